Context: an optimization exercise on an open-source flow, tuned for small area and a short achievable clock period. The choices shown serve that exercise and are no tape-out recipe.
The RTL was checked by simulation tests, not by an equivalence proof against the original design.
The runs stand in the order in which they began. Some may have run side by side, so a run need not build on the results above it, and the first need not be the original design.
The series may have gaps, and a smaller design here may also do less where the tests do not look.
No activity file was given, so power comes from the tool's default toggle rates.

## flow/design.v

```verilog
package cnn_pkg;
    localparam int DATA_W   = 21;
    localparam int POOL_W   = DATA_W - 1;
    localparam int MAX_W    = 256;
    localparam int DIM_W    = 9;
    localparam int LB_DEPTH = MAX_W / 2;
    localparam int LB_AW    = $clog2(LB_DEPTH);
    localparam logic [DIM_W-1:0] MAX_W_DIM = DIM_W'(MAX_W);
    typedef enum logic {
        IDLE = 1'b0,
        RUN  = 1'b1
    } state_t;
endpackage
import cnn_pkg::*;
module pool_line_buffer
(
    input  logic              clk,
    input  logic              we,
    input  logic [LB_AW-1:0]  waddr,
    input  logic [POOL_W-1:0] wdata,
    input  logic              re,
    input  logic [LB_AW-1:0]  raddr,
    output logic [POOL_W-1:0] rdata
);
    logic [POOL_W-1:0] mem [LB_DEPTH];
    always_ff @(posedge clk) begin
        if (we) begin
            mem[waddr] <= wdata;
        end
        if (re) begin
            rdata <= mem[raddr];
        end
    end
endmodule
import cnn_pkg::*;
module relu_maxpool
(
    input  logic              clk,
    input  logic              rst,
    input  logic              clear,
    input  logic              start,
    input  logic [DIM_W-1:0]  map_width,
    input  logic [DIM_W-1:0]  map_height,
    input  logic [DATA_W-1:0] in_data,
    input  logic              in_valid,
    output logic [POOL_W-1:0] out,
    output logic              done,
    output logic              frame_done,
    output logic              busy,
    output logic              cfg_err
);
    cnn_pkg::state_t    state_q, state_d;
    logic [DIM_W-1:0]   w_q, h_q, col_q, row_q;
    logic [POOL_W-1:0]  hold_q, out_q;
    logic               done_q, frame_done_q, busy_q, cfg_err_q;
    logic               accept, last_col, last_row, frame_end, dims_ok;
    logic [POOL_W-1:0]  v, pm, win;
    logic               lb_we, lb_re;
    logic [LB_AW-1:0]   lb_addr;
    logic [POOL_W-1:0]  lb_rdata;
    always_comb begin
        v         = in_data[DATA_W-1] ? '0 : in_data[DATA_W-2:0];
        pm        = (hold_q >= v) ? hold_q : v;
        win       = (pm >= lb_rdata) ? pm : lb_rdata;
        accept    = (state_q == RUN) && in_valid;
        last_col  = (col_q == w_q - DIM_W'(1));
        last_row  = (row_q == h_q - DIM_W'(1));
        frame_end = accept && last_col && last_row;
        dims_ok   = (map_width >= DIM_W'(2)) && (map_width <= MAX_W_DIM) &&
                    (map_height >= DIM_W'(2));
        lb_addr   = col_q[LB_AW:1];
        lb_we     = accept && col_q[0] && !row_q[0] && !last_row;
        lb_re     = accept && !col_q[0] && row_q[0];
    end
    always_comb begin
        state_d = state_q;
        case (state_q)
            IDLE: if (start && dims_ok) state_d = RUN;
            RUN:  if (frame_end)            state_d = IDLE;
            default: state_d = IDLE;
        endcase
    end
    always_ff @(posedge clk) begin
        if (rst || clear) begin
            state_q      <= IDLE;
            w_q          <= '0;
            h_q          <= '0;
            col_q        <= '0;
            row_q        <= '0;
            hold_q       <= '0;
            out_q        <= '0;
            done_q       <= 1'b0;
            frame_done_q <= 1'b0;
            busy_q       <= 1'b0;
            if (rst) begin
                cfg_err_q <= 1'b0;
            end
        end else begin
            state_q      <= state_d;
            done_q       <= 1'b0;
            frame_done_q <= 1'b0;
            if (state_q == IDLE && start) begin
                if (dims_ok) begin
                    w_q       <= map_width;
                    h_q       <= map_height;
                    col_q     <= '0;
                    row_q     <= '0;
                    busy_q    <= 1'b1;
                    cfg_err_q <= 1'b0;
                end else begin
                    cfg_err_q <= 1'b1;
                end
            end
            if (accept) begin
                if (last_col) begin
                    col_q <= '0;
                    row_q <= last_row ? '0 : row_q + DIM_W'(1);
                end else begin
                    col_q <= col_q + DIM_W'(1);
                end
                if (!col_q[0]) begin
                    hold_q <= v;
                end else if (row_q[0]) begin
                    out_q  <= win;
                    done_q <= 1'b1;
                end
                if (frame_end) begin
                    frame_done_q <= 1'b1;
                    busy_q       <= 1'b0;
                end
            end
        end
    end
    pool_line_buffer u_line_buf (
        .clk   (clk),
        .we    (lb_we),
        .waddr (lb_addr),
        .wdata (pm),
        .re    (lb_re),
        .raddr (lb_addr),
        .rdata (lb_rdata)
    );
    assign out        = out_q;
    assign done       = done_q;
    assign frame_done = frame_done_q;
    assign busy       = busy_q;
    assign cfg_err    = cfg_err_q;
endmodule
```

## flow/constraint.sdc

```tcl
create_clock -name core_clock -period 5.5 [get_ports {clk}]
set_input_delay 1.1000 -clock core_clock [delete_from_list [all_inputs] [get_ports {clk}]]
set_output_delay 1.1000 -clock core_clock [all_outputs]
set_load 0.01 [all_outputs]
```

## flow/run.sh

```bash
#!/bin/bash
# synth_recipe.tcl (not shown) runs the flow's synth.tcl, then flattens the netlist and writes it again
# the make line also repeats each setting of config.mk as NAME=value (left out here)
make -C /OpenROAD-flow-scripts/flow DESIGN_CONFIG=/design/flow/config.mk WORK_HOME=/design/flow/orfs CLKGATE_MAP_FILE= SYNTH_SCRIPT=/design/flow/synth_recipe.tcl finish
```

## flow/config.mk

```make
export PLATFORM = sky130hd
export DESIGN_NAME = relu_maxpool
export DESIGN_NICKNAME = relu_maxpool
export VERILOG_FILES = /design/flow/design.v
export SDC_FILE = /design/flow/constraint.sdc
export NUM_CORES = 4
export LEC_CHECK = 0
export CAP_MARGIN = 20
export CORE_MARGIN = 2
export CORE_UTILIZATION = 40
export SLEW_MARGIN = 20
```

==> impl_metrics.tcl, run 1 <==
set metrics [dict create \
    yosysUniqueCellTypes 88 \
    syn_nets 6265 \
    cap_violations 0 \
    reg2reg_to "u_line_buf.rdata[10]$_DFFE_PP_" \
    yosysTopAreaCellShare_pct 74.9 \
    overflow 0 \
    numPortBuffers 67 \
    place_ws_ps 151 \
    cts_tree "done" \
    seq_power_share_pct 53.6 \
    fin_crit_sh_pct 85.6 \
    rsz0062_at_grt "false" \
    dieArea_sq_mm 0.263 \
    drive_gt1_share_pct 19.3 \
    synth_top_cells_by_count "edfxtp_1, mux2i_1, nor2_1" \
    via_per_inst 6.45 \
    reg2reg_setup_slack_ps 790 \
    finalNetCount 6753 \
    switching_share_pct 20.0 \
    p_leak_uw 0.0383 \
    fp.dieH_microns 513 \
    synth_edf_count 2581 \
    synthToLayoutAreaGrowth_pct 16.8 \
    yosys_warnings 2 \
    floorplan.initialDensity_pct 40.2 \
    synthCells 6177 \
    holdPathStages 1 \
    placed_area_sq_mm 0.112 \
    finalHoldViolCount 0 \
    power_frac_comb_pct 1.6 \
    hp-start "out_q[6]$_SDFFE_PP0P_" \
    cp_slowest_stage_delay_ps 940 \
    min_to "out_q[6]$_SDFFE_PP0P_" \
    synthArstFlopShare_pct 0 \
    cts_buffers 289 \
    end_kind "register" \
    p_clk_share_pct 44.8 \
    critPathArrivalTime_ps 5530 \
    post_cts_buffers 0 \
    skew_ps 79.0 \
    worst_pin_slew_ps 1320 \
    synth_area_leaders "edfxtp_1, mux2i_1, a22oi_1" \
    ctsResizeCount 0 \
    power.switching_uw 8300 \
    dr.first_iter.drc_count 12700 \
    syn_avg_cell_area_sq_um 16.8 \
    ys_ff_latch 2661 \
    slowest_stage "dfxtp_4" \
    hold_buffers 0 \
    slew_headroom_pct 11.1 \
    crit_top_cell "buf_4" \
    p_int_uw 33200 \
    holdCritPathClass "reg2reg" \
    grt_pass1_wl_microns 524000 \
    crit_fanout 31 \
    routed_wl_microns 386000 \
    fin_util_pct 47.0 \
    finalSetupTns_ps 0 \
    finalSetupViolations 0 \
    worst-path-buf-inv 3 \
    grt_start_max_net_pins 130 \
    synthFlopType "edfxtp_1" \
    path_cells "buf_4 -> and3b_4 -> buf_4 -> a22o_1 -> a211oi_1 -> a2bb2oi_1 -> o22ai_1 -> or4_1 -> o211ai_1 -> buf_4" \
    outcome "complete, no violations" \
    cts_root_buf "clkbuf_16" \
    htreeDepth 5 \
    clkTransAtPathRegs_ps 60 \
    first_pass_iters 8 \
    die_w_microns 513 \
    fin_area_sq_mm 0.121 \
    rr_worst_depth 10 \
    cts_num_sinks 2661 \
    insertion_delay_ps 960 \
    detail-route-antenna-nets 0 \
    max_freq_mhz 212 \
    ir_drop_uv 356 \
    yosysTopAreaCell "edfxtp_1" \
    grt_pass1_vias 62000 \
    worst-setup-path-type "reg2reg" \
    p_per_area_mw_per_mm2 343 \
    num_io_pins 68 \
    yosysSeqAreaShare_pct 76.4 \
    p_total_uw 41500 \
    detailed_place_hpwl_microns 231000 \
    core_area_sq_mm 0.257 \
    setup.worst_path.start_class "register" \
    clockBufferDepth 4 \
    num_vias 66100 \
    drcViolationCount 0 \
    cp_top_family "compound AO/OA/AOI/OAI gates" \
    drv_slew 0 \
    period_minus_slack_ps 4710 \
    wire_per_inst_microns 37.6 \
    required_ps 6320 \
    synth_most_common_cell "edfxtp_1" \
    rows 186 \
    timing.rr.start "col_q[2]$_SDFFE_PP0P_" \
    antenna_found_initial 23 \
    place.gp.congestion 0.994 \
    synth.cell_area_sq_mm 0.103 \
    layout_setup_ws_ps 791 \
    track_usage_pct 28.6 \
]
## registers in the layout, indices dropped and copies added, names as in the netlist
signal / cells
u_line_buf.mem: 2560
hold_q: 20
out_q: 20
u_line_buf.rdata: 20
col_q: 9
h_q: 9
row_q: 9
w_q: 9
busy_q: 1
cfg_err_q: 1
done_q: 1
frame_done_q: 1
state_q: 1
## metal layers
layer	up-vias	routed length, microns	global-route usage [%]
met5	-	142	0.731
met4	8	26400	16.8
met3	974	51400	7.67
met2	5159	168000	42.4
met1	33900	140000	37.8
li1	26100	-	-
## layout by cell type, fill, tap and decap left out, types with 26 or more instances in the layout
cell and instances:
edfxtp_1 2581, buf_4 492, mux2i_1 384, a22oi_1 327, clkbuf_16 293, a21oi_1 255, nor2_1 243, a221oi_1 238
nand2_1 223, o21ai_0 159, o22ai_1 135, mux2_2 132, nor2_2 132, dfxtp_1 75, clkbuf_1 70, clkdlybuf4s50_1 67
a22o_1 59, buf_12 57, clkinv_1 52, inv_1 49, a31oi_1 49, a211oi_1 44, ha_1 42, clkinv_2 38
mux4_2 35, a222oi_1 34, nand3_1 33, nor3_1 32, o2bb2ai_1 32, o211ai_1 29, a221o_1 29, nand4_1 26
o221ai_1 26
## power groups by stage
stage	registers, uW	logic (uW)	clock network (uW)
2_1_floorplan	22700	288	0
5_1_grt	22200	668	19400
6_report	22200	645	18600
3_3_place_gp	22700	610	0
3_5_place_dp	22700	629	0
4_1_cts	22200	631	18700
## area by class of cell
class,instances,area [sq um]
diodes,10,25.0
repair buffers,617,5520
multi-input cells,3042,23000
flip-flops and latches,2661,79100
clock buffers,363,7590
fillers,21600,136000
clock inverters,123,1170
well taps,3384,4230
inverters,54,210
## how the worst max path moves through the flow
| stage | from | end | slack [ps] | depth (start not counted) |
|---|---|---|---|---|
| 3_3_place_gp | in_data[20] | out_q[0]$_SDFFE_PP0P_ | 120 | 19 |
| 6_report | col_q[2]$_SDFFE_PP0P_ | u_line_buf.rdata[10]$_DFFE_PP_ | 790 | 10 |
| 5_1_grt | in_data[20] | out_q[19]$_SDFFE_PP0P_ | 910 | 19 |
| 4_1_cts | in_data[20] | out_q[18]$_SDFFE_PP0P_ | 1140 | 19 |
| 2_1_floorplan | in_data[20] | out_q[9]$_SDFFE_PP0P_ | -370 | 18 |
| 3_5_place_dp | in_data[20] | out_q[8]$_SDFFE_PP0P_ | 150 | 19 |
## per-stage QoR
step                hold WS (ps)  std cells
global route                 503      10200
floorplan                    451       6177
CTS                          488      10200
global placement             473       9757
finish                       485      10300
detailed placement           476       9757
## kinds of logic after synthesis
group | synth area share [%]
flops | 76.4
compound gates | 10.9
simple gates | 3.66
mux | 6.12
buf+inv | 2.14
fa+ha+maj | 0.532
xor+xnor | 0.213
==> inputs of run 2 (changes only) <==
==> flow/design.v (replaced) <==
package cnn_pkg;
    localparam int DATA_W   = 21;
    localparam int POOL_W   = DATA_W - 1;
    localparam int MAX_W    = 256;
    localparam int DIM_W    = 9;
    localparam int LB_DEPTH = MAX_W / 2;
    localparam int LB_AW    = $clog2(LB_DEPTH);
    localparam logic [DIM_W-1:0] MAX_W_DIM = DIM_W'(MAX_W);
    typedef enum logic {
        IDLE = 1'b0,
        RUN  = 1'b1
    } state_t;
endpackage
import cnn_pkg::*;
module pool_line_buffer
(
    input  logic              clk,
    input  logic              sh,
    input  logic [POOL_W-1:0] din,
    input  logic [7:0]        fsel,
    input  logic [15:0]       csel,
    output logic [POOL_W-1:0] tap
);
    localparam int NF = 8;
    localparam int NC = 119;
    logic [POOL_W-1:0] f [NF];
    logic [POOL_W-1:0] c [NC];
    logic [POOL_W-1:0] g;
    always_comb begin
        g = '0;
        for (int i = 0; i < NF; i++) begin
            g = g | (f[i] & {POOL_W{fsel[i]}});
        end
        tap = g & {POOL_W{csel[0]}};
        for (int a = 1; a < 16; a++) begin
            tap = tap | (c[8*a-2] & {POOL_W{csel[a]}});
        end
    end
    always_ff @(posedge clk) begin
        if (sh) begin
            f[0] <= din;
            for (int i = 1; i < NF; i++) begin
                f[i] <= f[i-1];
            end
            c[0] <= g;
            for (int j = 1; j < NC; j++) begin
                c[j] <= c[j-1];
            end
        end
    end
endmodule
import cnn_pkg::*;
module relu_maxpool
(
    input  logic              clk,
    input  logic              rst,
    input  logic              clear,
    input  logic              start,
    input  logic [DIM_W-1:0]  map_width,
    input  logic [DIM_W-1:0]  map_height,
    input  logic [DATA_W-1:0] in_data,
    input  logic              in_valid,
    output logic [POOL_W-1:0] out,
    output logic              done,
    output logic              frame_done,
    output logic              busy,
    output logic              cfg_err
);
    logic               busy_q, done_q, frame_done_q, cfg_err_q;
    logic [DIM_W-1:0]   w_q, ccnt_q, rcnt_q;      
    logic               lastc_q, lastr_q, codd_q, rodd_q;
    logic [POOL_W-1:0]  hv_q;                     
    logic               hsel_q;                   
    logic [POOL_W-1:0]  wv_q;                     
    logic               wsel_q;                   
    logic               sh_q;                     
    logic [POOL_W-1:0]  lb_q;                     
    logic [POOL_W-1:0]  oa_q, ob_q;               
    logic               osel_q;
    logic [7:0]         fsel_q;
    logic [15:0]        csel_q;
    logic               p1_q;
    logic               accept, pair_ev, even_ev, dims_ok;
    logic [POOL_W-1:0]  vraw, lb, lbg, m, pend, tap;
    logic               neg, hsel_d, osel_d;
    logic [7:0]         sp1;
    logic [7:0]         fsel_d;
    logic [15:0]        csel_d;
    always_comb begin
        vraw    = in_data[POOL_W-1:0];
        neg     = in_data[DATA_W-1];
        accept  = busy_q && in_valid;
        pair_ev = accept && codd_q;
        even_ev = accept && !codd_q;
        dims_ok = (map_width >= DIM_W'(2)) && (map_width <= MAX_W_DIM) &&
                  (map_height >= DIM_W'(2));
        lb      = (p1_q && sh_q) ? pend : lb_q;
        lbg     = rodd_q ? lb : '0;
        hsel_d  = neg || (lbg > vraw);
        m       = hsel_q ? lbg : hv_q;
        osel_d  = neg || (m >= vraw);
        pend    = wsel_q ? (hsel_q ? '0 : hv_q) : wv_q;
    end
    always_comb begin
        sp1    = {1'b0, w_q[7:1]} - 8'd1;    
        if (w_q[8]) sp1 = 8'd127;
        fsel_d = '0;
        csel_d = '0;
        if (sp1 <= 8'd8) begin
            fsel_d[sp1[2:0] - 3'd1] = 1'b1;
            csel_d[0] = 1'b1;
        end else begin
            fsel_d[sp1[2:0]] = 1'b1;
            csel_d[sp1[6:3]] = 1'b1;
        end
    end
    always_ff @(posedge clk) begin
        fsel_q <= fsel_d;
        csel_q <= csel_d;
        p1_q   <= (sp1 == 8'd0);
    end
    always_ff @(posedge clk) begin
        if (rst || clear) begin
            busy_q       <= 1'b0;
            done_q       <= 1'b0;
            frame_done_q <= 1'b0;
            osel_q       <= 1'b0;
            ob_q         <= '0;
            if (rst) begin
                cfg_err_q <= 1'b0;
            end
        end else begin
            done_q       <= pair_ev && rodd_q;
            frame_done_q <= accept && lastc_q && lastr_q;
            if (!busy_q && start) begin
                if (dims_ok) begin
                    busy_q    <= 1'b1;
                    cfg_err_q <= 1'b0;
                end else begin
                    cfg_err_q <= 1'b1;
                end
            end
            if (accept && lastc_q && lastr_q) begin
                busy_q <= 1'b0;
            end
            if (pair_ev && rodd_q) begin
                osel_q <= osel_d;
                ob_q   <= vraw;
            end
        end
    end
    always_ff @(posedge clk) begin
        if (!busy_q && start) begin
            w_q     <= map_width;
            ccnt_q  <= map_width;
            rcnt_q  <= map_height;
            lastc_q <= 1'b0;
            lastr_q <= 1'b0;
            codd_q  <= 1'b0;
            rodd_q  <= 1'b0;
        end else if (accept) begin
            if (lastc_q) begin
                ccnt_q  <= w_q;
                lastc_q <= 1'b0;
                codd_q  <= 1'b0;
                rcnt_q  <= rcnt_q - DIM_W'(1);
                lastr_q <= (rcnt_q == DIM_W'(2));
                rodd_q  <= !rodd_q;
            end else begin
                ccnt_q  <= ccnt_q - DIM_W'(1);
                lastc_q <= (ccnt_q == DIM_W'(2));
                codd_q  <= !codd_q;
            end
        end
        if (even_ev) begin
            hv_q   <= vraw;
            hsel_q <= hsel_d;
        end
        if (pair_ev) begin
            wv_q   <= vraw;
            wsel_q <= osel_d;
            if (rodd_q) begin
                oa_q <= m;
            end
        end
        sh_q <= pair_ev;
        if (p1_q ? sh_q : pair_ev) begin
            lb_q <= p1_q ? pend : tap;
        end
    end
    pool_line_buffer u_line_buf (
        .clk  (clk),
        .sh   (sh_q),
        .din  (pend),
        .fsel (fsel_q),
        .csel (csel_q),
        .tap  (tap)
    );
    assign out        = osel_q ? oa_q : ob_q;
    assign done       = done_q;
    assign frame_done = frame_done_q;
    assign busy       = busy_q;
    assign cfg_err    = cfg_err_q;
endmodule
==> run 2 against run 1 <==
  * Via count decreased by 47%
  * Critical path depth decreased by 8
  * Still clean on timing, DRC and antenna
  * Clock skew fell by 56 ps
  * Cell count shrank 32%
  * Worst setup slack better by 940 ps
  * Sequential share of layout area up 16 points
  * Synthesized area decreased by 16%
  * Largest power group unchanged
  * Clock power decreased by 12%
  * Non-clock buffer count is 484 lower
  * Core utilization is 1.2 points lower
  * Largest cell class unchanged
==> impl_metrics.tcl, run 2 <==
set metrics [dict create \
    outcome "complete, no violations" \
    p_int_uw 31900 \
    worst_pin_slew_ps 1100 \
    rr_worst_depth 3 \
    final_cells 7016 \
    finalHoldViolCount 0 \
    holdPathStages 0 \
    final_common_cell "edfxtp_1" \
    placed_area_sq_mm 0.0915 \
    floorplan.initialDensity_pct 40.1 \
    synth_edf_count 2650 \
    drcViolationCount 0 \
    setup.worst_path.start_class "register" \
    antenna_found_initial 4 \
    layout_setup_ws_ps 1730 \
    yosysTopAreaCellShare_pct 91.5 \
    clkTransAtPathRegs_ps 60 \
    die_w_microns 470 \
    grt_pass1_wl_microns 212000 \
    overflow 0 \
    clockBufferDepth 3 \
    cts_buffers 235 \
    detail-route-antenna-nets 0 \
    synth.cell_area_sq_mm 0.0870 \
    hold_buffers 0 \
    yosysTopAreaCell "edfxtp_1" \
    crit_fanout 21 \
    ctsResizeCount 0 \
    yosysSeqAreaShare_pct 92.7 \
    finalSetupTns_ps 0 \
    first_pass_iters 5 \
    numPortBuffers 67 \
    drv_slew 0 \
    synth_most_common_cell "edfxtp_1" \
    p_leak_uw 0.0265 \
    htreeDepth 4 \
    synthArstFlopShare_pct 0 \
    synth_area_leaders "edfxtp_1, a22oi_1, dfxtp_1" \
    cts_tree "done" \
    grt_start_max_net_pins 201 \
    synth_top_cells_by_count "edfxtp_1, a22oi_1, a21oi_1, nand2_1, clkbuf_1" \
    cts_root_buf "clkbuf_16" \
    post_cts_buffers 0 \
    critPathArrivalTime_ps 2670 \
    period_minus_slack_ps 3770 \
    switching_share_pct 19.4 \
    track_usage_pct 12.7 \
    routed_wl_microns 145000 \
    seq_power_share_pct 56.6 \
    power_frac_comb_pct 1.8 \
    place.gp.congestion 0.789 \
    p_clk_share_pct 41.6 \
    regMostFlops "u_line_buf.c" \
    syn_nets 3773 \
    rsz0062_at_grt "false" \
    num_vias 34800 \
    end_kind "output pin" \
    p_per_area_mw_per_mm2 398 \
    via_per_inst 4.97 \
    core_area_sq_mm 0.217 \
    slew_headroom_pct 26.8 \
    drive_gt1_share_pct 11.0 \
    reg_top3 "u_line_buf.c (2380), u_line_buf.f (160)" \
    max_freq_mhz 266 \
    synthToLayoutAreaGrowth_pct 14.2 \
    num_io_pins 68 \
    skew_ps 23.4 \
    fin_area_sq_mm 0.0993 \
    most-common-layout-cells "edfxtp_1, clkbuf_16, a22oi_1" \
    cap_violations 0 \
    syn_avg_cell_area_sq_um 23.6 \
    dr.first_iter.drc_count 4038 \
    synthCells 3681 \
    ys_ff_latch 2704 \
    insertion_delay_ps 860 \
    rows 171 \
    largest_reg_flops 2380 \
    worst-setup-path-type "reg2out" \
    cts_num_sinks 2704 \
    yosys_warnings 4 \
    grt_pass1_vias 33600 \
    detailed_place_hpwl_microns 77200 \
    yosysUniqueCellTypes 56 \
    holdCritPathClass "reg2reg" \
    required_ps 4400 \
    finalNetCount 4057 \
    dp.cells 6579 \
    finalSetupViolations 0 \
    dieArea_sq_mm 0.221 \
    place_ws_ps 1700 \
    ir_drop_uv 280 \
    synthFlopType "edfxtp_1" \
    fp.dieH_microns 470 \
    wire_per_inst_microns 20.6 \
    power.switching_uw 7660 \
    fin_crit_sh_pct 68.5 \
]
## run 2: changes by cell type after synthesis, sizes merged, moves of 52 or more
cell and delta:
a21oi -164, mux2i -378, a221oi -232, o21ai -150
edfxtp +69, nor2 -332, a22oi -121, clkbuf -87
a22o -52, nand2 -137, mux2 -112, buf -247
o22ai -135
## run 2: cell families after synthesis
| family | count (synthesis) | synth area share [%] |
|---|---|---|
| buffers and inverters | 142 | 0.656 |
| AO/OA/AOI/OAI | 430 | 3.49 |
| multiplexers | 47 | 0.572 |
| XOR/XNOR | 17 | 0.171 |
| adder cells (fa/ha/maj) | 48 | 0.690 |
| AND/OR/NAND/NOR | 293 | 1.72 |
| flip-flops | 2704 | 92.7 |
## run 2: power by group through the flow
stage	sequential, uW	combinational, uW	clock [uW]
3_3_place_gp	22800	706	0
2_1_floorplan	22800	335	0
6_report	22400	708	16400
5_1_grt	22400	765	17700
4_1_cts	22400	718	16900
3_5_place_dp	22800	715	0
## run 2: final cells by class
type | count | area, sq um
Inverter | 56 | 210
Fill cell | 17700 | 117000
Antenna cell | 1 | 2.50
Clock buffer | 281 | 6150
Tap cell | 2854 | 3570
Sequential cell | 2704 | 80700
Timing Repair Buffer | 133 | 1330
Multi-Input combinational cell | 835 | 5790
Clock inverter | 152 | 1590
## run 2: path summary, 6_finish.rpt
kind,from,to,slack (ps)
setup / recovery,osel_q$_SDFFE_PP0P_,out[14],1730
hold / removal,u_line_buf.c[104][12]$_DFFE_PP_,u_line_buf.c[105][12]$_DFFE_PP_,410
setup reg to reg,sh_q$_DFF_P_,u_line_buf.c[88][2]$_DFFE_PP_,1940
hold reg to reg,u_line_buf.c[104][12]$_DFFE_PP_,u_line_buf.c[105][12]$_DFFE_PP_,410
## run 2: worst max-delay path, cell delays in order (launching register included)
cell and delay (ps):
dfxtp_1 860, mux2_2 450, clkdlybuf4s50_1 500
## run 2: metal layers
metal	wire, microns	up-vias	part of all wire, %	global-route usage (%)
met3	8740	241	6.0	2.86
li1	-	15500	-	-
met5	0	-	0	0
met4	4050	0	2.8	4.56
met2	60900	945	42	17.5
met1	70900	18200	49	19.7
## run 2: stage by stage
stage	power (uW)	hold WS (ps)	util (%)
3_5_place_dp	23600	405	42.2
2_1_floorplan	23200	400	-
3_3_place_gp	23600	400	42.2
5_1_grt	40800	407	45.8
6_report	39600	406	45.8
4_1_cts	40000	408	45.8
==> inputs of run 3 (changes only) <==
--- a/flow/design.v
+++ b/flow/design.v
@@ -77,4 +77,3 @@
     logic [POOL_W-1:0]  lb_q;                     
-    logic [POOL_W-1:0]  oa_q, ob_q;               
-    logic               osel_q;
+    logic [POOL_W-1:0]  out_q;
     logic [7:0]         fsel_q;
@@ -82,3 +81,3 @@
     logic               p1_q;
-    logic               accept, pair_ev, even_ev, dims_ok;
+    logic               accept, pair_ev, dims_ok;
     logic [POOL_W-1:0]  vraw, lb, lbg, m, pend, tap;
@@ -93,3 +92,2 @@
         pair_ev = accept && codd_q;
-        even_ev = accept && !codd_q;
         dims_ok = (map_width >= DIM_W'(2)) && (map_width <= MAX_W_DIM) &&
@@ -126,4 +124,3 @@
             frame_done_q <= 1'b0;
-            osel_q       <= 1'b0;
-            ob_q         <= '0;
+            out_q        <= '0;
             if (rst) begin
@@ -146,4 +143,3 @@
             if (pair_ev && rodd_q) begin
-                osel_q <= osel_d;
-                ob_q   <= vraw;
+                out_q <= osel_d ? m : vraw;
             end
@@ -174,3 +170,3 @@
         end
-        if (even_ev) begin
+        if (!codd_q) begin
             hv_q   <= vraw;
@@ -178,8 +174,5 @@
         end
-        if (pair_ev) begin
+        if (codd_q) begin
             wv_q   <= vraw;
             wsel_q <= osel_d;
-            if (rodd_q) begin
-                oa_q <= m;
-            end
         end
@@ -198,3 +191,3 @@
     );
-    assign out        = osel_q ? oa_q : ob_q;
+    assign out        = out_q;
     assign done       = done_q;
--- a/flow/config.mk
+++ b/flow/config.mk
@@ -10,2 +10,3 @@
 export CORE_UTILIZATION = 40
+export SETUP_SLACK_MARGIN = 3.0
 export SLEW_MARGIN = 20
==> run 3 against run 2 <==
  * Sequential power barely moved
  * Final area rose by 1.2%
  * Largest cell class unchanged
  * Cell count is 1.7% higher
  * Clock skew barely moved
  * Worst setup slack gained 730 ps
  * Critical path type is now reg2reg
  * Critical endpoint is now out_q[10]$_SDFFE_PP0P_
  * Synthesized area down 0.31%
  * Die area shrank 0.31%
  * Count of clock-buffer cells in the layout rose by 3
  * Core utilization rose by 0.94 points
  * Register-to-register slack better by 520 ps
==> impl_metrics.tcl, run 3 <==
set metrics [dict create \
    outcome "complete, no violations" \
    synth-xor-area-share_pct 0.202 \
    reg2reg_setup_slack_ps 2460 \
    synthCells 3749 \
    rows 170 \
    worst-setup-path-type "reg2reg" \
    synth.cell_area_sq_mm 0.0867 \
    finalSetupTns_ps 0 \
    htreeDepth 4 \
    grt_start_max_net_pins 210 \
    use_met1_pct 20.2 \
    period_minus_slack_ps 3040 \
    insertion_delay_ps 850 \
    routed_wl_microns 149000 \
    met2_usage_pct 18.4 \
    die_w_microns 470 \
    synthToLayoutAreaGrowth_pct 15.9 \
    synth_area_leaders "edfxtp_1, a22oi_1, dfxtp_1" \
    drcViolationCount 0 \
    p_leak_uw 0.0268 \
    core_area_sq_mm 0.215 \
    synthArstFlopShare_pct 0 \
    skew_ps 23.5 \
    timing.rr.start "hsel_q$_DFFE_PN_" \
    crit_path_end "out_q[10]$_SDFFE_PP0P_" \
    cp-startpoint "hsel_q$_DFFE_PN_" \
    reg2reg_to "out_q[10]$_SDFFE_PP0P_" \
    finalSetupViolations 0 \
    setup.worst_path.start_class "register" \
    final_common_cell "edfxtp_1" \
    synth_most_common_cell "edfxtp_1" \
    critPathArrivalTime_ps 3810 \
    drive_gt1_share_pct 14.8 \
    slew_headroom_pct 25.3 \
    crit_top_cell "buf_4" \
    clkTransAtPathRegs_ps 70 \
    yosysTopAreaCell "edfxtp_1" \
    syn_nets 3841 \
    fp.dieH_microns 470 \
    cts_num_sinks 2683 \
    worst-path-buf-inv 4 \
    grt_use_met3_pct 2.80 \
    yosysSeqAreaShare_pct 92.3 \
    synth_top_cells_by_count "edfxtp_1, a22oi_1, nand2_1" \
    max_freq_mhz 329 \
    synth_edf_count 2630 \
    yosys_warnings 4 \
    floorplan.initialDensity_pct 40.3 \
    worst_pin_slew_ps 1120 \
    cts_tree "done" \
    num_io_pins 68 \
    clockBufferDepth 3 \
    detailed_place_hpwl_microns 77500 \
    cp.depth 14 \
    regMostFlops "u_line_buf.c" \
    via_per_inst 5.01 \
    end_kind "register" \
    hold_buffers 0 \
    first_pass_iters 6 \
    antenna_found_initial 3 \
    most-common-layout-cells "edfxtp_1, clkbuf_16, a22oi_1" \
    numPortBuffers 67 \
    place.gp.congestion 0.790 \
    holdCritPathClass "reg2reg" \
    ir_drop_uv 278 \
    detail-route-antenna-nets 0 \
    cap_violations 0 \
    path_cells "buf_8 -> buf_4 -> nand3b_1 -> a31o_2 -> o22ai_4 -> ha_4 -> o21a_1 -> nor2_1 -> o311ai_2 -> a211oi_2 -> buf_4 -> buf_6 -> or3_1 -> o211ai_1" \
    synth-compound-area-share_pct 3.59 \
    grt_pass1_wl_microns 217000 \
    required_ps 6270 \
    dieArea_sq_mm 0.221 \
    cts_root_buf "clkbuf_16" \
    fin_util_pct 46.8 \
    yosysTopAreaCellShare_pct 91.1 \
    rr_worst_depth 14 \
    gr-max-usage-layer "met1" \
    p_total_uw 40000 \
    grt_pass1_vias 34400 \
    num_vias 35800 \
    synthFlopType "edfxtp_1" \
    crit_fanout 5 \
    finalNetCount 4184 \
    fill_cells 17400 \
    reg_top3 "u_line_buf.c (2380), u_line_buf.f (160)" \
    largest_reg_flops 2380 \
    syn_avg_cell_area_sq_um 23.1 \
    p_per_area_mw_per_mm2 398 \
    finalHoldViolCount 0 \
    synth_comb_area_leader "compound AO/OA/AOI/OAI gates" \
    cts_buffers 236 \
    rsz0062_at_grt "true" \
    ys_ff_latch 2683 \
    wire_per_inst_microns 20.9 \
    cp_slowest_stage_delay_ps 460 \
    slowest_stage "edfxtp_1" \
    cp_top_family "compound AO/OA/AOI/OAI gates" \
    fin_crit_sh_pct 55.3 \
    overflow 0 \
    drv_slew 0 \
    yosysUniqueCellTypes 66 \
    synthAdderAreaFrac_pct 0.692 \
    synthSimpleGateAreaFrac_pct 2.43 \
    dr.first_iter.drc_count 4503 \
    track_usage_pct 13.1 \
    muxShareOfSynthArea_pct 0.0721 \
]
-- run 3: cell count changes after synthesis, moves of 20 or more --
| cell | delta |
|---|---|
| edfxtp_1 | -20 |
| mux2_2 | -20 |
| nand3b_1 | +22 |
| mux2i_1 | -21 |
| a21o_1 | -23 |
| o211ai_1 | +20 |
-- run 3: worst register-to-register path: stages, from the launching register on --
cell and delay [ps]:
edfxtp_1 460, buf_8 170, buf_4 130, nand3b_1 190
a31o_2 260, o22ai_4 160, ha_4 190, o21a_1 110
nor2_1 50, o311ai_2 330, a211oi_2 130, buf_4 180
buf_6 130, or3_1 380, o211ai_1 100
-- run 3: worst min-delay path by stage --
stage / cells after the start / end / start
2_1_floorplan: 0 / u_line_buf.c[100][0]$_DFFE_PP_ / u_line_buf.c[99][0]$_DFFE_PP_
3_3_place_gp: 0 / u_line_buf.c[102][2]$_DFFE_PP_ / u_line_buf.c[101][2]$_DFFE_PP_
3_5_place_dp: 0 / u_line_buf.c[100][9]$_DFFE_PP_ / u_line_buf.c[99][9]$_DFFE_PP_
4_1_cts: 0 / u_line_buf.c[9][7]$_DFFE_PP_ / u_line_buf.c[8][7]$_DFFE_PP_
5_1_grt: 0 / u_line_buf.c[114][14]$_DFFE_PP_ / u_line_buf.c[113][14]$_DFFE_PP_
6_report: 0 / u_line_buf.c[108][8]$_DFFE_PP_ / u_line_buf.c[107][8]$_DFFE_PP_
-- run 3: layout make-up --
| cell class | instances | area [sq um] | share of cell area (%) |
|---|---|---|---|
| inverter | 71 | 267 | 0.265 |
| clock buffer | 284 | 6200 | 6.17 |
| tap | 2838 | 3550 | 3.53 |
| timing repair buffer | 199 | 2110 | 2.10 |
| sequential | 2683 | 80100 | 79.6 |
| antenna | 2 | 5.00 | 0.00498 |
| multi-input combinational | 901 | 6540 | 6.50 |
| clock inverter | 158 | 1810 | 1.80 |
-- run 3: where the power goes --
group / switching [uW] / internal (uW)
logic: 595 / 320
clock network: 7130 / 9730
registers: 64.7 / 22200
total: 7790 / 32200
-- run 3: metrics by stage --
| step | hold WS, ps | std cells | setup WS, ps | instance area, sq um |
|---|---|---|---|---|
| floorplan | 400 | 3749 | -15150 | 86800 |
| global placement | 400 | 6613 | 1470 | 91200 |
| detailed placement | 405 | 6613 | 1500 | 91200 |
| CTS | 396 | 7115 | 2550 | 100000 |
| global route | 410 | 7135 | 2270 | 101000 |
| finish | 400 | 7136 | 2460 | 101000 |
-- run 3: layer usage --
| layer | up-vias | routed length, microns |
|---|---|---|
| li1 | 15800 | - |
| met3 | 273 | 9390 |
| met2 | 1112 | 64100 |
| met1 | 18500 | 71900 |
| met4 | 0 | 3640 |
| met5 | - | 0 |
-- run 3: cells by family (layout without fill, tap and decap cells) --
family	Yosys count	count (layout)
buffers and inverters	166	712
other	0	2
adder cells (fa/ha/maj)	48	48
multiplexers	6	6
AND/OR/NAND/NOR	381	382
AO/OA/AOI/OAI	445	445
XOR/XNOR	20	20
flip-flops	2683	2683
-- run 3: repair_timing --
| item | CTS | global route |
|---|---|---|
| pin swaps | 59 | 30 |
| setup buffers | 48 | 14 |
| cloned | 12 | 3 |
| gates resized for setup | 196 | 55 |
| setup endpoints to repair | 1898 | 677 |
==> inputs of run 4 (changes only) <==
--- a/flow/config.mk
+++ b/flow/config.mk
@@ -9,3 +9,3 @@
 export CORE_MARGIN = 2
-export CORE_UTILIZATION = 40
+export CORE_UTILIZATION = 70
 export SETUP_SLACK_MARGIN = 3.0
==> run 4 against run 3 <==
  * The run now fails in global routing
  * Synthesized area stayed put
  * Synthesized cell count stayed put
==> impl_metrics.tcl, run 4 <==
set metrics [dict create \
    yosys_warnings 4 \
    yosysTopAreaCell "edfxtp_1" \
    synth.cell_area_sq_mm 0.0867 \
    cts_num_sinks 2683 \
    crit_endpoint "hsel_q$_DFFE_PN_/D" \
    ys_ff_latch 2683 \
    hold_buffers 0 \
    fp.dieH_microns 356 \
    detailed_place_hpwl_microns 81300 \
    yosysSeqAreaShare_pct 92.3 \
    synth_most_common_cell "edfxtp_1" \
    outcome "stopped before the end" \
    grt_start_max_net_pins 110 \
    num_io_pins 68 \
    htreeDepth 4 \
    numPortBuffers 67 \
    error_line "[ERROR DPL-0033] detailed placement checks failed during check placement." \
    synthFlopType "edfxtp_1" \
    floorplan.initialDensity_pct 70.3 \
    syn_avg_cell_area_sq_um 23.1 \
    die_w_microns 356 \
    placed_area_sq_mm 0.0897 \
    synth_top_cells_by_count "edfxtp_1, a22oi_1, nand2_1" \
    syn_nets 3841 \
    synthCells 3749 \
    place_ws_ps 1570 \
    clockBufferDepth 3 \
    cts_buffers 236 \
    place.gp.congestion 0.860 \
    antenna_found_initial 4 \
    cts_root_buf "clkbuf_16" \
    worst-ep-kind "sequential cell input" \
    synth_area_leaders "edfxtp_1, a22oi_1, dfxtp_1" \
    yosysUniqueCellTypes 66 \
    rows 129 \
    synthArstFlopShare_pct 0 \
    yosysTopAreaCellShare_pct 91.1 \
    stop_stage "global routing" \
    synth_edf_count 2630 \
]
[run 4: cell families after synthesis]
logic type	count (synthesis)	share of synthesized area, %
AOI/OAI and AO/OA	445	3.59
xor gates and xnor gates	20	0.202
adders and majority gates	48	0.692
buffers and inverters	166	0.741
DFF	2683	92.3
muxes	6	0.0721
and+or+nand+nor	381	2.43
[run 4: through the flow]
step | hold WS [ps] | total power, uW | instances
after detailed placement | 405 | 23500 | 5422
after floorplan | 400 | 23100 | 3749
after global placement | 400 | 23500 | 5421
after CTS | 387 | 40500 | 5899
[run 4: worst max-delay path by stage]
| stage | from | to | slack, ps |
|---|---|---|---|
| after floorplan | sh_q$_DFF_P_ | wsel_q$_DFFE_PP_ | -15150 |
| after global placement | in_data[7] | wsel_q$_DFFE_PP_ | 920 |
| after detailed placement | sh_q$_DFF_P_ | out_q[16]$_SDFFE_PP0P_ | 1570 |
| after CTS | hsel_q$_DFFE_PN_ | out_q[4]$_SDFFE_PP0P_ | 2400 |
[run 4: repair_timing]
| item | CTS |
|---|---|
| resized for setup | 203 |
| cloned | 13 |
| setup endpoints to repair | 2322 |
| setup buffers | 29 |
| pin swaps | 21 |
[run 4: power by group through the flow]
stage / clock network [uW] / registers [uW] / logic, uW
floorplan: 0 / 22700 / 403
global placement: 0 / 22700 / 753
detailed placement: 0 / 22700 / 777
CTS: 17300 / 22300 / 883
==> inputs of run 5 (changes only) <==
--- a/flow/design.v
+++ b/flow/design.v
@@ -71,9 +71,7 @@
     logic               lastc_q, lastr_q, codd_q, rodd_q;
-    logic [POOL_W-1:0]  hv_q;                     
-    logic               hsel_q;                   
-    logic [POOL_W-1:0]  wv_q;                     
-    logic               wsel_q;                   
-    logic               sh_q;                     
+    logic [POOL_W-1:0]  m_q;                      
+    logic [POOL_W-1:0]  pm_q;                     
     logic [POOL_W-1:0]  lb_q;                     
     logic [POOL_W-1:0]  out_q;
+    logic               sh_q;                     
     logic [7:0]         fsel_q;
@@ -82,4 +80,4 @@
     logic               accept, pair_ev, dims_ok;
-    logic [POOL_W-1:0]  vraw, lb, lbg, m, pend, tap;
-    logic               neg, hsel_d, osel_d;
+    logic [POOL_W-1:0]  vraw, lbg, m_d, pm_d, lb_d, tap;
+    logic               neg, msel, psel;
     logic [7:0]         sp1;
@@ -94,8 +92,8 @@
                   (map_height >= DIM_W'(2));
-        lb      = (p1_q && sh_q) ? pend : lb_q;
-        lbg     = rodd_q ? lb : '0;
-        hsel_d  = neg || (lbg > vraw);
-        m       = hsel_q ? lbg : hv_q;
-        osel_d  = neg || (m >= vraw);
-        pend    = wsel_q ? (hsel_q ? '0 : hv_q) : wv_q;
+        lbg     = rodd_q ? lb_q : '0;
+        msel    = neg || (lbg > vraw);
+        m_d     = msel ? lbg : vraw;
+        psel    = neg || (m_q >= vraw);
+        pm_d    = psel ? m_q : vraw;
+        lb_d    = (p1_q && psel) ? m_q : (p1_q ? vraw : tap);
     end
@@ -143,3 +141,3 @@
             if (pair_ev && rodd_q) begin
-                out_q <= osel_d ? m : vraw;
+                out_q <= pm_d;
             end
@@ -171,13 +169,9 @@
         if (!codd_q) begin
-            hv_q   <= vraw;
-            hsel_q <= hsel_d;
+            m_q <= m_d;
         end
         if (codd_q) begin
-            wv_q   <= vraw;
-            wsel_q <= osel_d;
+            pm_q <= pm_d;
+            lb_q <= lb_d;
         end
         sh_q <= pair_ev;
-        if (p1_q ? sh_q : pair_ev) begin
-            lb_q <= p1_q ? pend : tap;
-        end
     end
@@ -186,3 +180,3 @@
         .sh   (sh_q),
-        .din  (pend),
+        .din  (pm_q),
         .fsel (fsel_q),
--- a/flow/config.mk
+++ b/flow/config.mk
@@ -9,4 +9,4 @@
 export CORE_MARGIN = 2
-export CORE_UTILIZATION = 70
-export SETUP_SLACK_MARGIN = 3.0
+export CORE_UTILIZATION = 40
+export SETUP_SLACK_MARGIN = 3.1
 export SLEW_MARGIN = 20
==> run 5 against run 4 <==
  * The run now finishes clean
  * Synthesized cell count decreased by 3.6%
  * Synthesized area is 0.82% lower
==> impl_metrics.tcl, run 5 <==
set metrics [dict create \
    holdCritPathClass "reg2reg" \
    crit_fanout 6 \
    cap_violations 0 \
    ys_ff_latch 2681 \
    synthToLayoutAreaGrowth_pct 16.9 \
    drive_gt1_share_pct 17.7 \
    overflow 0 \
    htreeDepth 4 \
    synth.cell_area_sq_mm 0.0860 \
    finalHoldViolCount 0 \
    antenna_found_initial 17 \
    setup.worst_path.start_class "register" \
    cts_tree "done" \
    grt_pass1_wl_microns 226000 \
    skew_ps 26.2 \
    cts_buffers 239 \
    hold_buffers 0 \
    cts_root_buf "clkbuf_16" \
    place.gp.congestion 0.781 \
    rsz0062_at_grt "true" \
    holdWs_ps 399 \
    fill_cells 17200 \
    worst_pin_slew_ps 988 \
    most-common-layout-cells "edfxtp_1, clkbuf_16, a22oi_1" \
    finalSetupViolations 0 \
    floorplan.initialDensity_pct 40.2 \
    hp-start "u_line_buf.c[67][5]$_DFFE_PP_" \
    timing.rr.start "rodd_q$_SDFFE_PP0P_" \
    synthAdderAreaFrac_pct 0.742 \
    synth_edf_count 2628 \
    clockBufferDepth 3 \
    wire_per_inst_microns 22.6 \
    regMostFlops "u_line_buf.c" \
    synthSimpleGateAreaFrac_pct 1.64 \
    p_per_area_mw_per_mm2 391 \
    cts_num_sinks 2681 \
    first_pass_iters 5 \
    fp.dieH_microns 468 \
    ir_drop_uv 343 \
    synthCells 3615 \
    yosysTopAreaCellShare_pct 91.7 \
    dieArea_sq_mm 0.219 \
    yosys_warnings 4 \
    drcViolationCount 0 \
    detailed_place_hpwl_microns 82900 \
    final_common_cell "edfxtp_1" \
    critPathArrivalTime_ps 3380 \
    outcome "complete, no violations" \
    synth_area_leaders "edfxtp_1, a22oi_1, dfxtp_1" \
    synth_most_common_cell "edfxtp_1" \
    muxShareOfSynthArea_pct 0.284 \
    largest_reg_flops 2380 \
    finalNetCount 4084 \
    reg_top3 "u_line_buf.c (2380), u_line_buf.f (160)" \
    p_total_uw 39400 \
    routed_wl_microns 159000 \
    core_area_sq_mm 0.214 \
    clkTransAtPathRegs_ps 60 \
    synth_comb_area_leader "compound AO/OA/AOI/OAI gates" \
    p_leak_uw 0.0266 \
    detail-route-antenna-nets 0 \
    insertion_delay_ps 850 \
    num_io_pins 68 \
    synth-xor-area-share_pct 0.173 \
    end_kind "register" \
    max_freq_mhz 356 \
    yosysSeqAreaShare_pct 93.0 \
    numPortBuffers 67 \
    via_per_inst 5.08 \
    grt_pass1_vias 34100 \
    yosysTopAreaCell "edfxtp_1" \
    drv_slew 0 \
    syn_avg_cell_area_sq_um 23.8 \
    num_vias 35800 \
    synthArstFlopShare_pct 0 \
    synthFlopType "edfxtp_1" \
    period_minus_slack_ps 2810 \
    syn_nets 3710 \
    slew_headroom_pct 34.1 \
    fin_crit_sh_pct 51.1 \
    grt_start_max_net_pins 189 \
    track_usage_pct 14.0 \
    synth-compound-area-share_pct 3.64 \
    yosysUniqueCellTypes 62 \
    cp-startpoint "rodd_q$_SDFFE_PP0P_" \
    dr.first_iter.drc_count 4621 \
    rows 170 \
    die_w_microns 468 \
    worst-setup-path-type "reg2reg" \
    synth_top_cells_by_count "edfxtp_1, a22oi_1, clkbuf_1" \
    finalSetupTns_ps 0 \
    required_ps 6070 \
]
==> run 5: metrics by stage <==
step	worst slack [ps]	cell area, sq um	std cells	util (%)
2_1_floorplan	-12700	86000	3615	-
3_3_place_gp	1230	90700	6502	42.3
3_5_place_dp	1140	90700	6502	42.4
4_1_cts	2880	99800	7005	46.6
5_1_grt	2630	101000	7037	47.0
6_report	2690	101000	7037	47.0
==> run 5: kinds of logic after synthesis <==
family | after synthesis
and+or+nand+nor | 267
xor gates and xnor gates | 17
AOI/OAI and AO/OA | 453
muxes | 22
DFF | 2681
buffers and inverters | 124
adders and majority gates | 51
==> run 5: critical path: stages (launching register included) <==
cell	delay (ps)
dfxtp_4	380
buf_12	150
and2_4	170
ha_4	210
a211oi_2	260
o211ai_1	140
o221ai_1	210
nand3_1	120
o211ai_1	230
buf_4	200
buf_8	150
mux2_4	310
==> run 5: layout make-up <==
cell class | count | area [sq um] | area share [%]
clock buffers | 296 | 6320 | 6.28
repair inverters | 2 | 12.5 | 0.0124
multi-input cells | 819 | 6960 | 6.91
flip-flops and latches | 2681 | 80100 | 79.6
clock inverters | 152 | 1310 | 1.30
inverters | 39 | 154 | 0.153
well taps | 2838 | 3550 | 3.53
repair buffers | 207 | 2220 | 2.21
diodes | 3 | 7.51 | 0.00746
==> run 5: repair_timing <==
action,4_1_cts,5_1_grt
gates cloned,13,3
setup buffers,42,26
gates resized for setup,387,125
setup endpoints to repair,139,850
pin swaps,31,73
==> run 5: worst paths after layout <==
| check | to | slack [ps] | cells after the start |
|---|---|---|---|
| worst max-delay path | m_q[4]$_DFFE_PN_ | 2690 | 11 |
| worst min-delay path | u_line_buf.c[68][5]$_DFFE_PP_ | 400 | 0 |
| worst max register to register | m_q[4]$_DFFE_PN_ | 2690 | 11 |
| worst min register to register | u_line_buf.c[68][5]$_DFFE_PP_ | 400 | 0 |
==> run 5: routing by layer <==
metal	global-route usage, %	routed length (microns)
met3	3.01	10600
met2	19.6	69000
met4	5.22	5310
met5	0	12
met1	21.4	74100
==> run 5: where the power goes <==
part / switching [uW] / internal [uW] / leakage (uW)
Combinational: 642 / 359 / 0.00361
Clock: 7100 / 9030 / 0.00374
Sequential: 70.4 / 22200 / 0.0193
==> inputs of run 6 (changes only) <==
--- a/flow/config.mk
+++ b/flow/config.mk
@@ -9,3 +9,3 @@
 export CORE_MARGIN = 2
-export CORE_UTILIZATION = 40
+export CORE_UTILIZATION = 55
 export SETUP_SLACK_MARGIN = 3.1
==> run 6 against run 5 <==
  * Largest power group unchanged
  * Core utilization rose by 17 points
  * Flip-flop and latch count did not move
  * Global-route usage rose by 4.9 points
  * Fmax rose by 3.5%
  * Critical path depth did not move
  * Clock skew rose by 16 ps
  * Routed wire length fell by 3.8%
  * Via count barely moved
  * Total power rose by 3.2%
  * Die area fell by 27%
  * Combinational power barely moved
==> impl_metrics.tcl, run 6 <==
set metrics [dict create \
    hold_buffers 0 \
    detail-route-antenna-nets 0 \
    clkTransAtPathRegs_ps 60 \
    synth_area_leaders "edfxtp_1, a22oi_1, dfxtp_1" \
    yosys_warnings 4 \
    floorplan.initialDensity_pct 55.2 \
    holdCritPathClass "reg2reg" \
    synthCells 3615 \
    synth-compound-area-share_pct 3.64 \
    regMostFlops "u_line_buf.c" \
    drcViolationCount 0 \
    muxShareOfSynthArea_pct 0.284 \
    synth_edf_count 2628 \
    rows 145 \
    dp.cells 5721 \
    cts_buffers 275 \
    track_usage_pct 18.9 \
    finalNetCount 4119 \
    cts_num_sinks 2681 \
    p_per_area_mw_per_mm2 405 \
    numPortBuffers 67 \
    fin_crit_sh_pct 49.3 \
    cts_tree "done" \
    seq_area_sq_mm 0.0801 \
    worst-path-buf-inv 4 \
    via_per_inst 5.71 \
    worst-setup-path-type "in2reg" \
    synth.cell_area_sq_mm 0.0860 \
    grt_pass1_vias 33700 \
    slew_headroom_pct 30.4 \
    period_minus_slack_ps 2710 \
    yosysTopAreaCellShare_pct 91.7 \
    fin_util_pct 64.5 \
    syn_nets 3710 \
    yosysTopAreaCell "edfxtp_1" \
    cp_top_family "buffers and inverters" \
    ir_drop_uv 316 \
    htreeDepth 5 \
    insertion_delay_ps 880 \
    final_cells 6269 \
    cts_root_buf "clkbuf_16" \
    synthSimpleGateAreaFrac_pct 1.64 \
    end_kind "register" \
    overflow 0 \
    rsz0062_at_grt "true" \
    detailed_place_hpwl_microns 78300 \
    synth_top_cells_by_count "edfxtp_1, a22oi_1, clkbuf_1" \
    drive_gt1_share_pct 18.3 \
    setup.worst_path.start_class "input port" \
    required_ps 6110 \
    worst_pin_slew_ps 1040 \
    first_pass_iters 5 \
    cp_slowest_stage_delay_ps 330 \
    path_cells "clkdlybuf4s15_2 -> inv_2 -> ha_1 -> nand4_1 -> o211ai_1 -> o221ai_2 -> nand3_1 -> o211ai_1 -> buf_4 -> buf_12 -> mux2_4" \
    final_common_cell "edfxtp_1" \
    num_io_pins 68 \
    placed_area_sq_mm 0.0897 \
    antenna_found_initial 6 \
    outcome "complete, no violations" \
    critPathArrivalTime_ps 3320 \
    most-common-layout-cells "edfxtp_1, clkbuf_16, a22oi_1" \
    num_vias 35800 \
    ys_ff_latch 2681 \
    synthArstFlopShare_pct 0 \
    fill_cells 9992 \
    finalSetupViolations 0 \
    clockBufferDepth 4 \
    fin_area_sq_mm 0.100 \
    place.gp.congestion 0.812 \
    drv_slew 0 \
    reg_top3 "u_line_buf.c (2380), u_line_buf.f (160)" \
    holdWs_ps 394 \
    grt_pass1_wl_microns 218000 \
    syn_avg_cell_area_sq_um 23.8 \
    skew_ps 41.9 \
    finalSetupTns_ps 0 \
    slowest_stage "ha_1" \
    synthToLayoutAreaGrowth_pct 16.8 \
    routed_wl_microns 153000 \
    cap_violations 0 \
    largest_reg_flops 2380 \
    multi_input_area_sq_mm 0.00703 \
    dieArea_sq_mm 0.160 \
    finalHoldViolCount 0 \
    dr.first_iter.drc_count 3964 \
    crit_top_cell "o211ai_1" \
    synthFlopType "edfxtp_1" \
    crit_fanout 8 \
    core_area_sq_mm 0.156 \
    synth_comb_area_leader "compound AO/OA/AOI/OAI gates" \
    yosysUniqueCellTypes 62 \
    die_w_microns 399 \
    yosysSeqAreaShare_pct 93.0 \
    synth-xor-area-share_pct 0.173 \
    max_freq_mhz 368 \
    synth_most_common_cell "edfxtp_1" \
    synthAdderAreaFrac_pct 0.742 \
    wire_per_inst_microns 24.4 \
    fp.dieH_microns 399 \
    grt_start_max_net_pins 223 \
    p_leak_uw 0.0270 \
]
## run 6: cell counts after synthesis
No cell type changed its count.
## run 6: per-stage QoR
step	power (uW)	setup slack, ps
2_1_floorplan	23100	-12700
3_3_place_gp	23500	1220
3_5_place_dp	23500	1100
4_1_cts	41000	2930
5_1_grt	42000	2750
6_report	40600	2790
## run 6: worst reg2reg max path: cells and delay by family (launching register included)
family	cells	cell delay, ps
AOI/OAI and AO/OA	4	820
adders and majority gates	1	210
buffers and inverters	2	320
DFF	1	440
muxes	1	310
and+or+nand+nor	2	340
## run 6: final cells by class
class | count | share of cell area (%)
Antenna cell | 2 | 0.00498
Clock buffer | 340 | 7.24
Clock inverter | 122 | 1.07
Inverter | 39 | 0.153
Multi-Input combinational cell | 817 | 7.00
Sequential cell | 2681 | 79.7
Tap cell | 2058 | 2.56
Timing Repair Buffer | 209 | 2.25
Timing Repair inverter | 1 | 0.00498
## run 6: kinds of logic after synthesis
| kind of cell | count (synthesis) |
|---|---|
| flops | 2681 |
| compound gates | 453 |
| simple gates | 267 |
| buf+inv | 124 |
| fa+ha+maj | 51 |
| mux | 22 |
| xor+xnor | 17 |
## run 6: worst paths after layout
check	from	end	slack [ps]	cells past startpoint
worst max-delay path	in_data[7]	m_q[12]$_DFFE_PN_	2790	11
worst max register to register	rodd_q$_SDFFE_PP0P_	m_q[12]$_DFFE_PN_	2820	10
worst min register to register	u_line_buf.c[7][12]$_DFFE_PP_	u_line_buf.c[8][12]$_DFFE_PP_	390	0
worst min-delay path	u_line_buf.c[7][12]$_DFFE_PP_	u_line_buf.c[8][12]$_DFFE_PP_	390	0
## run 6: what timing repair did
action	CTS	global route
setup endpoints to repair	211	133
gates cloned	12	1
setup buffers	40	29
pin swaps	47	62
gates resized for setup	412	111
## run 6: per-layer routing
layer  up-vias  track usage, %  share of wire (%)
met5         -               0              0.015
met4         4            6.65                3.0
met3       317            5.40                7.9
met2      1267            24.9                 42
met1     18600            30.3                 47
li1      15600               -                  -
## run 6: power breakdown
part	switching, uW	internal, uW
clock network	7130	10200
registers	67.7	22200
logic	656	368
total	7860	32800
==> inputs of run 7 (changes only) <==
--- a/flow/design.v
+++ b/flow/design.v
@@ -80,4 +80,4 @@
     logic               accept, pair_ev, dims_ok;
-    logic [POOL_W-1:0]  vraw, lbg, m_d, pm_d, lb_d, tap;
-    logic               neg, msel, psel;
+    logic [POOL_W-1:0]  vraw, vrelu, m_d, pm_d, lb_d, tap;
+    logic               neg, lb_use, lastp_q;
     logic [7:0]         sp1;
@@ -92,9 +92,8 @@
                   (map_height >= DIM_W'(2));
-        lbg     = rodd_q ? lb_q : '0;
-        msel    = neg || (lbg > vraw);
-        m_d     = msel ? lbg : vraw;
-        psel    = neg || (m_q >= vraw);
-        pm_d    = psel ? m_q : vraw;
-        lb_d    = (p1_q && psel) ? m_q : (p1_q ? vraw : tap);
-    end
+        vrelu   = neg ? '0 : vraw;
+        lb_use  = busy_q && (rodd_q ^ lastp_q);
+        lb_d    = lb_use ? (p1_q ? pm_d : tap) : '0;
+    end
+    pool_max u_max_even (.a(lb_q), .b(vrelu), .y(m_d));
+    pool_max u_max_odd  (.a(m_q),  .b(vrelu), .y(pm_d));
     always_comb begin
@@ -151,2 +150,3 @@
             lastc_q <= 1'b0;
+            lastp_q <= (map_width <= DIM_W'(3));
             lastr_q <= 1'b0;
@@ -158,2 +158,3 @@
                 lastc_q <= 1'b0;
+                lastp_q <= (w_q <= DIM_W'(3));
                 codd_q  <= 1'b0;
@@ -165,2 +166,3 @@
                 lastc_q <= (ccnt_q == DIM_W'(2));
+                lastp_q <= (ccnt_q <= DIM_W'(3));
                 codd_q  <= !codd_q;
@@ -173,2 +175,4 @@
             pm_q <= pm_d;
+        end
+        if (codd_q || !busy_q) begin
             lb_q <= lb_d;
@@ -191 +195,31 @@
 endmodule
+module pool_max
+(
+    input  logic [POOL_W-1:0] a,
+    input  logic [POOL_W-1:0] b,
+    output logic [POOL_W-1:0] y
+);
+    localparam int LV = $clog2(POOL_W);
+    logic [POOL_W-1:0] gt [LV+1];
+    logic [POOL_W-1:0] lt [LV+1];
+    assign gt[0] = a & ~b;
+    assign lt[0] = ~a & b;
+    for (genvar k = 0; k < LV; k++) begin : g_lv
+        for (genvar i = 0; i < POOL_W; i++) begin : g_bit
+            if (i + (1 << k) < POOL_W) begin : g_comb
+                assign gt[k+1][i] = gt[k][i+(1<<k)] | (~lt[k][i+(1<<k)] & gt[k][i]);
+                assign lt[k+1][i] = lt[k][i+(1<<k)] | (~gt[k][i+(1<<k)] & lt[k][i]);
+            end else begin : g_pass
+                assign gt[k+1][i] = gt[k][i];
+                assign lt[k+1][i] = lt[k][i];
+            end
+        end
+    end
+    for (genvar i = 0; i < POOL_W; i++) begin : g_out
+        if (i == POOL_W - 1) begin : g_top
+            assign y[i] = a[i] | b[i];
+        end else begin : g_low
+            assign y[i] = (a[i] & ~lt[LV][i+1]) | (b[i] & ~gt[LV][i+1]);
+        end
+    end
+endmodule
--- a/flow/config.mk
+++ b/flow/config.mk
@@ -9,4 +9,4 @@
 export CORE_MARGIN = 2
-export CORE_UTILIZATION = 55
-export SETUP_SLACK_MARGIN = 3.1
+export CORE_UTILIZATION = 50
+export SETUP_SLACK_MARGIN = 3.2
 export SLEW_MARGIN = 20
==> run 7 against run 6 <==
  * Count of clock-buffer cells in the layout decreased by 10
  * First-iteration DRC count up 13%
  * Cell count grew 15%
==> impl_metrics.tcl, run 7 <==
set metrics [dict create \
    slew_headroom_pct 28.6 \
    synth_area_leaders "edfxtp_1, a22oi_1, dfxtp_1" \
    cts_tree "done" \
    drive_gt1_share_pct 21.5 \
    switching_share_pct 20.4 \
    fin_util_pct 59.5 \
    cap_violations 0 \
    power.switching_uw 8630 \
    outcome "complete, no violations" \
    num_io_pins 68 \
    routed_wl_microns 176000 \
    finalSetupTns_ps 0 \
    synthToLayoutAreaGrowth_pct 18.2 \
    place.gp.congestion 0.909 \
    power_frac_comb_pct 4.6 \
    yosys_warnings 7 \
    track_usage_pct 19.1 \
    ys_ff_latch 2682 \
    syn_avg_cell_area_sq_um 21.4 \
    detailed_place_hpwl_microns 98600 \
    required_ps 6070 \
    detail-route-antenna-nets 0 \
    p_clk_share_pct 42.6 \
    p_int_uw 33600 \
    worst-setup-path-type "in2reg" \
    yosysTopAreaCellShare_pct 89.0 \
    period_minus_slack_ps 2650 \
    reg2reg_setup_slack_ps 2920 \
    overflow 0 \
    antenna_found_initial 11 \
    reg_top3 "u_line_buf.c (2380), u_line_buf.f (160)" \
    cts_num_sinks 2682 \
    grt_pass1_wl_microns 252000 \
    dr.first_iter.drc_count 4476 \
    yosysTopAreaCell "edfxtp_1" \
    ir_drop_uv 335 \
    synth.cell_area_sq_mm 0.0888 \
    timing.rr.start "m_q[10]$_DFFE_PN_" \
    floorplan.initialDensity_pct 50.3 \
    p_leak_uw 0.0287 \
    synth_most_common_cell "edfxtp_1" \
    reg2reg_to "lb_q[2]$_SDFFCE_PN0P_" \
    yosysUniqueCellTypes 91 \
    finalHoldViolCount 0 \
    yosysSeqAreaShare_pct 90.1 \
    synthArstFlopShare_pct 0 \
    grt_pass1_vias 38100 \
    fill_cells 12700 \
    drcViolationCount 0 \
    wire_per_inst_microns 24.6 \
    regMostFlops "u_line_buf.c" \
    finalNetCount 4704 \
    finalSetupViolations 0 \
    cp_slowest_stage_delay_ps 430 \
    crit_path_end "lb_q[2]$_SDFFCE_PN0P_" \
    path_cells "clkdlybuf4s15_2 -> nor2b_1 -> a21oi_2 -> o22ai_1 -> a311o_1 -> o41ai_1 -> o21ai_0 -> a32oi_2 -> a211oi_2" \
    die_w_microns 425 \
    p_per_area_mw_per_mm2 403 \
    worst-path-buf-inv 1 \
    crit_fanout 10 \
    synthFlopType "edfxtp_1" \
    multi_input_area_sq_mm 0.00971 \
    final_common_cell "edfxtp_1" \
    first_pass_iters 6 \
    critPathArrivalTime_ps 3220 \
    syn_nets 4199 \
    rr_worst_depth 9 \
    clkTransAtPathRegs_ps 60 \
    max_freq_mhz 377 \
    skew_ps 65.2 \
    placed_area_sq_mm 0.0927 \
    drv_slew 0 \
    seq_power_share_pct 52.8 \
    largest_reg_flops 2380 \
    cp.depth 9 \
    dieArea_sq_mm 0.181 \
    num_vias 40300 \
    core_area_sq_mm 0.176 \
    fin_crit_sh_pct 48.2 \
    synth_edf_count 2629 \
    via_per_inst 5.61 \
    setup.worst_path.start_class "input port" \
    most-common-layout-cells "edfxtp_1, clkbuf_16, buf_4" \
    grt_start_max_net_pins 192 \
    cp_top_family "compound AO/OA/AOI/OAI gates" \
    numPortBuffers 67 \
    holdCritPathClass "reg2reg" \
    rows 154 \
    rsz0062_at_grt "true" \
    htreeDepth 5 \
    seq_area_sq_mm 0.0801 \
    worst_pin_slew_ps 1070 \
    synthCells 4145 \
    slowest_stage "a311o_1" \
    cts_root_buf "clkbuf_16" \
    cp-startpoint "in_data[7]" \
    end_kind "register" \
    synth_top_cells_by_count "edfxtp_1, a22oi_1, a21oi_1" \
    fp.dieH_microns 425 \
    fin_area_sq_mm 0.105 \
    insertion_delay_ps 900 \
    cts_buffers 277 \
    clockBufferDepth 4 \
]
run 7: changes by cell type in the layout (fill, tap and decap cells not counted), sizes merged, moves of 30 or more:
| cell | previous run | this run |
|---|---|---|
| nor2 | 35 | 131 |
| a211oi | 25 | 63 |
| nand2 | 57 | 116 |
| buf | 168 | 301 |
| nand2b | 3 | 45 |
| nor2b | 5 | 38 |
| a21oi | 60 | 137 |
| ha | 51 | 10 |
| o21ai | 60 | 133 |
| a31oi | 42 | 12 |
| inv | 43 | 81 |
run 7: through the flow:
| step | setup WS (ps) | hold slack (ps) | instances | power [uW] |
|---|---|---|---|---|
| after floorplan | -12700 | 400 | 4145 | 23500 |
| after global placement | 1170 | 400 | 6509 | 24100 |
| after detailed placement | 1150 | 405 | 6509 | 24100 |
| after CTS | 2730 | 350 | 7127 | 42600 |
| after global routing | 2820 | 368 | 7184 | 43700 |
| final | 2850 | 351 | 7185 | 42300 |
run 7: cell families after synthesis:
| kind of cell | count (synthesis) | synth area share [%] |
|---|---|---|
| compound gates | 727 | 5.58 |
| xor+xnor | 22 | 0.217 |
| fa+ha+maj | 38 | 0.461 |
| buf+inv | 193 | 0.871 |
| flops | 2682 | 90.1 |
| mux | 2 | 0.0268 |
| simple gates | 481 | 2.70 |
run 7: power by group through the flow:
stage,Clock [uW],Sequential [uW],Combinational [uW]
2_1_floorplan,0,22700,804
3_3_place_gp,0,22800,1320
3_5_place_dp,0,22800,1320
4_1_cts,18500,22300,1760
5_1_grt,19300,22300,2070
6_report,18000,22300,1960
run 7: worst min-delay path by stage:
stage                                              start                         endpoint  slack [ps]  cells past startpoint
after global routing       u_line_buf.c[68][9]$_DFFE_PP_    u_line_buf.c[69][9]$_DFFE_PP_         370                      0
after floorplan            u_line_buf.c[99][0]$_DFFE_PP_   u_line_buf.c[100][0]$_DFFE_PP_         400                      0
after global placement    u_line_buf.c[16][14]$_DFFE_PP_   u_line_buf.c[17][14]$_DFFE_PP_         400                      0
after detailed placement  u_line_buf.c[99][17]$_DFFE_PP_  u_line_buf.c[100][17]$_DFFE_PP_         400                      0
final                      u_line_buf.c[68][9]$_DFFE_PP_    u_line_buf.c[69][9]$_DFFE_PP_         350                      0
after CTS                  u_line_buf.c[68][9]$_DFFE_PP_    u_line_buf.c[69][9]$_DFFE_PP_         350                      0
run 7: area by class of cell:
cell class | instances | share of cell area, %
timing repair buffer | 337 | 3.00
clock buffer | 330 | 6.94
antenna | 3 | 0.00715
timing repair inverter | 3 | 0.0191
inverter | 79 | 0.300
multi-input combinational | 1270 | 9.25
sequential | 2682 | 76.4
clock inverter | 141 | 1.34
tap | 2340 | 2.79
run 7: worst register-to-register path, delay by kind of cell (launching register included):
family | cells | cell delay [ps]
flops | 1 | 480
buf+inv | 1 | 190
compound gates | 7 | 1350
simple gates | 1 | 270
run 7: repair_timing:
action / 4_1_cts / 5_1_grt
pin swaps: 73 / 68
cloned: 5 / 2
setup buffers: 142 / 53
hold buffers: 0 / 0
setup endpoints to repair: 1056 / 139
resized for setup: 538 / 209
run 7: layer usage:
layer,up-vias,routed length (microns),track usage [%]
li1,17700,-,-
met1,20900,83700,30.0
met2,1323,76400,26.8
met3,315,10700,3.46
met4,0,5630,7.01
met5,-,0,0
==> inputs of run 8 (changes only) <==
--- a/flow/config.mk
+++ b/flow/config.mk
@@ -7,2 +7,3 @@
 export LEC_CHECK = 0
+export ABC_CLOCK_PERIOD_IN_PS = 1500
 export CAP_MARGIN = 20
==> run 8 against run 7 <==
  * Combinational power hardly changed
  * Core utilization stayed put
  * Still clean
  * Critical endpoint unchanged
  * Sequential power hardly changed
  * First-iteration DRC count stayed put
  * Final area stayed put
  * Worst setup slack stayed put
  * Hold slack stayed put
  * Sequential share of layout area stayed put
  * Critical path depth stayed put
  * Die area stayed put
  * Cell count stayed put
==> impl_metrics.tcl, run 8 <==
set metrics [dict create \
    hold_buffers 0 \
    routed_wl_microns 176000 \
    seq_power_share_pct 52.8 \
    fill_cells 12700 \
    worst-setup-path-type "in2reg" \
    regMostFlops "u_line_buf.c" \
    yosysSeqAreaShare_pct 90.1 \
    skew_ps 65.2 \
    wire_per_inst_microns 24.6 \
    via_per_inst 5.61 \
    synthToLayoutAreaGrowth_pct 18.2 \
    p_leak_uw 0.0287 \
    cap_violations 0 \
    outcome "complete, no violations" \
    die_w_microns 425 \
    synthCells 4145 \
    htreeDepth 5 \
    yosysUniqueCellTypes 91 \
    clkTransAtPathRegs_ps 60 \
    finalSetupTns_ps 0 \
    syn_nets 4199 \
    switching_share_pct 20.4 \
    grt_pass1_wl_microns 252000 \
    antenna_found_initial 11 \
    crit_fanout 10 \
    ir_drop_uv 335 \
    slowest_stage "a311o_1" \
    insertion_delay_ps 900 \
    drv_slew 0 \
    finalHoldViolCount 0 \
    largest_reg_flops 2380 \
    critPathArrivalTime_ps 3220 \
    first_pass_iters 6 \
    power_frac_comb_pct 4.6 \
    grt_start_max_net_pins 192 \
    dieArea_sq_mm 0.181 \
    clockBufferDepth 4 \
    numPortBuffers 67 \
    final_cells 7185 \
    synth.cell_area_sq_mm 0.0888 \
    reg_top3 "u_line_buf.c (2380), u_line_buf.f (160)" \
    cp_slowest_stage_delay_ps 430 \
    yosys_warnings 7 \
    synth_area_leaders "edfxtp_1, a22oi_1, dfxtp_1" \
    p_int_uw 33600 \
    finalNetCount 4704 \
    core_area_sq_mm 0.176 \
    cts_root_buf "clkbuf_16" \
    num_vias 40300 \
    synth_edf_count 2629 \
    setup.worst_path.start_class "input port" \
    detailed_place_hpwl_microns 98600 \
    ys_ff_latch 2682 \
    cts_tree "done" \
    required_ps 6070 \
    cts_num_sinks 2682 \
    track_usage_pct 19.1 \
    rsz0062_at_grt "true" \
    p_per_area_mw_per_mm2 403 \
    dp.cells 6509 \
    cts_buffers 277 \
    end_kind "register" \
    final_common_cell "edfxtp_1" \
    drcViolationCount 0 \
    syn_avg_cell_area_sq_um 21.4 \
    synth_top_cells_by_count "edfxtp_1, a22oi_1, a21oi_1" \
    dr.first_iter.drc_count 4476 \
    yosysTopAreaCell "edfxtp_1" \
    overflow 0 \
    synthArstFlopShare_pct 0 \
    max_freq_mhz 377 \
    floorplan.initialDensity_pct 50.3 \
    synth_most_common_cell "edfxtp_1" \
    yosysTopAreaCellShare_pct 89.0 \
    fp.dieH_microns 425 \
    grt_pass1_vias 38100 \
    rows 154 \
    place.gp.congestion 0.909 \
    fin_crit_sh_pct 48.2 \
    period_minus_slack_ps 2650 \
    finalSetupViolations 0 \
    drive_gt1_share_pct 21.5 \
    path_cells "clkdlybuf4s15_2 -> nor2b_1 -> a21oi_2 -> o22ai_1 -> a311o_1 -> o41ai_1 -> o21ai_0 -> a32oi_2 -> a211oi_2" \
    num_io_pins 68 \
    p_clk_share_pct 42.6 \
    slew_headroom_pct 28.6 \
    most-common-layout-cells "edfxtp_1, clkbuf_16, buf_4" \
    synthFlopType "edfxtp_1" \
    detail-route-antenna-nets 0 \
    holdCritPathClass "reg2reg" \
    power.switching_uw 8630 \
    worst_pin_slew_ps 1070 \
]
## run 8: cell counts after synthesis
No cell type changed its count.
## run 8: area by class of cell
type	count	area, sq um	area share (%)
Antenna cell	3	7.51	0.00715
Clock inverter	141	1400	1.34
Sequential cell	2682	80100	76.4
Timing Repair inverter	3	20.0	0.0191
Multi-Input combinational cell	1270	9710	9.25
Tap cell	2340	2930	2.79
Clock buffer	330	7280	6.94
Inverter	79	315	0.300
Timing Repair Buffer	337	3150	3.00
## run 8: critical path: cells and delay by family
kind | cells | cell delay (ps)
AO/OA/AOI/OAI | 7 | 1630
buffers and inverters | 1 | 280
AND/OR/NAND/NOR | 1 | 210
## run 8: path summary, 6_finish.rpt
check	slack, ps	depth (start not counted)	to	from
setup / recovery	2850	9	lb_q[2]$_SDFFCE_PN0P_	in_data[7]
hold / removal	350	0	u_line_buf.c[69][9]$_DFFE_PP_	u_line_buf.c[68][9]$_DFFE_PP_
setup reg to reg	2920	9	lb_q[2]$_SDFFCE_PN0P_	m_q[10]$_DFFE_PN_
hold reg to reg	350	0	u_line_buf.c[69][9]$_DFFE_PP_	u_line_buf.c[68][9]$_DFFE_PP_
## run 8: metal layers
| metal | vias up | part of all wire (%) | GRT usage (%) |
|---|---|---|---|
| li1 | 17700 | - | - |
| met1 | 20900 | 47 | 30.0 |
| met2 | 1323 | 43 | 26.8 |
| met3 | 315 | 6.1 | 3.46 |
| met4 | 0 | 3.2 | 7.01 |
| met5 | - | 0 | 0 |
## run 8: power groups by stage
stage	clock [uW]	sequential, uW	combinational (uW)
global route	19300	22300	2070
finish	18000	22300	1960
floorplan	0	22700	804
CTS	18500	22300	1760
global placement	0	22800	1320
detailed placement	0	22800	1320
## run 8: what timing repair did
action	in CTS	in global routing
gates cloned	5	2
gates resized for setup	538	209
setup endpoints to repair	1056	139
pin swaps	73	68
setup buffers	142	53
## run 8: kinds of logic (layout without fill, tap and decap cells)
family / after synthesis / count (layout) / synth area share (%)
AO/OA/AOI/OAI: 727 / 727 / 5.58
XOR/XNOR: 22 / 22 / 0.217
adder cells (fa/ha/maj): 38 / 38 / 0.461
buffers and inverters: 193 / 890 / 0.871
flip-flops: 2682 / 2682 / 90.1
multiplexers: 2 / 2 / 0.0268
other: 0 / 3 / 0
AND/OR/NAND/NOR: 481 / 481 / 2.70
## run 8: metrics by stage
step / worst slack (ps) / total power (uW) / util, % / instance area [sq um] / hold WS (ps)
floorplan: -12700 / 23500 / - / 88800 / 400
global placement: 1170 / 24100 / 52.6 / 92700 / 400
detailed placement: 1150 / 24100 / 52.6 / 92700 / 405
CTS: 2730 / 42600 / 58.9 / 104000 / 350
global route: 2820 / 43700 / 59.5 / 105000 / 368
finish: 2850 / 42300 / 59.5 / 105000 / 351
==> inputs of run 9 (changes only) <==
--- a/flow/config.mk
+++ b/flow/config.mk
@@ -7,3 +7,2 @@
 export LEC_CHECK = 0
-export ABC_CLOCK_PERIOD_IN_PS = 1500
 export CAP_MARGIN = 20
@@ -11,2 +10,4 @@
 export CORE_UTILIZATION = 50
+export CTS_CLUSTER_DIAMETER = 120
+export CTS_CLUSTER_SIZE = 30
 export SETUP_SLACK_MARGIN = 3.2
==> run 9 against run 8 <==
  * Synthesized cell count is the same
  * Critical endpoint unchanged
  * Still clean
  * Critical path type unchanged
  * First-iteration DRC count fell by 0.60%
  * Largest power group unchanged
  * Critical path depth is the same
  * Sequential share of layout area up 4.6 points
  * Worst setup slack worse by 21 ps
  * Core utilization fell by 3.4 points
==> impl_metrics.tcl, run 9 <==
set metrics [dict create \
    wl_met2_microns 74400 \
    hold_buffers 0 \
    reg_top3 "u_line_buf.c (2380), u_line_buf.f (160)" \
    first_pass_iters 5 \
    largest_reg_flops 2380 \
    regMostFlops "u_line_buf.c" \
    drcViolationCount 0 \
    synth_most_common_cell "edfxtp_1" \
    p_leak_uw 0.0257 \
    worst-setup-path-type "in2reg" \
    grt_start_max_net_pins 192 \
    ir_drop_uv 276 \
    period_minus_slack_ps 2670 \
    p_clk_share_pct 27.2 \
    syn_nets 4199 \
    wl_met1_microns 82400 \
    yosysSeqAreaShare_pct 90.1 \
    synthArstFlopShare_pct 0 \
    cts_buffers 100 \
    core_area_sq_mm 0.176 \
    insertion_delay_ps 770 \
    antenna_found_initial 6 \
    rows 154 \
    final_common_cell "edfxtp_1" \
    most-common-layout-cells "edfxtp_1, buf_4, a22oi_1" \
    cts_root_buf "clkbuf_16" \
    drive_gt1_share_pct 17.1 \
    synth.cell_area_sq_mm 0.0888 \
    finalHoldViolCount 0 \
    fp.dieH_microns 425 \
    ys_ff_latch 2682 \
    clkTransAtPathRegs_ps 110 \
    synthFlopType "edfxtp_1" \
    grt_pass1_vias 36000 \
    crit_fanout 10 \
    switching_share_pct 20.7 \
    synthCells 4145 \
    synth_top_cells_by_count "edfxtp_1, a22oi_1, a21oi_1" \
    detailed_place_hpwl_microns 98600 \
    drv_slew 0 \
    grt_pass1_wl_microns 242000 \
    via_per_inst 5.67 \
    cap_violations 0 \
    power_frac_comb_pct 5.7 \
    power.switching_uw 6880 \
    wire_per_inst_microns 24.9 \
    detail-route-antenna-nets 0 \
    dieArea_sq_mm 0.181 \
    dr.first_iter.drc_count 4449 \
    p_int_uw 26300 \
    end_kind "register" \
    yosysTopAreaCellShare_pct 89.0 \
    overflow 0 \
    yosysTopAreaCell "edfxtp_1" \
    setup.worst_path.start_class "input port" \
    finalSetupViolations 0 \
    finalSetupTns_ps 0 \
    rsz0062_at_grt "true" \
    dp.cells 6509 \
    finalNetCount 4521 \
    routed_wl_microns 170000 \
    die_w_microns 425 \
    wl_met3_microns 8510 \
    place.gp.congestion 0.909 \
    final_cells 6844 \
    numPortBuffers 67 \
    outcome "complete, no violations" \
    critPathArrivalTime_ps 3140 \
    clockBufferDepth 3 \
    seq_power_share_pct 67.1 \
    top_layer_used "met4" \
    yosysUniqueCellTypes 91 \
    yosys_warnings 7 \
    syn_avg_cell_area_sq_um 21.4 \
    p_per_area_mw_per_mm2 336 \
    skew_ps 35.6 \
    fin_crit_sh_pct 48.6 \
    track_usage_pct 18.3 \
    max_freq_mhz 374 \
    cts_tree "done" \
    holdCritPathClass "reg2reg" \
    num_io_pins 68 \
    num_vias 38800 \
    synth_area_leaders "edfxtp_1, a22oi_1, dfxtp_1" \
    synthToLayoutAreaGrowth_pct 11.6 \
    synth_edf_count 2629 \
    htreeDepth 3 \
    slew_headroom_pct 29.1 \
    worst_pin_slew_ps 1060 \
    required_ps 5970 \
    floorplan.initialDensity_pct 50.3 \
    cts_num_sinks 2682 \
]
## run 9: cells by family (layout without fill, tap and decap cells)
kind of cell,after synthesis,count (layout),synth area share (%)
other cells,0,4,0
fa+ha+maj,38,38,0.461
simple gates,481,482,2.70
flops,2682,2682,90.1
mux,2,2,0.0268
buf+inv,193,547,0.871
xor+xnor,22,22,0.217
compound gates,727,727,5.58
## run 9: final timing paths
check | slack (ps) | to | depth (start not counted) | startpoint
worst max-delay path | 2830 | lb_q[2]$_SDFFCE_PN0P_ | 9 | in_data[7]
worst min register to register | 420 | u_line_buf.c[116][18]$_DFFE_PP_ | 0 | u_line_buf.c[115][18]$_DFFE_PP_
worst max register to register | 2910 | lb_q[2]$_SDFFCE_PN0P_ | 8 | m_q[9]$_DFFE_PN_
worst min-delay path | 420 | u_line_buf.c[116][18]$_DFFE_PP_ | 0 | u_line_buf.c[115][18]$_DFFE_PP_
## run 9: layer usage
metal	track usage [%]	vias to the layer above
li1	-	17100
met2	26.1	1048
met4	5.73	0
met1	29.6	20500
met5	0	-
met3	2.23	189
## run 9: area by class of cell
class	count	area, sq um
tap	2340	2930
fill	13200	77300
timing repair inverter	3	20.0
inverter	79	328
multi-input combinational	1271	9770
sequential	2682	80100
clock buffer	126	2640
antenna	4	10.0
timing repair buffer	330	3070
clock inverter	9	118
## run 9: stage by stage
stage | utilization, % | total power, uW | setup WS, ps | hold slack [ps] | area, sq um
final | 56.2 | 33200 | 2830 | 418 | 99000
after global routing | 56.2 | 34400 | 2800 | 422 | 99000
after CTS | 55.4 | 33400 | 2920 | 414 | 97700
after detailed placement | 52.6 | 24100 | 1150 | 405 | 92700
after global placement | 52.6 | 24100 | 1170 | 400 | 92700
after floorplan | - | 23500 | -12700 | 400 | 88800
## run 9: repair_timing
action | in CTS | in global routing
resized for setup | 540 | 217
setup buffers | 130 | 58
hold endpoints to repair | 0 | 0
pin swaps | 61 | 73
setup endpoints to repair | 1011 | 117
gates cloned | 8 | 0
## run 9: critical path, stage by stage
cell             delay, ps
clkdlybuf4s15_2        270
nor2b_2                220
a21oi_2                220
o22ai_1                120
a311o_1                400
o41ai_1                330
o21ai_1                120
a32oi_2                250
a211oi_1               110
## run 9: power by group through the flow
stage               logic [uW]  registers, uW  clock network, uW
floorplan                  804          22700                  0
global placement          1320          22800                  0
detailed placement        1320          22800                  0
CTS                       1700          22300               9460
global route              2010          22300              10100
finish                    1900          22300               9040
==> inputs of run 10 (changes only) <==
--- a/flow/config.mk
+++ b/flow/config.mk
@@ -10,4 +10,4 @@
 export CORE_UTILIZATION = 50
-export CTS_CLUSTER_DIAMETER = 120
-export CTS_CLUSTER_SIZE = 30
+export CTS_BUF_LIST = sky130_fd_sc_hd__clkbuf_8
+export CTS_CLUSTER_SIZE = 25
 export SETUP_SLACK_MARGIN = 3.2
==> run 10 against run 9 <==
  * Clock power up 64%
  * Register-to-register slack worse by 40 ps
  * Highest routed layer unchanged
  * Hold slack worse by 61 ps
  * Clock skew up 41 ps
  * Via count up 5.5%
  * Fmax about the same
  * Combinational power up 8%
  * Count of clock-buffer cells in the layout up 304
  * Final area up 5.2%
  * Critical path type is now reg2out
  * Still clean on timing, DRC and antenna
  * Total power up 18%
  * Sequential power about the same
  * Routed wire length up 4.8%
==> impl_metrics.tcl, run 10 <==
set metrics [dict create \
    cts_num_sinks 2682 \
    synth.cell_area_sq_mm 0.0888 \
    outcome "complete, no violations" \
    worst-setup-path-type "reg2out" \
    numPortBuffers 67 \
    placed_area_sq_mm 0.0927 \
    synthArstFlopShare_pct 0 \
    synth-xor-area-share_pct 0.217 \
    worst-path-buf-inv 1 \
    path_cells "buf_6" \
    floorplan.initialDensity_pct 50.3 \
    worst_pin_slew_ps 1150 \
    most-common-layout-cells "edfxtp_1, clkbuf_8, buf_4" \
    synth_area_leaders "edfxtp_1, a22oi_1, dfxtp_1" \
    p_int_uw 30600 \
    hold_buffers 0 \
    drv_slew 0 \
    synthSimpleGateAreaFrac_pct 2.70 \
    finalSetupTns_ps 0 \
    cts_root_buf "clkbuf_8" \
    reg_top3 "u_line_buf.c (2380), u_line_buf.f (160)" \
    ys_ff_latch 2682 \
    ir_drop_uv 287 \
    synth_most_common_cell "edfxtp_1" \
    grt_pass1_vias 39200 \
    via_per_inst 5.49 \
    num_io_pins 68 \
    syn_nets 4199 \
    setup.worst_path.start_class "register" \
    synth_comb_area_leader "compound AO/OA/AOI/OAI gates" \
    synth-compound-area-share_pct 5.58 \
    fp.dieH_microns 425 \
    first_pass_iters 5 \
    critPathArrivalTime_ps 1570 \
    finalSetupViolations 0 \
    clkTransAtPathRegs_ps 60 \
    skew_ps 76.6 \
    cap_violations 0 \
    yosysSeqAreaShare_pct 90.1 \
    yosysTopAreaCell "edfxtp_1" \
    clockBufferDepth 4 \
    dp.cells 6509 \
    core_area_sq_mm 0.176 \
    detail-route-antenna-nets 0 \
    insertion_delay_ps 1060 \
    num_vias 40900 \
    synthAdderAreaFrac_pct 0.461 \
    rsz0062_at_grt "true" \
    reg2reg_setup_slack_ps 2870 \
    dr.first_iter.drc_count 4241 \
    wire_per_inst_microns 23.9 \
    fin_area_sq_mm 0.104 \
    yosysTopAreaCellShare_pct 89.0 \
    syn_avg_cell_area_sq_um 21.4 \
    antenna_found_initial 10 \
    synthFlopType "edfxtp_1" \
    regMostFlops "u_line_buf.c" \
    muxShareOfSynthArea_pct 0.0268 \
    synthToLayoutAreaGrowth_pct 17.4 \
    max_freq_mhz 374 \
    power.switching_uw 8650 \
    switching_share_pct 22.1 \
    final_cells 7464 \
    synth_top_cells_by_count "edfxtp_1, a22oi_1, a21oi_1" \
    synth_edf_count 2629 \
    fin_crit_sh_pct 48.6 \
    rows 154 \
    detailed_place_hpwl_microns 98600 \
    place.gp.congestion 0.909 \
    htreeDepth 5 \
    slowest_stage "dfxtp_4" \
    track_usage_pct 19.3 \
    synthCells 4145 \
    finalNetCount 4854 \
    overflow 0 \
    cts_buffers 416 \
    p_leak_uw 0.0288 \
    p_per_area_mw_per_mm2 376 \
    cp_slowest_stage_delay_ps 390 \
    required_ps 4400 \
    drive_gt1_share_pct 23.6 \
    power_frac_comb_pct 5.2 \
    grt_pass1_wl_microns 255000 \
    yosys_warnings 7 \
    slew_headroom_pct 23.0 \
    largest_reg_flops 2380 \
    final_common_cell "edfxtp_1" \
    drcViolationCount 0 \
    routed_wl_microns 178000 \
    end_kind "output pin" \
    dieArea_sq_mm 0.181 \
    finalHoldViolCount 0 \
    cp_top_family "flip-flops" \
    p_clk_share_pct 37.8 \
    holdCritPathClass "reg2reg" \
    yosysUniqueCellTypes 91 \
    grt_start_max_net_pins 192 \
    die_w_microns 425 \
    period_minus_slack_ps 2670 \
    seq_power_share_pct 56.9 \
    crit_fanout 2 \
    cts_tree "done" \
]
==> run 10: cell count changes in the layout (fill, tap and decap cells not counted), sizes merged <==
cell	change
buf	+5
bufinv	+7
clkbuf	+306
clkdlybuf4s15	+6
clkdlybuf4s18	+1
clkinv	+152
clkinvlp	+6
diode	+4
dlygate4sd2	+3
dlymetal6s2s	+1
inv	+129
==> run 10: routing by layer <==
layer  global-route usage, %  part of all wire (%)
met1                    30.0                    47
met2                    26.8                    43
met3                    4.02                   6.1
met4                    7.67                   3.3
met5                       0                     0
==> run 10: repair_timing <==
| action | in CTS | in global routing |
|---|---|---|
| pin swaps | 117 | 130 |
| cloned | 4 | 2 |
| setup endpoints to repair | 1107 | 105 |
| setup buffers | 146 | 61 |
| gates resized for setup | 525 | 263 |
==> run 10: path summary, 6_finish.rpt <==
check | from | endpoint | depth (start not counted)
setup reg to reg | w_q[4]$_DFFE_PP_ | fsel_q[0]$_DFF_P_ | 8
hold / removal | u_line_buf.c[2][3]$_DFFE_PP_ | u_line_buf.c[3][3]$_DFFE_PP_ | 0
setup / recovery | out_q[16]$_SDFFE_PP0P_ | out[16] | 1
hold reg to reg | u_line_buf.c[2][3]$_DFFE_PP_ | u_line_buf.c[3][3]$_DFFE_PP_ | 0
==> run 10: cells by family after synthesis <==
group | count (synthesis)
fa+ha+maj | 38
simple gates | 481
flops | 2682
compound gates | 727
buf+inv | 193
mux | 2
xor+xnor | 22
==> run 10: cell type report <==
| type | count | area [sq um] |
|---|---|---|
| sequential | 2682 | 80100 |
| fill | 12900 | 72200 |
| multi-input combinational | 1271 | 10100 |
| clock buffer | 430 | 5920 |
| timing repair buffer | 348 | 3310 |
| tap | 2340 | 2930 |
| clock inverter | 304 | 1420 |
| inverter | 79 | 327 |
| antenna | 8 | 20.0 |
| timing repair inverter | 2 | 12.5 |
==> run 10: stage by stage <==
step,worst slack (ps),utilization (%),hold slack [ps],power [uW]
floorplan,-12700,-,400,23500
global placement,1170,52.6,400,24100
detailed placement,1150,52.6,405,24100
CTS,2700,58.2,354,39500
global route,2730,59.1,368,40800
finish,2830,59.1,357,39200
==> run 10: power groups by stage <==
stage	clock network [uW]	registers [uW]	logic, uW
after floorplan	0	22700	804
after global placement	0	22800	1320
after detailed placement	0	22800	1320
after CTS	15400	22300	1780
after global routing	16300	22300	2160
final	14800	22300	2050
==> inputs of run 11 (changes only) <==
--- a/flow/design.v
+++ b/flow/design.v
@@ -80,5 +80,6 @@
     logic               accept, pair_ev, dims_ok;
-    logic [POOL_W-1:0]  vraw, vrelu, m_d, pm_d, lb_d, tap;
+    logic [POOL_W-1:0]  vraw, vrelu, m_d, pm_d, lb_d, lbv, tap;
     logic               neg, lb_use, lastp_q;
-    logic [7:0]         sp1;
+    logic [6:0]         sp1_q;
+    logic               rsel_q;                   
     logic [7:0]         fsel_d;
@@ -94,23 +95,23 @@
         lb_use  = busy_q && (rodd_q ^ lastp_q);
-        lb_d    = lb_use ? (p1_q ? pm_d : tap) : '0;
-    end
-    pool_max u_max_even (.a(lb_q), .b(vrelu), .y(m_d));
+        lb_d    = (lb_use && !p1_q) ? tap : '0;
+        lbv     = rsel_q ? pm_q : lb_q;
+    end
+    pool_max u_max_even (.a(lbv),  .b(vrelu), .y(m_d));
     pool_max u_max_odd  (.a(m_q),  .b(vrelu), .y(pm_d));
     always_comb begin
-        sp1    = {1'b0, w_q[7:1]} - 8'd1;    
-        if (w_q[8]) sp1 = 8'd127;
         fsel_d = '0;
         csel_d = '0;
-        if (sp1 <= 8'd8) begin
-            fsel_d[sp1[2:0] - 3'd1] = 1'b1;
+        if (sp1_q <= 7'd8) begin
+            fsel_d[sp1_q[2:0] - 3'd1] = 1'b1;
             csel_d[0] = 1'b1;
         end else begin
-            fsel_d[sp1[2:0]] = 1'b1;
-            csel_d[sp1[6:3]] = 1'b1;
-        end
-    end
-    always_ff @(posedge clk) begin
+            fsel_d[sp1_q[2:0]] = 1'b1;
+            csel_d[sp1_q[6:3]] = 1'b1;
+        end
+    end
+    always_ff @(posedge clk) begin
+        sp1_q  <= w_q[8] ? 7'd127 : w_q[7:1] - 7'd1;    
+        p1_q   <= (w_q[8:1] == 8'd1);
         fsel_q <= fsel_d;
         csel_q <= csel_d;
-        p1_q   <= (sp1 == 8'd0);
     end
@@ -154,2 +155,3 @@
             rodd_q  <= 1'b0;
+            rsel_q  <= 1'b0;
         end else if (accept) begin
@@ -163,2 +165,3 @@
                 rodd_q  <= !rodd_q;
+                rsel_q  <= p1_q && !rodd_q;
             end else begin
--- a/flow/config.mk
+++ b/flow/config.mk
@@ -10,4 +10,4 @@
 export CORE_UTILIZATION = 50
-export CTS_BUF_LIST = sky130_fd_sc_hd__clkbuf_8
-export CTS_CLUSTER_SIZE = 25
+export CTS_CLUSTER_DIAMETER = 120
+export CTS_CLUSTER_SIZE = 30
 export SETUP_SLACK_MARGIN = 3.2
==> run 11 against run 10 <==
  * Final area shrank 4.9%
  * Cell count shrank 9.1%
  * Count of clock-buffer cells in the layout shrank 309
  * Flip-flop and latch count grew 8
  * Sequential power is essentially flat
  * Die area is essentially flat
  * Sequential share of layout area grew 4.1 points
  * Non-clock buffer count shrank 25
  * Total power shrank 15%
  * Worst setup slack lost 37 ps
  * Hold slack gained 55 ps
  * Critical path depth grew 8
  * Critical endpoint is now pm_q[0]$_DFFE_PP_
  * Largest cell class unchanged
  * Highest routed layer is now met5
==> impl_metrics.tcl, run 11 <==
set metrics [dict create \
    critPathArrivalTime_ps 3230 \
    finalNetCount 4478 \
    layout_setup_ws_ps 2790 \
    max_freq_mhz 369 \
    rsz0062_at_grt "true" \
    synth_area_leaders "edfxtp_1, a22oi_1, dfxtp_1" \
    core_area_sq_mm 0.176 \
    clkTransAtPathRegs_ps 110 \
    ys_ff_latch 2690 \
    regMostFlops "u_line_buf.c" \
    worst-setup-path-type "in2reg" \
    dieArea_sq_mm 0.181 \
    drv_slew 0 \
    fp.dieH_microns 425 \
    synth.cell_area_sq_mm 0.0888 \
    synth_top_cells_by_count "edfxtp_1, a22oi_1, nor2_1" \
    yosysUniqueCellTypes 80 \
    fin_area_sq_mm 0.0990 \
    slew_headroom_pct 27.1 \
    yosysTopAreaCell "edfxtp_1" \
    cts_buffers 100 \
    synthToLayoutAreaGrowth_pct 11.5 \
    outcome "complete, no violations" \
    reg_top3 "u_line_buf.c (2380), u_line_buf.f (160)" \
    use_met1_pct 28.9 \
    syn_nets 4162 \
    fin_crit_sh_pct 49.2 \
    yosysTopAreaCellShare_pct 88.9 \
    insertion_delay_ps 760 \
    synthArstFlopShare_pct 0 \
    grt_use_met3_pct 2.33 \
    grt_pass1_wl_microns 237000 \
    via_per_inst 5.65 \
    drive_gt1_share_pct 16.6 \
    cts_root_buf "clkbuf_16" \
    synthCells 4104 \
    p_per_area_mw_per_mm2 335 \
    finalSetupViolations 0 \
    worst_pin_slew_ps 1090 \
    placed_area_sq_mm 0.0927 \
    path_cells "clkdlybuf4s15_2 -> nand2b_1 -> maj3_1 -> nor2_2 -> o21ai_2 -> o31a_1 -> o21a_1 -> o311a_1 -> or2_1" \
    slowest_stage "maj3_1" \
    antenna_found_initial 3 \
    place_ws_ps 959 \
    place.gp.congestion 0.842 \
    yosys_warnings 7 \
    clockBufferDepth 3 \
    crit_fanout 11 \
    most-common-layout-cells "edfxtp_1, a22oi_1, buf_4" \
    cts_tree "done" \
    drcViolationCount 0 \
    detailed_place_hpwl_microns 93900 \
    cap_violations 0 \
    met2_usage_pct 25.3 \
    period_minus_slack_ps 2710 \
    final_common_cell "edfxtp_1" \
    cp_slowest_stage_delay_ps 400 \
    p_total_uw 33100 \
    finalHoldViolCount 0 \
    htreeDepth 3 \
    floorplan.initialDensity_pct 50.4 \
    synth_most_common_cell "edfxtp_1" \
    syn_avg_cell_area_sq_um 21.6 \
    detail-route-antenna-nets 0 \
    synth_edf_count 2629 \
    worst-path-buf-inv 1 \
    cp_top_family "compound AO/OA/AOI/OAI gates" \
    synthFlopType "edfxtp_1" \
    dr.first_iter.drc_count 5091 \
    grt_pass1_vias 35600 \
    numPortBuffers 67 \
    finalSetupTns_ps 0 \
    required_ps 6020 \
    track_usage_pct 17.8 \
    rows 154 \
    routed_wl_microns 165000 \
    first_pass_iters 6 \
    holdCritPathClass "reg2reg" \
    p_leak_uw 0.0258 \
    ir_drop_uv 246 \
    setup.worst_path.start_class "input port" \
    die_w_microns 425 \
    end_kind "register" \
    overflow 0 \
    yosysSeqAreaShare_pct 90.3 \
    num_io_pins 68 \
    wire_per_inst_microns 24.4 \
    skew_ps 30.1 \
    largest_reg_flops 2380 \
    gr-max-usage-layer "met1" \
    cts_num_sinks 2690 \
    grt_start_max_net_pins 198 \
    num_vias 38300 \
]
==> run 11: cell type report <==
| cell class | instances | area, sq um |
|---|---|---|
| tap | 2340 | 2930 |
| fill | 13100 | 77300 |
| clock inverter | 7 | 93.8 |
| antenna | 1 | 2.50 |
| inverter | 54 | 221 |
| sequential | 2690 | 80200 |
| clock buffer | 121 | 2650 |
| multi-input combinational | 1248 | 9610 |
| timing repair inverter | 3 | 20.0 |
| timing repair buffer | 323 | 3260 |
==> run 11: per-layer routing <==
metal  part of all wire [%]  vias up  wire length, microns
met5                 0.0054        -                     9
met4                    2.7        2                  4390
met3                    5.4      202                  8910
met2                     43     1043                 71700
met1                     49    20100                 80400
li1                       -    17000                     -
==> run 11: path summary, 6_finish.rpt <==
check,end,startpoint,cells after the start,slack [ps]
hold reg to reg,u_line_buf.c[3][9]$_DFFE_PP_,u_line_buf.c[2][9]$_DFFE_PP_,0,410
setup / recovery,pm_q[0]$_DFFE_PP_,in_data[7],9,2790
setup reg to reg,pm_q[0]$_DFFE_PP_,m_q[17]$_DFFE_PN_,8,2810
hold / removal,u_line_buf.c[3][9]$_DFFE_PP_,u_line_buf.c[2][9]$_DFFE_PP_,0,410
==> run 11: per-stage QoR <==
stage	hold slack, ps	cells	utilization [%]
after detailed placement	405	6467	52.6
after CTS	413	6732	55.5
after floorplan	400	4104	-
after global placement	400	6467	52.6
after global routing	420	6786	56.2
final	412	6787	56.2
==> run 11: logic make-up after synthesis <==
kind of cell / Yosys count / synth area share [%]
compound gates: 642 / 5.10
xor+xnor: 26 / 0.256
fa+ha+maj: 38 / 0.471
buf+inv: 166 / 0.747
flops: 2690 / 90.3
mux: 26 / 0.306
simple gates: 516 / 2.85
==> run 11: power breakdown <==
| part | total (uW) | internal (uW) | switching [uW] |
|---|---|---|---|
| Clock | 9060 | 3460 | 5600 |
| Combinational | 1750 | 696 | 1050 |
| Sequential | 22300 | 22200 | 110 |
| Total | 33100 | 26400 | 6760 |
==> run 11: repair_timing <==
action,CTS,global route
cloned,9,0
pin swaps,91,81
setup buffers,128,53
resized for setup,548,157
hold buffers,0,0
endpoints found under the setup margin,1153,526
==> inputs of run 12 (changes only) <==
--- a/flow/config.mk
+++ b/flow/config.mk
@@ -7,3 +7,3 @@
 export LEC_CHECK = 0
-export CAP_MARGIN = 20
+export CAP_MARGIN = 0
 export CORE_MARGIN = 2
@@ -13,2 +13,2 @@
 export SETUP_SLACK_MARGIN = 3.2
-export SLEW_MARGIN = 20
+export SLEW_MARGIN = 0
==> run 12 against run 11 <==
  * Highest routed layer unchanged
  * Non-clock buffer count is 1 lower
  * Sequential share of layout area hardly changed
  * Critical path depth stayed put
  * Fmax is 0.36% higher
==> impl_metrics.tcl, run 12 <==
set metrics [dict create \
    rows 154 \
    cts_root_buf "clkbuf_16" \
    ir_drop_uv 248 \
    yosysSeqAreaShare_pct 90.3 \
    cp_slowest_stage_delay_ps 360 \
    slew_headroom_pct 29.5 \
    final_common_cell "edfxtp_1" \
    p_per_area_mw_per_mm2 335 \
    fin_crit_sh_pct 49.1 \
    crit_top_cell "o21a_1" \
    reg_top3 "u_line_buf.c (2380), u_line_buf.f (160)" \
    max_freq_mhz 371 \
    worst_pin_slew_ps 1050 \
    cts_num_sinks 2690 \
    worst-path-buf-inv 2 \
    core_area_sq_mm 0.176 \
    num_io_pins 68 \
    via_per_inst 5.67 \
    regMostFlops "u_line_buf.c" \
    insertion_delay_ps 770 \
    syn_avg_cell_area_sq_um 21.6 \
    ys_ff_latch 2690 \
    grt_pass1_vias 35600 \
    crit_fanout 7 \
    synthArstFlopShare_pct 0 \
    detail-route-antenna-nets 0 \
    place.gp.congestion 0.842 \
    num_vias 38500 \
    drive_gt1_share_pct 16.6 \
    period_minus_slack_ps 2700 \
    cap_violations 0 \
    rsz0062_at_grt "true" \
    grt_pass1_wl_microns 237000 \
    p_total_uw 33200 \
    drv_slew 0 \
    critPathArrivalTime_ps 3220 \
    clockBufferDepth 3 \
    htreeDepth 3 \
    worst-setup-path-type "in2reg" \
    yosysTopAreaCellShare_pct 88.9 \
    holdCritPathClass "reg2reg" \
    first_pass_iters 6 \
    yosysTopAreaCell "edfxtp_1" \
    finalHoldViolCount 0 \
    p_leak_uw 0.0258 \
    fp.dieH_microns 425 \
    dieArea_sq_mm 0.181 \
    cp_top_family "compound AO/OA/AOI/OAI gates" \
    synth.cell_area_sq_mm 0.0888 \
    slowest_stage "maj3_2" \
    dr.first_iter.drc_count 5095 \
    track_usage_pct 17.8 \
    synth_area_leaders "edfxtp_1, a22oi_1, dfxtp_1" \
    outcome "complete, no violations" \
    synth_most_common_cell "edfxtp_1" \
    die_w_microns 425 \
    synthToLayoutAreaGrowth_pct 11.5 \
    skew_ps 31.1 \
    numPortBuffers 67 \
    path_cells "buf_2 -> inv_2 -> o21a_1 -> a221o_1 -> maj3_2 -> a211o_1 -> o21a_1 -> o311a_1 -> or2_1" \
    floorplan.initialDensity_pct 50.4 \
    finalNetCount 4477 \
    cts_tree "done" \
    synth_edf_count 2629 \
    syn_nets 4162 \
    wire_per_inst_microns 24.4 \
    fin_util_pct 56.2 \
    required_ps 6030 \
    diodes 0 \
    largest_reg_flops 2380 \
    antenna_found_initial 3 \
    yosys_warnings 7 \
    setup.worst_path.start_class "input port" \
    end_kind "register" \
    detailed_place_hpwl_microns 93900 \
    most-common-layout-cells "edfxtp_1, a22oi_1, buf_4" \
    cts_buffers 100 \
    synthCells 4104 \
    overflow 0 \
    synth_top_cells_by_count "edfxtp_1, a22oi_1, nor2_1" \
    clkTransAtPathRegs_ps 110 \
    finalSetupViolations 0 \
    routed_wl_microns 166000 \
    finalSetupTns_ps 0 \
    synthFlopType "edfxtp_1" \
    drcViolationCount 0 \
    yosysUniqueCellTypes 80 \
    grt_start_max_net_pins 198 \
]
## run 12: layer usage
layer / part of all wire [%] / GRT usage [%] / vias to the layer above
met5: 0.0054 / 0 / -
li1: - / - / 17000
met3: 5.3 / 2.33 / 212
met1: 49 / 28.9 / 20100
met2: 43 / 25.3 / 1105
met4: 2.7 / 5.27 / 2
## run 12: power breakdown
part	total (uW)	internal (uW)	switching, uW
clock	9060	3460	5600
sequential	22300	22200	110
combinational	1750	696	1050
## run 12: area by class of cell
class                           instances  area, sq um
Clock buffer                          121         2650
Timing Repair Buffer                  322         3260
Tap cell                             2340         2930
Timing Repair inverter                  3         20.0
Inverter                               54          221
Clock inverter                          7         93.8
Fill cell                           13100        77300
Multi-Input combinational cell       1248         9610
Sequential cell                      2690        80200
## run 12: timing repair
item,4_1_cts,5_1_grt
pin swaps,91,87
setup buffers,128,53
resized for setup,548,161
endpoints found under the hold margin,0,0
cloned,9,0
endpoints found under the setup margin,1153,528
hold buffers,0,0
## run 12: cell families after synthesis
group	count (synthesis)	synth area share, %
muxes	26	0.306
xor gates and xnor gates	26	0.256
buffers and inverters	166	0.747
AOI/OAI and AO/OA	642	5.10
DFF	2690	90.3
adders and majority gates	38	0.471
and+or+nand+nor	516	2.85
## run 12: per-stage QoR
step                hold slack (ps)  std cells  setup slack [ps]  instance area, sq um
floorplan                       400       4104            -12700                 88800
global placement                400       6467               993                 92700
detailed placement              405       6467               959                 92700
CTS                             413       6732              2830                 97900
global route                    420       6785              2750                 99000
finish                          407       6785              2800                 99000
## run 12: final timing paths
path | start | to | slack, ps | cells after the start
setup / recovery | in_data[18] | pm_q[0]$_DFFE_PP_ | 2800 | 9
hold / removal | u_line_buf.c[2][9]$_DFFE_PP_ | u_line_buf.c[3][9]$_DFFE_PP_ | 410 | 0
setup reg to reg | rsel_q$_SDFFE_PP0P_ | m_q[1]$_DFFE_PN_ | 2810 | 13
hold reg to reg | u_line_buf.c[2][9]$_DFFE_PP_ | u_line_buf.c[3][9]$_DFFE_PP_ | 410 | 0
==> inputs of run 13 (changes only) <==
--- a/flow/design.v
+++ b/flow/design.v
@@ -80,3 +80,3 @@
     logic               accept, pair_ev, dims_ok;
-    logic [POOL_W-1:0]  vraw, vrelu, m_d, pm_d, lb_d, lbv, tap;
+    logic [POOL_W-1:0]  vraw, m_d, pm_d, lb_d, lbv, tap;
     logic               neg, lb_use, lastp_q;
@@ -93,3 +93,2 @@
                   (map_height >= DIM_W'(2));
-        vrelu   = neg ? '0 : vraw;
         lb_use  = busy_q && (rodd_q ^ lastp_q);
@@ -98,4 +97,4 @@
     end
-    pool_max u_max_even (.a(lbv),  .b(vrelu), .y(m_d));
-    pool_max u_max_odd  (.a(m_q),  .b(vrelu), .y(pm_d));
+    pool_max u_max_even (.a(lbv), .v(vraw), .neg(neg), .y(m_d));
+    pool_max u_max_odd  (.a(m_q), .v(vraw), .neg(neg), .y(pm_d));
     always_comb begin
@@ -201,3 +200,4 @@
     input  logic [POOL_W-1:0] a,
-    input  logic [POOL_W-1:0] b,
+    input  logic [POOL_W-1:0] v,
+    input  logic              neg,
     output logic [POOL_W-1:0] y
@@ -205,6 +205,7 @@
     localparam int LV = $clog2(POOL_W);
-    logic [POOL_W-1:0] gt [LV+1];
-    logic [POOL_W-1:0] lt [LV+1];
-    assign gt[0] = a & ~b;
-    assign lt[0] = ~a & b;
+    logic [POOL_W-1:0] g [LV+1];
+    logic [POOL_W-1:0] e [LV+1];
+    for (genvar i = 0; i < POOL_W; i++) begin : g_bit0
+        pool_max_bit u_b (.a(a[i]), .v(v[i]), .neg(neg), .g(g[0][i]), .e(e[0][i]));
+    end
     for (genvar k = 0; k < LV; k++) begin : g_lv
@@ -212,7 +213,14 @@
             if (i + (1 << k) < POOL_W) begin : g_comb
-                assign gt[k+1][i] = gt[k][i+(1<<k)] | (~lt[k][i+(1<<k)] & gt[k][i]);
-                assign lt[k+1][i] = lt[k][i+(1<<k)] | (~gt[k][i+(1<<k)] & lt[k][i]);
+                if (k % 2 == 0) begin : g_t
+                    pool_max_ct u_c (.gh(g[k][i+(1<<k)]), .eh(e[k][i+(1<<k)]),
+                                     .gl(g[k][i]), .el(e[k][i]),
+                                     .gn(g[k+1][i]), .en(e[k+1][i]));
+                end else begin : g_n
+                    pool_max_cn u_c (.gnh(g[k][i+(1<<k)]), .enh(e[k][i+(1<<k)]),
+                                     .gnl(g[k][i]), .enl(e[k][i]),
+                                     .g(g[k+1][i]), .e(e[k+1][i]));
+                end
             end else begin : g_pass
-                assign gt[k+1][i] = gt[k][i];
-                assign lt[k+1][i] = lt[k][i];
+                pool_max_inv u_i (.a(g[k][i]), .y(g[k+1][i]));
+                pool_max_inv u_j (.a(e[k][i]), .y(e[k+1][i]));
             end
@@ -222,7 +230,68 @@
         if (i == POOL_W - 1) begin : g_top
-            assign y[i] = a[i] | b[i];
-        end else begin : g_low
-            assign y[i] = (a[i] & ~lt[LV][i+1]) | (b[i] & ~gt[LV][i+1]);
-        end
-    end
-endmodule
+            assign y[i] = a[i] | (v[i] & ~neg);
+        end else if (LV % 2 == 1) begin : g_low
+            pool_max_out u_o (.a(a[i]), .v(v[i]), .neg(neg),
+                              .gn(g[LV][i+1]), .en(e[LV][i+1]), .y(y[i]));
+        end else begin : g_low_t
+            pool_max_out u_o (.a(a[i]), .v(v[i]), .neg(neg),
+                              .gn(~g[LV][i+1]), .en(~e[LV][i+1]), .y(y[i]));
+        end
+    end
+endmodule
+module pool_max_bit
+(
+    input  logic a,
+    input  logic v,
+    input  logic neg,
+    output logic g,
+    output logic e
+);
+    logic b;
+    assign b = v & ~neg;
+    assign g = a & ~b;
+    assign e = ~(a ^ b);
+endmodule
+module pool_max_ct
+(
+    input  logic gh,
+    input  logic eh,
+    input  logic gl,
+    input  logic el,
+    output logic gn,
+    output logic en
+);
+    assign gn = ~(gh | (eh & gl));
+    assign en = ~(eh & el);
+endmodule
+module pool_max_cn
+(
+    input  logic gnh,
+    input  logic enh,
+    input  logic gnl,
+    input  logic enl,
+    output logic g,
+    output logic e
+);
+    assign g = ~(gnh & (enh | gnl));
+    assign e = ~(enh | enl);
+endmodule
+module pool_max_inv
+(
+    input  logic a,
+    output logic y
+);
+    assign y = ~a;
+endmodule
+module pool_max_out
+(
+    input  logic a,
+    input  logic v,
+    input  logic neg,
+    input  logic gn,
+    input  logic en,
+    output logic y
+);
+    logic b;
+    assign b = v & ~neg;
+    assign y = (a & ~(gn & en)) | (b & gn);
+endmodule
--- a/flow/config.mk
+++ b/flow/config.mk
@@ -7,3 +7,3 @@
 export LEC_CHECK = 0
-export CAP_MARGIN = 0
+export CAP_MARGIN = 20
 export CORE_MARGIN = 2
@@ -13,2 +13,3 @@
 export SETUP_SLACK_MARGIN = 3.2
-export SLEW_MARGIN = 0
+export SLEW_MARGIN = 20
+export SYNTH_HIERARCHICAL = 1
==> run 13 against run 12 <==
  * Critical endpoint is now m_q[6]$_DFFE_PN_
  * Die area down 0.60%
  * Synthesized cell count is 3.1% lower
  * Cell count shrank 3.7%
  * Critical path depth rose by 2
  * Sequential power about the same
  * Clock skew increased by 11 ps
  * Still clean on timing, DRC and antenna
==> impl_metrics.tcl, run 13 <==
set metrics [dict create \
    outcome "complete, no violations" \
    max_freq_mhz 403 \
    syn_nets 4071 \
    min_to "u_line_buf.c[13][9]$_DFFE_PP_" \
    drcViolationCount 0 \
    synth_most_common_cell "edfxtp_1" \
    fill_cells 13200 \
    detail-route-antenna-nets 0 \
    final_common_cell "edfxtp_1" \
    dieArea_sq_mm 0.180 \
    grt_start_max_net_pins 191 \
    rsz0062_at_grt "true" \
    slew_headroom_pct 27.6 \
    cap_violations 0 \
    synth_edf_count 2629 \
    core_area_sq_mm 0.176 \
    holdPathStages 0 \
    rr_worst_depth 11 \
    hp-start "u_line_buf.c[12][9]$_DFFE_PP_" \
    gr-max-usage-layer "met1" \
    numPortBuffers 67 \
    synthArstFlopShare_pct 0 \
    holdWs_ps 396 \
    synth.cell_area_sq_mm 0.0883 \
    drive_gt1_share_pct 13.5 \
    synthFlopType "edfxtp_1" \
    p_per_area_mw_per_mm2 341 \
    final_cells 6537 \
    cts_tree "done" \
    detailed_place_hpwl_microns 85400 \
    clkTransAtPathRegs_ps 120 \
    met2_usage_pct 22.9 \
    track_usage_pct 16.3 \
    grt_use_met3_pct 2.98 \
    clockBufferDepth 3 \
    ir_drop_uv 252 \
    period_minus_slack_ps 2480 \
    most-common-layout-cells "edfxtp_1, a22oi_1, inv_1" \
    largest_reg_flops 2380 \
    die_w_microns 424 \
    hold_buffers 0 \
    cts_root_buf "clkbuf_16" \
    dp.cells 6370 \
    reg2reg_to "m_q[6]$_DFFE_PN_" \
    critPathArrivalTime_ps 2980 \
    worst-setup-path-type "reg2reg" \
    skew_ps 42.5 \
    timing.rr.start "rsel_q$_SDFFE_PP0P_" \
    syn_avg_cell_area_sq_um 22.2 \
    num_vias 35400 \
    rows 154 \
    first_pass_iters 5 \
    worst_pin_slew_ps 1090 \
    dr.first_iter.drc_count 4140 \
    wire_per_inst_microns 23.1 \
    routed_wl_microns 151000 \
    reg2reg_setup_slack_ps 3020 \
    cp-startpoint "rsel_q$_SDFFE_PP0P_" \
    finalHoldViolCount 0 \
    end_kind "register" \
    yosysTopAreaCellShare_pct 89.4 \
    use_met1_pct 26.3 \
    fp.dieH_microns 424 \
    fin_crit_sh_pct 45.1 \
    finalSetupTns_ps 0 \
    synth_top_cells_by_count "edfxtp_1, a22oi_1, nand2_1" \
    synth_area_leaders "edfxtp_1, a22oi_1, dfxtp_1" \
    num_io_pins 68 \
    yosysSeqAreaShare_pct 90.8 \
    synthToLayoutAreaGrowth_pct 9.23 \
    htreeDepth 3 \
    required_ps 6000 \
    antenna_found_initial 7 \
    grt_pass1_vias 33200 \
    ys_ff_latch 2690 \
    cts_num_sinks 2690 \
    setup.worst_path.start_class "register" \
    yosysTopAreaCell "edfxtp_1" \
    insertion_delay_ps 770 \
    finalSetupViolations 0 \
    place.gp.congestion 0.810 \
    reg_top3 "u_line_buf.c (2380), u_line_buf.f (160)" \
    yosysUniqueCellTypes 58 \
    p_leak_uw 0.0253 \
    crit_fanout 6 \
    synthCells 3975 \
    regMostFlops "u_line_buf.c" \
    cts_buffers 100 \
    overflow 0 \
    holdCritPathClass "reg2reg" \
    drv_slew 0 \
    grt_pass1_wl_microns 216000 \
    yosys_warnings 13 \
    via_per_inst 5.42 \
    floorplan.initialDensity_pct 50.2 \
    finalNetCount 4270 \
]
[run 13: how the worst max path moves through the flow]
stage | end | slack [ps] | cells after the start
2_1_floorplan | u_line_buf.c[0][0]$_DFFE_PP_ | -12700 | 0
3_3_place_gp | out_q[2]$_SDFFE_PP0P_ | 1650 | 12
3_5_place_dp | out_q[2]$_SDFFE_PP0P_ | 1660 | 12
4_1_cts | busy | 2900 | 1
5_1_grt | m_q[2]$_DFFE_PN_ | 2960 | 10
6_report | m_q[6]$_DFFE_PN_ | 3020 | 11
[run 13: cell families (layout without fill, tap and decap cells)]
kind of cell	Yosys count	count (layout)	synth area share, %
and+or+nand+nor	458	458	2.46
buffers and inverters	247	467	1.11
AOI/OAI and AO/OA	481	481	4.34
DFF	2690	2690	90.8
muxes	27	27	0.336
xor gates and xnor gates	20	20	0.198
other	0	2	0
adders and majority gates	52	52	0.737
[run 13: per-layer routing]
layer	wire length, microns	share of wire [%]
met1	73400	49
met2	65400	43
met3	8650	5.7
met4	3590	2.4
met5	0	0
[run 13: layout make-up]
class / count / area [sq um] / area share (%)
multi-input cells: 1038 / 8040 / 8.33
flip-flops and latches: 2690 / 80300 / 83.2
inverters: 179 / 677 / 0.702
clock inverters: 10 / 218 / 0.226
well taps: 2340 / 2930 / 3.04
diodes: 2 / 5.00 / 0.00519
clock buffers: 113 / 2550 / 2.65
repair buffers: 165 / 1740 / 1.80
[run 13: power breakdown]
group	total [uW]	leakage, uW	switching, uW	internal, uW
logic	1400	0.00445	885	519
clock network	9090	0.00134	5650	3440
registers	22400	0.0195	157	22300
total	32900	0.0253	6690	26200
[run 13: critical path, cell delays in order (launching register included)]
cell     delay (ps)
dfxtp_4         440
buf_12          160
mux2_4          350
ha_4            260
a21oi_4         200
o21ai_2          90
buf_4           150
a21oi_4         150
o21ai_2          80
inv_2            70
nand2_1          50
a32o_1          200
[run 13: per-stage QoR]
step                      instance area, sq um  worst slack [ps]  power, uW  util, %
after global routing                     96400              2960      34100     54.9
final                                    96400              3020      32900     54.9
after floorplan                          88300            -12700      23600        -
after detailed placement                 92200              1660      24100     52.5
after global placement                   92200              1650      24100     52.5
after CTS                                96100              2900      33200     54.7
[run 13: what timing repair did]
| action | in CTS | in global routing |
|---|---|---|
| pin swaps | 97 | 38 |
| gates cloned | 2 | 1 |
| setup endpoints to repair | 1170 | 259 |
| setup buffers | 31 | 8 |
| resized for setup | 358 | 103 |
[run 13: modules after synthesis (local to each module, per instance)]
| module | area [sq um] | times used | cells inside | flops+latches |
|---|---|---|---|---|
| pool_max_out | 17.5 | 38 | 3 | 0 |
| pool_max | 11.3 | 2 | 2 | 0 |
| pool_max_inv | 3.75 | 124 | 1 | 0 |
| pool_max_bit | 18.8 | 38 | 2 | 0 |
| pool_line_buffer | 78700 | 1 | 2888 | 2540 |
| pool_max_ct | 12.5 | 72 | 2 | 0 |
| relu_maxpool | 6090 | 1 | 513 | 150 |
| pool_max_cn | 12.5 | 56 | 2 | 0 |
==> inputs of run 14 (changes only) <==
--- a/flow/config.mk
+++ b/flow/config.mk
@@ -14,2 +14 @@
 export SLEW_MARGIN = 20
-export SYNTH_HIERARCHICAL = 1
==> run 14 against run 13 <==
  * Non-clock buffer count is 41 higher
  * Still clean
  * Highest routed layer is now met5
  * Clock power is essentially flat
  * Flip-flop and latch count unchanged
  * Routed wire length increased by 0.74%
  * Largest cell class unchanged
  * Sequential share of layout area rose by 0.68 points
  * First-iteration DRC count increased by 11%
  * Fmax decreased by 6.0%
==> impl_metrics.tcl, run 14 <==
set metrics [dict create \
    outcome "complete, no violations" \
    worst_pin_slew_ps 1060 \
    finalNetCount 4066 \
    cts_buffers 100 \
    track_usage_pct 16.7 \
    ir_drop_uv 251 \
    clkTransAtPathRegs_ps 110 \
    num_vias 34800 \
    fp.dieH_microns 421 \
    top_layer_used "met5" \
    skew_ps 39.9 \
    grt_start_max_net_pins 184 \
    synth_top_cells_by_count "edfxtp_1, a22oi_1, o21ai_0" \
    max_freq_mhz 379 \
    synth-xor-area-share_pct 0.252 \
    required_ps 6140 \
    cp_top_family "compound AO/OA/AOI/OAI gates" \
    drv_slew 0 \
    yosysTopAreaCellShare_pct 90.9 \
    core_area_sq_mm 0.172 \
    wire_per_inst_microns 24.1 \
    insertion_delay_ps 760 \
    synth-compound-area-share_pct 3.61 \
    place.gp.congestion 0.792 \
    cts_root_buf "clkbuf_16" \
    setup.worst_path.start_class "input port" \
    detailed_place_hpwl_microns 85800 \
    syn_nets 3828 \
    path_cells "buf_12 -> buf_8 -> nand2b_4 -> ha_4 -> and3b_2 -> a221o_1 -> a21o_1 -> or3_1 -> a22o_1 -> o21ba_1" \
    most-common-layout-cells "edfxtp_1, a22oi_1, clkbuf_16" \
    p_per_area_mw_per_mm2 342 \
    end_kind "register" \
    critPathArrivalTime_ps 3280 \
    synthAdderAreaFrac_pct 0.807 \
    floorplan.initialDensity_pct 50.4 \
    antenna_found_initial 7 \
    first_pass_iters 5 \
    wl_met1_microns 72600 \
    synth_area_leaders "edfxtp_1, a22oi_1, dfxtp_1" \
    synth_most_common_cell "edfxtp_1" \
    num_io_pins 68 \
    grt_pass1_wl_microns 215000 \
    rsz0062_at_grt "true" \
    holdCritPathClass "reg2reg" \
    worst-setup-path-type "in2reg" \
    via_per_inst 5.50 \
    slowest_stage "a221o_1" \
    finalHoldViolCount 0 \
    slew_headroom_pct 29.2 \
    syn_avg_cell_area_sq_um 23.3 \
    synthFlopType "edfxtp_1" \
    clockBufferDepth 3 \
    grt_pass1_vias 32300 \
    drcViolationCount 0 \
    worst-path-buf-inv 2 \
    wl_met2_microns 66400 \
    finalSetupTns_ps 0 \
    dieArea_sq_mm 0.177 \
    wl_met3_microns 8880 \
    drive_gt1_share_pct 12.5 \
    period_minus_slack_ps 2640 \
    synth.cell_area_sq_mm 0.0868 \
    fin_crit_sh_pct 48.0 \
    cp_slowest_stage_delay_ps 370 \
    synth_edf_count 2629 \
    ys_ff_latch 2690 \
    synthArstFlopShare_pct 0 \
    cap_violations 0 \
    p_leak_uw 0.0246 \
    final_common_cell "edfxtp_1" \
    fin_util_pct 55.6 \
    crit_fanout 8 \
    dr.first_iter.drc_count 4601 \
    rows 152 \
    muxShareOfSynthArea_pct 0.306 \
    finalSetupViolations 0 \
    numPortBuffers 67 \
    htreeDepth 3 \
    cts_num_sinks 2690 \
    die_w_microns 421 \
    regMostFlops "u_line_buf.c" \
    synth_comb_area_leader "compound AO/OA/AOI/OAI gates" \
    yosysTopAreaCell "edfxtp_1" \
    yosysUniqueCellTypes 60 \
    yosys_warnings 7 \
    routed_wl_microns 152000 \
    reg_top3 "u_line_buf.c (2380), u_line_buf.f (160)" \
    largest_reg_flops 2380 \
    synthCells 3728 \
    detail-route-antenna-nets 0 \
    cts_tree "done" \
    yosysSeqAreaShare_pct 92.4 \
    overflow 0 \
    synthSimpleGateAreaFrac_pct 2.21 \
    synthToLayoutAreaGrowth_pct 10.2 \
]
==> run 14: cell count changes after synthesis, moves of 29 or more <==
cell / previous run / this run
o21ai_0: 17 / 80
a21oi_2: 73 / 0
a32o_1: 38 / 1
inv_1: 176 / 36
a21oi_1: 36 / 65
nand2_1: 181 / 71
o21ai_2: 56 / 0
==> run 14: worst register-to-register path, delay by kind of cell, from the launching register on <==
kind	cells	cell delay, ps
AO/OA/AOI/OAI	3	590
multiplexers	1	340
buffers and inverters	2	320
adder cells (fa/ha/maj)	1	220
AND/OR/NAND/NOR	3	450
flip-flops	1	430
==> run 14: layout make-up <==
type                       instances  area, sq um
antenna                            3         7.51
clock buffer                     130         2680
clock inverter                     6         96.3
fill                           12700        76500
inverter                          36          140
multi-input combinational        932         7380
sequential                      2690        80300
tap                             2310         2890
timing repair buffer             206         2180
==> run 14: stage by stage <==
stage                     worst slack (ps)  cell area [sq um]  total power [uW]  std cells  hold slack (ps)
after floorplan                     -12700              86800             23300       3728              400
after global placement                1020              90800             23800       6095              400
after detailed placement              1070              90800             23800       6095              405
after CTS                             2940              95100             33000       6287              409
after global routing                  2800              95600             33800       6312              419
final                                 2860              95600             32700       6313              413
==> run 14: per-layer routing <==
layer,vias to the layer above,global-route usage [%]
met5,-,0
met1,18300,26.6
met3,189,3.01
met4,2,4.85
met2,871,23.8
li1,15400,-
==> run 14: cells by family after synthesis <==
family / count (synthesis)
AOI/OAI and AO/OA: 457
adders and majority gates: 56
buffers and inverters: 106
xor gates and xnor gates: 25
muxes: 24
DFF: 2690
and+or+nand+nor: 370
==> run 14: where the power goes <==
group | internal (uW) | switching [uW]
sequential | 22200 | 105
clock | 3480 | 5610
combinational | 497 | 766
total | 26200 | 6480
==> run 14: worst paths after layout <==
check,cells after the start,start,to,slack (ps)
setup / recovery,10,in_data[20],out_q[6]$_SDFFE_PP0P_,2860
hold / removal,0,u_line_buf.c[26][0]$_DFFE_PP_,u_line_buf.c[27][0]$_DFFE_PP_,410
setup reg to reg,10,rsel_q$_SDFFE_PP0P_,m_q[1]$_DFFE_PN_,2900
hold reg to reg,0,u_line_buf.c[26][0]$_DFFE_PP_,u_line_buf.c[27][0]$_DFFE_PP_,410
==> run 14: repair_timing <==
item,CTS,global route
gates cloned,3,0
hold buffers,0,0
gates resized for setup,406,81
endpoints found under the setup margin,1614,247
setup buffers,53,23
pin swaps,63,42
==> inputs of run 15 (changes only) <==
--- a/flow/design.v
+++ b/flow/design.v
@@ -80,6 +80,5 @@
     logic               accept, pair_ev, dims_ok;
-    logic [POOL_W-1:0]  vraw, m_d, pm_d, lb_d, lbv, tap;
-    logic               neg, lb_use, lastp_q;
+    logic [POOL_W-1:0]  vraw, m_d, pm_d, lb_d, tap;
+    logic               neg, lb_use, lb_pm, lb_tap, lastp_q;
     logic [6:0]         sp1_q;
-    logic               rsel_q;                   
     logic [7:0]         fsel_d;
@@ -94,7 +93,9 @@
         lb_use  = busy_q && (rodd_q ^ lastp_q);
-        lb_d    = (lb_use && !p1_q) ? tap : '0;
-        lbv     = rsel_q ? pm_q : lb_q;
+        lb_pm   = lb_use && p1_q;
+        lb_tap  = lb_use && !p1_q;
     end
-    pool_max u_max_even (.a(lbv), .v(vraw), .neg(neg), .y(m_d));
-    pool_max u_max_odd  (.a(m_q), .v(vraw), .neg(neg), .y(pm_d));
+    pool_max #(.GATED(1'b0)) u_max_even (.a(lb_q), .v(vraw), .neg(neg), .y(m_d),
+                                         .k(1'b0), .t('0), .kt(1'b0), .yk());
+    pool_max #(.GATED(1'b1)) u_max_odd  (.a(m_q),  .v(vraw), .neg(neg), .y(pm_d),
+                                         .k(lb_pm), .t(tap), .kt(lb_tap), .yk(lb_d));
     always_comb begin
@@ -154,3 +155,2 @@
             rodd_q  <= 1'b0;
-            rsel_q  <= 1'b0;
         end else if (accept) begin
@@ -164,3 +164,2 @@
                 rodd_q  <= !rodd_q;
-                rsel_q  <= p1_q && !rodd_q;
             end else begin
@@ -198,2 +197,5 @@
 module pool_max
+#(
+    parameter bit GATED = 1'b0
+)
 (
@@ -202,5 +204,9 @@
     input  logic              neg,
-    output logic [POOL_W-1:0] y
+    output logic [POOL_W-1:0] y,
+    input  logic              k,
+    input  logic [POOL_W-1:0] t,
+    input  logic              kt,
+    output logic [POOL_W-1:0] yk
 );
-    localparam int LV = $clog2(POOL_W);
+    localparam int LV = $clog2(POOL_W);    
     logic [POOL_W-1:0] g [LV+1];
@@ -230,9 +236,14 @@
         if (i == POOL_W - 1) begin : g_top
-            assign y[i] = a[i] | (v[i] & ~neg);
-        end else if (LV % 2 == 1) begin : g_low
+            assign y[i]  = a[i] | (v[i] & ~neg);
+            assign yk[i] = GATED ? ((k & y[i]) | (kt & t[i])) : 1'b0;
+        end else begin : g_low
             pool_max_out u_o (.a(a[i]), .v(v[i]), .neg(neg),
                               .gn(g[LV][i+1]), .en(e[LV][i+1]), .y(y[i]));
-        end else begin : g_low_t
-            pool_max_out u_o (.a(a[i]), .v(v[i]), .neg(neg),
-                              .gn(~g[LV][i+1]), .en(~e[LV][i+1]), .y(y[i]));
+            if (GATED) begin : g_k
+                pool_max_outk u_k (.a(a[i]), .v(v[i]), .neg(neg),
+                                   .gn(g[LV][i+1]), .en(e[LV][i+1]),
+                                   .k(k), .t(t[i]), .kt(kt), .y(yk[i]));
+            end else begin : g_nk
+                assign yk[i] = 1'b0;
+            end
         end
@@ -297 +308,17 @@
 endmodule
+module pool_max_outk
+(
+    input  logic a,
+    input  logic v,
+    input  logic neg,
+    input  logic gn,
+    input  logic en,
+    input  logic k,
+    input  logic t,
+    input  logic kt,
+    output logic y
+);
+    logic b;
+    assign b = v & ~neg;
+    assign y = (k & a & ~(gn & en)) | (k & b & gn) | (kt & t);
+endmodule
--- a/flow/config.mk
+++ b/flow/config.mk
@@ -14 +14,2 @@
 export SLEW_MARGIN = 20
+export SYNTH_HIERARCHICAL = 1
==> run 15 against run 14 <==
  * Via count grew 4.4%
  * Global-route usage up 0.17 points
  * Worst setup slack gained 200 ps
  * Critical path type is now reg2out
  * Core utilization decreased by 0.73 points
  * Sequential share of layout area is 0.92 points lower
  * Clock power fell by 0.4%
  * Still clean on timing, DRC and antenna
==> impl_metrics.tcl, run 15 <==
set metrics [dict create \
    outcome "complete, no violations" \
    slew_headroom_pct 27.3 \
    antenna_found_initial 14 \
    cp_slowest_stage_delay_ps 450 \
    crit_fanout 2 \
    slowest_stage "dfxtp_4" \
    cts_num_sinks 2689 \
    cap_violations 0 \
    hold_buffers 0 \
    drcViolationCount 0 \
    setup.worst_path.start_class "register" \
    ir_drop_uv 268 \
    core_area_sq_mm 0.176 \
    drive_gt1_share_pct 12.7 \
    numPortBuffers 67 \
    cts_tree "done" \
    dieArea_sq_mm 0.181 \
    finalSetupViolations 0 \
    die_w_microns 425 \
    fp.dieH_microns 425 \
    worst-path-buf-inv 1 \
    final_common_cell "edfxtp_1" \
    insertion_delay_ps 760 \
    required_ps 4400 \
    end_kind "output pin" \
    fill_cells 13200 \
    rows 154 \
    cts_root_buf "clkbuf_16" \
    num_vias 36300 \
    period_minus_slack_ps 2440 \
    holdCritPathClass "reg2reg" \
    regMostFlops "u_line_buf.c" \
    placed_area_sq_mm 0.0928 \
    cp_top_family "flip-flops" \
    max_freq_mhz 410 \
    synthToLayoutAreaGrowth_pct 8.98 \
    path_cells "buf_6" \
    final_cells 6612 \
    clkTransAtPathRegs_ps 120 \
    multi_input_area_sq_mm 0.00829 \
    largest_reg_flops 2380 \
    finalNetCount 4338 \
    p_leak_uw 0.0254 \
    rsz0062_at_grt "true" \
    wire_per_inst_microns 23.7 \
    finalSetupTns_ps 0 \
    cts_buffers 100 \
    clockBufferDepth 3 \
    drv_slew 0 \
    fin_area_sq_mm 0.0967 \
    yosys_warnings 16 \
    detailed_place_hpwl_microns 90600 \
    diodes 0 \
    first_pass_iters 5 \
    dp.cells 6447 \
    synth.cell_area_sq_mm 0.0887 \
    fin_crit_sh_pct 44.4 \
    worst_pin_slew_ps 1090 \
    p_per_area_mw_per_mm2 340 \
    synthCells 4043 \
    detail-route-antenna-nets 0 \
    grt_pass1_wl_microns 225000 \
    skew_ps 32.9 \
    place.gp.congestion 0.874 \
    worst-setup-path-type "reg2out" \
    via_per_inst 5.49 \
    seq_area_sq_mm 0.0803 \
    floorplan.initialDensity_pct 50.3 \
    grt_start_max_net_pins 198 \
    reg_top3 "u_line_buf.c (2380), u_line_buf.f (160)" \
    htreeDepth 3 \
    syn_nets 4140 \
    critPathArrivalTime_ps 1340 \
    syn_avg_cell_area_sq_um 21.9 \
    finalHoldViolCount 0 \
    most-common-layout-cells "edfxtp_1, a22oi_1, nand2_1" \
    overflow 0 \
    grt_pass1_vias 34000 \
    num_io_pins 68 \
    dr.first_iter.drc_count 4106 \
    routed_wl_microns 157000 \
    track_usage_pct 16.9 \
]
[run 15: cell types whose count changed in the layout (fill, tap and decap cells not counted), moves of 32 or more]
cell	change
a21oi_2	+39
a32o_1	+33
buf_4	-32
inv_1	+145
nand2_1	+136
o21ai_0	-33
o21ai_2	+36
[run 15: through the flow]
stage,total power (uW),hold WS (ps),worst slack (ps),util (%)
after floorplan,23700,400,-12700,-
after global placement,24100,400,1490,52.6
after detailed placement,24100,405,1470,52.6
after CTS,33200,412,2990,54.5
after global routing,34100,412,3010,54.8
final,32900,411,3060,54.8
[run 15: metal layers]
metal / routed length (microns) / vias to the layer above / GRT usage (%)
met3: 6850 / 169 / 2.09
met1: 75400 / 19100 / 26.4
met2: 71400 / 755 / 25.5
met4: 3330 / 10 / 4.24
li1: - / 16200 / -
met5: 74 / - / 0
[run 15: worst paths after layout]
check                                               startpoint                             end  slack [ps]  cells after the start
worst max-delay path                    out_q[12]$_SDFFE_PP0P_                         out[12]        3060                      1
worst min-delay path            u_line_buf.c[40][11]$_DFFE_PP_  u_line_buf.c[41][11]$_DFFE_PP_         410                      0
worst max register to register               m_q[12]$_DFFE_PN_           out_q[2]$_SDFFE_PP0P_        3260                     10
worst min register to register  u_line_buf.c[40][11]$_DFFE_PP_  u_line_buf.c[41][11]$_DFFE_PP_         410                      0
[run 15: where the power goes]
part / internal (uW) / switching [uW]
combinational: 554 / 951
clock: 3420 / 5630
sequential: 22200 / 109
total: 26200 / 6690
[run 15: repair_timing]
item                       CTS  global route
gates resized for setup    319           107
setup endpoints to repair  190           590
setup buffers               14            12
pin swaps                   25            36
cloned                       3             3
[run 15: area by class of cell]
| class | instances | share of cell area, % |
|---|---|---|
| Multi-Input combinational cell | 1105 | 8.58 |
| Clock inverter | 8 | 0.116 |
| Tap cell | 2340 | 3.03 |
| Timing Repair inverter | 1 | 0.00518 |
| Timing Repair Buffer | 163 | 1.85 |
| Inverter | 181 | 0.710 |
| Clock buffer | 125 | 2.71 |
| Sequential cell | 2689 | 83.0 |
==> inputs of run 16 (changes only) <==
--- a/flow/config.mk
+++ b/flow/config.mk
@@ -9,6 +9,6 @@
 export CORE_MARGIN = 2
-export CORE_UTILIZATION = 50
+export CORE_UTILIZATION = 60
 export CTS_CLUSTER_DIAMETER = 120
 export CTS_CLUSTER_SIZE = 30
-export SETUP_SLACK_MARGIN = 3.2
+export SETUP_SLACK_MARGIN = 3.3
 export SLEW_MARGIN = 20
==> run 16 against run 15 <==
  * Still clean on timing, DRC and antenna
  * Via count down 0.79%
  * Core utilization rose by 11 points
  * Combinational power up 9.9%
  * Critical path depth is the same
  * Sequential power barely moved
  * Fmax rose by 2.5%
  * Clock power down 0.7%
  * Sequential share of layout area down 0.14 points
  * Largest power group unchanged
  * Highest routed layer is now met4
==> impl_metrics.tcl, run 16 <==
set metrics [dict create \
    hp-start "u_line_buf.c[29][18]$_DFFE_PP_" \
    detailed_place_hpwl_microns 87200 \
    reg2reg_setup_slack_ps 3250 \
    yosys_warnings 16 \
    finalHoldViolCount 0 \
    fp.dieH_microns 389 \
    hold_buffers 0 \
    final_common_cell "edfxtp_1" \
    synthToLayoutAreaGrowth_pct 9.13 \
    cp_slowest_stage_delay_ps 380 \
    switching_share_pct 20.3 \
    worst-setup-path-type "reg2out" \
    syn_nets 4140 \
    setup.worst_path.start_class "register" \
    p_clk_share_pct 27.2 \
    holdCritPathClass "reg2reg" \
    cts_tree "done" \
    holdPathStages 0 \
    synth.cell_area_sq_mm 0.0887 \
    reg2reg_to "lb_q[6]$_DFFE_PP_" \
    regMostFlops "u_line_buf.c" \
    grt_pass1_wl_microns 221000 \
    clockBufferDepth 3 \
    cap_violations 0 \
    timing.rr.start "csel_q[2]$_SDFF_PN0_" \
    power_frac_comb_pct 5.0 \
    required_ps 4400 \
    outcome "complete, no violations" \
    ir_drop_uv 283 \
    drive_gt1_share_pct 14.4 \
    core_area_sq_mm 0.147 \
    drv_slew 0 \
    routed_wl_microns 155000 \
    p_int_uw 26300 \
    rr_worst_depth 8 \
    path_cells "buf_2" \
    floorplan.initialDensity_pct 60.2 \
    holdWs_ps 410 \
    antenna_found_initial 6 \
    seq_power_share_pct 67.7 \
    slowest_stage "edfxtp_1" \
    drcViolationCount 0 \
    crit_fanout 1 \
    period_minus_slack_ps 2380 \
    track_usage_pct 20.1 \
    largest_reg_flops 2380 \
    p_leak_uw 0.0256 \
    dieArea_sq_mm 0.151 \
    overflow 0 \
    die_w_microns 389 \
    most-common-layout-cells "edfxtp_1, a22oi_1, nand2_1" \
    slew_headroom_pct 25.4 \
    grt_pass1_vias 33500 \
    cts_num_sinks 2689 \
    wire_per_inst_microns 24.9 \
    grt_start_max_net_pins 209 \
    htreeDepth 3 \
    cts_buffers 100 \
    dr.first_iter.drc_count 3848 \
    worst-path-buf-inv 1 \
    critPathArrivalTime_ps 1280 \
    finalSetupViolations 0 \
    insertion_delay_ps 760 \
    clkTransAtPathRegs_ps 120 \
    num_vias 36000 \
    finalSetupTns_ps 0 \
    finalNetCount 4351 \
    reg_top3 "u_line_buf.c (2380), u_line_buf.f (160)" \
    numPortBuffers 67 \
    end_kind "output pin" \
    cts_root_buf "clkbuf_16" \
    cp_top_family "flip-flops" \
    worst_pin_slew_ps 1120 \
    power.switching_uw 6700 \
    syn_avg_cell_area_sq_um 21.9 \
    detail-route-antenna-nets 0 \
    num_io_pins 68 \
    via_per_inst 5.79 \
    fin_crit_sh_pct 43.3 \
    skew_ps 42.2 \
    rows 141 \
    min_to "u_line_buf.c[30][18]$_DFFE_PP_" \
    first_pass_iters 5 \
    rsz0062_at_grt "true" \
    synthCells 4043 \
    place.gp.congestion 0.859 \
    max_freq_mhz 420 \
    p_per_area_mw_per_mm2 341 \
]
==> run 16: how the worst max path moves through the flow <==
stage | start | to | slack (ps) | cells past startpoint
after floorplan | sh_q$_DFF_P_ | u_line_buf.c[0][0]$_DFFE_PP_ | -12700 | 0
after global placement | in_data[20] | out_q[2]$_SDFFE_PP0P_ | 1630 | 12
after detailed placement | in_data[20] | out_q[0]$_SDFFE_PP0P_ | 1650 | 12
after CTS | cfg_err_q$_SDFFCE_PP0P_ | cfg_err | 3050 | 1
after global routing | cfg_err_q$_SDFFCE_PP0P_ | cfg_err | 3030 | 1
final | cfg_err_q$_SDFFCE_PP0P_ | cfg_err | 3120 | 1
==> run 16: power by group through the flow <==
stage	combinational (uW)	clock, uW	sequential (uW)
floorplan	842	0	22800
detailed placement	1370	0	22800
global route	1780	9960	22400
CTS	1500	9370	22400
finish	1660	8990	22400
global placement	1360	0	22800
==> run 16: cell type report <==
type | instances | area (sq um)
inverters | 181 | 683
diodes | 1 | 2.50
fillers | 9602 | 50500
flip-flops and latches | 2689 | 80200
clock inverters | 6 | 101
multi-input cells | 1105 | 8740
clock buffers | 126 | 2640
repair buffers | 177 | 2010
well taps | 1930 | 2410
==> run 16: layer usage <==
metal  GRT usage (%)  vias up  routed length [microns]
met5               0        -                        0
met4            5.11        0                     3820
met3            2.99      170                     8130
met2            28.9      845                    68600
met1            33.0    18700                    74400
li1                -    16200                        -
==> run 16: repair_timing <==
item	4_1_cts	5_1_grt
pin swaps	40	75
gates resized for setup	372	139
endpoints found under the setup margin	1493	107
gates cloned	1	4
setup buffers	20	17
==> run 16: metrics by stage <==
step | setup WS (ps) | cell area, sq um | std cells | utilization, % | total power (uW)
2_1_floorplan | -12700 | 88700 | 4043 | - | 23700
3_3_place_gp | 1630 | 92300 | 6040 | 62.6 | 24200
3_5_place_dp | 1650 | 92300 | 6040 | 62.6 | 24200
4_1_cts | 3050 | 95800 | 6193 | 65.1 | 33200
5_1_grt | 3030 | 96800 | 6214 | 65.7 | 34100
6_report | 3120 | 96800 | 6215 | 65.7 | 33000
==> inputs of run 17 (changes only) <==
--- a/flow/design.v
+++ b/flow/design.v
@@ -19,19 +19,26 @@
     input  logic [POOL_W-1:0] din,
-    input  logic [7:0]        fsel,
-    input  logic [15:0]       csel,
+    input  logic [3:0]        fsel,
+    input  logic [3:0]        dsel,
+    input  logic [7:0]        csel,
     output logic [POOL_W-1:0] tap
 );
-    localparam int NF = 8;
-    localparam int NC = 119;
+    localparam int NF = 4;
+    localparam int ND = 12;
+    localparam int NC = 111;
     logic [POOL_W-1:0] f [NF];
+    logic [POOL_W-1:0] d [ND];
     logic [POOL_W-1:0] c [NC];
-    logic [POOL_W-1:0] g;
+    logic [POOL_W-1:0] g1, g2;
     always_comb begin
-        g = '0;
+        g1 = '0;
         for (int i = 0; i < NF; i++) begin
-            g = g | (f[i] & {POOL_W{fsel[i]}});
+            g1 = g1 | (f[i] & {POOL_W{fsel[i]}});
         end
-        tap = g & {POOL_W{csel[0]}};
-        for (int a = 1; a < 16; a++) begin
-            tap = tap | (c[8*a-2] & {POOL_W{csel[a]}});
+        g2 = g1 & {POOL_W{dsel[0]}};
+        for (int b = 1; b < 4; b++) begin
+            g2 = g2 | (d[4*b-1] & {POOL_W{dsel[b]}});
+        end
+        tap = g2 & {POOL_W{csel[0]}};
+        for (int a = 1; a < 8; a++) begin
+            tap = tap | (c[16*a-2] & {POOL_W{csel[a]}});
         end
@@ -44,3 +51,7 @@
             end
-            c[0] <= g;
+            d[0] <= g1;
+            for (int j = 1; j < ND; j++) begin
+                d[j] <= d[j-1];
+            end
+            c[0] <= g2;
             for (int j = 1; j < NC; j++) begin
@@ -76,4 +87,4 @@
     logic               sh_q;                     
-    logic [7:0]         fsel_q;
-    logic [15:0]        csel_q;
+    logic [3:0]         fsel_q, dsel_q;
+    logic [7:0]         csel_q;
     logic               p1_q;
@@ -82,5 +93,5 @@
     logic               neg, lb_use, lb_pm, lb_tap, lastp_q;
-    logic [6:0]         sp1_q;
-    logic [7:0]         fsel_d;
-    logic [15:0]        csel_d;
+    logic [6:0]         sx_q;
+    logic [3:0]         fsel_d, dsel_d;
+    logic [7:0]         csel_d;
     always_comb begin
@@ -102,15 +113,19 @@
         fsel_d = '0;
+        dsel_d = '0;
         csel_d = '0;
-        if (sp1_q <= 7'd8) begin
-            fsel_d[sp1_q[2:0] - 3'd1] = 1'b1;
-            csel_d[0] = 1'b1;
-        end else begin
-            fsel_d[sp1_q[2:0]] = 1'b1;
-            csel_d[sp1_q[6:3]] = 1'b1;
-        end
+        fsel_d[sx_q[1:0]] = 1'b1;
+        dsel_d[sx_q[3:2]] = 1'b1;
+        csel_d[sx_q[6:4]] = 1'b1;
     end
     always_ff @(posedge clk) begin
-        sp1_q  <= w_q[8] ? 7'd127 : w_q[7:1] - 7'd1;    
+        if (w_q[8]) begin
+            sx_q <= 7'd127;
+        end else if (w_q[7:1] <= 7'd17) begin
+            sx_q <= w_q[7:1] - 7'd2;
+        end else begin
+            sx_q <= w_q[7:1] - 7'd1;
+        end
         p1_q   <= (w_q[8:1] == 8'd1);
         fsel_q <= fsel_d;
+        dsel_q <= dsel_d;
         csel_q <= csel_d;
@@ -187,2 +202,3 @@
         .fsel (fsel_q),
+        .dsel (dsel_q),
         .csel (csel_q),
==> run 17 against run 16 <==
  * Sequential power about the same
  * Critical path type unchanged
  * Critical path depth unchanged
  * Core utilization about the same
  * Routed wire length fell by 13%
  * Combinational power fell by 12%
  * Cell count fell by 2.0%
==> impl_metrics.tcl, run 17 <==
set metrics [dict create \
    syn_avg_cell_area_sq_um 22.3 \
    dr.first_iter.drc_count 3772 \
    met2_usage_pct 24.3 \
    setup.worst_path.start_class "register" \
    clkTransAtPathRegs_ps 120 \
    worst-path-buf-inv 1 \
    synthCells 3919 \
    reg2reg_setup_slack_ps 3210 \
    detailed_place_hpwl_microns 74200 \
    num_vias 34200 \
    required_ps 4400 \
    grt_use_met3_pct 2.57 \
    rr_worst_depth 7 \
    period_minus_slack_ps 2390 \
    reg2reg_to "lb_q[13]$_DFFE_PP_" \
    rsz0062_at_grt "true" \
    syn_nets 4013 \
    clockBufferDepth 3 \
    routed_wl_microns 134000 \
    max_freq_mhz 418 \
    holdWs_ps 403 \
    yosys_warnings 17 \
    drive_gt1_share_pct 13.6 \
    insertion_delay_ps 730 \
    reg_top3 "u_line_buf.c (2220), u_line_buf.d (240), u_line_buf.f (80)" \
    core_area_sq_mm 0.145 \
    finalSetupViolations 0 \
    finalSetupTns_ps 0 \
    grt_pass1_wl_microns 195000 \
    min_to "u_line_buf.c[83][15]$_DFFE_PP_" \
    num_io_pins 68 \
    cts_tree "done" \
    path_cells "buf_2" \
    antenna_found_initial 2 \
    slew_headroom_pct 29.1 \
    ir_drop_uv 274 \
    layout_setup_ws_ps 3110 \
    gr-max-usage-layer "met1" \
    place_ws_ps 1580 \
    worst_pin_slew_ps 1060 \
    holdCritPathClass "reg2reg" \
    place.gp.congestion 0.856 \
    hp-start "u_line_buf.c[82][15]$_DFFE_PP_" \
    wire_per_inst_microns 22.0 \
    cap_violations 0 \
    final_common_cell "edfxtp_1" \
    p_per_area_mw_per_mm2 343 \
    track_usage_pct 17.6 \
    cp_slowest_stage_delay_ps 400 \
    cp_top_family "flip-flops" \
    grt_pass1_vias 31900 \
    drv_slew 0 \
    p_leak_uw 0.0259 \
    timing.rr.start "csel_q[1]$_DFF_P_" \
    fin_crit_sh_pct 43.5 \
    most-common-layout-cells "edfxtp_1, nand2_1, inv_1" \
    cts_num_sinks 2681 \
    rows 140 \
    regMostFlops "u_line_buf.c" \
    skew_ps 23.9 \
    finalNetCount 4222 \
    slowest_stage "edfxtp_1" \
    use_met1_pct 29.8 \
    fin_util_pct 65.7 \
    first_pass_iters 5 \
    end_kind "output pin" \
    cp.depth 1 \
    drcViolationCount 0 \
    worst-setup-path-type "reg2out" \
    cts_root_buf "clkbuf_16" \
    grt_start_max_net_pins 202 \
    crit_fanout 1 \
    cts_buffers 100 \
    fp.dieH_microns 386 \
    overflow 0 \
    finalHoldViolCount 0 \
    floorplan.initialDensity_pct 60.3 \
    dieArea_sq_mm 0.149 \
    die_w_microns 386 \
    via_per_inst 5.62 \
    detail-route-antenna-nets 0 \
    numPortBuffers 67 \
    synth.cell_area_sq_mm 0.0876 \
    outcome "complete, no violations" \
    synthToLayoutAreaGrowth_pct 9.01 \
    htreeDepth 3 \
    largest_reg_flops 2220 \
    critPathArrivalTime_ps 1290 \
    holdPathStages 0 \
]
## run 17: metal layers
metal / wire length (microns) / vias up
met5: 0 / -
met4: 3200 / 0
met3: 5750 / 149
met2: 57000 / 645
met1: 68300 / 17800
li1: - / 15600
## run 17: final cells by class
type	count	area (sq um)
antenna	3	7.51
clock inverter	7	110
multi-input combinational	1012	7740
clock buffer	135	2680
timing repair buffer	157	1800
sequential	2681	80100
inverter	176	666
tap	1917	2400
fill	9426	49700
## run 17: through the flow
step / area, sq um / total power (uW) / instances
final: 95500 / 32800 / 6088
after global routing: 95500 / 33900 / 6085
after CTS: 94600 / 33000 / 6071
after detailed placement: 91000 / 24000 / 5907
after global placement: 91000 / 24000 / 5906
after floorplan: 87600 / 23600 / 3919
## run 17: where the power goes
group / leakage [uW] / internal, uW / switching [uW]
sequential: 0.0200 / 22200 / 129
clock: 0.00135 / 3480 / 5520
combinational: 0.00460 / 567 / 892
## run 17: what timing repair did
| item | CTS | global route |
|---|---|---|
| setup endpoints to repair | 1747 | 1091 |
| gates cloned | 2 | 4 |
| setup buffers | 20 | 10 |
| hold buffers | 0 | 0 |
| pin swaps | 52 | 56 |
| gates resized for setup | 351 | 136 |
## run 17: worst max path at each step
| stage | from | to | slack, ps |
|---|---|---|---|
| detailed placement | in_data[20] | out_q[1]$_SDFFE_PP0P_ | 1580 |
| global placement | in_data[20] | out_q[1]$_SDFFE_PP0P_ | 1580 |
| floorplan | sh_q$_DFF_P_ | u_line_buf.c[0][0]$_DFFE_PP_ | -12700 |
| CTS | cfg_err_q$_SDFFCE_PP0P_ | cfg_err | 3040 |
| global route | cfg_err_q$_SDFFCE_PP0P_ | cfg_err | 3030 |
| finish | cfg_err_q$_SDFFCE_PP0P_ | cfg_err | 3110 |
## run 17: worst register-to-register path: stages, from the launching register on
cell,delay (ps)
dfxtp_4,370
buf_12,130
buf_12,150
a222oi_1,530
nand3_2,250
a221o_1,390
nand2_2,120
o211ai_2,110
==> inputs of run 18 (changes only) <==
--- a/flow/design.v
+++ b/flow/design.v
@@ -83,6 +83,4 @@
     logic [POOL_W-1:0]  m_q;                      
-    logic [POOL_W-1:0]  pm_q;                     
     logic [POOL_W-1:0]  lb_q;                     
     logic [POOL_W-1:0]  out_q;
-    logic               sh_q;                     
     logic [3:0]         fsel_q, dsel_q;
@@ -189,5 +187,2 @@
         end
-        if (codd_q) begin
-            pm_q <= pm_d;
-        end
         if (codd_q || !busy_q) begin
@@ -195,3 +190,2 @@
         end
-        sh_q <= pair_ev;
     end
@@ -199,4 +193,4 @@
         .clk  (clk),
-        .sh   (sh_q),
-        .din  (pm_q),
+        .sh   (pair_ev),
+        .din  (pm_d),
         .fsel (fsel_q),
==> run 18 against run 17 <==
  * Still clean on timing, DRC and antenna
  * Global-route usage increased by 1.2 points
  * Cell count grew 0.56%
  * Hold slack hardly changed
  * Critical endpoint unchanged
  * Largest power group unchanged
  * Highest routed layer is now met5
==> impl_metrics.tcl, run 18 <==
set metrics [dict create \
    fin_area_sq_mm 0.0967 \
    setup.worst_path.start_class "register" \
    slew_headroom_pct 36.7 \
    rsz0062_at_grt "true" \
    required_ps 4400 \
    slowest_stage "edfxtp_1" \
    syn_nets 3989 \
    detail-route-antenna-nets 0 \
    die_w_microns 385 \
    hold_buffers 0 \
    drive_gt1_share_pct 16.3 \
    synthToLayoutAreaGrowth_pct 11.2 \
    p_per_area_mw_per_mm2 338 \
    numPortBuffers 67 \
    cp_slowest_stage_delay_ps 390 \
    finalSetupViolations 0 \
    clkTransAtPathRegs_ps 120 \
    fp.dieH_microns 385 \
    yosys_warnings 17 \
    place.gp.congestion 0.835 \
    regMostFlops "u_line_buf.c" \
    overflow 0 \
    synth.cell_area_sq_mm 0.0870 \
    use_met1_pct 32.3 \
    worst_pin_slew_ps 947 \
    dr.first_iter.drc_count 3733 \
    fin_util_pct 67.3 \
    syn_avg_cell_area_sq_um 22.3 \
    end_kind "output pin" \
    reg_top3 "u_line_buf.c (2220), u_line_buf.d (240), u_line_buf.f (80)" \
    period_minus_slack_ps 2390 \
    finalNetCount 4273 \
    largest_reg_flops 2220 \
    synthCells 3895 \
    finalSetupTns_ps 0 \
    core_area_sq_mm 0.144 \
    grt_start_max_net_pins 182 \
    via_per_inst 5.70 \
    insertion_delay_ps 750 \
    critPathArrivalTime_ps 1290 \
    rows 139 \
    most-common-layout-cells "edfxtp_1, nand2_1, inv_1" \
    cts_root_buf "clkbuf_16" \
    dieArea_sq_mm 0.148 \
    grt_pass1_vias 33200 \
    clockBufferDepth 3 \
    cap_violations 0 \
    num_io_pins 68 \
    routed_wl_microns 143000 \
    outcome "complete, no violations" \
    ir_drop_uv 254 \
    detailed_place_hpwl_microns 79300 \
    first_pass_iters 7 \
    grt_pass1_wl_microns 207000 \
    placed_area_sq_mm 0.0905 \
    cts_num_sinks 2660 \
    antenna_found_initial 9 \
    cts_tree "done" \
    crit_fanout 1 \
    path_cells "buf_2" \
    fin_crit_sh_pct 43.5 \
    met2_usage_pct 26.4 \
    cp_top_family "flip-flops" \
    grt_use_met3_pct 2.47 \
    track_usage_pct 18.8 \
    cts_buffers 99 \
    finalHoldViolCount 0 \
    max_freq_mhz 418 \
    htreeDepth 3 \
    p_total_uw 32600 \
    gr-max-usage-layer "met1" \
    skew_ps 40.3 \
    wire_per_inst_microns 23.3 \
    worst-path-buf-inv 1 \
    final_common_cell "edfxtp_1" \
    p_leak_uw 0.0267 \
    floorplan.initialDensity_pct 60.5 \
    num_vias 34900 \
    drv_slew 0 \
    fill_cells 9195 \
    drcViolationCount 0 \
    holdCritPathClass "reg2reg" \
    worst-setup-path-type "reg2out" \
]
## run 18: cell count changes in the layout (fill, tap and decap cells not counted), sizes merged, moves of 3 or more
cell,delta
nor2,-4
clkinv,+3
bufbuf,+4
clkbuf,+9
edfxtp,-20
inv,-4
clkinvlp,+4
o21ai,+3
buf,+55
## run 18: per-layer routing
layer  wire [microns]  part of all wire [%]
met3             7720                   5.4
met5               13                0.0091
met1            71000                    50
met2            61300                    43
met4             2440                   1.7
## run 18: power breakdown
group	total (uW)	switching [uW]	internal [uW]
Clock	8870	5430	3440
Combinational	1660	1020	641
Sequential	22100	96.0	22000
Total	32600	6540	26100
## run 18: timing repair
| item | 4_1_cts | 5_1_grt |
|---|---|---|
| gates cloned | 19 | 19 |
| setup buffers | 34 | 28 |
| pin swaps | 78 | 107 |
| resized for setup | 494 | 139 |
| endpoints found under the setup margin | 2698 | 1381 |
## run 18: layout make-up
type / instances / area [sq um] / area share [%]
Multi-Input combinational cell: 1011 / 8170 / 8.45
Antenna cell: 1 / 2.50 / 0.00259
Sequential cell: 2660 / 79500 / 82.2
Tap cell: 1903 / 2380 / 2.46
Clock buffer: 131 / 2640 / 2.73
Clock inverter: 9 / 155 / 0.161
Timing Repair Buffer: 230 / 3180 / 3.29
Timing Repair inverter: 2 / 12.5 / 0.0129
Inverter: 175 / 664 / 0.687
## run 18: final timing paths
kind / slack (ps) / depth (start not counted) / end / from
worst min-delay path: 400 / 0 / u_line_buf.c[104][4]$_DFFE_PP_ / u_line_buf.c[103][4]$_DFFE_PP_
worst max register to register: 3230 / 7 / lb_q[12]$_DFFE_PP_ / csel_q[1]$_DFF_P_
worst max-delay path: 3110 / 1 / cfg_err / cfg_err_q$_SDFFCE_PP0P_
worst min register to register: 400 / 0 / u_line_buf.c[104][4]$_DFFE_PP_ / u_line_buf.c[103][4]$_DFFE_PP_
## run 18: through the flow
stage | cells | worst slack [ps] | hold slack (ps)
2_1_floorplan | 3895 | -34980 | 400
6_report | 6122 | 3110 | 402
3_5_place_dp | 5881 | 1530 | 405
4_1_cts | 6074 | 3050 | 400
3_3_place_gp | 5880 | 1600 | 400
5_1_grt | 6121 | 3040 | 410
## run 18: worst register-to-register path, delay by kind of cell (launching register included)
family	cells	cell delay (ps)
AO/OA/AOI/OAI	3	930
buffers and inverters	2	320
flip-flops	1	370
AND/OR/NAND/NOR	2	380
==> inputs of run 19 (changes only) <==
--- a/flow/config.mk
+++ b/flow/config.mk
@@ -12,3 +12,3 @@
 export CTS_CLUSTER_SIZE = 30
-export SETUP_SLACK_MARGIN = 3.3
+export SETUP_SLACK_MARGIN = 3.0
 export SLEW_MARGIN = 20
==> run 19 against run 18 <==
  * Clock skew hardly changed
  * Global-route usage is 0.43 points lower
  * Sequential power hardly changed
  * Non-clock buffer count is 65 lower
  * Via count is 1.3% lower
  * Core utilization is 1.6 points lower
  * Register-to-register slack worse by 170 ps
  * Combinational power is 18% lower
  * Hold slack better by 4.7 ps
  * Critical endpoint is now lb_q[1]$_DFFE_PP_
  * Highest routed layer is now met4
==> impl_metrics.tcl, run 19 <==
set metrics [dict create \
    detail-route-antenna-nets 0 \
    holdPathStages 0 \
    hold_buffers 0 \
    finalSetupViolations 0 \
    p_clk_share_pct 27.4 \
    ir_drop_uv 252 \
    regMostFlops "u_line_buf.c" \
    power.switching_uw 6400 \
    diodes 0 \
    insertion_delay_ps 750 \
    clkTransAtPathRegs_ps 110 \
    dieArea_sq_mm 0.148 \
    min_to "u_line_buf.c[2][6]$_DFFE_PP_" \
    setup.worst_path.start_class "input port" \
    met2_usage_pct 25.5 \
    via_per_inst 5.69 \
    cts_root_buf "clkbuf_16" \
    seq_power_share_pct 68.4 \
    skew_ps 40.0 \
    finalSetupTns_ps 0 \
    wire_per_inst_microns 22.9 \
    syn_avg_cell_area_sq_um 22.3 \
    reg_top3 "u_line_buf.c (2220), u_line_buf.d (240), u_line_buf.f (80)" \
    cts_tree "done" \
    power_frac_comb_pct 4.2 \
    num_vias 34400 \
    finalNetCount 4208 \
    use_met1_pct 31.9 \
    p_leak_uw 0.0258 \
    p_per_area_mw_per_mm2 343 \
    gr-max-usage-layer "met1" \
    reg2reg_to "lb_q[12]$_DFFE_PP_" \
    holdCritPathClass "reg2reg" \
    required_ps 6020 \
    crit_fanout 5 \
    period_minus_slack_ps 2550 \
    fin_crit_sh_pct 46.4 \
    hp-start "u_line_buf.c[1][6]$_DFFE_PP_" \
    most-common-layout-cells "edfxtp_1, nand2_1, inv_1" \
    synth.cell_area_sq_mm 0.0870 \
    htreeDepth 3 \
    dr.first_iter.drc_count 3690 \
    clockBufferDepth 3 \
    largest_reg_flops 2220 \
    worst_pin_slew_ps 989 \
    place_ws_ps 1530 \
    drcViolationCount 0 \
    grt_start_max_net_pins 207 \
    track_usage_pct 18.4 \
    fill_cells 9430 \
    grt_pass1_vias 32700 \
    p_int_uw 25900 \
    die_w_microns 385 \
    timing.rr.start "csel_q[3]$_DFF_P_" \
    core_area_sq_mm 0.144 \
    cp-startpoint "in_data[8]" \
    num_io_pins 68 \
    layout_setup_ws_ps 2950 \
    grt_use_met3_pct 2.23 \
    end_kind "register" \
    numPortBuffers 67 \
    reg2reg_setup_slack_ps 3060 \
    fp.dieH_microns 385 \
    synthToLayoutAreaGrowth_pct 8.49 \
    final_common_cell "edfxtp_1" \
    rows 139 \
    worst-setup-path-type "in2reg" \
    slew_headroom_pct 34.0 \
    synthCells 3895 \
    detailed_place_hpwl_microns 79300 \
    floorplan.initialDensity_pct 60.5 \
    place.gp.congestion 0.835 \
    routed_wl_microns 138000 \
    yosys_warnings 17 \
    drv_slew 0 \
    first_pass_iters 5 \
    cts_num_sinks 2660 \
    rr_worst_depth 6 \
    p_total_uw 32300 \
    cts_buffers 99 \
    syn_nets 3989 \
    cap_violations 0 \
    switching_share_pct 19.8 \
    drive_gt1_share_pct 11.5 \
    overflow 0 \
    antenna_found_initial 8 \
    max_freq_mhz 392 \
    grt_pass1_wl_microns 203000 \
    outcome "complete, no violations" \
    finalHoldViolCount 0 \
    critPathArrivalTime_ps 3070 \
    rsz0062_at_grt "true" \
]
## run 19: stage by stage
step | hold WS, ps | instances | instance area, sq um | utilization (%)
5_1_grt | 410 | 6056 | 94300 | 65.7
6_report | 407 | 6056 | 94300 | 65.7
4_1_cts | 400 | 6036 | 93700 | 65.2
2_1_floorplan | 400 | 3895 | 87000 | -
3_3_place_gp | 400 | 5880 | 90500 | 63.0
3_5_place_dp | 405 | 5881 | 90500 | 63.0
## run 19: metal layers
layer / vias up / part of all wire, %
met3: 144 / 4.9
li1: 15500 / -
met5: - / 0
met2: 884 / 42
met4: 0 / 1.8
met1: 17900 / 51
## run 19: what timing repair did
| action | 4_1_cts | 5_1_grt |
|---|---|---|
| pin swaps | 1 | 25 |
| gates resized for setup | 204 | 100 |
| setup buffers | 7 | 11 |
| endpoints found under the setup margin | 2599 | 1576 |
| cloned | 8 | 9 |
## run 19: final cells by class
class | count | area [sq um] | area share (%)
flip-flops and latches | 2660 | 79400 | 84.2
multi-input cells | 1011 | 7050 | 7.48
clock buffers | 131 | 2640 | 2.80
well taps | 1903 | 2380 | 2.52
repair buffers | 165 | 2000 | 2.12
inverters | 175 | 664 | 0.704
clock inverters | 9 | 155 | 0.164
repair inverters | 2 | 12.5 | 0.0133
## run 19: how the worst max path moves through the flow
stage,endpoint,slack [ps],cells after the start
finish,lb_q[1]$_DFFE_PP_,2950,10
global route,u_line_buf.c[16][13]$_DFFE_PP_,2910,5
CTS,busy,2850,1
global placement,u_line_buf.c[85][15]$_DFFE_PP_,1600,6
detailed placement,u_line_buf.c[90][19]$_DFFE_PP_,1530,6
floorplan,out_q[19]$_SDFFE_PP0P_,-34980,6
## run 19: power groups by stage
stage | combinational (uW) | clock, uW | sequential [uW]
floorplan | 822 | 0 | 22600
global placement | 1250 | 0 | 22600
detailed placement | 1260 | 0 | 22600
CTS | 1270 | 9260 | 22100
global route | 1480 | 9850 | 22100
finish | 1360 | 8860 | 22100
## run 19: worst max-delay path, cell delays in order
cell,delay [ps]
clkdlybuf4s15_2,290
nand2b_1,100
ha_2,390
nand2_2,140
o21ai_4,200
a21oi_2,60
o21ai_2,180
a21oi_4,90
and2_1,170
o211ai_4,340
==> inputs of run 20 (changes only) <==
--- a/flow/design.v
+++ b/flow/design.v
@@ -83,4 +83,6 @@
     logic [POOL_W-1:0]  m_q;                      
+    logic [POOL_W-1:0]  pm_q;                     
     logic [POOL_W-1:0]  lb_q;                     
     logic [POOL_W-1:0]  out_q;
+    logic               sh_q;                     
     logic [3:0]         fsel_q, dsel_q;
@@ -187,2 +189,5 @@
         end
+        if (codd_q) begin
+            pm_q <= pm_d;
+        end
         if (codd_q || !busy_q) begin
@@ -190,2 +195,3 @@
         end
+        sh_q <= pair_ev;
     end
@@ -193,4 +199,4 @@
         .clk  (clk),
-        .sh   (pair_ev),
-        .din  (pm_d),
+        .sh   (sh_q),
+        .din  (pm_q),
         .fsel (fsel_q),
--- a/flow/config.mk
+++ b/flow/config.mk
@@ -9,6 +9,7 @@
 export CORE_MARGIN = 2
-export CORE_UTILIZATION = 60
+export CORE_UTILIZATION = 70
 export CTS_CLUSTER_DIAMETER = 120
 export CTS_CLUSTER_SIZE = 30
-export SETUP_SLACK_MARGIN = 3.0
+export PLACE_DENSITY = 0.78
+export SETUP_SLACK_MARGIN = 3.3
 export SLEW_MARGIN = 20
==> run 20 against run 19 <==
  * Still clean on timing, DRC and antenna
  * Hold slack gained 3.4 ps
  * Combinational power is 18% higher
  * First-iteration DRC count grew 22%
  * Register-to-register slack improved by 140 ps
  * Clock power rose by 0.9%
  * Cell count fell by 4.3%
  * Final area grew 1.3%
  * Fmax rose by 6.5%
  * Total power rose by 1.8%
  * Die area shrank 14%
  * Clock skew down 5.4 ps
  * Sequential power hardly changed
==> impl_metrics.tcl, run 20 <==
set metrics [dict create \
    num_vias 35700 \
    finalNetCount 4223 \
    routed_wl_microns 155000 \
    end_kind "register" \
    holdWs_ps 410 \
    cap_violations 0 \
    fill_cells 6296 \
    finalSetupViolations 0 \
    final_common_cell "edfxtp_1" \
    diodes 0 \
    overflow 0 \
    rows 129 \
    p_per_area_mw_per_mm2 344 \
    drive_gt1_share_pct 15.2 \
    critPathArrivalTime_ps 2890 \
    cts_root_buf "clkbuf_16" \
    first_pass_iters 6 \
    floorplan.initialDensity_pct 70.7 \
    wire_per_inst_microns 26.8 \
    clkTransAtPathRegs_ps 120 \
    synth.cell_area_sq_mm 0.0876 \
    syn_nets 4013 \
    insertion_delay_ps 750 \
    clockBufferDepth 3 \
    slew_headroom_pct 23.7 \
    via_per_inst 6.15 \
    setup.worst_path.start_class "input port" \
    grt_pass1_wl_microns 220000 \
    hold_buffers 0 \
    holdCritPathClass "reg2reg" \
    track_usage_pct 23.8 \
    p_leak_uw 0.0261 \
    ir_drop_uv 369 \
    grt_pass1_vias 34400 \
    antenna_found_initial 2 \
    syn_avg_cell_area_sq_um 22.3 \
    drcViolationCount 0 \
    crit_fanout 17 \
    num_io_pins 68 \
    cts_buffers 99 \
    worst_pin_slew_ps 1140 \
    reg_top3 "u_line_buf.c (2220), u_line_buf.d (240), u_line_buf.f (80)" \
    skew_ps 34.7 \
    fp.dieH_microns 358 \
    synthCells 3919 \
    period_minus_slack_ps 2390 \
    largest_reg_flops 2220 \
    regMostFlops "u_line_buf.c" \
    drv_slew 0 \
    dieArea_sq_mm 0.128 \
    yosys_warnings 17 \
    fin_crit_sh_pct 43.5 \
    htreeDepth 3 \
    most-common-layout-cells "edfxtp_1, nand2_1, inv_1" \
    cts_num_sinks 2681 \
    numPortBuffers 67 \
    required_ps 6000 \
    worst-setup-path-type "in2reg" \
    detailed_place_hpwl_microns 81200 \
    place.gp.congestion 0.869 \
    synthToLayoutAreaGrowth_pct 9.08 \
    die_w_microns 358 \
    cts_tree "done" \
    outcome "complete, no violations" \
    core_area_sq_mm 0.124 \
    finalHoldViolCount 0 \
    detail-route-antenna-nets 0 \
    max_freq_mhz 418 \
    grt_start_max_net_pins 207 \
    dr.first_iter.drc_count 4508 \
    rsz0062_at_grt "true" \
    finalSetupTns_ps 0 \
]
## run 20: what timing repair did
action / in CTS / in global routing
gates resized for setup: 406 / 179
setup buffers: 23 / 11
endpoints found under the hold margin: 0 / 0
pin swaps: 63 / 106
gates cloned: 5 / 6
setup endpoints to repair: 1852 / 334
## run 20: routing by layer
| metal | global-route usage, % | part of all wire, % | wire length, microns | vias to the layer above |
|---|---|---|---|---|
| li1 | - | - | - | 15600 |
| met1 | 36.9 | 42 | 65900 | 18300 |
| met2 | 36.9 | 48 | 74700 | 1564 |
| met3 | 2.84 | 6.8 | 10500 | 200 |
| met4 | 6.88 | 2.7 | 4210 | 2 |
| met5 | 0 | 0.0071 | 11 | - |
## run 20: layout make-up
| class | instances | area (sq um) | share of cell area [%] |
|---|---|---|---|
| Clock buffer | 126 | 2600 | 2.72 |
| Clock inverter | 7 | 90.1 | 0.0943 |
| Inverter | 176 | 666 | 0.697 |
| Multi-Input combinational cell | 1012 | 8170 | 8.55 |
| Sequential cell | 2681 | 80100 | 83.8 |
| Tap cell | 1637 | 2050 | 2.14 |
| Timing Repair Buffer | 159 | 1910 | 1.99 |
## run 20: power by group
group	switching (uW)	internal, uW	total (uW)
Sequential	155	22200	22400
Combinational	979	634	1610
Clock	5550	3390	8940
Total	6690	26200	32900
## run 20: worst max-delay path: stages
cell and delay (ps):
bufbuf_16 260, bufbuf_16 280, nand2b_4 140, ha_2 180, a21oi_2 170, o21ai_2 80
a21oi_2 150, o21ai_2 80, a21oi_2 160, nand2_1 60, a32o_1 200
## run 20: metrics by stage
step / instance area, sq um / utilization, % / cells / power (uW) / setup slack, ps
finish: 95500 / 77.1 / 5798 / 32900 / 3110
global route: 95500 / 77.1 / 5798 / 33800 / 3070
CTS: 94600 / 76.3 / 5781 / 32900 / 3090
detailed placement: 90600 / 73.1 / 5620 / 24000 / 1600
global placement: 90600 / 73.1 / 5620 / 23900 / 1660
floorplan: 87600 / - / 3919 / 23600 / -12700
## run 20: worst paths after layout
| kind | startpoint | cells past startpoint | slack [ps] | to |
|---|---|---|---|---|
| worst max-delay path | in_data[20] | 11 | 3110 | m_q[0]$_DFFE_PN_ |
| worst min-delay path | u_line_buf.c[93][11]$_DFFE_PP_ | 0 | 410 | u_line_buf.c[94][11]$_DFFE_PP_ |
| worst max register to register | m_q[12]$_DFFE_PN_ | 10 | 3200 | out_q[2]$_SDFFE_PP0P_ |
| worst min register to register | u_line_buf.c[93][11]$_DFFE_PP_ | 0 | 410 | u_line_buf.c[94][11]$_DFFE_PP_ |
==> inputs of run 21 (changes only) <==
--- a/flow/design.v
+++ b/flow/design.v
@@ -107,6 +107,5 @@
     end
-    pool_max #(.GATED(1'b0)) u_max_even (.a(lb_q), .v(vraw), .neg(neg), .y(m_d),
-                                         .k(1'b0), .t('0), .kt(1'b0), .yk());
-    pool_max #(.GATED(1'b1)) u_max_odd  (.a(m_q),  .v(vraw), .neg(neg), .y(pm_d),
-                                         .k(lb_pm), .t(tap), .kt(lb_tap), .yk(lb_d));
+    pool_max   u_max_even (.a(lb_q), .v(vraw), .neg(neg), .y(m_d));
+    pool_max_k u_max_odd  (.a(m_q),  .v(vraw), .neg(neg), .y(pm_d),
+                           .k(lb_pm), .t(tap), .kt(lb_tap), .yk(lb_d));
     always_comb begin
@@ -212,6 +211,3 @@
 endmodule
-module pool_max
-#(
-    parameter bit GATED = 1'b0
-)
+module pool_max_pfx
 (
@@ -220,11 +216,19 @@
     input  logic              neg,
-    output logic [POOL_W-1:0] y,
-    input  logic              k,
-    input  logic [POOL_W-1:0] t,
-    input  logic              kt,
-    output logic [POOL_W-1:0] yk
+    output logic [POOL_W-1:0] gn,
+    output logic [POOL_W-1:0] en
 );
     localparam int LV = $clog2(POOL_W);    
+    function automatic integer done_lv;
+        input integer i;
+        integer k;
+        begin
+            done_lv = 0;
+            for (k = 0; k <= LV; k = k + 1) begin
+                if (i + (1 << k) < POOL_W) done_lv = k + 1;
+            end
+        end
+    endfunction
     logic [POOL_W-1:0] g [LV+1];
     logic [POOL_W-1:0] e [LV+1];
+    logic [POOL_W-1:0] gx, ex;             
     for (genvar i = 0; i < POOL_W; i++) begin : g_bit0
@@ -232,2 +236,11 @@
     end
+    for (genvar i = 0; i < POOL_W; i++) begin : g_inv
+        if (done_lv(i) < LV) begin : g_x
+            pool_max_inv u_i (.a(g[done_lv(i)][i]), .y(gx[i]));
+            pool_max_inv u_j (.a(e[done_lv(i)][i]), .y(ex[i]));
+        end else begin : g_nx
+            assign gx[i] = 1'b0;
+            assign ex[i] = 1'b0;
+        end
+    end
     for (genvar k = 0; k < LV; k++) begin : g_lv
@@ -244,5 +257,8 @@
                 end
-            end else begin : g_pass
-                pool_max_inv u_i (.a(g[k][i]), .y(g[k+1][i]));
-                pool_max_inv u_j (.a(e[k][i]), .y(e[k+1][i]));
+            end else if ((k + 1 - done_lv(i)) % 2 == 0) begin : g_same
+                assign g[k+1][i] = g[done_lv(i)][i];
+                assign e[k+1][i] = e[done_lv(i)][i];
+            end else begin : g_flip
+                assign g[k+1][i] = gx[i];
+                assign e[k+1][i] = ex[i];
             end
@@ -250,18 +266,43 @@
     end
-    for (genvar i = 0; i < POOL_W; i++) begin : g_out
-        if (i == POOL_W - 1) begin : g_top
-            assign y[i]  = a[i] | (v[i] & ~neg);
-            assign yk[i] = GATED ? ((k & y[i]) | (kt & t[i])) : 1'b0;
-        end else begin : g_low
-            pool_max_out u_o (.a(a[i]), .v(v[i]), .neg(neg),
-                              .gn(g[LV][i+1]), .en(e[LV][i+1]), .y(y[i]));
-            if (GATED) begin : g_k
-                pool_max_outk u_k (.a(a[i]), .v(v[i]), .neg(neg),
-                                   .gn(g[LV][i+1]), .en(e[LV][i+1]),
-                                   .k(k), .t(t[i]), .kt(kt), .y(yk[i]));
-            end else begin : g_nk
-                assign yk[i] = 1'b0;
-            end
-        end
+    for (genvar i = 0; i < POOL_W - 1; i++) begin : g_out
+        assign gn[i] = g[LV][i+1];
+        assign en[i] = e[LV][i+1];
+    end
+    assign gn[POOL_W-1] = 1'b1;
+    assign en[POOL_W-1] = 1'b0;
+endmodule
+module pool_max
+(
+    input  logic [POOL_W-1:0] a,
+    input  logic [POOL_W-1:0] v,
+    input  logic              neg,
+    output logic [POOL_W-1:0] y
+);
+    logic [POOL_W-1:0] gn, en;
+    pool_max_pfx u_p (.a(a), .v(v), .neg(neg), .gn(gn), .en(en));
+    for (genvar i = 0; i < POOL_W - 1; i++) begin : g_out
+        pool_max_out u_o (.a(a[i]), .v(v[i]), .neg(neg), .gn(gn[i]), .en(en[i]), .y(y[i]));
+    end
+    assign y[POOL_W-1] = a[POOL_W-1] | (v[POOL_W-1] & ~neg);
+endmodule
+module pool_max_k
+(
+    input  logic [POOL_W-1:0] a,
+    input  logic [POOL_W-1:0] v,
+    input  logic              neg,
+    output logic [POOL_W-1:0] y,
+    input  logic              k,
+    input  logic [POOL_W-1:0] t,
+    input  logic              kt,
+    output logic [POOL_W-1:0] yk
+);
+    logic [POOL_W-1:0] gn, en;
+    pool_max_pfx u_p (.a(a), .v(v), .neg(neg), .gn(gn), .en(en));
+    for (genvar i = 0; i < POOL_W - 1; i++) begin : g_out
+        pool_max_out u_o (.a(a[i]), .v(v[i]), .neg(neg), .gn(gn[i]), .en(en[i]), .y(y[i]));
+        pool_max_outk u_k (.a(a[i]), .v(v[i]), .neg(neg), .gn(gn[i]), .en(en[i]),
+                           .k(k), .t(t[i]), .kt(kt), .y(yk[i]));
     end
+    assign y[POOL_W-1]  = a[POOL_W-1] | (v[POOL_W-1] & ~neg);
+    assign yk[POOL_W-1] = (k & y[POOL_W-1]) | (kt & t[POOL_W-1]);
 endmodule
--- a/flow/config.mk
+++ b/flow/config.mk
@@ -9,6 +9,5 @@
 export CORE_MARGIN = 2
-export CORE_UTILIZATION = 70
+export CORE_UTILIZATION = 60
 export CTS_CLUSTER_DIAMETER = 120
 export CTS_CLUSTER_SIZE = 30
-export PLACE_DENSITY = 0.78
 export SETUP_SLACK_MARGIN = 3.3
==> run 21 against run 20 <==
  * Count of clock-buffer cells in the layout is 5 higher
  * Still clean
  * Hold slack about the same
  * Critical path depth increased by 1
  * Fmax down 4.9%
  * Die area increased by 16%
  * Worst setup slack got worse by 120 ps
  * Clock skew grew 1.2 ps
  * Critical endpoint is now m_q[2]$_DFFE_PN_
  * Final area rose by 0.73%
  * Clock power about the same
  * Total power is 0.14% higher
==> impl_metrics.tcl, run 21 <==
set metrics [dict create \
    outcome "complete, no violations" \
    holdCritPathClass "reg2reg" \
    cts_root_buf "clkbuf_16" \
    dr.first_iter.drc_count 3726 \
    grt_pass1_vias 33000 \
    worst-setup-path-type "in2reg" \
    finalNetCount 4200 \
    syn_avg_cell_area_sq_um 22.6 \
    worst_pin_slew_ps 1060 \
    grt_use_met3_pct 2.67 \
    p_per_area_mw_per_mm2 342 \
    cts_num_sinks 2681 \
    track_usage_pct 18.4 \
    regMostFlops "u_line_buf.c" \
    cap_violations 0 \
    synthCells 3878 \
    insertion_delay_ps 750 \
    drcViolationCount 0 \
    end_kind "register" \
    die_w_microns 386 \
    synth.cell_area_sq_mm 0.0875 \
    num_io_pins 68 \
    yosys_warnings 16 \
    p_total_uw 33000 \
    most-common-layout-cells "edfxtp_1, nand2_1, clkbuf_16" \
    p_leak_uw 0.0260 \
    clockBufferDepth 3 \
    gr-max-usage-layer "met1" \
    grt_pass1_wl_microns 204000 \
    routed_wl_microns 140000 \
    finalSetupViolations 0 \
    final_common_cell "edfxtp_1" \
    drive_gt1_share_pct 16.1 \
    fill_cells 9185 \
    critPathArrivalTime_ps 3020 \
    wire_per_inst_microns 23.1 \
    cts_tree "done" \
    period_minus_slack_ps 2520 \
    rows 140 \
    htreeDepth 3 \
    finalHoldViolCount 0 \
    use_met1_pct 30.4 \
    diodes 0 \
    core_area_sq_mm 0.145 \
    first_pass_iters 6 \
    overflow 0 \
    finalSetupTns_ps 0 \
    grt_start_max_net_pins 196 \
    via_per_inst 5.68 \
    clkTransAtPathRegs_ps 110 \
    largest_reg_flops 2220 \
    synthToLayoutAreaGrowth_pct 9.92 \
    slew_headroom_pct 29.2 \
    cts_buffers 100 \
    detail-route-antenna-nets 0 \
    numPortBuffers 67 \
    detailed_place_hpwl_microns 75700 \
    floorplan.initialDensity_pct 60.3 \
    syn_nets 3972 \
    num_vias 34400 \
    rsz0062_at_grt "true" \
    drv_slew 0 \
    crit_fanout 8 \
    met2_usage_pct 25.9 \
    reg2reg_setup_slack_ps 3150 \
    max_freq_mhz 397 \
    required_ps 6010 \
    place.gp.congestion 0.847 \
    fp.dieH_microns 386 \
    reg_top3 "u_line_buf.c (2220), u_line_buf.d (240), u_line_buf.f (80)" \
    antenna_found_initial 6 \
    skew_ps 35.9 \
    fin_crit_sh_pct 45.8 \
    dieArea_sq_mm 0.149 \
    ir_drop_uv 258 \
    setup.worst_path.start_class "input port" \
]
-- run 21: cell type report --
type | instances | area (sq um) | area share (%)
inverter | 102 | 405 | 0.421
tap | 1917 | 2400 | 2.49
sequential | 2681 | 80100 | 83.2
timing repair buffer | 204 | 2220 | 2.31
multi-input combinational | 1017 | 8300 | 8.63
clock inverter | 8 | 170 | 0.177
clock buffer | 131 | 2660 | 2.77
-- run 21: where the power goes --
| group | internal, uW | switching (uW) | total, uW |
|---|---|---|---|
| Clock | 3480 | 5480 | 8960 |
| Sequential | 22200 | 134 | 22300 |
| Combinational | 673 | 989 | 1660 |
| Total | 26300 | 6600 | 33000 |
-- run 21: what timing repair did --
item / in CTS / in global routing
gates cloned: 5 / 0
setup buffers: 58 / 27
setup endpoints to repair: 1097 / 81
gates resized for setup: 482 / 115
pin swaps: 107 / 116
endpoints found under the hold margin: 0 / 0
hold buffers: 0 / 0
-- run 21: per-layer routing --
layer  up-vias  part of all wire, %
li1      15600                    -
met1     17900                   49
met2       774                   43
met3       177                  4.3
met4         0                  2.9
met5         -                    0
-- run 21: metrics by stage --
stage	hold WS, ps	area [sq um]	cells	setup slack (ps)	util [%]
after floorplan	400	87500	3878	-12700	-
after global placement	400	90700	5831	1400	62.5
after detailed placement	405	90700	5831	1350	62.5
after CTS	406	95500	6033	3050	65.8
after global routing	409	96200	6060	3020	66.3
final	410	96200	6060	2980	66.3
-- run 21: worst paths after layout --
check / startpoint / end / cells past startpoint
setup reg to reg: csel_q[1]$_DFF_P_ / lb_q[9]$_DFFE_PP_ / 8
hold / removal: u_line_buf.c[83][13]$_DFFE_PP_ / u_line_buf.c[84][13]$_DFFE_PP_ / 0
setup / recovery: in_data[20] / m_q[2]$_DFFE_PN_ / 12
hold reg to reg: u_line_buf.c[83][13]$_DFFE_PP_ / u_line_buf.c[84][13]$_DFFE_PP_ / 0
-- run 21: worst max-delay path, cell delays in order --
cell and delay, ps:
buf_16 130, buf_12 140, buf_12 130, nand2b_4 140, ha_4 270, a21oi_4 170, o21ai_2 80, a21oi_2 200
o21ai_2 100, a21oi_4 230, nand2_1 80, a32o_1 210
==> inputs of run 22 (changes only) <==
--- a/flow/config.mk
+++ b/flow/config.mk
@@ -10,4 +10,4 @@
 export CORE_UTILIZATION = 60
-export CTS_CLUSTER_DIAMETER = 120
-export CTS_CLUSTER_SIZE = 30
+export CTS_CLUSTER_DIAMETER = 100
+export CTS_CLUSTER_SIZE = 25
 export SETUP_SLACK_MARGIN = 3.3
==> run 22 against run 21 <==
  * Largest cell class unchanged
  * Routed wire length up 0.52%
  * Synthesized area is the same
  * Clock power up 7.5%
  * Critical path type unchanged
  * Register-to-register slack barely moved
==> impl_metrics.tcl, run 22 <==
set metrics [dict create \
    wl_met2_microns 61800 \
    rows 140 \
    grt_start_max_net_pins 196 \
    hp-start "u_line_buf.c[4][19]$_DFFE_PP_" \
    fp.dieH_microns 386 \
    final_common_cell "edfxtp_1" \
    dieArea_sq_mm 0.149 \
    synthCells 3878 \
    worst-setup-path-type "in2reg" \
    cap_violations 0 \
    crit_fanout 7 \
    insertion_delay_ps 750 \
    cts_buffers 118 \
    reg_top3 "u_line_buf.c (2220), u_line_buf.d (240), u_line_buf.f (80)" \
    synth.cell_area_sq_mm 0.0875 \
    rr_worst_depth 8 \
    overflow 0 \
    regMostFlops "u_line_buf.c" \
    finalSetupTns_ps 0 \
    ir_drop_uv 245 \
    wl_met3_microns 6130 \
    finalHoldViolCount 0 \
    required_ps 6010 \
    skew_ps 32.8 \
    largest_reg_flops 2220 \
    numPortBuffers 67 \
    hold_buffers 0 \
    htreeDepth 3 \
    first_pass_iters 6 \
    p_total_uw 33600 \
    cts_num_sinks 2681 \
    wl_met1_microns 69400 \
    period_minus_slack_ps 2460 \
    yosys_warnings 16 \
    num_io_pins 68 \
    reg2reg_setup_slack_ps 3160 \
    syn_avg_cell_area_sq_um 22.6 \
    drive_gt1_share_pct 16.5 \
    syn_nets 3972 \
    outcome "complete, no violations" \
    core_area_sq_mm 0.145 \
    synthToLayoutAreaGrowth_pct 10.5 \
    detailed_place_hpwl_microns 75700 \
    p_per_area_mw_per_mm2 347 \
    reg2reg_to "lb_q[16]$_DFFE_PP_" \
    grt_pass1_wl_microns 207000 \
    floorplan.initialDensity_pct 60.3 \
    end_kind "register" \
    fin_util_pct 66.6 \
    holdPathStages 0 \
    top_layer_used "met4" \
    fin_crit_sh_pct 44.7 \
    clockBufferDepth 3 \
    detail-route-antenna-nets 0 \
    via_per_inst 5.65 \
    finalNetCount 4217 \
    most-common-layout-cells "edfxtp_1, nand2_1, clkbuf_16" \
    track_usage_pct 18.6 \
    critPathArrivalTime_ps 2970 \
    grt_pass1_vias 33400 \
    routed_wl_microns 140000 \
    antenna_found_initial 5 \
    cts_tree "done" \
    dr.first_iter.drc_count 3563 \
    place.gp.congestion 0.847 \
    drcViolationCount 0 \
    max_freq_mhz 407 \
    rsz0062_at_grt "true" \
    min_to "u_line_buf.c[5][19]$_DFFE_PP_" \
    finalSetupViolations 0 \
    num_vias 34400 \
    cts_root_buf "clkbuf_16" \
    slew_headroom_pct 23.3 \
    worst_pin_slew_ps 1150 \
    drv_slew 0 \
    holdCritPathClass "reg2reg" \
    p_leak_uw 0.0263 \
    die_w_microns 386 \
    wire_per_inst_microns 23.1 \
    timing.rr.start "csel_q[1]$_DFF_P_" \
    clkTransAtPathRegs_ps 100 \
    setup.worst_path.start_class "input port" \
]
[run 22: area by class of cell]
cell class                 instances  area, sq um
fill                            9125        48400
tap                             1917         2400
inverter                         102          400
multi-input combinational       1017         8340
sequential                      2681        80100
antenna                            1         2.50
clock inverter                     9          134
clock buffer                     148         3130
timing repair buffer             203         2310
[run 22: worst max-delay path by stage]
stage	end	slack, ps	depth (start not counted)	start
after global routing	out[5]	3050	1	out_q[5]$_SDFFE_PP0P_
after CTS	out[7]	3050	1	out_q[7]$_SDFFE_PP0P_
after detailed placement	m_q[2]$_DFFE_PN_	1350	12	in_data[20]
after floorplan	u_line_buf.c[0][0]$_DFFE_PP_	-12700	0	sh_q$_DFF_P_
after global placement	m_q[2]$_DFFE_PN_	1400	12	in_data[20]
final	m_q[2]$_DFFE_PN_	3040	12	in_data[20]
[run 22: per-layer routing]
metal / track usage [%] / vias to the layer above
met5: 0 / -
met4: 5.56 / 0
met3: 2.52 / 172
met2: 26.4 / 752
met1: 30.7 / 17800
li1: - / 15600
[run 22: stage by stage]
step                      std cells  hold slack, ps  instance area [sq um]  worst slack [ps]
after global routing           6077             396                  96800              3050
final                          6078             397                  96800              3040
after detailed placement       5831             405                  90700              1350
after global placement         5831             400                  90700              1400
after floorplan                3878             400                  87500            -12700
after CTS                      6062             397                  96300              3050
[run 22: worst max-delay path, cell delays in order]
cell and delay (ps):
buf_16 140, buf_12 150, buf_12 130, nand2b_4 140, ha_4 240, a21oi_4 180
o21ai_2 100, a21oi_2 190, o21ai_2 110, a21oi_4 190, nand2_1 80, a32o_1 210
[run 22: repair_timing]
item,CTS,global route
gates cloned,9,0
resized for setup,498,119
pin swaps,115,129
endpoints found under the setup margin,1053,79
setup buffers,65,15
[run 22: power breakdown]
| group | switching [uW] | total, uW | internal (uW) |
|---|---|---|---|
| Clock | 5600 | 9630 | 4030 |
| Combinational | 990 | 1650 | 664 |
| Sequential | 135 | 22300 | 22200 |
==> inputs of run 23 (changes only) <==
--- a/flow/design.v
+++ b/flow/design.v
@@ -215,3 +215,2 @@
     input  logic [POOL_W-1:0] v,
-    input  logic              neg,
     output logic [POOL_W-1:0] gn,
@@ -234,3 +233,3 @@
     for (genvar i = 0; i < POOL_W; i++) begin : g_bit0
-        pool_max_bit u_b (.a(a[i]), .v(v[i]), .neg(neg), .g(g[0][i]), .e(e[0][i]));
+        pool_max_bit u_b (.a(a[i]), .v(v[i]), .g(g[0][i]), .e(e[0][i]));
     end
@@ -281,3 +280,3 @@
     logic [POOL_W-1:0] gn, en;
-    pool_max_pfx u_p (.a(a), .v(v), .neg(neg), .gn(gn), .en(en));
+    pool_max_pfx u_p (.a(a), .v(v), .gn(gn), .en(en));
     for (genvar i = 0; i < POOL_W - 1; i++) begin : g_out
@@ -299,3 +298,3 @@
     logic [POOL_W-1:0] gn, en;
-    pool_max_pfx u_p (.a(a), .v(v), .neg(neg), .gn(gn), .en(en));
+    pool_max_pfx u_p (.a(a), .v(v), .gn(gn), .en(en));
     for (genvar i = 0; i < POOL_W - 1; i++) begin : g_out
@@ -312,3 +311,2 @@
     input  logic v,
-    input  logic neg,
     output logic g,
@@ -316,6 +314,4 @@
 );
-    logic b;
-    assign b = v & ~neg;
-    assign g = a & ~b;
-    assign e = ~(a ^ b);
+    assign g = a & ~v;
+    assign e = ~(a ^ v);
 endmodule
@@ -361,5 +357,3 @@
 );
-    logic b;
-    assign b = v & ~neg;
-    assign y = (a & ~(gn & en)) | (b & gn);
+    assign y = (a & (neg | ~(gn & en))) | (v & gn & ~neg);
 endmodule
@@ -377,5 +371,3 @@
 );
-    logic b;
-    assign b = v & ~neg;
-    assign y = (k & a & ~(gn & en)) | (k & b & gn) | (kt & t);
+    assign y = (k & a & (neg | ~(gn & en))) | (k & v & gn & ~neg) | (kt & t);
 endmodule
--- a/flow/config.mk
+++ b/flow/config.mk
@@ -10,4 +10,4 @@
 export CORE_UTILIZATION = 60
-export CTS_CLUSTER_DIAMETER = 100
-export CTS_CLUSTER_SIZE = 25
+export CTS_CLUSTER_DIAMETER = 120
+export CTS_CLUSTER_SIZE = 30
 export SETUP_SLACK_MARGIN = 3.3
==> run 23 against run 22 <==
  * Still clean on timing, DRC and antenna
  * Via count down 0.29%
  * First-iteration DRC count down 4.1%
  * Final area down 1.6%
  * Routed wire length down 2.5%
  * Count of clock-buffer cells in the layout down 24
  * Total power down 3.5%
  * Hold slack better by 1.6 ps
  * Worst setup slack better by 100 ps
  * Die area up 0.11%
  * Synthesized area up 0.11%
  * Sequential share of layout area up 1.3 points
  * Largest cell class unchanged
  * Largest power group unchanged
  * Highest routed layer unchanged
==> impl_metrics.tcl, run 23 <==
set metrics [dict create \
    outcome "complete, no violations" \
    finalHoldViolCount 0 \
    end_kind "output pin" \
    seq_area_sq_mm 0.0801 \
    required_ps 4400 \
    detailed_place_hpwl_microns 74900 \
    dr.first_iter.drc_count 3418 \
    drcViolationCount 0 \
    cap_violations 0 \
    htreeDepth 3 \
    place_ws_ps 1640 \
    cts_buffers 100 \
    min_to "u_line_buf.c[99][0]$_DFFE_PP_" \
    cts_root_buf "clkbuf_16" \
    track_usage_pct 18.0 \
    max_freq_mhz 425 \
    holdWs_ps 399 \
    period_minus_slack_ps 2350 \
    regMostFlops "u_line_buf.c" \
    syn_nets 3972 \
    finalNetCount 4161 \
    final_common_cell "edfxtp_1" \
    rr_worst_depth 7 \
    rows 140 \
    holdCritPathClass "reg2reg" \
    multi_input_area_sq_mm 0.00758 \
    p_per_area_mw_per_mm2 340 \
    drv_slew 0 \
    most-common-layout-cells "edfxtp_1, nand2_1, inv_1" \
    floorplan.initialDensity_pct 60.3 \
    p_leak_uw 0.0255 \
    synthToLayoutAreaGrowth_pct 8.70 \
    via_per_inst 5.70 \
    rsz0062_at_grt "true" \
    synthCells 3878 \
    skew_ps 26.6 \
    reg_top3 "u_line_buf.c (2220), u_line_buf.d (240), u_line_buf.f (80)" \
    hp-start "u_line_buf.c[98][0]$_DFFE_PP_" \
    cp_top_family "flip-flops" \
    largest_reg_flops 2220 \
    cp.depth 1 \
    wire_per_inst_microns 22.8 \
    holdPathStages 0 \
    grt_start_max_net_pins 234 \
    reg2reg_to "lb_q[15]$_DFFE_PP_" \
    num_io_pins 68 \
    layout_setup_ws_ps 3150 \
    cts_tree "done" \
    reg2reg_setup_slack_ps 3210 \
    finalSetupTns_ps 0 \
    cts_num_sinks 2681 \
    clockBufferDepth 3 \
    fin_area_sq_mm 0.0953 \
    slowest_stage "dfxtp_4" \
    drive_gt1_share_pct 13.8 \
    worst_pin_slew_ps 881 \
    num_vias 34300 \
    core_area_sq_mm 0.145 \
    setup.worst_path.start_class "register" \
    detail-route-antenna-nets 0 \
    cp_slowest_stage_delay_ps 410 \
    grt_pass1_wl_microns 203000 \
    clkTransAtPathRegs_ps 110 \
    fp.dieH_microns 386 \
    finalSetupViolations 0 \
    worst-path-buf-inv 1 \
    placed_area_sq_mm 0.0908 \
    synth.cell_area_sq_mm 0.0876 \
    fill_cells 9417 \
    critPathArrivalTime_ps 1250 \
    fin_crit_sh_pct 42.8 \
    slew_headroom_pct 41.3 \
    insertion_delay_ps 720 \
    ir_drop_uv 251 \
    crit_fanout 2 \
    overflow 0 \
    place.gp.congestion 0.825 \
    grt_pass1_vias 33100 \
    fin_util_pct 65.5 \
    worst-setup-path-type "reg2out" \
    routed_wl_microns 137000 \
    path_cells "buf_6" \
    hold_buffers 0 \
    syn_avg_cell_area_sq_um 22.6 \
    numPortBuffers 67 \
    die_w_microns 386 \
    dieArea_sq_mm 0.149 \
    timing.rr.start "csel_q[1]$_DFF_P_" \
    antenna_found_initial 3 \
    yosys_warnings 16 \
    first_pass_iters 6 \
]
==> run 23: cell count changes in the layout (fill, tap and decap cells not counted), sizes merged <==
cell and delta:
inv +36, dlygate4sd2 -1, nand2b -38, and2 -20, bufbuf -3, clkdlybuf4s15 -2, clkbuf -25, nand3b +38
and3b +19, nand2 -38, buf -30, clkinvlp -1
==> run 23: how the worst max path moves through the flow <==
stage	start	to	slack [ps]
after floorplan	sh_q$_DFF_P_	u_line_buf.c[0][0]$_DFFE_PP_	-12700
after global placement	in_data[19]	out_q[4]$_SDFFE_PP0P_	1610
after detailed placement	in_data[19]	out_q[4]$_SDFFE_PP0P_	1640
after CTS	busy_q$_SDFFE_PP0P_	busy	2980
after global routing	cfg_err_q$_SDFFCE_PP0P_	cfg_err	3080
final	out_q[1]$_SDFFE_PP0P_	out[1]	3150
==> run 23: area by class of cell <==
cell class                 instances  share of cell area (%)
sequential                      2681                    84.1
multi-input combinational        978                    7.96
clock buffer                     124                    2.79
tap                             1917                    2.52
timing repair buffer             166                    1.97
inverter                         140                   0.566
clock inverter                     6                   0.129
antenna                            1                 0.00263
==> run 23: what timing repair did <==
action / CTS / global route
setup buffers: 35 / 14
setup endpoints to repair: 719 / 494
cloned: 2 / 3
gates resized for setup: 387 / 114
pin swaps: 39 / 64
==> run 23: power by group <==
group	internal, uW	switching [uW]
Clock	3470	5450
Combinational	463	714
Sequential	22200	142
==> run 23: metal layers <==
layer / part of all wire (%) / vias up / track usage (%) / wire [microns]
met5: 0 / - / 0 / 0
met4: 2.1 / 0 / 4.79 / 2850
met3: 4.8 / 143 / 2.51 / 6620
met2: 44 / 708 / 25.8 / 60400
met1: 49 / 17900 / 29.6 / 67000
li1: - / 15500 / - / -
==> run 23: stage by stage <==
step	total power, uW	std cells
after floorplan	23400	3878
after global placement	23700	5826
after detailed placement	23700	5827
after CTS	32700	5994
after global routing	33600	6012
final	32400	6013
==> inputs of run 24 (changes only) <==
--- a/flow/config.mk
+++ b/flow/config.mk
@@ -12,3 +12,3 @@
 export CTS_CLUSTER_SIZE = 30
-export SETUP_SLACK_MARGIN = 3.3
+export SETUP_SLACK_MARGIN = 3.5
 export SLEW_MARGIN = 20
==> run 24 against run 23 <==
  * First-iteration DRC count rose by 2.5%
  * Final area rose by 1.0%
  * Via count rose by 1.1%
  * Count of clock-buffer cells in the layout did not move
  * Critical endpoint unchanged
  * Combinational power rose by 11%
  * Hold slack barely moved
  * Clock skew barely moved
  * Still clean
  * Cell count rose by 0.75%
  * Sequential power barely moved
  * Sequential share of layout area fell by 0.86 points
  * Flip-flop and latch count did not move
==> impl_metrics.tcl, run 24 <==
set metrics [dict create \
    outcome "complete, no violations" \
    end_kind "output pin" \
    placed_area_sq_mm 0.0908 \
    period_minus_slack_ps 2360 \
    cp.depth 1 \
    insertion_delay_ps 720 \
    cts_root_buf "clkbuf_16" \
    largest_reg_flops 2220 \
    cp_top_family "flip-flops" \
    grt_pass1_wl_microns 205000 \
    p_leak_uw 0.0259 \
    grt_pass1_vias 33400 \
    regMostFlops "u_line_buf.c" \
    holdPathStages 0 \
    fin_area_sq_mm 0.0962 \
    worst-setup-path-type "reg2out" \
    p_per_area_mw_per_mm2 338 \
    detail-route-antenna-nets 0 \
    overflow 0 \
    cp_slowest_stage_delay_ps 410 \
    core_area_sq_mm 0.145 \
    num_vias 34600 \
    seq_area_sq_mm 0.0801 \
    slowest_stage "dfxtp_4" \
    antenna_found_initial 3 \
    syn_nets 3972 \
    rr_worst_depth 7 \
    routed_wl_microns 138000 \
    setup.worst_path.start_class "register" \
    dr.first_iter.drc_count 3504 \
    min_to "u_line_buf.c[99][0]$_DFFE_PP_" \
    critPathArrivalTime_ps 1260 \
    finalHoldViolCount 0 \
    worst-path-buf-inv 1 \
    numPortBuffers 67 \
    detailed_place_hpwl_microns 74900 \
    num_io_pins 68 \
    via_per_inst 5.72 \
    rsz0062_at_grt "true" \
    synthCells 3878 \
    place.gp.congestion 0.825 \
    synth.cell_area_sq_mm 0.0876 \
    synthToLayoutAreaGrowth_pct 9.82 \
    finalSetupTns_ps 0 \
    finalNetCount 4206 \
    drive_gt1_share_pct 16.2 \
    clockBufferDepth 3 \
    max_freq_mhz 425 \
    grt_start_max_net_pins 234 \
    ir_drop_uv 249 \
    die_w_microns 386 \
    required_ps 4400 \
    slew_headroom_pct 35.3 \
    track_usage_pct 18.2 \
    syn_avg_cell_area_sq_um 22.6 \
    holdCritPathClass "reg2reg" \
    worst_pin_slew_ps 970 \
    drcViolationCount 0 \
    most-common-layout-cells "edfxtp_1, nand2_1, inv_1" \
    hp-start "u_line_buf.c[98][0]$_DFFE_PP_" \
    cts_tree "done" \
    fp.dieH_microns 386 \
    skew_ps 26.8 \
    floorplan.initialDensity_pct 60.3 \
    final_common_cell "edfxtp_1" \
    fin_crit_sh_pct 42.8 \
    multi_input_area_sq_mm 0.00809 \
    cap_violations 0 \
    dieArea_sq_mm 0.149 \
    clkTransAtPathRegs_ps 110 \
    reg2reg_to "lb_q[19]$_DFFE_PP_" \
    path_cells "buf_6" \
    fill_cells 9316 \
    wire_per_inst_microns 22.8 \
    reg2reg_setup_slack_ps 3240 \
    timing.rr.start "csel_q[1]$_DFF_P_" \
    crit_fanout 2 \
    yosys_warnings 16 \
    first_pass_iters 7 \
    reg_top3 "u_line_buf.c (2220), u_line_buf.d (240), u_line_buf.f (80)" \
    htreeDepth 3 \
    cts_buffers 100 \
    finalSetupViolations 0 \
    cts_num_sinks 2681 \
    drv_slew 0 \
    rows 140 \
]
==> run 24: report_power, final <==
group	total, uW	internal [uW]	switching [uW]
registers	22300	22200	137
clock network	8920	3470	5460
logic	1310	538	777
==> run 24: how the worst max path moves through the flow <==
stage | from | endpoint | slack [ps]
after floorplan | sh_q$_DFF_P_ | u_line_buf.c[0][0]$_DFFE_PP_ | -12700
after global placement | in_data[19] | out_q[4]$_SDFFE_PP0P_ | 1610
after detailed placement | in_data[19] | out_q[4]$_SDFFE_PP0P_ | 1640
after CTS | out_q[9]$_SDFFE_PP0P_ | out[9] | 3080
after global routing | out_q[1]$_SDFFE_PP0P_ | out[1] | 3080
final | out_q[1]$_SDFFE_PP0P_ | out[1] | 3140
==> run 24: repair_timing <==
action / CTS / global route
setup buffers: 72 / 22
setup endpoints to repair: 1838 / 427
cloned: 4 / 1
pin swaps: 130 / 89
hold buffers: 0 / 0
gates resized for setup: 560 / 90
==> run 24: layout make-up <==
cell class	count	share of cell area, %
Multi-Input combinational cell	979	8.41
Inverter	140	0.564
Clock buffer	124	2.76
Antenna cell	1	0.00260
Timing Repair Buffer	209	2.43
Tap cell	1917	2.49
Clock inverter	6	0.127
Sequential cell	2681	83.2
Timing Repair inverter	1	0.00650
==> run 24: metal layers <==
metal | vias up | track usage (%) | wire length (microns)
met5 | - | 0 | 0
met4 | 0 | 4.99 | 3110
met3 | 153 | 2.46 | 6430
met2 | 716 | 26.1 | 60900
met1 | 18200 | 29.9 | 67500
li1 | 15600 | - | -
==> run 24: metrics by stage <==
step	hold WS (ps)	utilization, %	std cells	total power [uW]	setup WS [ps]
6_report	399	66.2	6058	32600	3140
5_1_grt	411	66.2	6058	33700	3080
4_1_cts	401	65.8	6033	32900	3080
3_5_place_dp	405	62.4	5827	23700	1640
3_3_place_gp	400	62.4	5826	23700	1610
2_1_floorplan	400	-	3878	23400	-12700
==> inputs of run 25 (changes only) <==
--- a/flow/design.v
+++ b/flow/design.v
@@ -82,5 +82,4 @@
     logic               lastc_q, lastr_q, codd_q, rodd_q;
-    logic [POOL_W-1:0]  m_q;                      
+    logic [POOL_W-1:0]  a_q;                      
     logic [POOL_W-1:0]  pm_q;                     
-    logic [POOL_W-1:0]  lb_q;                     
     logic [POOL_W-1:0]  out_q;
@@ -91,4 +90,4 @@
     logic               accept, pair_ev, dims_ok;
-    logic [POOL_W-1:0]  vraw, m_d, pm_d, lb_d, tap;
-    logic               neg, lb_use, lb_pm, lb_tap, lastp_q;
+    logic [POOL_W-1:0]  vraw, y, a_d, tap;
+    logic               neg, lb_use, a_y, a_tap, a_en, lastp_q;
     logic [6:0]         sx_q;
@@ -104,8 +103,8 @@
         lb_use  = busy_q && (rodd_q ^ lastp_q);
-        lb_pm   = lb_use && p1_q;
-        lb_tap  = lb_use && !p1_q;
+        a_y     = busy_q && (!codd_q || (lb_use && p1_q));
+        a_tap   = codd_q && lb_use && !p1_q;
+        a_en    = !busy_q || (accept && (codd_q || !lastc_q));
     end
-    pool_max   u_max_even (.a(lb_q), .v(vraw), .neg(neg), .y(m_d));
-    pool_max_k u_max_odd  (.a(m_q),  .v(vraw), .neg(neg), .y(pm_d),
-                           .k(lb_pm), .t(tap), .kt(lb_tap), .yk(lb_d));
+    pool_max_k u_max (.a(a_q), .v(vraw), .neg(neg), .y(y),
+                      .k(a_y), .t(tap), .kt(a_tap), .yk(a_d));
     always_comb begin
@@ -155,3 +154,3 @@
             if (pair_ev && rodd_q) begin
-                out_q <= pm_d;
+                out_q <= y;
             end
@@ -185,10 +184,7 @@
         end
-        if (!codd_q) begin
-            m_q <= m_d;
+        if (a_en) begin
+            a_q <= a_d;
         end
         if (codd_q) begin
-            pm_q <= pm_d;
-        end
-        if (codd_q || !busy_q) begin
-            lb_q <= lb_d;
+            pm_q <= y;
         end
@@ -272,16 +268,2 @@
 endmodule
-module pool_max
-(
-    input  logic [POOL_W-1:0] a,
-    input  logic [POOL_W-1:0] v,
-    input  logic              neg,
-    output logic [POOL_W-1:0] y
-);
-    logic [POOL_W-1:0] gn, en;
-    pool_max_pfx u_p (.a(a), .v(v), .gn(gn), .en(en));
-    for (genvar i = 0; i < POOL_W - 1; i++) begin : g_out
-        pool_max_out u_o (.a(a[i]), .v(v[i]), .neg(neg), .gn(gn[i]), .en(en[i]), .y(y[i]));
-    end
-    assign y[POOL_W-1] = a[POOL_W-1] | (v[POOL_W-1] & ~neg);
-endmodule
 module pool_max_k
--- a/flow/config.mk
+++ b/flow/config.mk
@@ -12,3 +12,3 @@
 export CTS_CLUSTER_SIZE = 30
-export SETUP_SLACK_MARGIN = 3.5
+export SETUP_SLACK_MARGIN = 3.3
 export SLEW_MARGIN = 20
==> run 25 against run 24 <==
  * Fmax decreased by 0.96%
  * Routed wire length is 9.0% lower
  * Flip-flop and latch count down 20
  * Final area shrank 3.8%
  * Synthesized cell count is 7.2% lower
  * Worst setup slack worse by 23 ps
  * Global-route usage is 1.2 points lower
  * Combinational power fell by 43%
  * Clock skew grew 13 ps
  * Total power fell by 2.9%
  * Sequential power barely moved
  * Hold slack lost 9.3 ps
==> impl_metrics.tcl, run 25 <==
set metrics [dict create \
    outcome "complete, no violations" \
    required_ps 4400 \
    fin_area_sq_mm 0.0926 \
    drive_gt1_share_pct 12.5 \
    setup.worst_path.start_class "register" \
    detail-route-antenna-nets 0 \
    path_cells "buf_2" \
    synth.cell_area_sq_mm 0.0853 \
    syn_nets 3672 \
    fin_util_pct 65.5 \
    core_area_sq_mm 0.141 \
    cts_buffers 98 \
    largest_reg_flops 2220 \
    placed_area_sq_mm 0.0885 \
    insertion_delay_ps 740 \
    period_minus_slack_ps 2380 \
    place.gp.congestion 0.784 \
    regMostFlops "u_line_buf.c" \
    via_per_inst 5.65 \
    syn_avg_cell_area_sq_um 23.7 \
    p_per_area_mw_per_mm2 341 \
    cp_slowest_stage_delay_ps 390 \
    final_common_cell "edfxtp_1" \
    grt_use_met3_pct 2.60 \
    slowest_stage "edfxtp_1" \
    floorplan.initialDensity_pct 60.3 \
    cts_root_buf "clkbuf_16" \
    hold_buffers 0 \
    yosys_warnings 16 \
    dr.first_iter.drc_count 3423 \
    num_vias 32300 \
    cap_violations 0 \
    power.switching_uw 5910 \
    grt_pass1_wl_microns 188000 \
    seq_area_sq_mm 0.0795 \
    num_io_pins 68 \
    grt_start_max_net_pins 224 \
    end_kind "output pin" \
    power_frac_comb_pct 2.4 \
    seq_power_share_pct 69.8 \
    fin_crit_sh_pct 43.2 \
    skew_ps 39.6 \
    finalSetupViolations 0 \
    p_clk_share_pct 27.8 \
    synthCells 3597 \
    critPathArrivalTime_ps 1280 \
    htreeDepth 3 \
    multi_input_area_sq_mm 0.00601 \
    wire_per_inst_microns 21.9 \
    use_met1_pct 28.9 \
    cp.depth 1 \
    p_int_uw 25700 \
    cp_top_family "flip-flops" \
    antenna_found_initial 13 \
    finalHoldViolCount 0 \
    holdCritPathClass "reg2reg" \
    reg_top3 "u_line_buf.c (2220), u_line_buf.d (240), u_line_buf.f (80)" \
    routed_wl_microns 125000 \
    overflow 0 \
    met2_usage_pct 23.4 \
    worst_pin_slew_ps 995 \
    rsz0062_at_grt "true" \
    cts_tree "done" \
    clockBufferDepth 3 \
    synthToLayoutAreaGrowth_pct 8.52 \
    max_freq_mhz 420 \
    track_usage_pct 17.0 \
    numPortBuffers 67 \
    fp.dieH_microns 381 \
    finalNetCount 3869 \
    slew_headroom_pct 33.7 \
    switching_share_pct 18.7 \
    p_leak_uw 0.0245 \
    clkTransAtPathRegs_ps 120 \
    fill_cells 9092 \
    detailed_place_hpwl_microns 66900 \
    holdWs_ps 389 \
    holdPathStages 0 \
    gr-max-usage-layer "met1" \
    die_w_microns 381 \
    worst-path-buf-inv 1 \
    ir_drop_uv 300 \
    worst-setup-path-type "reg2out" \
    rr_worst_depth 10 \
    drcViolationCount 0 \
    most-common-layout-cells "edfxtp_1, nand2_1, clkbuf_16" \
    dieArea_sq_mm 0.145 \
    grt_pass1_vias 30700 \
    rows 138 \
    finalSetupTns_ps 0 \
    drv_slew 0 \
    cts_num_sinks 2661 \
    first_pass_iters 6 \
    crit_fanout 1 \
]
[run 25: final cells by class]
type | instances | share of cell area (%)
flip-flops and latches | 2661 | 85.8
repair buffers | 163 | 1.85
multi-input cells | 795 | 6.49
clock inverters | 6 | 0.111
well taps | 1890 | 2.55
clock buffers | 128 | 2.83
diodes | 1 | 0.00270
inverters | 75 | 0.314
[run 25: power by group through the flow]
stage / combinational [uW] / sequential [uW] / clock, uW
after floorplan: 366 / 22600 / 0
after global placement: 627 / 22500 / 0
after detailed placement: 641 / 22500 / 0
after CTS: 727 / 22100 / 9200
after global routing: 803 / 22100 / 9820
final: 745 / 22100 / 8800
[run 25: worst paths after layout]
check                                         to  slack [ps]                           start
setup / recovery                         cfg_err        3120         cfg_err_q$_SDFFCE_PP0P_
hold / removal    u_line_buf.c[38][12]$_DFFE_PP_         390  u_line_buf.c[37][12]$_DFFE_PP_
setup reg to reg           out_q[0]$_SDFFE_PP0P_        3320                a_q[8]$_DFFE_PP_
hold reg to reg   u_line_buf.c[38][12]$_DFFE_PP_         390  u_line_buf.c[37][12]$_DFFE_PP_
[run 25: per-stage QoR]
| stage | power, uW | setup slack [ps] | instances |
|---|---|---|---|
| 2_1_floorplan | 22900 | -12700 | 3597 |
| 3_3_place_gp | 23200 | 1670 | 5533 |
| 3_5_place_dp | 23200 | 1610 | 5533 |
| 4_1_cts | 32000 | 3050 | 5704 |
| 5_1_grt | 32700 | 3040 | 5718 |
| 6_report | 31600 | 3120 | 5719 |
[run 25: routing by layer]
layer / up-vias / wire length (microns)
li1: 14600 / -
met1: 16900 / 63800
met2: 672 / 53300
met3: 148 / 5670
met4: 4 / 2570
met5: - / 23
[run 25: repair_timing]
item,CTS,global route
gates resized for setup,331,71
setup endpoints to repair,1577,101
setup buffers,37,13
pin swaps,57,41
==> inputs of run 26 (changes only) <==
--- a/flow/config.mk
+++ b/flow/config.mk
@@ -12,3 +12,3 @@
 export CTS_CLUSTER_SIZE = 30
-export SETUP_SLACK_MARGIN = 3.3
+export SETUP_SLACK_MARGIN = 3.2
 export SLEW_MARGIN = 20
==> run 26 against run 25 <==
  * Critical path depth unchanged
  * Fmax about the same
  * Non-clock buffer count decreased by 21
  * Worst setup slack improved by 1.5 ps
  * Flip-flop and latch count unchanged
  * First-iteration DRC count increased by 2.1%
  * Global-route usage about the same
  * Die area unchanged
  * Hold slack about the same
  * Register-to-register slack got worse by 50 ps
  * Critical endpoint unchanged
==> impl_metrics.tcl, run 26 <==
set metrics [dict create \
    cp_top_family "flip-flops" \
    path_cells "buf_2" \
    top_layer_used "met5" \
    insertion_delay_ps 740 \
    wl_met3_microns 5870 \
    track_usage_pct 16.9 \
    core_area_sq_mm 0.141 \
    switching_share_pct 18.7 \
    regMostFlops "u_line_buf.c" \
    required_ps 4400 \
    cts_root_buf "clkbuf_16" \
    wire_per_inst_microns 21.9 \
    cts_buffers 98 \
    grt_pass1_wl_microns 187000 \
    clockBufferDepth 3 \
    synthCells 3597 \
    detail-route-antenna-nets 0 \
    dr.first_iter.drc_count 3496 \
    numPortBuffers 67 \
    final_common_cell "edfxtp_1" \
    p_int_uw 25700 \
    fin_crit_sh_pct 43.2 \
    period_minus_slack_ps 2380 \
    drcViolationCount 0 \
    grt_start_max_net_pins 224 \
    worst-path-buf-inv 1 \
    ir_drop_uv 300 \
    rsz0062_at_grt "true" \
    finalSetupViolations 0 \
    detailed_place_hpwl_microns 66900 \
    clkTransAtPathRegs_ps 120 \
    cts_tree "done" \
    drive_gt1_share_pct 11.0 \
    overflow 0 \
    syn_avg_cell_area_sq_um 23.7 \
    slowest_stage "edfxtp_1" \
    outcome "complete, no violations" \
    cts_num_sinks 2661 \
    slew_headroom_pct 24.1 \
    holdWs_ps 389 \
    via_per_inst 5.65 \
    wl_met1_microns 63600 \
    finalNetCount 3848 \
    die_w_microns 381 \
    worst-setup-path-type "reg2out" \
    antenna_found_initial 13 \
    floorplan.initialDensity_pct 60.3 \
    grt_pass1_vias 30600 \
    dieArea_sq_mm 0.145 \
    p_clk_share_pct 27.9 \
    crit_fanout 1 \
    rows 138 \
    max_freq_mhz 421 \
    finalSetupTns_ps 0 \
    critPathArrivalTime_ps 1280 \
    yosys_warnings 16 \
    skew_ps 43.5 \
    setup.worst_path.start_class "register" \
    hold_buffers 0 \
    cap_violations 0 \
    synth.cell_area_sq_mm 0.0853 \
    num_io_pins 68 \
    largest_reg_flops 2220 \
    end_kind "output pin" \
    syn_nets 3672 \
    most-common-layout-cells "edfxtp_1, nand2_1, clkbuf_16" \
    synthToLayoutAreaGrowth_pct 8.04 \
    power.switching_uw 5900 \
    p_per_area_mw_per_mm2 343 \
    power_frac_comb_pct 2.3 \
    fin_util_pct 65.2 \
    seq_power_share_pct 69.9 \
    routed_wl_microns 125000 \
    place.gp.congestion 0.784 \
    num_vias 32200 \
    htreeDepth 3 \
    first_pass_iters 6 \
    holdCritPathClass "reg2reg" \
    cp_slowest_stage_delay_ps 390 \
    fill_cells 9126 \
    wl_met2_microns 52600 \
    p_leak_uw 0.0243 \
    finalHoldViolCount 0 \
    drv_slew 0 \
    worst_pin_slew_ps 1140 \
    reg_top3 "u_line_buf.c (2220), u_line_buf.d (240), u_line_buf.f (80)" \
    fp.dieH_microns 381 \
]
## run 26: area by class of cell
| cell class | count | area [sq um] | share of cell area (%) |
|---|---|---|---|
| diodes | 1 | 2.50 | 0.00272 |
| clock buffers | 128 | 2620 | 2.84 |
| clock inverters | 6 | 103 | 0.111 |
| inverters | 75 | 290 | 0.315 |
| multi-input cells | 795 | 5850 | 6.35 |
| flip-flops and latches | 2661 | 79500 | 86.2 |
| well taps | 1890 | 2360 | 2.57 |
| repair buffers | 142 | 1460 | 1.58 |
## run 26: repair_timing
action / CTS / global route
pin swaps: 31 / 31
hold endpoints to repair: 0 / 0
setup buffers: 18 / 12
resized for setup: 274 / 59
endpoints found under the setup margin: 1010 / 165
## run 26: routing by layer
metal / GRT usage (%) / vias up
met1: 28.9 / 16800
met5: 0 / -
met2: 23.2 / 678
met3: 2.60 / 144
met4: 4.17 / 4
li1: - / 14500
## run 26: power groups by stage
stage	registers (uW)	clock network (uW)	logic [uW]
after floorplan	22600	0	366
after global placement	22500	0	627
after detailed placement	22500	0	641
after CTS	22100	9200	692
after global routing	22100	9820	770
final	22100	8800	715
## run 26: path summary, 6_finish.rpt
check	from	to	slack, ps	cells past startpoint
max	cfg_err_q$_SDFFCE_PP0P_	cfg_err	3120	1
min	u_line_buf.c[29][12]$_DFFE_PP_	u_line_buf.c[30][12]$_DFFE_PP_	390	0
max reg2reg	csel_q[3]$_DFF_P_	a_q[15]$_DFFE_PP_	3270	6
min reg2reg	u_line_buf.c[29][12]$_DFFE_PP_	u_line_buf.c[30][12]$_DFFE_PP_	390	0
## run 26: through the flow
stage               instances  worst slack [ps]  power (uW)  cell area (sq um)
global placement         5533              1670       23200              88500
CTS                      5685              3000       32000              91900
floorplan                3597            -12700       22900              85300
detailed placement       5533              1610       23200              88500
finish                   5698              3120       31600              92200
global route             5697              3040       32700              92200
==> inputs of run 27 (changes only) <==
--- a/flow/design.v
+++ b/flow/design.v
@@ -211,4 +211,4 @@
     input  logic [POOL_W-1:0] v,
-    output logic [POOL_W-1:0] gn,
-    output logic [POOL_W-1:0] en
+    output logic [POOL_W-2:0] gn,
+    output logic [POOL_W-2:0] en
 );
@@ -265,4 +265,2 @@
     end
-    assign gn[POOL_W-1] = 1'b1;
-    assign en[POOL_W-1] = 1'b0;
 endmodule
@@ -279,3 +277,3 @@
 );
-    logic [POOL_W-1:0] gn, en;
+    logic [POOL_W-2:0] gn, en;
     pool_max_pfx u_p (.a(a), .v(v), .gn(gn), .en(en));
@@ -283,7 +281,5 @@
         pool_max_out u_o (.a(a[i]), .v(v[i]), .neg(neg), .gn(gn[i]), .en(en[i]), .y(y[i]));
-        pool_max_outk u_k (.a(a[i]), .v(v[i]), .neg(neg), .gn(gn[i]), .en(en[i]),
-                           .k(k), .t(t[i]), .kt(kt), .y(yk[i]));
     end
-    assign y[POOL_W-1]  = a[POOL_W-1] | (v[POOL_W-1] & ~neg);
-    assign yk[POOL_W-1] = (k & y[POOL_W-1]) | (kt & t[POOL_W-1]);
+    assign y[POOL_W-1] = a[POOL_W-1] | (v[POOL_W-1] & ~neg);
+    assign yk = (y & {POOL_W{k}}) | (t & {POOL_W{kt}});
 endmodule
@@ -341,15 +337 @@
 endmodule
-module pool_max_outk
-(
-    input  logic a,
-    input  logic v,
-    input  logic neg,
-    input  logic gn,
-    input  logic en,
-    input  logic k,
-    input  logic t,
-    input  logic kt,
-    output logic y
-);
-    assign y = (k & a & (neg | ~(gn & en))) | (k & v & gn & ~neg) | (kt & t);
-endmodule
==> run 27 against run 26 <==
  * Register-to-register slack got worse by 100 ps
  * Critical path depth did not move
  * Count of clock-buffer cells in the layout fell by 3
  * Still clean on timing, DRC and antenna
  * Largest cell class unchanged
  * Sequential share of layout area rose by 0.22 points
==> impl_metrics.tcl, run 27 <==
set metrics [dict create \
    placed_area_sq_mm 0.0880 \
    ys_ff_latch 2661 \
    finalSetupTns_ps 0 \
    die_w_microns 380 \
    yosys_warnings 16 \
    yosysSeqAreaShare_pct 93.6 \
    dieArea_sq_mm 0.144 \
    clkTransAtPathRegs_ps 120 \
    worst-setup-path-type "reg2out" \
    numPortBuffers 67 \
    outcome "complete, no violations" \
    rsz0062_at_grt "true" \
    cp_top_family "flip-flops" \
    synthAdderAreaFrac_pct 0.457 \
    synth-xor-area-share_pct 0.176 \
    finalHoldViolCount 0 \
    setup.worst_path.start_class "register" \
    cp.depth 1 \
    holdPathStages 0 \
    synthToLayoutAreaGrowth_pct 8.39 \
    synth_most_common_cell "edfxtp_1" \
    drive_gt1_share_pct 12.0 \
    regMostFlops "u_line_buf.c" \
    cap_violations 0 \
    place_ws_ps 1530 \
    yosysTopAreaCell "edfxtp_1" \
    synth_comb_area_leader "compound AO/OA/AOI/OAI gates" \
    cts_buffers 98 \
    muxShareOfSynthArea_pct 0.0590 \
    htreeDepth 3 \
    fp.dieH_microns 380 \
    worst-path-buf-inv 1 \
    synthSimpleGateAreaFrac_pct 1.77 \
    fin_crit_sh_pct 43.4 \
    cts_tree "done" \
    critPathArrivalTime_ps 1290 \
    fin_area_sq_mm 0.0919 \
    yosysTopAreaCellShare_pct 92.4 \
    grt_pass1_vias 30300 \
    slew_headroom_pct 26.8 \
    most-common-layout-cells "edfxtp_1, nand2_1, clkbuf_16" \
    finalNetCount 3798 \
    reg_top3 "u_line_buf.c (2220), u_line_buf.d (240), u_line_buf.f (80)" \
    final_common_cell "edfxtp_1" \
    num_io_pins 68 \
    finalSetupViolations 0 \
    fill_cells 9075 \
    worst_pin_slew_ps 1100 \
    floorplan.initialDensity_pct 60.6 \
    clockBufferDepth 3 \
    via_per_inst 5.62 \
    synth-compound-area-share_pct 3.12 \
    holdWs_ps 412 \
    track_usage_pct 16.8 \
    drv_slew 0 \
    holdCritPathClass "reg2reg" \
    antenna_found_initial 3 \
    syn_nets 3601 \
    cp_slowest_stage_delay_ps 400 \
    largest_reg_flops 2220 \
    first_pass_iters 7 \
    required_ps 4400 \
    synthArstFlopShare_pct 0 \
    place.gp.congestion 0.790 \
    cts_num_sinks 2661 \
    grt_pass1_wl_microns 186000 \
    p_per_area_mw_per_mm2 343 \
    p_leak_uw 0.0243 \
    max_freq_mhz 419 \
    synth_area_leaders "edfxtp_1, dfxtp_1, a22oi_1" \
    diodes 0 \
    layout_setup_ws_ps 3110 \
    synthCells 3526 \
    syn_avg_cell_area_sq_um 24.0 \
    detailed_place_hpwl_microns 64400 \
    end_kind "output pin" \
    drcViolationCount 0 \
    insertion_delay_ps 730 \
    crit_fanout 1 \
    detail-route-antenna-nets 0 \
    synth_edf_count 2609 \
    synthFlopType "edfxtp_1" \
    overflow 0 \
    dr.first_iter.drc_count 3550 \
    synth_top_cells_by_count "edfxtp_1, nand2_1, a22oi_1" \
    rows 137 \
    routed_wl_microns 124000 \
    path_cells "buf_2" \
    wire_per_inst_microns 22.0 \
    yosysUniqueCellTypes 54 \
    core_area_sq_mm 0.140 \
    fin_util_pct 65.7 \
    num_vias 31600 \
    rr_worst_depth 10 \
    hold_buffers 0 \
    slowest_stage "edfxtp_1" \
    cts_root_buf "clkbuf_16" \
    synth.cell_area_sq_mm 0.0848 \
    skew_ps 20.5 \
    period_minus_slack_ps 2390 \
    grt_start_max_net_pins 223 \
    ir_drop_uv 275 \
]
run 27: changes by cell type in the layout (fill, tap and decap cells not counted), sizes merged, moves of 5 or more:
cell,change
nand2,-37
nand4b,-19
clkdlybuf4s15,-5
o211ai,-19
buf,+32
a22o,+18
clkbuf,-5
and3b,-19
run 27: worst paths after layout:
| path | endpoint | slack [ps] | from |
|---|---|---|---|
| max | cfg_err | 3110 | cfg_err_q$_SDFFCE_PP0P_ |
| min | u_line_buf.c[61][13]$_DFFE_PP_ | 410 | u_line_buf.c[60][13]$_DFFE_PP_ |
| max reg2reg | a_q[2]$_DFFE_PP_ | 3170 | a_q[10]$_DFFE_PP_ |
| min reg2reg | u_line_buf.c[61][13]$_DFFE_PP_ | 410 | u_line_buf.c[60][13]$_DFFE_PP_ |
run 27: logic make-up after synthesis:
| kind of cell | count (synthesis) |
|---|---|
| adder cells (fa/ha/maj) | 31 |
| XOR/XNOR | 17 |
| buffers and inverters | 145 |
| multiplexers | 5 |
| flip-flops | 2661 |
| AO/OA/AOI/OAI | 337 |
| AND/OR/NAND/NOR | 330 |
run 27: per-layer routing:
layer  global-route usage [%]  vias to the layer above  share of wire [%]
met3                     2.39                      118                4.2
met2                     23.6                      616                 43
met4                     3.29                        0                1.6
met5                        0                        -                  0
li1                         -                    14300                  -
met1                     28.7                    16600                 51
run 27: stage by stage:
step | instances | power (uW)
6_report | 5629 | 31600
5_1_grt | 5629 | 32600
4_1_cts | 5603 | 31900
3_5_place_dp | 5447 | 23200
3_3_place_gp | 5447 | 23200
2_1_floorplan | 3526 | 22900
run 27: layout make-up:
class	instances	area (sq um)	share of cell area [%]
Tap cell	1876	2350	2.55
Timing Repair Buffer	167	1700	1.85
Clock inverter	5	73.8	0.0803
Multi-Input combinational cell	720	5450	5.93
Clock buffer	125	2600	2.82
Inverter	75	290	0.316
Sequential cell	2661	79400	86.4
run 27: per-module statistics from Yosys, one instance, submodules excluded:
module	area, sq um	flops+latches	copies in the design
pool_max_inv	3.75	0	24
relu_maxpool	4760	121	1
pool_max_pfx	120	0	1
pool_max_out	21.3	0	19
pool_max_k	235	0	1
pool_line_buffer	78100	2540	1
pool_max_cn	12.5	0	28
pool_max_ct	12.5	0	36
pool_max_bit	16.3	0	19
run 27: what timing repair did:
| item | 4_1_cts | 5_1_grt |
|---|---|---|
| pin swaps | 60 | 62 |
| setup buffers | 26 | 25 |
| gates cloned | 0 | 0 |
| endpoints found under the setup margin | 1113 | 218 |
| hold endpoints to repair | 0 | 0 |
| resized for setup | 332 | 65 |
run 27: where the power goes:
part,total (uW),internal [uW],switching (uW)
Combinational,731,258,472
Sequential,22100,22000,71.4
Clock,8760,3370,5390
Total,31600,25600,5930
==> inputs of run 28 (changes only) <==
--- a/flow/config.mk
+++ b/flow/config.mk
@@ -12,3 +12,3 @@
 export CTS_CLUSTER_SIZE = 30
-export SETUP_SLACK_MARGIN = 3.2
+export SETUP_SLACK_MARGIN = 3.3
 export SLEW_MARGIN = 20
==> run 28 against run 27 <==
  * Fmax is essentially flat
  * Critical endpoint unchanged
  * Final area grew 0.56%
  * First-iteration DRC count up 1.9%
==> impl_metrics.tcl, run 28 <==
set metrics [dict create \
    skew_ps 21.3 \
    holdCritPathClass "reg2reg" \
    worst-path-buf-inv 1 \
    place_ws_ps 1530 \
    timing.rr.start "csel_q[1]$_DFF_P_" \
    reg_top3 "u_line_buf.c (2220), u_line_buf.d (240), u_line_buf.f (80)" \
    floorplan.initialDensity_pct 60.6 \
    cts_buffers 98 \
    reg2reg_setup_slack_ps 3210 \
    synth_most_common_cell "edfxtp_1" \
    detailed_place_hpwl_microns 64400 \
    hold_buffers 0 \
    yosysTopAreaCell "edfxtp_1" \
    slowest_stage "edfxtp_1" \
    num_io_pins 68 \
    slew_headroom_pct 29.2 \
    reg2reg_to "a_q[10]$_DFFE_PP_" \
    via_per_inst 5.62 \
    regMostFlops "u_line_buf.c" \
    cp_top_family "flip-flops" \
    placed_area_sq_mm 0.0880 \
    rsz0062_at_grt "true" \
    cp.depth 1 \
    final_common_cell "edfxtp_1" \
    diodes 0 \
    detail-route-antenna-nets 0 \
    routed_wl_microns 127000 \
    antenna_found_initial 3 \
    end_kind "output pin" \
    fp.dieH_microns 380 \
    cts_tree "done" \
    cp-startpoint "cfg_err_q$_SDFFCE_PP0P_" \
    drv_slew 0 \
    cap_violations 0 \
    yosysUniqueCellTypes 54 \
    crit_fanout 1 \
    num_vias 31800 \
    layout_setup_ws_ps 3110 \
    grt_start_max_net_pins 223 \
    grt_pass1_vias 30500 \
    drive_gt1_share_pct 13.2 \
    numPortBuffers 67 \
    yosys_warnings 16 \
    synth_area_leaders "edfxtp_1, dfxtp_1, a22oi_1" \
    clockBufferDepth 3 \
    syn_avg_cell_area_sq_um 24.0 \
    period_minus_slack_ps 2390 \
    wire_per_inst_microns 22.5 \
    crit_path_end "cfg_err" \
    dieArea_sq_mm 0.144 \
    finalHoldViolCount 0 \
    dr.first_iter.drc_count 3616 \
    ys_ff_latch 2661 \
    cp_slowest_stage_delay_ps 400 \
    required_ps 4400 \
    path_cells "buf_2" \
    drcViolationCount 0 \
    synthArstFlopShare_pct 0 \
    critPathArrivalTime_ps 1290 \
    yosysSeqAreaShare_pct 93.6 \
    p_per_area_mw_per_mm2 342 \
    clkTransAtPathRegs_ps 120 \
    setup.worst_path.start_class "register" \
    finalSetupViolations 0 \
    synthCells 3526 \
    worst_pin_slew_ps 1060 \
    htreeDepth 3 \
    synthFlopType "edfxtp_1" \
    syn_nets 3601 \
    synth.cell_area_sq_mm 0.0848 \
    fin_area_sq_mm 0.0924 \
    yosysTopAreaCellShare_pct 92.4 \
    ir_drop_uv 274 \
    finalSetupTns_ps 0 \
    track_usage_pct 17.2 \
    cts_root_buf "clkbuf_16" \
    rr_worst_depth 6 \
    insertion_delay_ps 730 \
    cts_num_sinks 2661 \
    synth_edf_count 2609 \
    fin_crit_sh_pct 43.4 \
    rows 137 \
    synth_top_cells_by_count "edfxtp_1, nand2_1, a22oi_1" \
    worst-setup-path-type "reg2out" \
    place.gp.congestion 0.790 \
    max_freq_mhz 419 \
    holdWs_ps 413 \
    finalNetCount 3822 \
    grt_pass1_wl_microns 188000 \
    most-common-layout-cells "edfxtp_1, nand2_1, clkbuf_16" \
    die_w_microns 380 \
    core_area_sq_mm 0.140 \
    largest_reg_flops 2220 \
    first_pass_iters 7 \
    synthToLayoutAreaGrowth_pct 9.00 \
    outcome "complete, no violations" \
    overflow 0 \
    p_leak_uw 0.0245 \
]
-- run 28: changes by cell type in the layout (fill, tap and decap cells not counted), sizes merged --
cell	before	now
buf	137	161
clkbuf	127	128
clkdlybuf4s15	3	2
-- run 28: per-layer routing --
metal	share of wire (%)	routed length, microns	GRT usage (%)
met5	0	0	0
met4	1.5	1940	3.29
met2	43	55100	24.2
met3	4.3	5500	2.45
met1	51	64500	29.3
-- run 28: power by group --
group          switching [uW]  internal, uW
logic                     492           286
registers                72.1         22000
clock network            5390          3370
total                    5950         25700
-- run 28: worst register-to-register path, delay by kind of cell (launching register included) --
family	cells	cell delay (ps)
compound gates	3	1100
flops	1	380
simple gates	1	320
buf+inv	2	270
-- run 28: timing repair --
item                                     CTS  global route
gates cloned                               2             1
pin swaps                                 96            51
setup buffers                             51            21
endpoints found under the setup margin  1837           462
gates resized for setup                  384            67
-- run 28: layout make-up --
| class | count | area, sq um |
|---|---|---|
| sequential | 2661 | 79500 |
| fill | 9030 | 47500 |
| multi-input combinational | 720 | 5570 |
| clock buffer | 125 | 2600 |
| tap | 1876 | 2350 |
| timing repair buffer | 191 | 2090 |
| inverter | 75 | 293 |
| clock inverter | 5 | 73.8 |
-- run 28: kinds of logic (layout without fill, tap and decap cells) --
family / after synthesis / after routing / synth area share (%)
compound gates: 337 / 337 / 3.12
fa+ha+maj: 31 / 31 / 0.457
mux: 5 / 5 / 0.0590
buf+inv: 145 / 396 / 0.801
simple gates: 330 / 330 / 1.77
xor+xnor: 17 / 17 / 0.176
flops: 2661 / 2661 / 93.6
-- run 28: modules after synthesis, one instance, submodules excluded, a selection --
| module | cells | area (sq um) | copies in the design | flip-flops and latches |
|---|---|---|---|---|
| pool_line_buffer | 2815 | 78100 | 1 | 2540 |
| relu_maxpool | 420 | 4760 | 1 | 121 |
| pool_max_pfx | 16 | 120 | 1 | 0 |
| pool_max_out | 3 | 21.3 | 19 | 0 |
| pool_max_bit | 2 | 16.3 | 19 | 0 |
| pool_max_cn | 2 | 12.5 | 28 | 0 |
| pool_max_ct | 2 | 12.5 | 36 | 0 |
| pool_max_inv | 1 | 3.75 | 24 | 0 |
-- run 28: through the flow --
stage	total power (uW)	cells	utilization [%]
floorplan	22900	3526	-
global placement	23200	5447	62.9
detailed placement	23200	5447	62.9
CTS	32000	5630	65.7
global route	32700	5653	66.1
finish	31600	5653	66.1
-- run 28: how the worst min path moves through the flow --
stage	startpoint	endpoint	depth (start not counted)
floorplan	u_line_buf.c[99][0]$_DFFE_PP_	u_line_buf.c[100][0]$_DFFE_PP_	0
global placement	u_line_buf.c[0][9]$_DFFE_PP_	u_line_buf.c[1][9]$_DFFE_PP_	0
detailed placement	u_line_buf.c[99][8]$_DFFE_PP_	u_line_buf.c[100][8]$_DFFE_PP_	0
CTS	u_line_buf.c[27][4]$_DFFE_PP_	u_line_buf.c[28][4]$_DFFE_PP_	0
global route	u_line_buf.c[100][1]$_DFFE_PP_	u_line_buf.c[101][1]$_DFFE_PP_	0
finish	u_line_buf.c[60][13]$_DFFE_PP_	u_line_buf.c[61][13]$_DFFE_PP_	0
==> inputs of run 29 (changes only) <==
--- a/flow/design.v
+++ b/flow/design.v
@@ -89,3 +89,3 @@
     logic               p1_q;
-    logic               accept, pair_ev, dims_ok;
+    logic               accept, pair_ev, dims_ok, cfg_ld, cfg_d;
     logic [POOL_W-1:0]  vraw, y, a_d, tap;
@@ -136,5 +136,2 @@
             out_q        <= '0;
-            if (rst) begin
-                cfg_err_q <= 1'b0;
-            end
         end else begin
@@ -145,5 +142,2 @@
                     busy_q    <= 1'b1;
-                    cfg_err_q <= 1'b0;
-                end else begin
-                    cfg_err_q <= 1'b1;
                 end
@@ -158,2 +152,9 @@
     end
+    always_comb begin
+        cfg_ld = !busy_q && start && !clear;
+        cfg_d  = !rst && ((cfg_ld && !dims_ok) || (!cfg_ld && cfg_err_q));
+    end
+    always_ff @(posedge clk) begin
+        cfg_err_q <= cfg_d;
+    end
     always_ff @(posedge clk) begin
==> run 29 against run 28 <==
  * Die area unchanged
  * Total power about the same
  * Fmax is 0.16% lower
  * First-iteration DRC count increased by 0.33%
  * Clock skew up 7.6 ps
  * Flip-flop and latch count unchanged
  * Cell count grew 0.12%
  * Sequential share of layout area down 0.084 points
  * Critical endpoint is now a_q[1]$_DFFE_PP_
  * Largest power group unchanged
  * Highest routed layer unchanged
==> impl_metrics.tcl, run 29 <==
set metrics [dict create \
    drcViolationCount 0 \
    cap_violations 0 \
    fill_cells 9010 \
    clockBufferDepth 3 \
    cts_tree "done" \
    p_leak_uw 0.0246 \
    track_usage_pct 17.1 \
    grt_pass1_vias 30600 \
    reg_top3 "u_line_buf.c (2220), u_line_buf.d (240), u_line_buf.f (80)" \
    drv_slew 0 \
    p_per_area_mw_per_mm2 342 \
    setup.worst_path.start_class "input port" \
    synthFlopType "edfxtp_1" \
    yosysUniqueCellTypes 53 \
    synth.cell_area_sq_mm 0.0848 \
    required_ps 5980 \
    largest_reg_flops 2220 \
    syn_avg_cell_area_sq_um 24.1 \
    most-common-layout-cells "edfxtp_1, nand2_1, clkbuf_16" \
    finalHoldViolCount 0 \
    cts_buffers 98 \
    htreeDepth 3 \
    period_minus_slack_ps 2390 \
    first_pass_iters 6 \
    multi_input_area_sq_mm 0.00556 \
    switching_share_pct 18.8 \
    synth_most_common_cell "edfxtp_1" \
    detail-route-antenna-nets 0 \
    die_w_microns 380 \
    slew_headroom_pct 21.8 \
    power_frac_comb_pct 2.4 \
    place.gp.congestion 0.793 \
    via_per_inst 5.62 \
    critPathArrivalTime_ps 2870 \
    power.switching_uw 5930 \
    cts_num_sinks 2661 \
    core_area_sq_mm 0.140 \
    hp-start "u_line_buf.c[7][9]$_DFFE_PP_" \
    worst_pin_slew_ps 1170 \
    drive_gt1_share_pct 13.7 \
    finalSetupViolations 0 \
    synth_edf_count 2608 \
    seq_area_sq_mm 0.0795 \
    end_kind "register" \
    synth_area_leaders "edfxtp_1, dfxtp_1, a22oi_1" \
    antenna_found_initial 5 \
    yosysTopAreaCellShare_pct 92.4 \
    fp.dieH_microns 380 \
    clkTransAtPathRegs_ps 110 \
    dieArea_sq_mm 0.144 \
    yosysTopAreaCell "edfxtp_1" \
    rsz0062_at_grt "true" \
    yosys_warnings 16 \
    place_ws_ps 1630 \
    finalSetupTns_ps 0 \
    routed_wl_microns 126000 \
    ir_drop_uv 270 \
    synthCells 3519 \
    worst-setup-path-type "in2reg" \
    crit_fanout 3 \
    dr.first_iter.drc_count 3628 \
    layout_setup_ws_ps 3110 \
    yosysSeqAreaShare_pct 93.6 \
    syn_nets 3595 \
    final_common_cell "edfxtp_1" \
    p_int_uw 25700 \
    num_vias 31800 \
    regMostFlops "u_line_buf.c" \
    synthToLayoutAreaGrowth_pct 9.11 \
    cp-startpoint "in_data[17]" \
    skew_ps 28.8 \
    outcome "complete, no violations" \
    grt_pass1_wl_microns 188000 \
    cts_root_buf "clkbuf_16" \
    wire_per_inst_microns 22.2 \
    num_io_pins 68 \
    seq_power_share_pct 69.8 \
    holdCritPathClass "reg2reg" \
    timing.rr.start "a_q[17]$_DFFE_PP_" \
    ys_ff_latch 2661 \
    finalNetCount 3826 \
    detailed_place_hpwl_microns 64800 \
    insertion_delay_ps 730 \
    grt_start_max_net_pins 212 \
    max_freq_mhz 419 \
    synthArstFlopShare_pct 0 \
    numPortBuffers 67 \
    fin_crit_sh_pct 43.4 \
    overflow 0 \
    synth_top_cells_by_count "edfxtp_1, nand2_1, a22oi_1" \
    p_clk_share_pct 27.8 \
    floorplan.initialDensity_pct 60.6 \
    rows 137 \
]
==> run 29: area by class of cell <==
class	count	area share, %
Timing Repair Buffer	201	2.33
Multi-Input combinational cell	712	6.01
Antenna cell	1	0.00270
Sequential cell	2661	85.9
Tap cell	1876	2.54
Inverter	76	0.326
Clock buffer	127	2.84
Clock inverter	6	0.0771
==> run 29: what timing repair did <==
item                                     CTS  global route
gates resized for setup                  396            73
cloned                                     1             0
setup buffers                             66            20
pin swaps                                 86            62
endpoints found under the setup margin  1563            67
hold buffers                               0             0
==> run 29: cells by family after synthesis <==
kind of cell,after synthesis,synth area share [%]
buf+inv,146,0.809
mux,6,0.0723
simple gates,320,1.74
flops,2661,93.6
fa+ha+maj,32,0.472
xor+xnor,19,0.196
compound gates,335,3.10
==> run 29: power groups by stage <==
stage	clock, uW	combinational, uW	sequential, uW
final	8790	750	22100
after global placement	0	603	22500
after CTS	9170	724	22100
after floorplan	0	350	22500
after global routing	9800	809	22100
after detailed placement	0	610	22500
==> run 29: worst paths after layout <==
| path | depth (start not counted) | slack, ps | to |
|---|---|---|---|
| worst max-delay path | 11 | 3110 | a_q[1]$_DFFE_PP_ |
| worst min-delay path | 0 | 410 | u_line_buf.c[8][9]$_DFFE_PP_ |
| worst max register to register | 9 | 3120 | a_q[1]$_DFFE_PP_ |
| worst min register to register | 0 | 410 | u_line_buf.c[8][9]$_DFFE_PP_ |
==> run 29: Yosys stat by module, one instance, submodules excluded, excerpt <==
module / times used / flip-flops and latches / cell area, sq um
relu_maxpool: 1 / 121 / 4760
pool_max_out: 19 / 0 / 21.3
pool_max_bit: 19 / 0 / 16.3
pool_max_k: 1 / 0 / 235
pool_max_ct: 36 / 0 / 12.5
pool_max_cn: 28 / 0 / 12.5
pool_max_pfx: 1 / 0 / 120
==> run 29: critical path, cell delays in order <==
cell      delay, ps
buf_2           120
inv_2            60
ha_4            220
a21oi_4         240
o21ai_4         110
a21oi_2         180
o21ai_2          80
a21oi_2         200
nand3b_1        100
a32o_2          240
a22o_1          210
==> run 29: per-layer routing <==
| layer | track usage (%) | wire length, microns | vias up |
|---|---|---|---|
| li1 | - | - | 14300 |
| met1 | 29.1 | 63300 | 16600 |
| met2 | 23.7 | 53700 | 699 |
| met3 | 2.36 | 6210 | 146 |
| met4 | 4.18 | 2690 | 0 |
| met5 | 0 | 0 | - |
==> run 29: through the flow <==
step                      util, %  instance area, sq um  hold slack [ps]  power [uW]  std cells
final                        66.1                 92500              410       31600       5660
after global routing         66.1                 92500              411       32700       5659
after CTS                    65.9                 92100              402       32000       5639
after detailed placement     62.9                 88000              405       23100       5439
after global placement       62.9                 88000              400       23100       5438
after floorplan                 -                 84800              400       22900       3519
==> inputs of run 30 (changes only) <==
--- a/flow/config.mk
+++ b/flow/config.mk
@@ -12,3 +12,3 @@
 export CTS_CLUSTER_SIZE = 30
-export SETUP_SLACK_MARGIN = 3.3
+export SETUP_SLACK_MARGIN = 3.2
 export SLEW_MARGIN = 20
==> run 30 against run 29 <==
  * Hold slack lost 2.0 ps
  * Die area unchanged
  * Register-to-register slack improved by 30 ps
  * Critical path type unchanged
  * Largest power group unchanged
==> impl_metrics.tcl, run 30 <==
set metrics [dict create \
    outcome "complete, no violations" \
    clkTransAtPathRegs_ps 110 \
    holdCritPathClass "reg2reg" \
    place.gp.congestion 0.793 \
    grt_pass1_wl_microns 186000 \
    regMostFlops "u_line_buf.c" \
    fin_util_pct 65.8 \
    finalSetupTns_ps 0 \
    cp_top_family "compound AO/OA/AOI/OAI gates" \
    rsz0062_at_grt "true" \
    detailed_place_hpwl_microns 64800 \
    syn_nets 3595 \
    most-common-layout-cells "edfxtp_1, nand2_1, clkbuf_16" \
    synth_top_cells_by_count "edfxtp_1, nand2_1, a22oi_1" \
    drcViolationCount 0 \
    path_cells "buf_2 -> inv_2 -> ha_4 -> a21oi_4 -> buf_4 -> o21ai_4 -> a21oi_2 -> o21ai_2 -> inv_1 -> nand3b_1 -> a32o_2 -> a22o_1" \
    place_ws_ps 1630 \
    insertion_delay_ps 720 \
    antenna_found_initial 5 \
    finalSetupViolations 0 \
    setup.worst_path.start_class "input port" \
    end_kind "register" \
    finalNetCount 3801 \
    drive_gt1_share_pct 12.6 \
    cts_buffers 98 \
    worst-setup-path-type "in2reg" \
    yosysTopAreaCellShare_pct 92.4 \
    skew_ps 26.8 \
    yosysUniqueCellTypes 53 \
    synth_area_leaders "edfxtp_1, dfxtp_1, a22oi_1" \
    max_freq_mhz 422 \
    routed_wl_microns 124000 \
    placed_area_sq_mm 0.0880 \
    synth.cell_area_sq_mm 0.0848 \
    synthFlopType "edfxtp_1" \
    core_area_sq_mm 0.140 \
    dr.first_iter.drc_count 3822 \
    rows 137 \
    floorplan.initialDensity_pct 60.6 \
    cp.depth 12 \
    die_w_microns 380 \
    cp_slowest_stage_delay_ps 270 \
    ys_ff_latch 2661 \
    reg_top3 "u_line_buf.c (2220), u_line_buf.d (240), u_line_buf.f (80)" \
    clockBufferDepth 3 \
    cts_tree "done" \
    required_ps 5990 \
    grt_pass1_vias 30500 \
    overflow 0 \
    first_pass_iters 7 \
    crit_fanout 3 \
    dieArea_sq_mm 0.144 \
    hold_buffers 0 \
    fin_crit_sh_pct 43.1 \
    synthCells 3519 \
    final_common_cell "edfxtp_1" \
    numPortBuffers 67 \
    critPathArrivalTime_ps 2860 \
    fin_area_sq_mm 0.0921 \
    largest_reg_flops 2220 \
    num_vias 31700 \
    htreeDepth 3 \
    finalHoldViolCount 0 \
    slew_headroom_pct 27.0 \
    via_per_inst 5.63 \
    synthToLayoutAreaGrowth_pct 8.60 \
    worst_pin_slew_ps 1100 \
    period_minus_slack_ps 2370 \
    p_leak_uw 0.0244 \
    layout_setup_ws_ps 3130 \
    fill_cells 9070 \
    fp.dieH_microns 380 \
    detail-route-antenna-nets 0 \
    ir_drop_uv 269 \
    syn_avg_cell_area_sq_um 24.1 \
    yosys_warnings 16 \
    worst-path-buf-inv 4 \
    cap_violations 0 \
    dp.cells 5439 \
    cts_num_sinks 2661 \
    wire_per_inst_microns 22.0 \
    synth_most_common_cell "edfxtp_1" \
    num_io_pins 68 \
    synthArstFlopShare_pct 0 \
    yosysSeqAreaShare_pct 93.6 \
    p_per_area_mw_per_mm2 343 \
    slowest_stage "ha_4" \
    grt_start_max_net_pins 212 \
    holdPathStages 0 \
    rr_worst_depth 9 \
    synth_edf_count 2608 \
    cts_root_buf "clkbuf_16" \
    yosysTopAreaCell "edfxtp_1" \
    drv_slew 0 \
    track_usage_pct 16.8 \
    final_cells 5635 \
]
## run 30: changes by cell type in the layout (fill, tap and decap cells not counted), sizes merged
| cell | change |
|---|---|
| buf | -26 |
| clkdlybuf4s50 | +3 |
| clkbuf | +2 |
| dlymetal6s2s | -3 |
| clkdlybuf4s15 | -1 |
## run 30: report_power, final
| group | total [uW] | internal, uW | switching, uW |
|---|---|---|---|
| Clock | 8800 | 3410 | 5390 |
| Combinational | 711 | 261 | 449 |
| Sequential | 22100 | 22000 | 83.4 |
## run 30: timing repair
item / 4_1_cts / 5_1_grt
setup endpoints to repair: 1189 / 214
resized for setup: 352 / 62
setup buffers: 34 / 28
pin swaps: 54 / 45
## run 30: path summary, 6_finish.rpt
check	start	end	slack [ps]
max	in_data[17]	a_q[3]$_DFFE_PP_	3130
min	u_line_buf.c[7][9]$_DFFE_PP_	u_line_buf.c[8][9]$_DFFE_PP_	410
max reg2reg	a_q[19]$_DFFE_PP_	a_q[3]$_DFFE_PP_	3150
min reg2reg	u_line_buf.c[7][9]$_DFFE_PP_	u_line_buf.c[8][9]$_DFFE_PP_	410
## run 30: through the flow
stage          hold slack (ps)  total power [uW]
4_1_cts                    402             31900
6_report                   408             31600
3_3_place_gp               400             23100
3_5_place_dp               405             23100
5_1_grt                    411             32600
2_1_floorplan              400             22900
## run 30: layer usage
layer | part of all wire [%] | track usage, % | wire length [microns] | vias to the layer above
met5 | 0 | 0 | 0 | -
met4 | 1.8 | 4.15 | 2250 | 0
li1 | - | - | - | 14300
met2 | 42 | 23.1 | 52400 | 653
met3 | 5.1 | 2.37 | 6290 | 136
met1 | 51 | 28.8 | 62800 | 16600
## run 30: area by class of cell
cell class,instances,area [sq um],area share (%)
diodes,1,2.50,0.00272
clock buffers,127,2630,2.85
clock inverters,6,71.3,0.0774
inverters,76,297,0.322
multi-input cells,712,5460,5.93
flip-flops and latches,2661,79500,86.3
well taps,1876,2350,2.55
repair buffers,176,1830,1.99
## run 30: worst register-to-register path, cell delays in order (launching register included)
cell and delay, ps:
edfxtp_1 480, ha_4 320, a21oi_4 300, o21ai_4 110
a21oi_2 170, o21ai_2 90, inv_1 80, nand3b_1 70
a32o_2 250, a22o_1 230
## run 30: cells by family after synthesis
logic type | share of synthesized area [%]
flops | 93.6
compound gates | 3.10
simple gates | 1.74
buf+inv | 0.809
fa+ha+maj | 0.472
xor+xnor | 0.196
mux | 0.0723
## run 30: per-module statistics from Yosys (local to each module, per instance)
| module | area [sq um] | flops+latches | times used |
|---|---|---|---|
| pool_max_out | 21.3 | 0 | 19 |
| pool_line_buffer | 78100 | 2540 | 1 |
| pool_max_cn | 12.5 | 0 | 28 |
| pool_max_pfx | 120 | 0 | 1 |
| pool_max_inv | 3.75 | 0 | 24 |
| relu_maxpool | 4760 | 121 | 1 |
| pool_max_ct | 12.5 | 0 | 36 |
| pool_max_k | 235 | 0 | 1 |
| pool_max_bit | 16.3 | 0 | 19 |
==> inputs of run 31 (changes only) <==
--- a/flow/design.v
+++ b/flow/design.v
@@ -86,4 +86,4 @@
     logic               sh_q;                     
-    logic [3:0]         fsel_q, dsel_q;
-    logic [7:0]         csel_q;
+    logic [3:0]         fsel, dsel;
+    logic [7:0]         csel;
     logic               p1_q;
@@ -93,4 +93,2 @@
     logic [6:0]         sx_q;
-    logic [3:0]         fsel_d, dsel_d;
-    logic [7:0]         csel_d;
     always_comb begin
@@ -110,8 +108,8 @@
     always_comb begin
-        fsel_d = '0;
-        dsel_d = '0;
-        csel_d = '0;
-        fsel_d[sx_q[1:0]] = 1'b1;
-        dsel_d[sx_q[3:2]] = 1'b1;
-        csel_d[sx_q[6:4]] = 1'b1;
+        fsel = '0;
+        dsel = '0;
+        csel = '0;
+        fsel[sx_q[1:0]] = 1'b1;
+        dsel[sx_q[3:2]] = 1'b1;
+        csel[sx_q[6:4]] = 1'b1;
     end
@@ -126,5 +124,2 @@
         p1_q   <= (w_q[8:1] == 8'd1);
-        fsel_q <= fsel_d;
-        dsel_q <= dsel_d;
-        csel_q <= csel_d;
     end
@@ -197,5 +192,5 @@
         .din  (pm_q),
-        .fsel (fsel_q),
-        .dsel (dsel_q),
-        .csel (csel_q),
+        .fsel (fsel),
+        .dsel (dsel),
+        .csel (csel),
         .tap  (tap)
--- a/flow/config.mk
+++ b/flow/config.mk
@@ -12,3 +12,3 @@
 export CTS_CLUSTER_SIZE = 30
-export SETUP_SLACK_MARGIN = 3.2
+export SETUP_SLACK_MARGIN = 3.3
 export SLEW_MARGIN = 20
==> run 31 against run 30 <==
  * Hold slack got worse by 2.6 ps
  * Register-to-register slack got worse by 310 ps
  * Worst setup slack lost 290 ps
  * Highest routed layer unchanged
  * Synthesized cell count down 0.28%
  * Clock power about the same
  * Sequential power is essentially flat
  * Still clean on timing, DRC and antenna
  * Synthesized area down 0.34%
  * Non-clock buffer count up 3
  * Core utilization grew 0.074 points
  * Cell count is essentially flat
  * Clock skew up 5.1 ps
  * Final area about the same
==> impl_metrics.tcl, run 31 <==
set metrics [dict create \
    detailed_place_hpwl_microns 68700 \
    fp.dieH_microns 379 \
    grt_start_max_net_pins 182 \
    numPortBuffers 67 \
    yosysSeqAreaShare_pct 93.6 \
    fill_cells 8892 \
    syn_nets 3585 \
    detail-route-antenna-nets 0 \
    rows 137 \
    most-common-layout-cells "edfxtp_1, nand2_1, clkbuf_16" \
    crit_fanout 7 \
    cts_tree "done" \
    syn_avg_cell_area_sq_um 24.1 \
    num_io_pins 68 \
    p_total_uw 31500 \
    num_vias 31800 \
    p_leak_uw 0.0242 \
    p_per_area_mw_per_mm2 342 \
    largest_reg_flops 2220 \
    synth_edf_count 2608 \
    cts_buffers 99 \
    synth_area_leaders "edfxtp_1, a22oi_1, dfxtp_1" \
    finalHoldViolCount 0 \
    track_usage_pct 17.5 \
    place.gp.congestion 0.802 \
    skew_ps 31.9 \
    clockBufferDepth 3 \
    slew_headroom_pct 27.2 \
    regMostFlops "u_line_buf.c" \
    cts_root_buf "clkbuf_16" \
    synth_top_cells_by_count "edfxtp_1, nand2_1, a22oi_1" \
    synth_most_common_cell "edfxtp_1" \
    drcViolationCount 0 \
    dr.first_iter.drc_count 3647 \
    synthCells 3509 \
    core_area_sq_mm 0.140 \
    final_common_cell "edfxtp_1" \
    reg_top3 "u_line_buf.c (2220), u_line_buf.d (240), u_line_buf.f (80)" \
    p_clk_share_pct 27.9 \
    ys_ff_latch 2645 \
    required_ps 5980 \
    seq_power_share_pct 69.6 \
    p_int_uw 25600 \
    grt_pass1_vias 30300 \
    synth.cell_area_sq_mm 0.0845 \
    worst-setup-path-type "reg2reg" \
    routed_wl_microns 127000 \
    yosysTopAreaCell "edfxtp_1" \
    ir_drop_uv 273 \
    yosys_warnings 16 \
    critPathArrivalTime_ps 3140 \
    yosysUniqueCellTypes 55 \
    setup.worst_path.start_class "register" \
    holdCritPathClass "reg2reg" \
    cts_num_sinks 2645 \
    drv_slew 0 \
    insertion_delay_ps 740 \
    antenna_found_initial 4 \
    floorplan.initialDensity_pct 60.5 \
    power_frac_comb_pct 2.5 \
    finalNetCount 3794 \
    via_per_inst 5.65 \
    cap_violations 0 \
    htreeDepth 3 \
    overflow 0 \
    rsz0062_at_grt "true" \
    worst_pin_slew_ps 1090 \
    period_minus_slack_ps 2660 \
    clkTransAtPathRegs_ps 110 \
    power.switching_uw 5910 \
    finalSetupTns_ps 0 \
    synthArstFlopShare_pct 0 \
    finalSetupViolations 0 \
    synthFlopType "edfxtp_1" \
    max_freq_mhz 376 \
    die_w_microns 379 \
    dieArea_sq_mm 0.144 \
    drive_gt1_share_pct 13.1 \
    synthToLayoutAreaGrowth_pct 8.96 \
    first_pass_iters 6 \
    yosysTopAreaCellShare_pct 92.7 \
    wire_per_inst_microns 22.5 \
    outcome "complete, no violations" \
    fin_crit_sh_pct 48.4 \
    grt_pass1_wl_microns 188000 \
    end_kind "register" \
    switching_share_pct 18.8 \
    fin_util_pct 65.9 \
]
run 31: worst paths after layout:
kind	start	endpoint	slack [ps]	cells past startpoint
worst max register to register	sx_q[4]$_SDFF_PP1_	a_q[8]$_DFFE_PP_	2840	10
worst min register to register	u_line_buf.c[61][1]$_DFFE_PP_	u_line_buf.c[62][1]$_DFFE_PP_	410	0
worst min-delay path	u_line_buf.c[61][1]$_DFFE_PP_	u_line_buf.c[62][1]$_DFFE_PP_	410	0
worst max-delay path	sx_q[4]$_SDFF_PP1_	a_q[8]$_DFFE_PP_	2840	10
run 31: area by class of cell:
type	instances	area [sq um]	share of cell area [%]
antenna	1	2.50	0.00272
clock buffer	131	2620	2.84
clock inverter	8	133	0.144
inverter	77	300	0.326
multi-input combinational	716	5590	6.07
sequential	2645	79100	85.9
tap	1876	2350	2.55
timing repair buffer	179	1960	2.13
run 31: power groups by stage:
stage	combinational (uW)	sequential, uW	clock, uW
4_1_cts	772	21900	9180
5_1_grt	848	21900	9810
6_report	792	21900	8770
3_5_place_dp	660	22400	0
3_3_place_gp	651	22400	0
2_1_floorplan	356	22400	0
run 31: cell families after synthesis:
logic type / count (synthesis) / synth area share [%]
AO/OA/AOI/OAI: 332 / 3.09
XOR/XNOR: 20 / 0.207
adder cells (fa/ha/maj): 32 / 0.474
buffers and inverters: 148 / 0.816
flip-flops: 2645 / 93.6
multiplexers: 8 / 0.0977
AND/OR/NAND/NOR: 324 / 1.76
run 31: stage by stage:
step / setup slack [ps] / instances / hold slack (ps) / cell area [sq um]
floorplan: -12700 / 3509 / 400 / 84500
global placement: 1530 / 5434 / 400 / 87800
detailed placement: 1540 / 5434 / 405 / 87800
CTS: 2830 / 5616 / 398 / 91800
global route: 2750 / 5632 / 398 / 92100
finish: 2840 / 5633 / 406 / 92100
run 31: Yosys stat by module (local to each module, per instance):
module / cells inside / copies in the design / flops+latches / cell area [sq um]
pool_max_pfx: 16 / 1 / 0 / 120
relu_maxpool: 403 / 1 / 105 / 4470
pool_max_inv: 1 / 24 / 0 / 3.75
pool_max_cn: 2 / 28 / 0 / 12.5
pool_line_buffer: 2815 / 1 / 2540 / 78100
pool_max_ct: 2 / 36 / 0 / 12.5
pool_max_bit: 2 / 19 / 0 / 16.3
pool_max_out: 3 / 19 / 0 / 21.3
pool_max_k: 28 / 1 / 0 / 235
run 31: repair_timing:
action,4_1_cts,5_1_grt
pin swaps,66,38
hold buffers,0,0
gates cloned,1,0
endpoints found under the setup margin,1638,87
resized for setup,376,65
setup buffers,42,16
run 31: layer usage:
layer,global-route usage (%),up-vias,routed length [microns]
li1,-,14300,-
met1,30.0,16700,64300
met2,24.4,695,54700
met3,2.26,132,5440
met4,3.83,0,2370
met5,0,-,0
run 31: worst max-delay path, stage by stage (launching register included):
cell and delay [ps]:
dfxtp_4 370, inv_4 60, ha_4 180, nor3_2 60
a21oi_2 160, nor3_4 90, buf_12 160, a222oi_1 400
nand3_2 260, a221o_1 440, a22o_1 210
==> inputs of run 32 (changes only) <==
--- a/flow/design.v
+++ b/flow/design.v
@@ -274,8 +274,15 @@
     logic [POOL_W-2:0] gn, en;
+    logic [POOL_W-1:0] ak, tk;
+    logic              negk;
     pool_max_pfx u_p (.a(a), .v(v), .gn(gn), .en(en));
+    assign ak   = a & {POOL_W{k}};
+    assign negk = neg | ~k;
+    assign tk   = t & {POOL_W{kt}};
     for (genvar i = 0; i < POOL_W - 1; i++) begin : g_out
         pool_max_out u_o (.a(a[i]), .v(v[i]), .neg(neg), .gn(gn[i]), .en(en[i]), .y(y[i]));
+        pool_max_outt u_k (.a(ak[i]), .v(v[i]), .neg(negk), .gn(gn[i]), .en(en[i]),
+                           .t(tk[i]), .y(yk[i]));
     end
-    assign y[POOL_W-1] = a[POOL_W-1] | (v[POOL_W-1] & ~neg);
-    assign yk = (y & {POOL_W{k}}) | (t & {POOL_W{kt}});
+    assign y[POOL_W-1]  = a[POOL_W-1] | (v[POOL_W-1] & ~neg);
+    assign yk[POOL_W-1] = ak[POOL_W-1] | (v[POOL_W-1] & ~negk) | tk[POOL_W-1];
 endmodule
@@ -333 +340,13 @@
 endmodule
+module pool_max_outt
+(
+    input  logic a,
+    input  logic v,
+    input  logic neg,
+    input  logic gn,
+    input  logic en,
+    input  logic t,
+    output logic y
+);
+    assign y = (a & (neg | ~(gn & en))) | (v & gn & ~neg) | t;
+endmodule
==> run 32 against run 31 <==
  * Critical path type unchanged
  * First-iteration DRC count is 8.1% lower
  * Critical endpoint is now a_q[16]$_DFFE_PP_
  * Flip-flop and latch count did not move
  * Still clean
  * Via count rose by 1.5%
  * Highest routed layer unchanged
  * Die area grew 0.62%
==> impl_metrics.tcl, run 32 <==
set metrics [dict create \
    detail-route-antenna-nets 0 \
    grt_start_max_net_pins 194 \
    insertion_delay_ps 730 \
    p_leak_uw 0.0244 \
    cts_root_buf "clkbuf_16" \
    end_kind "register" \
    fp.dieH_microns 380 \
    cts_buffers 98 \
    numPortBuffers 67 \
    yosysTopAreaCellShare_pct 92.1 \
    slew_headroom_pct 31.0 \
    place.gp.congestion 0.795 \
    clockBufferDepth 3 \
    fin_crit_sh_pct 54.3 \
    ir_drop_uv 293 \
    grt_pass1_vias 30700 \
    setup.worst_path.start_class "register" \
    outcome "complete, no violations" \
    rsz0062_at_grt "true" \
    wire_per_inst_microns 22.3 \
    crit_fanout 7 \
    fill_cells 9088 \
    synthToLayoutAreaGrowth_pct 9.10 \
    synth.cell_area_sq_mm 0.0850 \
    final_common_cell "edfxtp_1" \
    hold_buffers 0 \
    hp-start "u_line_buf.d[6][11]$_DFFE_PP_" \
    finalSetupTns_ps 0 \
    reg_top3 "u_line_buf.c (2220), u_line_buf.d (240), u_line_buf.f (80)" \
    yosysUniqueCellTypes 57 \
    largest_reg_flops 2220 \
    synthCells 3585 \
    syn_avg_cell_area_sq_um 23.7 \
    cts_num_sinks 2645 \
    die_w_microns 380 \
    synth_edf_count 2608 \
    synthFlopType "edfxtp_1" \
    finalHoldViolCount 0 \
    via_per_inst 5.65 \
    synthArstFlopShare_pct 0 \
    cap_violations 0 \
    critPathArrivalTime_ps 3480 \
    num_vias 32300 \
    p_per_area_mw_per_mm2 339 \
    p_total_uw 31500 \
    dr.first_iter.drc_count 3353 \
    yosys_warnings 16 \
    holdPathStages 0 \
    num_io_pins 68 \
    yosysTopAreaCell "edfxtp_1" \
    min_to "u_line_buf.d[7][11]$_DFFE_PP_" \
    reg2reg_to "a_q[16]$_DFFE_PP_" \
    clkTransAtPathRegs_ps 120 \
    rows 138 \
    cts_tree "done" \
    reg2reg_setup_slack_ps 2520 \
    required_ps 5990 \
    synth_area_leaders "edfxtp_1, a22oi_1, dfxtp_1" \
    htreeDepth 3 \
    floorplan.initialDensity_pct 60.3 \
    yosysSeqAreaShare_pct 93.0 \
    grt_pass1_wl_microns 190000 \
    synth_most_common_cell "edfxtp_1" \
    max_freq_mhz 335 \
    syn_nets 3661 \
    detailed_place_hpwl_microns 67700 \
    drv_slew 0 \
    drcViolationCount 0 \
    timing.rr.start "sx_q[5]$_SDFF_PP1_" \
    holdCritPathClass "reg2reg" \
    worst-setup-path-type "reg2reg" \
    ys_ff_latch 2645 \
    core_area_sq_mm 0.141 \
    regMostFlops "u_line_buf.c" \
    most-common-layout-cells "edfxtp_1, nand2_1, clkbuf_16" \
    antenna_found_initial 6 \
    worst_pin_slew_ps 1030 \
    drive_gt1_share_pct 13.9 \
    finalNetCount 3876 \
    routed_wl_microns 127000 \
    first_pass_iters 7 \
    overflow 0 \
    dieArea_sq_mm 0.145 \
    synth_top_cells_by_count "edfxtp_1, nand2_1, a22oi_1" \
    period_minus_slack_ps 2980 \
    skew_ps 40.2 \
    track_usage_pct 17.2 \
    rr_worst_depth 11 \
    finalSetupViolations 0 \
]
run 32: cell count changes in the layout (fill, tap and decap cells not counted), moves of 5 or more:
cell | before | now
a221o_1 | 19 | 38
a22o_1 | 19 | 0
and2_1 | 4 | 23
nand3b_1 | 19 | 38
nor2b_1 | 5 | 22
and2_2 | 2 | 13
clkbuf_1 | 31 | 22
and2_4 | 4 | 12
buf_4 | 68 | 73
inv_1 | 57 | 52
run 32: layer usage:
metal  share of wire, %  vias up  track usage [%]
met4                2.3        0             4.16
met5                  0        -                0
li1                   -    14500                -
met2                 43      727             23.9
met3                4.8      152             2.46
met1                 50    16900             29.3
run 32: timing repair:
item | in CTS | in global routing
endpoints found under the setup margin | 1518 | 233
pin swaps | 72 | 76
gates resized for setup | 379 | 102
hold endpoints to repair | 0 | 0
cloned | 1 | 2
setup buffers | 39 | 29
run 32: how the worst max path moves through the flow:
stage	start	end	slack (ps)	cells past startpoint
floorplan	sh_q$_DFF_P_	u_line_buf.c[0][0]$_DFFE_PP_	-12700	0
detailed placement	in_data[19]	a_q[4]$_DFFE_PP_	1540	10
CTS	sx_q[5]$_SDFF_PP1_	a_q[0]$_DFFE_PP_	2520	10
global placement	in_data[19]	a_q[3]$_DFFE_PP_	1520	10
finish	sx_q[5]$_SDFF_PP1_	a_q[16]$_DFFE_PP_	2520	11
global route	sx_q[5]$_SDFF_PP1_	a_q[18]$_DFFE_PP_	2420	11
run 32: final cells by class:
cell class,count,area [sq um],share of cell area (%)
clock buffers,123,2600,2.80
well taps,1890,2360,2.55
clock inverters,6,92.6,0.0998
multi-input cells,792,6230,6.72
inverters,77,309,0.333
flip-flops and latches,2645,79100,85.3
diodes,1,2.50,0.00270
repair buffers,186,2050,2.21
run 32: critical path, cell delays in order (launching register included):
cell,delay (ps)
dfxtp_2,380
inv_4,60
ha_4,200
xnor2_4,140
and2_4,190
buf_12,170
buf_4,140
a222oi_1,370
nand3_2,230
a221o_1,380
and2_1,200
a221o_1,250
run 32: logic make-up after synthesis:
| logic type | Yosys count | share of synthesized area [%] |
|---|---|---|
| buf+inv | 148 | 0.796 |
| fa+ha+maj | 32 | 0.471 |
| simple gates | 400 | 2.36 |
| xor+xnor | 20 | 0.206 |
| flops | 2645 | 93.0 |
| compound gates | 332 | 3.10 |
| mux | 8 | 0.0971 |
run 32: Yosys stat by module (local to each module, per instance):
module | flops+latches | cells | cell area [sq um]
pool_max_out | 0 | 3 | 21.3
pool_max_k | 0 | 47 | 312
pool_max_inv | 0 | 1 | 3.75
pool_line_buffer | 2540 | 2815 | 78100
pool_max_pfx | 0 | 16 | 120
pool_max_cn | 0 | 2 | 12.5
pool_max_ct | 0 | 2 | 12.5
relu_maxpool | 105 | 403 | 4470
pool_max_bit | 0 | 2 | 16.3
pool_max_outt | 0 | 3 | 23.8
run 32: stage by stage:
step | worst slack, ps | utilization, % | hold WS (ps) | area [sq um] | std cells
2_1_floorplan | -12700 | - | 400 | 85000 | 3585
6_report | 2520 | 65.8 | 398 | 92800 | 5720
4_1_cts | 2520 | 65.3 | 405 | 92200 | 5688
3_5_place_dp | 1540 | 62.6 | 405 | 88300 | 5519
5_1_grt | 2420 | 65.8 | 413 | 92800 | 5719
3_3_place_gp | 1520 | 62.6 | 401 | 88300 | 5519
run 32: report_power, final:
group          total (uW)  leakage, uW  switching [uW]  internal (uW)
Clock                8730      0.00131            5350           3390
Sequential          21900       0.0195            45.0          21900
Combinational         823      0.00361             514            309
Total               31500       0.0244            5910          25600
==> inputs of run 33 (changes only) <==
--- a/flow/design.v
+++ b/flow/design.v
@@ -86,4 +86,4 @@
     logic               sh_q;                     
-    logic [3:0]         fsel, dsel;
-    logic [7:0]         csel;
+    logic [3:0]         fsel_q, dsel_q;
+    logic [7:0]         csel_q;
     logic               p1_q;
@@ -93,2 +93,4 @@
     logic [6:0]         sx_q;
+    logic [3:0]         fsel_d, dsel_d;
+    logic [7:0]         csel_d;
     always_comb begin
@@ -108,8 +110,8 @@
     always_comb begin
-        fsel = '0;
-        dsel = '0;
-        csel = '0;
-        fsel[sx_q[1:0]] = 1'b1;
-        dsel[sx_q[3:2]] = 1'b1;
-        csel[sx_q[6:4]] = 1'b1;
+        fsel_d = '0;
+        dsel_d = '0;
+        csel_d = '0;
+        fsel_d[sx_q[1:0]] = 1'b1;
+        dsel_d[sx_q[3:2]] = 1'b1;
+        csel_d[sx_q[6:4]] = 1'b1;
     end
@@ -124,2 +126,5 @@
         p1_q   <= (w_q[8:1] == 8'd1);
+        fsel_q <= fsel_d;
+        dsel_q <= dsel_d;
+        csel_q <= csel_d;
     end
@@ -192,5 +197,5 @@
         .din  (pm_q),
-        .fsel (fsel),
-        .dsel (dsel),
-        .csel (csel),
+        .fsel (fsel_q),
+        .dsel (dsel_q),
+        .csel (csel_q),
         .tap  (tap)
--- a/flow/config.mk
+++ b/flow/config.mk
@@ -12,3 +12,3 @@
 export CTS_CLUSTER_SIZE = 30
-export SETUP_SLACK_MARGIN = 3.3
+export SETUP_SLACK_MARGIN = 3.2
 export SLEW_MARGIN = 20
==> run 33 against run 32 <==
  * Die area grew 0.34%
  * Total power grew 0.36%
  * Count of clock-buffer cells in the layout grew 8
  * Cell count is essentially flat
  * Largest cell class unchanged
  * Combinational power shrank 11%
  * Final area shrank 0.20%
  * Highest routed layer is now met5
  * Sequential power is essentially flat
  * Fmax grew 24%
  * Largest power group unchanged
  * Routed wire length shrank 0.63%
  * Core utilization shrank 0.29 points
==> impl_metrics.tcl, run 33 <==
set metrics [dict create \
    cp-startpoint "csel_q[1]$_DFF_P_" \
    fp.dieH_microns 381 \
    ir_drop_uv 314 \
    track_usage_pct 17.2 \
    die_w_microns 381 \
    fin_area_sq_mm 0.0926 \
    timing.rr.start "csel_q[1]$_DFF_P_" \
    grt_start_max_net_pins 200 \
    floorplan.initialDensity_pct 60.3 \
    synth.cell_area_sq_mm 0.0853 \
    largest_reg_flops 2220 \
    power.switching_uw 5940 \
    end_kind "register" \
    seq_power_share_pct 69.8 \
    final_common_cell "edfxtp_1" \
    drv_slew 0 \
    outcome "complete, no violations" \
    p_per_area_mw_per_mm2 341 \
    cap_violations 0 \
    cts_tree "done" \
    dieArea_sq_mm 0.145 \
    holdCritPathClass "reg2reg" \
    numPortBuffers 67 \
    finalSetupTns_ps 0 \
    crit_fanout 13 \
    wire_per_inst_microns 22.2 \
    grt_pass1_vias 31300 \
    critPathArrivalTime_ps 2900 \
    fin_crit_sh_pct 43.7 \
    rsz0062_at_grt "true" \
    p_clk_share_pct 27.8 \
    drive_gt1_share_pct 11.8 \
    worst_pin_slew_ps 1050 \
    setup.worst_path.start_class "register" \
    synth_area_leaders "edfxtp_1, dfxtp_1, a22oi_1" \
    first_pass_iters 6 \
    max_freq_mhz 416 \
    detail-route-antenna-nets 0 \
    path_cells "buf_16 -> buf_12 -> a222oi_1 -> nand3_1 -> a221o_1 -> and2_1 -> a221o_1" \
    ys_ff_latch 2661 \
    detailed_place_hpwl_microns 67900 \
    cp_slowest_stage_delay_ps 380 \
    worst-setup-path-type "reg2reg" \
    slowest_stage "dfxtp_4" \
    yosysUniqueCellTypes 55 \
    switching_share_pct 18.8 \
    synthToLayoutAreaGrowth_pct 8.52 \
    cts_buffers 99 \
    p_total_uw 31600 \
    place.gp.congestion 0.773 \
    power_frac_comb_pct 2.3 \
    regMostFlops "u_line_buf.c" \
    insertion_delay_ps 720 \
    clkTransAtPathRegs_ps 120 \
    cts_num_sinks 2661 \
    crit_top_cell "a221o_1" \
    clockBufferDepth 3 \
    final_cells 5716 \
    synthFlopType "edfxtp_1" \
    yosysTopAreaCellShare_pct 91.8 \
    num_vias 32300 \
    finalSetupViolations 0 \
    skew_ps 28.7 \
    syn_avg_cell_area_sq_um 23.7 \
    hp-start "u_line_buf.c[97][15]$_DFFE_PP_" \
    placed_area_sq_mm 0.0886 \
    hold_buffers 0 \
    antenna_found_initial 6 \
    routed_wl_microns 127000 \
    synth_edf_count 2608 \
    yosysSeqAreaShare_pct 93.0 \
    via_per_inst 5.64 \
    overflow 0 \
    grt_pass1_wl_microns 190000 \
    dp.cells 5539 \
    p_int_uw 25600 \
    syn_nets 3671 \
    yosysTopAreaCell "edfxtp_1" \
    synthArstFlopShare_pct 0 \
    rows 138 \
    required_ps 6000 \
    reg_top3 "u_line_buf.c (2220), u_line_buf.d (240), u_line_buf.f (80)" \
    finalHoldViolCount 0 \
    dr.first_iter.drc_count 3610 \
    finalNetCount 3864 \
    cts_root_buf "clkbuf_16" \
    synth_most_common_cell "edfxtp_1" \
    synthCells 3595 \
    yosys_warnings 16 \
    htreeDepth 3 \
    holdWs_ps 410 \
    slew_headroom_pct 29.8 \
    period_minus_slack_ps 2400 \
    most-common-layout-cells "edfxtp_1, nand2_1, a22oi_1" \
    p_leak_uw 0.0244 \
    num_io_pins 68 \
    core_area_sq_mm 0.141 \
    drcViolationCount 0 \
    synth_top_cells_by_count "edfxtp_1, nand2_1, a22oi_1" \
]
## run 33: logic make-up after synthesis
kind of cell / Yosys count / share of synthesized area [%]
and+or+nand+nor: 396 / 2.33
muxes: 6 / 0.0719
adders and majority gates: 32 / 0.469
buffers and inverters: 146 / 0.789
DFF: 2661 / 93.0
AOI/OAI and AO/OA: 335 / 3.11
xor gates and xnor gates: 19 / 0.195
## run 33: final timing paths
check	endpoint	slack (ps)	cells past startpoint
setup / recovery	a_q[14]$_DFFE_PP_	3100	7
hold / removal	u_line_buf.c[98][15]$_DFFE_PP_	410	0
setup reg to reg	a_q[14]$_DFFE_PP_	3100	7
hold reg to reg	u_line_buf.c[98][15]$_DFFE_PP_	410	0
## run 33: through the flow
step | worst slack, ps | utilization [%]
2_1_floorplan | -12700 | -
3_3_place_gp | 1470 | 62.6
3_5_place_dp | 1480 | 62.6
4_1_cts | 3080 | 65.3
5_1_grt | 3010 | 65.5
6_report | 3100 | 65.5
## run 33: what timing repair did
action	CTS	global route
endpoints found under the setup margin	1120	132
endpoints found under the hold margin	0	0
setup buffers	23	14
cloned	0	1
pin swaps	63	48
resized for setup	369	56
## run 33: power by group through the flow
stage | Clock [uW] | Sequential, uW | Combinational [uW]
floorplan | 0 | 22500 | 356
global placement | 0 | 22500 | 617
detailed placement | 0 | 22500 | 627
CTS | 9190 | 22100 | 727
global route | 9820 | 22100 | 796
finish | 8790 | 22000 | 735
## run 33: critical path, delay by kind of cell (launching register included)
family | cells | cell delay [ps]
AO/OA/AOI/OAI | 3 | 920
AND/OR/NAND/NOR | 2 | 450
flip-flops | 1 | 380
buffers and inverters | 2 | 350
## run 33: cell type report
type	instances	area, sq um
diodes	2	5.00
clock buffers	131	2600
clock inverters	6	121
fillers	9027	48800
inverters	76	294
multi-input cells	788	6070
flip-flops and latches	2661	79400
well taps	1890	2360
repair buffers	162	1700
## run 33: modules after synthesis, one instance, submodules excluded
module / copies in the design / flops+latches / area, sq um
relu_maxpool: 1 / 121 / 4760
pool_max_outt: 19 / 0 / 23.8
pool_max_out: 19 / 0 / 21.3
pool_max_k: 1 / 0 / 312
pool_max_pfx: 1 / 0 / 120
pool_max_bit: 19 / 0 / 16.3
pool_line_buffer: 1 / 2540 / 78100
pool_max_cn: 28 / 0 / 12.5
pool_max_inv: 24 / 0 / 3.75
pool_max_ct: 36 / 0 / 12.5
## run 33: layer usage
metal / GRT usage (%) / share of wire (%) / up-vias
met1: 28.8 / 50 / 16900
li1: - / - / 14500
met2: 24.3 / 43 / 653
met3: 2.62 / 4.2 / 156
met5: 0 / 0.021 / -
met4: 3.96 / 2.1 / 4
==> inputs of run 34 (changes only) <==
--- a/flow/design.v
+++ b/flow/design.v
@@ -188,5 +188,3 @@
         end
-        if (codd_q) begin
-            pm_q <= y;
-        end
+        pm_q <= y;
         sh_q <= pair_ev;
--- a/flow/config.mk
+++ b/flow/config.mk
@@ -11,4 +11,4 @@
 export CTS_CLUSTER_DIAMETER = 120
-export CTS_CLUSTER_SIZE = 30
-export SETUP_SLACK_MARGIN = 3.2
+export CTS_CLUSTER_SIZE = 27
+export SETUP_SLACK_MARGIN = 3.3
 export SLEW_MARGIN = 20
==> run 34 against run 33 <==
  * Still clean on timing, DRC and antenna
  * Sequential power hardly changed
  * Cell count is 0.24% higher
  * First-iteration DRC count is 4.1% lower
  * Clock skew is 11 ps lower
  * Combinational power hardly changed
  * Critical path depth stayed put
  * Core utilization is 0.34 points higher
  * Worst setup slack worse by 97 ps
  * Critical endpoint is now a_q[7]$_DFFE_PP_
==> impl_metrics.tcl, run 34 <==
set metrics [dict create \
    outcome "complete, no violations" \
    synthArstFlopShare_pct 0 \
    required_ps 5970 \
    yosysTopAreaCellShare_pct 91.3 \
    synthFlopType "edfxtp_1" \
    htreeDepth 3 \
    cts_tree "done" \
    yosysSeqAreaShare_pct 93.0 \
    finalNetCount 3881 \
    num_vias 32500 \
    yosys_warnings 16 \
    critPathArrivalTime_ps 2970 \
    cts_num_sinks 2661 \
    overflow 0 \
    p_clk_share_pct 28.7 \
    num_io_pins 68 \
    synth_edf_count 2588 \
    slowest_stage "a222oi_1" \
    dieArea_sq_mm 0.145 \
    seq_area_sq_mm 0.0792 \
    rr_worst_depth 7 \
    track_usage_pct 17.2 \
    rsz0062_at_grt "true" \
    drcViolationCount 0 \
    max_freq_mhz 400 \
    floorplan.initialDensity_pct 60.3 \
    reg_top3 "u_line_buf.c (2220), u_line_buf.d (240), u_line_buf.f (80)" \
    p_per_area_mw_per_mm2 344 \
    largest_reg_flops 2220 \
    placed_area_sq_mm 0.0884 \
    dr.first_iter.drc_count 3461 \
    slew_headroom_pct 29.3 \
    routed_wl_microns 129000 \
    clkTransAtPathRegs_ps 100 \
    reg2reg_to "a_q[7]$_DFFE_PP_" \
    grt_start_max_net_pins 217 \
    fill_cells 9259 \
    reg2reg_setup_slack_ps 3000 \
    finalSetupViolations 0 \
    yosysUniqueCellTypes 53 \
    timing.rr.start "csel_q[1]$_DFF_P_" \
    path_cells "buf_16 -> buf_12 -> a222oi_1 -> nand3_4 -> a221o_1 -> and2_4 -> a221o_1" \
    regMostFlops "u_line_buf.c" \
    switching_share_pct 18.8 \
    hp-start "pm_q[15]$_DFF_P_" \
    fin_crit_sh_pct 45.4 \
    cts_buffers 108 \
    detailed_place_hpwl_microns 66000 \
    cap_violations 0 \
    finalHoldViolCount 0 \
    skew_ps 18.1 \
    syn_avg_cell_area_sq_um 23.6 \
    crit_fanout 4 \
    core_area_sq_mm 0.141 \
    holdPathStages 0 \
    cts_root_buf "clkbuf_16" \
    die_w_microns 381 \
    holdCritPathClass "reg2reg" \
    seq_power_share_pct 69.0 \
    end_kind "register" \
    crit_top_cell "a221o_1" \
    most-common-layout-cells "edfxtp_1, nand2_1, clkbuf_16" \
    p_leak_uw 0.0247 \
    power_frac_comb_pct 2.3 \
    holdWs_ps 413 \
    final_common_cell "edfxtp_1" \
    drv_slew 0 \
    syn_nets 3677 \
    clockBufferDepth 3 \
    antenna_found_initial 15 \
    setup.worst_path.start_class "register" \
    grt_pass1_vias 30900 \
    synth_area_leaders "edfxtp_1, dfxtp_1, a22oi_1" \
    place.gp.congestion 0.797 \
    synth.cell_area_sq_mm 0.0851 \
    p_int_uw 26000 \
    synth_most_common_cell "edfxtp_1" \
    final_cells 5730 \
    detail-route-antenna-nets 0 \
    worst-setup-path-type "reg2reg" \
    first_pass_iters 6 \
    finalSetupTns_ps 0 \
    synthToLayoutAreaGrowth_pct 9.19 \
    period_minus_slack_ps 2500 \
    synth_top_cells_by_count "edfxtp_1, nand2_1, a22oi_1" \
    worst_pin_slew_ps 1060 \
    numPortBuffers 67 \
    insertion_delay_ps 730 \
    drive_gt1_share_pct 12.7 \
    ir_drop_uv 315 \
    yosysTopAreaCell "edfxtp_1" \
    rows 138 \
    grt_pass1_wl_microns 190000 \
    multi_input_area_sq_mm 0.00616 \
    ys_ff_latch 2661 \
    wire_per_inst_microns 22.5 \
    dp.cells 5534 \
    fp.dieH_microns 381 \
    min_to "u_line_buf.f[0][15]$_DFFE_PP_" \
    power.switching_uw 5990 \
    via_per_inst 5.67 \
    fin_area_sq_mm 0.0930 \
    cp_slowest_stage_delay_ps 450 \
    synthCells 3602 \
]
==> run 34: per-stage QoR <==
step           setup WS [ps]  total power (uW)  util [%]
2_1_floorplan         -12700             22900         -
3_3_place_gp            1560             23100      62.6
3_5_place_dp            1540             23100      62.6
4_1_cts                 3030             32400      65.5
5_1_grt                 2940             33100      65.8
6_report                3000             32000      65.8
==> run 34: Yosys stat by module (local to each module, per instance) <==
module / flip-flops and latches / cells inside
pool_line_buffer: 2540 / 2815
pool_max_k: 0 / 47
pool_max_inv: 0 / 1
pool_max_out: 0 / 3
pool_max_outt: 0 / 3
pool_max_cn: 0 / 2
pool_max_pfx: 0 / 16
pool_max_bit: 0 / 2
relu_maxpool: 121 / 420
pool_max_ct: 0 / 2
==> run 34: what timing repair did <==
item / 4_1_cts / 5_1_grt
pin swaps: 72 / 60
setup endpoints to repair: 2058 / 247
gates cloned: 1 / 4
gates resized for setup: 381 / 74
hold buffers: 0 / 0
setup buffers: 29 / 17
==> run 34: area by class of cell <==
type | instances | area share (%)
clock inverters | 3 | 0.0713
repair inverters | 1 | 0.00808
well taps | 1890 | 2.54
diodes | 2 | 0.00538
repair buffers | 165 | 2.05
multi-input cells | 793 | 6.63
flip-flops and latches | 2661 | 85.2
inverters | 76 | 0.319
clock buffers | 139 | 3.12
==> run 34: worst max-delay path by stage <==
stage                                         to  slack [ps]  cells past startpoint         startpoint
floorplan           u_line_buf.c[0][0]$_DFFE_PP_      -12700                      0       sh_q$_DFF_P_
global placement                a_q[4]$_DFFE_PP_        1560                     10        in_data[19]
detailed placement              a_q[4]$_DFFE_PP_        1540                     10        in_data[19]
CTS                            a_q[17]$_DFFE_PP_        3030                      7  csel_q[1]$_DFF_P_
global route                    a_q[7]$_DFFE_PP_        2940                      7  csel_q[1]$_DFF_P_
finish                          a_q[7]$_DFFE_PP_        3000                      7  csel_q[1]$_DFF_P_
==> run 34: power groups by stage <==
stage               registers, uW  clock network, uW  logic [uW]
floorplan                   22500                  0         352
global placement            22500                  0         591
detailed placement          22500                  0         603
CTS                         22000               9620         706
global route                22100              10200         793
finish                      22000               9190         738
==> run 34: critical path, delay by kind of cell, from the launching register on <==
| family | cells | cell delay (ps) |
|---|---|---|
| compound gates | 3 | 1110 |
| buf+inv | 2 | 310 |
| flops | 1 | 390 |
| simple gates | 2 | 430 |
==> run 34: per-layer routing <==
metal	wire length, microns	GRT usage (%)	vias up
met3	6340	2.47	144
met2	55100	23.7	745
met4	2970	4.82	0
li1	-	-	14600
met1	64600	29.0	17000
met5	0	0	-
==> run 34: cells by family after synthesis <==
family / after synthesis / synth area share, %
compound gates: 337 / 3.14
simple gates: 403 / 2.37
mux: 5 / 0.0588
flops: 2661 / 93.0
buf+inv: 148 / 0.802
xor+xnor: 17 / 0.175
fa+ha+maj: 31 / 0.456
==> inputs of run 35 (changes only) <==
--- a/flow/config.mk
+++ b/flow/config.mk
@@ -11,4 +11,4 @@
 export CTS_CLUSTER_DIAMETER = 120
-export CTS_CLUSTER_SIZE = 27
-export SETUP_SLACK_MARGIN = 3.3
+export CTS_CLUSTER_SIZE = 30
+export SETUP_SLACK_MARGIN = 3.2
 export SLEW_MARGIN = 20
==> run 35 against run 34 <==
  * Synthesized cell count unchanged
  * Core utilization decreased by 0.40 points
  * First-iteration DRC count increased by 7.2%
  * Clock power decreased by 3.9%
  * Count of clock-buffer cells in the layout decreased by 16
  * Die area unchanged
  * Largest cell class unchanged
  * Sequential share of layout area increased by 0.53 points
  * Fmax increased by 0.99%
  * Cell count decreased by 0.44%
  * Synthesized area unchanged
  * Final area decreased by 0.61%
==> impl_metrics.tcl, run 35 <==
set metrics [dict create \
    critPathArrivalTime_ps 2950 \
    drcViolationCount 0 \
    fill_cells 9307 \
    end_kind "register" \
    reg_top3 "u_line_buf.c (2220), u_line_buf.d (240), u_line_buf.f (80)" \
    synthCells 3602 \
    worst-setup-path-type "reg2reg" \
    yosysUniqueCellTypes 53 \
    p_per_area_mw_per_mm2 342 \
    num_vias 32400 \
    final_common_cell "edfxtp_1" \
    cts_root_buf "clkbuf_16" \
    crit_top_cell "a221o_1" \
    antenna_found_initial 14 \
    fp.dieH_microns 381 \
    core_area_sq_mm 0.141 \
    path_cells "buf_16 -> a222oi_1 -> nand3_4 -> a221o_1 -> and2_4 -> a221o_1" \
    grt_pass1_wl_microns 189000 \
    drive_gt1_share_pct 12.0 \
    syn_avg_cell_area_sq_um 23.6 \
    largest_reg_flops 2220 \
    ir_drop_uv 319 \
    skew_ps 28.2 \
    cts_num_sinks 2661 \
    p_leak_uw 0.0244 \
    cp_slowest_stage_delay_ps 540 \
    drv_slew 0 \
    dp.cells 5534 \
    insertion_delay_ps 730 \
    rsz0062_at_grt "true" \
    holdWs_ps 415 \
    synth_most_common_cell "edfxtp_1" \
    synth_top_cells_by_count "edfxtp_1, nand2_1, a22oi_1" \
    synth.cell_area_sq_mm 0.0851 \
    clockBufferDepth 3 \
    finalNetCount 3856 \
    yosys_warnings 16 \
    p_total_uw 31600 \
    worst_pin_slew_ps 1070 \
    synth_area_leaders "edfxtp_1, dfxtp_1, a22oi_1" \
    period_minus_slack_ps 2470 \
    cap_violations 0 \
    yosysSeqAreaShare_pct 93.0 \
    synthFlopType "edfxtp_1" \
    detail-route-antenna-nets 0 \
    routed_wl_microns 128000 \
    via_per_inst 5.67 \
    final_cells 5705 \
    grt_pass1_vias 30500 \
    dr.first_iter.drc_count 3710 \
    overflow 0 \
    finalSetupTns_ps 0 \
    die_w_microns 381 \
    worst-path-buf-inv 1 \
    num_io_pins 68 \
    htreeDepth 3 \
    wire_per_inst_microns 22.4 \
    yosysTopAreaCellShare_pct 91.3 \
    holdCritPathClass "reg2reg" \
    grt_start_max_net_pins 217 \
    rows 138 \
    dieArea_sq_mm 0.145 \
    numPortBuffers 67 \
    setup.worst_path.start_class "register" \
    synthArstFlopShare_pct 0 \
    finalHoldViolCount 0 \
    track_usage_pct 17.1 \
    regMostFlops "u_line_buf.c" \
    detailed_place_hpwl_microns 66000 \
    cp_top_family "compound AO/OA/AOI/OAI gates" \
    slowest_stage "a222oi_1" \
    place.gp.congestion 0.797 \
    floorplan.initialDensity_pct 60.3 \
    finalSetupViolations 0 \
    slew_headroom_pct 28.5 \
    clkTransAtPathRegs_ps 120 \
    yosysTopAreaCell "edfxtp_1" \
    ys_ff_latch 2661 \
    synthToLayoutAreaGrowth_pct 8.52 \
    cts_buffers 99 \
    hold_buffers 0 \
    first_pass_iters 5 \
    required_ps 5980 \
    most-common-layout-cells "edfxtp_1, nand2_1, clkbuf_16" \
    synth_edf_count 2588 \
    fin_crit_sh_pct 45.0 \
    max_freq_mhz 404 \
    outcome "complete, no violations" \
    crit_fanout 9 \
    syn_nets 3677 \
    cts_tree "done" \
]
-- run 35: cell counts after synthesis --
No cell type changed its count.
-- run 35: modules after synthesis (local to each module, per instance) --
module            area [sq um]  flops+latches  copies in the design
pool_max_cn               12.5              0                    28
pool_line_buffer         78100           2540                     1
pool_max_inv              3.75              0                    24
pool_max_k                 312              0                     1
pool_max_bit              16.3              0                    19
relu_maxpool              4570            121                     1
pool_max_out              21.3              0                    19
pool_max_ct               12.5              0                    36
pool_max_outt             23.8              0                    19
pool_max_pfx               120              0                     1
-- run 35: through the flow --
step	worst slack [ps]	utilization, %	area, sq um
after floorplan	-12700	-	85100
after global routing	3020	65.4	92400
final	3030	65.4	92400
after CTS	3050	65.2	92100
after global placement	1560	62.6	88400
after detailed placement	1540	62.6	88400
-- run 35: cells by family (layout without fill, tap and decap cells) --
group	after synthesis	in the layout	synth area share, %
AO/OA/AOI/OAI	337	337	3.14
AND/OR/NAND/NOR	403	403	2.37
multiplexers	5	5	0.0588
buffers and inverters	148	356	0.802
other	0	5	0
XOR/XNOR	17	17	0.175
flip-flops	2661	2661	93.0
adder cells (fa/ha/maj)	31	31	0.456
-- run 35: cell type report --
cell class | count | area [sq um] | area share, %
Antenna cell | 5 | 12.5 | 0.0135
Clock inverter | 7 | 123 | 0.133
Multi-Input combinational cell | 793 | 6070 | 6.57
Timing Repair Buffer | 149 | 1660 | 1.80
Tap cell | 1890 | 2360 | 2.56
Sequential cell | 2661 | 79200 | 85.8
Clock buffer | 123 | 2610 | 2.82
Inverter | 76 | 294 | 0.318
Timing Repair inverter | 1 | 7.51 | 0.00813
-- run 35: path summary, 6_finish.rpt --
kind                                  startpoint                              to  slack [ps]  cells after the start
hold reg to reg   u_line_buf.c[79][17]$_DFFE_PP_  u_line_buf.c[80][17]$_DFFE_PP_         420                      0
hold / removal    u_line_buf.c[79][17]$_DFFE_PP_  u_line_buf.c[80][17]$_DFFE_PP_         420                      0
setup / recovery               csel_q[1]$_DFF_P_                a_q[7]$_DFFE_PP_        3030                      6
setup reg to reg               csel_q[1]$_DFF_P_                a_q[7]$_DFFE_PP_        3030                      6
-- run 35: routing by layer --
layer  up-vias  global-route usage, %  wire length, microns
met2       721                   23.6                 54700
met5         -                      0                     0
met3       126                   2.32                  5980
li1      14500                      -                     -
met1     17000                   29.0                 64200
met4         0                   4.82                  2640
-- run 35: power by group --
part	switching, uW	internal [uW]	leakage [uW]
clock network	5420	3410	0.00132
registers	78.1	22000	0.0198
logic	456	262	0.00335
-- run 35: timing repair --
| action | CTS | global route |
|---|---|---|
| endpoints found under the setup margin | 1603 | 345 |
| gates cloned | 2 | 1 |
| pin swaps | 68 | 44 |
| setup buffers | 23 | 9 |
| resized for setup | 367 | 60 |
-- run 35: worst register-to-register path: cells and delay by family, from the launching register on --
family          cells  cell delay [ps]
compound gates      3             1250
buf+inv             1              170
flops               1              390
simple gates        2              420
==> inputs of run 36 (changes only) <==
--- a/flow/design.v
+++ b/flow/design.v
@@ -89,3 +89,3 @@
     logic               p1_q;
-    logic               accept, pair_ev, dims_ok, cfg_ld, cfg_d;
+    logic               accept, pair_ev, dims_ok;
     logic [POOL_W-1:0]  vraw, y, a_d, tap;
@@ -136,2 +136,5 @@
             out_q        <= '0;
+            if (rst) begin
+                cfg_err_q <= 1'b0;
+            end
         end else begin
@@ -142,2 +145,5 @@
                     busy_q    <= 1'b1;
+                    cfg_err_q <= 1'b0;
+                end else begin
+                    cfg_err_q <= 1'b1;
                 end
@@ -152,9 +158,2 @@
     end
-    always_comb begin
-        cfg_ld = !busy_q && start && !clear;
-        cfg_d  = !rst && ((cfg_ld && !dims_ok) || (!cfg_ld && cfg_err_q));
-    end
-    always_ff @(posedge clk) begin
-        cfg_err_q <= cfg_d;
-    end
     always_ff @(posedge clk) begin
@@ -188,3 +187,5 @@
         end
-        pm_q <= y;
+        if (codd_q) begin
+            pm_q <= y;
+        end
         sh_q <= pair_ev;
@@ -277,15 +278,8 @@
     logic [POOL_W-2:0] gn, en;
-    logic [POOL_W-1:0] ak, tk;
-    logic              negk;
     pool_max_pfx u_p (.a(a), .v(v), .gn(gn), .en(en));
-    assign ak   = a & {POOL_W{k}};
-    assign negk = neg | ~k;
-    assign tk   = t & {POOL_W{kt}};
     for (genvar i = 0; i < POOL_W - 1; i++) begin : g_out
         pool_max_out u_o (.a(a[i]), .v(v[i]), .neg(neg), .gn(gn[i]), .en(en[i]), .y(y[i]));
-        pool_max_outt u_k (.a(ak[i]), .v(v[i]), .neg(negk), .gn(gn[i]), .en(en[i]),
-                           .t(tk[i]), .y(yk[i]));
     end
-    assign y[POOL_W-1]  = a[POOL_W-1] | (v[POOL_W-1] & ~neg);
-    assign yk[POOL_W-1] = ak[POOL_W-1] | (v[POOL_W-1] & ~negk) | tk[POOL_W-1];
+    assign y[POOL_W-1] = a[POOL_W-1] | (v[POOL_W-1] & ~neg);
+    assign yk = (y & {POOL_W{k}}) | (t & {POOL_W{kt}});
 endmodule
@@ -343,13 +337 @@
 endmodule
-module pool_max_outt
-(
-    input  logic a,
-    input  logic v,
-    input  logic neg,
-    input  logic gn,
-    input  logic en,
-    input  logic t,
-    output logic y
-);
-    assign y = (a & (neg | ~(gn & en))) | (v & gn & ~neg) | t;
-endmodule
--- a/flow/config.mk
+++ b/flow/config.mk
@@ -12,3 +12,3 @@
 export CTS_CLUSTER_SIZE = 30
-export SETUP_SLACK_MARGIN = 3.2
+export SETUP_SLACK_MARGIN = 3.0
 export SLEW_MARGIN = 20
==> run 36 against run 35 <==
  * Still clean on timing, DRC and antenna
  * Routed wire length fell by 3.1%
  * Count of clock-buffer cells in the layout grew 2
  * Sequential share of layout area is 1.3 points higher
  * Core utilization decreased by 0.19 points
  * Hold slack got worse by 3.8 ps
  * Combinational power shrank 5.4%
  * Sequential power about the same
  * Clock power shrank 0.8%
  * Non-clock buffer count shrank 13
  * Critical path type is now in2reg
  * Critical endpoint is now a_q[0]$_DFFE_PP_
==> impl_metrics.tcl, run 36 <==
set metrics [dict create \
    ir_drop_uv 274 \
    finalNetCount 3767 \
    period_minus_slack_ps 2540 \
    numPortBuffers 67 \
    p_clk_share_pct 27.8 \
    finalSetupViolations 0 \
    wire_per_inst_microns 22.1 \
    crit_fanout 3 \
    reg_top3 "u_line_buf.c (2220), u_line_buf.d (240), u_line_buf.f (80)" \
    max_freq_mhz 394 \
    cts_buffers 98 \
    cp-startpoint "in_data[10]" \
    first_pass_iters 5 \
    synthToLayoutAreaGrowth_pct 7.58 \
    diodes 0 \
    routed_wl_microns 124000 \
    path_cells "clkdlybuf4s15_2 -> inv_1 -> ha_2 -> a21oi_4 -> o21ai_4 -> a21oi_2 -> o21ai_2 -> a21oi_2 -> nand3b_1 -> a32o_1 -> a22o_1" \
    synthSimpleGateAreaFrac_pct 1.77 \
    synth_edf_count 2609 \
    cts_root_buf "clkbuf_16" \
    fp.dieH_microns 380 \
    seq_area_sq_mm 0.0794 \
    synth.cell_area_sq_mm 0.0848 \
    cp.depth 11 \
    largest_reg_flops 2220 \
    crit_path_end "a_q[0]$_DFFE_PP_" \
    place.gp.congestion 0.790 \
    skew_ps 21.6 \
    insertion_delay_ps 730 \
    p_per_area_mw_per_mm2 345 \
    fin_crit_sh_pct 46.2 \
    hold_buffers 0 \
    yosysSeqAreaShare_pct 93.6 \
    yosysTopAreaCell "edfxtp_1" \
    clockBufferDepth 3 \
    cp_slowest_stage_delay_ps 300 \
    num_io_pins 68 \
    core_area_sq_mm 0.140 \
    via_per_inst 5.64 \
    cts_num_sinks 2661 \
    dieArea_sq_mm 0.144 \
    grt_start_max_net_pins 223 \
    track_usage_pct 16.8 \
    synthFlopType "edfxtp_1" \
    crit_top_cell "a21oi_2" \
    grt_pass1_vias 30300 \
    yosys_warnings 16 \
    p_int_uw 25600 \
    slew_headroom_pct 29.0 \
    num_vias 31600 \
    switching_share_pct 18.8 \
    power.switching_uw 5910 \
    synth-compound-area-share_pct 3.12 \
    timing.rr.start "a_q[10]$_DFFE_PP_" \
    detail-route-antenna-nets 0 \
    worst_pin_slew_ps 1060 \
    rr_worst_depth 9 \
    htreeDepth 3 \
    cp_top_family "compound AO/OA/AOI/OAI gates" \
    syn_nets 3601 \
    drcViolationCount 0 \
    drive_gt1_share_pct 9.54 \
    antenna_found_initial 3 \
    worst-path-buf-inv 2 \
    detailed_place_hpwl_microns 64400 \
    holdCritPathClass "reg2reg" \
    multi_input_area_sq_mm 0.00518 \
    grt_pass1_wl_microns 185000 \
    rsz0062_at_grt "true" \
    fin_util_pct 65.2 \
    synthArstFlopShare_pct 0 \
    worst-setup-path-type "in2reg" \
    synth_top_cells_by_count "edfxtp_1, nand2_1, a22oi_1" \
    synth_comb_area_leader "compound AO/OA/AOI/OAI gates" \
    dr.first_iter.drc_count 3600 \
    required_ps 6000 \
    most-common-layout-cells "edfxtp_1, nand2_1, a22oi_1" \
    setup.worst_path.start_class "input port" \
    yosysTopAreaCellShare_pct 92.4 \
    drv_slew 0 \
    slowest_stage "ha_2" \
    die_w_microns 380 \
    reg2reg_setup_slack_ps 3070 \
    end_kind "register" \
    syn_avg_cell_area_sq_um 24.0 \
    synthAdderAreaFrac_pct 0.457 \
    synth_most_common_cell "edfxtp_1" \
    ys_ff_latch 2661 \
    fill_cells 9128 \
    regMostFlops "u_line_buf.c" \
    hp-start "u_line_buf.c[60][13]$_DFFE_PP_" \
    outcome "complete, no violations" \
    reg2reg_to "a_q[0]$_DFFE_PP_" \
    rows 137 \
    synth_area_leaders "edfxtp_1, dfxtp_1, a22oi_1" \
    clkTransAtPathRegs_ps 110 \
    critPathArrivalTime_ps 3040 \
    synth-xor-area-share_pct 0.176 \
    seq_power_share_pct 70.0 \
    yosysUniqueCellTypes 54 \
    final_common_cell "edfxtp_1" \
    p_leak_uw 0.0240 \
    muxShareOfSynthArea_pct 0.0590 \
    finalSetupTns_ps 0 \
    power_frac_comb_pct 2.2 \
    overflow 0 \
    cap_violations 0 \
    cts_tree "done" \
    finalHoldViolCount 0 \
    floorplan.initialDensity_pct 60.6 \
    synthCells 3526 \
]
[run 36: cell count changes after synthesis, sizes merged, moves of 20 or more]
cell | before | now
and2 | 44 | 6
dfxtp | 73 | 52
edfxtp | 2588 | 2609
a221o | 40 | 20
[run 36: kinds of logic (layout without fill, tap and decap cells)]
family	after synthesis	in the layout
AOI/OAI and AO/OA	337	337
xor gates and xnor gates	17	17
and+or+nand+nor	330	330
buffers and inverters	145	341
adders and majority gates	31	31
DFF	2661	2661
muxes	5	5
[run 36: per-layer routing]
| metal | part of all wire [%] | wire length, microns | GRT usage (%) |
|---|---|---|---|
| met5 | 0 | 0 | 0 |
| met4 | 1.6 | 2010 | 3.34 |
| met3 | 4.4 | 5440 | 2.48 |
| met2 | 43 | 53100 | 23.5 |
| met1 | 51 | 63000 | 28.5 |
[run 36: timing repair]
item                                   CTS  global route
pin swaps                               32            11
setup endpoints to repair              298           169
resized for setup                      186            45
setup buffers                           16             4
endpoints found under the hold margin    0             0
[run 36: metrics by stage]
step / hold WS, ps / setup slack, ps / instance area, sq um / instances / total power (uW)
floorplan: 400 / -12700 / 84800 / 3526 / 22900
global placement: 400 / 1540 / 87900 / 5447 / 23200
detailed placement: 405 / 1530 / 88000 / 5447 / 23200
CTS: 412 / 2970 / 91000 / 5593 / 31900
global route: 416 / 2870 / 91200 / 5598 / 32600
finish: 411 / 2960 / 91200 / 5598 / 31500
[run 36: worst min-delay path by stage]
stage | cells past startpoint | end | slack [ps]
after global placement | 0 | u_line_buf.c[1][9]$_DFFE_PP_ | 400
final | 0 | u_line_buf.c[61][13]$_DFFE_PP_ | 410
after floorplan | 0 | u_line_buf.c[100][0]$_DFFE_PP_ | 400
after CTS | 0 | u_line_buf.c[28][4]$_DFFE_PP_ | 410
after detailed placement | 0 | u_line_buf.c[100][8]$_DFFE_PP_ | 400
after global routing | 0 | u_line_buf.c[101][1]$_DFFE_PP_ | 420
[run 36: power by group through the flow]
stage / registers, uW / clock network (uW) / logic [uW]
floorplan: 22600 / 0 / 350
global placement: 22500 / 0 / 628
detailed placement: 22500 / 0 / 634
CTS: 22100 / 9150 / 672
global route: 22100 / 9760 / 736
finish: 22100 / 8760 / 680
[run 36: Yosys stat by module, one instance, submodules excluded]
module / cells / times used / flip-flops and latches / cell area [sq um]
pool_max_pfx: 16 / 1 / 0 / 120
relu_maxpool: 420 / 1 / 121 / 4760
pool_max_ct: 2 / 36 / 0 / 12.5
pool_line_buffer: 2815 / 1 / 2540 / 78100
pool_max_inv: 1 / 24 / 0 / 3.75
pool_max_out: 3 / 19 / 0 / 21.3
pool_max_bit: 2 / 19 / 0 / 16.3
pool_max_cn: 2 / 28 / 0 / 12.5
pool_max_k: 28 / 1 / 0 / 235
[run 36: layout make-up]
type                    instances  share of cell area, %
repair buffers                136                   1.44
clock inverters                 5                 0.0809
flip-flops and latches       2661                   87.1
multi-input cells             720                   5.68
inverters                      75                  0.311
clock buffers                 125                   2.85
well taps                    1876                   2.57
==> inputs of run 37 (changes only) <==
--- a/flow/config.mk
+++ b/flow/config.mk
@@ -12,3 +12,3 @@
 export CTS_CLUSTER_SIZE = 30
-export SETUP_SLACK_MARGIN = 3.0
+export SETUP_SLACK_MARGIN = 3.1
 export SLEW_MARGIN = 20
==> run 37 against run 36 <==
  * Still clean
  * Fmax up 4.2%
  * Final area up 0.24%
  * Sequential share of layout area decreased by 0.20 points
  * Combinational power is 3.2% higher
  * Non-clock buffer count up 5
  * Hold slack lost 0.52 ps
  * Cell count about the same
  * Core utilization is 0.16 points higher
  * Count of clock-buffer cells in the layout unchanged
  * Critical path type unchanged
  * Largest cell class unchanged
==> impl_metrics.tcl, run 37 <==
set metrics [dict create \
    cap_violations 0 \
    rsz0062_at_grt "true" \
    power.switching_uw 5910 \
    cts_tree "done" \
    clockBufferDepth 3 \
    yosys_warnings 16 \
    wl_met3_microns 5340 \
    core_area_sq_mm 0.140 \
    crit_top_cell "a21oi_2" \
    cp_top_family "compound AO/OA/AOI/OAI gates" \
    fp.dieH_microns 380 \
    first_pass_iters 6 \
    path_cells "clkdlybuf4s15_2 -> inv_1 -> ha_4 -> nand2_1 -> nor2_4 -> a21oi_2 -> o21ai_2 -> a21oi_2 -> buf_4 -> a32o_2 -> a22o_1" \
    wire_per_inst_microns 22.1 \
    synthToLayoutAreaGrowth_pct 7.84 \
    fin_util_pct 65.4 \
    syn_avg_cell_area_sq_um 24.0 \
    p_per_area_mw_per_mm2 345 \
    num_io_pins 68 \
    drcViolationCount 0 \
    place.gp.congestion 0.790 \
    yosysTopAreaCell "edfxtp_1" \
    timing.rr.start "a_q[10]$_DFFE_PP_" \
    required_ps 6000 \
    finalHoldViolCount 0 \
    finalNetCount 3772 \
    switching_share_pct 18.8 \
    regMostFlops "u_line_buf.c" \
    via_per_inst 5.65 \
    crit_fanout 3 \
    yosysTopAreaCellShare_pct 92.4 \
    worst_pin_slew_ps 1100 \
    slew_headroom_pct 26.7 \
    synth_area_leaders "edfxtp_1, dfxtp_1, a22oi_1" \
    dr.first_iter.drc_count 3566 \
    drive_gt1_share_pct 10.6 \
    worst-setup-path-type "in2reg" \
    diodes 0 \
    cts_num_sinks 2661 \
    synthArstFlopShare_pct 0 \
    numPortBuffers 67 \
    setup.worst_path.start_class "input port" \
    most-common-layout-cells "edfxtp_1, nand2_1, a22oi_1, clkbuf_16, inv_1" \
    largest_reg_flops 2220 \
    finalSetupViolations 0 \
    wl_met2_microns 53400 \
    htreeDepth 3 \
    fin_crit_sh_pct 44.3 \
    finalSetupTns_ps 0 \
    outcome "complete, no violations" \
    hold_buffers 0 \
    die_w_microns 380 \
    p_leak_uw 0.0241 \
    top_layer_used "met4" \
    floorplan.initialDensity_pct 60.6 \
    ys_ff_latch 2661 \
    cp.depth 11 \
    insertion_delay_ps 730 \
    cts_root_buf "clkbuf_16" \
    max_freq_mhz 410 \
    wl_met1_microns 63300 \
    cts_buffers 98 \
    power_frac_comb_pct 2.2 \
    synthCells 3526 \
    clkTransAtPathRegs_ps 110 \
    synth_top_cells_by_count "edfxtp_1, nand2_1, a22oi_1" \
    track_usage_pct 16.8 \
    dieArea_sq_mm 0.144 \
    critPathArrivalTime_ps 2940 \
    cp-startpoint "in_data[6]" \
    slowest_stage "ha_4" \
    period_minus_slack_ps 2440 \
    reg_top3 "u_line_buf.c (2220), u_line_buf.d (240), u_line_buf.f (80)" \
    cp_slowest_stage_delay_ps 300 \
    detail-route-antenna-nets 0 \
    holdCritPathClass "reg2reg" \
    final_common_cell "edfxtp_1" \
    yosysUniqueCellTypes 54 \
    rr_worst_depth 10 \
    synth_most_common_cell "edfxtp_1" \
    p_clk_share_pct 27.8 \
    p_int_uw 25600 \
    grt_pass1_wl_microns 185000 \
    worst-path-buf-inv 3 \
    final_cells 5603 \
    reg2reg_setup_slack_ps 3160 \
    rows 137 \
    skew_ps 21.0 \
    crit_path_end "a_q[0]$_DFFE_PP_" \
    num_vias 31600 \
    drv_slew 0 \
    dp.cells 5447 \
    seq_power_share_pct 70.0 \
    syn_nets 3601 \
    end_kind "register" \
    synthFlopType "edfxtp_1" \
    yosysSeqAreaShare_pct 93.6 \
    synth.cell_area_sq_mm 0.0848 \
    detailed_place_hpwl_microns 64400 \
    grt_start_max_net_pins 223 \
    grt_pass1_vias 30300 \
    reg2reg_to "a_q[2]$_DFFE_PP_" \
    ir_drop_uv 274 \
    routed_wl_microns 124000 \
    antenna_found_initial 3 \
    overflow 0 \
    synth_edf_count 2609 \
    fill_cells 9117 \
]
==> run 37: cell count changes in the layout (fill, tap and decap cells not counted), moves of 6 or more <==
cell	change
clkdlybuf4s15_2	-7
clkbuf_2	-6
inv_2	+10
buf_6	+16
inv_1	-11
==> run 37: worst register-to-register path, cell delays in order, from the launching register on <==
cell      delay [ps]
edfxtp_1         520
ha_4             290
a21oi_4          190
buf_4            140
o21ai_4           70
a21oi_2          130
o21ai_2           80
a21oi_2          150
nand3b_1          90
a32o_1           240
a22o_1           230
==> run 37: metrics by stage <==
step	instance area [sq um]	total power (uW)	hold WS (ps)	setup WS (ps)
2_1_floorplan	84800	22900	400	-12700
3_3_place_gp	87900	23200	400	1540
3_5_place_dp	88000	23200	405	1530
4_1_cts	91300	31900	412	3030
5_1_grt	91400	32600	416	2980
6_report	91400	31500	411	3060
==> run 37: final cells by class <==
class / instances / area (sq um) / area share, %
Tap cell: 1876 / 2350 / 2.57
Multi-Input combinational cell: 720 / 5320 / 5.82
Clock inverter: 5 / 73.8 / 0.0807
Clock buffer: 125 / 2600 / 2.84
Timing Repair Buffer: 141 / 1370 / 1.50
Inverter: 75 / 290 / 0.317
Sequential cell: 2661 / 79400 / 86.9
==> run 37: worst min path at each step <==
| stage | cells past startpoint | start | slack, ps | to |
|---|---|---|---|---|
| after global placement | 0 | u_line_buf.c[0][9]$_DFFE_PP_ | 400 | u_line_buf.c[1][9]$_DFFE_PP_ |
| after detailed placement | 0 | u_line_buf.c[99][8]$_DFFE_PP_ | 400 | u_line_buf.c[100][8]$_DFFE_PP_ |
| after floorplan | 0 | u_line_buf.c[99][0]$_DFFE_PP_ | 400 | u_line_buf.c[100][0]$_DFFE_PP_ |
| after global routing | 0 | u_line_buf.c[100][1]$_DFFE_PP_ | 420 | u_line_buf.c[101][1]$_DFFE_PP_ |
| after CTS | 0 | u_line_buf.c[27][4]$_DFFE_PP_ | 410 | u_line_buf.c[28][4]$_DFFE_PP_ |
| final | 0 | u_line_buf.c[60][13]$_DFFE_PP_ | 410 | u_line_buf.c[61][13]$_DFFE_PP_ |
==> run 37: repair_timing <==
item,4_1_cts,5_1_grt
gates cloned,0,0
endpoints found under the setup margin,949,443
setup buffers,15,10
resized for setup,271,43
pin swaps,36,32
hold endpoints to repair,0,0
==> run 37: Yosys stat by module, one instance, submodules excluded <==
module	area, sq um	cells	flops+latches
pool_max_cn	12.5	2	0
pool_max_bit	16.3	2	0
pool_max_k	235	28	0
pool_max_pfx	120	16	0
pool_max_out	21.3	3	0
pool_line_buffer	78100	2815	2540
relu_maxpool	4760	420	121
pool_max_inv	3.75	1	0
pool_max_ct	12.5	2	0
==> run 37: per-layer routing <==
| layer | GRT usage [%] | up-vias |
|---|---|---|
| met2 | 23.6 | 619 |
| met4 | 3.28 | 0 |
| met1 | 28.6 | 16700 |
| li1 | - | 14200 |
| met3 | 2.49 | 117 |
| met5 | 0 | - |
==> run 37: kinds of logic (layout without fill, tap and decap cells) <==
family / after synthesis / after routing / synth area share [%]
DFF: 2661 / 2661 / 93.6
AOI/OAI and AO/OA: 337 / 337 / 3.12
and+or+nand+nor: 330 / 330 / 1.77
muxes: 5 / 5 / 0.0590
buffers and inverters: 145 / 346 / 0.801
xor gates and xnor gates: 17 / 17 / 0.176
adders and majority gates: 31 / 31 / 0.457
==> run 37: power groups by stage <==
stage               Clock [uW]  Sequential [uW]  Combinational (uW)
global route              9760            22100                 758
global placement             0            22500                 628
CTS                       9150            22100                 692
detailed placement           0            22500                 634
floorplan                    0            22600                 350
finish                    8750            22100                 702
==> inputs of run 38 (changes only) <==
--- a/flow/design.v
+++ b/flow/design.v
@@ -89,3 +89,3 @@
     logic               p1_q;
-    logic               accept, pair_ev, dims_ok;
+    logic               accept, pair_ev, dims_ok, cfg_ld, cfg_d;
     logic [POOL_W-1:0]  vraw, y, a_d, tap;
@@ -136,5 +136,2 @@
             out_q        <= '0;
-            if (rst) begin
-                cfg_err_q <= 1'b0;
-            end
         end else begin
@@ -145,5 +142,2 @@
                     busy_q    <= 1'b1;
-                    cfg_err_q <= 1'b0;
-                end else begin
-                    cfg_err_q <= 1'b1;
                 end
@@ -158,2 +152,9 @@
     end
+    always_comb begin
+        cfg_ld = !busy_q && start && !clear;
+        cfg_d  = !rst && ((cfg_ld && !dims_ok) || (!cfg_ld && cfg_err_q));
+    end
+    always_ff @(posedge clk) begin
+        cfg_err_q <= cfg_d;
+    end
     always_ff @(posedge clk) begin
@@ -281,5 +282,7 @@
         pool_max_out u_o (.a(a[i]), .v(v[i]), .neg(neg), .gn(gn[i]), .en(en[i]), .y(y[i]));
+        pool_max_outk u_k (.a(a[i]), .v(v[i]), .neg(neg), .gn(gn[i]), .en(en[i]),
+                           .k(k), .t(t[i]), .kt(kt), .y(yk[i]));
     end
-    assign y[POOL_W-1] = a[POOL_W-1] | (v[POOL_W-1] & ~neg);
-    assign yk = (y & {POOL_W{k}}) | (t & {POOL_W{kt}});
+    assign y[POOL_W-1]  = a[POOL_W-1] | (v[POOL_W-1] & ~neg);
+    assign yk[POOL_W-1] = (k & y[POOL_W-1]) | (kt & t[POOL_W-1]);
 endmodule
@@ -337 +340,15 @@
 endmodule
+module pool_max_outk
+(
+    input  logic a,
+    input  logic v,
+    input  logic neg,
+    input  logic gn,
+    input  logic en,
+    input  logic k,
+    input  logic t,
+    input  logic kt,
+    output logic y
+);
+    assign y = (k & a & (neg | ~(gn & en))) | (k & v & gn & ~neg) | (kt & t);
+endmodule
--- a/flow/config.mk
+++ b/flow/config.mk
@@ -12,3 +12,3 @@
 export CTS_CLUSTER_SIZE = 30
-export SETUP_SLACK_MARGIN = 3.1
+export SETUP_SLACK_MARGIN = 3.3
 export SLEW_MARGIN = 20
==> run 38 against run 37 <==
  * Combinational power up 7.0%
  * Sequential power about the same
  * Total power increased by 0.52%
  * Largest cell class unchanged
  * Core utilization increased by 0.16 points
  * Synthesized area grew 0.60%
  * Still clean on timing, DRC and antenna
==> impl_metrics.tcl, run 38 <==
set metrics [dict create \
    outcome "complete, no violations" \
    reg_top3 "u_line_buf.c (2220), u_line_buf.d (240), u_line_buf.f (80)" \
    placed_area_sq_mm 0.0885 \
    p_leak_uw 0.0245 \
    core_area_sq_mm 0.141 \
    hold_buffers 0 \
    ir_drop_uv 288 \
    slew_headroom_pct 32.2 \
    wire_per_inst_microns 22.0 \
    rsz0062_at_grt "true" \
    worst-path-buf-inv 1 \
    fill_cells 9048 \
    synth.cell_area_sq_mm 0.0853 \
    cts_root_buf "clkbuf_16" \
    synth_most_common_cell "edfxtp_1" \
    cts_buffers 99 \
    holdPathStages 0 \
    max_freq_mhz 428 \
    reg2reg_setup_slack_ps 3290 \
    required_ps 4400 \
    yosysTopAreaCellShare_pct 91.8 \
    fp.dieH_microns 381 \
    ys_ff_latch 2661 \
    rows 138 \
    yosysUniqueCellTypes 55 \
    top_layer_used "met5" \
    syn_nets 3666 \
    skew_ps 29.4 \
    slowest_stage "dfxtp_4" \
    finalSetupTns_ps 0 \
    cap_violations 0 \
    largest_reg_flops 2220 \
    hp-start "u_line_buf.c[2][6]$_DFFE_PP_" \
    crit_fanout 2 \
    num_io_pins 68 \
    overflow 0 \
    fin_crit_sh_pct 42.5 \
    die_w_microns 381 \
    drv_slew 0 \
    yosysSeqAreaShare_pct 93.1 \
    synthArstFlopShare_pct 0 \
    fin_util_pct 65.5 \
    detailed_place_hpwl_microns 66700 \
    yosys_warnings 16 \
    timing.rr.start "csel_q[1]$_DFF_P_" \
    regMostFlops "u_line_buf.c" \
    track_usage_pct 16.9 \
    antenna_found_initial 7 \
    clockBufferDepth 3 \
    htreeDepth 3 \
    wl_met1_microns 63700 \
    via_per_inst 5.62 \
    drcViolationCount 0 \
    wl_met3_microns 5500 \
    synth_top_cells_by_count "edfxtp_1, nand2_1, a22oi_1" \
    cts_tree "done" \
    min_to "u_line_buf.c[3][6]$_DFFE_PP_" \
    cp_slowest_stage_delay_ps 380 \
    finalSetupViolations 0 \
    critPathArrivalTime_ps 1240 \
    final_common_cell "edfxtp_1" \
    clkTransAtPathRegs_ps 110 \
    synth_area_leaders "edfxtp_1, dfxtp_1, a22oi_1" \
    num_vias 32100 \
    path_cells "buf_6" \
    most-common-layout-cells "edfxtp_1, nand2_1, clkbuf_16" \
    cp_top_family "flip-flops" \
    reg2reg_to "a_q[16]$_DFFE_PP_" \
    synthFlopType "edfxtp_1" \
    synthCells 3590 \
    p_total_uw 31700 \
    holdCritPathClass "reg2reg" \
    period_minus_slack_ps 2340 \
    end_kind "output pin" \
    finalNetCount 3867 \
    grt_pass1_vias 30500 \
    place.gp.congestion 0.798 \
    cts_num_sinks 2661 \
    worst_pin_slew_ps 1020 \
    worst-setup-path-type "reg2out" \
    routed_wl_microns 126000 \
    synth_edf_count 2608 \
    wl_met2_microns 54000 \
    drive_gt1_share_pct 12.7 \
    yosysTopAreaCell "edfxtp_1" \
    rr_worst_depth 7 \
    synthToLayoutAreaGrowth_pct 8.64 \
    fin_area_sq_mm 0.0927 \
    setup.worst_path.start_class "register" \
    p_per_area_mw_per_mm2 342 \
    first_pass_iters 5 \
    dieArea_sq_mm 0.145 \
    floorplan.initialDensity_pct 60.3 \
    insertion_delay_ps 730 \
    dr.first_iter.drc_count 3438 \
    detail-route-antenna-nets 0 \
    finalHoldViolCount 0 \
    syn_avg_cell_area_sq_um 23.8 \
    numPortBuffers 67 \
    grt_start_max_net_pins 204 \
    grt_pass1_wl_microns 187000 \
]
-- run 38: cell count changes in the layout (fill, tap and decap cells not counted), sizes merged, moves of 6 or more --
cell	delta
o211ai	+19
nand4b	+19
and3b	+19
clkbuf	+19
buf	+26
dlygate4sd2	-6
nor2	-7
a22o	-18
nand2	+28
-- run 38: stage by stage --
stage	hold slack (ps)	worst slack (ps)	cells
floorplan	400	-12700	3590
global placement	400	1700	5525
detailed placement	405	1700	5525
CTS	407	3090	5693
global route	416	3080	5721
finish	401	3160	5722
-- run 38: report_power, final --
| part | switching (uW) | leakage, uW | internal (uW) |
|---|---|---|---|
| Clock | 5440 | 0.00133 | 3440 |
| Combinational | 480 | 0.00342 | 271 |
| Sequential | 73.5 | 0.0198 | 22000 |
-- run 38: Yosys stat by module (local to each module, per instance) --
| module | cell area [sq um] | copies in the design | cells inside | flip-flops and latches |
|---|---|---|---|---|
| pool_max_cn | 12.5 | 28 | 2 | 0 |
| pool_max_inv | 3.75 | 24 | 1 | 0 |
| pool_max_k | 28.8 | 1 | 4 | 0 |
| pool_max_pfx | 120 | 1 | 16 | 0 |
| pool_max_ct | 12.5 | 36 | 2 | 0 |
| pool_max_bit | 16.3 | 19 | 2 | 0 |
| relu_maxpool | 4760 | 1 | 413 | 121 |
| pool_max_outk | 37.5 | 19 | 5 | 0 |
| pool_line_buffer | 78100 | 1 | 2815 | 2540 |
| pool_max_out | 21.3 | 19 | 3 | 0 |
-- run 38: cell type report --
type                       instances  area [sq um]  share of cell area [%]
clock inverter                     6           111                   0.120
tap                             1890          2360                    2.55
antenna                            2          5.00                 0.00540
timing repair buffer             166          1740                    1.88
multi-input combinational        787          6050                    6.53
sequential                      2661         79500                    85.7
clock buffer                     134          2650                    2.86
inverter                          76           298                   0.321
-- run 38: per-layer routing --
layer  global-route usage [%]  vias to the layer above
met3                     2.59                      147
met5                        0                        -
met2                     23.5                      654
met1                     28.6                    16800
met4                     4.22                        2
li1                         -                    14600
-- run 38: repair_timing --
action / 4_1_cts / 5_1_grt
cloned: 0 / 3
pin swaps: 45 / 55
resized for setup: 339 / 84
setup endpoints to repair: 1159 / 721
setup buffers: 28 / 23
endpoints found under the hold margin: 0 / 0
-- run 38: kinds of logic (layout without fill, tap and decap cells) --
kind of cell,count (synthesis),in the layout,synth area share [%]
compound gates,335,335,3.17
xor+xnor,19,19,0.195
mux,6,6,0.0719
flops,2661,2661,93.1
simple gates,395,395,2.28
buf+inv,142,382,0.758
fa+ha+maj,32,32,0.469
other cells,0,2,0
-- run 38: worst max path at each step --
stage / startpoint / end / slack, ps / depth (start not counted)
5_1_grt: out_q[3]$_SDFFE_PP0P_ / out[3] / 3080 / 1
2_1_floorplan: sh_q$_DFF_P_ / u_line_buf.c[0][0]$_DFFE_PP_ / -12700 / 0
3_3_place_gp: in_data[19] / out_q[4]$_SDFFE_PP0P_ / 1700 / 11
4_1_cts: out_q[9]$_SDFFE_PP0P_ / out[9] / 3090 / 1
3_5_place_dp: in_data[19] / out_q[4]$_SDFFE_PP0P_ / 1700 / 11
6_report: out_q[9]$_SDFFE_PP0P_ / out[9] / 3160 / 1
==> inputs of run 39 (changes only) <==
--- a/flow/config.mk
+++ b/flow/config.mk
@@ -12,3 +12,3 @@
 export CTS_CLUSTER_SIZE = 30
-export SETUP_SLACK_MARGIN = 3.3
+export SETUP_SLACK_MARGIN = 3.2
 export SLEW_MARGIN = 20
==> run 39 against run 38 <==
  * Die area unchanged
  * Combinational power fell by 4.9%
  * Fmax down 0.17%
  * Routed wire length decreased by 0.60%
  * Still clean
  * Core utilization fell by 0.30 points
==> impl_metrics.tcl, run 39 <==
set metrics [dict create \
    final_cells 5699 \
    cts_buffers 99 \
    syn_nets 3666 \
    core_area_sq_mm 0.141 \
    synthFlopType "edfxtp_1" \
    placed_area_sq_mm 0.0885 \
    clockBufferDepth 3 \
    slowest_stage "dfxtp_4" \
    drive_gt1_share_pct 11.1 \
    grt_pass1_vias 30500 \
    num_vias 32200 \
    drcViolationCount 0 \
    cts_root_buf "clkbuf_16" \
    grt_start_max_net_pins 204 \
    gr-max-usage-layer "met1" \
    final_common_cell "edfxtp_1" \
    dp.cells 5525 \
    ir_drop_uv 284 \
    clkTransAtPathRegs_ps 120 \
    fin_util_pct 65.2 \
    detailed_place_hpwl_microns 66700 \
    finalSetupViolations 0 \
    rsz0062_at_grt "true" \
    grt_pass1_wl_microns 187000 \
    floorplan.initialDensity_pct 60.3 \
    synth.cell_area_sq_mm 0.0853 \
    path_cells "buf_6" \
    p_per_area_mw_per_mm2 343 \
    first_pass_iters 6 \
    holdCritPathClass "reg2reg" \
    yosys_warnings 16 \
    slew_headroom_pct 28.6 \
    finalNetCount 3843 \
    antenna_found_initial 7 \
    yosysUniqueCellTypes 55 \
    end_kind "output pin" \
    drv_slew 0 \
    finalHoldViolCount 0 \
    met2_usage_pct 23.5 \
    skew_ps 28.6 \
    cap_violations 0 \
    reg_top3 "u_line_buf.c (2220), u_line_buf.d (240), u_line_buf.f (80)" \
    hold_buffers 0 \
    p_total_uw 31600 \
    fin_area_sq_mm 0.0923 \
    numPortBuffers 67 \
    fin_crit_sh_pct 42.6 \
    place.gp.congestion 0.798 \
    synthToLayoutAreaGrowth_pct 8.15 \
    period_minus_slack_ps 2340 \
    yosysSeqAreaShare_pct 93.1 \
    synth_edf_count 2608 \
    worst-path-buf-inv 1 \
    most-common-layout-cells "edfxtp_1, nand2_1, clkbuf_16" \
    fp.dieH_microns 381 \
    overflow 0 \
    detail-route-antenna-nets 0 \
    grt_use_met3_pct 2.53 \
    crit_fanout 2 \
    largest_reg_flops 2220 \
    via_per_inst 5.65 \
    ys_ff_latch 2661 \
    worst_pin_slew_ps 1070 \
    dr.first_iter.drc_count 3357 \
    critPathArrivalTime_ps 1240 \
    routed_wl_microns 125000 \
    track_usage_pct 16.9 \
    required_ps 4400 \
    die_w_microns 381 \
    regMostFlops "u_line_buf.c" \
    max_freq_mhz 427 \
    synthCells 3590 \
    syn_avg_cell_area_sq_um 23.8 \
    synth_area_leaders "edfxtp_1, dfxtp_1, a22oi_1" \
    num_io_pins 68 \
    synthArstFlopShare_pct 0 \
    finalSetupTns_ps 0 \
    htreeDepth 3 \
    insertion_delay_ps 740 \
    p_leak_uw 0.0243 \
    yosysTopAreaCell "edfxtp_1" \
    synth_most_common_cell "edfxtp_1" \
    yosysTopAreaCellShare_pct 91.8 \
    setup.worst_path.start_class "register" \
    dieArea_sq_mm 0.145 \
    worst-setup-path-type "reg2out" \
    synth_top_cells_by_count "edfxtp_1, nand2_1, a22oi_1" \
    cts_num_sinks 2661 \
    wire_per_inst_microns 22.0 \
    use_met1_pct 28.6 \
    outcome "complete, no violations" \
    cp_slowest_stage_delay_ps 380 \
    rows 138 \
    cp_top_family "flip-flops" \
    cts_tree "done" \
]
## run 39: cells by family after synthesis
logic type               after synthesis  synth area share [%]
AO/OA/AOI/OAI                        335                  3.17
multiplexers                           6                0.0719
XOR/XNOR                              19                 0.195
buffers and inverters                142                 0.758
adder cells (fa/ha/maj)               32                 0.469
AND/OR/NAND/NOR                      395                  2.28
flip-flops                          2661                  93.1
## run 39: layer usage
layer,part of all wire [%],routed length [microns],up-vias
li1,-,-,14500
met1,50,63000,16800
met2,43,54000,690
met3,4.4,5530,145
met4,2.2,2790,2
met5,0.010,13,-
## run 39: timing repair
action,CTS,global route
pin swaps,34,33
cloned,0,0
setup endpoints to repair,426,173
gates resized for setup,297,50
setup buffers,20,10
## run 39: power breakdown
group | switching [uW] | total [uW] | internal, uW
logic | 460 | 714 | 254
registers | 78.9 | 22100 | 22000
clock network | 5430 | 8870 | 3440
## run 39: path summary, 6_finish.rpt
| path | endpoint | depth (start not counted) | start | slack [ps] |
|---|---|---|---|---|
| worst min register to register | u_line_buf.c[3][6]$_DFFE_PP_ | 0 | u_line_buf.c[2][6]$_DFFE_PP_ | 400 |
| worst max register to register | a_q[18]$_DFFE_PP_ | 6 | csel_q[2]$_DFF_P_ | 3260 |
| worst max-delay path | out[15] | 1 | out_q[15]$_SDFFE_PP0P_ | 3160 |
| worst min-delay path | u_line_buf.c[3][6]$_DFFE_PP_ | 0 | u_line_buf.c[2][6]$_DFFE_PP_ | 400 |
## run 39: Yosys stat by module (local to each module, per instance)
module,cell area (sq um),cells inside
pool_line_buffer,78100,2815
relu_maxpool,4760,413
pool_max_pfx,120,16
pool_max_outk,37.5,5
pool_max_k,28.8,4
pool_max_out,21.3,3
pool_max_bit,16.3,2
pool_max_cn,12.5,2
pool_max_ct,12.5,2
pool_max_inv,3.75,1
## run 39: per-stage QoR
stage / hold WS, ps / setup WS (ps)
after floorplan: 400 / -12700
after global placement: 400 / 1700
after detailed placement: 405 / 1700
after CTS: 407 / 3090
after global routing: 416 / 3090
final: 405 / 3160
## run 39: layout make-up
| class | instances | area (sq um) |
|---|---|---|
| clock buffer | 134 | 2650 |
| tap | 1890 | 2360 |
| timing repair buffer | 142 | 1500 |
| multi-input combinational | 787 | 5870 |
| inverter | 76 | 298 |
| sequential | 2661 | 79500 |
| clock inverter | 6 | 111 |
| fill | 9084 | 49200 |
| antenna | 3 | 7.51 |
==> inputs of run 40 (changes only) <==
--- a/flow/design.v
+++ b/flow/design.v
@@ -188,5 +188,3 @@
         end
-        if (codd_q) begin
-            pm_q <= y;
-        end
+        pm_q <= y;
         sh_q <= pair_ev;
--- a/flow/config.mk
+++ b/flow/config.mk
@@ -12,3 +12,3 @@
 export CTS_CLUSTER_SIZE = 30
-export SETUP_SLACK_MARGIN = 3.2
+export SETUP_SLACK_MARGIN = 3.3
 export SLEW_MARGIN = 20
==> run 40 against run 39 <==
  * Total power decreased by 0.21%
  * Fmax decreased by 0.39%
  * Sequential power about the same
  * Flip-flop and latch count unchanged
  * First-iteration DRC count increased by 0.54%
==> impl_metrics.tcl, run 40 <==
set metrics [dict create \
    outcome "complete, no violations" \
    dp.cells 5531 \
    finalHoldViolCount 0 \
    timing.rr.start "csel_q[1]$_DFF_P_" \
    synthToLayoutAreaGrowth_pct 8.96 \
    rsz0062_at_grt "true" \
    fp.dieH_microns 381 \
    holdPathStages 0 \
    synthAdderAreaFrac_pct 0.456 \
    layout_setup_ws_ps 3150 \
    detailed_place_hpwl_microns 65900 \
    fin_area_sq_mm 0.0927 \
    htreeDepth 3 \
    synth_comb_area_leader "compound AO/OA/AOI/OAI gates" \
    path_cells "buf_6" \
    cp.depth 1 \
    grt_start_max_net_pins 214 \
    ir_drop_uv 268 \
    cp_slowest_stage_delay_ps 400 \
    cts_num_sinks 2661 \
    worst_pin_slew_ps 1110 \
    yosysUniqueCellTypes 53 \
    period_minus_slack_ps 2350 \
    synthArstFlopShare_pct 0 \
    grt_pass1_vias 31100 \
    synthFlopType "edfxtp_1" \
    detail-route-antenna-nets 0 \
    clockBufferDepth 3 \
    antenna_found_initial 4 \
    final_cells 5748 \
    cts_buffers 98 \
    place_ws_ps 1760 \
    largest_reg_flops 2220 \
    synthCells 3597 \
    synth-xor-area-share_pct 0.175 \
    place.gp.congestion 0.791 \
    synth_top_cells_by_count "edfxtp_1, nand2_1, a22oi_1" \
    placed_area_sq_mm 0.0884 \
    synth-compound-area-share_pct 3.19 \
    reg2reg_setup_slack_ps 3190 \
    syn_nets 3672 \
    numPortBuffers 67 \
    end_kind "output pin" \
    cap_violations 0 \
    worst-setup-path-type "reg2out" \
    synth.cell_area_sq_mm 0.0851 \
    crit_fanout 2 \
    synthSimpleGateAreaFrac_pct 2.33 \
    skew_ps 26.4 \
    cts_root_buf "clkbuf_16" \
    muxShareOfSynthArea_pct 0.0588 \
    die_w_microns 381 \
    finalNetCount 3894 \
    max_freq_mhz 425 \
    worst-path-buf-inv 1 \
    most-common-layout-cells "edfxtp_1, nand2_1, clkbuf_16" \
    synth_area_leaders "edfxtp_1, dfxtp_1, nand2_1" \
    yosys_warnings 16 \
    p_leak_uw 0.0247 \
    yosysTopAreaCellShare_pct 91.3 \
    holdWs_ps 409 \
    slew_headroom_pct 25.7 \
    critPathArrivalTime_ps 1250 \
    drive_gt1_share_pct 13.5 \
    wire_per_inst_microns 22.1 \
    num_vias 32300 \
    required_ps 4400 \
    dieArea_sq_mm 0.145 \
    track_usage_pct 17.2 \
    clkTransAtPathRegs_ps 110 \
    dr.first_iter.drc_count 3375 \
    first_pass_iters 5 \
    grt_pass1_wl_microns 190000 \
    reg_top3 "u_line_buf.c (2220), u_line_buf.d (240), u_line_buf.f (80)" \
    rr_worst_depth 7 \
    synth_edf_count 2588 \
    floorplan.initialDensity_pct 60.3 \
    cp_top_family "flip-flops" \
    fin_crit_sh_pct 42.7 \
    regMostFlops "u_line_buf.c" \
    p_per_area_mw_per_mm2 340 \
    insertion_delay_ps 740 \
    setup.worst_path.start_class "register" \
    drv_slew 0 \
    yosysTopAreaCell "edfxtp_1" \
    slowest_stage "dfxtp_4" \
    ys_ff_latch 2661 \
    core_area_sq_mm 0.141 \
    routed_wl_microns 127000 \
    yosysSeqAreaShare_pct 93.0 \
    drcViolationCount 0 \
    crit_path_end "out[15]" \
    synth_most_common_cell "edfxtp_1" \
    overflow 0 \
    rows 138 \
    final_common_cell "edfxtp_1" \
    num_io_pins 68 \
    holdCritPathClass "reg2reg" \
    hold_buffers 0 \
    via_per_inst 5.63 \
    cts_tree "done" \
    finalSetupTns_ps 0 \
    reg2reg_to "a_q[3]$_DFFE_PP_" \
    cp-startpoint "out_q[15]$_SDFFE_PP0P_" \
    syn_avg_cell_area_sq_um 23.7 \
    finalSetupViolations 0 \
]
-- run 40: cell count changes in the layout (fill, tap and decap cells not counted), sizes merged, moves of 5 or more --
cell	delta
buf	+52
dfxtp	+20
edfxtp	-20
nand2	+7
nor2	+5
-- run 40: kinds of logic (layout without fill, tap and decap cells) --
family,after synthesis,after routing
multiplexers,5,5
flip-flops,2661,2661
adder cells (fa/ha/maj),31,31
buffers and inverters,144,403
XOR/XNOR,17,17
other,0,2
AO/OA/AOI/OAI,337,337
AND/OR/NAND/NOR,402,402
-- run 40: worst register-to-register path, delay by kind of cell (launching register included) --
family / cells / cell delay, ps
DFF: 1 / 420
and+or+nand+nor: 2 / 430
AOI/OAI and AO/OA: 3 / 920
buffers and inverters: 2 / 310
-- run 40: worst min path at each step --
stage	start	end
global placement	pm_q[18]$_DFF_P_	u_line_buf.f[0][18]$_DFFE_PP_
CTS	u_line_buf.c[79][19]$_DFFE_PP_	u_line_buf.c[80][19]$_DFFE_PP_
finish	u_line_buf.c[31][16]$_DFFE_PP_	u_line_buf.c[32][16]$_DFFE_PP_
global route	u_line_buf.c[51][13]$_DFFE_PP_	u_line_buf.c[52][13]$_DFFE_PP_
detailed placement	pm_q[13]$_DFF_P_	u_line_buf.f[0][13]$_DFFE_PP_
floorplan	pm_q[0]$_DFF_P_	u_line_buf.f[0][0]$_DFFE_PP_
-- run 40: routing by layer --
metal,global-route usage [%],vias to the layer above,wire length [microns]
met5,0,-,0
met4,3.89,0,2440
met3,2.43,134,4560
met2,24.4,602,55200
met1,29.0,17000,64700
li1,-,14600,-
-- run 40: through the flow --
stage / total power [uW] / utilization, %
after floorplan: 22900 / -
after global placement: 23100 / 62.5
after detailed placement: 23100 / 62.6
after CTS: 31900 / 65.3
after global routing: 32700 / 65.7
final: 31600 / 65.7
-- run 40: timing repair --
item | in CTS | in global routing
gates cloned | 3 | 1
endpoints found under the setup margin | 2274 | 87
setup buffers | 45 | 29
resized for setup | 337 | 91
pin swaps | 57 | 77
-- run 40: cell type report --
cell class | instances | area (sq um)
timing repair inverter | 1 | 7.51
fill | 9173 | 48500
tap | 1890 | 2360
inverter | 76 | 295
clock inverter | 6 | 115
clock buffer | 131 | 2600
sequential | 2661 | 79200
multi-input combinational | 792 | 6080
antenna | 2 | 5.00
timing repair buffer | 189 | 2030
-- run 40: where the power goes --
group          total [uW]  leakage, uW  internal, uW  switching [uW]
logic                 761      0.00360           280             481
clock network        8780      0.00130          3410            5370
registers           22000       0.0198         22000            74.0
total               31600       0.0247         25700            5930
-- run 40: modules after synthesis, one instance, submodules excluded, a selection --
module            area, sq um  cells inside
pool_line_buffer        78100          2815
relu_maxpool             4570           420
pool_max_pfx              120            16
pool_max_outk            37.5             5
pool_max_k               28.8             4
pool_max_bit             16.3             2
pool_max_ct              12.5             2
==> inputs of run 41 (changes only) <==
--- a/flow/config.mk
+++ b/flow/config.mk
@@ -12,3 +12,3 @@
 export CTS_CLUSTER_SIZE = 30
-export SETUP_SLACK_MARGIN = 3.3
+export SETUP_SLACK_MARGIN = 3.4
 export SLEW_MARGIN = 20
==> run 41 against run 40 <==
  * Still clean on timing, DRC and antenna
  * Combinational power is 4.2% higher
  * Register-to-register slack better by 40 ps
  * Final area is 0.44% higher
  * Cell count is 0.47% higher
  * Critical path type unchanged
  * Critical endpoint unchanged
  * Largest cell class unchanged
  * Highest routed layer is now met5
==> impl_metrics.tcl, run 41 <==
set metrics [dict create \
    outcome "complete, no violations" \
    rr_worst_depth 7 \
    synth_area_leaders "edfxtp_1, dfxtp_1, nand2_1" \
    finalSetupViolations 0 \
    final_common_cell "edfxtp_1" \
    wl_met3_microns 5180 \
    placed_area_sq_mm 0.0884 \
    synth_edf_count 2588 \
    synth_most_common_cell "edfxtp_1" \
    max_freq_mhz 425 \
    syn_nets 3672 \
    rsz0062_at_grt "true" \
    yosysTopAreaCell "edfxtp_1" \
    p_total_uw 31600 \
    most-common-layout-cells "edfxtp_1, nand2_1, clkbuf_16, buf_4, a22oi_1" \
    synthToLayoutAreaGrowth_pct 9.44 \
    yosysUniqueCellTypes 53 \
    num_io_pins 68 \
    grt_start_max_net_pins 214 \
    ir_drop_uv 268 \
    cp_slowest_stage_delay_ps 400 \
    worst_pin_slew_ps 1090 \
    final_cells 5775 \
    wire_per_inst_microns 22.2 \
    synthCells 3597 \
    overflow 0 \
    drive_gt1_share_pct 14.9 \
    reg2reg_to "a_q[3]$_DFFE_PP_" \
    synth_top_cells_by_count "edfxtp_1, nand2_1, a22oi_1" \
    dieArea_sq_mm 0.145 \
    clkTransAtPathRegs_ps 100 \
    fin_area_sq_mm 0.0932 \
    grt_pass1_wl_microns 191000 \
    hold_buffers 0 \
    worst-path-buf-inv 1 \
    insertion_delay_ps 740 \
    largest_reg_flops 2220 \
    synthArstFlopShare_pct 0 \
    fin_util_pct 66.0 \
    critPathArrivalTime_ps 1250 \
    cap_violations 0 \
    detail-route-antenna-nets 0 \
    worst-setup-path-type "reg2out" \
    timing.rr.start "csel_q[4]$_DFF_P_" \
    holdCritPathClass "reg2reg" \
    end_kind "output pin" \
    synth.cell_area_sq_mm 0.0851 \
    slowest_stage "dfxtp_4" \
    clockBufferDepth 3 \
    cts_buffers 98 \
    cp_top_family "flip-flops" \
    detailed_place_hpwl_microns 65900 \
    crit_fanout 2 \
    fin_crit_sh_pct 42.7 \
    drcViolationCount 0 \
    cp-startpoint "out_q[15]$_SDFFE_PP0P_" \
    period_minus_slack_ps 2350 \
    finalNetCount 3923 \
    finalSetupTns_ps 0 \
    routed_wl_microns 128000 \
    fp.dieH_microns 381 \
    num_vias 32600 \
    yosys_warnings 16 \
    core_area_sq_mm 0.141 \
    reg2reg_setup_slack_ps 3230 \
    dr.first_iter.drc_count 3540 \
    first_pass_iters 5 \
    required_ps 4400 \
    synthFlopType "edfxtp_1" \
    cp.depth 1 \
    reg_top3 "u_line_buf.c (2220), u_line_buf.d (240), u_line_buf.f (80)" \
    skew_ps 25.6 \
    die_w_microns 381 \
    crit_path_end "out[15]" \
    p_per_area_mw_per_mm2 339 \
    fill_cells 9158 \
    setup.worst_path.start_class "register" \
    wl_met2_microns 56200 \
    finalHoldViolCount 0 \
    top_layer_used "met5" \
    cts_num_sinks 2661 \
    diodes 0 \
    htreeDepth 3 \
    slew_headroom_pct 27.4 \
    regMostFlops "u_line_buf.c" \
    dp.cells 5531 \
    ys_ff_latch 2661 \
    wl_met1_microns 64300 \
    path_cells "buf_6" \
    cts_root_buf "clkbuf_16" \
    via_per_inst 5.64 \
    numPortBuffers 67 \
    antenna_found_initial 6 \
    cts_tree "done" \
    floorplan.initialDensity_pct 60.3 \
    drv_slew 0 \
    grt_pass1_vias 31300 \
    syn_avg_cell_area_sq_um 23.7 \
    place.gp.congestion 0.791 \
    rows 138 \
    p_leak_uw 0.0249 \
    track_usage_pct 17.3 \
    yosysSeqAreaShare_pct 93.0 \
    yosysTopAreaCellShare_pct 91.3 \
]
[run 41: cell counts after synthesis]
No cell type changed its count.
[run 41: final cells by class]
class	instances	area (sq um)	area share [%]
Sequential cell	2661	79200	85.1
Multi-Input combinational cell	793	6230	6.69
Clock buffer	131	2600	2.79
Tap cell	1890	2360	2.54
Timing Repair Buffer	217	2290	2.46
Inverter	76	293	0.314
Clock inverter	6	115	0.124
Timing Repair inverter	1	7.51	0.00806
[run 41: how the worst min path moves through the flow]
stage                                              start                              to  slack (ps)  depth (start not counted)
after floorplan                          pm_q[0]$_DFF_P_    u_line_buf.f[0][0]$_DFFE_PP_         390                          0
after global placement                  pm_q[18]$_DFF_P_   u_line_buf.f[0][18]$_DFFE_PP_         390                          0
after detailed placement                pm_q[13]$_DFF_P_   u_line_buf.f[0][13]$_DFFE_PP_         390                          0
after CTS                 u_line_buf.c[79][19]$_DFFE_PP_  u_line_buf.c[80][19]$_DFFE_PP_         400                          0
after global routing      u_line_buf.c[51][13]$_DFFE_PP_  u_line_buf.c[52][13]$_DFFE_PP_         420                          0
final                     u_line_buf.c[31][16]$_DFFE_PP_  u_line_buf.c[32][16]$_DFFE_PP_         410                          0
[run 41: routing by layer]
layer / vias up / global-route usage [%]
met4: 2 / 3.84
met2: 657 / 24.5
met3: 137 / 2.38
met1: 17100 / 29.2
met5: - / 0
li1: 14700 / -
[run 41: stage by stage]
stage	setup WS [ps]	hold slack [ps]
final	3150	408
after global routing	3070	415
after CTS	3010	402
after detailed placement	1760	390
after global placement	1740	391
after floorplan	-12700	386
[run 41: power breakdown]
group / internal [uW] / switching, uW / total [uW]
Combinational: 299 / 493 / 793
Clock: 3410 / 5370 / 8780
Sequential: 22000 / 73.8 / 22000
Total: 25700 / 5930 / 31600
[run 41: timing repair]
item,CTS,global route
gates resized for setup,407,77
endpoints found under the hold margin,0,0
setup buffers,70,32
pin swaps,103,85
gates cloned,3,2
setup endpoints to repair,2349,85
[run 41: kinds of logic after synthesis]
group / share of synthesized area [%]
fa+ha+maj: 0.456
compound gates: 3.19
buf+inv: 0.772
xor+xnor: 0.175
mux: 0.0588
flops: 93.0
simple gates: 2.33
[run 41: Yosys stat by module (local to each module, per instance)]
module            cells  area [sq um]  flip-flops and latches  times used
pool_line_buffer   2815         78100                    2540           1
relu_maxpool        420          4570                     121           1
pool_max_pfx         16           120                       0           1
pool_max_outk         5          37.5                       0          19
pool_max_k            4          28.8                       0           1
pool_max_out          3          21.3                       0          19
pool_max_bit          2          16.3                       0          19
pool_max_cn           2          12.5                       0          28
pool_max_ct           2          12.5                       0          36
pool_max_inv          1          3.75                       0          24
==> inputs of run 42 (changes only) <==
--- a/flow/design.v
+++ b/flow/design.v
@@ -188,3 +188,5 @@
         end
-        pm_q <= y;
+        if (codd_q) begin
+            pm_q <= y;
+        end
         sh_q <= pair_ev;
--- a/flow/config.mk
+++ b/flow/config.mk
@@ -7,2 +7,3 @@
 export LEC_CHECK = 0
+export ABC_AREA = 1
 export CAP_MARGIN = 20
@@ -12,3 +13,3 @@
 export CTS_CLUSTER_SIZE = 30
-export SETUP_SLACK_MARGIN = 3.4
+export SETUP_SLACK_MARGIN = 3.3
 export SLEW_MARGIN = 20
==> run 42 against run 41 <==
  * Via count up 3.4%
  * Critical path type unchanged
  * Die area increased by 1.3%
  * First-iteration DRC count decreased by 0.28%
  * Still clean
  * Combinational power fell by 2%
  * Register-to-register slack improved by 110 ps
  * Flip-flop and latch count did not move
==> impl_metrics.tcl, run 42 <==
set metrics [dict create \
    outcome "complete, no violations" \
    p_int_uw 25700 \
    synth_area_leaders "edfxtp_1, nand2_1, dfxtp_1" \
    period_minus_slack_ps 2370 \
    synthArstFlopShare_pct 0 \
    reg2reg_setup_slack_ps 3340 \
    fin_crit_sh_pct 43.0 \
    p_clk_share_pct 28.0 \
    wire_per_inst_microns 20.3 \
    power_frac_comb_pct 2.5 \
    gr-max-usage-layer "met1" \
    min_to "u_line_buf.d[11][15]$_DFFE_PP_" \
    switching_share_pct 19.0 \
    end_kind "output pin" \
    first_pass_iters 5 \
    synth_edf_count 2608 \
    antenna_found_initial 9 \
    reg2reg_to "a_q[10]$_DFFE_PP_" \
    finalSetupTns_ps 0 \
    grt_use_met3_pct 2.30 \
    power.switching_uw 6030 \
    syn_avg_cell_area_sq_um 21.1 \
    htreeDepth 3 \
    path_cells "buf_6" \
    detail-route-antenna-nets 0 \
    regMostFlops "u_line_buf.c" \
    via_per_inst 5.42 \
    syn_nets 4167 \
    drive_gt1_share_pct 10.6 \
    worst-path-buf-inv 1 \
    synthFlopType "edfxtp_1" \
    p_leak_uw 0.0259 \
    finalHoldViolCount 0 \
    worst-setup-path-type "reg2out" \
    grt_pass1_wl_microns 188000 \
    clkTransAtPathRegs_ps 120 \
    required_ps 4400 \
    p_per_area_mw_per_mm2 340 \
    ir_drop_uv 314 \
    cts_buffers 98 \
    setup.worst_path.start_class "register" \
    drcViolationCount 0 \
    place_ws_ps 1790 \
    drv_slew 0 \
    yosysTopAreaCellShare_pct 90.8 \
    ys_ff_latch 2661 \
    rr_worst_depth 11 \
    core_area_sq_mm 0.143 \
    synth_top_cells_by_count "edfxtp_1, nand2_1, inv_1" \
    rsz0062_at_grt "true" \
    cts_tree "done" \
    overflow 0 \
    placed_area_sq_mm 0.0895 \
    met2_usage_pct 22.8 \
    yosysSeqAreaShare_pct 92.0 \
    grt_pass1_vias 31600 \
    cp_top_family "flip-flops" \
    slew_headroom_pct 20.2 \
    use_met1_pct 29.1 \
    die_w_microns 383 \
    rows 139 \
    final_common_cell "edfxtp_1" \
    grt_start_max_net_pins 207 \
    yosys_warnings 16 \
    yosysUniqueCellTypes 40 \
    worst_pin_slew_ps 1200 \
    hp-start "u_line_buf.d[10][15]$_DFFE_PP_" \
    seq_power_share_pct 69.6 \
    dieArea_sq_mm 0.147 \
    yosysTopAreaCell "edfxtp_1" \
    finalSetupViolations 0 \
    reg_top3 "u_line_buf.c (2220), u_line_buf.d (240), u_line_buf.f (80)" \
    cap_violations 0 \
    clockBufferDepth 3 \
    finalNetCount 4353 \
    insertion_delay_ps 740 \
    crit_fanout 2 \
    routed_wl_microns 126000 \
    dr.first_iter.drc_count 3530 \
    holdCritPathClass "reg2reg" \
    fin_area_sq_mm 0.0932 \
    synthToLayoutAreaGrowth_pct 8.05 \
    track_usage_pct 16.9 \
    synthCells 4091 \
    fp.dieH_microns 383 \
    synth.cell_area_sq_mm 0.0862 \
    synth_most_common_cell "edfxtp_1" \
    critPathArrivalTime_ps 1270 \
    slowest_stage "dfxtp_4" \
    cp_slowest_stage_delay_ps 410 \
    skew_ps 28.0 \
    fill_cells 9539 \
    cts_root_buf "clkbuf_16" \
    num_io_pins 68 \
    floorplan.initialDensity_pct 60.2 \
    detailed_place_hpwl_microns 69500 \
    most-common-layout-cells "edfxtp_1, nand2_1, inv_1" \
    place.gp.congestion 0.859 \
    cts_num_sinks 2661 \
    num_vias 33700 \
    layout_setup_ws_ps 3130 \
    largest_reg_flops 2220 \
    max_freq_mhz 423 \
    numPortBuffers 67 \
    timing.rr.start "a_q[16]$_DFFE_PP_" \
    holdPathStages 0 \
]
-- run 42: how the worst max path moves through the flow --
stage,depth (start not counted),end,start
finish,1,out[16],out_q[16]$_SDFFE_PP0P_
floorplan,0,u_line_buf.c[0][0]$_DFFE_PP_,sh_q$_DFF_P_
detailed placement,12,a_q[3]$_DFFE_PP_,in_data[19]
global placement,12,a_q[3]$_DFFE_PP_,in_data[19]
global route,1,out[16],out_q[16]$_SDFFE_PP0P_
CTS,1,out[16],out_q[16]$_SDFFE_PP0P_
-- run 42: cells by family after synthesis --
group / after synthesis / share of synthesized area (%)
AOI/OAI and AO/OA: 169 / 1.30
xor gates and xnor gates: 10 / 0.110
adders and majority gates: 32 / 0.464
buffers and inverters: 249 / 1.30
DFF: 2661 / 92.0
and+or+nand+nor: 970 / 4.78
-- run 42: modules after synthesis (local to each module, per instance), excerpt --
module / flip-flops and latches / area, sq um / cells
pool_max_bit: 0 / 16.3 / 2
pool_max_outk: 0 / 55.1 / 12
pool_max_out: 0 / 21.3 / 5
pool_max_ct: 0 / 12.5 / 2
relu_maxpool: 121 / 4910 / 483
pool_line_buffer: 2540 / 78500 / 3072
pool_max_pfx: 0 / 120 / 16
pool_max_cn: 0 / 12.5 / 2
pool_max_inv: 0 / 3.75 / 1
-- run 42: cell type report --
class,instances,area [sq um],area share (%)
Sequential cell,2661,79400,85.3
Clock buffer,127,2680,2.87
Clock inverter,3,68.8,0.0739
Tap cell,1903,2380,2.56
Antenna cell,1,2.50,0.00269
Timing Repair Buffer,146,1530,1.65
Inverter,189,724,0.778
Multi-Input combinational cell,1181,6350,6.81
-- run 42: repair_timing --
item	CTS	global route
gates resized for setup	283	71
pin swaps	37	23
setup buffers	20	5
setup endpoints to repair	1878	477
cloned	0	1
hold buffers	0	0
-- run 42: power groups by stage --
stage | combinational (uW) | clock, uW | sequential, uW
2_1_floorplan | 427 | 0 | 22500
3_3_place_gp | 692 | 0 | 22500
3_5_place_dp | 700 | 0 | 22500
4_1_cts | 765 | 9300 | 22100
5_1_grt | 859 | 9930 | 22100
6_report | 781 | 8870 | 22100
-- run 42: stage by stage --
| stage | hold slack (ps) | utilization [%] | cells | power, uW |
|---|---|---|---|---|
| detailed placement | 405 | 62.5 | 6053 | 23200 |
| floorplan | 400 | - | 4091 | 22900 |
| CTS | 408 | 64.9 | 6203 | 32100 |
| global placement | 400 | 62.5 | 6053 | 23200 |
| finish | 414 | 65.1 | 6211 | 31700 |
| global route | 419 | 65.1 | 6211 | 32900 |
-- run 42: per-layer routing --
metal,part of all wire [%],wire (microns)
met5,0.0055,7
met1,52,65600
met3,4.3,5440
met4,2.4,3030
met2,41,52200
==> inputs of run 43 (changes only) <==
--- a/flow/config.mk
+++ b/flow/config.mk
@@ -7,6 +7,5 @@
 export LEC_CHECK = 0
-export ABC_AREA = 1
 export CAP_MARGIN = 20
 export CORE_MARGIN = 2
-export CORE_UTILIZATION = 60
+export CORE_UTILIZATION = 55
 export CTS_CLUSTER_DIAMETER = 120
==> run 43 against run 42 <==
  * Still clean
  * Global-route usage down 1.7 points
  * Combinational power down 9.7%
  * Final area down 0.40%
  * Sequential share of layout area up 0.35 points
  * Flip-flop and latch count unchanged
  * Total power down 0.33%
  * Die area up 7.8%
  * Synthesized cell count down 12%
  * Critical path type unchanged
  * Critical endpoint unchanged
==> impl_metrics.tcl, run 43 <==
set metrics [dict create \
    outcome "complete, no violations" \
    yosysTopAreaCell "edfxtp_1" \
    numPortBuffers 67 \
    holdPathStages 0 \
    track_usage_pct 15.2 \
    cts_num_sinks 2661 \
    num_vias 32100 \
    clockBufferDepth 3 \
    max_freq_mhz 424 \
    holdWs_ps 410 \
    rr_worst_depth 6 \
    routed_wl_microns 124000 \
    holdCritPathClass "reg2reg" \
    wire_per_inst_microns 21.2 \
    required_ps 4400 \
    cp_slowest_stage_delay_ps 420 \
    via_per_inst 5.47 \
    synth_top_cells_by_count "edfxtp_1, nand2_1, a22oi_1" \
    place.gp.congestion 0.853 \
    die_w_microns 398 \
    rsz0062_at_grt "true" \
    core_area_sq_mm 0.154 \
    yosysTopAreaCellShare_pct 91.8 \
    syn_avg_cell_area_sq_um 23.8 \
    dieArea_sq_mm 0.158 \
    regMostFlops "u_line_buf.c" \
    crit_fanout 2 \
    cts_buffers 99 \
    rows 144 \
    drv_slew 0 \
    placed_area_sq_mm 0.0888 \
    layout_setup_ws_ps 3140 \
    detail-route-antenna-nets 0 \
    p_leak_uw 0.0245 \
    yosys_warnings 16 \
    synth.cell_area_sq_mm 0.0853 \
    insertion_delay_ps 730 \
    floorplan.initialDensity_pct 55.4 \
    timing.rr.start "csel_q[2]$_DFF_P_" \
    grt_pass1_vias 29700 \
    fill_cells 10600 \
    synth_area_leaders "edfxtp_1, dfxtp_1, a22oi_1" \
    finalNetCount 3872 \
    synthCells 3590 \
    p_per_area_mw_per_mm2 341 \
    synthArstFlopShare_pct 0 \
    reg2reg_to "a_q[11]$_DFFE_PP_" \
    fin_crit_sh_pct 42.9 \
    cp_top_family "flip-flops" \
    worst_pin_slew_ps 1100 \
    end_kind "output pin" \
    skew_ps 35.0 \
    detailed_place_hpwl_microns 67000 \
    worst-path-buf-inv 1 \
    final_cells 5866 \
    place_ws_ps 1780 \
    slew_headroom_pct 26.4 \
    num_io_pins 68 \
    clkTransAtPathRegs_ps 120 \
    worst-setup-path-type "reg2out" \
    htreeDepth 3 \
    grt_start_max_net_pins 230 \
    synth_most_common_cell "edfxtp_1" \
    dr.first_iter.drc_count 3430 \
    fin_area_sq_mm 0.0928 \
    yosysUniqueCellTypes 55 \
    slowest_stage "dfxtp_4" \
    path_cells "buf_6" \
    largest_reg_flops 2220 \
    yosysSeqAreaShare_pct 93.1 \
    reg2reg_setup_slack_ps 3310 \
    final_common_cell "edfxtp_1" \
    syn_nets 3666 \
    finalSetupTns_ps 0 \
    hp-start "u_line_buf.c[88][14]$_DFFE_PP_" \
    drive_gt1_share_pct 12.2 \
    antenna_found_initial 14 \
    reg_top3 "u_line_buf.c (2220), u_line_buf.d (240), u_line_buf.f (80)" \
    min_to "u_line_buf.c[89][14]$_DFFE_PP_" \
    setup.worst_path.start_class "register" \
    synthToLayoutAreaGrowth_pct 8.80 \
    finalHoldViolCount 0 \
    synth_edf_count 2608 \
    first_pass_iters 7 \
    synthFlopType "edfxtp_1" \
    grt_pass1_wl_microns 182000 \
    drcViolationCount 0 \
    cts_root_buf "clkbuf_16" \
    ys_ff_latch 2661 \
    most-common-layout-cells "edfxtp_1, nand2_1, clkbuf_16" \
    fp.dieH_microns 398 \
    overflow 0 \
    dp.cells 5687 \
    critPathArrivalTime_ps 1260 \
    finalSetupViolations 0 \
    cts_tree "done" \
    cap_violations 0 \
    ir_drop_uv 243 \
    period_minus_slack_ps 2360 \
]
## run 43: changes by cell type after synthesis, moves of 21 or more
cell / previous run / this run
o21ai_1: 44 / 1
a21o_1: 0 / 21
nor2_1: 140 / 58
inv_1: 183 / 75
nand4_1: 46 / 1
clkbuf_1: 4 / 33
nand2_1: 620 / 199
a22oi_1: 1 / 100
nand3_1: 108 / 26
## run 43: logic make-up after synthesis
family                     after synthesis  share of synthesized area, %
AOI/OAI and AO/OA                      335                          3.17
xor gates and xnor gates                19                         0.195
adders and majority gates               32                         0.469
buffers and inverters                  142                         0.758
DFF                                   2661                          93.1
muxes                                    6                        0.0719
and+or+nand+nor                        395                          2.28
## run 43: metal layers
| layer | vias up | share of wire [%] | GRT usage (%) |
|---|---|---|---|
| met5 | - | 0 | 0 |
| met4 | 0 | 2.1 | 3.74 |
| met3 | 140 | 4.5 | 2.27 |
| met2 | 658 | 42 | 20.3 |
| met1 | 16800 | 52 | 26.4 |
| li1 | 14600 | - | - |
## run 43: worst max-delay path by stage
| stage | start | to | slack [ps] | cells after the start |
|---|---|---|---|---|
| after floorplan | sh_q$_DFF_P_ | u_line_buf.c[0][0]$_DFFE_PP_ | -12700 | 0 |
| after global placement | start | rcnt_q[2]$_DFFE_PP_ | 1890 | 5 |
| after detailed placement | in_data[19] | out_q[5]$_SDFFE_PP0P_ | 1780 | 12 |
| after CTS | out_q[16]$_SDFFE_PP0P_ | out[16] | 3060 | 1 |
| after global routing | out_q[16]$_SDFFE_PP0P_ | out[16] | 3070 | 1 |
| final | out_q[16]$_SDFFE_PP0P_ | out[16] | 3140 | 1 |
## run 43: power breakdown
part           switching, uW  internal [uW]  total [uW]
combinational            439            266         705
sequential              89.1          22000       22100
clock                   5460           3370        8830
total                   5990          25600       31600
## run 43: repair_timing
item / 4_1_cts / 5_1_grt
endpoints found under the setup margin: 2024 / 524
setup buffers: 21 / 27
resized for setup: 295 / 85
cloned: 0 / 2
hold buffers: 0 / 0
pin swaps: 43 / 43
## run 43: area by class of cell
cell class | instances | area, sq um | share of cell area [%]
Timing Repair Buffer | 171 | 1840 | 1.99
Multi-Input combinational cell | 787 | 5970 | 6.43
Inverter | 76 | 297 | 0.320
Clock inverter | 8 | 113 | 0.121
Clock buffer | 118 | 2570 | 2.77
Sequential cell | 2661 | 79500 | 85.6
Antenna cell | 1 | 2.50 | 0.00270
Tap cell | 2044 | 2560 | 2.76
## run 43: through the flow
step	total power [uW]	util [%]
after global routing	32700	60.2
after CTS	32000	59.9
after global placement	23100	57.6
after detailed placement	23100	57.6
after floorplan	22900	-
final	31600	60.2
## run 43: worst reg2reg max path: stages (launching register included)
cell      delay (ps)
dfxtp_2          430
buf_6            240
a22oi_1          260
nand3_1          270
a221o_1          410
nand2_1          210
o211ai_2         120
## run 43: per-module statistics from Yosys (local to each module, per instance)
module	cells	cell area, sq um	flops+latches	copies in the design
pool_max_ct	2	12.5	0	36
pool_max_pfx	16	120	0	1
relu_maxpool	413	4760	121	1
pool_max_cn	2	12.5	0	28
pool_max_k	4	28.8	0	1
pool_max_bit	2	16.3	0	19
pool_max_outk	5	37.5	0	19
pool_line_buffer	2815	78100	2540	1
pool_max_inv	1	3.75	0	24
pool_max_out	3	21.3	0	19

[re-timing with driven ports]
No port has a modelled driver above. Below, the same layouts with a new extraction and two added sets of constraints. Step 1 sets driving cells, clkbuf_16 on the clock port and buf_2 on the other inputs (assumed; they add their load-dependent delay and slew). Step 2 moves the port delays by t, midway between the first and last clock arrival at a register: inputs arrive t later, outputs are due t later. That takes back most of the time a late clock gives input paths. a / b / c = ideal ports / drivers / drivers and shift; a / b = the first two.
run	t (ns)	setup slack, ns	worst data-port slew with drivers (ns)
run 1	1.032	0.791 / 0.791 / 0.095	0.06
run 2	0.936	1.734 / 1.643 / 1.707	0.05
run 3	0.929	2.460 / 2.460 / 1.861	0.05
run 5	0.909	2.690 / 2.613 / 1.704	0.24
run 6	0.941	2.786 / 2.795 / 1.854	0.11
run 7	0.952	2.847 / 2.840 / 1.955	0.12
run 8	0.952	2.847 / 2.840 / 1.955	0.12
run 9	0.832	2.826 / 2.889 / 2.057	0.12
run 10	1.102	2.829 / 2.748 / 1.854	0.12
run 11	0.825	2.792 / 2.810 / 2.012	0.07
run 12	0.825	2.801 / 2.814 / 2.025	0.07
run 13	0.831	3.021 / 3.021 / 2.377	0.12
run 14	0.829	2.861 / 2.891 / 2.063	0.14
run 15	0.826	3.060 / 2.978 / 2.152	0.38
run 16	0.812	3.120 / 3.005 / 2.193	0.39
run 17	0.804	3.109 / 3.031 / 2.262	0.32
run 18	0.802	3.107 / 2.973 / 2.171	0.40
run 19	0.801	2.950 / 2.972 / 2.171	0.08
run 20	0.807	3.106 / 2.891 / 2.084	0.39
run 21	0.815	2.982 / 2.848 / 2.033	0.34
run 22	0.808	3.042 / 2.879 / 2.070	0.33
run 23	0.791	3.147 / 3.069 / 2.510	0.04
run 24	0.792	3.145 / 3.066 / 2.524	0.05
run 25	0.792	3.122 / 3.046 / 2.503	0.08
run 26	0.795	3.123 / 3.047 / 2.420	0.08
run 27	0.800	3.113 / 3.036 / 2.375	0.05
run 28	0.799	3.115 / 3.040 / 2.396	0.04
run 29	0.797	3.111 / 3.062 / 2.367	0.05
run 30	0.795	3.129 / 3.066 / 2.380	0.05
run 31	0.794	2.837 / 2.837 / 2.284	0.05
run 32	0.793	2.516 / 2.516 / 2.194	0.08
run 33	0.791	3.099 / 3.082 / 2.408	0.07
run 34	0.796	3.001 / 3.001 / 2.351	0.07
run 35	0.788	3.026 / 3.026 / 2.391	0.07
run 36	0.798	2.960 / 3.009 / 2.211	0.04
run 37	0.798	3.063 / 3.037 / 2.316	0.04
run 38	0.796	3.162 / 3.087 / 2.527	0.08
run 39	0.796	3.158 / 3.084 / 2.425	0.07
run 40	0.801	3.149 / 3.070 / 2.511	0.07
run 41	0.800	3.149 / 3.070 / 2.535	0.06
run 42	0.808	3.134 / 3.056 / 2.444	0.12
run 43	0.795	3.142 / 3.065 / 2.466	0.13
After both steps every run listed still meets setup and hold. For run 20, which loses most, drivers alone change the setup slack by -0.215 ns; drivers and shift together by -1.022 ns.
